Context: an optimization exercise on an open-source flow, tuned for small area and few clock cycles per item. The choices shown serve that exercise and are no tape-out recipe.
RTL that was checked went through simulation tests only; none was proved equivalent to the original.
Runs are listed by start time; runs that overlapped did not see each other's results, and the first one shown may already differ from the original design.
Some runs may be left out. An edit can pass the tests and still lose a function that they never use.
No functional check of the RTL was part of runs 1 to 5, 7, 8, 11 to 14, 18, 19 and 26.
Power is estimated from default activity; no workload was simulated.

## flow/design.v

```verilog
module mac_prime2r #(
  parameter int MAX_TERMS = 1024,
  parameter int CNT_W     = 11
) (
  input  logic         clk,
  input  logic         rst_n,
  input  logic         in_valid,
  output logic         in_ready,
  input  logic         in_last,
  input  logic [23:0]  a,
  input  logic [23:0]  b,
  output logic         out_valid,
  input  logic         out_ready,
  output logic [69:0]  c,
  output logic         err
);
  if ((2 ** CNT_W) <= MAX_TERMS) begin : g_cnt_w_check
    $error("mac_prime2r: CNT_W too narrow for MAX_TERMS");
  end
  logic        acc_keep_s;    
  logic        in_xfer_s;
  logic [23:0] bg_s;          
  logic [69:0] acc_r;         
  logic        out_valid_r;
  logic        fresh_r;       
  assign in_ready   = ~out_valid_r | out_ready;
  assign in_xfer_s  = in_valid & in_ready;
  assign acc_keep_s = ~(fresh_r & in_xfer_s);
  assign bg_s       = b & {24{in_xfer_s}};
  assign out_valid  = out_valid_r;
  assign c          = acc_r;
  logic [69:0] nacc;
  assign nacc = ~(acc_r & {70{acc_keep_s}});
  logic [11:0] bo_one, bo_two, bo_neg;
  logic [299:0] nbp;       
  logic [25:0] b_ext;
  logic [11:0] bo_none, bo_ntwo;
  logic [23:0] na;
  assign na = ~a;
  assign bo_none = ~bo_one;
  assign bo_ntwo = ~bo_two;
  logic [25:0] a_ext;
  assign b_ext = {1'b0, bg_s, 1'b0};    
  assign a_ext = {1'b0, a, 1'b0};       
  for (genvar k = 0; k < 12; k++) begin : g_booth
    assign bo_one[k] = b_ext[2*k+1] ^ b_ext[2*k];
    assign bo_two[k] = (b_ext[2*k+2] & ~b_ext[2*k+1] & ~b_ext[2*k]) |
                       (~b_ext[2*k+2] & b_ext[2*k+1] & b_ext[2*k]);
    assign bo_neg[k] = b_ext[2*k+2];
    assign nbp[k*25] = ~((a[0] & bo_one[k]) ^ bo_neg[k]);
    assign nbp[k*25+24] = ~((a[23] & bo_two[k]) ^ bo_neg[k]);
    for (genvar i = 1; i < 24; i++) begin : g_sel
      logic sel;    
      mac_o22ai u_sel (.a1(na[i]), .a2(bo_none[k]), .b1(na[i-1]), .b2(bo_ntwo[k]), .y(sel));
      mac_xnor u_neg (.x(sel), .y(bo_neg[k]), .s(nbp[k*25+i]));
    end
  end
  logic [23:0] nbt;               
  assign nbt = ~(a & {24{bg_s[23]}});
  logic [301:0] fs, fc;
  logic [8:0] hs, hc;
  logic [31:0] ns, nc;
  mac_xnor u_nhs0 (.x(nacc[22]), .y(~bo_neg[11]), .s(ns[0]));
  mac_or u_nhc0 (.x(nacc[22]), .y(~bo_neg[11]), .c(nc[0]));
  mac_xnor u_nhs1 (.x(nacc[23]), .y(nbp[23]), .s(ns[1]));
  mac_or u_nhc1 (.x(nacc[23]), .y(nbp[23]), .c(nc[1]));
  mac_fa u_fa0 (.x(nbt[0]), .y(nacc[24]), .z(nbp[24]), .s(fs[0]), .c(fc[0]));
  mac_ha u_ha0 (.x(nbt[1]), .y(nacc[25]), .s(hs[0]), .c(hc[0]));
  mac_xnor u_nhs2 (.x(bo_neg[0]), .y(nbp[48]), .s(ns[2]));
  mac_or u_nhc2 (.x(bo_neg[0]), .y(nbp[48]), .c(nc[2]));
  mac_ha u_ha1 (.x(nbt[2]), .y(nacc[26]), .s(hs[1]), .c(hc[1]));
  mac_xnor u_nhs3 (.x(nbp[49]), .y(nbp[72]), .s(ns[3]));
  mac_or u_nhc3 (.x(nbp[49]), .y(nbp[72]), .c(nc[3]));
  mac_fa u_fa1 (.x(nbt[3]), .y(nacc[27]), .z(bo_neg[1]), .s(fs[1]), .c(fc[1]));
  mac_xnor u_nhs4 (.x(nacc[14]), .y(~bo_neg[7]), .s(ns[4]));
  mac_or u_nhc4 (.x(nacc[14]), .y(~bo_neg[7]), .c(nc[4]));
  mac_xnor u_nhs5 (.x(nacc[15]), .y(nbp[15]), .s(ns[5]));
  mac_or u_nhc5 (.x(nacc[15]), .y(nbp[15]), .c(nc[5]));
  mac_fa u_fa2 (.x(nacc[16]), .y(~bo_neg[8]), .z(nbp[16]), .s(fs[2]), .c(fc[2]));
  mac_xnor u_nhs6 (.x(nbp[39]), .y(nbp[62]), .s(ns[6]));
  mac_or u_nhc6 (.x(nbp[39]), .y(nbp[62]), .c(nc[6]));
  mac_fa u_fa3 (.x(nacc[17]), .y(nbp[17]), .z(nbp[40]), .s(fs[3]), .c(fc[3]));
  mac_xnor u_nhs7 (.x(nbp[63]), .y(nbp[86]), .s(ns[7]));
  mac_or u_nhc7 (.x(nbp[63]), .y(nbp[86]), .c(nc[7]));
  mac_fa u_fa4 (.x(nacc[18]), .y(~bo_neg[9]), .z(nbp[18]), .s(fs[4]), .c(fc[4]));
  mac_fa u_fa5 (.x(nbp[41]), .y(nbp[64]), .z(nbp[87]), .s(fs[5]), .c(fc[5]));
  mac_xnor u_nhs8 (.x(nbp[110]), .y(nbp[133]), .s(ns[8]));
  mac_or u_nhc8 (.x(nbp[110]), .y(nbp[133]), .c(nc[8]));
  mac_fa u_fa6 (.x(nacc[19]), .y(nbp[19]), .z(nbp[42]), .s(fs[6]), .c(fc[6]));
  mac_fa u_fa7 (.x(nbp[65]), .y(nbp[88]), .z(nbp[111]), .s(fs[7]), .c(fc[7]));
  mac_xnor u_nhs9 (.x(nbp[134]), .y(nbp[157]), .s(ns[9]));
  mac_or u_nhc9 (.x(nbp[134]), .y(nbp[157]), .c(nc[9]));
  mac_fa u_fa8 (.x(nacc[20]), .y(~bo_neg[10]), .z(nbp[20]), .s(fs[8]), .c(fc[8]));
  mac_fa u_fa9 (.x(nbp[43]), .y(nbp[66]), .z(nbp[89]), .s(fs[9]), .c(fc[9]));
  mac_fa u_fa10 (.x(nbp[112]), .y(nbp[135]), .z(nbp[158]), .s(fs[10]), .c(fc[10]));
  mac_xnor u_nhs10 (.x(nbp[181]), .y(nbp[204]), .s(ns[10]));
  mac_or u_nhc10 (.x(nbp[181]), .y(nbp[204]), .c(nc[10]));
  mac_fa u_fa11 (.x(nacc[21]), .y(nbp[21]), .z(nbp[44]), .s(fs[11]), .c(fc[11]));
  mac_fa u_fa12 (.x(nbp[67]), .y(nbp[90]), .z(nbp[113]), .s(fs[12]), .c(fc[12]));
  mac_fa u_fa13 (.x(nbp[136]), .y(nbp[159]), .z(nbp[182]), .s(fs[13]), .c(fc[13]));
  mac_xnor u_nhs11 (.x(nbp[205]), .y(nbp[228]), .s(ns[11]));
  mac_or u_nhc11 (.x(nbp[205]), .y(nbp[228]), .c(nc[11]));
  mac_fa u_fa14 (.x(ns[0]), .y(nbp[22]), .z(nbp[45]), .s(fs[14]), .c(fc[14]));
  mac_fa u_fa15 (.x(nbp[68]), .y(nbp[91]), .z(nbp[114]), .s(fs[15]), .c(fc[15]));
  mac_fa u_fa16 (.x(nbp[137]), .y(nbp[160]), .z(nbp[183]), .s(fs[16]), .c(fc[16]));
  mac_fa u_fa17 (.x(nbp[206]), .y(nbp[229]), .z(nbp[252]), .s(fs[17]), .c(fc[17]));
  mac_fa u_fa18 (.x(nc[0]), .y(nbp[46]), .z(nbp[69]), .s(fs[18]), .c(fc[18]));
  mac_fa u_fa19 (.x(nbp[92]), .y(nbp[115]), .z(nbp[138]), .s(fs[19]), .c(fc[19]));
  mac_fa u_fa20 (.x(nbp[161]), .y(nbp[184]), .z(nbp[207]), .s(fs[20]), .c(fc[20]));
  mac_fa u_fa21 (.x(nbp[230]), .y(nbp[253]), .z(nbp[276]), .s(fs[21]), .c(fc[21]));
  mac_fa u_fa22 (.x(nbp[47]), .y(nbp[70]), .z(nbp[93]), .s(fs[22]), .c(fc[22]));
  mac_fa u_fa23 (.x(nbp[116]), .y(nbp[139]), .z(nbp[162]), .s(fs[23]), .c(fc[23]));
  mac_fa u_fa24 (.x(nbp[185]), .y(nbp[208]), .z(nbp[231]), .s(fs[24]), .c(fc[24]));
  mac_fa u_fa25 (.x(nbp[254]), .y(nbp[277]), .z(nc[1]), .s(fs[25]), .c(fc[25]));
  mac_fa u_fa26 (.x(hs[0]), .y(nbp[71]), .z(nbp[94]), .s(fs[26]), .c(fc[26]));
  mac_fa u_fa27 (.x(nbp[117]), .y(nbp[140]), .z(nbp[163]), .s(fs[27]), .c(fc[27]));
  mac_fa u_fa28 (.x(nbp[186]), .y(nbp[209]), .z(nbp[232]), .s(fs[28]), .c(fc[28]));
  mac_fa u_fa29 (.x(nbp[255]), .y(nbp[278]), .z(ns[2]), .s(fs[29]), .c(fc[29]));
  mac_fa u_fa30 (.x(hc[0]), .y(hs[1]), .z(nbp[95]), .s(fs[30]), .c(fc[30]));
  mac_fa u_fa31 (.x(nbp[118]), .y(nbp[141]), .z(nbp[164]), .s(fs[31]), .c(fc[31]));
  mac_fa u_fa32 (.x(nbp[187]), .y(nbp[210]), .z(nbp[233]), .s(fs[32]), .c(fc[32]));
  mac_fa u_fa33 (.x(nbp[256]), .y(nbp[279]), .z(nc[2]), .s(fs[33]), .c(fc[33]));
  mac_fa u_fa34 (.x(hc[1]), .y(fs[1]), .z(nbp[73]), .s(fs[34]), .c(fc[34]));
  mac_fa u_fa35 (.x(nbp[96]), .y(nbp[119]), .z(nbp[142]), .s(fs[35]), .c(fc[35]));
  mac_fa u_fa36 (.x(nbp[165]), .y(nbp[188]), .z(nbp[211]), .s(fs[36]), .c(fc[36]));
  mac_fa u_fa37 (.x(nbp[234]), .y(nbp[257]), .z(nbp[280]), .s(fs[37]), .c(fc[37]));
  mac_fa u_fa38 (.x(nacc[28]), .y(~nbt[4]), .z(fc[1]), .s(fs[38]), .c(fc[38]));
  mac_fa u_fa39 (.x(nbp[74]), .y(nbp[97]), .z(nbp[120]), .s(fs[39]), .c(fc[39]));
  mac_fa u_fa40 (.x(nbp[143]), .y(nbp[166]), .z(nbp[189]), .s(fs[40]), .c(fc[40]));
  mac_fa u_fa41 (.x(nbp[212]), .y(nbp[235]), .z(nbp[258]), .s(fs[41]), .c(fc[41]));
  mac_fa u_fa42 (.x(nbt[4]), .y(nbt[5]), .z(nacc[29]), .s(fs[42]), .c(fc[42]));
  mac_fa u_fa43 (.x(bo_neg[2]), .y(nbp[98]), .z(nbp[121]), .s(fs[43]), .c(fc[43]));
  mac_fa u_fa44 (.x(nbp[144]), .y(nbp[167]), .z(nbp[190]), .s(fs[44]), .c(fc[44]));
  mac_fa u_fa45 (.x(nbp[213]), .y(nbp[236]), .z(nbp[259]), .s(fs[45]), .c(fc[45]));
  mac_ha u_ha2 (.x(nbt[6]), .y(nacc[30]), .s(hs[2]), .c(hc[2]));
  mac_fa u_fa46 (.x(nbp[99]), .y(nbp[122]), .z(nbp[145]), .s(fs[46]), .c(fc[46]));
  mac_fa u_fa47 (.x(nbp[168]), .y(nbp[191]), .z(nbp[214]), .s(fs[47]), .c(fc[47]));
  mac_xnor u_nhs12 (.x(nbp[237]), .y(nbp[260]), .s(ns[12]));
  mac_or u_nhc12 (.x(nbp[237]), .y(nbp[260]), .c(nc[12]));
  mac_fa u_fa48 (.x(nbt[7]), .y(nacc[31]), .z(bo_neg[3]), .s(fs[48]), .c(fc[48]));
  mac_fa u_fa49 (.x(nbp[123]), .y(nbp[146]), .z(nbp[169]), .s(fs[49]), .c(fc[49]));
  mac_fa u_fa50 (.x(nbp[192]), .y(nbp[215]), .z(nbp[238]), .s(fs[50]), .c(fc[50]));
  mac_ha u_ha3 (.x(nbt[8]), .y(nacc[32]), .s(hs[3]), .c(hc[3]));
  mac_fa u_fa51 (.x(nbp[124]), .y(nbp[147]), .z(nbp[170]), .s(fs[51]), .c(fc[51]));
  mac_xnor u_nhs13 (.x(nbp[193]), .y(nbp[216]), .s(ns[13]));
  mac_or u_nhc13 (.x(nbp[193]), .y(nbp[216]), .c(nc[13]));
  mac_fa u_fa52 (.x(nbt[9]), .y(nacc[33]), .z(bo_neg[4]), .s(fs[52]), .c(fc[52]));
  mac_fa u_fa53 (.x(nbp[148]), .y(nbp[171]), .z(nbp[194]), .s(fs[53]), .c(fc[53]));
  mac_ha u_ha4 (.x(nbt[10]), .y(nacc[34]), .s(hs[4]), .c(hc[4]));
  mac_xnor u_nhs14 (.x(nbp[149]), .y(nbp[172]), .s(ns[14]));
  mac_or u_nhc14 (.x(nbp[149]), .y(nbp[172]), .c(nc[14]));
  mac_fa u_fa54 (.x(nbt[11]), .y(nacc[35]), .z(bo_neg[5]), .s(fs[54]), .c(fc[54]));
  mac_xnor u_nhs15 (.x(nacc[8]), .y(~bo_neg[4]), .s(ns[15]));
  mac_or u_nhc15 (.x(nacc[8]), .y(~bo_neg[4]), .c(nc[15]));
  mac_xnor u_nhs16 (.x(nacc[9]), .y(nbp[9]), .s(ns[16]));
  mac_or u_nhc16 (.x(nacc[9]), .y(nbp[9]), .c(nc[16]));
  mac_fa u_fa55 (.x(nacc[10]), .y(~bo_neg[5]), .z(nbp[10]), .s(fs[55]), .c(fc[55]));
  mac_xnor u_nhs17 (.x(nbp[33]), .y(nbp[56]), .s(ns[17]));
  mac_or u_nhc17 (.x(nbp[33]), .y(nbp[56]), .c(nc[17]));
  mac_fa u_fa56 (.x(nacc[11]), .y(nbp[11]), .z(nbp[34]), .s(fs[56]), .c(fc[56]));
  mac_xnor u_nhs18 (.x(nbp[57]), .y(nbp[80]), .s(ns[18]));
  mac_or u_nhc18 (.x(nbp[57]), .y(nbp[80]), .c(nc[18]));
  mac_fa u_fa57 (.x(nacc[12]), .y(~bo_neg[6]), .z(nbp[12]), .s(fs[57]), .c(fc[57]));
  mac_fa u_fa58 (.x(nbp[35]), .y(nbp[58]), .z(nbp[81]), .s(fs[58]), .c(fc[58]));
  mac_xnor u_nhs19 (.x(nbp[104]), .y(nbp[127]), .s(ns[19]));
  mac_or u_nhc19 (.x(nbp[104]), .y(nbp[127]), .c(nc[19]));
  mac_fa u_fa59 (.x(nacc[13]), .y(nbp[13]), .z(nbp[36]), .s(fs[59]), .c(fc[59]));
  mac_fa u_fa60 (.x(nbp[59]), .y(nbp[82]), .z(nbp[105]), .s(fs[60]), .c(fc[60]));
  mac_xnor u_nhs20 (.x(nbp[128]), .y(nbp[151]), .s(ns[20]));
  mac_or u_nhc20 (.x(nbp[128]), .y(nbp[151]), .c(nc[20]));
  mac_fa u_fa61 (.x(ns[4]), .y(nbp[14]), .z(nbp[37]), .s(fs[61]), .c(fc[61]));
  mac_fa u_fa62 (.x(nbp[60]), .y(nbp[83]), .z(nbp[106]), .s(fs[62]), .c(fc[62]));
  mac_fa u_fa63 (.x(nbp[129]), .y(nbp[152]), .z(nbp[175]), .s(fs[63]), .c(fc[63]));
  mac_fa u_fa64 (.x(nc[4]), .y(nbp[38]), .z(nbp[61]), .s(fs[64]), .c(fc[64]));
  mac_fa u_fa65 (.x(nbp[84]), .y(nbp[107]), .z(nbp[130]), .s(fs[65]), .c(fc[65]));
  mac_fa u_fa66 (.x(nbp[153]), .y(nbp[176]), .z(ns[5]), .s(fs[66]), .c(fc[66]));
  mac_fa u_fa67 (.x(nbp[85]), .y(nbp[108]), .z(nbp[131]), .s(fs[67]), .c(fc[67]));
  mac_fa u_fa68 (.x(nbp[154]), .y(nbp[177]), .z(nbp[200]), .s(fs[68]), .c(fc[68]));
  mac_fa u_fa69 (.x(nc[5]), .y(ns[6]), .z(fs[2]), .s(fs[69]), .c(fc[69]));
  mac_fa u_fa70 (.x(nbp[109]), .y(nbp[132]), .z(nbp[155]), .s(fs[70]), .c(fc[70]));
  mac_fa u_fa71 (.x(nbp[178]), .y(nbp[201]), .z(nc[6]), .s(fs[71]), .c(fc[71]));
  mac_fa u_fa72 (.x(ns[7]), .y(fc[2]), .z(fs[3]), .s(fs[72]), .c(fc[72]));
  mac_fa u_fa73 (.x(nbp[156]), .y(nbp[179]), .z(nbp[202]), .s(fs[73]), .c(fc[73]));
  mac_fa u_fa74 (.x(nbp[225]), .y(nc[7]), .z(ns[8]), .s(fs[74]), .c(fc[74]));
  mac_fa u_fa75 (.x(fc[3]), .y(fs[4]), .z(fs[5]), .s(fs[75]), .c(fc[75]));
  mac_fa u_fa76 (.x(nbp[180]), .y(nbp[203]), .z(nbp[226]), .s(fs[76]), .c(fc[76]));
  mac_fa u_fa77 (.x(nc[8]), .y(ns[9]), .z(fc[4]), .s(fs[77]), .c(fc[77]));
  mac_fa u_fa78 (.x(fc[5]), .y(fs[6]), .z(fs[7]), .s(fs[78]), .c(fc[78]));
  mac_fa u_fa79 (.x(nbp[227]), .y(nbp[250]), .z(nc[9]), .s(fs[79]), .c(fc[79]));
  mac_fa u_fa80 (.x(ns[10]), .y(fc[6]), .z(fc[7]), .s(fs[80]), .c(fc[80]));
  mac_fa u_fa81 (.x(fs[8]), .y(fs[9]), .z(fs[10]), .s(fs[81]), .c(fc[81]));
  mac_fa u_fa82 (.x(nbp[251]), .y(nc[10]), .z(ns[11]), .s(fs[82]), .c(fc[82]));
  mac_fa u_fa83 (.x(fc[8]), .y(fc[9]), .z(fc[10]), .s(fs[83]), .c(fc[83]));
  mac_fa u_fa84 (.x(fs[11]), .y(fs[12]), .z(fs[13]), .s(fs[84]), .c(fc[84]));
  mac_fa u_fa85 (.x(nbp[275]), .y(nc[11]), .z(fc[11]), .s(fs[85]), .c(fc[85]));
  mac_fa u_fa86 (.x(fc[12]), .y(fc[13]), .z(fs[14]), .s(fs[86]), .c(fc[86]));
  mac_fa u_fa87 (.x(fs[15]), .y(fs[16]), .z(fs[17]), .s(fs[87]), .c(fc[87]));
  mac_fa u_fa88 (.x(ns[1]), .y(fc[14]), .z(fc[15]), .s(fs[88]), .c(fc[88]));
  mac_fa u_fa89 (.x(fc[16]), .y(fc[17]), .z(fs[18]), .s(fs[89]), .c(fc[89]));
  mac_fa u_fa90 (.x(fs[19]), .y(fs[20]), .z(fs[21]), .s(fs[90]), .c(fc[90]));
  mac_fa u_fa91 (.x(fc[18]), .y(fc[19]), .z(fc[20]), .s(fs[91]), .c(fc[91]));
  mac_fa u_fa92 (.x(fc[21]), .y(fs[22]), .z(fs[23]), .s(fs[92]), .c(fc[92]));
  mac_fa u_fa93 (.x(fs[24]), .y(fs[0]), .z(fs[25]), .s(fs[93]), .c(fc[93]));
  mac_fa u_fa94 (.x(fc[22]), .y(fc[23]), .z(fc[24]), .s(fs[94]), .c(fc[94]));
  mac_fa u_fa95 (.x(fc[0]), .y(fs[26]), .z(fs[27]), .s(fs[95]), .c(fc[95]));
  mac_fa u_fa96 (.x(fs[28]), .y(fc[25]), .z(fs[29]), .s(fs[96]), .c(fc[96]));
  mac_fa u_fa97 (.x(ns[3]), .y(fc[26]), .z(fc[27]), .s(fs[97]), .c(fc[97]));
  mac_fa u_fa98 (.x(fc[28]), .y(fs[30]), .z(fs[31]), .s(fs[98]), .c(fc[98]));
  mac_fa u_fa99 (.x(fs[32]), .y(fs[33]), .z(fc[29]), .s(fs[99]), .c(fc[99]));
  mac_fa u_fa100 (.x(nc[3]), .y(fc[30]), .z(fc[31]), .s(fs[100]), .c(fc[100]));
  mac_fa u_fa101 (.x(fc[32]), .y(fs[34]), .z(fs[35]), .s(fs[101]), .c(fc[101]));
  mac_fa u_fa102 (.x(fs[36]), .y(fs[37]), .z(fc[33]), .s(fs[102]), .c(fc[102]));
  mac_fa u_fa103 (.x(nbp[281]), .y(fs[38]), .z(fc[34]), .s(fs[103]), .c(fc[103]));
  mac_fa u_fa104 (.x(fc[35]), .y(fc[36]), .z(fc[37]), .s(fs[104]), .c(fc[104]));
  mac_fa u_fa105 (.x(fs[39]), .y(fs[40]), .z(fs[41]), .s(fs[105]), .c(fc[105]));
  mac_fa u_fa106 (.x(fs[42]), .y(nbp[282]), .z(fc[38]), .s(fs[106]), .c(fc[106]));
  mac_fa u_fa107 (.x(fc[39]), .y(fc[40]), .z(fc[41]), .s(fs[107]), .c(fc[107]));
  mac_fa u_fa108 (.x(fs[43]), .y(fs[44]), .z(fs[45]), .s(fs[108]), .c(fc[108]));
  mac_fa u_fa109 (.x(hs[2]), .y(fc[42]), .z(nbp[283]), .s(fs[109]), .c(fc[109]));
  mac_fa u_fa110 (.x(ns[12]), .y(fc[43]), .z(fc[44]), .s(fs[110]), .c(fc[110]));
  mac_fa u_fa111 (.x(fc[45]), .y(fs[46]), .z(fs[47]), .s(fs[111]), .c(fc[111]));
  mac_fa u_fa112 (.x(hc[2]), .y(fs[48]), .z(nbp[261]), .s(fs[112]), .c(fc[112]));
  mac_fa u_fa113 (.x(nbp[284]), .y(nc[12]), .z(fc[46]), .s(fs[113]), .c(fc[113]));
  mac_fa u_fa114 (.x(fc[47]), .y(fs[49]), .z(fs[50]), .s(fs[114]), .c(fc[114]));
  mac_fa u_fa115 (.x(hs[3]), .y(fc[48]), .z(nbp[239]), .s(fs[115]), .c(fc[115]));
  mac_fa u_fa116 (.x(nbp[262]), .y(nbp[285]), .z(ns[13]), .s(fs[116]), .c(fc[116]));
  mac_fa u_fa117 (.x(fc[49]), .y(fc[50]), .z(fs[51]), .s(fs[117]), .c(fc[117]));
  mac_fa u_fa118 (.x(hc[3]), .y(fs[52]), .z(nbp[217]), .s(fs[118]), .c(fc[118]));
  mac_fa u_fa119 (.x(nbp[240]), .y(nbp[263]), .z(nbp[286]), .s(fs[119]), .c(fc[119]));
  mac_fa u_fa120 (.x(nc[13]), .y(fc[51]), .z(fs[53]), .s(fs[120]), .c(fc[120]));
  mac_fa u_fa121 (.x(hs[4]), .y(fc[52]), .z(nbp[195]), .s(fs[121]), .c(fc[121]));
  mac_fa u_fa122 (.x(nbp[218]), .y(nbp[241]), .z(nbp[264]), .s(fs[122]), .c(fc[122]));
  mac_fa u_fa123 (.x(nbp[287]), .y(ns[14]), .z(fc[53]), .s(fs[123]), .c(fc[123]));
  mac_fa u_fa124 (.x(hc[4]), .y(fs[54]), .z(nbp[173]), .s(fs[124]), .c(fc[124]));
  mac_fa u_fa125 (.x(nbp[196]), .y(nbp[219]), .z(nbp[242]), .s(fs[125]), .c(fc[125]));
  mac_fa u_fa126 (.x(nbp[265]), .y(nbp[288]), .z(nc[14]), .s(fs[126]), .c(fc[126]));
  mac_fa u_fa127 (.x(nacc[36]), .y(~nbt[12]), .z(fc[54]), .s(fs[127]), .c(fc[127]));
  mac_fa u_fa128 (.x(nbp[174]), .y(nbp[197]), .z(nbp[220]), .s(fs[128]), .c(fc[128]));
  mac_fa u_fa129 (.x(nbp[243]), .y(nbp[266]), .z(nbp[289]), .s(fs[129]), .c(fc[129]));
  mac_fa u_fa130 (.x(nbt[12]), .y(nbt[13]), .z(nacc[37]), .s(fs[130]), .c(fc[130]));
  mac_fa u_fa131 (.x(bo_neg[6]), .y(nbp[198]), .z(nbp[221]), .s(fs[131]), .c(fc[131]));
  mac_fa u_fa132 (.x(nbp[244]), .y(nbp[267]), .z(nbp[290]), .s(fs[132]), .c(fc[132]));
  mac_ha u_ha5 (.x(nbt[14]), .y(nacc[38]), .s(hs[5]), .c(hc[5]));
  mac_fa u_fa133 (.x(nbp[199]), .y(nbp[222]), .z(nbp[245]), .s(fs[133]), .c(fc[133]));
  mac_xnor u_nhs21 (.x(nbp[268]), .y(nbp[291]), .s(ns[21]));
  mac_or u_nhc21 (.x(nbp[268]), .y(nbp[291]), .c(nc[21]));
  mac_fa u_fa134 (.x(nbt[15]), .y(nacc[39]), .z(bo_neg[7]), .s(fs[134]), .c(fc[134]));
  mac_fa u_fa135 (.x(nbp[223]), .y(nbp[246]), .z(nbp[269]), .s(fs[135]), .c(fc[135]));
  mac_ha u_ha6 (.x(nbt[16]), .y(nacc[40]), .s(hs[6]), .c(hc[6]));
  mac_xnor u_nhs22 (.x(nbp[224]), .y(nbp[247]), .s(ns[22]));
  mac_or u_nhc22 (.x(nbp[224]), .y(nbp[247]), .c(nc[22]));
  mac_fa u_fa136 (.x(nbt[17]), .y(nacc[41]), .z(bo_neg[8]), .s(fs[136]), .c(fc[136]));
  mac_xnor u_nhs23 (.x(nacc[4]), .y(~bo_neg[2]), .s(ns[23]));
  mac_or u_nhc23 (.x(nacc[4]), .y(~bo_neg[2]), .c(nc[23]));
  mac_xnor u_nhs24 (.x(nacc[5]), .y(nbp[5]), .s(ns[24]));
  mac_or u_nhc24 (.x(nacc[5]), .y(nbp[5]), .c(nc[24]));
  mac_fa u_fa137 (.x(nacc[6]), .y(~bo_neg[3]), .z(nbp[6]), .s(fs[137]), .c(fc[137]));
  mac_xnor u_nhs25 (.x(nbp[29]), .y(nbp[52]), .s(ns[25]));
  mac_or u_nhc25 (.x(nbp[29]), .y(nbp[52]), .c(nc[25]));
  mac_fa u_fa138 (.x(nacc[7]), .y(nbp[7]), .z(nbp[30]), .s(fs[138]), .c(fc[138]));
  mac_xnor u_nhs26 (.x(nbp[53]), .y(nbp[76]), .s(ns[26]));
  mac_or u_nhc26 (.x(nbp[53]), .y(nbp[76]), .c(nc[26]));
  mac_fa u_fa139 (.x(ns[15]), .y(nbp[8]), .z(nbp[31]), .s(fs[139]), .c(fc[139]));
  mac_fa u_fa140 (.x(nbp[54]), .y(nbp[77]), .z(nbp[100]), .s(fs[140]), .c(fc[140]));
  mac_fa u_fa141 (.x(nc[15]), .y(nbp[32]), .z(nbp[55]), .s(fs[141]), .c(fc[141]));
  mac_fa u_fa142 (.x(nbp[78]), .y(nbp[101]), .z(ns[16]), .s(fs[142]), .c(fc[142]));
  mac_fa u_fa143 (.x(nbp[79]), .y(nbp[102]), .z(nbp[125]), .s(fs[143]), .c(fc[143]));
  mac_fa u_fa144 (.x(nc[16]), .y(ns[17]), .z(fs[55]), .s(fs[144]), .c(fc[144]));
  mac_fa u_fa145 (.x(nbp[103]), .y(nbp[126]), .z(nc[17]), .s(fs[145]), .c(fc[145]));
  mac_fa u_fa146 (.x(ns[18]), .y(fc[55]), .z(fs[56]), .s(fs[146]), .c(fc[146]));
  mac_fa u_fa147 (.x(nbp[150]), .y(nc[18]), .z(ns[19]), .s(fs[147]), .c(fc[147]));
  mac_fa u_fa148 (.x(fc[56]), .y(fs[57]), .z(fs[58]), .s(fs[148]), .c(fc[148]));
  mac_fa u_fa149 (.x(nc[19]), .y(ns[20]), .z(fc[57]), .s(fs[149]), .c(fc[149]));
  mac_fa u_fa150 (.x(fc[58]), .y(fs[59]), .z(fs[60]), .s(fs[150]), .c(fc[150]));
  mac_fa u_fa151 (.x(nc[20]), .y(fc[59]), .z(fc[60]), .s(fs[151]), .c(fc[151]));
  mac_fa u_fa152 (.x(fs[61]), .y(fs[62]), .z(fs[63]), .s(fs[152]), .c(fc[152]));
  mac_fa u_fa153 (.x(fc[61]), .y(fc[62]), .z(fc[63]), .s(fs[153]), .c(fc[153]));
  mac_fa u_fa154 (.x(fs[64]), .y(fs[65]), .z(fs[66]), .s(fs[154]), .c(fc[154]));
  mac_fa u_fa155 (.x(fc[64]), .y(fc[65]), .z(fs[67]), .s(fs[155]), .c(fc[155]));
  mac_fa u_fa156 (.x(fs[68]), .y(fc[66]), .z(fs[69]), .s(fs[156]), .c(fc[156]));
  mac_fa u_fa157 (.x(fc[67]), .y(fc[68]), .z(fs[70]), .s(fs[157]), .c(fc[157]));
  mac_fa u_fa158 (.x(fs[71]), .y(fc[69]), .z(fs[72]), .s(fs[158]), .c(fc[158]));
  mac_fa u_fa159 (.x(fc[70]), .y(fs[73]), .z(fc[71]), .s(fs[159]), .c(fc[159]));
  mac_fa u_fa160 (.x(fs[74]), .y(fc[72]), .z(fs[75]), .s(fs[160]), .c(fc[160]));
  mac_fa u_fa161 (.x(fc[73]), .y(fs[76]), .z(fc[74]), .s(fs[161]), .c(fc[161]));
  mac_fa u_fa162 (.x(fc[75]), .y(fs[77]), .z(fs[78]), .s(fs[162]), .c(fc[162]));
  mac_fa u_fa163 (.x(fc[76]), .y(fs[79]), .z(fc[77]), .s(fs[163]), .c(fc[163]));
  mac_fa u_fa164 (.x(fc[78]), .y(fs[80]), .z(fs[81]), .s(fs[164]), .c(fc[164]));
  mac_fa u_fa165 (.x(fc[79]), .y(fs[82]), .z(fc[80]), .s(fs[165]), .c(fc[165]));
  mac_fa u_fa166 (.x(fc[81]), .y(fs[83]), .z(fs[84]), .s(fs[166]), .c(fc[166]));
  mac_fa u_fa167 (.x(fc[82]), .y(fc[83]), .z(fc[84]), .s(fs[167]), .c(fc[167]));
  mac_fa u_fa168 (.x(fs[85]), .y(fs[86]), .z(fs[87]), .s(fs[168]), .c(fc[168]));
  mac_fa u_fa169 (.x(fc[85]), .y(fc[86]), .z(fc[87]), .s(fs[169]), .c(fc[169]));
  mac_fa u_fa170 (.x(fs[88]), .y(fs[89]), .z(fs[90]), .s(fs[170]), .c(fc[170]));
  mac_fa u_fa171 (.x(fc[88]), .y(fc[89]), .z(fc[90]), .s(fs[171]), .c(fc[171]));
  mac_fa u_fa172 (.x(fs[91]), .y(fs[92]), .z(fs[93]), .s(fs[172]), .c(fc[172]));
  mac_fa u_fa173 (.x(fc[91]), .y(fc[92]), .z(fs[94]), .s(fs[173]), .c(fc[173]));
  mac_fa u_fa174 (.x(fs[95]), .y(fc[93]), .z(fs[96]), .s(fs[174]), .c(fc[174]));
  mac_fa u_fa175 (.x(fc[94]), .y(fc[95]), .z(fs[97]), .s(fs[175]), .c(fc[175]));
  mac_fa u_fa176 (.x(fs[98]), .y(fc[96]), .z(fs[99]), .s(fs[176]), .c(fc[176]));
  mac_fa u_fa177 (.x(fc[97]), .y(fc[98]), .z(fs[100]), .s(fs[177]), .c(fc[177]));
  mac_fa u_fa178 (.x(fs[101]), .y(fs[102]), .z(fc[99]), .s(fs[178]), .c(fc[178]));
  mac_fa u_fa179 (.x(fc[100]), .y(fc[101]), .z(fs[103]), .s(fs[179]), .c(fc[179]));
  mac_fa u_fa180 (.x(fs[104]), .y(fs[105]), .z(fc[102]), .s(fs[180]), .c(fc[180]));
  mac_fa u_fa181 (.x(fs[106]), .y(fc[103]), .z(fc[104]), .s(fs[181]), .c(fc[181]));
  mac_fa u_fa182 (.x(fc[105]), .y(fs[107]), .z(fs[108]), .s(fs[182]), .c(fc[182]));
  mac_fa u_fa183 (.x(fs[109]), .y(fc[106]), .z(fc[107]), .s(fs[183]), .c(fc[183]));
  mac_fa u_fa184 (.x(fc[108]), .y(fs[110]), .z(fs[111]), .s(fs[184]), .c(fc[184]));
  mac_fa u_fa185 (.x(fc[109]), .y(fs[112]), .z(fc[110]), .s(fs[185]), .c(fc[185]));
  mac_fa u_fa186 (.x(fc[111]), .y(fs[113]), .z(fs[114]), .s(fs[186]), .c(fc[186]));
  mac_fa u_fa187 (.x(fc[112]), .y(fs[115]), .z(fs[116]), .s(fs[187]), .c(fc[187]));
  mac_fa u_fa188 (.x(fc[113]), .y(fc[114]), .z(fs[117]), .s(fs[188]), .c(fc[188]));
  mac_fa u_fa189 (.x(fc[115]), .y(fs[118]), .z(fs[119]), .s(fs[189]), .c(fc[189]));
  mac_fa u_fa190 (.x(fc[116]), .y(fc[117]), .z(fs[120]), .s(fs[190]), .c(fc[190]));
  mac_fa u_fa191 (.x(fc[118]), .y(fc[119]), .z(fs[121]), .s(fs[191]), .c(fc[191]));
  mac_fa u_fa192 (.x(fs[122]), .y(fc[120]), .z(fs[123]), .s(fs[192]), .c(fc[192]));
  mac_fa u_fa193 (.x(fc[121]), .y(fc[122]), .z(fs[124]), .s(fs[193]), .c(fc[193]));
  mac_fa u_fa194 (.x(fs[125]), .y(fs[126]), .z(fc[123]), .s(fs[194]), .c(fc[194]));
  mac_fa u_fa195 (.x(fs[127]), .y(fc[124]), .z(fc[125]), .s(fs[195]), .c(fc[195]));
  mac_fa u_fa196 (.x(fs[128]), .y(fs[129]), .z(fc[126]), .s(fs[196]), .c(fc[196]));
  mac_fa u_fa197 (.x(fs[130]), .y(fc[127]), .z(fc[128]), .s(fs[197]), .c(fc[197]));
  mac_fa u_fa198 (.x(fc[129]), .y(fs[131]), .z(fs[132]), .s(fs[198]), .c(fc[198]));
  mac_fa u_fa199 (.x(hs[5]), .y(fc[130]), .z(ns[21]), .s(fs[199]), .c(fc[199]));
  mac_fa u_fa200 (.x(fc[131]), .y(fc[132]), .z(fs[133]), .s(fs[200]), .c(fc[200]));
  mac_fa u_fa201 (.x(hc[5]), .y(fs[134]), .z(nbp[292]), .s(fs[201]), .c(fc[201]));
  mac_fa u_fa202 (.x(nc[21]), .y(fc[133]), .z(fs[135]), .s(fs[202]), .c(fc[202]));
  mac_fa u_fa203 (.x(hs[6]), .y(fc[134]), .z(nbp[270]), .s(fs[203]), .c(fc[203]));
  mac_fa u_fa204 (.x(nbp[293]), .y(ns[22]), .z(fc[135]), .s(fs[204]), .c(fc[204]));
  mac_fa u_fa205 (.x(hc[6]), .y(fs[136]), .z(nbp[248]), .s(fs[205]), .c(fc[205]));
  mac_fa u_fa206 (.x(nbp[271]), .y(nbp[294]), .z(nc[22]), .s(fs[206]), .c(fc[206]));
  mac_fa u_fa207 (.x(nacc[42]), .y(~nbt[18]), .z(fc[136]), .s(fs[207]), .c(fc[207]));
  mac_fa u_fa208 (.x(nbp[249]), .y(nbp[272]), .z(nbp[295]), .s(fs[208]), .c(fc[208]));
  mac_fa u_fa209 (.x(nbt[18]), .y(nbt[19]), .z(nacc[43]), .s(fs[209]), .c(fc[209]));
  mac_fa u_fa210 (.x(bo_neg[9]), .y(nbp[273]), .z(nbp[296]), .s(fs[210]), .c(fc[210]));
  mac_ha u_ha7 (.x(nbt[20]), .y(nacc[44]), .s(hs[7]), .c(hc[7]));
  mac_xnor u_nhs27 (.x(nbp[274]), .y(nbp[297]), .s(ns[27]));
  mac_or u_nhc27 (.x(nbp[274]), .y(nbp[297]), .c(nc[27]));
  mac_fa u_fa211 (.x(nbt[21]), .y(nacc[45]), .z(bo_neg[10]), .s(fs[211]), .c(fc[211]));
  mac_xnor u_nhs28 (.x(nacc[2]), .y(~bo_neg[1]), .s(ns[28]));
  mac_or u_nhc28 (.x(nacc[2]), .y(~bo_neg[1]), .c(nc[28]));
  mac_xnor u_nhs29 (.x(nacc[3]), .y(nbp[3]), .s(ns[29]));
  mac_or u_nhc29 (.x(nacc[3]), .y(nbp[3]), .c(nc[29]));
  mac_fa u_fa212 (.x(ns[23]), .y(nbp[4]), .z(nbp[27]), .s(fs[212]), .c(fc[212]));
  mac_fa u_fa213 (.x(nc[23]), .y(nbp[28]), .z(nbp[51]), .s(fs[213]), .c(fc[213]));
  mac_fa u_fa214 (.x(nbp[75]), .y(nc[24]), .z(ns[25]), .s(fs[214]), .c(fc[214]));
  mac_fa u_fa215 (.x(nc[25]), .y(ns[26]), .z(fc[137]), .s(fs[215]), .c(fc[215]));
  mac_fa u_fa216 (.x(nc[26]), .y(fc[138]), .z(fs[139]), .s(fs[216]), .c(fc[216]));
  mac_fa u_fa217 (.x(fc[139]), .y(fc[140]), .z(fs[141]), .s(fs[217]), .c(fc[217]));
  mac_fa u_fa218 (.x(fc[141]), .y(fs[143]), .z(fc[142]), .s(fs[218]), .c(fc[218]));
  mac_fa u_fa219 (.x(fc[143]), .y(fs[145]), .z(fc[144]), .s(fs[219]), .c(fc[219]));
  mac_fa u_fa220 (.x(fc[145]), .y(fs[147]), .z(fc[146]), .s(fs[220]), .c(fc[220]));
  mac_fa u_fa221 (.x(fc[147]), .y(fc[148]), .z(fs[149]), .s(fs[221]), .c(fc[221]));
  mac_fa u_fa222 (.x(fc[149]), .y(fc[150]), .z(fs[151]), .s(fs[222]), .c(fc[222]));
  mac_fa u_fa223 (.x(fc[151]), .y(fc[152]), .z(fs[153]), .s(fs[223]), .c(fc[223]));
  mac_fa u_fa224 (.x(fc[153]), .y(fs[155]), .z(fc[154]), .s(fs[224]), .c(fc[224]));
  mac_fa u_fa225 (.x(fc[155]), .y(fs[157]), .z(fc[156]), .s(fs[225]), .c(fc[225]));
  mac_fa u_fa226 (.x(fc[157]), .y(fs[159]), .z(fc[158]), .s(fs[226]), .c(fc[226]));
  mac_fa u_fa227 (.x(fc[159]), .y(fs[161]), .z(fc[160]), .s(fs[227]), .c(fc[227]));
  mac_fa u_fa228 (.x(fc[161]), .y(fs[163]), .z(fc[162]), .s(fs[228]), .c(fc[228]));
  mac_fa u_fa229 (.x(fc[163]), .y(fs[165]), .z(fc[164]), .s(fs[229]), .c(fc[229]));
  mac_fa u_fa230 (.x(fc[165]), .y(fc[166]), .z(fs[167]), .s(fs[230]), .c(fc[230]));
  mac_fa u_fa231 (.x(fc[167]), .y(fc[168]), .z(fs[169]), .s(fs[231]), .c(fc[231]));
  mac_fa u_fa232 (.x(fc[169]), .y(fc[170]), .z(fs[171]), .s(fs[232]), .c(fc[232]));
  mac_fa u_fa233 (.x(fc[171]), .y(fs[173]), .z(fc[172]), .s(fs[233]), .c(fc[233]));
  mac_fa u_fa234 (.x(fc[173]), .y(fs[175]), .z(fc[174]), .s(fs[234]), .c(fc[234]));
  mac_fa u_fa235 (.x(fc[175]), .y(fs[177]), .z(fc[176]), .s(fs[235]), .c(fc[235]));
  mac_fa u_fa236 (.x(fc[177]), .y(fs[179]), .z(fs[180]), .s(fs[236]), .c(fc[236]));
  mac_fa u_fa237 (.x(fc[179]), .y(fs[181]), .z(fs[182]), .s(fs[237]), .c(fc[237]));
  mac_fa u_fa238 (.x(fc[181]), .y(fs[183]), .z(fc[182]), .s(fs[238]), .c(fc[238]));
  mac_fa u_fa239 (.x(fc[183]), .y(fs[185]), .z(fc[184]), .s(fs[239]), .c(fc[239]));
  mac_fa u_fa240 (.x(fc[185]), .y(fs[187]), .z(fc[186]), .s(fs[240]), .c(fc[240]));
  mac_fa u_fa241 (.x(fs[189]), .y(fc[187]), .z(fc[188]), .s(fs[241]), .c(fc[241]));
  mac_fa u_fa242 (.x(fc[189]), .y(fs[191]), .z(fc[190]), .s(fs[242]), .c(fc[242]));
  mac_fa u_fa243 (.x(fc[191]), .y(fs[193]), .z(fc[192]), .s(fs[243]), .c(fc[243]));
  mac_fa u_fa244 (.x(fc[193]), .y(fs[195]), .z(fs[196]), .s(fs[244]), .c(fc[244]));
  mac_fa u_fa245 (.x(fc[195]), .y(fs[197]), .z(fs[198]), .s(fs[245]), .c(fc[245]));
  mac_fa u_fa246 (.x(fs[199]), .y(fc[197]), .z(fc[198]), .s(fs[246]), .c(fc[246]));
  mac_fa u_fa247 (.x(fs[201]), .y(fc[199]), .z(fc[200]), .s(fs[247]), .c(fc[247]));
  mac_fa u_fa248 (.x(fc[201]), .y(fs[203]), .z(fc[202]), .s(fs[248]), .c(fc[248]));
  mac_fa u_fa249 (.x(fc[203]), .y(fs[205]), .z(fs[206]), .s(fs[249]), .c(fc[249]));
  mac_fa u_fa250 (.x(fs[207]), .y(fc[205]), .z(fs[208]), .s(fs[250]), .c(fc[250]));
  mac_fa u_fa251 (.x(fs[209]), .y(fc[207]), .z(fc[208]), .s(fs[251]), .c(fc[251]));
  mac_fa u_fa252 (.x(hs[7]), .y(fc[209]), .z(ns[27]), .s(fs[252]), .c(fc[252]));
  mac_fa u_fa253 (.x(hc[7]), .y(fs[211]), .z(nbp[298]), .s(fs[253]), .c(fc[253]));
  mac_fa u_fa254 (.x(nacc[46]), .y(~nbt[22]), .z(fc[211]), .s(fs[254]), .c(fc[254]));
  mac_fa u_fa255 (.x(nbt[22]), .y(nbt[23]), .z(nacc[47]), .s(fs[255]), .c(fc[255]));
  mac_xnor u_nhs30 (.x(nacc[0]), .y(~bo_neg[0]), .s(ns[30]));
  mac_or u_nhc30 (.x(nacc[0]), .y(~bo_neg[0]), .c(nc[30]));
  mac_xnor u_nhs31 (.x(nacc[1]), .y(nbp[1]), .s(ns[31]));
  mac_or u_nhc31 (.x(nacc[1]), .y(nbp[1]), .c(nc[31]));
  mac_fa u_fa256 (.x(ns[28]), .y(nbp[2]), .z(nbp[25]), .s(fs[256]), .c(fc[256]));
  mac_fa u_fa257 (.x(nc[28]), .y(nbp[26]), .z(ns[29]), .s(fs[257]), .c(fc[257]));
  mac_fa u_fa258 (.x(nbp[50]), .y(nc[29]), .z(fs[212]), .s(fs[258]), .c(fc[258]));
  mac_fa u_fa259 (.x(ns[24]), .y(fc[212]), .z(fs[213]), .s(fs[259]), .c(fc[259]));
  mac_fa u_fa260 (.x(fc[213]), .y(fs[137]), .z(fs[214]), .s(fs[260]), .c(fc[260]));
  mac_fa u_fa261 (.x(fs[138]), .y(fc[214]), .z(fs[215]), .s(fs[261]), .c(fc[261]));
  mac_fa u_fa262 (.x(fs[140]), .y(fc[215]), .z(fs[216]), .s(fs[262]), .c(fc[262]));
  mac_fa u_fa263 (.x(fs[142]), .y(fc[216]), .z(fs[217]), .s(fs[263]), .c(fc[263]));
  mac_fa u_fa264 (.x(fc[217]), .y(fs[144]), .z(fs[218]), .s(fs[264]), .c(fc[264]));
  mac_fa u_fa265 (.x(fs[146]), .y(fc[218]), .z(fs[219]), .s(fs[265]), .c(fc[265]));
  mac_fa u_fa266 (.x(fs[148]), .y(fc[219]), .z(fs[220]), .s(fs[266]), .c(fc[266]));
  mac_fa u_fa267 (.x(fs[150]), .y(fc[220]), .z(fs[221]), .s(fs[267]), .c(fc[267]));
  mac_fa u_fa268 (.x(fs[152]), .y(fc[221]), .z(fs[222]), .s(fs[268]), .c(fc[268]));
  mac_fa u_fa269 (.x(fs[154]), .y(fc[222]), .z(fs[223]), .s(fs[269]), .c(fc[269]));
  mac_fa u_fa270 (.x(fc[223]), .y(fs[156]), .z(fs[224]), .s(fs[270]), .c(fc[270]));
  mac_fa u_fa271 (.x(fs[158]), .y(fc[224]), .z(fs[225]), .s(fs[271]), .c(fc[271]));
  mac_fa u_fa272 (.x(fs[160]), .y(fc[225]), .z(fs[226]), .s(fs[272]), .c(fc[272]));
  mac_fa u_fa273 (.x(fs[162]), .y(fc[226]), .z(fs[227]), .s(fs[273]), .c(fc[273]));
  mac_fa u_fa274 (.x(fs[164]), .y(fc[227]), .z(fs[228]), .s(fs[274]), .c(fc[274]));
  mac_fa u_fa275 (.x(fs[166]), .y(fc[228]), .z(fs[229]), .s(fs[275]), .c(fc[275]));
  mac_fa u_fa276 (.x(fs[168]), .y(fc[229]), .z(fs[230]), .s(fs[276]), .c(fc[276]));
  mac_fa u_fa277 (.x(fs[170]), .y(fc[230]), .z(fs[231]), .s(fs[277]), .c(fc[277]));
  mac_fa u_fa278 (.x(fs[172]), .y(fc[231]), .z(fs[232]), .s(fs[278]), .c(fc[278]));
  mac_fa u_fa279 (.x(fs[174]), .y(fc[232]), .z(fs[233]), .s(fs[279]), .c(fc[279]));
  mac_fa u_fa280 (.x(fs[176]), .y(fc[233]), .z(fs[234]), .s(fs[280]), .c(fc[280]));
  mac_fa u_fa281 (.x(fs[178]), .y(fc[234]), .z(fs[235]), .s(fs[281]), .c(fc[281]));
  mac_fa u_fa282 (.x(fc[178]), .y(fs[236]), .z(fc[235]), .s(fs[282]), .c(fc[282]));
  mac_fa u_fa283 (.x(fc[180]), .y(fs[237]), .z(fc[236]), .s(fs[283]), .c(fc[283]));
  mac_fa u_fa284 (.x(fs[184]), .y(fc[237]), .z(fs[238]), .s(fs[284]), .c(fc[284]));
  mac_fa u_fa285 (.x(fs[186]), .y(fc[238]), .z(fs[239]), .s(fs[285]), .c(fc[285]));
  mac_fa u_fa286 (.x(fs[188]), .y(fc[239]), .z(fs[240]), .s(fs[286]), .c(fc[286]));
  mac_fa u_fa287 (.x(fs[190]), .y(fc[240]), .z(fs[241]), .s(fs[287]), .c(fc[287]));
  mac_fa u_fa288 (.x(fs[192]), .y(fc[241]), .z(fs[242]), .s(fs[288]), .c(fc[288]));
  mac_fa u_fa289 (.x(fs[194]), .y(fc[242]), .z(fs[243]), .s(fs[289]), .c(fc[289]));
  mac_fa u_fa290 (.x(fc[194]), .y(fs[244]), .z(fc[243]), .s(fs[290]), .c(fc[290]));
  mac_fa u_fa291 (.x(fc[196]), .y(fs[245]), .z(fc[244]), .s(fs[291]), .c(fc[291]));
  mac_fa u_fa292 (.x(fs[200]), .y(fc[245]), .z(fs[246]), .s(fs[292]), .c(fc[292]));
  mac_fa u_fa293 (.x(fs[202]), .y(fc[246]), .z(fs[247]), .s(fs[293]), .c(fc[293]));
  mac_fa u_fa294 (.x(fs[204]), .y(fc[247]), .z(fs[248]), .s(fs[294]), .c(fc[294]));
  mac_fa u_fa295 (.x(fc[204]), .y(fs[249]), .z(fc[248]), .s(fs[295]), .c(fc[295]));
  mac_fa u_fa296 (.x(fc[206]), .y(fs[250]), .z(fc[249]), .s(fs[296]), .c(fc[296]));
  mac_fa u_fa297 (.x(fs[210]), .y(fc[250]), .z(fs[251]), .s(fs[297]), .c(fc[297]));
  mac_fa u_fa298 (.x(fc[210]), .y(fs[252]), .z(fc[251]), .s(fs[298]), .c(fc[298]));
  mac_fa u_fa299 (.x(nc[27]), .y(fs[253]), .z(fc[252]), .s(fs[299]), .c(fc[299]));
  mac_fa u_fa300 (.x(nbp[299]), .y(fs[254]), .z(fc[253]), .s(fs[300]), .c(fc[300]));
  mac_fa u_fa301 (.x(bo_neg[11]), .y(fs[255]), .z(fc[254]), .s(fs[301]), .c(fc[301]));
  mac_ha u_ha8 (.x(nacc[48]), .y(fc[255]), .s(hs[8]), .c(hc[8]));
  logic [69:0] nx, ny, sum_s;
  assign nx[0] = ns[30];  assign ny[0] = nbp[0];
  assign nx[1] = nc[30];  assign ny[1] = ns[31];
  assign nx[2] = nc[31];  assign ny[2] = fs[256];
  assign nx[3] = fc[256];  assign ny[3] = fs[257];
  assign nx[4] = fc[257];  assign ny[4] = fs[258];
  assign nx[5] = fc[258];  assign ny[5] = fs[259];
  assign nx[6] = fc[259];  assign ny[6] = fs[260];
  assign nx[7] = fc[260];  assign ny[7] = fs[261];
  assign nx[8] = fc[261];  assign ny[8] = fs[262];
  assign nx[9] = fc[262];  assign ny[9] = fs[263];
  assign nx[10] = fc[263];  assign ny[10] = fs[264];
  assign nx[11] = fc[264];  assign ny[11] = fs[265];
  assign nx[12] = fc[265];  assign ny[12] = fs[266];
  assign nx[13] = fc[266];  assign ny[13] = fs[267];
  assign nx[14] = fc[267];  assign ny[14] = fs[268];
  assign nx[15] = fc[268];  assign ny[15] = fs[269];
  assign nx[16] = fc[269];  assign ny[16] = fs[270];
  assign nx[17] = fc[270];  assign ny[17] = fs[271];
  assign nx[18] = fc[271];  assign ny[18] = fs[272];
  assign nx[19] = fc[272];  assign ny[19] = fs[273];
  assign nx[20] = fc[273];  assign ny[20] = fs[274];
  assign nx[21] = fc[274];  assign ny[21] = fs[275];
  assign nx[22] = fc[275];  assign ny[22] = fs[276];
  assign nx[23] = fc[276];  assign ny[23] = fs[277];
  assign nx[24] = fc[277];  assign ny[24] = fs[278];
  assign nx[25] = fc[278];  assign ny[25] = fs[279];
  assign nx[26] = fc[279];  assign ny[26] = fs[280];
  assign nx[27] = fc[280];  assign ny[27] = fs[281];
  assign nx[28] = fc[281];  assign ny[28] = fs[282];
  assign nx[29] = fs[283];  assign ny[29] = fc[282];
  assign nx[30] = fs[284];  assign ny[30] = fc[283];
  assign nx[31] = fc[284];  assign ny[31] = fs[285];
  assign nx[32] = fc[285];  assign ny[32] = fs[286];
  assign nx[33] = fc[286];  assign ny[33] = fs[287];
  assign nx[34] = fc[287];  assign ny[34] = fs[288];
  assign nx[35] = fc[288];  assign ny[35] = fs[289];
  assign nx[36] = fc[289];  assign ny[36] = fs[290];
  assign nx[37] = fs[291];  assign ny[37] = fc[290];
  assign nx[38] = fs[292];  assign ny[38] = fc[291];
  assign nx[39] = fc[292];  assign ny[39] = fs[293];
  assign nx[40] = fc[293];  assign ny[40] = fs[294];
  assign nx[41] = fc[294];  assign ny[41] = fs[295];
  assign nx[42] = fs[296];  assign ny[42] = fc[295];
  assign nx[43] = fs[297];  assign ny[43] = fc[296];
  assign nx[44] = fc[297];  assign ny[44] = fs[298];
  assign nx[45] = fs[299];  assign ny[45] = fc[298];
  assign nx[46] = fs[300];  assign ny[46] = fc[299];
  assign nx[47] = fs[301];  assign ny[47] = fc[300];
  assign nx[48] = hs[8];  assign ny[48] = fc[301];
  assign nx[49] = ~nacc[49];  assign ny[49] = hc[8];
  assign nx[50] = nacc[49];  assign ny[50] = ~nacc[50];
  assign nx[51] = nacc[50];  assign ny[51] = ~nacc[51];
  assign nx[52] = nacc[51];  assign ny[52] = ~nacc[52];
  assign nx[53] = nacc[52];  assign ny[53] = ~nacc[53];
  assign nx[54] = nacc[53];  assign ny[54] = ~nacc[54];
  assign nx[55] = nacc[54];  assign ny[55] = ~nacc[55];
  assign nx[56] = nacc[55];  assign ny[56] = ~nacc[56];
  assign nx[57] = nacc[56];  assign ny[57] = ~nacc[57];
  assign nx[58] = nacc[57];  assign ny[58] = ~nacc[58];
  assign nx[59] = nacc[58];  assign ny[59] = ~nacc[59];
  assign nx[60] = nacc[59];  assign ny[60] = ~nacc[60];
  assign nx[61] = nacc[60];  assign ny[61] = ~nacc[61];
  assign nx[62] = nacc[61];  assign ny[62] = ~nacc[62];
  assign nx[63] = nacc[62];  assign ny[63] = ~nacc[63];
  assign nx[64] = nacc[63];  assign ny[64] = ~nacc[64];
  assign nx[65] = nacc[64];  assign ny[65] = ~nacc[65];
  assign nx[66] = nacc[65];  assign ny[66] = ~nacc[66];
  assign nx[67] = nacc[66];  assign ny[67] = ~nacc[67];
  assign nx[68] = nacc[67];  assign ny[68] = ~nacc[68];
  assign nx[69] = nacc[68];  assign ny[69] = ~nacc[69];
  logic [69:0] pg, gg, cy;
  mac_ha u_cpa0 (.x(nx[0]), .y(ny[0]), .s(pg[0]), .c(gg[0]));
  mac_ha u_cpa1 (.x(nx[1]), .y(ny[1]), .s(pg[1]), .c(gg[1]));
  mac_ha u_cpa2 (.x(nx[2]), .y(ny[2]), .s(pg[2]), .c(gg[2]));
  mac_ha u_cpa3 (.x(nx[3]), .y(ny[3]), .s(pg[3]), .c(gg[3]));
  mac_ha u_cpa4 (.x(nx[4]), .y(ny[4]), .s(pg[4]), .c(gg[4]));
  mac_ha u_cpa5 (.x(nx[5]), .y(ny[5]), .s(pg[5]), .c(gg[5]));
  mac_ha u_cpa6 (.x(nx[6]), .y(ny[6]), .s(pg[6]), .c(gg[6]));
  mac_ha u_cpa7 (.x(nx[7]), .y(ny[7]), .s(pg[7]), .c(gg[7]));
  mac_ha u_cpa8 (.x(nx[8]), .y(ny[8]), .s(pg[8]), .c(gg[8]));
  mac_ha u_cpa9 (.x(nx[9]), .y(ny[9]), .s(pg[9]), .c(gg[9]));
  mac_ha u_cpa10 (.x(nx[10]), .y(ny[10]), .s(pg[10]), .c(gg[10]));
  mac_ha u_cpa11 (.x(nx[11]), .y(ny[11]), .s(pg[11]), .c(gg[11]));
  mac_ha u_cpa12 (.x(nx[12]), .y(ny[12]), .s(pg[12]), .c(gg[12]));
  mac_ha u_cpa13 (.x(nx[13]), .y(ny[13]), .s(pg[13]), .c(gg[13]));
  mac_ha u_cpa14 (.x(nx[14]), .y(ny[14]), .s(pg[14]), .c(gg[14]));
  mac_ha u_cpa15 (.x(nx[15]), .y(ny[15]), .s(pg[15]), .c(gg[15]));
  mac_ha u_cpa16 (.x(nx[16]), .y(ny[16]), .s(pg[16]), .c(gg[16]));
  mac_ha u_cpa17 (.x(nx[17]), .y(ny[17]), .s(pg[17]), .c(gg[17]));
  mac_ha u_cpa18 (.x(nx[18]), .y(ny[18]), .s(pg[18]), .c(gg[18]));
  mac_ha u_cpa19 (.x(nx[19]), .y(ny[19]), .s(pg[19]), .c(gg[19]));
  mac_ha u_cpa20 (.x(nx[20]), .y(ny[20]), .s(pg[20]), .c(gg[20]));
  mac_ha u_cpa21 (.x(nx[21]), .y(ny[21]), .s(pg[21]), .c(gg[21]));
  mac_ha u_cpa22 (.x(nx[22]), .y(ny[22]), .s(pg[22]), .c(gg[22]));
  mac_ha u_cpa23 (.x(nx[23]), .y(ny[23]), .s(pg[23]), .c(gg[23]));
  mac_ha u_cpa24 (.x(nx[24]), .y(ny[24]), .s(pg[24]), .c(gg[24]));
  mac_ha u_cpa25 (.x(nx[25]), .y(ny[25]), .s(pg[25]), .c(gg[25]));
  mac_ha u_cpa26 (.x(nx[26]), .y(ny[26]), .s(pg[26]), .c(gg[26]));
  mac_ha u_cpa27 (.x(nx[27]), .y(ny[27]), .s(pg[27]), .c(gg[27]));
  mac_ha u_cpa28 (.x(nx[28]), .y(ny[28]), .s(pg[28]), .c(gg[28]));
  mac_ha u_cpa29 (.x(nx[29]), .y(ny[29]), .s(pg[29]), .c(gg[29]));
  mac_ha u_cpa30 (.x(nx[30]), .y(ny[30]), .s(pg[30]), .c(gg[30]));
  mac_ha u_cpa31 (.x(nx[31]), .y(ny[31]), .s(pg[31]), .c(gg[31]));
  mac_ha u_cpa32 (.x(nx[32]), .y(ny[32]), .s(pg[32]), .c(gg[32]));
  mac_ha u_cpa33 (.x(nx[33]), .y(ny[33]), .s(pg[33]), .c(gg[33]));
  mac_ha u_cpa34 (.x(nx[34]), .y(ny[34]), .s(pg[34]), .c(gg[34]));
  mac_ha u_cpa35 (.x(nx[35]), .y(ny[35]), .s(pg[35]), .c(gg[35]));
  mac_ha u_cpa36 (.x(nx[36]), .y(ny[36]), .s(pg[36]), .c(gg[36]));
  mac_ha u_cpa37 (.x(nx[37]), .y(ny[37]), .s(pg[37]), .c(gg[37]));
  mac_ha u_cpa38 (.x(nx[38]), .y(ny[38]), .s(pg[38]), .c(gg[38]));
  mac_ha u_cpa39 (.x(nx[39]), .y(ny[39]), .s(pg[39]), .c(gg[39]));
  mac_ha u_cpa40 (.x(nx[40]), .y(ny[40]), .s(pg[40]), .c(gg[40]));
  mac_ha u_cpa41 (.x(nx[41]), .y(ny[41]), .s(pg[41]), .c(gg[41]));
  mac_ha u_cpa42 (.x(nx[42]), .y(ny[42]), .s(pg[42]), .c(gg[42]));
  mac_ha u_cpa43 (.x(nx[43]), .y(ny[43]), .s(pg[43]), .c(gg[43]));
  mac_ha u_cpa44 (.x(nx[44]), .y(ny[44]), .s(pg[44]), .c(gg[44]));
  mac_ha u_cpa45 (.x(nx[45]), .y(ny[45]), .s(pg[45]), .c(gg[45]));
  mac_ha u_cpa46 (.x(nx[46]), .y(ny[46]), .s(pg[46]), .c(gg[46]));
  mac_ha u_cpa47 (.x(nx[47]), .y(ny[47]), .s(pg[47]), .c(gg[47]));
  mac_ha u_cpa48 (.x(nx[48]), .y(ny[48]), .s(pg[48]), .c(gg[48]));
  mac_ha u_cpa49 (.x(nx[49]), .y(ny[49]), .s(pg[49]), .c(gg[49]));
  mac_ha u_cpa50 (.x(nx[50]), .y(ny[50]), .s(pg[50]), .c(gg[50]));
  mac_ha u_cpa51 (.x(nx[51]), .y(ny[51]), .s(pg[51]), .c(gg[51]));
  mac_ha u_cpa52 (.x(nx[52]), .y(ny[52]), .s(pg[52]), .c(gg[52]));
  mac_ha u_cpa53 (.x(nx[53]), .y(ny[53]), .s(pg[53]), .c(gg[53]));
  mac_ha u_cpa54 (.x(nx[54]), .y(ny[54]), .s(pg[54]), .c(gg[54]));
  mac_ha u_cpa55 (.x(nx[55]), .y(ny[55]), .s(pg[55]), .c(gg[55]));
  mac_ha u_cpa56 (.x(nx[56]), .y(ny[56]), .s(pg[56]), .c(gg[56]));
  mac_ha u_cpa57 (.x(nx[57]), .y(ny[57]), .s(pg[57]), .c(gg[57]));
  mac_ha u_cpa58 (.x(nx[58]), .y(ny[58]), .s(pg[58]), .c(gg[58]));
  mac_ha u_cpa59 (.x(nx[59]), .y(ny[59]), .s(pg[59]), .c(gg[59]));
  mac_ha u_cpa60 (.x(nx[60]), .y(ny[60]), .s(pg[60]), .c(gg[60]));
  mac_ha u_cpa61 (.x(nx[61]), .y(ny[61]), .s(pg[61]), .c(gg[61]));
  mac_ha u_cpa62 (.x(nx[62]), .y(ny[62]), .s(pg[62]), .c(gg[62]));
  mac_ha u_cpa63 (.x(nx[63]), .y(ny[63]), .s(pg[63]), .c(gg[63]));
  mac_ha u_cpa64 (.x(nx[64]), .y(ny[64]), .s(pg[64]), .c(gg[64]));
  mac_ha u_cpa65 (.x(nx[65]), .y(ny[65]), .s(pg[65]), .c(gg[65]));
  mac_ha u_cpa66 (.x(nx[66]), .y(ny[66]), .s(pg[66]), .c(gg[66]));
  mac_ha u_cpa67 (.x(nx[67]), .y(ny[67]), .s(pg[67]), .c(gg[67]));
  mac_ha u_cpa68 (.x(nx[68]), .y(ny[68]), .s(pg[68]), .c(gg[68]));
  mac_ha u_cpa69 (.x(nx[69]), .y(ny[69]), .s(pg[69]), .c(gg[69]));
  logic [129:0] cg, cp;
  assign cg[0] = gg[1] | (pg[1] & (gg[0] | pg[0]));
  assign cp[0] = pg[1] & 1'b0;
  assign cg[1] = gg[3] | (pg[3] & gg[2]);
  assign cp[1] = pg[3] & pg[2];
  assign cg[2] = gg[5] | (pg[5] & gg[4]);
  assign cp[2] = pg[5] & pg[4];
  assign cg[3] = gg[7] | (pg[7] & gg[6]);
  assign cp[3] = pg[7] & pg[6];
  assign cg[4] = gg[9] | (pg[9] & gg[8]);
  assign cp[4] = pg[9] & pg[8];
  assign cg[5] = gg[11] | (pg[11] & gg[10]);
  assign cp[5] = pg[11] & pg[10];
  assign cg[6] = gg[13] | (pg[13] & gg[12]);
  assign cp[6] = pg[13] & pg[12];
  assign cg[7] = gg[15] | (pg[15] & gg[14]);
  assign cp[7] = pg[15] & pg[14];
  assign cg[8] = gg[17] | (pg[17] & gg[16]);
  assign cp[8] = pg[17] & pg[16];
  assign cg[9] = gg[19] | (pg[19] & gg[18]);
  assign cp[9] = pg[19] & pg[18];
  assign cg[10] = gg[21] | (pg[21] & gg[20]);
  assign cp[10] = pg[21] & pg[20];
  assign cg[11] = gg[23] | (pg[23] & gg[22]);
  assign cp[11] = pg[23] & pg[22];
  assign cg[12] = gg[25] | (pg[25] & gg[24]);
  assign cp[12] = pg[25] & pg[24];
  assign cg[13] = gg[27] | (pg[27] & gg[26]);
  assign cp[13] = pg[27] & pg[26];
  assign cg[14] = gg[29] | (pg[29] & gg[28]);
  assign cp[14] = pg[29] & pg[28];
  assign cg[15] = gg[31] | (pg[31] & gg[30]);
  assign cp[15] = pg[31] & pg[30];
  assign cg[16] = gg[33] | (pg[33] & gg[32]);
  assign cp[16] = pg[33] & pg[32];
  assign cg[17] = gg[35] | (pg[35] & gg[34]);
  assign cp[17] = pg[35] & pg[34];
  assign cg[18] = gg[37] | (pg[37] & gg[36]);
  assign cp[18] = pg[37] & pg[36];
  assign cg[19] = gg[39] | (pg[39] & gg[38]);
  assign cp[19] = pg[39] & pg[38];
  assign cg[20] = gg[41] | (pg[41] & gg[40]);
  assign cp[20] = pg[41] & pg[40];
  assign cg[21] = gg[43] | (pg[43] & gg[42]);
  assign cp[21] = pg[43] & pg[42];
  assign cg[22] = gg[45] | (pg[45] & gg[44]);
  assign cp[22] = pg[45] & pg[44];
  assign cg[23] = gg[47] | (pg[47] & gg[46]);
  assign cp[23] = pg[47] & pg[46];
  assign cg[24] = gg[49] | (pg[49] & gg[48]);
  assign cp[24] = pg[49] & pg[48];
  assign cg[25] = gg[51] | (pg[51] & gg[50]);
  assign cp[25] = pg[51] & pg[50];
  assign cg[26] = gg[53] | (pg[53] & gg[52]);
  assign cp[26] = pg[53] & pg[52];
  assign cg[27] = gg[55] | (pg[55] & gg[54]);
  assign cp[27] = pg[55] & pg[54];
  assign cg[28] = gg[57] | (pg[57] & gg[56]);
  assign cp[28] = pg[57] & pg[56];
  assign cg[29] = gg[59] | (pg[59] & gg[58]);
  assign cp[29] = pg[59] & pg[58];
  assign cg[30] = gg[61] | (pg[61] & gg[60]);
  assign cp[30] = pg[61] & pg[60];
  assign cg[31] = gg[63] | (pg[63] & gg[62]);
  assign cp[31] = pg[63] & pg[62];
  assign cg[32] = gg[65] | (pg[65] & gg[64]);
  assign cp[32] = pg[65] & pg[64];
  assign cg[33] = gg[67] | (pg[67] & gg[66]);
  assign cp[33] = pg[67] & pg[66];
  assign cg[34] = gg[69] | (pg[69] & gg[68]);
  assign cp[34] = pg[69] & pg[68];
  assign cg[35] = cg[1] | (cp[1] & cg[0]);
  assign cp[35] = cp[1] & cp[0];
  assign cg[36] = cg[3] | (cp[3] & cg[2]);
  assign cp[36] = cp[3] & cp[2];
  assign cg[37] = cg[5] | (cp[5] & cg[4]);
  assign cp[37] = cp[5] & cp[4];
  assign cg[38] = cg[7] | (cp[7] & cg[6]);
  assign cp[38] = cp[7] & cp[6];
  assign cg[39] = cg[9] | (cp[9] & cg[8]);
  assign cp[39] = cp[9] & cp[8];
  assign cg[40] = cg[11] | (cp[11] & cg[10]);
  assign cp[40] = cp[11] & cp[10];
  assign cg[41] = cg[13] | (cp[13] & cg[12]);
  assign cp[41] = cp[13] & cp[12];
  assign cg[42] = cg[15] | (cp[15] & cg[14]);
  assign cp[42] = cp[15] & cp[14];
  assign cg[43] = cg[17] | (cp[17] & cg[16]);
  assign cp[43] = cp[17] & cp[16];
  assign cg[44] = cg[19] | (cp[19] & cg[18]);
  assign cp[44] = cp[19] & cp[18];
  assign cg[45] = cg[21] | (cp[21] & cg[20]);
  assign cp[45] = cp[21] & cp[20];
  assign cg[46] = cg[23] | (cp[23] & cg[22]);
  assign cp[46] = cp[23] & cp[22];
  assign cg[47] = cg[25] | (cp[25] & cg[24]);
  assign cp[47] = cp[25] & cp[24];
  assign cg[48] = cg[27] | (cp[27] & cg[26]);
  assign cp[48] = cp[27] & cp[26];
  assign cg[49] = cg[29] | (cp[29] & cg[28]);
  assign cp[49] = cp[29] & cp[28];
  assign cg[50] = cg[31] | (cp[31] & cg[30]);
  assign cp[50] = cp[31] & cp[30];
  assign cg[51] = cg[33] | (cp[33] & cg[32]);
  assign cp[51] = cp[33] & cp[32];
  assign cg[52] = cg[36] | (cp[36] & cg[35]);
  assign cp[52] = cp[36] & cp[35];
  assign cg[53] = cg[38] | (cp[38] & cg[37]);
  assign cp[53] = cp[38] & cp[37];
  assign cg[54] = cg[40] | (cp[40] & cg[39]);
  assign cp[54] = cp[40] & cp[39];
  assign cg[55] = cg[42] | (cp[42] & cg[41]);
  assign cp[55] = cp[42] & cp[41];
  assign cg[56] = cg[44] | (cp[44] & cg[43]);
  assign cp[56] = cp[44] & cp[43];
  assign cg[57] = cg[46] | (cp[46] & cg[45]);
  assign cp[57] = cp[46] & cp[45];
  assign cg[58] = cg[48] | (cp[48] & cg[47]);
  assign cp[58] = cp[48] & cp[47];
  assign cg[59] = cg[50] | (cp[50] & cg[49]);
  assign cp[59] = cp[50] & cp[49];
  assign cg[60] = cg[53] | (cp[53] & cg[52]);
  assign cp[60] = cp[53] & cp[52];
  assign cg[61] = cg[55] | (cp[55] & cg[54]);
  assign cp[61] = cp[55] & cp[54];
  assign cg[62] = cg[57] | (cp[57] & cg[56]);
  assign cp[62] = cp[57] & cp[56];
  assign cg[63] = cg[59] | (cp[59] & cg[58]);
  assign cp[63] = cp[59] & cp[58];
  assign cg[64] = cg[61] | (cp[61] & cg[60]);
  assign cp[64] = cp[61] & cp[60];
  assign cg[65] = cg[63] | (cp[63] & cg[62]);
  assign cp[65] = cp[63] & cp[62];
  assign cg[66] = cg[65] | (cp[65] & cg[64]);
  assign cp[66] = cp[65] & cp[64];
  assign cg[67] = cg[62] | (cp[62] & cg[64]);
  assign cp[67] = cp[62] & cp[64];
  assign cg[68] = cg[54] | (cp[54] & cg[60]);
  assign cp[68] = cp[54] & cp[60];
  assign cg[69] = cg[56] | (cp[56] & cg[64]);
  assign cp[69] = cp[56] & cp[64];
  assign cg[70] = cg[58] | (cp[58] & cg[67]);
  assign cp[70] = cp[58] & cp[67];
  assign cg[71] = cg[37] | (cp[37] & cg[52]);
  assign cp[71] = cp[37] & cp[52];
  assign cg[72] = cg[39] | (cp[39] & cg[60]);
  assign cp[72] = cp[39] & cp[60];
  assign cg[73] = cg[41] | (cp[41] & cg[68]);
  assign cp[73] = cp[41] & cp[68];
  assign cg[74] = cg[43] | (cp[43] & cg[64]);
  assign cp[74] = cp[43] & cp[64];
  assign cg[75] = cg[45] | (cp[45] & cg[69]);
  assign cp[75] = cp[45] & cp[69];
  assign cg[76] = cg[47] | (cp[47] & cg[67]);
  assign cp[76] = cp[47] & cp[67];
  assign cg[77] = cg[49] | (cp[49] & cg[70]);
  assign cp[77] = cp[49] & cp[70];
  assign cg[78] = cg[51] | (cp[51] & cg[66]);
  assign cp[78] = cp[51] & cp[66];
  assign cg[79] = cg[2] | (cp[2] & cg[35]);
  assign cp[79] = cp[2] & cp[35];
  assign cg[80] = cg[4] | (cp[4] & cg[52]);
  assign cp[80] = cp[4] & cp[52];
  assign cg[81] = cg[6] | (cp[6] & cg[71]);
  assign cp[81] = cp[6] & cp[71];
  assign cg[82] = cg[8] | (cp[8] & cg[60]);
  assign cp[82] = cp[8] & cp[60];
  assign cg[83] = cg[10] | (cp[10] & cg[72]);
  assign cp[83] = cp[10] & cp[72];
  assign cg[84] = cg[12] | (cp[12] & cg[68]);
  assign cp[84] = cp[12] & cp[68];
  assign cg[85] = cg[14] | (cp[14] & cg[73]);
  assign cp[85] = cp[14] & cp[73];
  assign cg[86] = cg[16] | (cp[16] & cg[64]);
  assign cp[86] = cp[16] & cp[64];
  assign cg[87] = cg[18] | (cp[18] & cg[74]);
  assign cp[87] = cp[18] & cp[74];
  assign cg[88] = cg[20] | (cp[20] & cg[69]);
  assign cp[88] = cp[20] & cp[69];
  assign cg[89] = cg[22] | (cp[22] & cg[75]);
  assign cp[89] = cp[22] & cp[75];
  assign cg[90] = cg[24] | (cp[24] & cg[67]);
  assign cp[90] = cp[24] & cp[67];
  assign cg[91] = cg[26] | (cp[26] & cg[76]);
  assign cp[91] = cp[26] & cp[76];
  assign cg[92] = cg[28] | (cp[28] & cg[70]);
  assign cp[92] = cp[28] & cp[70];
  assign cg[93] = cg[30] | (cp[30] & cg[77]);
  assign cp[93] = cp[30] & cp[77];
  assign cg[94] = cg[32] | (cp[32] & cg[66]);
  assign cp[94] = cp[32] & cp[66];
  assign cg[95] = cg[34] | (cp[34] & cg[78]);
  assign cp[95] = cp[34] & cp[78];
  assign cg[96] = gg[2] | (pg[2] & cg[0]);
  assign cp[96] = pg[2] & cp[0];
  assign cg[97] = gg[4] | (pg[4] & cg[35]);
  assign cp[97] = pg[4] & cp[35];
  assign cg[98] = gg[6] | (pg[6] & cg[79]);
  assign cp[98] = pg[6] & cp[79];
  assign cg[99] = gg[8] | (pg[8] & cg[52]);
  assign cp[99] = pg[8] & cp[52];
  assign cg[100] = gg[10] | (pg[10] & cg[80]);
  assign cp[100] = pg[10] & cp[80];
  assign cg[101] = gg[12] | (pg[12] & cg[71]);
  assign cp[101] = pg[12] & cp[71];
  assign cg[102] = gg[14] | (pg[14] & cg[81]);
  assign cp[102] = pg[14] & cp[81];
  assign cg[103] = gg[16] | (pg[16] & cg[60]);
  assign cp[103] = pg[16] & cp[60];
  assign cg[104] = gg[18] | (pg[18] & cg[82]);
  assign cp[104] = pg[18] & cp[82];
  assign cg[105] = gg[20] | (pg[20] & cg[72]);
  assign cp[105] = pg[20] & cp[72];
  assign cg[106] = gg[22] | (pg[22] & cg[83]);
  assign cp[106] = pg[22] & cp[83];
  assign cg[107] = gg[24] | (pg[24] & cg[68]);
  assign cp[107] = pg[24] & cp[68];
  assign cg[108] = gg[26] | (pg[26] & cg[84]);
  assign cp[108] = pg[26] & cp[84];
  assign cg[109] = gg[28] | (pg[28] & cg[73]);
  assign cp[109] = pg[28] & cp[73];
  assign cg[110] = gg[30] | (pg[30] & cg[85]);
  assign cp[110] = pg[30] & cp[85];
  assign cg[111] = gg[32] | (pg[32] & cg[64]);
  assign cp[111] = pg[32] & cp[64];
  assign cg[112] = gg[34] | (pg[34] & cg[86]);
  assign cp[112] = pg[34] & cp[86];
  assign cg[113] = gg[36] | (pg[36] & cg[74]);
  assign cp[113] = pg[36] & cp[74];
  assign cg[114] = gg[38] | (pg[38] & cg[87]);
  assign cp[114] = pg[38] & cp[87];
  assign cg[115] = gg[40] | (pg[40] & cg[69]);
  assign cp[115] = pg[40] & cp[69];
  assign cg[116] = gg[42] | (pg[42] & cg[88]);
  assign cp[116] = pg[42] & cp[88];
  assign cg[117] = gg[44] | (pg[44] & cg[75]);
  assign cp[117] = pg[44] & cp[75];
  assign cg[118] = gg[46] | (pg[46] & cg[89]);
  assign cp[118] = pg[46] & cp[89];
  assign cg[119] = gg[48] | (pg[48] & cg[67]);
  assign cp[119] = pg[48] & cp[67];
  assign cg[120] = gg[50] | (pg[50] & cg[90]);
  assign cp[120] = pg[50] & cp[90];
  assign cg[121] = gg[52] | (pg[52] & cg[76]);
  assign cp[121] = pg[52] & cp[76];
  assign cg[122] = gg[54] | (pg[54] & cg[91]);
  assign cp[122] = pg[54] & cp[91];
  assign cg[123] = gg[56] | (pg[56] & cg[70]);
  assign cp[123] = pg[56] & cp[70];
  assign cg[124] = gg[58] | (pg[58] & cg[92]);
  assign cp[124] = pg[58] & cp[92];
  assign cg[125] = gg[60] | (pg[60] & cg[77]);
  assign cp[125] = pg[60] & cp[77];
  assign cg[126] = gg[62] | (pg[62] & cg[93]);
  assign cp[126] = pg[62] & cp[93];
  assign cg[127] = gg[64] | (pg[64] & cg[66]);
  assign cp[127] = pg[64] & cp[66];
  assign cg[128] = gg[66] | (pg[66] & cg[94]);
  assign cp[128] = pg[66] & cp[94];
  assign cg[129] = gg[68] | (pg[68] & cg[78]);
  assign cp[129] = pg[68] & cp[78];
  assign cy[0] = 1'b1;
  assign cy[1] = (gg[0] | pg[0]);
  assign cy[2] = cg[0];
  assign cy[3] = cg[96];
  assign cy[4] = cg[35];
  assign cy[5] = cg[97];
  assign cy[6] = cg[79];
  assign cy[7] = cg[98];
  assign cy[8] = cg[52];
  assign cy[9] = cg[99];
  assign cy[10] = cg[80];
  assign cy[11] = cg[100];
  assign cy[12] = cg[71];
  assign cy[13] = cg[101];
  assign cy[14] = cg[81];
  assign cy[15] = cg[102];
  assign cy[16] = cg[60];
  assign cy[17] = cg[103];
  assign cy[18] = cg[82];
  assign cy[19] = cg[104];
  assign cy[20] = cg[72];
  assign cy[21] = cg[105];
  assign cy[22] = cg[83];
  assign cy[23] = cg[106];
  assign cy[24] = cg[68];
  assign cy[25] = cg[107];
  assign cy[26] = cg[84];
  assign cy[27] = cg[108];
  assign cy[28] = cg[73];
  assign cy[29] = cg[109];
  assign cy[30] = cg[85];
  assign cy[31] = cg[110];
  assign cy[32] = cg[64];
  assign cy[33] = cg[111];
  assign cy[34] = cg[86];
  assign cy[35] = cg[112];
  assign cy[36] = cg[74];
  assign cy[37] = cg[113];
  assign cy[38] = cg[87];
  assign cy[39] = cg[114];
  assign cy[40] = cg[69];
  assign cy[41] = cg[115];
  assign cy[42] = cg[88];
  assign cy[43] = cg[116];
  assign cy[44] = cg[75];
  assign cy[45] = cg[117];
  assign cy[46] = cg[89];
  assign cy[47] = cg[118];
  assign cy[48] = cg[67];
  assign cy[49] = cg[119];
  assign cy[50] = cg[90];
  assign cy[51] = cg[120];
  assign cy[52] = cg[76];
  assign cy[53] = cg[121];
  assign cy[54] = cg[91];
  assign cy[55] = cg[122];
  assign cy[56] = cg[70];
  assign cy[57] = cg[123];
  assign cy[58] = cg[92];
  assign cy[59] = cg[124];
  assign cy[60] = cg[77];
  assign cy[61] = cg[125];
  assign cy[62] = cg[93];
  assign cy[63] = cg[126];
  assign cy[64] = cg[66];
  assign cy[65] = cg[127];
  assign cy[66] = cg[94];
  assign cy[67] = cg[128];
  assign cy[68] = cg[78];
  assign cy[69] = cg[129];
  assign sum_s = ~(pg ^ cy);
  always_ff @(posedge clk) begin
    acc_r <= sum_s;
  end
  always_ff @(posedge clk or negedge rst_n) begin
    if (!rst_n) begin
      out_valid_r <= 1'b0;
      fresh_r     <= 1'b1;
    end else begin
      out_valid_r <= (in_xfer_s & in_last) | (out_valid_r & ~out_ready);
      if (in_xfer_s) begin
        fresh_r <= in_last;
      end
    end
  end
  localparam int TW = (MAX_TERMS > 1) ? $clog2(MAX_TERMS) : 1;
  localparam logic [TW-1:0] LAST_CNT = TW'(MAX_TERMS - 1);
  logic [TW-1:0] cnt_r;
  logic          err_r;
  always_ff @(posedge clk or negedge rst_n) begin
    if (!rst_n) begin
      cnt_r <= '0;
      err_r <= 1'b0;
    end else if (in_xfer_s) begin
      if (in_last) begin
        cnt_r <= '0;
      end else begin
        if (cnt_r == LAST_CNT) begin
          err_r <= 1'b1;
        end
        cnt_r <= cnt_r + 1'b1;
      end
    end
  end
  assign err = err_r;
endmodule
module mac_fa (
  input  logic x,
  input  logic y,
  input  logic z,
  output logic s,
  output logic c
);
  assign s = x ^ y ^ z;
  assign c = (x & y) | (z & (x ^ y));
endmodule
module mac_o22ai (
  input  logic a1,
  input  logic a2,
  input  logic b1,
  input  logic b2,
  output logic y
);
  assign y = ~((a1 | a2) & (b1 | b2));
endmodule
module mac_ha (
  input  logic x,
  input  logic y,
  output logic s,
  output logic c
);
  assign s = x ^ y;
  assign c = x & y;
endmodule
module mac_xnor (
  input  logic x,
  input  logic y,
  output logic s
);
  assign s = ~(x ^ y);
endmodule
module mac_or (
  input  logic x,
  input  logic y,
  output logic c
);
  assign c = x | y;
endmodule
```

## flow/run.sh

```bash
#!/bin/bash
# synth_recipe.tcl (not shown) runs the flow's synth.tcl, then flattens the netlist and writes it again
# the make line also repeats each setting of config.mk as NAME=value (left out here)
make -C /OpenROAD-flow-scripts/flow DESIGN_CONFIG=/design/flow/config.mk WORK_HOME=/design/flow/orfs CLKGATE_MAP_FILE= SYNTH_SCRIPT=/design/flow/synth_recipe.tcl finish
```

## flow/config.mk

```make
export PLATFORM = sky130hd
export DESIGN_NAME = mac_prime2r
export DESIGN_NICKNAME = mac_prime2r
export VERILOG_FILES = /design/flow/design.v
export SDC_FILE = /design/flow/constraint.sdc
export NUM_CORES = 4
export LEC_CHECK = 0
export CAP_MARGIN = 20
export CORE_MARGIN = 2
export CORE_UTILIZATION = 40
export SLEW_MARGIN = 20
export SYNTH_HIERARCHICAL = 1
```

## flow/constraint.sdc

```tcl
create_clock -name core_clock -period 8.0 [get_ports {clk}]
set_input_delay 1.6000 -clock core_clock [delete_from_list [all_inputs] [get_ports {clk}]]
set_output_delay 1.6000 -clock core_clock [all_outputs]
set_load 0.01 [all_outputs]
```

==> notes.md, run 1 <==
run status finished clean; routed wire length 60,800 µm; GR peak layer met2; Initial Util 40.7%; H-tree depth 3; hold path cells 1; post-cts hold buffer count 0; Worst Slack Setup Final 0.127 ns; post-DR vias/cell 5.62; Ports 126; CTS tree done; die width 211 µm; drt first-iter violations 1,319; worst slew pin tran 0.625 ns; critical path startpoint category input port; r2r setup slk 1.16 ns; Clock transition at path regs 0.08 ns; Clk Tree Root Cell clkbuf_16; grt met3 use 3.90%; crit-path max FO 7; Max Cap Violations 0; fin crit share 98.4%; Setup CP Type in -> reg; final hold vios 0; largest net degree at the start of global routing 32; ratio of cells with drive above 1 in the final layout 29.5%; grt met2 use 48.0%; Crit. Startpoint a[22]; DRC Markers 0; GR Overflow Total 0; Critical Path End Type flip-flop; WL per Instance 21.4 µm; RePlAce Congestion 0.945; Seq/Total Area, Yosys 10.1%; Avg Cell Area, Syn 9.72 µm²; 1st-pass router iterations 6; Area Overhead vs Synth 44.9%; FF-to-FF path depth 27; fin. max-slew vios 0; final setup violation count 0; clock sinks 83; routed vias 15,940; most common library cell in the layout ignoring fill and taps buf_4; Total Die Area 44,400 µm²; CTS Buffer Depth 2; Total GRT Usage 28.1%; fillers 3,564; met1 Use GR 34.8%; number of synthesized register bits 83; die height 211 µm; row count 75; PortBufs 125; final instance area 24,800 µm²; Slew HR 57.9%; synthesized area 17,100 µm²; CP required 8.30 ns; count of cell types in the netlist 50; max frequency 127 MHz; Syn Inst Count 1,759; WP data arrival 8.17 ns; min Tclk post-route 7.87 ns; Post-DP Area 22,600 µm²; CTS Buf Count 9; commonest cells after routing, fill and taps aside buf_4, xnor2_1, fa_1; initial antenna violation count 0; HPWL after DPL 48,800 µm; # nets final 2,761; pre-CTS WS -1.02 ns; yosys warns 7; min-delay worst type reg -> reg; Hold Crit Start err_r$_DFFE_PN0P_; worst r2r src out_valid_r$_DFF_PN0_; Final Skew 0.0182 ns; hold endpoint err_r$_DFFE_PN0P_; CORE AREA 42,000 µm²; RSZ-0062 raised after global routing false; Diodes inserted 0; vias in the first global route 16,939; post-route ant nets 0; RR Endpoint acc_r[47]$_DFF_P_; Worst-Skew Late Latency 0.40 ns; global-route wire length before repair 95,200 µm
synthesized netlist by cell type, drive strengths merged:
master	number	area share, %
and4	3	0.15
ha	115	8.4
a21oi	31	0.91
fa	302	35
or2	37	1.4
buf	5	0.11
o31ai	1	0.044
nor2b	1	0.037
a21bo	1	0.059
xor2	44	2.3
nor3	6	0.18
a221o	1	0.059
nand4	8	0.29
o22ai	278	10
and2	2	0.073
a21o	29	1.3
dfstp	1	0.15
or3	3	0.11
mux2i	2	0.12
xnor2	335	17
inv	107	2.3
nand2	191	4.2
nand3b	1	0.044
a2bb2oi	1	0.088
dfxtp	70	8.2
nor4bb	1	0.059
o21bai	3	0.15
a31o	1	0.051
nand3	34	1.0
nor4	1	0.037
nor4b	1	0.051
nand2b	6	0.22
o21a	3	0.13
mux2	2	0.13
dfrtp	12	1.8
a41o	1	0.059
clkbuf	15	0.33
a211oi	2	0.12
o22a	1	0.051
o21ai	35	1.0
a41oi	1	0.095
a21boi	1	0.044
a221oi	3	0.15
nor2	61	1.3
area by class of cell:
| cell class | count | area [µm²] | share of cell area [%] |
|---|---|---|---|
| clock buffer | 10 | 250 | 1.01 |
| clock inverter | 6 | 57.6 | 0.232 |
| inverter | 107 | 433 | 1.75 |
| multi-input combinational | 1552 | 16400 | 66.4 |
| sequential | 83 | 1730 | 6.98 |
| tap | 539 | 674 | 2.72 |
| timing repair buffer | 538 | 5170 | 20.9 |
cell families (layout without fill, tap and decap cells):
group                      count (synthesis)  in the layout  synth area share, %
muxes                                      4              4                0.249
DFF                                       83             83                 10.1
and+or+nand+nor                          356            359                 9.15
xor gates and xnor gates                 379            379                 19.4
buffers and inverters                    127            661                 2.79
adders and majority gates                417            417                 43.8
AOI/OAI and AO/OA                        393            393                 14.5
modules after synthesis, one instance, submodules excluded:
module	cells	times used	flip-flops and latches	cell area [µm²]
mac_prime2r	762	1	83	5430
mac_fa	1	302	0	20.0
mac_xnor	1	308	0	8.76
mac_ha	1	79	0	12.5
mac_o22ai	1	276	0	6.26
mac_or	1	32	0	6.26
routing by layer:
layer / vias to the layer above / wire, µm / part of all wire (%)
met1: 7961 / 24100 / 40
met4: 0 / 3410 / 5.6
li1: 7187 / - / -
met3: 164 / 3560 / 5.9
met2: 628 / 29800 / 49
met5: - / 0 / 0
what timing repair did:
action,4_1_cts,5_1_grt
endpoints found under the hold margin,0,0
resized for setup,177,88
pin swaps,99,81
endpoints found under the setup margin,36,21
gates cloned,6,0
setup buffers,39,14
registers in the layout, summed over array words and instances (netlist names):
register	count
acc_r	70
cnt_r	10
err_r	1
fresh_r	1
out_valid_r	1
worst max-delay path by stage:
stage / to / slack [ns] / depth (start not counted)
after global placement: acc_r[69]$_DFF_P_ / -1.01 / 28
after global routing: acc_r[47]$_DFF_P_ / 0.003 / 28
final: acc_r[47]$_DFF_P_ / 0.13 / 24
after detailed placement: acc_r[69]$_DFF_P_ / -1.02 / 28
after CTS: acc_r[47]$_DFF_P_ / 0.006 / 28
after floorplan: acc_r[47]$_DFF_P_ / -0.02 / 27
worst max-delay path, stage by stage:
cell and delay [ns]:
clkdlybuf4s50_1 0.58, inv_1 0.20, buf_4 0.22, o22ai_2 0.20
xnor2_2 0.11, fa_1 0.53, fa_2 0.62, fa_1 0.44
fa_2 0.54, fa_1 0.41, ha_1 0.32, nand4_1 0.19
or2_4 0.32, or3_4 0.35, a2bb2oi_4 0.23, a211oi_4 0.30
o22ai_2 0.14, o21bai_2 0.17, buf_4 0.14, a21o_1 0.10
a21o_1 0.11, ha_2 0.16, nor2_2 0.04, xor2_1 0.13
metrics by stage:
stage               hold WS, ns  utilization (%)  cells  TNS, ns
floorplan                 0.439                -   1759  -0.0213
global placement          0.475             53.7   2761   -28.78
detailed placement        0.480             53.7   2761   -28.54
CTS                       0.496             57.5   2821        0
global route              0.503             58.9   2835        0
finish                    0.491             58.9   2835        0
Power of run 1 is left out: the tool's default activity adds up to more than one toggle a clock period on the data nets, which glitch-free logic cannot reach.
==> run 2: changes to the inputs <==
--- a/flow/config.mk
+++ b/flow/config.mk
@@ -8,5 +8,6 @@
 export CAP_MARGIN = 20
 export CORE_MARGIN = 2
 export CORE_UTILIZATION = 40
+export GPL_TIMING_DRIVEN = 0
 export SLEW_MARGIN = 20
 export SYNTH_HIERARCHICAL = 1
==> run 2 against run 1 <==
  * The layout now fails its checks (setup timing)
  * Maximum frequency is 3.8% lower
  * Setup slack lost 0.31 ns
  * Non-clock buffer count shrank 234
  * Critical path depth down 1
  * Final cell count down 6.6%
  * Via count increased by 5.3%
  * Die area stayed put
  * Synthesized cell count unchanged
  * Sequential share of layout area rose by 0.42 points
  * Count of clock-buffer cells in the layout unchanged
  * Cell area shrank 5.6%
==> notes.md, run 2 <==
most flop-heavy register acc_r; routed vias 16,789 (+5.3%); worst slew pin tran 0.683 ns (+0.0575 ns); Area Overhead vs Synth 36.7%; Slew HR 54.1% (-3.7 points); clock sinks 83 (unchanged); most common library cell in the layout ignoring fill and taps xnor2_1; min Tclk post-route 8.18 ns (+0.311 ns); synthesized area 17,100 µm² (unchanged); vias in the first global route 17,585 (+3.8%); Worst-Skew Late Latency 0.41 ns (about the same); Setup CP Type in -> reg; die height 211 µm (unchanged); Ports 126 (unchanged); Post-DP Area 19,500 µm² (-14%); DRC Markers 0 (unchanged); ratio of cells with drive above 1 in the final layout 22.9% (-6.6 points); global-route wire length before repair 106,000 µm (+12%); PortBufs 125 (unchanged); top-count cell post-synth xnor2_1; fillers 3,517 (-1.3%); CTS Buffer Depth 2 (unchanged); pre-CTS WS -2.05 ns (-1.03 ns); RePlAce Congestion 0.899 (-4.9%); GR Overflow Total 0 (unchanged); Max Cap Violations 0 (unchanged); final instance area 23,400 µm² (-5.6%); max frequency 122 MHz (-3.8%); Clk Tree Root Cell clkbuf_16; Post-synth top cells xnor2_1, fa_1, o22ai_1; critical path startpoint category input port; final setup violation count 9 (+9); Total Die Area 44,400 µm² (unchanged); WL per Instance 27.0 µm (+26%); HPWL after DPL 41,900 µm (-14%); number of synthesized register bits 83 (unchanged); initial antenna violation count 5 (+5); routed wire length 71,600 µm (+18%); WP data arrival 8.52 ns (+0.35 ns); Initial Util 40.7% (unchanged); fin crit share 102% (+3.9 points); Syn Inst Count 1,759 (unchanged); CTS tree done; Final Skew 0.0194 ns (+0.00115 ns); Synth top area share 35.4% (unchanged); Seq/Total Area, Yosys 10.1% (unchanged); 1st-pass router iterations 12 (+6); Critical Path End Type flip-flop; synth top area cells fa_1, xnor2_1, o22ai_1; Total GRT Usage 32.2% (+4.1 points); Largest register FFs 70 (unchanged); Regs by FF count acc_r: 70 flops, cnt_r: 10 flops; yosys warns 7 (unchanged); number of flops mapped to enable cells by yosys 0 (unchanged); RSZ-0062 raised after global routing true; run status complete, but fails checks; Register Area 1730 µm² (unchanged); Worst Slack Setup Final -0.184 ns (-0.311 ns); die width 211 µm (unchanged); layout check faults setup timing; min-delay worst type reg -> reg; CP required 8.34 ns (+0.04 ns); post-DR vias/cell 6.34 (+13%); commonest cells after routing, fill and taps aside xnor2_1, fa_1, o22ai_1; fin. max-slew vios 0 (unchanged); row count 75 (unchanged); CORE AREA 42,000 µm² (unchanged); Clock transition at path regs 0.07 ns (about the same); Avg Cell Area, Syn 9.72 µm² (unchanged); area occupied by multi-input gates 16,800 µm² (+2.3%); crit-path max FO 12 (+5); cell taking the most area after synthesis fa_1; count of cell types in the netlist 50 (unchanged); r2r setup slk 0.95 ns (-0.21 ns); final hold vios 0 (unchanged); H-tree depth 3 (unchanged); CTS Buf Count 9 (unchanged); post-synthesis async set-or-reset flop share 15.7% (unchanged); largest net degree at the start of global routing 34 (+6.3%); Synth Flop Type dfxtp_1; drt first-iter violations 2,301 (+74%); # nets final 2,569 (-7.0%); post-route ant nets 0 (unchanged)
## run 2: logic make-up (layout without fill, tap and decap cells)
| group | after synthesis | after routing | synth area share [%] |
|---|---|---|---|
| fa+ha+maj | 417 | 417 | 43.8 |
| simple gates | 356 | 372 | 9.15 |
| compound gates | 393 | 393 | 14.5 |
| other cells | 0 | 4 | 0 |
| flops | 83 | 83 | 10.1 |
| mux | 4 | 4 | 0.249 |
| xor+xnor | 379 | 379 | 19.4 |
| buf+inv | 127 | 456 | 2.79 |
## run 2: layout make-up
| type | count | area share (%) |
|---|---|---|
| antenna | 4 | 0.0428 |
| buffer | 20 | 1.04 |
| clock buffer | 10 | 0.980 |
| clock inverter | 6 | 0.214 |
| inverter | 107 | 2.37 |
| multi-input combinational | 1565 | 72.0 |
| sequential | 83 | 7.40 |
| tap | 539 | 2.89 |
| timing repair buffer | 284 | 12.2 |
| timing repair inverter | 29 | 0.900 |
## run 2: Yosys stat by module, one instance, submodules excluded
module | flip-flops and latches | copies in the design | cells | area, µm²
mac_prime2r | 83 | 1 | 762 | 5430
mac_fa | 0 | 302 | 1 | 20.0
mac_ha | 0 | 79 | 1 | 12.5
mac_xnor | 0 | 308 | 1 | 8.76
mac_o22ai | 0 | 276 | 1 | 6.26
mac_or | 0 | 32 | 1 | 6.26
## run 2: worst max-delay path, stage by stage
cell	delay, ns
clkdlybuf4s50_1	0.89
clkinvlp_4	0.64
o22ai_1	0.38
xnor2_1	0.18
fa_1	0.53
fa_1	0.53
fa_1	0.49
fa_1	0.60
ha_4	0.22
a21oi_2	0.18
o21ai_0	0.14
a221oi_2	0.28
buf_4	0.19
o21a_4	0.19
buf_4	0.13
a211oi_4	0.07
buf_4	0.17
or2_2	0.30
a21o_1	0.18
a21o_1	0.17
ha_1	0.17
nor2_1	0.11
xor2_1	0.15
## run 2: metal layers
layer  up-vias  share of wire, %  wire length [µm]  track usage, %
met5         -             0.046                33               0
met2      1400                43             30700            48.2
met4         2               8.7              6230            21.2
li1       6813                 -                 -               -
met1      8083                34             24400            38.0
met3       491                14             10200            13.4
## run 2: per-stage QoR
step | std cells | util, % | hold WS (ns) | TNS, ns
finish | 2647 | 55.6 | 0.472 | -0.689
global route | 2647 | 55.6 | 0.510 | -3.08
CTS | 2602 | 54.1 | 0.475 | -0.0115
detailed placement | 2426 | 46.3 | 0.459 | -76.33
global placement | 2423 | 46.1 | 0.452 | -71.47
floorplan | 1759 | - | 0.439 | -0.0213
## run 2: repair_timing
item | 4_1_cts | 5_1_grt
pin swaps | 74 | 31
gates resized for setup | 331 | 80
setup buffers | 118 | 37
gates cloned | 42 | 5
hold buffers | 0 | 0
endpoints found under the setup margin | 53 | 42
## run 2: worst paths after layout
check	start	endpoint	cells after the start
setup / recovery	a[6]	acc_r[39]$_DFF_P_	23
hold / removal	err_r$_DFFE_PN0P_	err_r$_DFFE_PN0P_	1
setup reg to reg	out_valid_r$_DFF_PN0_	acc_r[39]$_DFF_P_	27
hold reg to reg	err_r$_DFFE_PN0P_	err_r$_DFFE_PN0P_	1
max in group asynchronous	rst_n	cnt_r[5]$_DFFE_PN0P_	1
min in group asynchronous	rst_n	out_valid_r$_DFF_PN0_	1
Power of run 2 is left out for the same reason.
==> run 3: changes to the inputs <==
==> flow/flow/run.sh (new file) <==
#!/bin/bash
# Own layout flow: the standard flow (standard.sh), with the standard
# synthesis unchanged, then the layout steps with a few extra ORFS settings
# read from flow/knobs.txt (one VAR=value per line):
#  - port buffers are plain buffers instead of the default delay-cell choice,
#  - optional extra repair/recovery settings.
# Each step's full output goes to its own log file in this folder.
set -euo pipefail
here=$(pwd)
knobs=()
if [[ -f flow/knobs.txt ]]; then
  while IFS= read -r line; do
    [[ -z "$line" || "$line" == \#* ]] && continue
    knobs+=("$line")
  done < flow/knobs.txt
fi
bash standard.sh synth > "$here/flow_synth.log" 2>&1
bash standard.sh "${knobs[@]}" finish > "$here/flow_layout.log" 2>&1
test -s out/final.def
==> flow/flow/knobs.txt (new file) <==
BUFFER_PORTS_ARGS=-buffer_cell sky130_fd_sc_hd__buf_1
==> flow/standard.sh (new file) <==
#!/bin/bash
# synth_recipe.tcl (not shown) runs the flow's synth.tcl, then flattens the netlist and writes it again
# the make line also repeats each setting of config.mk as NAME=value (left out here)
make -C /OpenROAD-flow-scripts/flow DESIGN_CONFIG=/design/flow/config.mk WORK_HOME=/design/flow/orfs CLKGATE_MAP_FILE= SYNTH_SCRIPT=/design/flow/synth_recipe.tcl "${@:-finish}"
removed: flow/run.sh
==> run 3 against run 2 <==
  * Still fails the layout checks on setup timing
  * First-iteration DRC count is 5.7% lower
  * Clock skew is 0.0051 ns lower
  * Largest cell class unchanged
  * Setup slack better by 0.0048 ns
  * Flip-flop and latch count stayed put
  * Maximum frequency hardly changed
  * Area after synthesis stayed put
  * Via count is 2.9% lower
==> notes.md, run 3 <==
run status complete, but fails checks; layout check faults setup timing; RR Endpoint acc_r[47]$_DFF_P_; number of flops mapped to enable cells by yosys 0 (unchanged); Crit. Startpoint out_ready; initial antenna violation count 3 (-2); Post-DP Area 18,700 µm² (-4.0%); post-synthesis async set-or-reset flop share 15.7% (unchanged); Synth Flop Type dfxtp_1; max frequency 122 MHz (about the same); global-route wire length before repair 96,700 µm (-9.0%); min Tclk post-route 8.18 ns (-0.00479 ns); met1 Use GR 35.5% (-2.5 points); drt first-iter violations 2,170 (-5.7%); WL per Instance 26.7 µm (-1.3%); Clock transition at path regs 0.07 ns (about the same); clock sinks 83 (unchanged); CTS Buf Count 9 (unchanged); critical path startpoint category input port; post-DR vias/cell 6.36 (+0.25%); Total GRT Usage 29.0% (-3.3 points); Clk Tree Root Cell clkbuf_16; most flop-heavy register acc_r; Worst Slack Setup Final -0.179 ns (+0.00479 ns); WP data arrival 8.46 ns (-0.06 ns); Ports 126 (unchanged); Slew HR 6.21% (-48 points); vias in the first global route 16,431 (-6.6%); Seq/Total Area, Yosys 10.1% (unchanged); Synth top area share 35.4% (unchanged); crit path to acc_r[47]$_DFF_P_; die width 211 µm (unchanged); Largest register FFs 70 (unchanged); Area Overhead vs Synth 28.9%; Worst-Skew Late Latency 0.40 ns (about the same); yosys warns 7 (unchanged); CTS Buffer Depth 2 (unchanged); CTS tree done; post-route ant nets 0 (unchanged); routed vias 16,297 (-2.9%); top-count cell post-synth xnor2_1; crit-path max FO 12 (unchanged); ratio of cells with drive above 1 in the final layout 20.2% (-2.7 points); Setup CP Type in -> reg; most common library cell in the layout ignoring fill and taps xnor2_1; r2r setup slk 0.75 ns (-0.20 ns); GR Overflow Total 0 (unchanged); RSZ-0062 raised after global routing true; # nets final 2,485 (-3.3%); largest net degree at the start of global routing 34 (unchanged); routed wire length 68,400 µm (-4.4%); row count 75 (unchanged); DRC Markers 0 (unchanged); worst r2r src out_valid_r$_DFF_PN0_; final hold vios 0 (unchanged); Post-synth top cells xnor2_1, fa_1, o22ai_1; final setup violation count 9 (unchanged); min-delay worst type reg -> reg; grt met2 use 45.1% (-3.1 points); cell taking the most area after synthesis fa_1; commonest cells after routing, fill and taps aside xnor2_1, fa_1, o22ai_1; Final Skew 0.0143 ns (-0.00507 ns); pre-CTS WS -1.62 ns (+0.430 ns); grt met3 use 9.83% (-3.6 points); FF-to-FF path depth 26 (-3.7%); PortBufs 125 (unchanged); Critical Path End Type flip-flop; fin crit share 102% (about the same); H-tree depth 3 (unchanged); count of cell types in the netlist 50 (unchanged); fin. max-slew vios 0 (unchanged); number of synthesized register bits 83 (unchanged); Max Cap Violations 0 (unchanged); HPWL after DPL 41,600 µm (-0.68%); Initial Util 40.7% (unchanged); synth top area cells fa_1, xnor2_1, o22ai_1; die height 211 µm (unchanged); 1st-pass router iterations 13 (+1); worst slew pin tran 1.41 ns (+0.722 ns); CORE AREA 42,000 µm² (unchanged); final instance area 22,000 µm² (-5.7%); GR peak layer met2; RePlAce Congestion 0.908 (+1.1%); Regs by FF count acc_r: 70 flops, cnt_r: 10 flops; CP required 8.28 ns (-0.06 ns); synthesized area 17,100 µm² (unchanged); final setup TNS -0.599 ns (+0.0898 ns); Total Die Area 44,400 µm² (unchanged); Avg Cell Area, Syn 9.72 µm² (unchanged); Syn Inst Count 1,759 (unchanged)
## run 3: cell counts after synthesis
Identical to the previous run, type by type.
## run 3: worst max-delay path, cell delays in order
cell,delay (ns)
buf_1,0.07
nand2b_4,0.14
and2_4,0.17
clkbuf_16,0.17
buf_16,0.16
buf_16,0.17
buf_12,0.13
nand2_8,0.15
o22ai_2,0.12
xnor2_1,0.39
fa_2,0.54
fa_2,0.42
fa_2,0.46
fa_2,0.58
fa_1,0.45
ha_4,0.30
nand4_1,0.14
or2_4,0.37
or3_4,0.36
a2bb2oi_4,0.21
a211oi_4,0.28
o22ai_2,0.13
o21bai_2,0.24
a21o_1,0.16
a21o_1,0.17
ha_4,0.14
nor2_1,0.05
xor2_1,0.14
## run 3: worst min path at each step
stage / start / end / slack (ns) / cells past startpoint
5_1_grt: err_r$_DFFE_PN0P_ / err_r$_DFFE_PN0P_ / 0.50 / 1
3_5_place_dp: fresh_r$_DFFE_PN1P_ / fresh_r$_DFFE_PN1P_ / 0.46 / 2
3_3_place_gp: fresh_r$_DFFE_PN1P_ / fresh_r$_DFFE_PN1P_ / 0.45 / 2
6_report: err_r$_DFFE_PN0P_ / err_r$_DFFE_PN0P_ / 0.47 / 1
2_1_floorplan: fresh_r$_DFFE_PN1P_ / fresh_r$_DFFE_PN1P_ / 0.44 / 2
4_1_cts: err_r$_DFFE_PN0P_ / err_r$_DFFE_PN0P_ / 0.47 / 1
## run 3: through the flow
step	hold slack, ns	util, %	cells
after global placement	0.453	44.3	2423
after CTS	0.475	48.7	2511
final	0.471	52.4	2563
after detailed placement	0.457	44.5	2426
after global routing	0.502	52.4	2561
after floorplan	0.439	-	1759
## run 3: logic make-up after synthesis
kind of cell	count (synthesis)	share of synthesized area [%]
adders and majority gates	417	43.8
AOI/OAI and AO/OA	393	14.5
xor gates and xnor gates	379	19.4
and+or+nand+nor	356	9.15
buffers and inverters	127	2.79
DFF	83	10.1
muxes	4	0.249
## run 3: area by class of cell
| type | count | area [µm²] |
|---|---|---|
| diodes | 4 | 10.0 |
| plain buffers | 20 | 241 |
| clock buffers | 9 | 225 |
| clock inverters | 7 | 56.3 |
| fillers | 3675 | 20000 |
| inverters | 107 | 479 |
| multi-input cells | 1579 | 17200 |
| flip-flops and latches | 83 | 1730 |
| well taps | 539 | 674 |
| repair buffers | 208 | 1400 |
| repair inverters | 7 | 52.6 |
## run 3: modules after synthesis, one instance, submodules excluded
module | cells inside | flops+latches | copies in the design
mac_ha | 1 | 0 | 79
mac_fa | 1 | 0 | 302
mac_prime2r | 762 | 83 | 1
mac_xnor | 1 | 0 | 308
mac_or | 1 | 0 | 32
mac_o22ai | 1 | 0 | 276
## run 3: metal layers
metal / vias to the layer above / wire length, µm / part of all wire, %
li1: 6662 / - / -
met1: 7911 / 24300 / 36
met2: 1279 / 29800 / 44
met3: 443 / 8830 / 13
met4: 2 / 5390 / 7.9
met5: - / 28 / 0.041
## run 3: timing repair
item	CTS	global route
setup buffers	41	30
cloned	28	17
pin swaps	14	89
gates resized for setup	162	184
hold buffers	0	0
endpoints found under the setup margin	48	36
Power of run 3 is left out for the same reason.
==> run 4: changes to the inputs <==
==> flow/flow/knobs.txt (replaced) <==
BUFFER_PORTS_ARGS=-buffer_cell sky130_fd_sc_hd__buf_1
RECOVER_POWER=100
==> run 4 against run 3 <==
  * Still fails the layout checks on setup timing
  * Die area is the same
  * Largest cell class unchanged
  * Via count shrank 0.15%
  * First-iteration DRC count is the same
  * Area after synthesis is the same
  * Clock skew is essentially flat
  * Setup slack gained 0.0014 ns
  * Flip-flop and latch count is the same
  * Count of clock-buffer cells in the layout is the same
  * Non-clock buffer count is the same
  * Highest routed layer is now met4
  * Synthesized cell count is the same
  * Maximum frequency is essentially flat
==> notes.md, run 4 <==
final hold vios 0 (unchanged); GR Overflow Total 0 (unchanged); fin cells 2,563 (unchanged); count of cell types in the netlist 50 (unchanged); number of flops mapped to enable cells by yosys 0 (unchanged); Synth Flop Type dfxtp_1; ratio of cells with drive above 1 in the final layout 20.2% (unchanged); final instance area 22,000 µm² (unchanged); post-cts hold buffer count 0 (unchanged); Clock transition at path regs 0.07 ns (about the same); Total GRT Usage 29.0% (unchanged); Seq/Total Area, Yosys 10.1% (unchanged); vias in the first global route 16,431 (unchanged); layout check faults setup timing; largest net degree at the start of global routing 34 (unchanged); met1 Use GR 35.5% (unchanged); row count 75 (unchanged); crit-path max FO 7 (-5); worst r2r src out_valid_r$_DFF_PN0_; fin crit share 102% (about the same); r2r setup slk 0.75 ns (about the same); critical path startpoint category input port; Worst-Skew Late Latency 0.40 ns (about the same); cell taking the most area after synthesis fa_1; Worst Slack Setup Final -0.178 ns (+0.00142 ns); Total Die Area 44,400 µm² (unchanged); min Tclk post-route 8.18 ns (-0.00142 ns); Final Skew 0.0142 ns (-0.0000825 ns); worst slew pin tran 1.41 ns (+0.00127 ns); fin. max-slew vios 0 (unchanged); CP required 8.29 ns (about the same); run status complete, but fails checks; CP Buf/Inv Count 2 (-3); 1st-pass router iterations 19 (+6); CP max-delay cell fa_2; most flop-heavy register acc_r; H-tree depth 3 (unchanged); synth top area cells fa_1, xnor2_1, o22ai_1; # nets final 2,485 (unchanged); area occupied by multi-input gates 17,200 µm² (unchanged); top-count cell post-synth xnor2_1; GR peak layer met2; CORE AREA 42,000 µm² (unchanged); Post-DP Area 18,700 µm² (unchanged); Setup CP Type in -> reg; die height 211 µm (unchanged); final setup violation count 9 (unchanged); yosys warns 7 (unchanged); commonest cells after routing, fill and taps aside xnor2_1, fa_1, o22ai_1; grt met2 use 45.1% (unchanged); drt first-iter violations 2,170 (unchanged); max frequency 122 MHz (about the same); FF-to-FF path depth 26 (unchanged); CTS Buf Count 9 (unchanged); Clk Tree Root Cell clkbuf_16; placed cell count 2,426 (unchanged); Largest register FFs 70 (unchanged); Regs by FF count acc_r: 70 flops, cnt_r: 10 flops; RSZ-0062 raised after global routing true; most common library cell in the layout ignoring fill and taps xnor2_1; clock sinks 83 (unchanged); crit-path leading delay family adder cells; Worst path most repeated cell fa_2; Initial Util 40.7% (unchanged); initial antenna violation count 3 (unchanged); hold path cells 1 (unchanged); fillers 3,675 (unchanged); RR Endpoint acc_r[47]$_DFF_P_; Syn Inst Count 1,759 (unchanged); WL per Instance 26.7 µm (about the same); Hold Crit Start err_r$_DFFE_PN0P_; die width 211 µm (unchanged); Max Cap Violations 0 (unchanged); Area Overhead vs Synth 28.9% (unchanged); PortBufs 125 (unchanged); synthesized area 17,100 µm² (unchanged); grt met3 use 9.83% (unchanged); Critical Path End Type flip-flop; post-synthesis async set-or-reset flop share 15.7% (unchanged); CTS tree done; Slew HR 6.13% (-0.085 points); routed wire length 68,300 µm (about the same); DRC Markers 0 (unchanged); Ports 126 (unchanged); WP data arrival 8.46 ns (about the same); min-delay worst type reg -> reg; Post-synth top cells xnor2_1, fa_1, o22ai_1; CP max stage delay 0.58 ns (about the same); number of synthesized register bits 83 (unchanged); global-route wire length before repair 96,700 µm (unchanged); Synth top area share 35.4% (unchanged); Avg Cell Area, Syn 9.72 µm² (unchanged); Register Area 1730 µm² (unchanged); RePlAce Congestion 0.908 (unchanged); CTS Buffer Depth 2 (unchanged); post-route ant nets 0 (unchanged); hold endpoint err_r$_DFFE_PN0P_; routed vias 16,273 (-0.15%); HPWL after DPL 41,600 µm (unchanged); post-DR vias/cell 6.35 (-0.15%)
## run 4: per-module statistics from Yosys (local to each module, per instance)
module / area, µm² / cells
mac_fa: 20.0 / 1
mac_o22ai: 6.26 / 1
mac_xnor: 8.76 / 1
mac_prime2r: 5430 / 762
mac_ha: 12.5 / 1
mac_or: 6.26 / 1
## run 4: final cells by class
cell class,count,area share (%)
repair buffers,208,6.35
diodes,4,0.0454
clock buffers,9,1.02
repair inverters,7,0.239
plain buffers,20,1.10
well taps,539,3.06
clock inverters,7,0.256
multi-input cells,1579,77.9
flip-flops and latches,83,7.84
inverters,107,2.18
## run 4: cells by family (layout without fill, tap and decap cells)
kind of cell | after synthesis | count (layout) | share of synthesized area, %
other | 0 | 4 | 0
buffers and inverters | 127 | 358 | 2.79
AND/OR/NAND/NOR | 356 | 386 | 9.15
multiplexers | 4 | 4 | 0.249
flip-flops | 83 | 83 | 10.1
XOR/XNOR | 379 | 379 | 19.4
AO/OA/AOI/OAI | 393 | 393 | 14.5
adder cells (fa/ha/maj) | 417 | 417 | 43.8
## run 4: worst max path at each step
stage | cells after the start | to | startpoint | slack, ns
2_1_floorplan | 27 | acc_r[47]$_DFF_P_ | out_ready | -0.02
3_3_place_gp | 26 | acc_r[69]$_DFF_P_ | out_ready | -1.56
3_5_place_dp | 26 | acc_r[67]$_DFF_P_ | out_ready | -1.62
4_1_cts | 27 | acc_r[69]$_DFF_P_ | out_ready | -0.008
5_1_grt | 23 | acc_r[47]$_DFF_P_ | b[7] | -0.42
6_report | 25 | acc_r[47]$_DFF_P_ | b[7] | -0.18
## run 4: routing by layer
metal  routed length, µm  share of wire, %
met1               24500                36
met2               29800                44
met3                8660                13
met4                5400               7.9
met5                   0                 0
## run 4: repair_timing
item	CTS	global route
setup buffers	41	30
gates cloned	28	17
setup endpoints to repair	48	36
gates resized for setup	162	184
pin swaps	14	89
## run 4: through the flow
step | setup TNS, ns | hold WS (ns) | setup slack, ns | utilization (%)
5_1_grt | -4.33 | 0.502 | -0.419 | 52.4
3_5_place_dp | -53.19 | 0.457 | -1.62 | 44.5
6_report | -0.617 | 0.471 | -0.178 | 52.4
4_1_cts | -0.00804 | 0.475 | -0.00804 | 48.7
2_1_floorplan | -0.0213 | 0.439 | -0.0154 | -
3_3_place_gp | -51.28 | 0.453 | -1.56 | 44.3
Power of run 4 is left out for the same reason.
==> run 5: changes to the inputs <==
--- a/flow/design.v
+++ b/flow/design.v
@@ -19,70 +19,73 @@
   end
   logic        acc_keep_s;    
   logic        in_xfer_s;
-  logic [23:0] bg_s;          
   logic [69:0] acc_r;         
   logic        out_valid_r;
-  logic        fresh_r;       
+  logic        clr_r;         
   assign in_ready   = ~out_valid_r | out_ready;
   assign in_xfer_s  = in_valid & in_ready;
-  assign acc_keep_s = ~(fresh_r & in_xfer_s);
-  assign bg_s       = b & {24{in_xfer_s}};
+  assign acc_keep_s = ~((out_valid_r & out_ready) | clr_r);
   assign out_valid  = out_valid_r;
   assign c          = acc_r;
   logic [69:0] nacc;
   assign nacc = ~(acc_r & {70{acc_keep_s}});
-  logic [11:0] bo_one, bo_two, bo_neg;
+  logic [11:0] bo_one, bo_two, bo_neg;    
+  logic [11:0] bo_none, bo_ntwo, bo_gneg;
   logic [299:0] nbp;       
   logic [25:0] b_ext;
-  logic [11:0] bo_none, bo_ntwo;
-  logic [23:0] na;
-  assign na = ~a;
-  assign bo_none = ~bo_one;
-  assign bo_ntwo = ~bo_two;
-  logic [25:0] a_ext;
-  assign b_ext = {1'b0, bg_s, 1'b0};    
-  assign a_ext = {1'b0, a, 1'b0};       
+  assign b_ext = {1'b0, b, 1'b0};       
   for (genvar k = 0; k < 12; k++) begin : g_booth
     assign bo_one[k] = b_ext[2*k+1] ^ b_ext[2*k];
     assign bo_two[k] = (b_ext[2*k+2] & ~b_ext[2*k+1] & ~b_ext[2*k]) |
                        (~b_ext[2*k+2] & b_ext[2*k+1] & b_ext[2*k]);
     assign bo_neg[k] = b_ext[2*k+2];
-    assign nbp[k*25] = ~((a[0] & bo_one[k]) ^ bo_neg[k]);
-    assign nbp[k*25+24] = ~((a[23] & bo_two[k]) ^ bo_neg[k]);
+    assign bo_none[k] = ~bo_one[k];
+    assign bo_ntwo[k] = ~bo_two[k];
+    assign bo_gneg[k] = bo_neg[k];
+  end
+  logic [23:0] na [3];
+  for (genvar g = 0; g < 3; g++) begin : g_na
+    for (genvar i = 0; i < 24; i++) begin : g_bit
+      mac_nand2 u_nand (.x(a[i]), .y(in_xfer_s), .z(na[g][i]));
+    end
+  end
+  for (genvar k = 0; k < 12; k++) begin : g_row
+    assign nbp[k*25] = ~((~na[k/4][0] & bo_one[k]) ^ bo_neg[k]);
+    assign nbp[k*25+24] = ~((~na[k/4][23] & bo_two[k]) ^ bo_neg[k]);
     for (genvar i = 1; i < 24; i++) begin : g_sel
       logic sel;    
-      mac_o22ai u_sel (.a1(na[i]), .a2(bo_none[k]), .b1(na[i-1]), .b2(bo_ntwo[k]), .y(sel));
-      mac_xnor u_neg (.x(sel), .y(bo_neg[k]), .s(nbp[k*25+i]));
+      mac_o22ai u_sel (.a1(na[k/4][i]), .a2(bo_none[k]), .b1(na[k/4][i-1]), .b2(bo_ntwo[k]), .y(sel));
+      mac_xnor u_neg (.x(sel), .y(bo_gneg[k]), .s(nbp[k*25+i]));
     end
   end
   logic [23:0] nbt;               
-  assign nbt = ~(a & {24{bg_s[23]}});
+  assign nbt = ~(~na[2] & {24{b[23]}});
   logic [301:0] fs, fc;
   logic [8:0] hs, hc;
   logic [31:0] ns, nc;
-  mac_xnor u_nhs0 (.x(nacc[22]), .y(~bo_neg[11]), .s(ns[0]));
-  mac_or u_nhc0 (.x(nacc[22]), .y(~bo_neg[11]), .c(nc[0]));
+  mac_xnor u_nhs0 (.x(nacc[22]), .y(~bo_gneg[11]), .s(ns[0]));
+  mac_or u_nhc0 (.x(nacc[22]), .y(~bo_gneg[11]), .c(nc[0]));
   mac_xnor u_nhs1 (.x(nacc[23]), .y(nbp[23]), .s(ns[1]));
   mac_or u_nhc1 (.x(nacc[23]), .y(nbp[23]), .c(nc[1]));
   mac_fa u_fa0 (.x(nbt[0]), .y(nacc[24]), .z(nbp[24]), .s(fs[0]), .c(fc[0]));
   mac_ha u_ha0 (.x(nbt[1]), .y(nacc[25]), .s(hs[0]), .c(hc[0]));
-  mac_xnor u_nhs2 (.x(bo_neg[0]), .y(nbp[48]), .s(ns[2]));
-  mac_or u_nhc2 (.x(bo_neg[0]), .y(nbp[48]), .c(nc[2]));
+  mac_xnor u_nhs2 (.x(bo_gneg[0]), .y(nbp[48]), .s(ns[2]));
+  mac_or u_nhc2 (.x(bo_gneg[0]), .y(nbp[48]), .c(nc[2]));
   mac_ha u_ha1 (.x(nbt[2]), .y(nacc[26]), .s(hs[1]), .c(hc[1]));
   mac_xnor u_nhs3 (.x(nbp[49]), .y(nbp[72]), .s(ns[3]));
   mac_or u_nhc3 (.x(nbp[49]), .y(nbp[72]), .c(nc[3]));
-  mac_fa u_fa1 (.x(nbt[3]), .y(nacc[27]), .z(bo_neg[1]), .s(fs[1]), .c(fc[1]));
-  mac_xnor u_nhs4 (.x(nacc[14]), .y(~bo_neg[7]), .s(ns[4]));
-  mac_or u_nhc4 (.x(nacc[14]), .y(~bo_neg[7]), .c(nc[4]));
+  mac_fa u_fa1 (.x(nbt[3]), .y(nacc[27]), .z(bo_gneg[1]), .s(fs[1]), .c(fc[1]));
+  mac_xnor u_nhs4 (.x(nacc[14]), .y(~bo_gneg[7]), .s(ns[4]));
+  mac_or u_nhc4 (.x(nacc[14]), .y(~bo_gneg[7]), .c(nc[4]));
   mac_xnor u_nhs5 (.x(nacc[15]), .y(nbp[15]), .s(ns[5]));
   mac_or u_nhc5 (.x(nacc[15]), .y(nbp[15]), .c(nc[5]));
-  mac_fa u_fa2 (.x(nacc[16]), .y(~bo_neg[8]), .z(nbp[16]), .s(fs[2]), .c(fc[2]));
+  mac_fa u_fa2 (.x(nacc[16]), .y(~bo_gneg[8]), .z(nbp[16]), .s(fs[2]), .c(fc[2]));
   mac_xnor u_nhs6 (.x(nbp[39]), .y(nbp[62]), .s(ns[6]));
   mac_or u_nhc6 (.x(nbp[39]), .y(nbp[62]), .c(nc[6]));
   mac_fa u_fa3 (.x(nacc[17]), .y(nbp[17]), .z(nbp[40]), .s(fs[3]), .c(fc[3]));
   mac_xnor u_nhs7 (.x(nbp[63]), .y(nbp[86]), .s(ns[7]));
   mac_or u_nhc7 (.x(nbp[63]), .y(nbp[86]), .c(nc[7]));
-  mac_fa u_fa4 (.x(nacc[18]), .y(~bo_neg[9]), .z(nbp[18]), .s(fs[4]), .c(fc[4]));
+  mac_fa u_fa4 (.x(nacc[18]), .y(~bo_gneg[9]), .z(nbp[18]), .s(fs[4]), .c(fc[4]));
   mac_fa u_fa5 (.x(nbp[41]), .y(nbp[64]), .z(nbp[87]), .s(fs[5]), .c(fc[5]));
   mac_xnor u_nhs8 (.x(nbp[110]), .y(nbp[133]), .s(ns[8]));
   mac_or u_nhc8 (.x(nbp[110]), .y(nbp[133]), .c(nc[8]));
@@ -90,7 +93,7 @@
   mac_fa u_fa7 (.x(nbp[65]), .y(nbp[88]), .z(nbp[111]), .s(fs[7]), .c(fc[7]));
   mac_xnor u_nhs9 (.x(nbp[134]), .y(nbp[157]), .s(ns[9]));
   mac_or u_nhc9 (.x(nbp[134]), .y(nbp[157]), .c(nc[9]));
-  mac_fa u_fa8 (.x(nacc[20]), .y(~bo_neg[10]), .z(nbp[20]), .s(fs[8]), .c(fc[8]));
+  mac_fa u_fa8 (.x(nacc[20]), .y(~bo_gneg[10]), .z(nbp[20]), .s(fs[8]), .c(fc[8]));
   mac_fa u_fa9 (.x(nbp[43]), .y(nbp[66]), .z(nbp[89]), .s(fs[9]), .c(fc[9]));
   mac_fa u_fa10 (.x(nbp[112]), .y(nbp[135]), .z(nbp[158]), .s(fs[10]), .c(fc[10]));
   mac_xnor u_nhs10 (.x(nbp[181]), .y(nbp[204]), .s(ns[10]));
@@ -129,7 +132,7 @@
   mac_fa u_fa40 (.x(nbp[143]), .y(nbp[166]), .z(nbp[189]), .s(fs[40]), .c(fc[40]));
   mac_fa u_fa41 (.x(nbp[212]), .y(nbp[235]), .z(nbp[258]), .s(fs[41]), .c(fc[41]));
   mac_fa u_fa42 (.x(nbt[4]), .y(nbt[5]), .z(nacc[29]), .s(fs[42]), .c(fc[42]));
-  mac_fa u_fa43 (.x(bo_neg[2]), .y(nbp[98]), .z(nbp[121]), .s(fs[43]), .c(fc[43]));
+  mac_fa u_fa43 (.x(bo_gneg[2]), .y(nbp[98]), .z(nbp[121]), .s(fs[43]), .c(fc[43]));
   mac_fa u_fa44 (.x(nbp[144]), .y(nbp[167]), .z(nbp[190]), .s(fs[44]), .c(fc[44]));
   mac_fa u_fa45 (.x(nbp[213]), .y(nbp[236]), .z(nbp[259]), .s(fs[45]), .c(fc[45]));
   mac_ha u_ha2 (.x(nbt[6]), .y(nacc[30]), .s(hs[2]), .c(hc[2]));
@@ -137,30 +140,30 @@
   mac_fa u_fa47 (.x(nbp[168]), .y(nbp[191]), .z(nbp[214]), .s(fs[47]), .c(fc[47]));
   mac_xnor u_nhs12 (.x(nbp[237]), .y(nbp[260]), .s(ns[12]));
   mac_or u_nhc12 (.x(nbp[237]), .y(nbp[260]), .c(nc[12]));
-  mac_fa u_fa48 (.x(nbt[7]), .y(nacc[31]), .z(bo_neg[3]), .s(fs[48]), .c(fc[48]));
+  mac_fa u_fa48 (.x(nbt[7]), .y(nacc[31]), .z(bo_gneg[3]), .s(fs[48]), .c(fc[48]));
   mac_fa u_fa49 (.x(nbp[123]), .y(nbp[146]), .z(nbp[169]), .s(fs[49]), .c(fc[49]));
   mac_fa u_fa50 (.x(nbp[192]), .y(nbp[215]), .z(nbp[238]), .s(fs[50]), .c(fc[50]));
   mac_ha u_ha3 (.x(nbt[8]), .y(nacc[32]), .s(hs[3]), .c(hc[3]));
   mac_fa u_fa51 (.x(nbp[124]), .y(nbp[147]), .z(nbp[170]), .s(fs[51]), .c(fc[51]));
   mac_xnor u_nhs13 (.x(nbp[193]), .y(nbp[216]), .s(ns[13]));
   mac_or u_nhc13 (.x(nbp[193]), .y(nbp[216]), .c(nc[13]));
-  mac_fa u_fa52 (.x(nbt[9]), .y(nacc[33]), .z(bo_neg[4]), .s(fs[52]), .c(fc[52]));
+  mac_fa u_fa52 (.x(nbt[9]), .y(nacc[33]), .z(bo_gneg[4]), .s(fs[52]), .c(fc[52]));
   mac_fa u_fa53 (.x(nbp[148]), .y(nbp[171]), .z(nbp[194]), .s(fs[53]), .c(fc[53]));
   mac_ha u_ha4 (.x(nbt[10]), .y(nacc[34]), .s(hs[4]), .c(hc[4]));
   mac_xnor u_nhs14 (.x(nbp[149]), .y(nbp[172]), .s(ns[14]));
   mac_or u_nhc14 (.x(nbp[149]), .y(nbp[172]), .c(nc[14]));
-  mac_fa u_fa54 (.x(nbt[11]), .y(nacc[35]), .z(bo_neg[5]), .s(fs[54]), .c(fc[54]));
-  mac_xnor u_nhs15 (.x(nacc[8]), .y(~bo_neg[4]), .s(ns[15]));
-  mac_or u_nhc15 (.x(nacc[8]), .y(~bo_neg[4]), .c(nc[15]));
+  mac_fa u_fa54 (.x(nbt[11]), .y(nacc[35]), .z(bo_gneg[5]), .s(fs[54]), .c(fc[54]));
+  mac_xnor u_nhs15 (.x(nacc[8]), .y(~bo_gneg[4]), .s(ns[15]));
+  mac_or u_nhc15 (.x(nacc[8]), .y(~bo_gneg[4]), .c(nc[15]));
   mac_xnor u_nhs16 (.x(nacc[9]), .y(nbp[9]), .s(ns[16]));
   mac_or u_nhc16 (.x(nacc[9]), .y(nbp[9]), .c(nc[16]));
-  mac_fa u_fa55 (.x(nacc[10]), .y(~bo_neg[5]), .z(nbp[10]), .s(fs[55]), .c(fc[55]));
+  mac_fa u_fa55 (.x(nacc[10]), .y(~bo_gneg[5]), .z(nbp[10]), .s(fs[55]), .c(fc[55]));
   mac_xnor u_nhs17 (.x(nbp[33]), .y(nbp[56]), .s(ns[17]));
   mac_or u_nhc17 (.x(nbp[33]), .y(nbp[56]), .c(nc[17]));
   mac_fa u_fa56 (.x(nacc[11]), .y(nbp[11]), .z(nbp[34]), .s(fs[56]), .c(fc[56]));
   mac_xnor u_nhs18 (.x(nbp[57]), .y(nbp[80]), .s(ns[18]));
   mac_or u_nhc18 (.x(nbp[57]), .y(nbp[80]), .c(nc[18]));
-  mac_fa u_fa57 (.x(nacc[12]), .y(~bo_neg[6]), .z(nbp[12]), .s(fs[57]), .c(fc[57]));
+  mac_fa u_fa57 (.x(nacc[12]), .y(~bo_gneg[6]), .z(nbp[12]), .s(fs[57]), .c(fc[57]));
   mac_fa u_fa58 (.x(nbp[35]), .y(nbp[58]), .z(nbp[81]), .s(fs[58]), .c(fc[58]));
   mac_xnor u_nhs19 (.x(nbp[104]), .y(nbp[127]), .s(ns[19]));
   mac_or u_nhc19 (.x(nbp[104]), .y(nbp[127]), .c(nc[19]));
@@ -238,23 +241,23 @@
   mac_fa u_fa128 (.x(nbp[174]), .y(nbp[197]), .z(nbp[220]), .s(fs[128]), .c(fc[128]));
   mac_fa u_fa129 (.x(nbp[243]), .y(nbp[266]), .z(nbp[289]), .s(fs[129]), .c(fc[129]));
   mac_fa u_fa130 (.x(nbt[12]), .y(nbt[13]), .z(nacc[37]), .s(fs[130]), .c(fc[130]));
-  mac_fa u_fa131 (.x(bo_neg[6]), .y(nbp[198]), .z(nbp[221]), .s(fs[131]), .c(fc[131]));
+  mac_fa u_fa131 (.x(bo_gneg[6]), .y(nbp[198]), .z(nbp[221]), .s(fs[131]), .c(fc[131]));
   mac_fa u_fa132 (.x(nbp[244]), .y(nbp[267]), .z(nbp[290]), .s(fs[132]), .c(fc[132]));
   mac_ha u_ha5 (.x(nbt[14]), .y(nacc[38]), .s(hs[5]), .c(hc[5]));
   mac_fa u_fa133 (.x(nbp[199]), .y(nbp[222]), .z(nbp[245]), .s(fs[133]), .c(fc[133]));
   mac_xnor u_nhs21 (.x(nbp[268]), .y(nbp[291]), .s(ns[21]));
   mac_or u_nhc21 (.x(nbp[268]), .y(nbp[291]), .c(nc[21]));
-  mac_fa u_fa134 (.x(nbt[15]), .y(nacc[39]), .z(bo_neg[7]), .s(fs[134]), .c(fc[134]));
+  mac_fa u_fa134 (.x(nbt[15]), .y(nacc[39]), .z(bo_gneg[7]), .s(fs[134]), .c(fc[134]));
   mac_fa u_fa135 (.x(nbp[223]), .y(nbp[246]), .z(nbp[269]), .s(fs[135]), .c(fc[135]));
   mac_ha u_ha6 (.x(nbt[16]), .y(nacc[40]), .s(hs[6]), .c(hc[6]));
   mac_xnor u_nhs22 (.x(nbp[224]), .y(nbp[247]), .s(ns[22]));
   mac_or u_nhc22 (.x(nbp[224]), .y(nbp[247]), .c(nc[22]));
-  mac_fa u_fa136 (.x(nbt[17]), .y(nacc[41]), .z(bo_neg[8]), .s(fs[136]), .c(fc[136]));
-  mac_xnor u_nhs23 (.x(nacc[4]), .y(~bo_neg[2]), .s(ns[23]));
-  mac_or u_nhc23 (.x(nacc[4]), .y(~bo_neg[2]), .c(nc[23]));
+  mac_fa u_fa136 (.x(nbt[17]), .y(nacc[41]), .z(bo_gneg[8]), .s(fs[136]), .c(fc[136]));
+  mac_xnor u_nhs23 (.x(nacc[4]), .y(~bo_gneg[2]), .s(ns[23]));
+  mac_or u_nhc23 (.x(nacc[4]), .y(~bo_gneg[2]), .c(nc[23]));
   mac_xnor u_nhs24 (.x(nacc[5]), .y(nbp[5]), .s(ns[24]));
   mac_or u_nhc24 (.x(nacc[5]), .y(nbp[5]), .c(nc[24]));
-  mac_fa u_fa137 (.x(nacc[6]), .y(~bo_neg[3]), .z(nbp[6]), .s(fs[137]), .c(fc[137]));
+  mac_fa u_fa137 (.x(nacc[6]), .y(~bo_gneg[3]), .z(nbp[6]), .s(fs[137]), .c(fc[137]));
   mac_xnor u_nhs25 (.x(nbp[29]), .y(nbp[52]), .s(ns[25]));
   mac_or u_nhc25 (.x(nbp[29]), .y(nbp[52]), .c(nc[25]));
   mac_fa u_fa138 (.x(nacc[7]), .y(nbp[7]), .z(nbp[30]), .s(fs[138]), .c(fc[138]));
@@ -331,13 +334,13 @@
   mac_fa u_fa207 (.x(nacc[42]), .y(~nbt[18]), .z(fc[136]), .s(fs[207]), .c(fc[207]));
   mac_fa u_fa208 (.x(nbp[249]), .y(nbp[272]), .z(nbp[295]), .s(fs[208]), .c(fc[208]));
   mac_fa u_fa209 (.x(nbt[18]), .y(nbt[19]), .z(nacc[43]), .s(fs[209]), .c(fc[209]));
-  mac_fa u_fa210 (.x(bo_neg[9]), .y(nbp[273]), .z(nbp[296]), .s(fs[210]), .c(fc[210]));
+  mac_fa u_fa210 (.x(bo_gneg[9]), .y(nbp[273]), .z(nbp[296]), .s(fs[210]), .c(fc[210]));
   mac_ha u_ha7 (.x(nbt[20]), .y(nacc[44]), .s(hs[7]), .c(hc[7]));
   mac_xnor u_nhs27 (.x(nbp[274]), .y(nbp[297]), .s(ns[27]));
   mac_or u_nhc27 (.x(nbp[274]), .y(nbp[297]), .c(nc[27]));
-  mac_fa u_fa211 (.x(nbt[21]), .y(nacc[45]), .z(bo_neg[10]), .s(fs[211]), .c(fc[211]));
-  mac_xnor u_nhs28 (.x(nacc[2]), .y(~bo_neg[1]), .s(ns[28]));
-  mac_or u_nhc28 (.x(nacc[2]), .y(~bo_neg[1]), .c(nc[28]));
+  mac_fa u_fa211 (.x(nbt[21]), .y(nacc[45]), .z(bo_gneg[10]), .s(fs[211]), .c(fc[211]));
+  mac_xnor u_nhs28 (.x(nacc[2]), .y(~bo_gneg[1]), .s(ns[28]));
+  mac_or u_nhc28 (.x(nacc[2]), .y(~bo_gneg[1]), .c(nc[28]));
   mac_xnor u_nhs29 (.x(nacc[3]), .y(nbp[3]), .s(ns[29]));
   mac_or u_nhc29 (.x(nacc[3]), .y(nbp[3]), .c(nc[29]));
   mac_fa u_fa212 (.x(ns[23]), .y(nbp[4]), .z(nbp[27]), .s(fs[212]), .c(fc[212]));
@@ -384,8 +387,8 @@
   mac_fa u_fa253 (.x(hc[7]), .y(fs[211]), .z(nbp[298]), .s(fs[253]), .c(fc[253]));
   mac_fa u_fa254 (.x(nacc[46]), .y(~nbt[22]), .z(fc[211]), .s(fs[254]), .c(fc[254]));
   mac_fa u_fa255 (.x(nbt[22]), .y(nbt[23]), .z(nacc[47]), .s(fs[255]), .c(fc[255]));
-  mac_xnor u_nhs30 (.x(nacc[0]), .y(~bo_neg[0]), .s(ns[30]));
-  mac_or u_nhc30 (.x(nacc[0]), .y(~bo_neg[0]), .c(nc[30]));
+  mac_xnor u_nhs30 (.x(nacc[0]), .y(~bo_gneg[0]), .s(ns[30]));
+  mac_or u_nhc30 (.x(nacc[0]), .y(~bo_gneg[0]), .c(nc[30]));
   mac_xnor u_nhs31 (.x(nacc[1]), .y(nbp[1]), .s(ns[31]));
   mac_or u_nhc31 (.x(nacc[1]), .y(nbp[1]), .c(nc[31]));
   mac_fa u_fa256 (.x(ns[28]), .y(nbp[2]), .z(nbp[25]), .s(fs[256]), .c(fc[256]));
@@ -433,7 +436,7 @@
   mac_fa u_fa298 (.x(fc[210]), .y(fs[252]), .z(fc[251]), .s(fs[298]), .c(fc[298]));
   mac_fa u_fa299 (.x(nc[27]), .y(fs[253]), .z(fc[252]), .s(fs[299]), .c(fc[299]));
   mac_fa u_fa300 (.x(nbp[299]), .y(fs[254]), .z(fc[253]), .s(fs[300]), .c(fc[300]));
-  mac_fa u_fa301 (.x(bo_neg[11]), .y(fs[255]), .z(fc[254]), .s(fs[301]), .c(fc[301]));
+  mac_fa u_fa301 (.x(bo_gneg[11]), .y(fs[255]), .z(fc[254]), .s(fs[301]), .c(fc[301]));
   mac_ha u_ha8 (.x(nacc[48]), .y(fc[255]), .s(hs[8]), .c(hc[8]));
   logic [69:0] nx, ny, sum_s;
   assign nx[0] = ns[30];  assign ny[0] = nbp[0];
@@ -915,12 +918,10 @@
   always_ff @(posedge clk or negedge rst_n) begin
     if (!rst_n) begin
       out_valid_r <= 1'b0;
-      fresh_r     <= 1'b1;
+      clr_r       <= 1'b1;
     end else begin
       out_valid_r <= (in_xfer_s & in_last) | (out_valid_r & ~out_ready);
-      if (in_xfer_s) begin
-        fresh_r <= in_last;
-      end
+      clr_r       <= 1'b0;
     end
   end
   localparam int TW = (MAX_TERMS > 1) ? $clog2(MAX_TERMS) : 1;
@@ -954,6 +955,13 @@
   assign s = x ^ y ^ z;
   assign c = (x & y) | (z & (x ^ y));
 endmodule
+module mac_nand2 (
+  input  logic x,
+  input  logic y,
+  output logic z
+);
+  assign z = ~(x & y);
+endmodule
 module mac_o22ai (
   input  logic a1,
   input  logic a2,
==> flow/flow/knobs.txt (replaced) <==
BUFFER_PORTS_ARGS=-buffer_cell sky130_fd_sc_hd__buf_1
--- a/flow/config.mk
+++ b/flow/config.mk
@@ -8,6 +8,6 @@
 export CAP_MARGIN = 20
 export CORE_MARGIN = 2
 export CORE_UTILIZATION = 40
-export GPL_TIMING_DRIVEN = 0
+export GPL_TIMING_DRIVEN = 1
 export SLEW_MARGIN = 20
 export SYNTH_HIERARCHICAL = 1
==> run 5 against run 4 <==
  * The run now finishes clean
  * Critical path type unchanged
  * Largest cell class unchanged
  * Routed wire length down 16%
  * Maximum frequency increased by 5.1%
  * Register-to-register slack improved by 0.37 ns
  * Die area grew 0.94%
  * Via count shrank 5.7%
  * Utilization shrank 2.5 points
  * Clock skew down 0.0019 ns
  * Worst hold slack lost 0.0074 ns
==> notes.md, run 5 <==
1st-pass router iterations 6 (-13); Total GRT Usage 26.8% (-2.2 points); run status finished clean; WP data arrival 8.11 ns (-0.35 ns); number of flops mapped to enable cells by yosys 0 (unchanged); crit-path leading delay family adder cells; Slew HR 46.3% (+40 points); min Tclk post-route 7.78 ns (-0.396 ns); final setup violation count 0 (-9); Synth Flop Type dfxtp_1; H-tree depth 3 (unchanged); HPWL after DPL 48,700 µm (+17%); initial antenna violation count 1 (-2); WL per Instance 21.0 µm (-21%); drt first-iter violations 1,143 (-47%); CTS Buf Count 9 (unchanged); r2r setup slk 1.12 ns (+0.37 ns); die height 212 µm (+0.47%); row count 76 (+1.3%); RSZ-0062 raised after global routing true; clock sinks 83 (unchanged); Regs by FF count acc_r: 70 flops, cnt_r: 10 flops; critical path startpoint category input port; Post-synth top cells xnor2_1, fa_1, o22ai_1; fin crit share 97.3% (-5.0 points); Worst path most repeated cell buf_4; post-synthesis async set-or-reset flop share 15.7% (unchanged); fin. max-slew vios 0 (unchanged); largest net degree at the start of global routing 46 (+35%); synthesized area 17,300 µm² (+0.96%); worst slew pin tran 0.797 ns (-0.609 ns); Diodes inserted 0 (-4); cell taking the most area after synthesis fa_1; ratio of cells with drive above 1 in the final layout 18.2% (-2.0 points); PortBufs 125 (unchanged); max frequency 129 MHz (+5.1%); # nets final 2,660 (+7.0%); fillers 4,063 (+11%); CORE AREA 42,800 µm² (+1.8%); GR Overflow Total 0 (unchanged); post-route ant nets 0 (unchanged); Setup CP Type in -> reg; crit-path max FO 24 (+17); most common library cell in the layout ignoring fill and taps xnor2_1; Syn Inst Count 1,779 (+1.1%); Final Skew 0.0123 ns (-0.00195 ns); Worst-Skew Late Latency 0.40 ns (about the same); Avg Cell Area, Syn 9.70 µm² (-0.18%); final instance area 21,300 µm² (-3.1%); number of synthesized register bits 83 (unchanged); yosys warns 8 (+1); RePlAce Congestion 0.982 (+8.1%); CP max stage delay 0.55 ns (-0.03 ns); final setup TNS 0 ns (+0.617 ns); CTS tree done; min-delay worst type reg -> reg; vias in the first global route 16,190 (-1.5%); Post-DP Area 20,900 µm² (+12%); Critical Path End Type flip-flop; CP required 8.33 ns (+0.04 ns); synth top area cells fa_1, xnor2_1, o22ai_1; final hold vios 0 (unchanged); most flop-heavy register acc_r; DRC Markers 0 (unchanged); CP max-delay cell fa_1; Initial Util 40.3% (-0.33 points); count of cell types in the netlist 53 (+6.0%); Max Cap Violations 0 (unchanged); routed wire length 57,500 µm (-16%); top-count cell post-synth xnor2_1; CP Buf/Inv Count 10 (+8); Clock transition at path regs 0.07 ns (about the same); Synth top area share 35.0% (-0.34 points); commonest cells after routing, fill and taps aside xnor2_1, fa_1, buf_4; Ports 126 (unchanged); CTS Buffer Depth 2 (unchanged); die width 212 µm (+0.47%); Total Die Area 44,800 µm² (+0.94%); global-route wire length before repair 91,100 µm (-5.8%); Clk Tree Root Cell clkbuf_16; post-cts hold buffer count 0 (unchanged); Seq/Total Area, Yosys 10.0% (-0.096 points); Area Overhead vs Synth 23.7%; Largest register FFs 70 (unchanged); post-DR vias/cell 5.60 (-12%); routed vias 15,340 (-5.7%)
## run 5: changes by cell type after synthesis, sizes merged, moves of 3 or more
cell	previous run	this run
clkbuf	15	23
nand3	34	8
a31o	1	4
xor2	44	36
a21oi	31	47
and3	0	4
inv	107	84
nor3	6	15
a21o	29	26
o21ai	35	44
o21bai	3	0
nand2b	6	29
nor2b	1	22
buf	5	0
## run 5: area by class of cell
class	instances	area [µm²]	area share (%)
Tap cell	546	683	3.20
Multi-Input combinational cell	1589	15400	72.3
Sequential cell	83	1730	8.09
Timing Repair Buffer	423	2890	13.5
Inverter	84	315	1.48
Clock inverter	7	73.8	0.346
Clock buffer	9	225	1.06
## run 5: path summary, 6_finish.rpt
path | start | to | cells past startpoint
worst min-delay path | err_r$_DFFE_PN0P_ | err_r$_DFFE_PN0P_ | 2
max in group asynchronous | rst_n | cnt_r[6]$_DFFE_PN0P_ | 1
worst max-delay path | out_ready | acc_r[69]$_DFF_P_ | 31
min in group asynchronous | rst_n | out_valid_r$_DFF_PN0_ | 1
worst min register to register | err_r$_DFFE_PN0P_ | err_r$_DFFE_PN0P_ | 2
worst max register to register | out_valid_r$_DFF_PN0_ | acc_r[69]$_DFF_P_ | 30
## run 5: timing repair
action                                  4_1_cts  5_1_grt
endpoints found under the setup margin        2       32
gates resized for setup                       1       41
setup buffers                                 0        1
hold endpoints to repair                      0        0
pin swaps                                     0        5
## run 5: cells by family (layout without fill, tap and decap cells)
logic type	after synthesis	count (layout)	synth area share [%]
AND/OR/NAND/NOR	381	381	10.1
adder cells (fa/ha/maj)	417	417	43.4
buffers and inverters	107	523	2.33
XOR/XNOR	370	370	18.8
flip-flops	83	83	10.0
AO/OA/AOI/OAI	418	418	15.3
other	1	1	0.0217
multiplexers	2	2	0.131
## run 5: through the flow
step	std cells	util, %	hold slack (ns)	worst slack [ns]
floorplan	1779	-	0.466	0.0288
global placement	2724	48.8	0.447	-0.338
detailed placement	2724	48.8	0.457	-0.392
CTS	2740	49.5	0.472	0.0283
global route	2741	49.9	0.512	-0.0624
finish	2741	49.9	0.464	0.219
## run 5: metal layers
layer | up-vias | global-route usage [%] | routed length [µm]
met5 | - | 0 | 10
met4 | 2 | 9.45 | 2010
met3 | 116 | 4.90 | 3680
met2 | 590 | 45.8 | 28400
met1 | 7622 | 33.9 | 23500
li1 | 7010 | - | -
## run 5: tightest hold or removal path, stage by stage, from the launching register on
cell,delay [ns]
dfrtp_1,0.34
inv_1,0.04
o41ai_1,0.05
## run 5: modules after synthesis (local to each module, per instance)
module	copies in the design	flip-flops and latches
mac_fa	302	0
mac_ha	79	0
mac_nand2	72	0
mac_o22ai	276	0
mac_or	32	0
mac_prime2r	1	83
mac_xnor	308	0
Power of run 5 is left out for the same reason.
==> run 6: changes to the inputs <==
--- a/flow/design.v
+++ b/flow/design.v
@@ -924,7 +924,7 @@
       clr_r       <= 1'b0;
     end
   end
-  localparam int TW = (MAX_TERMS > 1) ? $clog2(MAX_TERMS) : 1;
+  localparam int TW = ((2 ** (CNT_W - 1)) >= MAX_TERMS) ? CNT_W - 1 : CNT_W;
   localparam logic [TW-1:0] LAST_CNT = TW'(MAX_TERMS - 1);
   logic [TW-1:0] cnt_r;
   logic          err_r;
==> run 6 against run 5 <==
  * Still clean on timing, DRC and antenna
  * Clock skew unchanged
  * Non-clock buffer count unchanged
  * Sequential share of layout area unchanged
  * Count of clock-buffer cells in the layout unchanged
  * Worst hold slack unchanged
  * Largest cell class unchanged
  * Highest routed layer unchanged
==> notes.md, run 6 <==
yosys warns 8 (unchanged); fillers 4,063 (unchanged); die width 212 µm (unchanged); Avg Cell Area, Syn 9.70 µm² (unchanged); initial antenna violation count 1 (unchanged); Synth Flop Type dfxtp_1; worst slew pin tran 0.797 ns (unchanged); most flop-heavy register acc_r; routed wire length 57,500 µm (unchanged); Regs by FF count acc_r: 70 flops, cnt_r: 10 flops; clock sinks 83 (unchanged); final setup violation count 0 (unchanged); Total Die Area 44,800 µm² (unchanged); Synth top area share 35.0% (unchanged); HPWL after DPL 48,700 µm (unchanged); fin. max-slew vios 0 (unchanged); count of cell types in the netlist 53 (unchanged); largest family of logic cells by synthesized area adder cells; CORE AREA 42,800 µm² (unchanged); Post-DP Area 20,900 µm² (unchanged); Clk Tree Root Cell clkbuf_16; Setup CP Type in -> reg; Area Overhead vs Synth 23.7% (unchanged); crit-path max FO 24 (unchanged); Max Cap Violations 0 (unchanged); commonest cells after routing, fill and taps aside xnor2_1, fa_1, buf_4; CTS Buf Count 9 (unchanged); Diodes inserted 0 (unchanged); fin crit share 97.3% (unchanged); cell taking the most area after synthesis fa_1; simple-gate area share of the yosys netlist 10.1% (unchanged); routed vias 15,340 (unchanged); CP required 8.33 ns (about the same); row count 76 (unchanged); WP data arrival 8.11 ns (about the same); GR Overflow Total 0 (unchanged); number of flops mapped to enable cells by yosys 0 (unchanged); Min Hold Slack 0.464 ns (unchanged); Hold Crit Start err_r$_DFFE_PN0P_; top-count cell post-synth xnor2_1; Ports 126 (unchanged); critical path startpoint category input port; H-tree depth 3 (unchanged); run status finished clean; number of synthesized register bits 83 (unchanged); min Tclk post-route 7.78 ns (unchanged); mux cell area share after synthesis 0.131% (unchanged); Syn Inst Count 1,779 (unchanged); XOR/XNOR Fraction of Synth Area 18.8% (unchanged); die height 212 µm (unchanged); Final Skew 0.0123 ns (unchanged); 1st-pass router iterations 6 (unchanged); ratio of cells with drive above 1 in the final layout 18.2% (unchanged); WL per Instance 21.0 µm (unchanged); CP max stage delay 0.55 ns (about the same); Worst path most repeated cell buf_4; most common library cell in the layout ignoring fill and taps xnor2_1; CTS tree done; drt first-iter violations 1,143 (unchanged); Crit. Startpoint out_ready; synthesized area 17,300 µm² (unchanged); RSZ-0062 raised after global routing true; final instance area 21,300 µm² (unchanged); min-delay worst type reg -> reg; final hold vios 0 (unchanged); Worst-Skew Late Latency 0.40 ns (about the same); global-route wire length before repair 91,100 µm (unchanged); area share of fa/ha/maj cells after synthesis 43.4% (unchanged); post-DR vias/cell 5.60 (unchanged); Seq/Total Area, Yosys 10.0% (unchanged); post-route ant nets 0 (unchanged); CTS Buffer Depth 2 (unchanged); CP max-delay cell fa_1; # nets final 2,660 (unchanged); largest net degree at the start of global routing 46 (unchanged); PortBufs 125 (unchanged); worst r2r src out_valid_r$_DFF_PN0_; Critical Path End Type flip-flop; synth top area cells fa_1, xnor2_1, o22ai_1; DRC Markers 0 (unchanged); RePlAce Congestion 0.982 (unchanged); max frequency 129 MHz (unchanged); Post-synth top cells xnor2_1, fa_1, o22ai_1; complex-gate fraction of the synthesized area 15.3% (unchanged); Slew HR 46.3% (unchanged); Total GRT Usage 26.8% (unchanged); Clock transition at path regs 0.07 ns (about the same); vias in the first global route 16,190 (unchanged); Initial Util 40.3% (unchanged); Largest register FFs 70 (unchanged); post-synthesis async set-or-reset flop share 15.7% (unchanged)
-- run 6: cell counts in the layout (fill, tap and decap cells not counted) --
Identical to the previous run, type by type.
-- run 6: layer usage --
layer / GRT usage (%) / share of wire (%) / wire [µm]
met1: 33.9 / 41 / 23500
met2: 45.8 / 49 / 28400
met3: 4.90 / 6.4 / 3680
met4: 9.45 / 3.5 / 2010
met5: 0 / 0.017 / 10
-- run 6: worst max-delay path, delay by kind of cell --
family	cells	cell delay, ns
fa+ha+maj	6	2.55
buf+inv	10	1.49
compound gates	6	1.23
simple gates	7	0.88
xor+xnor	2	0.33
-- run 6: what timing repair did --
action	in CTS	in global routing
pin swaps	0	5
setup endpoints to repair	2	32
hold buffers	0	0
resized for setup	1	41
setup buffers	0	1
-- run 6: cell type report --
class                           instances  area [µm²]  share of cell area (%)
Clock buffer                            9         225                    1.06
Clock inverter                          7        73.8                   0.346
Inverter                               84         315                    1.48
Multi-Input combinational cell       1589       15400                    72.3
Sequential cell                        83        1730                    8.09
Tap cell                              546         683                    3.20
Timing Repair Buffer                  423        2890                    13.5
-- run 6: per-stage QoR --
step	TNS, ns	instances	util [%]	setup WS (ns)
6_report	0	2741	49.9	0.219
2_1_floorplan	0	1779	-	0.0288
3_5_place_dp	-7.13	2724	48.8	-0.392
4_1_cts	0	2740	49.5	0.0283
5_1_grt	-0.185	2741	49.9	-0.0624
3_3_place_gp	-4.82	2724	48.8	-0.338
-- run 6: Yosys stat by module, one instance, submodules excluded --
module,cells inside,cell area [µm²]
mac_nand2,1,3.75
mac_ha,1,12.5
mac_o22ai,1,6.26
mac_xnor,1,8.76
mac_or,1,6.26
mac_prime2r,710,5330
mac_fa,1,20.0
-- run 6: worst paths after layout --
check / to / slack, ns / cells past startpoint
setup / recovery: acc_r[69]$_DFF_P_ / 0.22 / 31
hold / removal: err_r$_DFFE_PN0P_ / 0.46 / 2
setup reg to reg: acc_r[69]$_DFF_P_ / 1.12 / 30
hold reg to reg: err_r$_DFFE_PN0P_ / 0.46 / 2
max in group asynchronous: cnt_r[6]$_DFFE_PN0P_ / 6.31 / 1
min in group asynchronous: out_valid_r$_DFF_PN0_ / 1.24 / 1
-- run 6: cells by family (layout without fill, tap and decap cells) --
kind of cell | Yosys count | after routing
flops | 83 | 83
fa+ha+maj | 417 | 417
mux | 2 | 2
buf+inv | 107 | 523
simple gates | 381 | 381
compound gates | 418 | 418
other cells | 1 | 1
xor+xnor | 370 | 370
Testbench counts for the RTL of run 6, summed over its fixed seeds: cycles 31,914, items 31,906.
Power of run 6 is left out for the same reason.
## Run 7: large edit since run 6, in outline
flow/design.v: 996 -> 876 lines; modules unchanged: 6
  mac_prime2r: edited, 947 -> 809 lines, shown in part
  mac_benc: new, 10 lines
  mac_mux2: new, 8 lines
==> module mac_prime2r, changes in run 7, first 46 of 946 lines <==
@@ -20,6 +20,7 @@
   logic        acc_keep_s;    
   logic        in_xfer_s;
   logic [69:0] acc_r;         
+  logic [69:0] sum_s;
   logic        out_valid_r;
   logic        clr_r;         
   assign in_ready   = ~out_valid_r | out_ready;
@@ -27,21 +28,18 @@
   assign acc_keep_s = ~((out_valid_r & out_ready) | clr_r);
   assign out_valid  = out_valid_r;
   assign c          = acc_r;
-  logic [69:0] nacc;
-  assign nacc = ~(acc_r & {70{acc_keep_s}});
-  logic [11:0] bo_one, bo_two, bo_neg;    
-  logic [11:0] bo_none, bo_ntwo, bo_gneg;
-  logic [299:0] nbp;       
+  logic [47:0] nacc;
+  assign nacc = ~(acc_r[47:0] & {48{acc_keep_s}});
+  logic [11:0] bo_neg;
+  logic [11:0] bo_none, bo_ntwo;    
   logic [25:0] b_ext;
-  assign b_ext = {1'b0, b, 1'b0};       
+  assign b_ext = {1'b0, b, 1'b0};         
   for (genvar k = 0; k < 12; k++) begin : g_booth
-    assign bo_one[k] = b_ext[2*k+1] ^ b_ext[2*k];
-    assign bo_two[k] = (b_ext[2*k+2] & ~b_ext[2*k+1] & ~b_ext[2*k]) |
-                       (~b_ext[2*k+2] & b_ext[2*k+1] & b_ext[2*k]);
     assign bo_neg[k] = b_ext[2*k+2];
-    assign bo_none[k] = ~bo_one[k];
-    assign bo_ntwo[k] = ~bo_two[k];
-    assign bo_gneg[k] = bo_neg[k];
+    for (genvar e = 0; e < 1; e++) begin : g_enc
+      mac_benc u_enc (.b2(b_ext[2*k+2]), .b1(b_ext[2*k+1]), .b0(b_ext[2*k]),
+                      .none(bo_none[k*1+e]), .ntwo(bo_ntwo[k*1+e]));
+    end
   end
   logic [23:0] na [3];
   for (genvar g = 0; g < 3; g++) begin : g_na
@@ -49,43 +47,46 @@
       mac_nand2 u_nand (.x(a[i]), .y(in_xfer_s), .z(na[g][i]));
     end
   end
+  logic [299:0] nbp;
   for (genvar k = 0; k < 12; k++) begin : g_row
-    assign nbp[k*25] = ~((~na[k/4][0] & bo_one[k]) ^ bo_neg[k]);
==> module mac_benc as of run 7 <==
module mac_benc (
  input  logic b2,
  input  logic b1,
  input  logic b0,
  output logic none,
  output logic ntwo
);
  assign none = ~(b1 ^ b0);
  assign ntwo = ~((b2 & ~b1 & ~b0) | (~b2 & b1 & b0));
endmodule
==> module mac_mux2 as of run 7 <==
module mac_mux2 (
  input  logic s,
  input  logic a,
  input  logic b,
  output logic y
);
  assign y = s ? a : b;
endmodule
--- a/flow/config.mk
+++ b/flow/config.mk
@@ -8,6 +8,6 @@
 export CAP_MARGIN = 20
 export CORE_MARGIN = 2
 export CORE_UTILIZATION = 40
-export GPL_TIMING_DRIVEN = 1
+export GPL_TIMING_DRIVEN = 0
 export SLEW_MARGIN = 20
 export SYNTH_HIERARCHICAL = 1
==> run 7 against run 6 <==
  * Flip-flop and latch count did not move
  * Utilization grew 0.28 points
  * Largest cell class unchanged
  * Critical path type unchanged
  * Sequential share of layout area grew 0.099 points
  * Still clean
  * Cell area is 1.2% lower
  * First-iteration DRC count rose by 28%
==> notes.md, run 7 <==
final setup violation count 0 (unchanged); Synth Flop Type dfxtp_1; Worst-Skew Late Latency 0.40 ns (about the same); FF-to-FF path depth 25 (-17%); Largest register FFs 70 (unchanged); synthesized area 17,000 µm² (-1.2%); clock sinks 83 (unchanged); commonest cells after routing, fill and taps aside xnor2_1, fa_1, o22ai_1; worst slew pin tran 0.823 ns (+0.0254 ns); CTS tree done; area occupied by multi-input gates 16,200 µm² (+5.2%); Worst Slack Setup Final 0.160 ns (-0.0586 ns); fin crit share 98.0% (+0.73 points); synth top area cells fa_1, xnor2_1, o22ai_1; Clk Tree Root Cell clkbuf_16; Syn Inst Count 1,693 (-4.8%); Regs by FF count acc_r: 70 flops, cnt_r: 10 flops; CTS Buf Count 9 (unchanged); number of synthesized register bits 83 (unchanged); CTS Buffer Depth 2 (unchanged); Clock transition at path regs 0.07 ns (about the same); largest net degree at the start of global routing 27 (-41%); Crit. Startpoint out_ready; crit-path leading delay family adder cells; Final Skew 0.0145 ns (+0.00224 ns); Area Overhead vs Synth 23.7% (about the same); # nets final 2,375 (-11%); drt first-iter violations 1,464 (+28%); WP data arrival 8.12 ns (about the same); CP Buf/Inv Count 5 (-5); H-tree depth 3 (unchanged); Seq/Total Area, Yosys 10.1% (+0.13 points); Initial Util 40.5% (+0.21 points); most flop-heavy register acc_r; row count 75 (-1.3%); yosys warns 8 (unchanged); most common library cell in the layout ignoring fill and taps xnor2_1; pre-CTS WS -1.40 ns (-1.01 ns); initial antenna violation count 4 (+3); WL per Instance 24.0 µm (+14%); Register Area 1730 µm² (unchanged); global-route wire length before repair 92,000 µm (+0.98%); routed vias 15,006 (-2.2%); Max Cap Violations 0 (unchanged); Setup CP Type in -> reg; count of cell types in the netlist 55 (+3.8%); RePlAce Congestion 0.900 (-8.4%); 1st-pass router iterations 6 (unchanged); crit-path max FO 9 (-63%); Avg Cell Area, Syn 10.1 µm² (+3.8%); cell taking the most area after synthesis fa_1; CORE AREA 42,000 µm² (-1.8%); die height 210 µm (-0.61%); post-synthesis async set-or-reset flop share 15.7% (unchanged); CP required 8.28 ns (-0.05 ns); vias in the first global route 15,583 (-3.7%); GR Overflow Total 0 (unchanged); top-count cell post-synth xnor2_1; critical path startpoint category input port; Ports 126 (unchanged); fillers 3,852 (-5.2%); min Tclk post-route 7.84 ns (+0.0586 ns); r2r setup slk 1.08 ns (-0.04 ns); Slew HR 45.2% (-1.1 points); critical path depth in cells 26 (-16%); ratio of cells with drive above 1 in the final layout 16.1% (-2.1 points); Synth top area share 35.5% (+0.44 points); Total Die Area 44,300 µm² (-1.2%); worst r2r src out_valid_r$_DFF_PN0_; CP max-delay cell fa_1; die width 210 µm (-0.61%); RR Endpoint acc_r[68]$_DFF_P_; Hold Crit Start cnt_r[1]$_DFFE_PN0P_; routed wire length 59,600 µm (+3.6%); final hold vios 0 (unchanged); Critical Path End Type flip-flop; max frequency 128 MHz (-0.75%); HPWL after DPL 43,400 µm (-11%); PortBufs 125 (unchanged); Min Hold Slack 0.495 ns (+0.0312 ns); DRC Markers 0 (unchanged); Post-synth top cells xnor2_1, fa_1, o22ai_1; crit path to acc_r[68]$_DFF_P_; fin. max-slew vios 0 (unchanged); Total GRT Usage 27.2% (+0.45 points); post-DR vias/cell 6.04 (+7.9%); CP max stage delay 0.58 ns (+0.03 ns); post-route ant nets 0 (unchanged); number of flops mapped to enable cells by yosys 0 (unchanged); run status finished clean; Worst path most repeated cell fa_1; min-delay worst type reg -> reg
## run 7: cell type report
| cell class | instances | share of cell area (%) |
|---|---|---|
| flip-flops and latches | 83 | 8.19 |
| clock inverters | 7 | 0.386 |
| multi-input cells | 1566 | 77.0 |
| plain buffers | 10 | 0.291 |
| diodes | 3 | 0.0356 |
| well taps | 539 | 3.20 |
| inverters | 50 | 0.908 |
| repair buffers | 217 | 8.90 |
| clock buffers | 9 | 1.07 |
## run 7: cell families after synthesis
logic type	after synthesis	synth area share, %
mux	24	2.06
simple gates	392	11.1
other cells	1	0.0220
buf+inv	60	1.33
flops	83	10.1
compound gates	357	13.7
fa+ha+maj	385	41.6
xor+xnor	391	20.1
## run 7: per-stage QoR
step	cell area [µm²]	instances	utilization, %	setup TNS (ns)
after global routing	21100	2484	50.2	-0.129
after detailed placement	19100	2392	45.4	-42.22
after CTS	20200	2456	48.0	0
after global placement	18400	2360	43.7	-148.06
final	21100	2484	50.2	0
after floorplan	17200	1696	-	-12.78
## run 7: metal layers
metal	share of wire, %	GRT usage [%]	vias to the layer above
met3	10	6.29	195
met4	5.5	13.8	2
met5	0.017	0	-
met2	45	42.1	877
met1	39	35.8	7471
li1	-	-	6461
## run 7: what timing repair did
action | in CTS | in global routing
hold buffers | 0 | 0
endpoints found under the setup margin | 37 | 22
pin swaps | 10 | 38
hold endpoints to repair | 0 | 0
gates cloned | 15 | 7
setup buffers | 33 | 18
gates resized for setup | 49 | 114
## run 7: Yosys stat by module, one instance, submodules excluded
module / cells inside / flip-flops and latches / copies in the design / area (µm²)
mac_fa: 1 / 0 / 302 / 20.0
mac_benc: 4 / 0 / 12 / 30.0
mac_prime2r: 577 / 83 / 1 / 4710
mac_mux2: 1 / 0 / 22 / 15.0
mac_nand2: 1 / 0 / 72 / 3.75
mac_xnor: 1 / 0 / 308 / 8.76
mac_o22ai: 1 / 0 / 276 / 6.26
mac_or: 1 / 0 / 32 / 6.26
mac_ha: 1 / 0 / 56 / 12.5
## run 7: how the worst min path moves through the flow
stage,cells past startpoint,end
after detailed placement,1,err_r$_DFFE_PN0P_
after CTS,1,err_r$_DFFE_PN0P_
final,2,cnt_r[1]$_DFFE_PN0P_
after floorplan,2,cnt_r[1]$_DFFE_PN0P_
after global placement,1,err_r$_DFFE_PN0P_
after global routing,2,cnt_r[1]$_DFFE_PN0P_
## run 7: worst reg2reg max path: stages, from the launching register on
cell	delay (ns)
dfrtp_1	0.45
nand2b_4	0.14
nand2_8	0.07
clkinvlp_4	0.09
buf_12	0.14
buf_12	0.16
clkbuf_16	0.20
nand2_4	0.11
o22ai_2	0.21
xnor2_1	0.18
fa_1	0.50
fa_1	0.50
fa_1	0.43
fa_2	0.56
fa_1	0.46
ha_4	0.31
inv_1	0.04
a221o_1	0.35
a31oi_4	0.24
a22o_1	0.18
a21o_4	0.15
nand4b_1	0.17
a31o_1	0.30
ha_4	0.29
a21o_4	0.28
mux2_4	0.31
Power of run 7 is left out for the same reason.
==> run 8: changes to the inputs <==
--- a/flow/config.mk
+++ b/flow/config.mk
@@ -8,6 +8,6 @@
 export CAP_MARGIN = 20
 export CORE_MARGIN = 2
 export CORE_UTILIZATION = 40
-export GPL_TIMING_DRIVEN = 0
+export GPL_TIMING_DRIVEN = 1
 export SLEW_MARGIN = 20
 export SYNTH_HIERARCHICAL = 1
==> run 8 against run 7 <==
  * Flip-flop and latch count unchanged
  * Routed wire length down 3.8%
  * Via count up 1.3%
  * Setup slack better by 0.034 ns
  * Non-clock buffer count up 194
  * Utilization up 0.69 points
  * First-iteration DRC count up 5.0%
  * Worst hold slack worse by 0.013 ns
  * Maximum frequency up 0.43%
  * Synthesized cell count unchanged
  * Area after synthesis unchanged
==> notes.md, run 8 <==
vias in the first global route 15,723 (+0.90%); Area Overhead vs Synth 25.4%; Regs by FF count acc_r: 70 flops, cnt_r: 10 flops; RePlAce Congestion 0.958 (+6.5%); Total GRT Usage 26.7% (-0.50 points); CTS Buf Count 9 (unchanged); max frequency 128 MHz (+0.43%); synthesized area 17,000 µm² (unchanged); final hold vios 0 (unchanged); largest net degree at the start of global routing 52 (+93%); Critical Path End Type flip-flop; min Tclk post-route 7.81 ns (-0.0337 ns); Min Hold Slack 0.482 ns (-0.0130 ns); number of flops mapped to enable cells by yosys 0 (unchanged); routed vias 15,196 (+1.3%); post-synthesis async set-or-reset flop share 15.7% (unchanged); CTS Buffer Depth 2 (unchanged); Initial Util 40.5% (unchanged); Final Skew 0.0234 ns (+0.00886 ns); fillers 3,908 (+1.5%); Avg Cell Area, Syn 10.1 µm² (unchanged); buffers inserted by post-CTS timing repair 0 (-100%); cell taking the most area after synthesis fa_1; min-delay worst type reg -> reg; Total Die Area 44,300 µm² (unchanged); GR Overflow Total 0 (unchanged); Setup CP Type in -> reg; Seq/Total Area, Yosys 10.1% (unchanged); Synth Flop Type dfxtp_1; most common library cell in the layout ignoring fill and taps xnor2_1; CP required 8.27 ns (about the same); crit-path max FO 16 (+7); ratio of cells with drive above 1 in the final layout 20.8% (+4.7 points); 1st-pass router iterations 5 (-1); Ports 126 (unchanged); met3 WL 4570 µm (-26%); run status finished clean; final setup violation count 0 (unchanged); CTS tree done; M1 WL 23,800 µm (+2.6%); # nets final 2,559 (+7.7%); count of cell types in the netlist 55 (unchanged); PortBufs 125 (unchanged); die height 210 µm (unchanged); post-layout util 50.8% (+0.69 points); post-cts hold buffer count 0 (unchanged); die width 210 µm (unchanged); final setup TNS 0 ns (unchanged); commonest cells after routing, fill and taps aside xnor2_1, fa_1, o22ai_1, buf_4; WP data arrival 8.07 ns (-0.05 ns); Slew HR 53.1% (+7.9 points); Clock transition at path regs 0.08 ns (about the same); worst slew pin tran 0.704 ns (-0.119 ns); initial antenna violation count 6 (+2); fin crit share 97.6% (-0.42 points); Routed met2 length 26,700 µm (-0.70%); DRC Markers 0 (unchanged); number of synthesized register bits 83 (unchanged); Max Cap Violations 0 (unchanged); Clk Tree Root Cell clkbuf_16; top-count cell post-synth xnor2_1; synth top area cells fa_1, xnor2_1, o22ai_1; CORE AREA 42,000 µm² (unchanged); routed wire length 57,300 µm (-3.8%); Post-synth top cells xnor2_1, fa_1, o22ai_1; global-route wire length before repair 90,700 µm (-1.5%); most flop-heavy register acc_r; final instance area 21,400 µm² (+1.4%); Largest register FFs 70 (unchanged); WL per Instance 21.5 µm (-10%); Syn Inst Count 1,693 (unchanged); Worst-Skew Late Latency 0.40 ns (about the same); critical path startpoint category input port; yosys warns 8 (unchanged); clock sinks 83 (unchanged); Synth top area share 35.5% (unchanged); post-DR vias/cell 5.70 (-5.7%); RSZ-0062 raised after global routing false; Post-DP Area 20,900 µm² (+9.6%); H-tree depth 3 (unchanged); fin. max-slew vios 0 (unchanged); HPWL after DPL 47,900 µm (+10%); drt first-iter violations 1,537 (+5.0%); row count 75 (unchanged); top layer in use met5; post-route ant nets 0 (unchanged)
-- run 8: cell counts after synthesis --
Identical to the previous run, type by type.
-- run 8: per-layer routing --
layer  GRT usage [%]  up-vias
met5               0        -
met4            9.42        8
met3            5.18      125
met2            43.0      668
met1            36.1     7596
li1                -     6799
-- run 8: modules after synthesis, one instance, submodules excluded, a selection --
module | cells | copies in the design
mac_o22ai | 1 | 276
mac_benc | 4 | 12
mac_prime2r | 577 | 1
mac_nand2 | 1 | 72
mac_fa | 1 | 302
mac_xnor | 1 | 308
mac_or | 1 | 32
mac_mux2 | 1 | 22
-- run 8: path summary, 6_finish.rpt --
check                                       from  depth (start not counted)  slack, ns                   end
setup / recovery                       out_ready                         26       0.19     acc_r[56]$_DFF_P_
hold / removal                 err_r$_DFFE_PN0P_                          1       0.48     err_r$_DFFE_PN0P_
setup reg to reg           out_valid_r$_DFF_PN0_                         25       1.07     acc_r[56]$_DFF_P_
hold reg to reg                err_r$_DFFE_PN0P_                          1       0.48     err_r$_DFFE_PN0P_
max in group asynchronous                  rst_n                          1       6.31  cnt_r[1]$_DFFE_PN0P_
min in group asynchronous                  rst_n                          1       1.23  cnt_r[6]$_DFFE_PN0P_
-- run 8: timing repair --
action	4_1_cts	5_1_grt
resized for setup	3	20
pin swaps	1	3
cloned	1	2
setup endpoints to repair	22	23
-- run 8: layout make-up --
class	instances	area (µm²)	share of cell area [%]
clock inverter	7	68.8	0.322
inverter	50	191	0.896
timing repair buffer	421	2990	14.0
clock buffer	9	225	1.05
sequential	83	1730	8.08
tap	539	674	3.15
multi-input combinational	1556	15500	72.5
antenna	2	5.00	0.0234
-- run 8: stage by stage --
| step | worst slack [ns] | cells |
|---|---|---|
| after floorplan | -0.566 | 1696 |
| after global placement | -0.558 | 2646 |
| after detailed placement | -0.613 | 2646 |
| after CTS | 0.0143 | 2663 |
| after global routing | 0.0101 | 2666 |
| final | 0.194 | 2667 |
-- run 8: kinds of logic (layout without fill, tap and decap cells) --
family	count (synthesis)	after routing	share of synthesized area, %
AND/OR/NAND/NOR	392	392	11.1
adder cells (fa/ha/maj)	385	385	41.6
buffers and inverters	60	487	1.33
other	1	6	0.0220
XOR/XNOR	391	391	20.1
flip-flops	83	83	10.1
multiplexers	24	24	2.06
AO/OA/AOI/OAI	357	360	13.7
-- run 8: critical path: stages --
cell,delay [ns]
buf_1,0.11
nand2b_4,0.15
nand2_4,0.05
clkinvlp_4,0.07
buf_12,0.16
buf_4,0.18
nand2_2,0.09
buf_4,0.16
buf_4,0.13
nand2b_1,0.17
or2_1,0.26
fa_1,0.44
fa_2,0.41
fa_1,0.57
fa_2,0.46
fa_1,0.49
ha_1,0.26
a2111oi_4,0.40
o21ai_1,0.17
a22o_1,0.28
a21o_4,0.23
nand4b_1,0.12
a31o_1,0.16
ha_2,0.32
a21o_4,0.29
mux2_4,0.31
Power of run 8 is left out for the same reason.
==> run 9: changes to the inputs <==
--- a/flow/design.v
+++ b/flow/design.v
@@ -42,9 +42,12 @@
     end
   end
   logic [23:0] na [3];
+  logic [2:0] xfer_g;
   for (genvar g = 0; g < 3; g++) begin : g_na
+    mac_xfer u_xfer (.in_valid(in_valid), .out_valid(out_valid_r), .out_ready(out_ready),
+                     .xfer(xfer_g[g]));
     for (genvar i = 0; i < 24; i++) begin : g_bit
-      mac_nand2 u_nand (.x(a[i]), .y(in_xfer_s), .z(na[g][i]));
+      mac_nand2 u_nand (.x(a[i]), .y(xfer_g[g]), .z(na[g][i]));
     end
   end
   logic [299:0] nbp;
@@ -764,15 +767,15 @@
   assign cy[47] = cg[87];
   assign cy[48] = cg[46];
   assign sum_s[47:0] = ~(pg ^ cy[47:0]);
-  logic [2:0] top_w;
-  logic       inc_hi;
-  assign top_w = {2'b0, ~fc[255]} + {2'b0, ~fc[301]} + {2'b0, ~cy[48]};
-  assign inc_hi = top_w[1];
+  logic [1:0] inc_hi;
+  for (genvar j = 0; j < 2; j++) begin : g_inc
+    mac_nmaj u_maj (.x(fc[255]), .y(fc[301]), .z(cy[48]), .m(inc_hi[j]));
+  end
   logic [69:48] x_hi, x_hi_inc;
   assign x_hi = acc_r[69:48] & {22{acc_keep_s}};
   assign x_hi_inc = x_hi + 1'b1;
   for (genvar i = 48; i < 70; i++) begin : g_hi
-    mac_mux2 u_mux (.s(inc_hi), .a(x_hi_inc[i]), .b(x_hi[i]), .y(sum_s[i]));
+    mac_mux2 u_mux (.s(inc_hi[(i - 48) * 2 / 22]), .a(x_hi_inc[i]), .b(x_hi[i]), .y(sum_s[i]));
   end
   always_ff @(posedge clk) begin
     acc_r <= sum_s;
@@ -817,6 +820,22 @@
   assign none = ~(b1 ^ b0);
   assign ntwo = ~((b2 & ~b1 & ~b0) | (~b2 & b1 & b0));
 endmodule
+module mac_xfer (
+  input  logic in_valid,
+  input  logic out_valid,
+  input  logic out_ready,
+  output logic xfer
+);
+  assign xfer = in_valid & (~out_valid | out_ready);
+endmodule
+module mac_nmaj (
+  input  logic x,
+  input  logic y,
+  input  logic z,
+  output logic m
+);
+  assign m = ~((x & y) | (z & (x | y)));
+endmodule
 module mac_nand2 (
   input  logic x,
   input  logic y,
--- a/flow/config.mk
+++ b/flow/config.mk
@@ -8,6 +8,6 @@
 export CAP_MARGIN = 20
 export CORE_MARGIN = 2
 export CORE_UTILIZATION = 40
-export GPL_TIMING_DRIVEN = 1
+export GPL_TIMING_DRIVEN = 0
 export SLEW_MARGIN = 20
 export SYNTH_HIERARCHICAL = 1
==> run 9 against run 8 <==
  * Count of clock-buffer cells in the layout unchanged
  * Die area about the same
  * Register-to-register slack worse by 0.39 ns
  * Area after synthesis about the same
  * Highest routed layer unchanged
  * Still clean
  * Maximum frequency down 0.84%
  * Worst hold slack worse by 0.013 ns
  * Largest cell class unchanged
  * Cell area down 3.2%
==> notes.md, run 9 <==
fin crit share 98.4% (+0.82 points); WP data arrival 8.15 ns (+0.08 ns); largest net degree at the start of global routing 25 (-52%); ratio of cells with drive above 1 in the final layout 13.8% (-7.0 points); fillers 3,910 (+0.051%); # nets final 2,384 (-6.8%); crit-path max FO 12 (-4); Post-synth top cells xnor2_1, fa_1, o22ai_1; min Tclk post-route 7.87 ns (+0.0658 ns); post-DR vias/cell 6.07 (+6.4%); CTS Buffer Depth 2 (unchanged); Hold Crit Start err_r$_DFFE_PN0P_; clock sinks 83 (unchanged); row count 75 (unchanged); Largest register FFs 70 (unchanged); post-cts hold buffer count 0 (unchanged); routed wire length 59,400 µm (+3.6%); number of flops mapped to enable cells by yosys 0 (unchanged); Critical Path End Type flip-flop; grt met2 use 43.3% (+0.38 points); critical path startpoint category input port; Diodes inserted 0 (-2); grt met3 use 6.85% (+1.7 points); final hold vios 0 (unchanged); H-tree depth 3 (unchanged); most flop-heavy register acc_r; Avg Cell Area, Syn 9.99 µm² (-0.73%); vias in the first global route 15,626 (-0.62%); Clk Tree Root Cell clkbuf_16; Synth Flop Type dfxtp_1; HPWL after DPL 42,800 µm (-11%); Worst-Skew Late Latency 0.39 ns (about the same); yosys warns 8 (unchanged); WL per Instance 23.8 µm (+11%); initial antenna violation count 1 (-5); max frequency 127 MHz (-0.84%); final setup TNS 0 ns (unchanged); Max Cap Violations 0 (unchanged); synthesized area 17,000 µm² (about the same); Synth top area share 35.5% (about the same); post-synthesis async set-or-reset flop share 15.7% (unchanged); Seq/Total Area, Yosys 10.1% (about the same); CTS tree done; cell taking the most area after synthesis fa_1; 1st-pass router iterations 5 (unchanged); worst r2r src out_valid_r$_DFF_PN0_; final setup violation count 0 (unchanged); drt first-iter violations 1,482 (-3.6%); PortBufs 125 (unchanged); CTS Buf Count 9 (unchanged); fin. max-slew vios 0 (unchanged); Setup CP Type in -> reg; DRC Markers 0 (unchanged); Total GRT Usage 27.0% (+0.33 points); top-count cell post-synth xnor2_1; global-route wire length before repair 91,000 µm (+0.36%); Syn Inst Count 1,706 (+0.77%); Regs by FF count acc_r: 70 flops, cnt_r: 10 flops; worst slew pin tran 0.974 ns (+0.270 ns); post-route ant nets 0 (unchanged); die width 210 µm (about the same); commonest cells after routing, fill and taps aside xnor2_1, fa_1, o22ai_1; run status finished clean; Final Skew 0.0128 ns (-0.0105 ns); count of cell types in the netlist 53 (-3.6%); CORE AREA 42,000 µm² (unchanged); synth top area cells fa_1, xnor2_1, o22ai_1; number of synthesized register bits 83 (unchanged); Clock transition at path regs 0.07 ns (about the same); Slew HR 35.1% (-18 points); CP required 8.28 ns (about the same); Total Die Area 44,300 µm² (about the same); routed vias 15,108 (-0.58%); GR peak layer met2; RePlAce Congestion 0.920 (-4.0%); min-delay worst type reg -> reg; Crit. Startpoint b[17]; Initial Util 40.6% (about the same); GR Overflow Total 0 (unchanged); met1 Use GR 34.9% (-1.2 points); Ports 126 (unchanged); most common library cell in the layout ignoring fill and taps xnor2_1; die height 210 µm (about the same); Area Overhead vs Synth 21.3%
run 9: cell count changes after synthesis, moves of 4 or more:
cell / change
o21ai_0: +7
inv_1: +4
nand2_1: +6
a21oi_1: +7
nor3_1: +6
and3_1: -10
run 9: layer usage:
layer,share of wire [%],up-vias
met5,0.029,-
met4,4.5,2
met3,10,200
met2,47,892
met1,38,7542
li1,-,6472
run 9: final cells by class:
type                    instances  area (µm²)  share of cell area, %
flip-flops and latches         83        1730                   8.35
inverters                      54         203                  0.980
clock buffers                   9         225                   1.09
plain buffers                  12        86.3                  0.417
well taps                     539         674                   3.26
repair buffers                212        1760                   8.49
clock inverters                 7        81.3                  0.393
multi-input cells            1575       15900                   77.0
run 9: path summary, 6_finish.rpt:
check,slack (ns),cells past startpoint,to
max in group asynchronous,6.33,1,cnt_r[3]$_DFFE_PN0P_
min in group asynchronous,1.23,1,err_r$_DFFE_PN0P_
worst max register to register,0.68,22,acc_r[68]$_DFF_P_
worst min register to register,0.47,1,err_r$_DFFE_PN0P_
worst max-delay path,0.13,24,acc_r[68]$_DFF_P_
worst min-delay path,0.47,1,err_r$_DFFE_PN0P_
run 9: per-stage QoR:
stage	utilization (%)	area (µm²)	hold slack, ns	setup WS, ns	cells
2_1_floorplan	-	17100	0.466	-0.0607	1709
3_3_place_gp	43.4	18200	0.464	-3.58	2373
3_5_place_dp	45.0	18900	0.467	-2.25	2399
4_1_cts	47.3	19900	0.484	0.0258	2449
5_1_grt	49.2	20700	0.510	-0.0253	2491
6_report	49.2	20700	0.469	0.128	2491
run 9: cell families (layout without fill, tap and decap cells):
| family | after synthesis | count (layout) | share of synthesized area (%) |
|---|---|---|---|
| AO/OA/AOI/OAI | 372 | 385 | 14.0 |
| buffers and inverters | 66 | 294 | 1.46 |
| other | 1 | 4 | 0.0220 |
| XOR/XNOR | 389 | 391 | 20.0 |
| adder cells (fa/ha/maj) | 384 | 384 | 41.5 |
| multiplexers | 24 | 24 | 2.07 |
| AND/OR/NAND/NOR | 387 | 387 | 10.8 |
| flip-flops | 83 | 83 | 10.1 |
run 9: timing repair:
action                                  CTS  global route
gates resized for setup                  60            83
hold endpoints to repair                  0             0
pin swaps                                18            17
gates cloned                             14             4
endpoints found under the setup margin   46            25
setup buffers                            20            38
run 9: modules after synthesis, one instance, submodules excluded:
module       copies in the design  cell area [µm²]  cells inside
mac_ha                         56             12.5             1
mac_nand2                      72             3.75             1
mac_benc                       12             30.0             4
mac_xfer                        3             11.3             2
mac_or                         32             6.26             1
mac_prime2r                     1             4660           580
mac_nmaj                        2             12.5             2
mac_o22ai                     276             6.26             1
mac_xnor                      308             8.76             1
mac_mux2                       22             15.0             1
mac_fa                        302             20.0             1
run 9: worst max-delay path, stage by stage:
cell and delay (ns):
buf_6 0.20, buf_12 0.20, and3b_2 0.29, a21oi_4 0.24
buf_12 0.17, o22ai_1 0.09, xnor2_1 0.20, fa_1 0.48
fa_1 0.50, fa_1 0.44, fa_1 0.52, fa_1 0.61
ha_2 0.25, nor2_1 0.05, a221o_1 0.39, a31oi_4 0.31
a22o_1 0.20, a21o_4 0.18, nand4b_1 0.20, a31oi_4 0.26
a21o_1 0.19, o21ai_4 0.08, buf_12 0.16, mux2_4 0.30
Testbench counts for the RTL of run 9, summed over its fixed seeds: cycles 31,914, items 31,906.
Power of run 9 is left out for the same reason.
==> run 10: changes to the inputs <==
--- a/flow/config.mk
+++ b/flow/config.mk
@@ -5,9 +5,10 @@
 export SDC_FILE = /design/flow/constraint.sdc
 export NUM_CORES = 4
 export LEC_CHECK = 0
-export CAP_MARGIN = 20
+export CAP_MARGIN = 0
 export CORE_MARGIN = 2
 export CORE_UTILIZATION = 40
+export CTS_BUF_LIST = sky130_fd_sc_hd__clkbuf_4 sky130_fd_sc_hd__clkbuf_8
 export GPL_TIMING_DRIVEN = 0
-export SLEW_MARGIN = 20
+export SLEW_MARGIN = 0
 export SYNTH_HIERARCHICAL = 1
==> run 10 against run 9 <==
  * Non-clock buffer count is 2 higher
  * Area after synthesis unchanged
  * Register-to-register slack got worse by 0.04 ns
  * Clock skew is 0.0014 ns higher
  * Synthesized cell count unchanged
  * Die area did not move
  * Critical path depth shrank 2
  * Final cell count is 0.16% higher
  * Setup slack got worse by 0.031 ns
  * Global-route usage up 0.31 points
  * Cell area shrank 0.60%
  * Critical endpoint is now acc_r[61]$_DFF_P_
  * Highest routed layer is now met4
==> notes.md, run 10 <==
Initial Util 40.6% (unchanged); DRC Markers 0 (unchanged); min Tclk post-route 7.90 ns (+0.0313 ns); Total GRT Usage 27.4% (+0.31 points); Setup CP Type in -> reg; Largest register FFs 70 (unchanged); largest net degree at the start of global routing 34 (+36%); fin. max-slew vios 0 (unchanged); RR Endpoint acc_r[61]$_DFF_P_; count of cell types in the netlist 53 (unchanged); drt first-iter violations 1,458 (-1.6%); critical path depth in cells 22 (-8.3%); number of synthesized register bits 83 (unchanged); post-DR vias/cell 6.10 (+0.62%); post-route ant nets 0 (unchanged); Avg Cell Area, Syn 9.99 µm² (unchanged); top-count cell post-synth xnor2_1; CP max-delay cell fa_1; synthesized area 17,000 µm² (unchanged); Diodes inserted 0 (unchanged); CTS Buf Count 9 (unchanged); r2r setup slk 0.64 ns (-0.04 ns); critical path startpoint category input port; worst r2r src out_valid_r$_DFF_PN0_; fin crit share 98.8% (+0.39 points); final setup violation count 0 (unchanged); Crit. Startpoint b[21]; crit-path leading delay family adder cells; crit path to acc_r[61]$_DFF_P_; final setup TNS 0 ns (unchanged); CP Buf/Inv Count 2 (-2); FF-to-FF path depth 22 (unchanged); CTS Buffer Depth 2 (unchanged); min-delay worst type reg -> reg; global-route wire length before repair 91,700 µm (+0.83%); Slew HR 35.8% (+0.70 points); initial antenna violation count 0 (-1); RePlAce Congestion 0.920 (unchanged); routed wire length 61,000 µm (+2.8%); most flop-heavy register acc_r; Final Skew 0.0143 ns (+0.00143 ns); Seq/Total Area, Yosys 10.1% (unchanged); Clock transition at path regs 0.11 ns (+0.04 ns); Worst path most repeated cell fa_1; Area Overhead vs Synth 20.6%; worst-path cell chain buf_2 -> and3b_1 -> a21oi_4 -> o22ai_2 -> xnor2_1 -> fa_1 -> fa_1 -> fa_1 -> fa_1 -> fa_1 -> ha_2 -> nor2_1 -> a221o_1 -> a31oi_4 -> a22o_1 -> a21o_4 -> nand4b_1 -> a31oi_4 -> a21o_1 -> o21ai_4 -> buf_12 -> mux2_4; run status finished clean; # nets final 2,388 (+0.17%); Synth Flop Type dfxtp_1; GR Overflow Total 0 (unchanged); Clk Tree Root Cell clkbuf_8; yosys warns 8 (unchanged); Post-DP Area 18,800 µm² (-0.78%); most common library cell in the layout ignoring fill and taps xnor2_1; Worst-Skew Late Latency 0.46 ns (+0.07 ns); Regs by FF count acc_r: 70 flops, cnt_r: 10 flops; number of flops mapped to enable cells by yosys 0 (unchanged); CORE AREA 42,000 µm² (unchanged); clock sinks 83 (unchanged); post-layout util 48.9% (-0.30 points); Synth top area share 35.5% (unchanged); post-cts hold buffer count 0 (unchanged); cell taking the most area after synthesis fa_1; vias in the first global route 15,554 (-0.46%); CTS tree done; H-tree depth 3 (unchanged); WP data arrival 8.26 ns (+0.11 ns); 1st-pass router iterations 5 (unchanged); Critical Path End Type flip-flop; synth top area cells fa_1, xnor2_1, o22ai_1; CP required 8.36 ns (+0.08 ns); Post-synth top cells xnor2_1, fa_1, o22ai_1; Syn Inst Count 1,706 (unchanged); PortBufs 125 (unchanged); die height 210 µm (unchanged); final hold vios 0 (unchanged); CP max stage delay 0.61 ns (about the same); Total Die Area 44,300 µm² (unchanged); HPWL after DPL 42,200 µm (-1.4%); ratio of cells with drive above 1 in the final layout 13.4% (-0.44 points); Max Cap Violations 0 (unchanged); WL per Instance 24.5 µm (+2.6%); post-synthesis async set-or-reset flop share 15.7% (unchanged); worst slew pin tran 0.963 ns (-0.0105 ns); row count 75 (unchanged); final instance area 20,600 µm² (-0.60%); routed vias 15,226 (+0.78%); crit-path max FO 12 (unchanged); max frequency 127 MHz (-0.40%); Ports 126 (unchanged); commonest cells after routing, fill and taps aside xnor2_1, fa_1, o22ai_1; die width 210 µm (unchanged)
## run 10: kinds of logic after synthesis
logic type / after synthesis / share of synthesized area (%)
AO/OA/AOI/OAI: 372 / 14.0
XOR/XNOR: 389 / 20.0
adder cells (fa/ha/maj): 384 / 41.5
buffers and inverters: 66 / 1.46
flip-flops: 83 / 10.1
multiplexers: 24 / 2.07
other: 1 / 0.0220
AND/OR/NAND/NOR: 387 / 10.8
## run 10: layout make-up
class	count	area (µm²)
clock inverters	7	93.8
inverters	54	210
plain buffers	12	83.8
well taps	539	674
clock buffers	9	124
multi-input cells	1577	15900
repair buffers	214	1750
flip-flops and latches	83	1730
fillers	3936	21500
## run 10: per-layer routing
metal / global-route usage, % / vias to the layer above / routed length, µm
met3: 6.60 / 212 / 6420
met5: 0 / - / 0
met2: 43.6 / 941 / 28200
met4: 11.8 / 0 / 2880
li1: - / 6496 / -
met1: 35.6 / 7577 / 23500
## run 10: Yosys stat by module (local to each module, per instance)
module       times used  cells
mac_or               32      1
mac_fa              302      1
mac_ha               56      1
mac_benc             12      4
mac_nand2            72      1
mac_mux2             22      1
mac_nmaj              2      2
mac_prime2r           1    580
mac_xfer              3      2
mac_o22ai           276      1
mac_xnor            308      1
## run 10: per-stage QoR
step           setup WS (ns)  hold slack [ns]  instances
6_report              0.0966            0.478       2495
5_1_grt              -0.0622            0.520       2495
4_1_cts              0.00293            0.493       2461
3_5_place_dp           -2.23            0.467       2395
3_3_place_gp           -3.58            0.464       2373
2_1_floorplan        -0.0607            0.466       1709
## run 10: worst reg2reg max path: cells and delay by family, from the launching register on
family	cells	cell delay, ns
flops	1	0.99
compound gates	9	1.92
fa+ha+maj	6	2.88
mux	1	0.31
xor+xnor	1	0.18
buf+inv	2	0.35
simple gates	3	0.62
## run 10: what timing repair did
action	4_1_cts	5_1_grt
cloned	15	7
gates resized for setup	59	74
pin swaps	14	15
endpoints found under the setup margin	46	23
setup buffers	35	27
## run 10: worst min-delay path by stage
stage,start,to,depth (start not counted)
after global placement,err_r$_DFFE_PN0P_,err_r$_DFFE_PN0P_,1
after CTS,err_r$_DFFE_PN0P_,err_r$_DFFE_PN0P_,1
final,err_r$_DFFE_PN0P_,err_r$_DFFE_PN0P_,1
after global routing,err_r$_DFFE_PN0P_,err_r$_DFFE_PN0P_,1
after detailed placement,err_r$_DFFE_PN0P_,err_r$_DFFE_PN0P_,1
after floorplan,cnt_r[1]$_DFFE_PN0P_,cnt_r[1]$_DFFE_PN0P_,2
Power of run 10 is left out for the same reason.
==> run 11: changes to the inputs <==
--- a/flow/design.v
+++ b/flow/design.v
@@ -540,231 +540,184 @@
   mac_ha u_cpa45 (.x(nx[45]), .y(ny[45]), .s(pg[45]), .c(gg[45]));
   mac_ha u_cpa46 (.x(nx[46]), .y(ny[46]), .s(pg[46]), .c(gg[46]));
   mac_ha u_cpa47 (.x(nx[47]), .y(ny[47]), .s(pg[47]), .c(gg[47]));
-  logic [87:0] cg, cp;
+  logic [82:0] cg, cp;
   assign cg[0] = gg[1] | (pg[1] & (gg[0] | pg[0]));
-  assign cp[0] = pg[1] & 1'b0;
-  assign cg[1] = gg[3] | (pg[3] & gg[2]);
-  assign cp[1] = pg[3] & pg[2];
-  assign cg[2] = gg[5] | (pg[5] & gg[4]);
-  assign cp[2] = pg[5] & pg[4];
-  assign cg[3] = gg[7] | (pg[7] & gg[6]);
-  assign cp[3] = pg[7] & pg[6];
-  assign cg[4] = gg[9] | (pg[9] & gg[8]);
-  assign cp[4] = pg[9] & pg[8];
-  assign cg[5] = gg[11] | (pg[11] & gg[10]);
-  assign cp[5] = pg[11] & pg[10];
-  assign cg[6] = gg[13] | (pg[13] & gg[12]);
-  assign cp[6] = pg[13] & pg[12];
-  assign cg[7] = gg[15] | (pg[15] & gg[14]);
-  assign cp[7] = pg[15] & pg[14];
-  assign cg[8] = gg[17] | (pg[17] & gg[16]);
-  assign cp[8] = pg[17] & pg[16];
-  assign cg[9] = gg[19] | (pg[19] & gg[18]);
-  assign cp[9] = pg[19] & pg[18];
-  assign cg[10] = gg[21] | (pg[21] & gg[20]);
-  assign cp[10] = pg[21] & pg[20];
-  assign cg[11] = gg[23] | (pg[23] & gg[22]);
-  assign cp[11] = pg[23] & pg[22];
-  assign cg[12] = gg[25] | (pg[25] & gg[24]);
-  assign cp[12] = pg[25] & pg[24];
-  assign cg[13] = gg[27] | (pg[27] & gg[26]);
-  assign cp[13] = pg[27] & pg[26];
-  assign cg[14] = gg[29] | (pg[29] & gg[28]);
-  assign cp[14] = pg[29] & pg[28];
-  assign cg[15] = gg[31] | (pg[31] & gg[30]);
-  assign cp[15] = pg[31] & pg[30];
-  assign cg[16] = gg[33] | (pg[33] & gg[32]);
-  assign cp[16] = pg[33] & pg[32];
-  assign cg[17] = gg[35] | (pg[35] & gg[34]);
-  assign cp[17] = pg[35] & pg[34];
-  assign cg[18] = gg[37] | (pg[37] & gg[36]);
-  assign cp[18] = pg[37] & pg[36];
-  assign cg[19] = gg[39] | (pg[39] & gg[38]);
-  assign cp[19] = pg[39] & pg[38];
-  assign cg[20] = gg[41] | (pg[41] & gg[40]);
-  assign cp[20] = pg[41] & pg[40];
-  assign cg[21] = gg[43] | (pg[43] & gg[42]);
-  assign cp[21] = pg[43] & pg[42];
-  assign cg[22] = gg[45] | (pg[45] & gg[44]);
-  assign cp[22] = pg[45] & pg[44];
-  assign cg[23] = gg[47] | (pg[47] & gg[46]);
-  assign cp[23] = pg[47] & pg[46];
-  assign cg[24] = cg[1] | (cp[1] & cg[0]);
-  assign cp[24] = cp[1] & cp[0];
-  assign cg[25] = cg[3] | (cp[3] & cg[2]);
-  assign cp[25] = cp[3] & cp[2];
-  assign cg[26] = cg[5] | (cp[5] & cg[4]);
-  assign cp[26] = cp[5] & cp[4];
-  assign cg[27] = cg[7] | (cp[7] & cg[6]);
-  assign cp[27] = cp[7] & cp[6];
-  assign cg[28] = cg[9] | (cp[9] & cg[8]);
-  assign cp[28] = cp[9] & cp[8];
-  assign cg[29] = cg[11] | (cp[11] & cg[10]);
-  assign cp[29] = cp[11] & cp[10];
-  assign cg[30] = cg[13] | (cp[13] & cg[12]);
-  assign cp[30] = cp[13] & cp[12];
-  assign cg[31] = cg[15] | (cp[15] & cg[14]);
-  assign cp[31] = cp[15] & cp[14];
-  assign cg[32] = cg[17] | (cp[17] & cg[16]);
-  assign cp[32] = cp[17] & cp[16];
-  assign cg[33] = cg[19] | (cp[19] & cg[18]);
-  assign cp[33] = cp[19] & cp[18];
-  assign cg[34] = cg[21] | (cp[21] & cg[20]);
-  assign cp[34] = cp[21] & cp[20];
-  assign cg[35] = cg[23] | (cp[23] & cg[22]);
-  assign cp[35] = cp[23] & cp[22];
-  assign cg[36] = cg[25] | (cp[25] & cg[24]);
-  assign cp[36] = cp[25] & cp[24];
-  assign cg[37] = cg[27] | (cp[27] & cg[26]);
-  assign cp[37] = cp[27] & cp[26];
-  assign cg[38] = cg[29] | (cp[29] & cg[28]);
-  assign cp[38] = cp[29] & cp[28];
-  assign cg[39] = cg[31] | (cp[31] & cg[30]);
-  assign cp[39] = cp[31] & cp[30];
-  assign cg[40] = cg[33] | (cp[33] & cg[32]);
-  assign cp[40] = cp[33] & cp[32];
-  assign cg[41] = cg[35] | (cp[35] & cg[34]);
-  assign cp[41] = cp[35] & cp[34];
-  assign cg[42] = cg[37] | (cp[37] & cg[36]);
-  assign cp[42] = cp[37] & cp[36];
-  assign cg[43] = cg[39] | (cp[39] & cg[38]);
-  assign cp[43] = cp[39] & cp[38];
-  assign cg[44] = cg[41] | (cp[41] & cg[40]);
-  assign cp[44] = cp[41] & cp[40];
-  assign cg[45] = cg[43] | (cp[43] & cg[42]);
-  assign cp[45] = cp[43] & cp[42];
-  assign cg[46] = cg[44] | (cp[44] & cg[45]);
-  assign cp[46] = cp[44] & cp[45];
-  assign cg[47] = cg[38] | (cp[38] & cg[42]);
-  assign cp[47] = cp[38] & cp[42];
-  assign cg[48] = cg[40] | (cp[40] & cg[45]);
-  assign cp[48] = cp[40] & cp[45];
-  assign cg[49] = cg[26] | (cp[26] & cg[36]);
-  assign cp[49] = cp[26] & cp[36];
-  assign cg[50] = cg[28] | (cp[28] & cg[42]);
-  assign cp[50] = cp[28] & cp[42];
-  assign cg[51] = cg[30] | (cp[30] & cg[47]);
-  assign cp[51] = cp[30] & cp[47];
-  assign cg[52] = cg[32] | (cp[32] & cg[45]);
-  assign cp[52] = cp[32] & cp[45];
-  assign cg[53] = cg[34] | (cp[34] & cg[48]);
-  assign cp[53] = cp[34] & cp[48];
-  assign cg[54] = cg[2] | (cp[2] & cg[24]);
-  assign cp[54] = cp[2] & cp[24];
-  assign cg[55] = cg[4] | (cp[4] & cg[36]);
-  assign cp[55] = cp[4] & cp[36];
-  assign cg[56] = cg[6] | (cp[6] & cg[49]);
-  assign cp[56] = cp[6] & cp[49];
-  assign cg[57] = cg[8] | (cp[8] & cg[42]);
-  assign cp[57] = cp[8] & cp[42];
-  assign cg[58] = cg[10] | (cp[10] & cg[50]);
-  assign cp[58] = cp[10] & cp[50];
-  assign cg[59] = cg[12] | (cp[12] & cg[47]);
-  assign cp[59] = cp[12] & cp[47];
-  assign cg[60] = cg[14] | (cp[14] & cg[51]);
-  assign cp[60] = cp[14] & cp[51];
-  assign cg[61] = cg[16] | (cp[16] & cg[45]);
-  assign cp[61] = cp[16] & cp[45];
-  assign cg[62] = cg[18] | (cp[18] & cg[52]);
-  assign cp[62] = cp[18] & cp[52];
-  assign cg[63] = cg[20] | (cp[20] & cg[48]);
-  assign cp[63] = cp[20] & cp[48];
-  assign cg[64] = cg[22] | (cp[22] & cg[53]);
-  assign cp[64] = cp[22] & cp[53];
-  assign cg[65] = gg[2] | (pg[2] & cg[0]);
-  assign cp[65] = pg[2] & cp[0];
-  assign cg[66] = gg[4] | (pg[4] & cg[24]);
-  assign cp[66] = pg[4] & cp[24];
-  assign cg[67] = gg[6] | (pg[6] & cg[54]);
-  assign cp[67] = pg[6] & cp[54];
-  assign cg[68] = gg[8] | (pg[8] & cg[36]);
-  assign cp[68] = pg[8] & cp[36];
-  assign cg[69] = gg[10] | (pg[10] & cg[55]);
-  assign cp[69] = pg[10] & cp[55];
-  assign cg[70] = gg[12] | (pg[12] & cg[49]);
-  assign cp[70] = pg[12] & cp[49];
-  assign cg[71] = gg[14] | (pg[14] & cg[56]);
-  assign cp[71] = pg[14] & cp[56];
-  assign cg[72] = gg[16] | (pg[16] & cg[42]);
-  assign cp[72] = pg[16] & cp[42];
-  assign cg[73] = gg[18] | (pg[18] & cg[57]);
-  assign cp[73] = pg[18] & cp[57];
-  assign cg[74] = gg[20] | (pg[20] & cg[50]);
-  assign cp[74] = pg[20] & cp[50];
-  assign cg[75] = gg[22] | (pg[22] & cg[58]);
-  assign cp[75] = pg[22] & cp[58];
-  assign cg[76] = gg[24] | (pg[24] & cg[47]);
-  assign cp[76] = pg[24] & cp[47];
-  assign cg[77] = gg[26] | (pg[26] & cg[59]);
-  assign cp[77] = pg[26] & cp[59];
-  assign cg[78] = gg[28] | (pg[28] & cg[51]);
-  assign cp[78] = pg[28] & cp[51];
-  assign cg[79] = gg[30] | (pg[30] & cg[60]);
-  assign cp[79] = pg[30] & cp[60];
-  assign cg[80] = gg[32] | (pg[32] & cg[45]);
-  assign cp[80] = pg[32] & cp[45];
-  assign cg[81] = gg[34] | (pg[34] & cg[61]);
-  assign cp[81] = pg[34] & cp[61];
-  assign cg[82] = gg[36] | (pg[36] & cg[52]);
-  assign cp[82] = pg[36] & cp[52];
-  assign cg[83] = gg[38] | (pg[38] & cg[62]);
-  assign cp[83] = pg[38] & cp[62];
-  assign cg[84] = gg[40] | (pg[40] & cg[48]);
-  assign cp[84] = pg[40] & cp[48];
-  assign cg[85] = gg[42] | (pg[42] & cg[63]);
-  assign cp[85] = pg[42] & cp[63];
-  assign cg[86] = gg[44] | (pg[44] & cg[53]);
-  assign cp[86] = pg[44] & cp[53];
-  assign cg[87] = gg[46] | (pg[46] & cg[64]);
-  assign cp[87] = pg[46] & cp[64];
+  mac_ao21 u_pg1 (.a(gg[2]), .b(pg[2]), .c(cg[0]), .y(cg[1]));
+  mac_and2 u_pp1 (.x(pg[2]), .y(cp[0]), .z(cp[1]));
+  mac_ao21 u_pg2 (.a(gg[3]), .b(pg[3]), .c(cg[1]), .y(cg[2]));
+  mac_and2 u_pp2 (.x(pg[3]), .y(cp[1]), .z(cp[2]));
+  mac_ao21 u_pg3 (.a(gg[5]), .b(pg[5]), .c(gg[4]), .y(cg[3]));
+  mac_and2 u_pp3 (.x(pg[5]), .y(pg[4]), .z(cp[3]));
+  mac_ao21 u_pg4 (.a(gg[47]), .b(pg[47]), .c(gg[46]), .y(cg[4]));
+  mac_and2 u_pp4 (.x(pg[47]), .y(pg[46]), .z(cp[4]));
+  mac_ao21 u_pg5 (.a(cg[3]), .b(cp[3]), .c(cg[2]), .y(cg[5]));
+  mac_and2 u_pp5 (.x(cp[3]), .y(cp[2]), .z(cp[5]));
+  mac_ao21 u_pg6 (.a(gg[7]), .b(pg[7]), .c(gg[6]), .y(cg[6]));
+  mac_and2 u_pp6 (.x(pg[7]), .y(pg[6]), .z(cp[6]));
+  mac_ao21 u_pg7 (.a(gg[9]), .b(pg[9]), .c(gg[8]), .y(cg[7]));
+  mac_and2 u_pp7 (.x(pg[9]), .y(pg[8]), .z(cp[7]));
+  mac_ao21 u_pg8 (.a(gg[45]), .b(pg[45]), .c(gg[44]), .y(cg[8]));
+  mac_and2 u_pp8 (.x(pg[45]), .y(pg[44]), .z(cp[8]));
+  mac_ao21 u_pg9 (.a(cg[6]), .b(cp[6]), .c(cg[5]), .y(cg[9]));
+  mac_and2 u_pp9 (.x(cp[6]), .y(cp[5]), .z(cp[9]));
+  mac_ao21 u_pg10 (.a(cg[8]), .b(cp[8]), .c(gg[43]), .y(cg[10]));
+  mac_and2 u_pp10 (.x(cp[8]), .y(pg[43]), .z(cp[10]));
+  mac_ao21 u_pg11 (.a(gg[10]), .b(pg[10]), .c(cg[7]), .y(cg[11]));
+  mac_and2 u_pp11 (.x(pg[10]), .y(cp[7]), .z(cp[11]));
+  mac_ao21 u_pg12 (.a(gg[42]), .b(pg[42]), .c(gg[41]), .y(cg[12]));
+  mac_and2 u_pp12 (.x(pg[42]), .y(pg[41]), .z(cp[12]));
+  mac_ao21 u_pg13 (.a(gg[12]), .b(pg[12]), .c(gg[11]), .y(cg[13]));
+  mac_and2 u_pp13 (.x(pg[12]), .y(pg[11]), .z(cp[13]));
+  mac_ao21 u_pg14 (.a(gg[14]), .b(pg[14]), .c(gg[13]), .y(cg[14]));
+  mac_and2 u_pp14 (.x(pg[14]), .y(pg[13]), .z(cp[14]));
+  mac_ao21 u_pg15 (.a(gg[40]), .b(pg[40]), .c(gg[39]), .y(cg[15]));
+  mac_and2 u_pp15 (.x(pg[40]), .y(pg[39]), .z(cp[15]));
+  mac_ao21 u_pg16 (.a(cg[4]), .b(cp[4]), .c(cg[10]), .y(cg[16]));
+  mac_and2 u_pp16 (.x(cp[4]), .y(cp[10]), .z(cp[16]));
+  mac_ao21 u_pg17 (.a(cg[11]), .b(cp[11]), .c(cg[9]), .y(cg[17]));
+  mac_and2 u_pp17 (.x(cp[11]), .y(cp[9]), .z(cp[17]));
+  mac_ao21 u_pg18 (.a(cg[14]), .b(cp[14]), .c(cg[13]), .y(cg[18]));
+  mac_and2 u_pp18 (.x(cp[14]), .y(cp[13]), .z(cp[18]));
+  mac_ao21 u_pg19 (.a(cg[15]), .b(cp[15]), .c(gg[38]), .y(cg[19]));
+  mac_and2 u_pp19 (.x(cp[15]), .y(pg[38]), .z(cp[19]));
+  mac_ao21 u_pg20 (.a(gg[16]), .b(pg[16]), .c(gg[15]), .y(cg[20]));
+  mac_and2 u_pp20 (.x(pg[16]), .y(pg[15]), .z(cp[20]));
+  mac_ao21 u_pg21 (.a(gg[37]), .b(pg[37]), .c(gg[36]), .y(cg[21]));
+  mac_and2 u_pp21 (.x(pg[37]), .y(pg[36]), .z(cp[21]));
+  mac_ao21 u_pg22 (.a(cg[16]), .b(cp[16]), .c(cg[12]), .y(cg[22]));
+  mac_and2 u_pp22 (.x(cp[16]), .y(cp[12]), .z(cp[22]));
+  mac_ao21 u_pg23 (.a(gg[18]), .b(pg[18]), .c(gg[17]), .y(cg[23]));
+  mac_and2 u_pp23 (.x(pg[18]), .y(pg[17]), .z(cp[23]));
+  mac_ao21 u_pg24 (.a(gg[20]), .b(pg[20]), .c(gg[19]), .y(cg[24]));
+  mac_and2 u_pp24 (.x(pg[20]), .y(pg[19]), .z(cp[24]));
+  mac_ao21 u_pg25 (.a(gg[22]), .b(pg[22]), .c(gg[21]), .y(cg[25]));
+  mac_and2 u_pp25 (.x(pg[22]), .y(pg[21]), .z(cp[25]));
+  mac_ao21 u_pg26 (.a(gg[24]), .b(pg[24]), .c(gg[23]), .y(cg[26]));
+  mac_and2 u_pp26 (.x(pg[24]), .y(pg[23]), .z(cp[26]));
+  mac_ao21 u_pg27 (.a(gg[32]), .b(pg[32]), .c(gg[31]), .y(cg[27]));
+  mac_and2 u_pp27 (.x(pg[32]), .y(pg[31]), .z(cp[27]));
+  mac_ao21 u_pg28 (.a(gg[34]), .b(pg[34]), .c(gg[33]), .y(cg[28]));
+  mac_and2 u_pp28 (.x(pg[34]), .y(pg[33]), .z(cp[28]));
+  mac_ao21 u_pg29 (.a(cg[18]), .b(cp[18]), .c(cg[17]), .y(cg[29]));
+  mac_and2 u_pp29 (.x(cp[18]), .y(cp[17]), .z(cp[29]));
+  mac_ao21 u_pg30 (.a(gg[30]), .b(pg[30]), .c(gg[29]), .y(cg[30]));
+  mac_and2 u_pp30 (.x(pg[30]), .y(pg[29]), .z(cp[30]));
+  mac_ao21 u_pg31 (.a(cg[21]), .b(cp[21]), .c(gg[35]), .y(cg[31]));
+  mac_and2 u_pp31 (.x(cp[21]), .y(pg[35]), .z(cp[31]));
+  mac_ao21 u_pg32 (.a(cg[22]), .b(cp[22]), .c(cg[19]), .y(cg[32]));
+  mac_and2 u_pp32 (.x(cp[22]), .y(cp[19]), .z(cp[32]));
+  mac_ao21 u_pg33 (.a(cg[23]), .b(cp[23]), .c(cg[20]), .y(cg[33]));
+  mac_and2 u_pp33 (.x(cp[23]), .y(cp[20]), .z(cp[33]));
+  mac_ao21 u_pg34 (.a(cg[25]), .b(cp[25]), .c(cg[24]), .y(cg[34]));
+  mac_and2 u_pp34 (.x(cp[25]), .y(cp[24]), .z(cp[34]));
+  mac_ao21 u_pg35 (.a(gg[25]), .b(pg[25]), .c(cg[26]), .y(cg[35]));
+  mac_and2 u_pp35 (.x(pg[25]), .y(cp[26]), .z(cp[35]));
+  mac_ao21 u_pg36 (.a(gg[28]), .b(pg[28]), .c(gg[27]), .y(cg[36]));
+  mac_and2 u_pp36 (.x(pg[28]), .y(pg[27]), .z(cp[36]));
+  mac_ao21 u_pg37 (.a(cg[28]), .b(cp[28]), .c(cg[27]), .y(cg[37]));
+  mac_and2 u_pp37 (.x(cp[28]), .y(cp[27]), .z(cp[37]));
+  mac_ao21 u_pg38 (.a(cg[32]), .b(cp[32]), .c(cg[31]), .y(cg[38]));
+  mac_and2 u_pp38 (.x(cp[32]), .y(cp[31]), .z(cp[38]));
+  mac_ao21 u_pg39 (.a(cg[33]), .b(cp[33]), .c(cg[29]), .y(cg[39]));
+  mac_and2 u_pp39 (.x(cp[33]), .y(cp[29]), .z(cp[39]));
+  mac_ao21 u_pg40 (.a(cg[35]), .b(cp[35]), .c(cg[34]), .y(cg[40]));
+  mac_and2 u_pp40 (.x(cp[35]), .y(cp[34]), .z(cp[40]));
+  mac_ao21 u_pg41 (.a(cg[36]), .b(cp[36]), .c(gg[26]), .y(cg[41]));
+  mac_and2 u_pp41 (.x(cp[36]), .y(pg[26]), .z(cp[41]));
+  mac_ao21 u_pg42 (.a(cg[37]), .b(cp[37]), .c(cg[30]), .y(cg[42]));
+  mac_and2 u_pp42 (.x(cp[37]), .y(cp[30]), .z(cp[42]));
+  mac_ao21 u_pg43 (.a(cg[40]), .b(cp[40]), .c(cg[39]), .y(cg[43]));
+  mac_and2 u_pp43 (.x(cp[40]), .y(cp[39]), .z(cp[43]));
+  mac_ao21 u_pg44 (.a(cg[42]), .b(cp[42]), .c(cg[41]), .y(cg[44]));
+  mac_and2 u_pp44 (.x(cp[42]), .y(cp[41]), .z(cp[44]));
+  mac_ao21 u_pg45 (.a(cg[44]), .b(cp[44]), .c(cg[43]), .y(cg[45]));
+  mac_and2 u_pp45 (.x(cp[44]), .y(cp[43]), .z(cp[45]));
+  mac_ao21 u_pg46 (.a(cg[38]), .b(cp[38]), .c(cg[45]), .y(cg[46]));
+  mac_and2 u_pp46 (.x(cp[38]), .y(cp[45]), .z(cp[46]));
+  mac_ao21 u_pg47 (.a(gg[4]), .b(pg[4]), .c(cg[2]), .y(cg[47]));
+  mac_ao21 u_pg48 (.a(gg[6]), .b(pg[6]), .c(cg[5]), .y(cg[48]));
+  mac_ao21 u_pg49 (.a(gg[8]), .b(pg[8]), .c(cg[9]), .y(cg[49]));
+  mac_ao21 u_pg50 (.a(cg[7]), .b(cp[7]), .c(cg[9]), .y(cg[50]));
+  mac_ao21 u_pg51 (.a(gg[11]), .b(pg[11]), .c(cg[17]), .y(cg[51]));
+  mac_ao21 u_pg52 (.a(cg[13]), .b(cp[13]), .c(cg[17]), .y(cg[52]));
+  mac_ao21 u_pg53 (.a(gg[13]), .b(pg[13]), .c(cg[52]), .y(cg[53]));
+  mac_ao21 u_pg54 (.a(gg[15]), .b(pg[15]), .c(cg[29]), .y(cg[54]));
+  mac_ao21 u_pg55 (.a(cg[20]), .b(cp[20]), .c(cg[29]), .y(cg[55]));
+  mac_ao21 u_pg56 (.a(gg[17]), .b(pg[17]), .c(cg[55]), .y(cg[56]));
+  mac_ao21 u_pg57 (.a(gg[19]), .b(pg[19]), .c(cg[39]), .y(cg[57]));
+  mac_ao21 u_pg58 (.a(cg[24]), .b(cp[24]), .c(cg[39]), .y(cg[58]));
+  mac_ao21 u_pg59 (.a(gg[21]), .b(pg[21]), .c(cg[58]), .y(cg[59]));
+  mac_ao21 u_pg60 (.a(cg[34]), .b(cp[34]), .c(cg[39]), .y(cg[60]));
+  mac_ao21 u_pg61 (.a(gg[23]), .b(pg[23]), .c(cg[60]), .y(cg[61]));
+  mac_ao21 u_pg62 (.a(cg[26]), .b(cp[26]), .c(cg[60]), .y(cg[62]));
+  mac_ao21 u_pg63 (.a(gg[26]), .b(pg[26]), .c(cg[43]), .y(cg[63]));
+  mac_ao21 u_pg64 (.a(gg[27]), .b(pg[27]), .c(cg[63]), .y(cg[64]));
+  mac_ao21 u_pg65 (.a(cg[41]), .b(cp[41]), .c(cg[43]), .y(cg[65]));
+  mac_ao21 u_pg66 (.a(gg[29]), .b(pg[29]), .c(cg[65]), .y(cg[66]));
+  mac_ao21 u_pg67 (.a(cg[30]), .b(cp[30]), .c(cg[65]), .y(cg[67]));
+  mac_ao21 u_pg68 (.a(gg[31]), .b(pg[31]), .c(cg[67]), .y(cg[68]));
+  mac_ao21 u_pg69 (.a(cg[27]), .b(cp[27]), .c(cg[67]), .y(cg[69]));
+  mac_ao21 u_pg70 (.a(gg[33]), .b(pg[33]), .c(cg[69]), .y(cg[70]));
+  mac_ao21 u_pg71 (.a(gg[35]), .b(pg[35]), .c(cg[45]), .y(cg[71]));
+  mac_ao21 u_pg72 (.a(gg[36]), .b(pg[36]), .c(cg[71]), .y(cg[72]));
+  mac_ao21 u_pg73 (.a(cg[31]), .b(cp[31]), .c(cg[45]), .y(cg[73]));
+  mac_ao21 u_pg74 (.a(gg[38]), .b(pg[38]), .c(cg[73]), .y(cg[74]));
+  mac_ao21 u_pg75 (.a(gg[39]), .b(pg[39]), .c(cg[74]), .y(cg[75]));
+  mac_ao21 u_pg76 (.a(cg[19]), .b(cp[19]), .c(cg[73]), .y(cg[76]));
+  mac_ao21 u_pg77 (.a(gg[41]), .b(pg[41]), .c(cg[76]), .y(cg[77]));
+  mac_ao21 u_pg78 (.a(cg[12]), .b(cp[12]), .c(cg[76]), .y(cg[78]));
+  mac_ao21 u_pg79 (.a(gg[43]), .b(pg[43]), .c(cg[78]), .y(cg[79]));
+  mac_ao21 u_pg80 (.a(gg[44]), .b(pg[44]), .c(cg[79]), .y(cg[80]));
+  mac_ao21 u_pg81 (.a(cg[10]), .b(cp[10]), .c(cg[78]), .y(cg[81]));
+  mac_ao21 u_pg82 (.a(gg[46]), .b(pg[46]), .c(cg[81]), .y(cg[82]));
   assign cy[0] = 1'b1;
   assign cy[1] = (gg[0] | pg[0]);
   assign cy[2] = cg[0];
-  assign cy[3] = cg[65];
-  assign cy[4] = cg[24];
-  assign cy[5] = cg[66];
-  assign cy[6] = cg[54];
-  assign cy[7] = cg[67];
-  assign cy[8] = cg[36];
-  assign cy[9] = cg[68];
-  assign cy[10] = cg[55];
-  assign cy[11] = cg[69];
-  assign cy[12] = cg[49];
-  assign cy[13] = cg[70];
-  assign cy[14] = cg[56];
-  assign cy[15] = cg[71];
-  assign cy[16] = cg[42];
-  assign cy[17] = cg[72];
-  assign cy[18] = cg[57];
-  assign cy[19] = cg[73];
-  assign cy[20] = cg[50];
-  assign cy[21] = cg[74];
-  assign cy[22] = cg[58];
-  assign cy[23] = cg[75];
-  assign cy[24] = cg[47];
-  assign cy[25] = cg[76];
-  assign cy[26] = cg[59];
-  assign cy[27] = cg[77];
-  assign cy[28] = cg[51];
-  assign cy[29] = cg[78];
-  assign cy[30] = cg[60];
-  assign cy[31] = cg[79];
-  assign cy[32] = cg[45];
-  assign cy[33] = cg[80];
-  assign cy[34] = cg[61];
-  assign cy[35] = cg[81];
-  assign cy[36] = cg[52];
-  assign cy[37] = cg[82];
-  assign cy[38] = cg[62];
-  assign cy[39] = cg[83];
-  assign cy[40] = cg[48];
-  assign cy[41] = cg[84];
-  assign cy[42] = cg[63];
-  assign cy[43] = cg[85];
-  assign cy[44] = cg[53];
-  assign cy[45] = cg[86];
-  assign cy[46] = cg[64];
-  assign cy[47] = cg[87];
+  assign cy[3] = cg[1];
+  assign cy[4] = cg[2];
+  assign cy[5] = cg[47];
+  assign cy[6] = cg[5];
+  assign cy[7] = cg[48];
+  assign cy[8] = cg[9];
+  assign cy[9] = cg[49];
+  assign cy[10] = cg[50];
+  assign cy[11] = cg[17];
+  assign cy[12] = cg[51];
+  assign cy[13] = cg[52];
+  assign cy[14] = cg[53];
+  assign cy[15] = cg[29];
+  assign cy[16] = cg[54];
+  assign cy[17] = cg[55];
+  assign cy[18] = cg[56];
+  assign cy[19] = cg[39];
+  assign cy[20] = cg[57];
+  assign cy[21] = cg[58];
+  assign cy[22] = cg[59];
+  assign cy[23] = cg[60];
+  assign cy[24] = cg[61];
+  assign cy[25] = cg[62];
+  assign cy[26] = cg[43];
+  assign cy[27] = cg[63];
+  assign cy[28] = cg[64];
+  assign cy[29] = cg[65];
+  assign cy[30] = cg[66];
+  assign cy[31] = cg[67];
+  assign cy[32] = cg[68];
+  assign cy[33] = cg[69];
+  assign cy[34] = cg[70];
+  assign cy[35] = cg[45];
+  assign cy[36] = cg[71];
+  assign cy[37] = cg[72];
+  assign cy[38] = cg[73];
+  assign cy[39] = cg[74];
+  assign cy[40] = cg[75];
+  assign cy[41] = cg[76];
+  assign cy[42] = cg[77];
+  assign cy[43] = cg[78];
+  assign cy[44] = cg[79];
+  assign cy[45] = cg[80];
+  assign cy[46] = cg[81];
+  assign cy[47] = cg[82];
   assign cy[48] = cg[46];
   assign sum_s[47:0] = ~(pg ^ cy[47:0]);
   logic [1:0] inc_hi;
@@ -836,6 +789,21 @@
 );
   assign m = ~((x & y) | (z & (x | y)));
 endmodule
+module mac_ao21 (
+  input  logic a,
+  input  logic b,
+  input  logic c,
+  output logic y
+);
+  assign y = a | (b & c);
+endmodule
+module mac_and2 (
+  input  logic x,
+  input  logic y,
+  output logic z
+);
+  assign z = x & y;
+endmodule
 module mac_nand2 (
   input  logic x,
   input  logic y,
--- a/flow/config.mk
+++ b/flow/config.mk
@@ -8,7 +8,7 @@
 export CAP_MARGIN = 0
 export CORE_MARGIN = 2
 export CORE_UTILIZATION = 40
-export CTS_BUF_LIST = sky130_fd_sc_hd__clkbuf_4 sky130_fd_sc_hd__clkbuf_8
+export CTS_BUF_LIST = sky130_fd_sc_hd__clkbuf_4 sky130_fd_sc_hd__clkbuf_8 sky130_fd_sc_hd__clkbuf_16
 export GPL_TIMING_DRIVEN = 0
 export SLEW_MARGIN = 0
 export SYNTH_HIERARCHICAL = 1
==> run 11 against run 10 <==
  * First-iteration DRC count fell by 4.6%
  * Die area rose by 0.18%
  * Still clean on timing, DRC and antenna
  * Setup slack improved by 0.023 ns
  * Register-to-register slack improved by 0.08 ns
==> notes.md, run 11 <==
run status finished clean; ratio of cells with drive above 1 in the final layout 10.6% (-2.8 points); fillers 3,906 (-0.76%); fin crit share 98.5% (-0.29 points); Total GRT Usage 26.4% (-0.92 points); hold endpoint err_r$_DFFE_PN0P_; H-tree depth 3 (unchanged); routed wire length 58,100 µm (-4.8%); 1st-pass router iterations 9 (+4); complex-gate fraction of the synthesized area 15.1% (+1.1 points); DRC Markers 0 (unchanged); Setup CP Type in -> reg; routed vias 14,715 (-3.4%); WL per Instance 23.8 µm (-2.6%); Avg Cell Area, Syn 10.2 µm² (+2.0%); Area Overhead vs Synth 18.3%; drt first-iter violations 1,391 (-4.6%); CTS Buf Count 9 (unchanged); Slew HR 38.9% (+3.1 points); FF-to-FF path depth 21 (-4.5%); RePlAce Congestion 0.952 (+3.4%); most common library cell in the layout ignoring fill and taps xnor2_1; Clk Tree Root Cell clkbuf_16; Synth Flop Type dfxtp_1; Hold Crit Start err_r$_DFFE_PN0P_; max frequency 127 MHz (+0.29%); CTS tree done; Ports 126 (unchanged); post-synthesis async set-or-reset flop share 15.7% (unchanged); post-route ant nets 0 (unchanged); post-DR vias/cell 6.04 (-1.1%); worst r2r src out_valid_r$_DFF_PN0_; yosys warns 8 (unchanged); number of synthesized register bits 83 (unchanged); Synth top area share 35.4% (-0.065 points); Largest register FFs 70 (unchanged); cell taking the most area after synthesis fa_1; Post-DP Area 18,700 µm² (-0.52%); count of cell types in the netlist 45 (-15%); CORE AREA 42,000 µm² (unchanged); simple-gate area share of the yosys netlist 10.9% (+0.11 points); XOR/XNOR Fraction of Synth Area 21.0% (+1.0 points); top-count cell post-synth xnor2_1; min Tclk post-route 7.88 ns (-0.0232 ns); Clock transition at path regs 0.08 ns (-0.03 ns); Critical Path End Type flip-flop; Total Die Area 44,400 µm² (+0.18%); Initial Util 40.6% (+0.074 points); Regs by FF count acc_r: 70 flops, cnt_r: 10 flops; HPWL after DPL 41,700 µm (-1.2%); Post-synth top cells xnor2_1, fa_1, o22ai_1; synth top area cells fa_1, xnor2_1, o22ai_1; die width 211 µm (about the same); min-delay worst type reg -> reg; WP data arrival 8.16 ns (-0.10 ns); commonest cells after routing, fill and taps aside xnor2_1, fa_1, o22ai_1; die height 211 µm (about the same); GR Overflow Total 0 (unchanged); initial antenna violation count 4 (+4); most flop-heavy register acc_r; synthesized area 17,100 µm² (+0.18%); row count 75 (unchanged); Final Skew 0.0194 ns (+0.00514 ns); critical path startpoint category input port; mux cell area share after synthesis 2.07% (-0.0038 points); largest family of logic cells by synthesized area adder cells; worst slew pin tran 0.916 ns (-0.0468 ns); # nets final 2,307 (-3.4%); crit-path max FO 12 (unchanged); final instance area 20,200 µm² (-1.8%); largest net degree at the start of global routing 33 (-2.9%); vias in the first global route 15,196 (-2.3%); clock sinks 83 (unchanged); PortBufs 125 (unchanged); fin. max-slew vios 0 (unchanged); number of flops mapped to enable cells by yosys 0 (unchanged); Crit. Startpoint out_ready; r2r setup slk 0.72 ns (+0.08 ns); area occupied by multi-input gates 15,900 µm² (about the same); RR Endpoint acc_r[49]$_DFF_P_; area share of fa/ha/maj cells after synthesis 39.7% (-1.8 points); Register Area 1730 µm² (unchanged); hold path cells 2 (+1); final setup violation count 0 (unchanged); Worst-Skew Late Latency 0.40 ns (-0.06 ns); placed cell count 2,359 (-1.5%); CP required 8.28 ns (-0.08 ns); fin cells 2,438 (-2.3%); CTS Buffer Depth 2 (unchanged); Max Cap Violations 0 (unchanged); Syn Inst Count 1,676 (-1.8%); final hold vios 0 (unchanged); global-route wire length before repair 89,400 µm (-2.5%); Seq/Total Area, Yosys 10.1% (-0.019 points)
==> run 11: cell families after synthesis <==
kind of cell / count (synthesis)
buf+inv: 40
compound gates: 392
flops: 83
xor+xnor: 410
mux: 24
simple gates: 365
other cells: 1
fa+ha+maj: 361
==> run 11: worst max-delay path by stage <==
stage,to,depth (start not counted)
2_1_floorplan,acc_r[48]$_DFF_P_,18
3_3_place_gp,acc_r[49]$_DFF_P_,18
3_5_place_dp,acc_r[69]$_DFF_P_,20
4_1_cts,acc_r[49]$_DFF_P_,22
5_1_grt,acc_r[45]$_DFF_P_,24
6_report,acc_r[49]$_DFF_P_,22
==> run 11: layout make-up <==
| cell class | count | area share [%] |
|---|---|---|
| diodes | 1 | 0.0124 |
| clock buffers | 9 | 1.12 |
| clock inverters | 7 | 0.471 |
| well taps | 539 | 3.34 |
| multi-input cells | 1574 | 78.7 |
| inverters | 24 | 0.446 |
| plain buffers | 15 | 0.403 |
| flip-flops and latches | 83 | 8.56 |
| repair buffers | 186 | 7.01 |
==> run 11: worst max-delay path, cell delays in order <==
cell and delay, ns:
buf_2 0.17, inv_1 0.17, a21boi_4 0.42, nand2_1 0.41
o22ai_1 0.32, xnor2_1 0.17, fa_1 0.48, fa_1 0.52
fa_1 0.48, fa_1 0.45, fa_1 0.51, ha_1 0.35
and2_1 0.16, and2_1 0.15, and2_1 0.17, and2_1 0.16
a21o_2 0.28, a21o_2 0.29, a21o_1 0.23, o21ai_4 0.14
buf_6 0.20, mux2_4 0.31
==> run 11: per-module statistics from Yosys, one instance, submodules excluded, a selection <==
module / copies in the design / cells / cell area [µm²]
mac_o22ai: 276 / 1 / 6.26
mac_or: 32 / 1 / 6.26
mac_mux2: 22 / 1 / 15.0
mac_xfer: 3 / 2 / 11.3
mac_nand2: 72 / 1 / 3.75
mac_fa: 302 / 1 / 20.0
mac_and2: 36 / 1 / 6.26
mac_benc: 12 / 4 / 30.0
==> run 11: timing repair <==
| action | 4_1_cts | 5_1_grt |
|---|---|---|
| gates cloned | 17 | 3 |
| gates resized for setup | 52 | 37 |
| pin swaps | 9 | 8 |
| hold buffers | 0 | 0 |
| endpoints found under the setup margin | 37 | 26 |
| setup buffers | 23 | 20 |
==> run 11: routing by layer <==
metal | track usage, % | up-vias | part of all wire [%]
met1 | 34.8 | 7411 | 40
met2 | 41.2 | 782 | 46
met4 | 11.6 | 6 | 4.5
met3 | 6.90 | 156 | 10
met5 | 0 | - | 0.064
li1 | - | 6360 | -
==> run 11: metrics by stage <==
step | utilization [%] | TNS (ns) | hold slack [ns] | worst slack, ns
floorplan | - | -1.65 | 0.468 | -0.0752
finish | 48.0 | 0 | 0.472 | 0.120
global route | 48.0 | -0.0424 | 0.497 | -0.0154
detailed placement | 44.4 | -50.77 | 0.458 | -1.86
global placement | 43.6 | -147.46 | 0.456 | -3.74
CTS | 47.0 | 0 | 0.476 | 0.000399
Power of run 11 is left out for the same reason.
==> run 12: changes to the inputs <==
--- a/flow/config.mk
+++ b/flow/config.mk
@@ -7,8 +7,8 @@
 export LEC_CHECK = 0
 export CAP_MARGIN = 0
 export CORE_MARGIN = 2
-export CORE_UTILIZATION = 40
-export CTS_BUF_LIST = sky130_fd_sc_hd__clkbuf_4 sky130_fd_sc_hd__clkbuf_8 sky130_fd_sc_hd__clkbuf_16
+export CORE_UTILIZATION = 55
+export CTS_BUF_LIST = sky130_fd_sc_hd__clkbuf_8
 export GPL_TIMING_DRIVEN = 0
 export SLEW_MARGIN = 0
 export SYNTH_HIERARCHICAL = 1
==> run 12 against run 11 <==
  * Routed wire length decreased by 1.6%
  * Cell area is 2.4% lower
  * Register-to-register slack is essentially flat
  * Synthesized cell count unchanged
==> notes.md, run 12 <==
Synth top area share 35.4% (unchanged); Clock transition at path regs 0.11 ns (+0.03 ns); largest net degree at the start of global routing 33 (unchanged); synthesized area 17,100 µm² (unchanged); post-route ant nets 0 (unchanged); 1st-pass router iterations 6 (-3); number of flops mapped to enable cells by yosys 0 (unchanged); DRC Markers 0 (unchanged); post-cts hold buffer count 0 (unchanged); FF-to-FF path depth 21 (unchanged); Synth Flop Type dfxtp_1; global-route wire length before repair 87,900 µm (-1.7%); clock sinks 83 (unchanged); pre-CTS WS -1.53 ns (+0.332 ns); Total Die Area 32,500 µm² (-27%); fillers 2,610 (-33%); CTS Buffer Depth 2 (unchanged); final hold vios 0 (unchanged); Initial Util 55.8% (+15 points); most flop-heavy register acc_r; row count 64 (-15%); Largest register FFs 70 (unchanged); routed wire length 57,200 µm (-1.6%); RePlAce Congestion 0.909 (-4.4%); Seq/Total Area, Yosys 10.1% (unchanged); Slew HR 38.3% (-0.59 points); Setup CP Type in -> reg; vias in the first global route 15,195 (-0.0066%); initial antenna violation count 2 (-2); # nets final 2,294 (-0.56%); Crit. Startpoint out_ready; Regs by FF count acc_r: 70 flops, cnt_r: 10 flops; placed cell count 2,215 (-6.1%); die height 180 µm (-14%); worst slew pin tran 0.925 ns (+0.00892 ns); post-synthesis async set-or-reset flop share 15.7% (unchanged); Avg Cell Area, Syn 10.2 µm² (unchanged); number of synthesized register bits 83 (unchanged); post-layout util 64.4% (+16 points); Worst-Skew Late Latency 0.44 ns (+0.04 ns); r2r setup slk 0.71 ns (about the same); max frequency 128 MHz (+1.1%); Hold Crit Start err_r$_DFFE_PN0P_; top-count cell post-synth xnor2_1; CP required 8.33 ns (+0.05 ns); final setup violation count 0 (unchanged); synth top area cells fa_1, xnor2_1, o22ai_1; commonest cells after routing, fill and taps aside xnor2_1, fa_1, o22ai_1; Clk Tree Root Cell clkbuf_8; yosys warns 8 (unchanged); WP data arrival 8.12 ns (-0.04 ns); H-tree depth 3 (unchanged); hold path cells 2 (unchanged); Syn Inst Count 1,676 (unchanged); min Tclk post-route 7.79 ns (-0.0894 ns); CORE AREA 30,600 µm² (-27%); Max Cap Violations 0 (unchanged); drt first-iter violations 1,546 (+11%); critical path startpoint category input port; Critical Path End Type flip-flop; routed vias 14,726 (+0.075%); CTS tree done; crit-path max FO 12 (unchanged); ratio of cells with drive above 1 in the final layout 9.02% (-1.6 points); Total GRT Usage 34.8% (+8.4 points); cell taking the most area after synthesis fa_1; count of cell types in the netlist 45 (unchanged); Area Overhead vs Synth 15.4%; min-delay worst type reg -> reg; die width 180 µm (-14%); most common library cell in the layout ignoring fill and taps xnor2_1; RR Endpoint acc_r[47]$_DFF_P_; hold endpoint err_r$_DFFE_PN0P_; fin crit share 97.4% (-1.1 points); run status finished clean; final setup TNS 0 ns (unchanged); RSZ-0062 raised after global routing false; GR Overflow Total 0 (unchanged); worst r2r src out_valid_r$_DFF_PN0_; HPWL after DPL 40,000 µm (-4.0%); Post-synth top cells xnor2_1, fa_1, o22ai_1; PortBufs 125 (unchanged); post-DR vias/cell 6.45 (+6.9%); WL per Instance 25.1 µm (+5.2%); Worst Slack Setup Final 0.209 ns (+0.0894 ns); Final Skew 0.0263 ns (+0.00688 ns); fin cells 2,282 (-6.4%); fin. max-slew vios 0 (unchanged); CTS Buf Count 9 (unchanged); Ports 126 (unchanged)
[run 12: cell count changes in the layout (fill, tap and decap cells not counted), moves of 4 or more]
cell and delta:
buf_4 -13, a21o_2 -4, clkbuf_8 +9, nand2_1 +11
nand2_2 -11, clkbuf_16 -11
[run 12: cells by family (layout without fill, tap and decap cells)]
| logic type | Yosys count | in the layout | synth area share, % |
|---|---|---|---|
| XOR/XNOR | 410 | 413 | 21.0 |
| AO/OA/AOI/OAI | 392 | 407 | 15.1 |
| AND/OR/NAND/NOR | 365 | 365 | 10.9 |
| adder cells (fa/ha/maj) | 361 | 361 | 39.7 |
| flip-flops | 83 | 83 | 10.1 |
| buffers and inverters | 40 | 228 | 0.989 |
| multiplexers | 24 | 24 | 2.07 |
| other | 1 | 5 | 0.0220 |
[run 12: layer usage]
metal | global-route usage [%] | up-vias | routed length (µm)
met2 | 55.0 | 832 | 26600
met4 | 16.7 | 4 | 3030
li1 | - | 6330 | -
met5 | 0 | - | 20
met1 | 46.3 | 7366 | 22300
met3 | 6.63 | 194 | 5210
[run 12: timing repair]
item	in CTS	in global routing
setup endpoints to repair	35	27
gates resized for setup	37	25
pin swaps	4	9
hold endpoints to repair	0	0
gates cloned	11	7
setup buffers	12	20
[run 12: critical path, stage by stage]
cell	delay (ns)
clkbuf_2	0.18
inv_1	0.16
a21boi_4	0.41
nand2_1	0.39
o22ai_1	0.34
xnor2_1	0.18
fa_1	0.48
fa_1	0.49
fa_1	0.48
fa_1	0.56
fa_1	0.42
ha_1	0.35
and2_1	0.17
and2_1	0.16
and2_1	0.17
and2_1	0.15
a21o_1	0.25
a21o_1	0.22
a21o_1	0.23
a21o_1	0.23
a21o_1	0.20
a21o_1	0.17
xnor2_1	0.12
[run 12: worst max-delay path by stage]
stage,slack (ns),end,depth (start not counted)
after CTS,0.004,acc_r[47]$_DFF_P_,23
after floorplan,-0.08,acc_r[48]$_DFF_P_,18
after detailed placement,-1.53,acc_r[68]$_DFF_P_,20
final,0.21,acc_r[47]$_DFF_P_,23
after global routing,0.005,acc_r[47]$_DFF_P_,23
after global placement,-3.47,acc_r[69]$_DFF_P_,18
[run 12: stage by stage]
stage / hold WS [ns] / instance area, µm²
2_1_floorplan: 0.468 / 17200
3_3_place_gp: 0.461 / 18100
3_5_place_dp: 0.460 / 18500
4_1_cts: 0.490 / 19200
5_1_grt: 0.522 / 19700
6_report: 0.481 / 19700
[run 12: final cells by class]
cell class	count	area, µm²	area share, %
multi-input combinational	1574	15800	80.3
clock buffer	9	124	0.629
inverter	24	90.1	0.457
buffer	16	86.3	0.438
antenna	1	2.50	0.0127
timing repair buffer	172	1270	6.46
sequential	83	1730	8.77
clock inverter	7	76.3	0.387
tap	396	495	2.51
[run 12: per-module statistics from Yosys (local to each module, per instance)]
| module | cells inside | cell area, µm² | times used |
|---|---|---|---|
| mac_prime2r | 432 | 3850 | 1 |
| mac_benc | 4 | 30.0 | 12 |
| mac_fa | 1 | 20.0 | 302 |
| mac_mux2 | 1 | 15.0 | 22 |
| mac_ha | 1 | 12.5 | 56 |
| mac_nmaj | 2 | 12.5 | 2 |
| mac_xfer | 2 | 11.3 | 3 |
| mac_xnor | 1 | 8.76 | 308 |
| mac_ao21 | 1 | 7.51 | 82 |
| mac_and2 | 1 | 6.26 | 36 |
| mac_o22ai | 1 | 6.26 | 276 |
| mac_or | 1 | 6.26 | 32 |
| mac_nand2 | 1 | 3.75 | 72 |
Power of run 12 is left out for the same reason.
==> run 13: changes to the inputs <==
--- a/flow/design.v
+++ b/flow/design.v
@@ -31,14 +31,15 @@
   logic [47:0] nacc;
   assign nacc = ~(acc_r[47:0] & {48{acc_keep_s}});
   logic [11:0] bo_neg;
-  logic [11:0] bo_none, bo_ntwo;    
+  logic [11:0] bo_none, bo_ntwo, bo_nneg;    
   logic [25:0] b_ext;
   assign b_ext = {1'b0, b, 1'b0};         
   for (genvar k = 0; k < 12; k++) begin : g_booth
     assign bo_neg[k] = b_ext[2*k+2];
     for (genvar e = 0; e < 1; e++) begin : g_enc
       mac_benc u_enc (.b2(b_ext[2*k+2]), .b1(b_ext[2*k+1]), .b0(b_ext[2*k]),
-                      .none(bo_none[k*1+e]), .ntwo(bo_ntwo[k*1+e]));
+                      .none(bo_none[k*1+e]), .ntwo(bo_ntwo[k*1+e]),
+                      .nneg(bo_nneg[k*1+e]));
     end
   end
   logic [23:0] na [3];
@@ -59,7 +60,7 @@
       logic sel;
       mac_o22ai u_sel (.a1(na[k/4][i]), .a2(bo_none[k*1+E]),
                        .b1(na[k/4][i-1]), .b2(bo_ntwo[k*1+E]), .y(sel));
-      mac_xnor u_neg (.x(sel), .y(bo_neg[k]), .s(nbp[k*25+i]));
+      mac_xor2 u_neg (.x(sel), .y(bo_nneg[k*1+E]), .s(nbp[k*25+i]));
     end
   end
   logic [23:0] nbt;
@@ -720,15 +721,15 @@
   assign cy[47] = cg[82];
   assign cy[48] = cg[46];
   assign sum_s[47:0] = ~(pg ^ cy[47:0]);
-  logic [1:0] inc_hi;
-  for (genvar j = 0; j < 2; j++) begin : g_inc
+  logic [3:0] inc_hi;
+  for (genvar j = 0; j < 4; j++) begin : g_inc
     mac_nmaj u_maj (.x(fc[255]), .y(fc[301]), .z(cy[48]), .m(inc_hi[j]));
   end
   logic [69:48] x_hi, x_hi_inc;
   assign x_hi = acc_r[69:48] & {22{acc_keep_s}};
   assign x_hi_inc = x_hi + 1'b1;
   for (genvar i = 48; i < 70; i++) begin : g_hi
-    mac_mux2 u_mux (.s(inc_hi[(i - 48) * 2 / 22]), .a(x_hi_inc[i]), .b(x_hi[i]), .y(sum_s[i]));
+    mac_mux2 u_mux (.s(inc_hi[(i - 48) * 4 / 22]), .a(x_hi_inc[i]), .b(x_hi[i]), .y(sum_s[i]));
   end
   always_ff @(posedge clk) begin
     acc_r <= sum_s;
@@ -768,10 +769,19 @@
   input  logic b1,
   input  logic b0,
   output logic none,
-  output logic ntwo
+  output logic ntwo,
+  output logic nneg
 );
   assign none = ~(b1 ^ b0);
   assign ntwo = ~((b2 & ~b1 & ~b0) | (~b2 & b1 & b0));
+  assign nneg = ~b2;
+endmodule
+module mac_xor2 (
+  input  logic x,
+  input  logic y,
+  output logic s
+);
+  assign s = x ^ y;
 endmodule
 module mac_xfer (
   input  logic in_valid,
==> run 13 against run 12 <==
  * Global-route usage is 1.9 points higher
  * Synthesized cell count is 0.95% higher
  * Utilization is 0.74 points higher
  * Clock skew hardly changed
  * Count of clock-buffer cells in the layout stayed put
  * Critical path type unchanged
  * Critical path depth is 1 higher
==> notes.md, run 13 <==
global-route wire length before repair 91,000 µm (+3.5%); RePlAce Congestion 0.926 (+1.8%); post-route ant nets 0 (unchanged); area occupied by multi-input gates 16,100 µm² (+1.6%); Seq/Total Area, Yosys 10.1% (-0.015 points); synthesized area 17,100 µm² (+0.15%); Post-DP Area 18,200 µm² (-1.3%); Regs by FF count acc_r: 70 flops, cnt_r: 10 flops; Synth top area share 35.3% (-0.052 points); worst-path cell chain clkbuf_4 -> clkinvlp_4 -> a21boi_4 -> buf_12 -> nand2_1 -> o22ai_1 -> xor2_1 -> fa_1 -> fa_1 -> fa_1 -> fa_1 -> fa_1 -> ha_1 -> a21o_1 -> a21o_1 -> a21o_1 -> a21o_4 -> a21o_2 -> a21o_1 -> a21o_1 -> a21o_1 -> a21o_1 -> a21o_1 -> xnor2_1; Synth Flop Type dfxtp_1; post-DR vias/cell 6.47 (+0.23%); max frequency 128 MHz (-0.65%); Ports 126 (unchanged); run status finished clean; initial antenna violation count 0 (-2); cell taking the most area after synthesis fa_1; most flop-heavy register acc_r; Clk Tree Root Cell clkbuf_8; PortBufs 125 (unchanged); CP required 8.32 ns (about the same); Slew HR 32.6% (-5.7 points); number of synthesized register bits 83 (unchanged); final hold vios 0 (unchanged); Area Overhead vs Synth 16.5%; Register Area 1730 µm² (unchanged); routed wire length 58,900 µm (+3.0%); critical path startpoint category input port; WP data arrival 8.17 ns (+0.05 ns); Worst-Skew Late Latency 0.44 ns (about the same); CP Buf/Inv Count 3 (+1); yosys warns 8 (unchanged); crit-path max FO 11 (-1); count of cell types in the netlist 45 (unchanged); CP max-delay cell fa_1; fin. max-slew vios 0 (unchanged); post-synthesis async set-or-reset flop share 15.7% (unchanged); 1st-pass router iterations 6 (unchanged); CORE AREA 30,600 µm² (unchanged); die width 180 µm (about the same); crit-path leading delay family adder cells; fillers 2,609 (-0.038%); Clock transition at path regs 0.09 ns (-0.02 ns); CTS Buffer Depth 2 (unchanged); commonest cells after routing, fill and taps aside fa_1, xor2_1, o22ai_1; WL per Instance 25.3 µm (+0.98%); HPWL after DPL 39,300 µm (-1.8%); Setup CP Type in -> reg; worst slew pin tran 1.01 ns (+0.0851 ns); RSZ-0062 raised after global routing false; min-delay worst type reg -> reg; Min Hold Slack 0.474 ns (-0.00718 ns); drt first-iter violations 1,652 (+6.9%); synth top area cells fa_1, xor2_1, o22ai_1; CTS Buf Count 9 (unchanged); number of flops mapped to enable cells by yosys 0 (unchanged); largest net degree at the start of global routing 25 (-24%); vias in the first global route 15,520 (+2.1%); most common library cell in the layout ignoring fill and taps fa_1; Total GRT Usage 36.8% (+1.9 points); routed vias 15,051 (+2.2%); clock sinks 83 (unchanged); GR Overflow Total 0 (unchanged); row count 64 (unchanged); die height 180 µm (about the same); min Tclk post-route 7.84 ns (+0.0508 ns); Largest register FFs 70 (unchanged); Final Skew 0.0258 ns (-0.000452 ns); DRC Markers 0 (unchanged); final instance area 19,900 µm² (+1.2%); ratio of cells with drive above 1 in the final layout 13.3% (+4.2 points); top-count cell post-synth fa_1; Diodes inserted 0 (-1); CTS tree done; final setup violation count 0 (unchanged); Total Die Area 32,500 µm² (+0.14%); Critical Path End Type flip-flop; Initial Util 55.9% (+0.082 points); Worst path most repeated cell a21o_1; post-cts hold buffer count 0 (unchanged); Max Cap Violations 0 (unchanged); # nets final 2,340 (+2.0%); Post-synth top cells fa_1, xor2_1, o22ai_1; H-tree depth 3 (unchanged); CP max stage delay 0.59 ns (+0.03 ns); Syn Inst Count 1,692 (+0.95%); Avg Cell Area, Syn 10.1 µm² (-0.80%); fin crit share 98.0% (+0.63 points)
run 13: cell types whose count changed in the layout (fill, tap and decap cells not counted), sizes merged:
cell,before,now
clkinvlp,0,27
xor2,11,287
buf,173,186
diode,1,0
bufinv,1,0
xnor2,402,131
a21o,86,88
o21ai,9,11
inv,29,27
run 13: tightest hold or removal path: stages (launching register included):
cell,delay (ns)
dfrtp_1,0.35
inv_1,0.04
o41ai_1,0.05
run 13: routing by layer:
layer	up-vias	GRT usage, %	part of all wire [%]
li1	6438	-	-
met1	7417	47.2	39
met2	930	57.7	45
met3	266	8.57	9.8
met4	0	20.0	6.4
met5	-	0.148	0
run 13: final cells by class:
class	instances	area share, %
clock buffer	9	0.621
clock inverter	7	0.257
inverter	36	0.942
buffer	16	0.427
multi-input combinational	1583	80.7
timing repair buffer	185	5.52
timing repair inverter	12	0.352
sequential	83	8.67
tap	396	2.49
run 13: kinds of logic after synthesis:
kind of cell / after synthesis / synth area share (%)
AND/OR/NAND/NOR: 365 / 10.9
buffers and inverters: 52 / 1.25
AO/OA/AOI/OAI: 396 / 15.0
adder cells (fa/ha/maj): 361 / 39.7
flip-flops: 83 / 10.1
other: 1 / 0.0219
multiplexers: 24 / 2.06
XOR/XNOR: 410 / 21.0
run 13: worst paths after layout:
| path | start | endpoint | slack, ns | cells past startpoint |
|---|---|---|---|---|
| worst min register to register | err_r$_DFFE_PN0P_ | err_r$_DFFE_PN0P_ | 0.47 | 2 |
| worst max-delay path | out_ready | acc_r[45]$_DFF_P_ | 0.16 | 24 |
| worst max register to register | out_valid_r$_DFF_PN0_ | acc_r[45]$_DFF_P_ | 0.59 | 22 |
| worst min-delay path | err_r$_DFFE_PN0P_ | err_r$_DFFE_PN0P_ | 0.47 | 2 |
| max in group asynchronous | rst_n | out_valid_r$_DFF_PN0_ | 6.34 | 1 |
| min in group asynchronous | rst_n | cnt_r[1]$_DFFE_PN0P_ | 1.19 | 1 |
run 13: timing repair:
| item | 4_1_cts | 5_1_grt |
|---|---|---|
| setup buffers | 32 | 27 |
| endpoints found under the setup margin | 40 | 25 |
| gates resized for setup | 115 | 65 |
| pin swaps | 12 | 8 |
| gates cloned | 34 | 1 |
run 13: Yosys stat by module (local to each module, per instance), a selection:
| module | cells | flops+latches | area (µm²) | copies in the design |
|---|---|---|---|---|
| mac_and2 | 1 | 0 | 6.26 | 36 |
| mac_ao21 | 1 | 0 | 7.51 | 82 |
| mac_benc | 5 | 0 | 30.0 | 12 |
| mac_mux2 | 1 | 0 | 15.0 | 22 |
| mac_nmaj | 2 | 0 | 12.5 | 4 |
| mac_o22ai | 1 | 0 | 6.26 | 276 |
| mac_xor2 | 1 | 0 | 8.76 | 276 |
run 13: metrics by stage:
step / setup TNS [ns] / std cells / utilization (%) / setup WS (ns)
2_1_floorplan: -0.154 / 1695 / - / -0.0129
3_3_place_gp: -58.36 / 2216 / 59.6 / -2.06
3_5_place_dp: -57.46 / 2217 / 59.6 / -1.97
4_1_cts: 0 / 2299 / 63.6 / 0.0100
5_1_grt: 0 / 2327 / 65.2 / 0.00399
6_report: 0 / 2327 / 65.2 / 0.158
Power of run 13 is left out for the same reason.
==> run 14: changes to the inputs <==
--- a/flow/design.v
+++ b/flow/design.v
@@ -37,18 +37,15 @@
   for (genvar k = 0; k < 12; k++) begin : g_booth
     assign bo_neg[k] = b_ext[2*k+2];
     for (genvar e = 0; e < 1; e++) begin : g_enc
-      mac_benc u_enc (.b2(b_ext[2*k+2]), .b1(b_ext[2*k+1]), .b0(b_ext[2*k]),
+      mac_benc u_enc (.b2(b_ext[2*k+2]), .b1(b_ext[2*k+1]), .b0(b_ext[2*k]), .xfer(in_xfer_s),
                       .none(bo_none[k*1+e]), .ntwo(bo_ntwo[k*1+e]),
                       .nneg(bo_nneg[k*1+e]));
     end
   end
   logic [23:0] na [3];
-  logic [2:0] xfer_g;
   for (genvar g = 0; g < 3; g++) begin : g_na
-    mac_xfer u_xfer (.in_valid(in_valid), .out_valid(out_valid_r), .out_ready(out_ready),
-                     .xfer(xfer_g[g]));
     for (genvar i = 0; i < 24; i++) begin : g_bit
-      mac_nand2 u_nand (.x(a[i]), .y(xfer_g[g]), .z(na[g][i]));
+      mac_inv u_inv (.x(a[i]), .y(na[g][i]));
     end
   end
   logic [299:0] nbp;
@@ -64,7 +61,7 @@
     end
   end
   logic [23:0] nbt;
-  assign nbt = ~(~na[2] & {24{b[23]}});
+  assign nbt = ~(~na[2] & {24{b[23] & in_xfer_s}});
   logic [301:0] fs, fc;
   logic [7:0] hs, hc;
   logic [31:0] ns, nc;
@@ -541,195 +538,199 @@
   mac_ha u_cpa45 (.x(nx[45]), .y(ny[45]), .s(pg[45]), .c(gg[45]));
   mac_ha u_cpa46 (.x(nx[46]), .y(ny[46]), .s(pg[46]), .c(gg[46]));
   mac_ha u_cpa47 (.x(nx[47]), .y(ny[47]), .s(pg[47]), .c(gg[47]));
-  logic [82:0] cg, cp;
+  logic [86:0] cg, cp;
   assign cg[0] = gg[1] | (pg[1] & (gg[0] | pg[0]));
-  mac_ao21 u_pg1 (.a(gg[2]), .b(pg[2]), .c(cg[0]), .y(cg[1]));
-  mac_and2 u_pp1 (.x(pg[2]), .y(cp[0]), .z(cp[1]));
-  mac_ao21 u_pg2 (.a(gg[3]), .b(pg[3]), .c(cg[1]), .y(cg[2]));
-  mac_and2 u_pp2 (.x(pg[3]), .y(cp[1]), .z(cp[2]));
-  mac_ao21 u_pg3 (.a(gg[5]), .b(pg[5]), .c(gg[4]), .y(cg[3]));
-  mac_and2 u_pp3 (.x(pg[5]), .y(pg[4]), .z(cp[3]));
-  mac_ao21 u_pg4 (.a(gg[47]), .b(pg[47]), .c(gg[46]), .y(cg[4]));
-  mac_and2 u_pp4 (.x(pg[47]), .y(pg[46]), .z(cp[4]));
-  mac_ao21 u_pg5 (.a(cg[3]), .b(cp[3]), .c(cg[2]), .y(cg[5]));
-  mac_and2 u_pp5 (.x(cp[3]), .y(cp[2]), .z(cp[5]));
-  mac_ao21 u_pg6 (.a(gg[7]), .b(pg[7]), .c(gg[6]), .y(cg[6]));
-  mac_and2 u_pp6 (.x(pg[7]), .y(pg[6]), .z(cp[6]));
-  mac_ao21 u_pg7 (.a(gg[9]), .b(pg[9]), .c(gg[8]), .y(cg[7]));
-  mac_and2 u_pp7 (.x(pg[9]), .y(pg[8]), .z(cp[7]));
-  mac_ao21 u_pg8 (.a(gg[45]), .b(pg[45]), .c(gg[44]), .y(cg[8]));
-  mac_and2 u_pp8 (.x(pg[45]), .y(pg[44]), .z(cp[8]));
-  mac_ao21 u_pg9 (.a(cg[6]), .b(cp[6]), .c(cg[5]), .y(cg[9]));
-  mac_and2 u_pp9 (.x(cp[6]), .y(cp[5]), .z(cp[9]));
-  mac_ao21 u_pg10 (.a(cg[8]), .b(cp[8]), .c(gg[43]), .y(cg[10]));
-  mac_and2 u_pp10 (.x(cp[8]), .y(pg[43]), .z(cp[10]));
-  mac_ao21 u_pg11 (.a(gg[10]), .b(pg[10]), .c(cg[7]), .y(cg[11]));
-  mac_and2 u_pp11 (.x(pg[10]), .y(cp[7]), .z(cp[11]));
-  mac_ao21 u_pg12 (.a(gg[42]), .b(pg[42]), .c(gg[41]), .y(cg[12]));
-  mac_and2 u_pp12 (.x(pg[42]), .y(pg[41]), .z(cp[12]));
-  mac_ao21 u_pg13 (.a(gg[12]), .b(pg[12]), .c(gg[11]), .y(cg[13]));
-  mac_and2 u_pp13 (.x(pg[12]), .y(pg[11]), .z(cp[13]));
-  mac_ao21 u_pg14 (.a(gg[14]), .b(pg[14]), .c(gg[13]), .y(cg[14]));
-  mac_and2 u_pp14 (.x(pg[14]), .y(pg[13]), .z(cp[14]));
-  mac_ao21 u_pg15 (.a(gg[40]), .b(pg[40]), .c(gg[39]), .y(cg[15]));
-  mac_and2 u_pp15 (.x(pg[40]), .y(pg[39]), .z(cp[15]));
-  mac_ao21 u_pg16 (.a(cg[4]), .b(cp[4]), .c(cg[10]), .y(cg[16]));
-  mac_and2 u_pp16 (.x(cp[4]), .y(cp[10]), .z(cp[16]));
-  mac_ao21 u_pg17 (.a(cg[11]), .b(cp[11]), .c(cg[9]), .y(cg[17]));
-  mac_and2 u_pp17 (.x(cp[11]), .y(cp[9]), .z(cp[17]));
-  mac_ao21 u_pg18 (.a(cg[14]), .b(cp[14]), .c(cg[13]), .y(cg[18]));
-  mac_and2 u_pp18 (.x(cp[14]), .y(cp[13]), .z(cp[18]));
-  mac_ao21 u_pg19 (.a(cg[15]), .b(cp[15]), .c(gg[38]), .y(cg[19]));
-  mac_and2 u_pp19 (.x(cp[15]), .y(pg[38]), .z(cp[19]));
-  mac_ao21 u_pg20 (.a(gg[16]), .b(pg[16]), .c(gg[15]), .y(cg[20]));
-  mac_and2 u_pp20 (.x(pg[16]), .y(pg[15]), .z(cp[20]));
-  mac_ao21 u_pg21 (.a(gg[37]), .b(pg[37]), .c(gg[36]), .y(cg[21]));
-  mac_and2 u_pp21 (.x(pg[37]), .y(pg[36]), .z(cp[21]));
-  mac_ao21 u_pg22 (.a(cg[16]), .b(cp[16]), .c(cg[12]), .y(cg[22]));
-  mac_and2 u_pp22 (.x(cp[16]), .y(cp[12]), .z(cp[22]));
-  mac_ao21 u_pg23 (.a(gg[18]), .b(pg[18]), .c(gg[17]), .y(cg[23]));
-  mac_and2 u_pp23 (.x(pg[18]), .y(pg[17]), .z(cp[23]));
-  mac_ao21 u_pg24 (.a(gg[20]), .b(pg[20]), .c(gg[19]), .y(cg[24]));
-  mac_and2 u_pp24 (.x(pg[20]), .y(pg[19]), .z(cp[24]));
-  mac_ao21 u_pg25 (.a(gg[22]), .b(pg[22]), .c(gg[21]), .y(cg[25]));
-  mac_and2 u_pp25 (.x(pg[22]), .y(pg[21]), .z(cp[25]));
-  mac_ao21 u_pg26 (.a(gg[24]), .b(pg[24]), .c(gg[23]), .y(cg[26]));
-  mac_and2 u_pp26 (.x(pg[24]), .y(pg[23]), .z(cp[26]));
-  mac_ao21 u_pg27 (.a(gg[32]), .b(pg[32]), .c(gg[31]), .y(cg[27]));
-  mac_and2 u_pp27 (.x(pg[32]), .y(pg[31]), .z(cp[27]));
-  mac_ao21 u_pg28 (.a(gg[34]), .b(pg[34]), .c(gg[33]), .y(cg[28]));
-  mac_and2 u_pp28 (.x(pg[34]), .y(pg[33]), .z(cp[28]));
-  mac_ao21 u_pg29 (.a(cg[18]), .b(cp[18]), .c(cg[17]), .y(cg[29]));
-  mac_and2 u_pp29 (.x(cp[18]), .y(cp[17]), .z(cp[29]));
-  mac_ao21 u_pg30 (.a(gg[30]), .b(pg[30]), .c(gg[29]), .y(cg[30]));
-  mac_and2 u_pp30 (.x(pg[30]), .y(pg[29]), .z(cp[30]));
-  mac_ao21 u_pg31 (.a(cg[21]), .b(cp[21]), .c(gg[35]), .y(cg[31]));
-  mac_and2 u_pp31 (.x(cp[21]), .y(pg[35]), .z(cp[31]));
-  mac_ao21 u_pg32 (.a(cg[22]), .b(cp[22]), .c(cg[19]), .y(cg[32]));
-  mac_and2 u_pp32 (.x(cp[22]), .y(cp[19]), .z(cp[32]));
-  mac_ao21 u_pg33 (.a(cg[23]), .b(cp[23]), .c(cg[20]), .y(cg[33]));
-  mac_and2 u_pp33 (.x(cp[23]), .y(cp[20]), .z(cp[33]));
-  mac_ao21 u_pg34 (.a(cg[25]), .b(cp[25]), .c(cg[24]), .y(cg[34]));
-  mac_and2 u_pp34 (.x(cp[25]), .y(cp[24]), .z(cp[34]));
-  mac_ao21 u_pg35 (.a(gg[25]), .b(pg[25]), .c(cg[26]), .y(cg[35]));
-  mac_and2 u_pp35 (.x(pg[25]), .y(cp[26]), .z(cp[35]));
-  mac_ao21 u_pg36 (.a(gg[28]), .b(pg[28]), .c(gg[27]), .y(cg[36]));
-  mac_and2 u_pp36 (.x(pg[28]), .y(pg[27]), .z(cp[36]));
-  mac_ao21 u_pg37 (.a(cg[28]), .b(cp[28]), .c(cg[27]), .y(cg[37]));
-  mac_and2 u_pp37 (.x(cp[28]), .y(cp[27]), .z(cp[37]));
-  mac_ao21 u_pg38 (.a(cg[32]), .b(cp[32]), .c(cg[31]), .y(cg[38]));
-  mac_and2 u_pp38 (.x(cp[32]), .y(cp[31]), .z(cp[38]));
-  mac_ao21 u_pg39 (.a(cg[33]), .b(cp[33]), .c(cg[29]), .y(cg[39]));
-  mac_and2 u_pp39 (.x(cp[33]), .y(cp[29]), .z(cp[39]));
-  mac_ao21 u_pg40 (.a(cg[35]), .b(cp[35]), .c(cg[34]), .y(cg[40]));
-  mac_and2 u_pp40 (.x(cp[35]), .y(cp[34]), .z(cp[40]));
-  mac_ao21 u_pg41 (.a(cg[36]), .b(cp[36]), .c(gg[26]), .y(cg[41]));
-  mac_and2 u_pp41 (.x(cp[36]), .y(pg[26]), .z(cp[41]));
-  mac_ao21 u_pg42 (.a(cg[37]), .b(cp[37]), .c(cg[30]), .y(cg[42]));
-  mac_and2 u_pp42 (.x(cp[37]), .y(cp[30]), .z(cp[42]));
-  mac_ao21 u_pg43 (.a(cg[40]), .b(cp[40]), .c(cg[39]), .y(cg[43]));
-  mac_and2 u_pp43 (.x(cp[40]), .y(cp[39]), .z(cp[43]));
-  mac_ao21 u_pg44 (.a(cg[42]), .b(cp[42]), .c(cg[41]), .y(cg[44]));
-  mac_and2 u_pp44 (.x(cp[42]), .y(cp[41]), .z(cp[44]));
-  mac_ao21 u_pg45 (.a(cg[44]), .b(cp[44]), .c(cg[43]), .y(cg[45]));
-  mac_and2 u_pp45 (.x(cp[44]), .y(cp[43]), .z(cp[45]));
-  mac_ao21 u_pg46 (.a(cg[38]), .b(cp[38]), .c(cg[45]), .y(cg[46]));
-  mac_and2 u_pp46 (.x(cp[38]), .y(cp[45]), .z(cp[46]));
-  mac_ao21 u_pg47 (.a(gg[4]), .b(pg[4]), .c(cg[2]), .y(cg[47]));
-  mac_ao21 u_pg48 (.a(gg[6]), .b(pg[6]), .c(cg[5]), .y(cg[48]));
-  mac_ao21 u_pg49 (.a(gg[8]), .b(pg[8]), .c(cg[9]), .y(cg[49]));
-  mac_ao21 u_pg50 (.a(cg[7]), .b(cp[7]), .c(cg[9]), .y(cg[50]));
-  mac_ao21 u_pg51 (.a(gg[11]), .b(pg[11]), .c(cg[17]), .y(cg[51]));
-  mac_ao21 u_pg52 (.a(cg[13]), .b(cp[13]), .c(cg[17]), .y(cg[52]));
-  mac_ao21 u_pg53 (.a(gg[13]), .b(pg[13]), .c(cg[52]), .y(cg[53]));
-  mac_ao21 u_pg54 (.a(gg[15]), .b(pg[15]), .c(cg[29]), .y(cg[54]));
-  mac_ao21 u_pg55 (.a(cg[20]), .b(cp[20]), .c(cg[29]), .y(cg[55]));
-  mac_ao21 u_pg56 (.a(gg[17]), .b(pg[17]), .c(cg[55]), .y(cg[56]));
-  mac_ao21 u_pg57 (.a(gg[19]), .b(pg[19]), .c(cg[39]), .y(cg[57]));
-  mac_ao21 u_pg58 (.a(cg[24]), .b(cp[24]), .c(cg[39]), .y(cg[58]));
-  mac_ao21 u_pg59 (.a(gg[21]), .b(pg[21]), .c(cg[58]), .y(cg[59]));
-  mac_ao21 u_pg60 (.a(cg[34]), .b(cp[34]), .c(cg[39]), .y(cg[60]));
-  mac_ao21 u_pg61 (.a(gg[23]), .b(pg[23]), .c(cg[60]), .y(cg[61]));
-  mac_ao21 u_pg62 (.a(cg[26]), .b(cp[26]), .c(cg[60]), .y(cg[62]));
-  mac_ao21 u_pg63 (.a(gg[26]), .b(pg[26]), .c(cg[43]), .y(cg[63]));
-  mac_ao21 u_pg64 (.a(gg[27]), .b(pg[27]), .c(cg[63]), .y(cg[64]));
-  mac_ao21 u_pg65 (.a(cg[41]), .b(cp[41]), .c(cg[43]), .y(cg[65]));
-  mac_ao21 u_pg66 (.a(gg[29]), .b(pg[29]), .c(cg[65]), .y(cg[66]));
-  mac_ao21 u_pg67 (.a(cg[30]), .b(cp[30]), .c(cg[65]), .y(cg[67]));
-  mac_ao21 u_pg68 (.a(gg[31]), .b(pg[31]), .c(cg[67]), .y(cg[68]));
-  mac_ao21 u_pg69 (.a(cg[27]), .b(cp[27]), .c(cg[67]), .y(cg[69]));
-  mac_ao21 u_pg70 (.a(gg[33]), .b(pg[33]), .c(cg[69]), .y(cg[70]));
-  mac_ao21 u_pg71 (.a(gg[35]), .b(pg[35]), .c(cg[45]), .y(cg[71]));
-  mac_ao21 u_pg72 (.a(gg[36]), .b(pg[36]), .c(cg[71]), .y(cg[72]));
-  mac_ao21 u_pg73 (.a(cg[31]), .b(cp[31]), .c(cg[45]), .y(cg[73]));
-  mac_ao21 u_pg74 (.a(gg[38]), .b(pg[38]), .c(cg[73]), .y(cg[74]));
-  mac_ao21 u_pg75 (.a(gg[39]), .b(pg[39]), .c(cg[74]), .y(cg[75]));
-  mac_ao21 u_pg76 (.a(cg[19]), .b(cp[19]), .c(cg[73]), .y(cg[76]));
-  mac_ao21 u_pg77 (.a(gg[41]), .b(pg[41]), .c(cg[76]), .y(cg[77]));
-  mac_ao21 u_pg78 (.a(cg[12]), .b(cp[12]), .c(cg[76]), .y(cg[78]));
-  mac_ao21 u_pg79 (.a(gg[43]), .b(pg[43]), .c(cg[78]), .y(cg[79]));
-  mac_ao21 u_pg80 (.a(gg[44]), .b(pg[44]), .c(cg[79]), .y(cg[80]));
-  mac_ao21 u_pg81 (.a(cg[10]), .b(cp[10]), .c(cg[78]), .y(cg[81]));
-  mac_ao21 u_pg82 (.a(gg[46]), .b(pg[46]), .c(cg[81]), .y(cg[82]));
+  mac_ao21 u_pg1 (.a(gg[3]), .b(pg[3]), .c(gg[2]), .y(cg[1]));
+  mac_and2 u_pp1 (.x(pg[3]), .y(pg[2]), .z(cp[1]));
+  mac_ao21 u_pg2 (.a(gg[5]), .b(pg[5]), .c(gg[4]), .y(cg[2]));
+  mac_and2 u_pp2 (.x(pg[5]), .y(pg[4]), .z(cp[2]));
+  mac_ao21 u_pg3 (.a(gg[7]), .b(pg[7]), .c(gg[6]), .y(cg[3]));
+  mac_and2 u_pp3 (.x(pg[7]), .y(pg[6]), .z(cp[3]));
+  mac_ao21 u_pg4 (.a(gg[9]), .b(pg[9]), .c(gg[8]), .y(cg[4]));
+  mac_and2 u_pp4 (.x(pg[9]), .y(pg[8]), .z(cp[4]));
+  mac_ao21 u_pg5 (.a(gg[11]), .b(pg[11]), .c(gg[10]), .y(cg[5]));
+  mac_and2 u_pp5 (.x(pg[11]), .y(pg[10]), .z(cp[5]));
+  mac_ao21 u_pg6 (.a(gg[13]), .b(pg[13]), .c(gg[12]), .y(cg[6]));
+  mac_and2 u_pp6 (.x(pg[13]), .y(pg[12]), .z(cp[6]));
+  mac_ao21 u_pg7 (.a(gg[15]), .b(pg[15]), .c(gg[14]), .y(cg[7]));
+  mac_and2 u_pp7 (.x(pg[15]), .y(pg[14]), .z(cp[7]));
+  mac_ao21 u_pg8 (.a(gg[39]), .b(pg[39]), .c(gg[38]), .y(cg[8]));
+  mac_and2 u_pp8 (.x(pg[39]), .y(pg[38]), .z(cp[8]));
+  mac_ao21 u_pg9 (.a(gg[41]), .b(pg[41]), .c(gg[40]), .y(cg[9]));
+  mac_and2 u_pp9 (.x(pg[41]), .y(pg[40]), .z(cp[9]));
+  mac_ao21 u_pg10 (.a(gg[43]), .b(pg[43]), .c(gg[42]), .y(cg[10]));
+  mac_and2 u_pp10 (.x(pg[43]), .y(pg[42]), .z(cp[10]));
+  mac_ao21 u_pg11 (.a(gg[45]), .b(pg[45]), .c(gg[44]), .y(cg[11]));
+  mac_and2 u_pp11 (.x(pg[45]), .y(pg[44]), .z(cp[11]));
+  mac_ao21 u_pg12 (.a(gg[47]), .b(pg[47]), .c(gg[46]), .y(cg[12]));
+  mac_and2 u_pp12 (.x(pg[47]), .y(pg[46]), .z(cp[12]));
+  mac_ao21 u_pg13 (.a(gg[37]), .b(pg[37]), .c(gg[36]), .y(cg[13]));
+  mac_and2 u_pp13 (.x(pg[37]), .y(pg[36]), .z(cp[13]));
+  mac_ao21 u_pg14 (.a(cg[1]), .b(cp[1]), .c(cg[0]), .y(cg[14]));
+  mac_and2 u_pp14 (.x(cp[1]), .y(cp[0]), .z(cp[14]));
+  mac_ao21 u_pg15 (.a(cg[3]), .b(cp[3]), .c(cg[2]), .y(cg[15]));
+  mac_and2 u_pp15 (.x(cp[3]), .y(cp[2]), .z(cp[15]));
+  mac_ao21 u_pg16 (.a(cg[5]), .b(cp[5]), .c(cg[4]), .y(cg[16]));
+  mac_and2 u_pp16 (.x(cp[5]), .y(cp[4]), .z(cp[16]));
+  mac_ao21 u_pg17 (.a(cg[7]), .b(cp[7]), .c(cg[6]), .y(cg[17]));
+  mac_and2 u_pp17 (.x(cp[7]), .y(cp[6]), .z(cp[17]));
+  mac_ao21 u_pg18 (.a(cg[9]), .b(cp[9]), .c(cg[8]), .y(cg[18]));
+  mac_and2 u_pp18 (.x(cp[9]), .y(cp[8]), .z(cp[18]));
+  mac_ao21 u_pg19 (.a(cg[11]), .b(cp[11]), .c(cg[10]), .y(cg[19]));
+  mac_and2 u_pp19 (.x(cp[11]), .y(cp[10]), .z(cp[19]));
+  mac_ao21 u_pg20 (.a(gg[17]), .b(pg[17]), .c(gg[16]), .y(cg[20]));
+  mac_and2 u_pp20 (.x(pg[17]), .y(pg[16]), .z(cp[20]));
+  mac_ao21 u_pg21 (.a(gg[19]), .b(pg[19]), .c(gg[18]), .y(cg[21]));
+  mac_and2 u_pp21 (.x(pg[19]), .y(pg[18]), .z(cp[21]));
+  mac_ao21 u_pg22 (.a(gg[21]), .b(pg[21]), .c(gg[20]), .y(cg[22]));
+  mac_and2 u_pp22 (.x(pg[21]), .y(pg[20]), .z(cp[22]));
+  mac_ao21 u_pg23 (.a(gg[23]), .b(pg[23]), .c(gg[22]), .y(cg[23]));
+  mac_and2 u_pp23 (.x(pg[23]), .y(pg[22]), .z(cp[23]));
+  mac_ao21 u_pg24 (.a(gg[32]), .b(pg[32]), .c(gg[31]), .y(cg[24]));
+  mac_and2 u_pp24 (.x(pg[32]), .y(pg[31]), .z(cp[24]));
+  mac_ao21 u_pg25 (.a(gg[34]), .b(pg[34]), .c(gg[33]), .y(cg[25]));
+  mac_and2 u_pp25 (.x(pg[34]), .y(pg[33]), .z(cp[25]));
+  mac_ao21 u_pg26 (.a(gg[30]), .b(pg[30]), .c(gg[29]), .y(cg[26]));
+  mac_and2 u_pp26 (.x(pg[30]), .y(pg[29]), .z(cp[26]));
+  mac_ao21 u_pg27 (.a(cg[13]), .b(cp[13]), .c(gg[35]), .y(cg[27]));
+  mac_and2 u_pp27 (.x(cp[13]), .y(pg[35]), .z(cp[27]));
+  mac_ao21 u_pg28 (.a(cg[15]), .b(cp[15]), .c(cg[14]), .y(cg[28]));
+  mac_and2 u_pp28 (.x(cp[15]), .y(cp[14]), .z(cp[28]));
+  mac_ao21 u_pg29 (.a(cg[17]), .b(cp[17]), .c(cg[16]), .y(cg[29]));
+  mac_and2 u_pp29 (.x(cp[17]), .y(cp[16]), .z(cp[29]));
+  mac_ao21 u_pg30 (.a(gg[25]), .b(pg[25]), .c(gg[24]), .y(cg[30]));
+  mac_and2 u_pp30 (.x(pg[25]), .y(pg[24]), .z(cp[30]));
+  mac_ao21 u_pg31 (.a(cg[19]), .b(cp[19]), .c(cg[18]), .y(cg[31]));
+  mac_and2 u_pp31 (.x(cp[19]), .y(cp[18]), .z(cp[31]));
+  mac_ao21 u_pg32 (.a(cg[21]), .b(cp[21]), .c(cg[20]), .y(cg[32]));
+  mac_and2 u_pp32 (.x(cp[21]), .y(cp[20]), .z(cp[32]));
+  mac_ao21 u_pg33 (.a(cg[23]), .b(cp[23]), .c(cg[22]), .y(cg[33]));
+  mac_and2 u_pp33 (.x(cp[23]), .y(cp[22]), .z(cp[33]));
+  mac_ao21 u_pg34 (.a(gg[28]), .b(pg[28]), .c(gg[27]), .y(cg[34]));
+  mac_and2 u_pp34 (.x(pg[28]), .y(pg[27]), .z(cp[34]));
+  mac_ao21 u_pg35 (.a(cg[25]), .b(cp[25]), .c(cg[24]), .y(cg[35]));
+  mac_and2 u_pp35 (.x(cp[25]), .y(cp[24]), .z(cp[35]));
+  mac_ao21 u_pg36 (.a(cg[29]), .b(cp[29]), .c(cg[28]), .y(cg[36]));
+  mac_and2 u_pp36 (.x(cp[29]), .y(cp[28]), .z(cp[36]));
+  mac_ao21 u_pg37 (.a(gg[26]), .b(pg[26]), .c(cg[30]), .y(cg[37]));
+  mac_and2 u_pp37 (.x(pg[26]), .y(cp[30]), .z(cp[37]));
+  mac_ao21 u_pg38 (.a(cg[31]), .b(cp[31]), .c(cg[27]), .y(cg[38]));
+  mac_and2 u_pp38 (.x(cp[31]), .y(cp[27]), .z(cp[38]));
+  mac_ao21 u_pg39 (.a(cg[33]), .b(cp[33]), .c(cg[32]), .y(cg[39]));
+  mac_and2 u_pp39 (.x(cp[33]), .y(cp[32]), .z(cp[39]));
+  mac_ao21 u_pg40 (.a(cg[26]), .b(cp[26]), .c(cg[34]), .y(cg[40]));
+  mac_and2 u_pp40 (.x(cp[26]), .y(cp[34]), .z(cp[40]));
+  mac_ao21 u_pg41 (.a(cg[38]), .b(cp[38]), .c(cg[35]), .y(cg[41]));
+  mac_and2 u_pp41 (.x(cp[38]), .y(cp[35]), .z(cp[41]));
+  mac_ao21 u_pg42 (.a(cg[39]), .b(cp[39]), .c(cg[36]), .y(cg[42]));
+  mac_and2 u_pp42 (.x(cp[39]), .y(cp[36]), .z(cp[42]));
+  mac_ao21 u_pg43 (.a(cg[40]), .b(cp[40]), .c(cg[37]), .y(cg[43]));
+  mac_and2 u_pp43 (.x(cp[40]), .y(cp[37]), .z(cp[43]));
+  mac_ao21 u_pg44 (.a(cg[12]), .b(cp[12]), .c(cg[41]), .y(cg[44]));
+  mac_and2 u_pp44 (.x(cp[12]), .y(cp[41]), .z(cp[44]));
+  mac_ao21 u_pg45 (.a(cg[43]), .b(cp[43]), .c(cg[42]), .y(cg[45]));
+  mac_and2 u_pp45 (.x(cp[43]), .y(cp[42]), .z(cp[45]));
+  mac_ao21 u_pg46 (.a(cg[44]), .b(cp[44]), .c(cg[45]), .y(cg[46]));
+  mac_and2 u_pp46 (.x(cp[44]), .y(cp[45]), .z(cp[46]));
+  mac_ao21 u_pg47 (.a(gg[2]), .b(pg[2]), .c(cg[0]), .y(cg[47]));
+  mac_ao21 u_pg48 (.a(gg[4]), .b(pg[4]), .c(cg[14]), .y(cg[48]));
+  mac_ao21 u_pg49 (.a(cg[2]), .b(cp[2]), .c(cg[14]), .y(cg[49]));
+  mac_ao21 u_pg50 (.a(gg[6]), .b(pg[6]), .c(cg[49]), .y(cg[50]));
+  mac_ao21 u_pg51 (.a(gg[8]), .b(pg[8]), .c(cg[28]), .y(cg[51]));
+  mac_ao21 u_pg52 (.a(cg[4]), .b(cp[4]), .c(cg[28]), .y(cg[52]));
+  mac_ao21 u_pg53 (.a(gg[10]), .b(pg[10]), .c(cg[52]), .y(cg[53]));
+  mac_ao21 u_pg54 (.a(cg[16]), .b(cp[16]), .c(cg[28]), .y(cg[54]));
+  mac_ao21 u_pg55 (.a(gg[12]), .b(pg[12]), .c(cg[54]), .y(cg[55]));
+  mac_ao21 u_pg56 (.a(cg[6]), .b(cp[6]), .c(cg[54]), .y(cg[56]));
+  mac_ao21 u_pg57 (.a(gg[14]), .b(pg[14]), .c(cg[56]), .y(cg[57]));
+  mac_ao21 u_pg58 (.a(gg[16]), .b(pg[16]), .c(cg[36]), .y(cg[58]));
+  mac_ao21 u_pg59 (.a(cg[20]), .b(cp[20]), .c(cg[36]), .y(cg[59]));
+  mac_ao21 u_pg60 (.a(gg[18]), .b(pg[18]), .c(cg[59]), .y(cg[60]));
+  mac_ao21 u_pg61 (.a(cg[32]), .b(cp[32]), .c(cg[36]), .y(cg[61]));
+  mac_ao21 u_pg62 (.a(gg[20]), .b(pg[20]), .c(cg[61]), .y(cg[62]));
+  mac_ao21 u_pg63 (.a(cg[22]), .b(cp[22]), .c(cg[61]), .y(cg[63]));
+  mac_ao21 u_pg64 (.a(gg[22]), .b(pg[22]), .c(cg[63]), .y(cg[64]));
+  mac_ao21 u_pg65 (.a(gg[24]), .b(pg[24]), .c(cg[42]), .y(cg[65]));
+  mac_ao21 u_pg66 (.a(cg[30]), .b(cp[30]), .c(cg[42]), .y(cg[66]));
+  mac_ao21 u_pg67 (.a(cg[37]), .b(cp[37]), .c(cg[42]), .y(cg[67]));
+  mac_ao21 u_pg68 (.a(gg[27]), .b(pg[27]), .c(cg[67]), .y(cg[68]));
+  mac_ao21 u_pg69 (.a(cg[34]), .b(cp[34]), .c(cg[67]), .y(cg[69]));
+  mac_ao21 u_pg70 (.a(gg[29]), .b(pg[29]), .c(cg[69]), .y(cg[70]));
+  mac_ao21 u_pg71 (.a(gg[31]), .b(pg[31]), .c(cg[45]), .y(cg[71]));
+  mac_ao21 u_pg72 (.a(cg[24]), .b(cp[24]), .c(cg[45]), .y(cg[72]));
+  mac_ao21 u_pg73 (.a(gg[33]), .b(pg[33]), .c(cg[72]), .y(cg[73]));
+  mac_ao21 u_pg74 (.a(cg[35]), .b(cp[35]), .c(cg[45]), .y(cg[74]));
+  mac_ao21 u_pg75 (.a(gg[35]), .b(pg[35]), .c(cg[74]), .y(cg[75]));
+  mac_ao21 u_pg76 (.a(gg[36]), .b(pg[36]), .c(cg[75]), .y(cg[76]));
+  mac_ao21 u_pg77 (.a(cg[27]), .b(cp[27]), .c(cg[74]), .y(cg[77]));
+  mac_ao21 u_pg78 (.a(gg[38]), .b(pg[38]), .c(cg[77]), .y(cg[78]));
+  mac_ao21 u_pg79 (.a(cg[8]), .b(cp[8]), .c(cg[77]), .y(cg[79]));
+  mac_ao21 u_pg80 (.a(gg[40]), .b(pg[40]), .c(cg[79]), .y(cg[80]));
+  mac_ao21 u_pg81 (.a(cg[18]), .b(cp[18]), .c(cg[77]), .y(cg[81]));
+  mac_ao21 u_pg82 (.a(gg[42]), .b(pg[42]), .c(cg[81]), .y(cg[82]));
+  mac_ao21 u_pg83 (.a(cg[10]), .b(cp[10]), .c(cg[81]), .y(cg[83]));
+  mac_ao21 u_pg84 (.a(gg[44]), .b(pg[44]), .c(cg[83]), .y(cg[84]));
+  mac_ao21 u_pg85 (.a(cg[41]), .b(cp[41]), .c(cg[45]), .y(cg[85]));
+  mac_ao21 u_pg86 (.a(gg[46]), .b(pg[46]), .c(cg[85]), .y(cg[86]));
   assign cy[0] = 1'b1;
   assign cy[1] = (gg[0] | pg[0]);
   assign cy[2] = cg[0];
-  assign cy[3] = cg[1];
-  assign cy[4] = cg[2];
-  assign cy[5] = cg[47];
-  assign cy[6] = cg[5];
-  assign cy[7] = cg[48];
-  assign cy[8] = cg[9];
-  assign cy[9] = cg[49];
-  assign cy[10] = cg[50];
-  assign cy[11] = cg[17];
-  assign cy[12] = cg[51];
-  assign cy[13] = cg[52];
-  assign cy[14] = cg[53];
-  assign cy[15] = cg[29];
-  assign cy[16] = cg[54];
-  assign cy[17] = cg[55];
-  assign cy[18] = cg[56];
-  assign cy[19] = cg[39];
-  assign cy[20] = cg[57];
-  assign cy[21] = cg[58];
-  assign cy[22] = cg[59];
-  assign cy[23] = cg[60];
-  assign cy[24] = cg[61];
-  assign cy[25] = cg[62];
-  assign cy[26] = cg[43];
-  assign cy[27] = cg[63];
-  assign cy[28] = cg[64];
-  assign cy[29] = cg[65];
-  assign cy[30] = cg[66];
-  assign cy[31] = cg[67];
-  assign cy[32] = cg[68];
-  assign cy[33] = cg[69];
-  assign cy[34] = cg[70];
-  assign cy[35] = cg[45];
-  assign cy[36] = cg[71];
-  assign cy[37] = cg[72];
-  assign cy[38] = cg[73];
-  assign cy[39] = cg[74];
-  assign cy[40] = cg[75];
-  assign cy[41] = cg[76];
-  assign cy[42] = cg[77];
-  assign cy[43] = cg[78];
-  assign cy[44] = cg[79];
-  assign cy[45] = cg[80];
-  assign cy[46] = cg[81];
-  assign cy[47] = cg[82];
+  assign cy[3] = cg[47];
+  assign cy[4] = cg[14];
+  assign cy[5] = cg[48];
+  assign cy[6] = cg[49];
+  assign cy[7] = cg[50];
+  assign cy[8] = cg[28];
+  assign cy[9] = cg[51];
+  assign cy[10] = cg[52];
+  assign cy[11] = cg[53];
+  assign cy[12] = cg[54];
+  assign cy[13] = cg[55];
+  assign cy[14] = cg[56];
+  assign cy[15] = cg[57];
+  assign cy[16] = cg[36];
+  assign cy[17] = cg[58];
+  assign cy[18] = cg[59];
+  assign cy[19] = cg[60];
+  assign cy[20] = cg[61];
+  assign cy[21] = cg[62];
+  assign cy[22] = cg[63];
+  assign cy[23] = cg[64];
+  assign cy[24] = cg[42];
+  assign cy[25] = cg[65];
+  assign cy[26] = cg[66];
+  assign cy[27] = cg[67];
+  assign cy[28] = cg[68];
+  assign cy[29] = cg[69];
+  assign cy[30] = cg[70];
+  assign cy[31] = cg[45];
+  assign cy[32] = cg[71];
+  assign cy[33] = cg[72];
+  assign cy[34] = cg[73];
+  assign cy[35] = cg[74];
+  assign cy[36] = cg[75];
+  assign cy[37] = cg[76];
+  assign cy[38] = cg[77];
+  assign cy[39] = cg[78];
+  assign cy[40] = cg[79];
+  assign cy[41] = cg[80];
+  assign cy[42] = cg[81];
+  assign cy[43] = cg[82];
+  assign cy[44] = cg[83];
+  assign cy[45] = cg[84];
+  assign cy[46] = cg[85];
+  assign cy[47] = cg[86];
   assign cy[48] = cg[46];
   assign sum_s[47:0] = ~(pg ^ cy[47:0]);
   logic [3:0] inc_hi;
   for (genvar j = 0; j < 4; j++) begin : g_inc
     mac_nmaj u_maj (.x(fc[255]), .y(fc[301]), .z(cy[48]), .m(inc_hi[j]));
   end
-  logic [69:48] x_hi, x_hi_inc;
-  assign x_hi = acc_r[69:48] & {22{acc_keep_s}};
-  assign x_hi_inc = x_hi + 1'b1;
+  logic [69:48] nx_hi, nx_hi_dec;
+  assign nx_hi = ~(acc_r[69:48] & {22{acc_keep_s}});
+  assign nx_hi_dec = nx_hi - 1'b1;
   for (genvar i = 48; i < 70; i++) begin : g_hi
-    mac_mux2 u_mux (.s(inc_hi[(i - 48) * 4 / 22]), .a(x_hi_inc[i]), .b(x_hi[i]), .y(sum_s[i]));
+    mac_nmux2 u_mux (.s(inc_hi[(i - 48) * 4 / 22]), .a(nx_hi_dec[i]), .b(nx_hi[i]), .y(sum_s[i]));
   end
   always_ff @(posedge clk) begin
     acc_r <= sum_s;
@@ -768,14 +769,21 @@
   input  logic b2,
   input  logic b1,
   input  logic b0,
+  input  logic xfer,
   output logic none,
   output logic ntwo,
   output logic nneg
 );
-  assign none = ~(b1 ^ b0);
-  assign ntwo = ~((b2 & ~b1 & ~b0) | (~b2 & b1 & b0));
+  assign none = ~((b1 ^ b0) & xfer);
+  assign ntwo = ~(((b2 & ~b1 & ~b0) | (~b2 & b1 & b0)) & xfer);
   assign nneg = ~b2;
 endmodule
+module mac_inv (
+  input  logic x,
+  output logic y
+);
+  assign y = ~x;
+endmodule
 module mac_xor2 (
   input  logic x,
   input  logic y,
@@ -863,11 +871,11 @@
 );
   assign c = x | y;
 endmodule
-module mac_mux2 (
+module mac_nmux2 (
   input  logic s,
   input  logic a,
   input  logic b,
   output logic y
 );
-  assign y = s ? a : b;
+  assign y = ~(s ? a : b);
 endmodule
--- a/flow/config.mk
+++ b/flow/config.mk
@@ -8,7 +8,7 @@
 export CAP_MARGIN = 0
 export CORE_MARGIN = 2
 export CORE_UTILIZATION = 55
-export CTS_BUF_LIST = sky130_fd_sc_hd__clkbuf_8
+export CTS_BUF_LIST = sky130_fd_sc_hd__clkbuf_8 sky130_fd_sc_hd__clkbuf_16
 export GPL_TIMING_DRIVEN = 0
 export SLEW_MARGIN = 0
 export SYNTH_HIERARCHICAL = 1
==> run 14 against run 13 <==
  * The layout now fails its checks (setup timing)
  * Area after synthesis fell by 0.35%
  * Flip-flop and latch count is the same
  * Count of clock-buffer cells in the layout unchanged
  * Maximum frequency is 2.0% lower
  * Worst hold slack lost 0.0022 ns
  * Routed wire length is 0.78% higher
  * Via count shrank 0.95%
  * Final cell count fell by 1.4%
  * Utilization decreased by 1.5 points
==> notes.md, run 14 <==
run status complete, but fails checks; layout check faults setup timing; Final Skew 0.0209 ns (-0.00497 ns); max frequency 125 MHz (-2.0%); Critical Path End Type flip-flop; CTS Buf Count 9 (unchanged); Largest register FFs 70 (unchanged); clock sinks 83 (unchanged); post-layout util 63.7% (-1.5 points); die height 180 µm (-0.17%); die width 180 µm (-0.17%); fillers 2,689 (+3.1%); routed vias 14,908 (-0.95%); ratio of cells with drive above 1 in the final layout 8.59% (-4.7 points); placed cell count 2,225 (+0.36%); post-DR vias/cell 6.50 (+0.47%); min Tclk post-route 8.00 ns (+0.160 ns); area share of fa/ha/maj cells after synthesis 39.8% (+0.14 points); largest family of logic cells by synthesized area adder cells; Setup CP Type in -> reg; largest net degree at the start of global routing 25 (unchanged); PortBufs 125 (unchanged); Seq/Total Area, Yosys 10.1% (+0.036 points); Regs by FF count acc_r: 70 flops, cnt_r: 10 flops; HPWL after DPL 40,000 µm (+2.0%); Post-synth top cells xor2_1, fa_1, o22ai_1; vias in the first global route 15,764 (+1.6%); count of cell types in the netlist 48 (+6.7%); final instance area 19,500 µm² (-2.3%); number of flops mapped to enable cells by yosys 0 (unchanged); Synth Flop Type dfxtp_1; CTS tree done; 1st-pass router iterations 8 (+2); WP data arrival 8.27 ns (+0.10 ns); most common library cell in the layout ignoring fill and taps fa_1; final setup violation count 1 (+1); most flop-heavy register acc_r; Slew HR 9.58% (-23 points); Max Cap Violations 0 (unchanged); CP required 8.27 ns (-0.05 ns); Total Die Area 32,400 µm² (-0.34%); CORE AREA 30,600 µm² (unchanged); global-route wire length before repair 91,900 µm (+0.94%); number of synthesized register bits 83 (unchanged); synth top area cells fa_1, xor2_1, o22ai_1; complex-gate fraction of the synthesized area 15.3% (+0.26 points); row count 64 (unchanged); min-delay worst type reg -> reg; Clk Tree Root Cell clkbuf_16; CTS Buffer Depth 2 (unchanged); XOR/XNOR Fraction of Synth Area 21.2% (+0.23 points); routed wire length 59,400 µm (+0.78%); fin. max-slew vios 0 (unchanged); initial antenna violation count 0 (unchanged); Area Overhead vs Synth 14.3%; Initial Util 55.7% (-0.20 points); critical path startpoint category input port; Total GRT Usage 37.4% (+0.66 points); Worst Slack Setup Final -0.00169 ns (-0.160 ns); fin crit share 100% (+2.0 points); post-route ant nets 0 (unchanged); Clock transition at path regs 0.07 ns (-0.02 ns); Diodes inserted 0 (unchanged); Post-DP Area 18,200 µm² (-0.43%); post-synthesis async set-or-reset flop share 15.7% (unchanged); Ports 126 (unchanged); RSZ-0062 raised after global routing true; H-tree depth 3 (unchanged); fin cells 2,294 (-1.4%); Syn Inst Count 1,701 (+0.53%); Worst-Skew Late Latency 0.40 ns (-0.04 ns); DRC Markers 0 (unchanged); WL per Instance 25.9 µm (+2.2%); top-count cell post-synth xor2_1; simple-gate area share of the yosys netlist 9.46% (-1.4 points); yosys warns 8 (unchanged); Synth top area share 35.5% (+0.12 points); final hold vios 0 (unchanged); Avg Cell Area, Syn 10.0 µm² (-0.88%); crit-path max FO 12 (+1); drt first-iter violations 1,346 (-19%); worst slew pin tran 1.35 ns (+0.345 ns); cell taking the most area after synthesis fa_1; # nets final 2,307 (-1.4%); synthesized area 17,000 µm² (-0.35%); GR Overflow Total 0 (unchanged); mux cell area share after synthesis 1.36% (-0.70 points); commonest cells after routing, fill and taps aside fa_1, xor2_1, o22ai_1; RePlAce Congestion 0.941 (+1.6%)
run 14: cell types whose count changed after synthesis, sizes merged, moves of 11 or more:
| cell | delta |
|---|---|
| mux2 | -23 |
| mux2i | +22 |
| nor2 | -20 |
| xnor2 | -15 |
| and2 | -15 |
| nand2b | -24 |
| xor2 | +18 |
| nand2 | -33 |
| nor3b | +12 |
| inv | +71 |
| or3 | +23 |
| a21oi | -12 |
| o21ai | +11 |
run 14: per-stage QoR:
stage | hold slack [ns] | TNS [ns] | setup slack [ns]
final | 0.472 | -0.00169 | -0.00169
after global routing | 0.536 | -0.146 | -0.146
after CTS | 0.477 | 0 | 0.00383
after detailed placement | 0.454 | -56.19 | -1.75
after global placement | 0.449 | -55.44 | -1.73
after floorplan | 0.457 | -0.273 | -0.0228
run 14: final timing paths:
kind	from	endpoint	slack [ns]	depth (start not counted)
max	b[5]	acc_r[45]$_DFF_P_	-0.002	21
max reg2reg	out_valid_r$_DFF_PN0_	acc_r[45]$_DFF_P_	0.96	22
min	err_r$_DFFE_PN0P_	err_r$_DFFE_PN0P_	0.47	2
min reg2reg	err_r$_DFFE_PN0P_	err_r$_DFFE_PN0P_	0.47	2
max in group asynchronous	rst_n	cnt_r[6]$_DFFE_PN0P_	6.28	1
min in group asynchronous	rst_n	cnt_r[3]$_DFFE_PN0P_	1.24	1
run 14: logic make-up (layout without fill, tap and decap cells):
| logic type | Yosys count | count (layout) |
|---|---|---|
| adder cells (fa/ha/maj) | 361 | 361 |
| buffers and inverters | 124 | 306 |
| multiplexers | 23 | 23 |
| flip-flops | 83 | 83 |
| XOR/XNOR | 413 | 413 |
| other | 1 | 4 |
| AND/OR/NAND/NOR | 296 | 296 |
| AO/OA/AOI/OAI | 400 | 412 |
run 14: layout make-up:
type                       instances  area [µm²]  share of cell area [%]
multi-input combinational       1509       15500                    79.7
sequential                        83        1730                    8.87
timing repair buffer             154         787                    4.04
tap                              396         495                    2.54
inverter                         108         463                    2.38
clock buffer                       9         225                    1.16
clock inverter                     7        95.1                   0.488
timing repair inverter            13        87.6                   0.450
buffer                            15        66.3                   0.340
run 14: critical path: stages:
cell and delay, ns:
buf_2 0.36, and3b_1 0.32, o21ai_2 0.66, o22ai_1 0.25
xor2_1 0.26, fa_1 0.48, fa_1 0.50, fa_1 0.47
fa_1 0.55, fa_1 0.51, ha_1 0.34, a21o_1 0.20
a21o_1 0.17, a21o_1 0.17, a21o_4 0.26, a21o_1 0.21
a21o_1 0.24, a21o_1 0.23, a21o_1 0.19, a21o_1 0.17
xnor2_1 0.12
run 14: layer usage:
metal / part of all wire [%] / track usage, % / wire length (µm)
met5: 0 / 0 / 0
met4: 7.3 / 23.1 / 4310
met3: 10 / 9.28 / 5970
met1: 37 / 46.4 / 22100
met2: 46 / 59.1 / 27000
run 14: what timing repair did:
action | in CTS | in global routing
endpoints found under the setup margin | 42 | 26
gates resized for setup | 121 | 20
setup buffers | 28 | 1
pin swaps | 12 | 0
gates cloned | 25 | 0
hold buffers | 0 | 0
run 14: modules after synthesis, one instance, submodules excluded:
module | cells | flops+latches | area (µm²)
mac_fa | 1 | 0 | 20.0
mac_benc | 6 | 0 | 37.5
mac_prime2r | 427 | 83 | 3790
mac_xor2 | 1 | 0 | 8.76
mac_and2 | 1 | 0 | 6.26
mac_or | 1 | 0 | 6.26
mac_o22ai | 1 | 0 | 6.26
mac_xnor | 1 | 0 | 8.76
mac_ha | 1 | 0 | 12.5
mac_nmux2 | 1 | 0 | 10.0
mac_inv | 1 | 0 | 3.75
mac_nmaj | 2 | 0 | 12.5
mac_ao21 | 1 | 0 | 7.51
Power of run 14 is left out for the same reason.
==> run 15: changes to the inputs <==
--- a/flow/design.v
+++ b/flow/design.v
@@ -538,188 +538,184 @@
   mac_ha u_cpa45 (.x(nx[45]), .y(ny[45]), .s(pg[45]), .c(gg[45]));
   mac_ha u_cpa46 (.x(nx[46]), .y(ny[46]), .s(pg[46]), .c(gg[46]));
   mac_ha u_cpa47 (.x(nx[47]), .y(ny[47]), .s(pg[47]), .c(gg[47]));
-  logic [86:0] cg, cp;
+  logic [82:0] cg, cp;
   assign cg[0] = gg[1] | (pg[1] & (gg[0] | pg[0]));
-  mac_ao21 u_pg1 (.a(gg[3]), .b(pg[3]), .c(gg[2]), .y(cg[1]));
-  mac_and2 u_pp1 (.x(pg[3]), .y(pg[2]), .z(cp[1]));
-  mac_ao21 u_pg2 (.a(gg[5]), .b(pg[5]), .c(gg[4]), .y(cg[2]));
-  mac_and2 u_pp2 (.x(pg[5]), .y(pg[4]), .z(cp[2]));
-  mac_ao21 u_pg3 (.a(gg[7]), .b(pg[7]), .c(gg[6]), .y(cg[3]));
-  mac_and2 u_pp3 (.x(pg[7]), .y(pg[6]), .z(cp[3]));
-  mac_ao21 u_pg4 (.a(gg[9]), .b(pg[9]), .c(gg[8]), .y(cg[4]));
-  mac_and2 u_pp4 (.x(pg[9]), .y(pg[8]), .z(cp[4]));
-  mac_ao21 u_pg5 (.a(gg[11]), .b(pg[11]), .c(gg[10]), .y(cg[5]));
-  mac_and2 u_pp5 (.x(pg[11]), .y(pg[10]), .z(cp[5]));
-  mac_ao21 u_pg6 (.a(gg[13]), .b(pg[13]), .c(gg[12]), .y(cg[6]));
-  mac_and2 u_pp6 (.x(pg[13]), .y(pg[12]), .z(cp[6]));
-  mac_ao21 u_pg7 (.a(gg[15]), .b(pg[15]), .c(gg[14]), .y(cg[7]));
-  mac_and2 u_pp7 (.x(pg[15]), .y(pg[14]), .z(cp[7]));
-  mac_ao21 u_pg8 (.a(gg[39]), .b(pg[39]), .c(gg[38]), .y(cg[8]));
-  mac_and2 u_pp8 (.x(pg[39]), .y(pg[38]), .z(cp[8]));
-  mac_ao21 u_pg9 (.a(gg[41]), .b(pg[41]), .c(gg[40]), .y(cg[9]));
-  mac_and2 u_pp9 (.x(pg[41]), .y(pg[40]), .z(cp[9]));
-  mac_ao21 u_pg10 (.a(gg[43]), .b(pg[43]), .c(gg[42]), .y(cg[10]));
-  mac_and2 u_pp10 (.x(pg[43]), .y(pg[42]), .z(cp[10]));
-  mac_ao21 u_pg11 (.a(gg[45]), .b(pg[45]), .c(gg[44]), .y(cg[11]));
-  mac_and2 u_pp11 (.x(pg[45]), .y(pg[44]), .z(cp[11]));
-  mac_ao21 u_pg12 (.a(gg[47]), .b(pg[47]), .c(gg[46]), .y(cg[12]));
-  mac_and2 u_pp12 (.x(pg[47]), .y(pg[46]), .z(cp[12]));
-  mac_ao21 u_pg13 (.a(gg[37]), .b(pg[37]), .c(gg[36]), .y(cg[13]));
-  mac_and2 u_pp13 (.x(pg[37]), .y(pg[36]), .z(cp[13]));
-  mac_ao21 u_pg14 (.a(cg[1]), .b(cp[1]), .c(cg[0]), .y(cg[14]));
-  mac_and2 u_pp14 (.x(cp[1]), .y(cp[0]), .z(cp[14]));
-  mac_ao21 u_pg15 (.a(cg[3]), .b(cp[3]), .c(cg[2]), .y(cg[15]));
-  mac_and2 u_pp15 (.x(cp[3]), .y(cp[2]), .z(cp[15]));
-  mac_ao21 u_pg16 (.a(cg[5]), .b(cp[5]), .c(cg[4]), .y(cg[16]));
-  mac_and2 u_pp16 (.x(cp[5]), .y(cp[4]), .z(cp[16]));
-  mac_ao21 u_pg17 (.a(cg[7]), .b(cp[7]), .c(cg[6]), .y(cg[17]));
-  mac_and2 u_pp17 (.x(cp[7]), .y(cp[6]), .z(cp[17]));
-  mac_ao21 u_pg18 (.a(cg[9]), .b(cp[9]), .c(cg[8]), .y(cg[18]));
-  mac_and2 u_pp18 (.x(cp[9]), .y(cp[8]), .z(cp[18]));
-  mac_ao21 u_pg19 (.a(cg[11]), .b(cp[11]), .c(cg[10]), .y(cg[19]));
-  mac_and2 u_pp19 (.x(cp[11]), .y(cp[10]), .z(cp[19]));
-  mac_ao21 u_pg20 (.a(gg[17]), .b(pg[17]), .c(gg[16]), .y(cg[20]));
-  mac_and2 u_pp20 (.x(pg[17]), .y(pg[16]), .z(cp[20]));
-  mac_ao21 u_pg21 (.a(gg[19]), .b(pg[19]), .c(gg[18]), .y(cg[21]));
-  mac_and2 u_pp21 (.x(pg[19]), .y(pg[18]), .z(cp[21]));
-  mac_ao21 u_pg22 (.a(gg[21]), .b(pg[21]), .c(gg[20]), .y(cg[22]));
-  mac_and2 u_pp22 (.x(pg[21]), .y(pg[20]), .z(cp[22]));
-  mac_ao21 u_pg23 (.a(gg[23]), .b(pg[23]), .c(gg[22]), .y(cg[23]));
-  mac_and2 u_pp23 (.x(pg[23]), .y(pg[22]), .z(cp[23]));
-  mac_ao21 u_pg24 (.a(gg[32]), .b(pg[32]), .c(gg[31]), .y(cg[24]));
-  mac_and2 u_pp24 (.x(pg[32]), .y(pg[31]), .z(cp[24]));
-  mac_ao21 u_pg25 (.a(gg[34]), .b(pg[34]), .c(gg[33]), .y(cg[25]));
-  mac_and2 u_pp25 (.x(pg[34]), .y(pg[33]), .z(cp[25]));
-  mac_ao21 u_pg26 (.a(gg[30]), .b(pg[30]), .c(gg[29]), .y(cg[26]));
-  mac_and2 u_pp26 (.x(pg[30]), .y(pg[29]), .z(cp[26]));
-  mac_ao21 u_pg27 (.a(cg[13]), .b(cp[13]), .c(gg[35]), .y(cg[27]));
-  mac_and2 u_pp27 (.x(cp[13]), .y(pg[35]), .z(cp[27]));
-  mac_ao21 u_pg28 (.a(cg[15]), .b(cp[15]), .c(cg[14]), .y(cg[28]));
-  mac_and2 u_pp28 (.x(cp[15]), .y(cp[14]), .z(cp[28]));
-  mac_ao21 u_pg29 (.a(cg[17]), .b(cp[17]), .c(cg[16]), .y(cg[29]));
-  mac_and2 u_pp29 (.x(cp[17]), .y(cp[16]), .z(cp[29]));
-  mac_ao21 u_pg30 (.a(gg[25]), .b(pg[25]), .c(gg[24]), .y(cg[30]));
-  mac_and2 u_pp30 (.x(pg[25]), .y(pg[24]), .z(cp[30]));
-  mac_ao21 u_pg31 (.a(cg[19]), .b(cp[19]), .c(cg[18]), .y(cg[31]));
-  mac_and2 u_pp31 (.x(cp[19]), .y(cp[18]), .z(cp[31]));
-  mac_ao21 u_pg32 (.a(cg[21]), .b(cp[21]), .c(cg[20]), .y(cg[32]));
-  mac_and2 u_pp32 (.x(cp[21]), .y(cp[20]), .z(cp[32]));
-  mac_ao21 u_pg33 (.a(cg[23]), .b(cp[23]), .c(cg[22]), .y(cg[33]));
-  mac_and2 u_pp33 (.x(cp[23]), .y(cp[22]), .z(cp[33]));
-  mac_ao21 u_pg34 (.a(gg[28]), .b(pg[28]), .c(gg[27]), .y(cg[34]));
-  mac_and2 u_pp34 (.x(pg[28]), .y(pg[27]), .z(cp[34]));
-  mac_ao21 u_pg35 (.a(cg[25]), .b(cp[25]), .c(cg[24]), .y(cg[35]));
-  mac_and2 u_pp35 (.x(cp[25]), .y(cp[24]), .z(cp[35]));
-  mac_ao21 u_pg36 (.a(cg[29]), .b(cp[29]), .c(cg[28]), .y(cg[36]));
-  mac_and2 u_pp36 (.x(cp[29]), .y(cp[28]), .z(cp[36]));
-  mac_ao21 u_pg37 (.a(gg[26]), .b(pg[26]), .c(cg[30]), .y(cg[37]));
-  mac_and2 u_pp37 (.x(pg[26]), .y(cp[30]), .z(cp[37]));
-  mac_ao21 u_pg38 (.a(cg[31]), .b(cp[31]), .c(cg[27]), .y(cg[38]));
-  mac_and2 u_pp38 (.x(cp[31]), .y(cp[27]), .z(cp[38]));
-  mac_ao21 u_pg39 (.a(cg[33]), .b(cp[33]), .c(cg[32]), .y(cg[39]));
-  mac_and2 u_pp39 (.x(cp[33]), .y(cp[32]), .z(cp[39]));
-  mac_ao21 u_pg40 (.a(cg[26]), .b(cp[26]), .c(cg[34]), .y(cg[40]));
-  mac_and2 u_pp40 (.x(cp[26]), .y(cp[34]), .z(cp[40]));
-  mac_ao21 u_pg41 (.a(cg[38]), .b(cp[38]), .c(cg[35]), .y(cg[41]));
-  mac_and2 u_pp41 (.x(cp[38]), .y(cp[35]), .z(cp[41]));
-  mac_ao21 u_pg42 (.a(cg[39]), .b(cp[39]), .c(cg[36]), .y(cg[42]));
-  mac_and2 u_pp42 (.x(cp[39]), .y(cp[36]), .z(cp[42]));
-  mac_ao21 u_pg43 (.a(cg[40]), .b(cp[40]), .c(cg[37]), .y(cg[43]));
-  mac_and2 u_pp43 (.x(cp[40]), .y(cp[37]), .z(cp[43]));
-  mac_ao21 u_pg44 (.a(cg[12]), .b(cp[12]), .c(cg[41]), .y(cg[44]));
-  mac_and2 u_pp44 (.x(cp[12]), .y(cp[41]), .z(cp[44]));
-  mac_ao21 u_pg45 (.a(cg[43]), .b(cp[43]), .c(cg[42]), .y(cg[45]));
-  mac_and2 u_pp45 (.x(cp[43]), .y(cp[42]), .z(cp[45]));
-  mac_ao21 u_pg46 (.a(cg[44]), .b(cp[44]), .c(cg[45]), .y(cg[46]));
-  mac_and2 u_pp46 (.x(cp[44]), .y(cp[45]), .z(cp[46]));
-  mac_ao21 u_pg47 (.a(gg[2]), .b(pg[2]), .c(cg[0]), .y(cg[47]));
-  mac_ao21 u_pg48 (.a(gg[4]), .b(pg[4]), .c(cg[14]), .y(cg[48]));
-  mac_ao21 u_pg49 (.a(cg[2]), .b(cp[2]), .c(cg[14]), .y(cg[49]));
-  mac_ao21 u_pg50 (.a(gg[6]), .b(pg[6]), .c(cg[49]), .y(cg[50]));
-  mac_ao21 u_pg51 (.a(gg[8]), .b(pg[8]), .c(cg[28]), .y(cg[51]));
-  mac_ao21 u_pg52 (.a(cg[4]), .b(cp[4]), .c(cg[28]), .y(cg[52]));
-  mac_ao21 u_pg53 (.a(gg[10]), .b(pg[10]), .c(cg[52]), .y(cg[53]));
-  mac_ao21 u_pg54 (.a(cg[16]), .b(cp[16]), .c(cg[28]), .y(cg[54]));
-  mac_ao21 u_pg55 (.a(gg[12]), .b(pg[12]), .c(cg[54]), .y(cg[55]));
-  mac_ao21 u_pg56 (.a(cg[6]), .b(cp[6]), .c(cg[54]), .y(cg[56]));
-  mac_ao21 u_pg57 (.a(gg[14]), .b(pg[14]), .c(cg[56]), .y(cg[57]));
-  mac_ao21 u_pg58 (.a(gg[16]), .b(pg[16]), .c(cg[36]), .y(cg[58]));
-  mac_ao21 u_pg59 (.a(cg[20]), .b(cp[20]), .c(cg[36]), .y(cg[59]));
-  mac_ao21 u_pg60 (.a(gg[18]), .b(pg[18]), .c(cg[59]), .y(cg[60]));
-  mac_ao21 u_pg61 (.a(cg[32]), .b(cp[32]), .c(cg[36]), .y(cg[61]));
-  mac_ao21 u_pg62 (.a(gg[20]), .b(pg[20]), .c(cg[61]), .y(cg[62]));
-  mac_ao21 u_pg63 (.a(cg[22]), .b(cp[22]), .c(cg[61]), .y(cg[63]));
-  mac_ao21 u_pg64 (.a(gg[22]), .b(pg[22]), .c(cg[63]), .y(cg[64]));
-  mac_ao21 u_pg65 (.a(gg[24]), .b(pg[24]), .c(cg[42]), .y(cg[65]));
-  mac_ao21 u_pg66 (.a(cg[30]), .b(cp[30]), .c(cg[42]), .y(cg[66]));
-  mac_ao21 u_pg67 (.a(cg[37]), .b(cp[37]), .c(cg[42]), .y(cg[67]));
-  mac_ao21 u_pg68 (.a(gg[27]), .b(pg[27]), .c(cg[67]), .y(cg[68]));
-  mac_ao21 u_pg69 (.a(cg[34]), .b(cp[34]), .c(cg[67]), .y(cg[69]));
-  mac_ao21 u_pg70 (.a(gg[29]), .b(pg[29]), .c(cg[69]), .y(cg[70]));
-  mac_ao21 u_pg71 (.a(gg[31]), .b(pg[31]), .c(cg[45]), .y(cg[71]));
-  mac_ao21 u_pg72 (.a(cg[24]), .b(cp[24]), .c(cg[45]), .y(cg[72]));
-  mac_ao21 u_pg73 (.a(gg[33]), .b(pg[33]), .c(cg[72]), .y(cg[73]));
-  mac_ao21 u_pg74 (.a(cg[35]), .b(cp[35]), .c(cg[45]), .y(cg[74]));
-  mac_ao21 u_pg75 (.a(gg[35]), .b(pg[35]), .c(cg[74]), .y(cg[75]));
-  mac_ao21 u_pg76 (.a(gg[36]), .b(pg[36]), .c(cg[75]), .y(cg[76]));
-  mac_ao21 u_pg77 (.a(cg[27]), .b(cp[27]), .c(cg[74]), .y(cg[77]));
-  mac_ao21 u_pg78 (.a(gg[38]), .b(pg[38]), .c(cg[77]), .y(cg[78]));
-  mac_ao21 u_pg79 (.a(cg[8]), .b(cp[8]), .c(cg[77]), .y(cg[79]));
-  mac_ao21 u_pg80 (.a(gg[40]), .b(pg[40]), .c(cg[79]), .y(cg[80]));
-  mac_ao21 u_pg81 (.a(cg[18]), .b(cp[18]), .c(cg[77]), .y(cg[81]));
-  mac_ao21 u_pg82 (.a(gg[42]), .b(pg[42]), .c(cg[81]), .y(cg[82]));
-  mac_ao21 u_pg83 (.a(cg[10]), .b(cp[10]), .c(cg[81]), .y(cg[83]));
-  mac_ao21 u_pg84 (.a(gg[44]), .b(pg[44]), .c(cg[83]), .y(cg[84]));
-  mac_ao21 u_pg85 (.a(cg[41]), .b(cp[41]), .c(cg[45]), .y(cg[85]));
-  mac_ao21 u_pg86 (.a(gg[46]), .b(pg[46]), .c(cg[85]), .y(cg[86]));
+  mac_ao21 u_pg1 (.a(gg[2]), .b(pg[2]), .c(cg[0]), .y(cg[1]));
+  mac_and2 u_pp1 (.x(pg[2]), .y(cp[0]), .z(cp[1]));
+  mac_ao21 u_pg2 (.a(gg[3]), .b(pg[3]), .c(cg[1]), .y(cg[2]));
+  mac_and2 u_pp2 (.x(pg[3]), .y(cp[1]), .z(cp[2]));
+  mac_ao21 u_pg3 (.a(gg[5]), .b(pg[5]), .c(gg[4]), .y(cg[3]));
+  mac_and2 u_pp3 (.x(pg[5]), .y(pg[4]), .z(cp[3]));
+  mac_ao21 u_pg4 (.a(gg[47]), .b(pg[47]), .c(gg[46]), .y(cg[4]));
+  mac_and2 u_pp4 (.x(pg[47]), .y(pg[46]), .z(cp[4]));
+  mac_ao21 u_pg5 (.a(cg[3]), .b(cp[3]), .c(cg[2]), .y(cg[5]));
+  mac_and2 u_pp5 (.x(cp[3]), .y(cp[2]), .z(cp[5]));
+  mac_ao21 u_pg6 (.a(gg[7]), .b(pg[7]), .c(gg[6]), .y(cg[6]));
+  mac_and2 u_pp6 (.x(pg[7]), .y(pg[6]), .z(cp[6]));
+  mac_ao21 u_pg7 (.a(gg[9]), .b(pg[9]), .c(gg[8]), .y(cg[7]));
+  mac_and2 u_pp7 (.x(pg[9]), .y(pg[8]), .z(cp[7]));
+  mac_ao21 u_pg8 (.a(gg[45]), .b(pg[45]), .c(gg[44]), .y(cg[8]));
+  mac_and2 u_pp8 (.x(pg[45]), .y(pg[44]), .z(cp[8]));
+  mac_ao21 u_pg9 (.a(cg[6]), .b(cp[6]), .c(cg[5]), .y(cg[9]));
+  mac_and2 u_pp9 (.x(cp[6]), .y(cp[5]), .z(cp[9]));
+  mac_ao21 u_pg10 (.a(cg[8]), .b(cp[8]), .c(gg[43]), .y(cg[10]));
+  mac_and2 u_pp10 (.x(cp[8]), .y(pg[43]), .z(cp[10]));
+  mac_ao21 u_pg11 (.a(gg[10]), .b(pg[10]), .c(cg[7]), .y(cg[11]));
+  mac_and2 u_pp11 (.x(pg[10]), .y(cp[7]), .z(cp[11]));
+  mac_ao21 u_pg12 (.a(gg[42]), .b(pg[42]), .c(gg[41]), .y(cg[12]));
+  mac_and2 u_pp12 (.x(pg[42]), .y(pg[41]), .z(cp[12]));
+  mac_ao21 u_pg13 (.a(gg[12]), .b(pg[12]), .c(gg[11]), .y(cg[13]));
+  mac_and2 u_pp13 (.x(pg[12]), .y(pg[11]), .z(cp[13]));
+  mac_ao21 u_pg14 (.a(gg[14]), .b(pg[14]), .c(gg[13]), .y(cg[14]));
+  mac_and2 u_pp14 (.x(pg[14]), .y(pg[13]), .z(cp[14]));
+  mac_ao21 u_pg15 (.a(gg[40]), .b(pg[40]), .c(gg[39]), .y(cg[15]));
+  mac_and2 u_pp15 (.x(pg[40]), .y(pg[39]), .z(cp[15]));
+  mac_ao21 u_pg16 (.a(cg[4]), .b(cp[4]), .c(cg[10]), .y(cg[16]));
+  mac_and2 u_pp16 (.x(cp[4]), .y(cp[10]), .z(cp[16]));
+  mac_ao21 u_pg17 (.a(cg[11]), .b(cp[11]), .c(cg[9]), .y(cg[17]));
+  mac_and2 u_pp17 (.x(cp[11]), .y(cp[9]), .z(cp[17]));
+  mac_ao21 u_pg18 (.a(cg[14]), .b(cp[14]), .c(cg[13]), .y(cg[18]));
+  mac_and2 u_pp18 (.x(cp[14]), .y(cp[13]), .z(cp[18]));
+  mac_ao21 u_pg19 (.a(cg[15]), .b(cp[15]), .c(gg[38]), .y(cg[19]));
+  mac_and2 u_pp19 (.x(cp[15]), .y(pg[38]), .z(cp[19]));
+  mac_ao21 u_pg20 (.a(gg[16]), .b(pg[16]), .c(gg[15]), .y(cg[20]));
+  mac_and2 u_pp20 (.x(pg[16]), .y(pg[15]), .z(cp[20]));
+  mac_ao21 u_pg21 (.a(gg[37]), .b(pg[37]), .c(gg[36]), .y(cg[21]));
+  mac_and2 u_pp21 (.x(pg[37]), .y(pg[36]), .z(cp[21]));
+  mac_ao21 u_pg22 (.a(cg[16]), .b(cp[16]), .c(cg[12]), .y(cg[22]));
+  mac_and2 u_pp22 (.x(cp[16]), .y(cp[12]), .z(cp[22]));
+  mac_ao21 u_pg23 (.a(gg[18]), .b(pg[18]), .c(gg[17]), .y(cg[23]));
+  mac_and2 u_pp23 (.x(pg[18]), .y(pg[17]), .z(cp[23]));
+  mac_ao21 u_pg24 (.a(gg[20]), .b(pg[20]), .c(gg[19]), .y(cg[24]));
+  mac_and2 u_pp24 (.x(pg[20]), .y(pg[19]), .z(cp[24]));
+  mac_ao21 u_pg25 (.a(gg[22]), .b(pg[22]), .c(gg[21]), .y(cg[25]));
+  mac_and2 u_pp25 (.x(pg[22]), .y(pg[21]), .z(cp[25]));
+  mac_ao21 u_pg26 (.a(gg[24]), .b(pg[24]), .c(gg[23]), .y(cg[26]));
+  mac_and2 u_pp26 (.x(pg[24]), .y(pg[23]), .z(cp[26]));
+  mac_ao21 u_pg27 (.a(gg[32]), .b(pg[32]), .c(gg[31]), .y(cg[27]));
+  mac_and2 u_pp27 (.x(pg[32]), .y(pg[31]), .z(cp[27]));
+  mac_ao21 u_pg28 (.a(gg[34]), .b(pg[34]), .c(gg[33]), .y(cg[28]));
+  mac_and2 u_pp28 (.x(pg[34]), .y(pg[33]), .z(cp[28]));
+  mac_ao21 u_pg29 (.a(cg[18]), .b(cp[18]), .c(cg[17]), .y(cg[29]));
+  mac_and2 u_pp29 (.x(cp[18]), .y(cp[17]), .z(cp[29]));
+  mac_ao21 u_pg30 (.a(gg[30]), .b(pg[30]), .c(gg[29]), .y(cg[30]));
+  mac_and2 u_pp30 (.x(pg[30]), .y(pg[29]), .z(cp[30]));
+  mac_ao21 u_pg31 (.a(cg[21]), .b(cp[21]), .c(gg[35]), .y(cg[31]));
+  mac_and2 u_pp31 (.x(cp[21]), .y(pg[35]), .z(cp[31]));
+  mac_ao21 u_pg32 (.a(cg[22]), .b(cp[22]), .c(cg[19]), .y(cg[32]));
+  mac_and2 u_pp32 (.x(cp[22]), .y(cp[19]), .z(cp[32]));
+  mac_ao21 u_pg33 (.a(cg[23]), .b(cp[23]), .c(cg[20]), .y(cg[33]));
+  mac_and2 u_pp33 (.x(cp[23]), .y(cp[20]), .z(cp[33]));
+  mac_ao21 u_pg34 (.a(cg[25]), .b(cp[25]), .c(cg[24]), .y(cg[34]));
+  mac_and2 u_pp34 (.x(cp[25]), .y(cp[24]), .z(cp[34]));
+  mac_ao21 u_pg35 (.a(gg[25]), .b(pg[25]), .c(cg[26]), .y(cg[35]));
+  mac_and2 u_pp35 (.x(pg[25]), .y(cp[26]), .z(cp[35]));
+  mac_ao21 u_pg36 (.a(gg[28]), .b(pg[28]), .c(gg[27]), .y(cg[36]));
+  mac_and2 u_pp36 (.x(pg[28]), .y(pg[27]), .z(cp[36]));
+  mac_ao21 u_pg37 (.a(cg[28]), .b(cp[28]), .c(cg[27]), .y(cg[37]));
+  mac_and2 u_pp37 (.x(cp[28]), .y(cp[27]), .z(cp[37]));
+  mac_ao21 u_pg38 (.a(cg[32]), .b(cp[32]), .c(cg[31]), .y(cg[38]));
+  mac_and2 u_pp38 (.x(cp[32]), .y(cp[31]), .z(cp[38]));
+  mac_ao21 u_pg39 (.a(cg[33]), .b(cp[33]), .c(cg[29]), .y(cg[39]));
+  mac_and2 u_pp39 (.x(cp[33]), .y(cp[29]), .z(cp[39]));
+  mac_ao21 u_pg40 (.a(cg[35]), .b(cp[35]), .c(cg[34]), .y(cg[40]));
+  mac_and2 u_pp40 (.x(cp[35]), .y(cp[34]), .z(cp[40]));
+  mac_ao21 u_pg41 (.a(cg[36]), .b(cp[36]), .c(gg[26]), .y(cg[41]));
+  mac_and2 u_pp41 (.x(cp[36]), .y(pg[26]), .z(cp[41]));
+  mac_ao21 u_pg42 (.a(cg[37]), .b(cp[37]), .c(cg[30]), .y(cg[42]));
+  mac_and2 u_pp42 (.x(cp[37]), .y(cp[30]), .z(cp[42]));
+  mac_ao21 u_pg43 (.a(cg[40]), .b(cp[40]), .c(cg[39]), .y(cg[43]));
+  mac_and2 u_pp43 (.x(cp[40]), .y(cp[39]), .z(cp[43]));
+  mac_ao21 u_pg44 (.a(cg[42]), .b(cp[42]), .c(cg[41]), .y(cg[44]));
+  mac_and2 u_pp44 (.x(cp[42]), .y(cp[41]), .z(cp[44]));
+  mac_ao21 u_pg45 (.a(cg[44]), .b(cp[44]), .c(cg[43]), .y(cg[45]));
+  mac_and2 u_pp45 (.x(cp[44]), .y(cp[43]), .z(cp[45]));
+  mac_ao21 u_pg46 (.a(cg[38]), .b(cp[38]), .c(cg[45]), .y(cg[46]));
+  mac_and2 u_pp46 (.x(cp[38]), .y(cp[45]), .z(cp[46]));
+  mac_ao21 u_pg47 (.a(gg[4]), .b(pg[4]), .c(cg[2]), .y(cg[47]));
+  mac_ao21 u_pg48 (.a(gg[6]), .b(pg[6]), .c(cg[5]), .y(cg[48]));
+  mac_ao21 u_pg49 (.a(gg[8]), .b(pg[8]), .c(cg[9]), .y(cg[49]));
+  mac_ao21 u_pg50 (.a(cg[7]), .b(cp[7]), .c(cg[9]), .y(cg[50]));
+  mac_ao21 u_pg51 (.a(gg[11]), .b(pg[11]), .c(cg[17]), .y(cg[51]));
+  mac_ao21 u_pg52 (.a(cg[13]), .b(cp[13]), .c(cg[17]), .y(cg[52]));
+  mac_ao21 u_pg53 (.a(gg[13]), .b(pg[13]), .c(cg[52]), .y(cg[53]));
+  mac_ao21 u_pg54 (.a(gg[15]), .b(pg[15]), .c(cg[29]), .y(cg[54]));
+  mac_ao21 u_pg55 (.a(cg[20]), .b(cp[20]), .c(cg[29]), .y(cg[55]));
+  mac_ao21 u_pg56 (.a(gg[17]), .b(pg[17]), .c(cg[55]), .y(cg[56]));
+  mac_ao21 u_pg57 (.a(gg[19]), .b(pg[19]), .c(cg[39]), .y(cg[57]));
+  mac_ao21 u_pg58 (.a(cg[24]), .b(cp[24]), .c(cg[39]), .y(cg[58]));
+  mac_ao21 u_pg59 (.a(gg[21]), .b(pg[21]), .c(cg[58]), .y(cg[59]));
+  mac_ao21 u_pg60 (.a(cg[34]), .b(cp[34]), .c(cg[39]), .y(cg[60]));
+  mac_ao21 u_pg61 (.a(gg[23]), .b(pg[23]), .c(cg[60]), .y(cg[61]));
+  mac_ao21 u_pg62 (.a(cg[26]), .b(cp[26]), .c(cg[60]), .y(cg[62]));
+  mac_ao21 u_pg63 (.a(gg[26]), .b(pg[26]), .c(cg[43]), .y(cg[63]));
+  mac_ao21 u_pg64 (.a(gg[27]), .b(pg[27]), .c(cg[63]), .y(cg[64]));
+  mac_ao21 u_pg65 (.a(cg[41]), .b(cp[41]), .c(cg[43]), .y(cg[65]));
+  mac_ao21 u_pg66 (.a(gg[29]), .b(pg[29]), .c(cg[65]), .y(cg[66]));
+  mac_ao21 u_pg67 (.a(cg[30]), .b(cp[30]), .c(cg[65]), .y(cg[67]));
+  mac_ao21 u_pg68 (.a(gg[31]), .b(pg[31]), .c(cg[67]), .y(cg[68]));
+  mac_ao21 u_pg69 (.a(cg[27]), .b(cp[27]), .c(cg[67]), .y(cg[69]));
+  mac_ao21 u_pg70 (.a(gg[33]), .b(pg[33]), .c(cg[69]), .y(cg[70]));
+  mac_ao21 u_pg71 (.a(gg[35]), .b(pg[35]), .c(cg[45]), .y(cg[71]));
+  mac_ao21 u_pg72 (.a(gg[36]), .b(pg[36]), .c(cg[71]), .y(cg[72]));
+  mac_ao21 u_pg73 (.a(cg[31]), .b(cp[31]), .c(cg[45]), .y(cg[73]));
+  mac_ao21 u_pg74 (.a(gg[38]), .b(pg[38]), .c(cg[73]), .y(cg[74]));
+  mac_ao21 u_pg75 (.a(gg[39]), .b(pg[39]), .c(cg[74]), .y(cg[75]));
+  mac_ao21 u_pg76 (.a(cg[19]), .b(cp[19]), .c(cg[73]), .y(cg[76]));
+  mac_ao21 u_pg77 (.a(gg[41]), .b(pg[41]), .c(cg[76]), .y(cg[77]));
+  mac_ao21 u_pg78 (.a(cg[12]), .b(cp[12]), .c(cg[76]), .y(cg[78]));
+  mac_ao21 u_pg79 (.a(gg[43]), .b(pg[43]), .c(cg[78]), .y(cg[79]));
+  mac_ao21 u_pg80 (.a(gg[44]), .b(pg[44]), .c(cg[79]), .y(cg[80]));
+  mac_ao21 u_pg81 (.a(cg[10]), .b(cp[10]), .c(cg[78]), .y(cg[81]));
+  mac_ao21 u_pg82 (.a(gg[46]), .b(pg[46]), .c(cg[81]), .y(cg[82]));
   assign cy[0] = 1'b1;
   assign cy[1] = (gg[0] | pg[0]);
   assign cy[2] = cg[0];
-  assign cy[3] = cg[47];
-  assign cy[4] = cg[14];
-  assign cy[5] = cg[48];
-  assign cy[6] = cg[49];
-  assign cy[7] = cg[50];
-  assign cy[8] = cg[28];
-  assign cy[9] = cg[51];
-  assign cy[10] = cg[52];
-  assign cy[11] = cg[53];
-  assign cy[12] = cg[54];
-  assign cy[13] = cg[55];
-  assign cy[14] = cg[56];
-  assign cy[15] = cg[57];
-  assign cy[16] = cg[36];
-  assign cy[17] = cg[58];
-  assign cy[18] = cg[59];
-  assign cy[19] = cg[60];
-  assign cy[20] = cg[61];
-  assign cy[21] = cg[62];
-  assign cy[22] = cg[63];
-  assign cy[23] = cg[64];
-  assign cy[24] = cg[42];
-  assign cy[25] = cg[65];
-  assign cy[26] = cg[66];
-  assign cy[27] = cg[67];
-  assign cy[28] = cg[68];
-  assign cy[29] = cg[69];
-  assign cy[30] = cg[70];
-  assign cy[31] = cg[45];
-  assign cy[32] = cg[71];
-  assign cy[33] = cg[72];
-  assign cy[34] = cg[73];
-  assign cy[35] = cg[74];
-  assign cy[36] = cg[75];
-  assign cy[37] = cg[76];
-  assign cy[38] = cg[77];
-  assign cy[39] = cg[78];
-  assign cy[40] = cg[79];
-  assign cy[41] = cg[80];
-  assign cy[42] = cg[81];
-  assign cy[43] = cg[82];
-  assign cy[44] = cg[83];
-  assign cy[45] = cg[84];
-  assign cy[46] = cg[85];
-  assign cy[47] = cg[86];
+  assign cy[3] = cg[1];
+  assign cy[4] = cg[2];
+  assign cy[5] = cg[47];
+  assign cy[6] = cg[5];
+  assign cy[7] = cg[48];
+  assign cy[8] = cg[9];
+  assign cy[9] = cg[49];
+  assign cy[10] = cg[50];
+  assign cy[11] = cg[17];
+  assign cy[12] = cg[51];
+  assign cy[13] = cg[52];
+  assign cy[14] = cg[53];
+  assign cy[15] = cg[29];
+  assign cy[16] = cg[54];
+  assign cy[17] = cg[55];
+  assign cy[18] = cg[56];
+  assign cy[19] = cg[39];
+  assign cy[20] = cg[57];
+  assign cy[21] = cg[58];
+  assign cy[22] = cg[59];
+  assign cy[23] = cg[60];
+  assign cy[24] = cg[61];
+  assign cy[25] = cg[62];
+  assign cy[26] = cg[43];
+  assign cy[27] = cg[63];
+  assign cy[28] = cg[64];
+  assign cy[29] = cg[65];
+  assign cy[30] = cg[66];
+  assign cy[31] = cg[67];
+  assign cy[32] = cg[68];
+  assign cy[33] = cg[69];
+  assign cy[34] = cg[70];
+  assign cy[35] = cg[45];
+  assign cy[36] = cg[71];
+  assign cy[37] = cg[72];
+  assign cy[38] = cg[73];
+  assign cy[39] = cg[74];
+  assign cy[40] = cg[75];
+  assign cy[41] = cg[76];
+  assign cy[42] = cg[77];
+  assign cy[43] = cg[78];
+  assign cy[44] = cg[79];
+  assign cy[45] = cg[80];
+  assign cy[46] = cg[81];
+  assign cy[47] = cg[82];
   assign cy[48] = cg[46];
   assign sum_s[47:0] = ~(pg ^ cy[47:0]);
   logic [3:0] inc_hi;
==> run 15 against run 14 <==
  * The run now finishes clean
  * Worst hold slack better by 0.020 ns
  * Via count fell by 3.5%
  * Flip-flop and latch count is the same
  * Setup slack improved by 0.22 ns
  * Cell area is 1.3% higher
  * Clock skew fell by 0.0037 ns
  * Critical path depth increased by 4
  * Final cell count up 0.65%
  * Sequential share of layout area fell by 0.12 points
  * First-iteration DRC count rose by 2.0%
  * Largest cell class unchanged
  * Highest routed layer unchanged
==> notes.md, run 15 <==
ratio of cells with drive above 1 in the final layout 10.2% (+1.7 points); CP Buf/Inv Count 3 (+2); Total Die Area 32,300 µm² (-0.23%); Area Overhead vs Synth 16.1%; Final Skew 0.0172 ns (-0.00371 ns); Critical Path End Type flip-flop; H-tree depth 3 (unchanged); Clock transition at path regs 0.07 ns (about the same); Worst-Skew Late Latency 0.39 ns (about the same); Register Area 1730 µm² (unchanged); die height 180 µm (-0.12%); CTS Buf Count 9 (unchanged); # nets final 2,322 (+0.65%); die width 180 µm (-0.12%); fillers 2,621 (-2.5%); count of cell types in the netlist 45 (-6.3%); most common library cell in the layout ignoring fill and taps fa_1; clock sinks 83 (unchanged); Seq/Total Area, Yosys 10.2% (+0.025 points); Synth Flop Type dfxtp_1; CTS tree done; Max Cap Violations 0 (unchanged); critical path startpoint category input port; number of flops mapped to enable cells by yosys 0 (unchanged); global-route wire length before repair 85,100 µm (-7.4%); most flop-heavy register acc_r; Avg Cell Area, Syn 10.0 µm² (-0.24%); post-route ant nets 0 (unchanged); met1 Use GR 44.4% (-2.0 points); CP max-delay cell fa_1; Worst Slack Setup Final 0.218 ns (+0.220 ns); worst slew pin tran 0.943 ns (-0.411 ns); min-delay worst type reg -> reg; yosys warns 8 (unchanged); synth top area cells fa_1, xor2_1, o22ai_1; final setup violation count 0 (-1); fin. max-slew vios 0 (unchanged); WP data arrival 8.06 ns (-0.21 ns); CTS Buffer Depth 2 (unchanged); crit-path max FO 8 (-4); top-count cell post-synth xor2_1; Clk Tree Root Cell clkbuf_16; Initial Util 55.7% (about the same); Diodes inserted 0 (unchanged); Synth top area share 35.6% (+0.086 points); drt first-iter violations 1,373 (+2.0%); pre-CTS WS -2.44 ns (-0.684 ns); grt met3 use 5.85% (-3.4 points); Syn Inst Count 1,701 (unchanged); Slew HR 35.5% (+26 points); HPWL after DPL 40,000 µm (-0.13%); run status finished clean; CP required 8.28 ns (about the same); post-synthesis async set-or-reset flop share 15.7% (unchanged); cell taking the most area after synthesis fa_1; GR Overflow Total 0 (unchanged); post-DR vias/cell 6.23 (-4.1%); Largest register FFs 70 (unchanged); max frequency 129 MHz (+2.8%); Ports 126 (unchanged); Setup CP Type in -> reg; WL per Instance 23.8 µm (-7.8%); Regs by FF count acc_r: 70 flops, cnt_r: 10 flops; routed vias 14,393 (-3.5%); row count 64 (unchanged); PortBufs 123 (-1.6%); vias in the first global route 14,897 (-5.5%); area occupied by multi-input gates 15,500 µm² (-0.43%); Total GRT Usage 34.1% (-3.3 points); post-cts hold buffer count 0 (unchanged); DRC Markers 0 (unchanged); synthesized area 17,000 µm² (-0.24%); RePlAce Congestion 0.930 (-1.2%); final hold vios 0 (unchanged); CP max stage delay 0.54 ns (-0.12 ns); number of synthesized register bits 83 (unchanged); CORE AREA 30,500 µm² (-0.26%); crit-path leading delay family adder cells; Post-synth top cells xor2_1, fa_1, o22ai_1; largest net degree at the start of global routing 25 (unchanged); final setup TNS 0 ns (+0.00169 ns); GR peak layer met2; commonest cells after routing, fill and taps aside fa_1, xor2_1, o22ai_1; routed wire length 55,100 µm (-7.2%); fin crit share 97.3% (-2.7 points); initial antenna violation count 1 (+1); grt met2 use 55.7% (-3.4 points); 1st-pass router iterations 6 (-2); min Tclk post-route 7.78 ns (-0.220 ns)
run 15: cell types whose count changed after synthesis, moves of 2 or more:
cell	change
a21o_1	-5
xor2_1	-2
and2_1	-4
nand2_1	-3
nand4_1	+2
nor3_1	+3
nor4_1	-2
nor2_1	+6
inv_1	+4
run 15: worst paths after layout:
| kind | startpoint | to | slack (ns) | cells past startpoint |
|---|---|---|---|---|
| hold reg to reg | err_r$_DFFE_PN0P_ | err_r$_DFFE_PN0P_ | 0.49 | 2 |
| hold / removal | err_r$_DFFE_PN0P_ | err_r$_DFFE_PN0P_ | 0.49 | 2 |
| setup / recovery | out_ready | acc_r[47]$_DFF_P_ | 0.22 | 25 |
| min in group asynchronous | rst_n | cnt_r[4]$_DFFE_PN0P_ | 1.23 | 1 |
| setup reg to reg | out_valid_r$_DFF_PN0_ | acc_r[47]$_DFF_P_ | 1.17 | 22 |
| max in group asynchronous | rst_n | cnt_r[6]$_DFFE_PN0P_ | 6.31 | 1 |
run 15: kinds of logic (layout without fill, tap and decap cells):
family	count (synthesis)	count (layout)	synth area share, %
xor gates and xnor gates	412	412	21.2
AOI/OAI and AO/OA	394	395	15.0
adders and majority gates	361	361	39.9
and+or+nand+nor	298	302	9.44
buffers and inverters	129	333	2.86
DFF	83	83	10.2
muxes	23	23	1.36
other	1	4	0.0221
run 15: what timing repair did:
item	CTS	global route
resized for setup	87	83
pin swaps	0	21
setup buffers	25	16
endpoints found under the setup margin	54	26
gates cloned	13	6
run 15: Yosys stat by module (local to each module, per instance):
module,cells inside,copies in the design
mac_fa,1,302
mac_xnor,1,32
mac_nmaj,2,4
mac_prime2r,435,1
mac_nmux2,1,22
mac_o22ai,1,276
mac_benc,6,12
mac_or,1,32
mac_ao21,1,82
mac_and2,1,36
mac_xor2,1,276
mac_ha,1,56
mac_inv,1,72
run 15: per-layer routing:
| layer | wire [µm] | vias up |
|---|---|---|
| li1 | - | 6303 |
| met1 | 21800 | 7197 |
| met2 | 26200 | 714 |
| met3 | 4310 | 179 |
| met4 | 2820 | 0 |
| met5 | 0 | - |
run 15: worst min-delay path, cell delays in order (launching register included):
cell and delay, ns:
dfrtp_1 0.36, inv_1 0.05, o41ai_1 0.06
run 15: metrics by stage:
step / hold slack (ns) / util (%) / area, µm² / cells
6_report: 0.492 / 64.7 / 19700 / 2309
5_1_grt: 0.517 / 64.7 / 19700 / 2309
4_1_cts: 0.500 / 62.6 / 19100 / 2287
3_5_place_dp: 0.481 / 59.6 / 18200 / 2234
3_3_place_gp: 0.447 / 58.9 / 18000 / 2223
2_1_floorplan: 0.468 / - / 17000 / 1704
run 15: final cells by class:
| class | count | share of cell area [%] |
|---|---|---|
| Clock inverter | 5 | 0.222 |
| Buffer | 17 | 0.431 |
| Sequential cell | 83 | 8.76 |
| Clock buffer | 11 | 1.28 |
| Timing Repair Buffer | 176 | 5.67 |
| Timing Repair inverter | 13 | 0.418 |
| Multi-Input combinational cell | 1497 | 78.4 |
| Inverter | 111 | 2.36 |
| Tap cell | 396 | 2.51 |
Testbench counts for the RTL of run 15, summed over its fixed seeds: cycles 31,914, items 31,906.
Power of run 15 is left out for the same reason.
==> run 16: changes to the inputs <==
==> flow/flow/knobs.txt (replaced) <==
BUFFER_PORTS_ARGS=-buffer_cell sky130_fd_sc_hd__buf_1
RECOVER_POWER=100
==> run 16 against run 15 <==
  * Sequential share of layout area about the same
  * First-iteration DRC count down 17%
  * Worst hold slack better by 0.0025 ns
  * Utilization about the same
  * Register-to-register slack about the same
==> notes.md, run 16 <==
Max Cap Violations 0 (unchanged); min-delay worst type reg -> reg; Slew HR 34.2% (-1.3 points); Regs by FF count acc_r: 70 flops, cnt_r: 10 flops; vias in the first global route 14,897 (unchanged); CP max-delay cell fa_1; DRC Markers 0 (unchanged); pre-CTS WS -2.44 ns (unchanged); CTS Buffer Depth 2 (unchanged); number of synthesized register bits 83 (unchanged); yosys warns 8 (unchanged); Setup CP Type in -> reg; number of flops mapped to enable cells by yosys 0 (unchanged); routed vias 14,452 (+0.41%); Synth top area share 35.6% (unchanged); crit-path leading delay family adder cells; Area Overhead vs Synth 16.0% (about the same); cell taking the most area after synthesis fa_1; commonest cells after routing, fill and taps aside fa_1, xor2_1, o22ai_1; row count 64 (unchanged); Initial Util 55.7% (unchanged); critical path startpoint category input port; Synth Flop Type dfxtp_1; Worst Slack Setup Final 0.203 ns (-0.0153 ns); worst slew pin tran 0.963 ns (+0.0193 ns); PortBufs 123 (unchanged); top-count cell post-synth xor2_1; count of cell types in the netlist 45 (unchanged); crit-path max FO 8 (unchanged); Critical Path End Type flip-flop; post-DR vias/cell 6.26 (+0.41%); Largest register FFs 70 (unchanged); routed wire length 55,000 µm (about the same); Clk Tree Root Cell clkbuf_16; largest net degree at the start of global routing 25 (unchanged); Ports 126 (unchanged); H-tree depth 3 (unchanged); Avg Cell Area, Syn 10.0 µm² (unchanged); initial antenna violation count 1 (unchanged); fin crit share 97.5% (+0.19 points); ratio of cells with drive above 1 in the final layout 10.2% (-0.052 points); final hold vios 0 (unchanged); WL per Instance 23.8 µm (about the same); Total Die Area 32,300 µm² (unchanged); WP data arrival 8.07 ns (about the same); synthesized area 17,000 µm² (unchanged); fin. max-slew vios 0 (unchanged); Clock transition at path regs 0.07 ns (about the same); global-route wire length before repair 85,100 µm (unchanged); Worst-Skew Late Latency 0.39 ns (about the same); GR Overflow Total 0 (unchanged); CP Buf/Inv Count 3 (unchanged); CP max stage delay 0.54 ns (about the same); clock sinks 83 (unchanged); final setup violation count 0 (unchanged); CTS tree done; most flop-heavy register acc_r; CP required 8.28 ns (about the same); die height 180 µm (unchanged); Post-DP Area 18,200 µm² (unchanged); Final Skew 0.0174 ns (+0.000262 ns); die width 180 µm (unchanged); run status finished clean; Post-synth top cells xor2_1, fa_1, o22ai_1; Total GRT Usage 34.1% (unchanged); 1st-pass router iterations 5 (-1); CTS Buf Count 9 (unchanged); RePlAce Congestion 0.930 (unchanged); synth top area cells fa_1, xor2_1, o22ai_1; fillers 2,620 (-0.038%); post-route ant nets 0 (unchanged); drt first-iter violations 1,146 (-17%); post-synthesis async set-or-reset flop share 15.7% (unchanged); most common library cell in the layout ignoring fill and taps fa_1; min Tclk post-route 7.80 ns (+0.0153 ns); Diodes inserted 0 (unchanged); Seq/Total Area, Yosys 10.2% (unchanged); max frequency 128 MHz (-0.20%); # nets final 2,322 (unchanged); final instance area 19,700 µm² (about the same); HPWL after DPL 40,000 µm (unchanged); CORE AREA 30,500 µm² (unchanged); Syn Inst Count 1,701 (unchanged)
[run 16: cell counts after synthesis]
No cell type changed its count.
[run 16: area by class of cell]
type / count / area [µm²] / area share, %
inverter: 111 / 465 / 2.36
timing repair buffer: 176 / 1110 / 5.65
buffer: 17 / 85.1 / 0.431
multi-input combinational: 1497 / 15500 / 78.4
timing repair inverter: 13 / 82.6 / 0.419
tap: 396 / 495 / 2.51
clock inverter: 5 / 43.8 / 0.222
clock buffer: 11 / 253 / 1.28
sequential: 83 / 1730 / 8.76
[run 16: what timing repair did]
action	4_1_cts	5_1_grt
hold endpoints to repair	0	0
hold buffers	0	0
cloned	13	6
setup endpoints to repair	54	26
pin swaps	0	21
setup buffers	25	16
gates resized for setup	87	83
[run 16: per-stage QoR]
step	hold WS (ns)	instances	utilization (%)	TNS, ns
6_report	0.494	2309	64.7	0
5_1_grt	0.517	2309	64.7	-0.0115
4_1_cts	0.500	2287	62.6	0
3_5_place_dp	0.481	2234	59.6	-99.39
3_3_place_gp	0.447	2223	58.9	-87.24
2_1_floorplan	0.468	1704	-	-2.58
[run 16: path summary, 6_finish.rpt]
kind                                       start                   end  slack, ns  cells after the start
setup / recovery                       out_ready     acc_r[47]$_DFF_P_       0.20                     25
max in group asynchronous                  rst_n  cnt_r[6]$_DFFE_PN0P_       6.32                      1
min in group asynchronous                  rst_n  cnt_r[4]$_DFFE_PN0P_       1.23                      1
setup reg to reg           out_valid_r$_DFF_PN0_     acc_r[47]$_DFF_P_       1.16                     24
hold / removal                 err_r$_DFFE_PN0P_     err_r$_DFFE_PN0P_       0.49                      2
hold reg to reg                err_r$_DFFE_PN0P_     err_r$_DFFE_PN0P_       0.49                      2
[run 16: metal layers]
metal / track usage, % / vias to the layer above / wire length (µm)
li1: - / 6311 / -
met1: 44.4 / 7265 / 22000
met2: 55.7 / 698 / 26300
met3: 5.85 / 178 / 4050
met4: 16.0 / 0 / 2710
met5: 0 / - / 0
[run 16: worst register-to-register path, delay by kind of cell, from the launching register on]
kind,cells,cell delay [ns]
fa+ha+maj,6,2.88
compound gates,9,1.89
simple gates,5,0.90
flops,1,0.44
buf+inv,2,0.32
xor+xnor,2,0.30
[run 16: per-module statistics from Yosys (local to each module, per instance), a selection]
module       cells  cell area [µm²]  copies in the design
mac_benc         6             37.5                    12
mac_xnor         1             8.76                    32
mac_ao21         1             7.51                    82
mac_ha           1             12.5                    56
mac_and2         1             6.26                    36
mac_prime2r    435             3800                     1
mac_or           1             6.26                    32
mac_o22ai        1             6.26                   276
mac_nmux2        1             10.0                    22
mac_xor2         1             8.76                   276
mac_fa           1             20.0                   302
mac_inv          1             3.75                    72
[run 16: cell families after synthesis]
| logic type | count (synthesis) | share of synthesized area, % |
|---|---|---|
| xor gates and xnor gates | 412 | 21.2 |
| and+or+nand+nor | 298 | 9.44 |
| AOI/OAI and AO/OA | 394 | 15.0 |
| muxes | 23 | 1.36 |
| DFF | 83 | 10.2 |
| buffers and inverters | 129 | 2.86 |
| other | 1 | 0.0221 |
| adders and majority gates | 361 | 39.9 |
Power of run 16 is left out for the same reason.
==> run 17: changes to the inputs <==
==> flow/flow/knobs.txt (replaced) <==
BUFFER_PORTS_ARGS=-buffer_cell sky130_fd_sc_hd__buf_1
--- a/flow/config.mk
+++ b/flow/config.mk
@@ -7,7 +7,7 @@
 export LEC_CHECK = 0
 export CAP_MARGIN = 0
 export CORE_MARGIN = 2
-export CORE_UTILIZATION = 55
+export CORE_UTILIZATION = 65
 export CTS_BUF_LIST = sky130_fd_sc_hd__clkbuf_8 sky130_fd_sc_hd__clkbuf_16
 export GPL_TIMING_DRIVEN = 0
 export SLEW_MARGIN = 0
==> run 17 against run 16 <==
  * Final cell count shrank 3.4%
  * Die area decreased by 15%
  * Critical path depth fell by 3
  * Worst hold slack got worse by 0.029 ns
  * Clock skew rose by 0.0048 ns
  * Critical endpoint is now acc_r[53]$_DFF_P_
==> notes.md, run 17 <==
Syn Inst Count 1,701 (unchanged); Total GRT Usage 39.3% (+5.2 points); Total Die Area 27,500 µm² (-15%); Largest register FFs 70 (unchanged); fin. max-slew vios 0 (unchanged); RePlAce Congestion 1.03 (+11%); DRC Markers 0 (unchanged); min-delay worst type reg -> reg; routed vias 14,688 (+1.6%); HPWL after DPL 39,100 µm (-2.3%); Final Skew 0.0222 ns (+0.00477 ns); Max Cap Violations 0 (unchanged); CORE AREA 25,800 µm² (-15%); top-count cell post-synth xor2_1; CTS Buffer Depth 2 (unchanged); die width 166 µm (-7.8%); cell taking the most area after synthesis fa_1; fin cells 2,230 (-3.4%); row count 59 (-7.8%); clock sinks 83 (unchanged); crit-path max FO 8 (unchanged); fin crit share 98.3% (+0.85 points); Avg Cell Area, Syn 10.0 µm² (unchanged); # nets final 2,304 (-0.78%); Seq/Total Area, Yosys 10.2% (unchanged); number of synthesized register bits 83 (unchanged); Ports 126 (unchanged); final instance area 19,500 µm² (-1.2%); post-DR vias/cell 6.59 (+5.2%); post-layout util 75.5% (+11 points); post-route ant nets 0 (unchanged); run status finished clean; global-route wire length before repair 83,700 µm (-1.6%); WL per Instance 24.7 µm (+3.8%); yosys warns 8 (unchanged); Worst-Skew Late Latency 0.38 ns (about the same); synthesized area 17,000 µm² (unchanged); Setup CP Type in -> reg; Slew HR 34.3% (+0.14 points); most common library cell in the layout ignoring fill and taps fa_1; Clk Tree Root Cell clkbuf_16; routed wire length 55,100 µm (+0.25%); placed cell count 2,173 (-2.7%); ratio of cells with drive above 1 in the final layout 10.0% (-0.17 points); critical path startpoint category input port; PortBufs 123 (unchanged); 1st-pass router iterations 8 (+3); largest net degree at the start of global routing 25 (unchanged); Regs by FF count acc_r: 70 flops, cnt_r: 10 flops; H-tree depth 3 (unchanged); worst slew pin tran 0.980 ns (+0.0174 ns); final hold vios 0 (unchanged); max frequency 127 MHz (-0.86%); CTS Buf Count 9 (unchanged); commonest cells after routing, fill and taps aside fa_1, xor2_1, o22ai_1; final setup violation count 0 (unchanged); die height 166 µm (-7.8%); most flop-heavy register acc_r; number of flops mapped to enable cells by yosys 0 (unchanged); synth top area cells fa_1, xor2_1, o22ai_1; vias in the first global route 15,373 (+3.2%); drt first-iter violations 1,870 (+63%); WP data arrival 8.15 ns (+0.08 ns); Clock transition at path regs 0.07 ns (about the same); CTS tree done; Area Overhead vs Synth 14.7%; post-synthesis async set-or-reset flop share 15.7% (unchanged); Synth Flop Type dfxtp_1; Post-DP Area 18,100 µm² (-0.42%); initial antenna violation count 0 (-1); Critical Path End Type flip-flop; Initial Util 65.8% (+10 points); Post-synth top cells xor2_1, fa_1, o22ai_1; Synth top area share 35.6% (unchanged); count of cell types in the netlist 45 (unchanged); min Tclk post-route 7.87 ns (+0.0679 ns); GR Overflow Total 0 (unchanged); CP required 8.29 ns (about the same); Diodes inserted 0 (unchanged)
[run 17: stage by stage]
step | hold WS [ns] | setup TNS, ns | worst slack (ns)
after floorplan | 0.468 | -2.58 | -0.230
after global placement | 0.445 | -83.08 | -2.11
after detailed placement | 0.445 | -95.21 | -2.36
after CTS | 0.469 | 0 | 0.0172
after global routing | 0.534 | -0.246 | -0.0571
final | 0.465 | 0 | 0.135
[run 17: final timing paths]
kind | from | to | slack, ns | cells after the start
hold reg to reg | err_r$_DFFE_PN0P_ | err_r$_DFFE_PN0P_ | 0.47 | 2
max in group asynchronous | rst_n | cnt_r[8]$_DFFE_PN0P_ | 6.28 | 1
setup reg to reg | out_valid_r$_DFF_PN0_ | acc_r[53]$_DFF_P_ | 1.09 | 21
min in group asynchronous | rst_n | cnt_r[9]$_DFFE_PN0P_ | 1.24 | 1
hold / removal | err_r$_DFFE_PN0P_ | err_r$_DFFE_PN0P_ | 0.47 | 2
setup / recovery | out_ready | acc_r[53]$_DFF_P_ | 0.13 | 22
[run 17: Yosys stat by module, one instance, submodules excluded, excerpt]
module / cells / area [µm²]
mac_and2: 1 / 6.26
mac_ao21: 1 / 7.51
mac_benc: 6 / 37.5
mac_fa: 1 / 20.0
mac_ha: 1 / 12.5
mac_inv: 1 / 3.75
mac_nmaj: 2 / 12.5
mac_o22ai: 1 / 6.26
mac_or: 1 / 6.26
mac_prime2r: 435 / 3800
mac_xnor: 1 / 8.76
mac_xor2: 1 / 8.76
[run 17: metal layers]
metal	vias up	track usage, %	routed length [µm]
li1	6271	-	-
met1	7173	50.1	19900
met2	954	63.5	25600
met3	290	7.51	5540
met4	0	21.8	4080
met5	-	0	0
[run 17: critical path, cell delays in order]
cell and delay [ns]:
buf_1 0.11, nand2b_4 0.19, nand2_8 0.14, clkinvlp_4 0.19
clkbuf_16 0.22, o21ai_4 0.19, o22ai_2 0.16, xor2_1 0.18
or2_1 0.30, fa_1 0.53, fa_1 0.47, fa_1 0.44
fa_1 0.51, fa_2 0.66, ha_4 0.24, and2_1 0.16
and2_1 0.16, a21o_4 0.27, a21o_4 0.25, a21o_1 0.26
o21ai_1 0.62, mux2i_1 0.27
[run 17: cells by family after synthesis]
logic type      share of synthesized area [%]
xor+xnor                                 21.2
compound gates                           15.0
fa+ha+maj                                39.9
simple gates                             9.44
buf+inv                                  2.86
flops                                    10.2
mux                                      1.36
other cells                            0.0221
[run 17: final cells by class]
type                            count  area (µm²)
Buffer                             17        80.1
Clock buffer                        9         225
Clock inverter                      7        81.3
Fill cell                        1888        6340
Inverter                          111         465
Multi-Input combinational cell   1496       15500
Sequential cell                    83        1730
Tap cell                          335         419
Timing Repair Buffer              160         918
Timing Repair inverter             12        62.6
[run 17: what timing repair did]
action                                 CTS  global route
pin swaps                                1            20
gates cloned                             8             9
resized for setup                       68            89
setup endpoints to repair               54            26
endpoints found under the hold margin    0             0
setup buffers                           10            15
hold buffers                             0             0
Power of run 17 is left out for the same reason.
==> run 18: changes to the inputs <==
--- a/flow/design.v
+++ b/flow/design.v
@@ -744,19 +744,18 @@
   localparam logic [TW-1:0] LAST_CNT = TW'(MAX_TERMS - 1);
   logic [TW-1:0] cnt_r;
   logic          err_r;
+  always_ff @(posedge clk) begin
+    if (clr_r || (in_xfer_s && in_last)) begin
+      cnt_r <= '0;
+    end else if (in_xfer_s) begin
+      cnt_r <= cnt_r + 1'b1;
+    end
+  end
   always_ff @(posedge clk or negedge rst_n) begin
     if (!rst_n) begin
-      cnt_r <= '0;
       err_r <= 1'b0;
-    end else if (in_xfer_s) begin
-      if (in_last) begin
-        cnt_r <= '0;
-      end else begin
-        if (cnt_r == LAST_CNT) begin
-          err_r <= 1'b1;
-        end
-        cnt_r <= cnt_r + 1'b1;
-      end
+    end else if (in_xfer_s && !in_last && cnt_r == LAST_CNT) begin
+      err_r <= 1'b1;
     end
   end
   assign err = err_r;
==> flow/flow/knobs.txt (replaced) <==
BUFFER_PORTS_ARGS=-buffer_cell sky130_fd_sc_hd__buf_1
REMOVE_ABC_BUFFERS=1
==> run 18 against run 17 <==
  * Still clean
  * Maximum frequency fell by 0.29%
  * Routed wire length decreased by 1.4%
  * Sequential share of layout area is 0.22 points lower
  * Final cell count is 1.2% lower
  * Global-route usage is 0.78 points higher
  * Count of clock-buffer cells in the layout stayed put
  * Worst hold slack better by 0.023 ns
  * Flip-flop and latch count unchanged
  * Synthesized cell count shrank 0.47%
  * Critical path type unchanged
  * Critical endpoint is now acc_r[45]$_DFF_P_
==> notes.md, run 18 <==
largest net degree at the start of global routing 32 (+28%); ratio of cells with drive above 1 in the final layout 11.2% (+1.2 points); die height 165 µm (-0.22%); Synth top area share 35.7% (+0.16 points); Ports 126 (unchanged); number of flops mapped to enable cells by yosys 0 (unchanged); Diodes inserted 0 (unchanged); Setup CP Type in -> reg; RePlAce Congestion 0.954 (-7.4%); Final Skew 0.0121 ns (-0.0101 ns); FF-to-FF path depth 25 (+19%); CORE AREA 25,800 µm² (unchanged); initial antenna violation count 0 (unchanged); top-count cell post-synth xor2_1; synthesized area 16,900 µm² (-0.46%); CP max stage delay 0.58 ns (-0.08 ns); fin crit share 98.6% (+0.28 points); Clk Tree Root Cell clkbuf_16; PortBufs 125 (+1.6%); Synth Flop Type dfxtp_1; commonest cells after routing, fill and taps aside xor2_1, fa_1, o22ai_1; CTS Buf Count 9 (unchanged); HPWL after DPL 38,000 µm (-2.7%); drt first-iter violations 1,825 (-2.4%); synth top area cells fa_1, xor2_1, o22ai_1; worst slew pin tran 1.41 ns (+0.434 ns); Post-DP Area 18,100 µm² (-0.13%); Register Area 1680 µm² (-2.9%); final setup violation count 0 (unchanged); CTS tree done; die width 165 µm (-0.22%); Worst path most repeated cell a21o_1; global-route wire length before repair 82,500 µm (-1.5%); run status finished clean; Area Overhead vs Synth 14.7% (about the same); clock sinks 83 (unchanged); post-synthesis async set-or-reset flop share 3.61% (-12 points); worst r2r src out_valid_r$_DFF_PN0_; row count 59 (unchanged); most common library cell in the layout ignoring fill and taps xor2_1; vias in the first global route 14,918 (-3.0%); routed wire length 54,400 µm (-1.4%); Max Cap Violations 0 (unchanged); DRC Markers 0 (unchanged); count of cell types in the netlist 40 (-11%); Post-synth top cells xor2_1, fa_1, o22ai_1; post-route ant nets 0 (unchanged); most flop-heavy register acc_r; fillers 1,903 (+0.79%); Total GRT Usage 40.0% (+0.78 points); Slew HR 5.63% (-29 points); Critical Path End Type flip-flop; min-delay worst type reg -> reg; WL per Instance 24.7 µm (-0.17%); WP data arrival 8.15 ns (about the same); GR Overflow Total 0 (unchanged); CP max-delay cell fa_1; max frequency 127 MHz (-0.29%); post-DR vias/cell 6.70 (+1.7%); final instance area 19,400 µm² (-0.46%); 1st-pass router iterations 6 (-2); r2r setup slk 0.99 ns (-0.10 ns); number of synthesized register bits 83 (unchanged); cell taking the most area after synthesis fa_1; Total Die Area 27,300 µm² (-0.45%); final setup TNS 0 ns (unchanged); Avg Cell Area, Syn 10.0 µm² (about the same); yosys warns 8 (unchanged); Seq/Total Area, Yosys 9.91% (-0.25 points); Syn Inst Count 1,693 (-0.47%); Initial Util 65.5% (-0.30 points); # nets final 2,277 (-1.2%); area occupied by multi-input gates 15,600 µm² (+0.26%); routed vias 14,764 (+0.52%); CP required 8.26 ns (-0.03 ns); Regs by FF count acc_r: 70 flops, cnt_r: 10 flops; critical path startpoint category input port; final hold vios 0 (unchanged); Largest register FFs 70 (unchanged); Hold Crit Start cnt_r[6]$_SDFFE_PP0P_; fin. max-slew vios 0 (unchanged); min Tclk post-route 7.89 ns (+0.0227 ns); hold path cells 2 (unchanged); Worst-Skew Late Latency 0.37 ns (about the same); hold endpoint cnt_r[6]$_SDFFE_PP0P_; CTS Buffer Depth 2 (unchanged); RR Endpoint acc_r[45]$_DFF_P_; crit-path max FO 18 (+10); Clock transition at path regs 0.08 ns (about the same); H-tree depth 3 (unchanged)
run 18: per-layer routing:
metal | vias to the layer above | wire (µm) | track usage, % | part of all wire, %
met2 | 1032 | 24900 | 63.7 | 46
met4 | 0 | 3210 | 19.6 | 5.9
met1 | 7283 | 19900 | 51.8 | 37
met5 | - | 0 | 0 | 0
li1 | 6192 | - | - | -
met3 | 257 | 6400 | 9.37 | 12
run 18: worst max path at each step:
stage / from / to / slack (ns) / cells after the start
3_3_place_gp: out_ready / acc_r[52]$_DFF_P_ / -3.11 / 17
2_1_floorplan: out_ready / acc_r[61]$_DFF_P_ / -0.63 / 16
3_5_place_dp: out_ready / acc_r[52]$_DFF_P_ / -2.01 / 20
6_report: out_ready / acc_r[45]$_DFF_P_ / 0.11 / 26
5_1_grt: out_ready / acc_r[45]$_DFF_P_ / -0.009 / 25
4_1_cts: b[3] / acc_r[45]$_DFF_P_ / 0.05 / 23
run 18: Yosys stat by module, one instance, submodules excluded, excerpt:
module     flops+latches  area [µm²]  times used
mac_fa                 0        20.0         302
mac_nmaj               0        12.5           4
mac_ha                 0        12.5          56
mac_xnor               0        8.76          32
mac_o22ai              0        6.26         276
mac_or                 0        6.26          32
run 18: repair_timing:
action,CTS,global route
resized for setup,91,80
cloned,11,3
setup buffers,12,5
hold buffers,0,0
endpoints found under the setup margin,46,26
pin swaps,5,36
run 18: metrics by stage:
step                      util, %  worst slack (ns)  hold WS [ns]  cells
after floorplan                 -            -0.625         0.453   1681
after global placement       68.7             -3.11         0.452   2141
after detailed placement     70.0             -2.01         0.472   2156
after CTS                    73.0            0.0459         0.495   2195
after global routing         75.1          -0.00923         0.520   2203
final                        75.1             0.112         0.489   2203
run 18: logic make-up after synthesis:
logic type               synth area share, %
XOR/XNOR                                21.5
AO/OA/AOI/OAI                           14.9
adder cells (fa/ha/maj)                 40.1
AND/OR/NAND/NOR                         9.53
buffers and inverters                   2.71
flip-flops                              9.91
multiplexers                            1.36
other                                 0.0222
run 18: area by class of cell:
type                    count  share of cell area [%]
repair buffers            158                    5.04
clock inverters             7                   0.297
well taps                 335                    2.16
repair inverters           10                   0.309
inverters                 105                    2.22
multi-input cells        1496                    80.2
clock buffers               9                    1.16
flip-flops and latches     83                    8.65
run 18: critical path, delay by kind of cell:
family	cells	cell delay, ns
simple gates	3	0.61
fa+ha+maj	6	2.75
compound gates	11	2.16
xor+xnor	2	0.37
buf+inv	4	0.65
Power of run 18 is left out for the same reason.
==> run 19: changes to the inputs <==
--- a/flow/design.v
+++ b/flow/design.v
@@ -30,6 +30,11 @@
   assign c          = acc_r;
   logic [47:0] nacc;
   assign nacc = ~(acc_r[47:0] & {48{acc_keep_s}});
+  logic [2:0] xfer_e;
+  for (genvar g = 0; g < 3; g++) begin : g_xfer
+    mac_xfer u_xfer (.in_valid(in_valid), .out_valid(out_valid_r), .out_ready(out_ready),
+                     .xfer(xfer_e[g]));
+  end
   logic [11:0] bo_neg;
   logic [11:0] bo_none, bo_ntwo, bo_nneg;    
   logic [25:0] b_ext;
@@ -37,7 +42,7 @@
   for (genvar k = 0; k < 12; k++) begin : g_booth
     assign bo_neg[k] = b_ext[2*k+2];
     for (genvar e = 0; e < 1; e++) begin : g_enc
-      mac_benc u_enc (.b2(b_ext[2*k+2]), .b1(b_ext[2*k+1]), .b0(b_ext[2*k]), .xfer(in_xfer_s),
+      mac_benc u_enc (.b2(b_ext[2*k+2]), .b1(b_ext[2*k+1]), .b0(b_ext[2*k]), .xfer(xfer_e[k/4]),
                       .none(bo_none[k*1+e]), .ntwo(bo_ntwo[k*1+e]),
                       .nneg(bo_nneg[k*1+e]));
     end
@@ -61,7 +66,7 @@
     end
   end
   logic [23:0] nbt;
-  assign nbt = ~(~na[2] & {24{b[23] & in_xfer_s}});
+  assign nbt = ~(~na[2] & {24{b[23] & xfer_e[2]}});
   logic [301:0] fs, fc;
   logic [7:0] hs, hc;
   logic [31:0] ns, nc;
==> flow/config.mk (replaced) <==
export PLATFORM = sky130hd
export DESIGN_NAME = mac_prime2r
export DESIGN_NICKNAME = mac_prime2r
export VERILOG_FILES = /design/flow/design.v
export SDC_FILE = /design/flow/constraint.sdc
export NUM_CORES = 4
export LEC_CHECK = 0
export CAP_MARGIN = 10
export CORE_MARGIN = 2
export CORE_UTILIZATION = 60
export CTS_BUF_LIST = sky130_fd_sc_hd__clkbuf_8 sky130_fd_sc_hd__clkbuf_16
export GPL_TIMING_DRIVEN = 0
export SLEW_MARGIN = 10
export SYNTH_HIERARCHICAL = 1
==> run 19 against run 18 <==
  * Still clean
  * Critical path type unchanged
  * Global-route usage decreased by 4.9 points
  * Die area increased by 9.0%
  * Utilization decreased by 5.9 points
==> notes.md, run 19 <==
Slew HR 16.7% (+11 points); min-delay worst type reg -> reg; Setup CP Type in -> reg; number of synthesized register bits 83 (unchanged); post-cts hold buffer count 0 (unchanged); Initial Util 61.2% (-4.3 points); hold path cells 1 (-1); crit-path max FO 23 (+5); fin crit share 97.7% (-0.94 points); hold endpoint err_r$_DFFE_PN0P_; post-synthesis async set-or-reset flop share 3.61% (unchanged); CP required 8.30 ns (+0.04 ns); Synth Flop Type dfxtp_1; fin. max-slew vios 0 (unchanged); GR Overflow Total 0 (unchanged); Clk Tree Root Cell clkbuf_16; CTS Buf Count 9 (unchanged); most flop-heavy register acc_r; number of flops mapped to enable cells by yosys 0 (unchanged); Post-synth top cells xor2_1, fa_1, o22ai_1; run status finished clean; critical path startpoint category input port; final setup violation count 0 (unchanged); HPWL after DPL 38,700 µm (+1.8%); FF-to-FF path depth 21 (-16%); RePlAce Congestion 0.930 (-2.4%); RR Endpoint acc_r[45]$_DFF_P_; WP data arrival 8.12 ns (-0.03 ns); largest net degree at the start of global routing 25 (-22%); cell taking the most area after synthesis fa_1; Synth top area share 35.4% (-0.28 points); placed cell count 2,206 (+2.3%); global-route wire length before repair 81,700 µm (-0.90%); Clock transition at path regs 0.09 ns (about the same); vias in the first global route 15,020 (+0.68%); CTS Buffer Depth 2 (unchanged); worst r2r src out_valid_r$_DFF_PN0_; final hold vios 0 (unchanged); CP max-delay cell inv_1; initial antenna violation count 0 (unchanged); worst slew pin tran 1.25 ns (-0.166 ns); max frequency 128 MHz (+0.96%); Seq/Total Area, Yosys 9.84% (-0.078 points); # nets final 2,273 (-0.18%); H-tree depth 3 (unchanged); Largest register FFs 70 (unchanged); post-DR vias/cell 6.31 (-5.8%); Ports 126 (unchanged); min Tclk post-route 7.81 ns (-0.0750 ns); area occupied by multi-input gates 15,400 µm² (-1.1%); 1st-pass router iterations 5 (-1); Area Overhead vs Synth 13.0%; routed wire length 51,500 µm (-5.2%); commonest cells after routing, fill and taps aside fa_1, xor2_1, o22ai_1; Diodes inserted 0 (unchanged); ratio of cells with drive above 1 in the final layout 9.28% (-1.9 points); Hold Crit Start err_r$_DFFE_PN0P_; CORE AREA 27,900 µm² (+7.8%); Worst-Skew Late Latency 0.38 ns (about the same); DRC Markers 0 (unchanged); yosys warns 8 (unchanged); Register Area 1680 µm² (unchanged); top-count cell post-synth xor2_1; Regs by FF count acc_r: 70 flops, cnt_r: 10 flops; Total GRT Usage 35.1% (-4.9 points); Max Cap Violations 0 (unchanged); synthesized area 17,100 µm² (+0.79%); Total Die Area 29,800 µm² (+9.0%); Syn Inst Count 1,699 (+0.35%); fillers 2,263 (+19%); Critical Path End Type flip-flop; r2r setup slk 1.02 ns (+0.03 ns); die width 173 µm (+4.4%); WL per Instance 23.0 µm (-6.9%); synth top area cells fa_1, xor2_1, o22ai_1; CTS tree done; most common library cell in the layout ignoring fill and taps fa_1; worst-path cell chain buf_2 -> inv_1 -> xor2_1 -> fa_1 -> fa_1 -> fa_1 -> fa_1 -> fa_1 -> ha_1 -> and2_1 -> and2_1 -> and2_1 -> a21o_4 -> a21o_4 -> a21o_1 -> a21o_1 -> a21o_1 -> a21o_1 -> a21o_1 -> xnor2_1; row count 61 (+3.4%); count of cell types in the netlist 46 (+15%); CP max stage delay 0.95 ns (+0.37 ns); PortBufs 125 (unchanged); Final Skew 0.0172 ns (+0.00506 ns); drt first-iter violations 1,356 (-26%); fin cells 2,242 (+1.8%); die height 173 µm (+4.4%); clock sinks 83 (unchanged); post-route ant nets 0 (unchanged); Avg Cell Area, Syn 10.0 µm² (+0.44%); routed vias 14,156 (-4.1%)
[run 19: changes by cell type in the layout (fill, tap and decap cells not counted), moves of 9 or more]
cell / change
o22ai_1: +15
fa_1: +14
fa_2: -14
o22ai_2: -11
clkinvlp_4: -9
[run 19: per-module statistics from Yosys, one instance, submodules excluded]
module	flops+latches	area (µm²)	cells inside
mac_prime2r	83	3820	427
mac_or	0	6.26	1
mac_fa	0	20.0	1
mac_xnor	0	8.76	1
mac_nmaj	0	12.5	2
mac_and2	0	6.26	1
mac_o22ai	0	6.26	1
mac_ha	0	12.5	1
mac_inv	0	3.75	1
mac_xfer	0	11.3	2
mac_benc	0	37.5	6
mac_xor2	0	8.76	1
mac_nmux2	0	10.0	1
mac_ao21	0	7.51	1
[run 19: through the flow]
step                      cell area (µm²)  util (%)  worst slack [ns]  hold slack, ns  TNS [ns]
after floorplan                     17000         -            -0.818           0.449    -21.71
after global placement              17900      64.4             -3.45           0.455   -146.68
after detailed placement            18300      65.6             -2.32           0.459    -81.44
after CTS                           18900      67.8            0.0190           0.476         0
after global routing                19300      69.2          -0.00286           0.501  -0.00286
final                               19300      69.2             0.187           0.471         0
[run 19: cell families after synthesis]
| logic type | synth area share, % |
|---|---|
| flops | 9.84 |
| compound gates | 14.9 |
| other cells | 0.0220 |
| buf+inv | 2.82 |
| mux | 1.29 |
| simple gates | 10.0 |
| xor+xnor | 21.4 |
| fa+ha+maj | 39.8 |
[run 19: how the worst max path moves through the flow]
stage / from / end / slack (ns) / cells after the start
after global routing: out_ready / acc_r[45]$_DFF_P_ / -0.003 / 25
final: b[9] / acc_r[45]$_DFF_P_ / 0.19 / 20
after detailed placement: in_valid / acc_r[53]$_DFF_P_ / -2.32 / 19
after global placement: out_ready / acc_r[50]$_DFF_P_ / -3.45 / 17
after CTS: b[11] / acc_r[45]$_DFF_P_ / 0.02 / 23
after floorplan: out_ready / acc_r[63]$_DFF_P_ / -0.82 / 16
[run 19: area by class of cell]
type	instances	share of cell area [%]
tap	378	2.45
clock buffer	9	1.17
clock inverter	7	0.487
timing repair buffer	155	5.07
timing repair inverter	5	0.130
inverter	107	2.20
multi-input combinational	1498	79.8
sequential	83	8.70
[run 19: routing by layer]
layer | GRT usage [%] | vias to the layer above | part of all wire, %
met4 | 14.8 | 0 | 4.7
met1 | 45.0 | 6955 | 38
met2 | 57.4 | 838 | 47
met5 | 0 | - | 0
met3 | 8.31 | 178 | 10
li1 | - | 6185 | -
[run 19: what timing repair did]
action | CTS | global route
gates resized for setup | 56 | 55
pin swaps | 1 | 8
cloned | 4 | 2
setup endpoints to repair | 50 | 26
setup buffers | 6 | 6
[run 19: critical path, delay by kind of cell]
family                   cells  cell delay [ns]
adder cells (fa/ha/maj)      6             2.90
AO/OA/AOI/OAI                7             1.51
buffers and inverters        2             1.18
AND/OR/NAND/NOR              3             0.50
XOR/XNOR                     2             0.42
Power of run 19 is left out for the same reason.
==> run 20: changes to the inputs <==
--- a/flow/design.v
+++ b/flow/design.v
@@ -543,184 +543,230 @@
   mac_ha u_cpa45 (.x(nx[45]), .y(ny[45]), .s(pg[45]), .c(gg[45]));
   mac_ha u_cpa46 (.x(nx[46]), .y(ny[46]), .s(pg[46]), .c(gg[46]));
   mac_ha u_cpa47 (.x(nx[47]), .y(ny[47]), .s(pg[47]), .c(gg[47]));
-  logic [82:0] cg, cp;
+  logic [87:0] cg, cp;
   assign cg[0] = gg[1] | (pg[1] & (gg[0] | pg[0]));
-  mac_ao21 u_pg1 (.a(gg[2]), .b(pg[2]), .c(cg[0]), .y(cg[1]));
-  mac_and2 u_pp1 (.x(pg[2]), .y(cp[0]), .z(cp[1]));
-  mac_ao21 u_pg2 (.a(gg[3]), .b(pg[3]), .c(cg[1]), .y(cg[2]));
-  mac_and2 u_pp2 (.x(pg[3]), .y(cp[1]), .z(cp[2]));
-  mac_ao21 u_pg3 (.a(gg[5]), .b(pg[5]), .c(gg[4]), .y(cg[3]));
-  mac_and2 u_pp3 (.x(pg[5]), .y(pg[4]), .z(cp[3]));
-  mac_ao21 u_pg4 (.a(gg[47]), .b(pg[47]), .c(gg[46]), .y(cg[4]));
-  mac_and2 u_pp4 (.x(pg[47]), .y(pg[46]), .z(cp[4]));
-  mac_ao21 u_pg5 (.a(cg[3]), .b(cp[3]), .c(cg[2]), .y(cg[5]));
-  mac_and2 u_pp5 (.x(cp[3]), .y(cp[2]), .z(cp[5]));
-  mac_ao21 u_pg6 (.a(gg[7]), .b(pg[7]), .c(gg[6]), .y(cg[6]));
-  mac_and2 u_pp6 (.x(pg[7]), .y(pg[6]), .z(cp[6]));
-  mac_ao21 u_pg7 (.a(gg[9]), .b(pg[9]), .c(gg[8]), .y(cg[7]));
-  mac_and2 u_pp7 (.x(pg[9]), .y(pg[8]), .z(cp[7]));
-  mac_ao21 u_pg8 (.a(gg[45]), .b(pg[45]), .c(gg[44]), .y(cg[8]));
-  mac_and2 u_pp8 (.x(pg[45]), .y(pg[44]), .z(cp[8]));
-  mac_ao21 u_pg9 (.a(cg[6]), .b(cp[6]), .c(cg[5]), .y(cg[9]));
-  mac_and2 u_pp9 (.x(cp[6]), .y(cp[5]), .z(cp[9]));
-  mac_ao21 u_pg10 (.a(cg[8]), .b(cp[8]), .c(gg[43]), .y(cg[10]));
-  mac_and2 u_pp10 (.x(cp[8]), .y(pg[43]), .z(cp[10]));
-  mac_ao21 u_pg11 (.a(gg[10]), .b(pg[10]), .c(cg[7]), .y(cg[11]));
-  mac_and2 u_pp11 (.x(pg[10]), .y(cp[7]), .z(cp[11]));
-  mac_ao21 u_pg12 (.a(gg[42]), .b(pg[42]), .c(gg[41]), .y(cg[12]));
-  mac_and2 u_pp12 (.x(pg[42]), .y(pg[41]), .z(cp[12]));
-  mac_ao21 u_pg13 (.a(gg[12]), .b(pg[12]), .c(gg[11]), .y(cg[13]));
-  mac_and2 u_pp13 (.x(pg[12]), .y(pg[11]), .z(cp[13]));
-  mac_ao21 u_pg14 (.a(gg[14]), .b(pg[14]), .c(gg[13]), .y(cg[14]));
-  mac_and2 u_pp14 (.x(pg[14]), .y(pg[13]), .z(cp[14]));
-  mac_ao21 u_pg15 (.a(gg[40]), .b(pg[40]), .c(gg[39]), .y(cg[15]));
-  mac_and2 u_pp15 (.x(pg[40]), .y(pg[39]), .z(cp[15]));
-  mac_ao21 u_pg16 (.a(cg[4]), .b(cp[4]), .c(cg[10]), .y(cg[16]));
-  mac_and2 u_pp16 (.x(cp[4]), .y(cp[10]), .z(cp[16]));
-  mac_ao21 u_pg17 (.a(cg[11]), .b(cp[11]), .c(cg[9]), .y(cg[17]));
-  mac_and2 u_pp17 (.x(cp[11]), .y(cp[9]), .z(cp[17]));
-  mac_ao21 u_pg18 (.a(cg[14]), .b(cp[14]), .c(cg[13]), .y(cg[18]));
-  mac_and2 u_pp18 (.x(cp[14]), .y(cp[13]), .z(cp[18]));
-  mac_ao21 u_pg19 (.a(cg[15]), .b(cp[15]), .c(gg[38]), .y(cg[19]));
-  mac_and2 u_pp19 (.x(cp[15]), .y(pg[38]), .z(cp[19]));
-  mac_ao21 u_pg20 (.a(gg[16]), .b(pg[16]), .c(gg[15]), .y(cg[20]));
-  mac_and2 u_pp20 (.x(pg[16]), .y(pg[15]), .z(cp[20]));
-  mac_ao21 u_pg21 (.a(gg[37]), .b(pg[37]), .c(gg[36]), .y(cg[21]));
-  mac_and2 u_pp21 (.x(pg[37]), .y(pg[36]), .z(cp[21]));
-  mac_ao21 u_pg22 (.a(cg[16]), .b(cp[16]), .c(cg[12]), .y(cg[22]));
-  mac_and2 u_pp22 (.x(cp[16]), .y(cp[12]), .z(cp[22]));
-  mac_ao21 u_pg23 (.a(gg[18]), .b(pg[18]), .c(gg[17]), .y(cg[23]));
-  mac_and2 u_pp23 (.x(pg[18]), .y(pg[17]), .z(cp[23]));
-  mac_ao21 u_pg24 (.a(gg[20]), .b(pg[20]), .c(gg[19]), .y(cg[24]));
-  mac_and2 u_pp24 (.x(pg[20]), .y(pg[19]), .z(cp[24]));
-  mac_ao21 u_pg25 (.a(gg[22]), .b(pg[22]), .c(gg[21]), .y(cg[25]));
-  mac_and2 u_pp25 (.x(pg[22]), .y(pg[21]), .z(cp[25]));
-  mac_ao21 u_pg26 (.a(gg[24]), .b(pg[24]), .c(gg[23]), .y(cg[26]));
-  mac_and2 u_pp26 (.x(pg[24]), .y(pg[23]), .z(cp[26]));
-  mac_ao21 u_pg27 (.a(gg[32]), .b(pg[32]), .c(gg[31]), .y(cg[27]));
-  mac_and2 u_pp27 (.x(pg[32]), .y(pg[31]), .z(cp[27]));
-  mac_ao21 u_pg28 (.a(gg[34]), .b(pg[34]), .c(gg[33]), .y(cg[28]));
-  mac_and2 u_pp28 (.x(pg[34]), .y(pg[33]), .z(cp[28]));
-  mac_ao21 u_pg29 (.a(cg[18]), .b(cp[18]), .c(cg[17]), .y(cg[29]));
-  mac_and2 u_pp29 (.x(cp[18]), .y(cp[17]), .z(cp[29]));
-  mac_ao21 u_pg30 (.a(gg[30]), .b(pg[30]), .c(gg[29]), .y(cg[30]));
-  mac_and2 u_pp30 (.x(pg[30]), .y(pg[29]), .z(cp[30]));
-  mac_ao21 u_pg31 (.a(cg[21]), .b(cp[21]), .c(gg[35]), .y(cg[31]));
-  mac_and2 u_pp31 (.x(cp[21]), .y(pg[35]), .z(cp[31]));
-  mac_ao21 u_pg32 (.a(cg[22]), .b(cp[22]), .c(cg[19]), .y(cg[32]));
-  mac_and2 u_pp32 (.x(cp[22]), .y(cp[19]), .z(cp[32]));
-  mac_ao21 u_pg33 (.a(cg[23]), .b(cp[23]), .c(cg[20]), .y(cg[33]));
-  mac_and2 u_pp33 (.x(cp[23]), .y(cp[20]), .z(cp[33]));
-  mac_ao21 u_pg34 (.a(cg[25]), .b(cp[25]), .c(cg[24]), .y(cg[34]));
-  mac_and2 u_pp34 (.x(cp[25]), .y(cp[24]), .z(cp[34]));
-  mac_ao21 u_pg35 (.a(gg[25]), .b(pg[25]), .c(cg[26]), .y(cg[35]));
-  mac_and2 u_pp35 (.x(pg[25]), .y(cp[26]), .z(cp[35]));
-  mac_ao21 u_pg36 (.a(gg[28]), .b(pg[28]), .c(gg[27]), .y(cg[36]));
-  mac_and2 u_pp36 (.x(pg[28]), .y(pg[27]), .z(cp[36]));
-  mac_ao21 u_pg37 (.a(cg[28]), .b(cp[28]), .c(cg[27]), .y(cg[37]));
-  mac_and2 u_pp37 (.x(cp[28]), .y(cp[27]), .z(cp[37]));
-  mac_ao21 u_pg38 (.a(cg[32]), .b(cp[32]), .c(cg[31]), .y(cg[38]));
-  mac_and2 u_pp38 (.x(cp[32]), .y(cp[31]), .z(cp[38]));
-  mac_ao21 u_pg39 (.a(cg[33]), .b(cp[33]), .c(cg[29]), .y(cg[39]));
-  mac_and2 u_pp39 (.x(cp[33]), .y(cp[29]), .z(cp[39]));
-  mac_ao21 u_pg40 (.a(cg[35]), .b(cp[35]), .c(cg[34]), .y(cg[40]));
-  mac_and2 u_pp40 (.x(cp[35]), .y(cp[34]), .z(cp[40]));
-  mac_ao21 u_pg41 (.a(cg[36]), .b(cp[36]), .c(gg[26]), .y(cg[41]));
-  mac_and2 u_pp41 (.x(cp[36]), .y(pg[26]), .z(cp[41]));
-  mac_ao21 u_pg42 (.a(cg[37]), .b(cp[37]), .c(cg[30]), .y(cg[42]));
-  mac_and2 u_pp42 (.x(cp[37]), .y(cp[30]), .z(cp[42]));
-  mac_ao21 u_pg43 (.a(cg[40]), .b(cp[40]), .c(cg[39]), .y(cg[43]));
-  mac_and2 u_pp43 (.x(cp[40]), .y(cp[39]), .z(cp[43]));
-  mac_ao21 u_pg44 (.a(cg[42]), .b(cp[42]), .c(cg[41]), .y(cg[44]));
-  mac_and2 u_pp44 (.x(cp[42]), .y(cp[41]), .z(cp[44]));
-  mac_ao21 u_pg45 (.a(cg[44]), .b(cp[44]), .c(cg[43]), .y(cg[45]));
-  mac_and2 u_pp45 (.x(cp[44]), .y(cp[43]), .z(cp[45]));
-  mac_ao21 u_pg46 (.a(cg[38]), .b(cp[38]), .c(cg[45]), .y(cg[46]));
-  mac_and2 u_pp46 (.x(cp[38]), .y(cp[45]), .z(cp[46]));
-  mac_ao21 u_pg47 (.a(gg[4]), .b(pg[4]), .c(cg[2]), .y(cg[47]));
-  mac_ao21 u_pg48 (.a(gg[6]), .b(pg[6]), .c(cg[5]), .y(cg[48]));
-  mac_ao21 u_pg49 (.a(gg[8]), .b(pg[8]), .c(cg[9]), .y(cg[49]));
-  mac_ao21 u_pg50 (.a(cg[7]), .b(cp[7]), .c(cg[9]), .y(cg[50]));
-  mac_ao21 u_pg51 (.a(gg[11]), .b(pg[11]), .c(cg[17]), .y(cg[51]));
-  mac_ao21 u_pg52 (.a(cg[13]), .b(cp[13]), .c(cg[17]), .y(cg[52]));
-  mac_ao21 u_pg53 (.a(gg[13]), .b(pg[13]), .c(cg[52]), .y(cg[53]));
-  mac_ao21 u_pg54 (.a(gg[15]), .b(pg[15]), .c(cg[29]), .y(cg[54]));
-  mac_ao21 u_pg55 (.a(cg[20]), .b(cp[20]), .c(cg[29]), .y(cg[55]));
-  mac_ao21 u_pg56 (.a(gg[17]), .b(pg[17]), .c(cg[55]), .y(cg[56]));
-  mac_ao21 u_pg57 (.a(gg[19]), .b(pg[19]), .c(cg[39]), .y(cg[57]));
-  mac_ao21 u_pg58 (.a(cg[24]), .b(cp[24]), .c(cg[39]), .y(cg[58]));
-  mac_ao21 u_pg59 (.a(gg[21]), .b(pg[21]), .c(cg[58]), .y(cg[59]));
-  mac_ao21 u_pg60 (.a(cg[34]), .b(cp[34]), .c(cg[39]), .y(cg[60]));
-  mac_ao21 u_pg61 (.a(gg[23]), .b(pg[23]), .c(cg[60]), .y(cg[61]));
-  mac_ao21 u_pg62 (.a(cg[26]), .b(cp[26]), .c(cg[60]), .y(cg[62]));
-  mac_ao21 u_pg63 (.a(gg[26]), .b(pg[26]), .c(cg[43]), .y(cg[63]));
-  mac_ao21 u_pg64 (.a(gg[27]), .b(pg[27]), .c(cg[63]), .y(cg[64]));
-  mac_ao21 u_pg65 (.a(cg[41]), .b(cp[41]), .c(cg[43]), .y(cg[65]));
-  mac_ao21 u_pg66 (.a(gg[29]), .b(pg[29]), .c(cg[65]), .y(cg[66]));
-  mac_ao21 u_pg67 (.a(cg[30]), .b(cp[30]), .c(cg[65]), .y(cg[67]));
-  mac_ao21 u_pg68 (.a(gg[31]), .b(pg[31]), .c(cg[67]), .y(cg[68]));
-  mac_ao21 u_pg69 (.a(cg[27]), .b(cp[27]), .c(cg[67]), .y(cg[69]));
-  mac_ao21 u_pg70 (.a(gg[33]), .b(pg[33]), .c(cg[69]), .y(cg[70]));
-  mac_ao21 u_pg71 (.a(gg[35]), .b(pg[35]), .c(cg[45]), .y(cg[71]));
-  mac_ao21 u_pg72 (.a(gg[36]), .b(pg[36]), .c(cg[71]), .y(cg[72]));
-  mac_ao21 u_pg73 (.a(cg[31]), .b(cp[31]), .c(cg[45]), .y(cg[73]));
-  mac_ao21 u_pg74 (.a(gg[38]), .b(pg[38]), .c(cg[73]), .y(cg[74]));
-  mac_ao21 u_pg75 (.a(gg[39]), .b(pg[39]), .c(cg[74]), .y(cg[75]));
-  mac_ao21 u_pg76 (.a(cg[19]), .b(cp[19]), .c(cg[73]), .y(cg[76]));
-  mac_ao21 u_pg77 (.a(gg[41]), .b(pg[41]), .c(cg[76]), .y(cg[77]));
-  mac_ao21 u_pg78 (.a(cg[12]), .b(cp[12]), .c(cg[76]), .y(cg[78]));
-  mac_ao21 u_pg79 (.a(gg[43]), .b(pg[43]), .c(cg[78]), .y(cg[79]));
-  mac_ao21 u_pg80 (.a(gg[44]), .b(pg[44]), .c(cg[79]), .y(cg[80]));
-  mac_ao21 u_pg81 (.a(cg[10]), .b(cp[10]), .c(cg[78]), .y(cg[81]));
-  mac_ao21 u_pg82 (.a(gg[46]), .b(pg[46]), .c(cg[81]), .y(cg[82]));
+  mac_ao21 u_pg1 (.a(gg[3]), .b(pg[3]), .c(gg[2]), .y(cg[1]));
+  mac_and2 u_pp1 (.x(pg[3]), .y(pg[2]), .z(cp[1]));
+  mac_ao21 u_pg2 (.a(gg[5]), .b(pg[5]), .c(gg[4]), .y(cg[2]));
+  mac_and2 u_pp2 (.x(pg[5]), .y(pg[4]), .z(cp[2]));
+  mac_ao21 u_pg3 (.a(gg[7]), .b(pg[7]), .c(gg[6]), .y(cg[3]));
+  mac_and2 u_pp3 (.x(pg[7]), .y(pg[6]), .z(cp[3]));
+  mac_ao21 u_pg4 (.a(gg[9]), .b(pg[9]), .c(gg[8]), .y(cg[4]));
+  mac_and2 u_pp4 (.x(pg[9]), .y(pg[8]), .z(cp[4]));
+  mac_ao21 u_pg5 (.a(gg[11]), .b(pg[11]), .c(gg[10]), .y(cg[5]));
+  mac_and2 u_pp5 (.x(pg[11]), .y(pg[10]), .z(cp[5]));
+  mac_ao21 u_pg6 (.a(gg[13]), .b(pg[13]), .c(gg[12]), .y(cg[6]));
+  mac_and2 u_pp6 (.x(pg[13]), .y(pg[12]), .z(cp[6]));
+  mac_ao21 u_pg7 (.a(gg[15]), .b(pg[15]), .c(gg[14]), .y(cg[7]));
+  mac_and2 u_pp7 (.x(pg[15]), .y(pg[14]), .z(cp[7]));
+  mac_ao21 u_pg8 (.a(gg[17]), .b(pg[17]), .c(gg[16]), .y(cg[8]));
+  mac_and2 u_pp8 (.x(pg[17]), .y(pg[16]), .z(cp[8]));
+  mac_ao21 u_pg9 (.a(gg[19]), .b(pg[19]), .c(gg[18]), .y(cg[9]));
+  mac_and2 u_pp9 (.x(pg[19]), .y(pg[18]), .z(cp[9]));
+  mac_ao21 u_pg10 (.a(gg[21]), .b(pg[21]), .c(gg[20]), .y(cg[10]));
+  mac_and2 u_pp10 (.x(pg[21]), .y(pg[20]), .z(cp[10]));
+  mac_ao21 u_pg11 (.a(gg[23]), .b(pg[23]), .c(gg[22]), .y(cg[11]));
+  mac_and2 u_pp11 (.x(pg[23]), .y(pg[22]), .z(cp[11]));
+  mac_ao21 u_pg12 (.a(gg[25]), .b(pg[25]), .c(gg[24]), .y(cg[12]));
+  mac_and2 u_pp12 (.x(pg[25]), .y(pg[24]), .z(cp[12]));
+  mac_ao21 u_pg13 (.a(gg[27]), .b(pg[27]), .c(gg[26]), .y(cg[13]));
+  mac_and2 u_pp13 (.x(pg[27]), .y(pg[26]), .z(cp[13]));
+  mac_ao21 u_pg14 (.a(gg[29]), .b(pg[29]), .c(gg[28]), .y(cg[14]));
+  mac_and2 u_pp14 (.x(pg[29]), .y(pg[28]), .z(cp[14]));
+  mac_ao21 u_pg15 (.a(gg[31]), .b(pg[31]), .c(gg[30]), .y(cg[15]));
+  mac_and2 u_pp15 (.x(pg[31]), .y(pg[30]), .z(cp[15]));
+  mac_ao21 u_pg16 (.a(gg[33]), .b(pg[33]), .c(gg[32]), .y(cg[16]));
+  mac_and2 u_pp16 (.x(pg[33]), .y(pg[32]), .z(cp[16]));
+  mac_ao21 u_pg17 (.a(gg[35]), .b(pg[35]), .c(gg[34]), .y(cg[17]));
+  mac_and2 u_pp17 (.x(pg[35]), .y(pg[34]), .z(cp[17]));
+  mac_ao21 u_pg18 (.a(gg[37]), .b(pg[37]), .c(gg[36]), .y(cg[18]));
+  mac_and2 u_pp18 (.x(pg[37]), .y(pg[36]), .z(cp[18]));
+  mac_ao21 u_pg19 (.a(gg[39]), .b(pg[39]), .c(gg[38]), .y(cg[19]));
+  mac_and2 u_pp19 (.x(pg[39]), .y(pg[38]), .z(cp[19]));
+  mac_ao21 u_pg20 (.a(gg[41]), .b(pg[41]), .c(gg[40]), .y(cg[20]));
+  mac_and2 u_pp20 (.x(pg[41]), .y(pg[40]), .z(cp[20]));
+  mac_ao21 u_pg21 (.a(gg[43]), .b(pg[43]), .c(gg[42]), .y(cg[21]));
+  mac_and2 u_pp21 (.x(pg[43]), .y(pg[42]), .z(cp[21]));
+  mac_ao21 u_pg22 (.a(gg[45]), .b(pg[45]), .c(gg[44]), .y(cg[22]));
+  mac_and2 u_pp22 (.x(pg[45]), .y(pg[44]), .z(cp[22]));
+  mac_ao21 u_pg23 (.a(gg[47]), .b(pg[47]), .c(gg[46]), .y(cg[23]));
+  mac_and2 u_pp23 (.x(pg[47]), .y(pg[46]), .z(cp[23]));
+  mac_ao21 u_pg24 (.a(cg[1]), .b(cp[1]), .c(cg[0]), .y(cg[24]));
+  mac_and2 u_pp24 (.x(cp[1]), .y(cp[0]), .z(cp[24]));
+  mac_ao21 u_pg25 (.a(cg[3]), .b(cp[3]), .c(cg[2]), .y(cg[25]));
+  mac_and2 u_pp25 (.x(cp[3]), .y(cp[2]), .z(cp[25]));
+  mac_ao21 u_pg26 (.a(cg[5]), .b(cp[5]), .c(cg[4]), .y(cg[26]));
+  mac_and2 u_pp26 (.x(cp[5]), .y(cp[4]), .z(cp[26]));
+  mac_ao21 u_pg27 (.a(cg[7]), .b(cp[7]), .c(cg[6]), .y(cg[27]));
+  mac_and2 u_pp27 (.x(cp[7]), .y(cp[6]), .z(cp[27]));
+  mac_ao21 u_pg28 (.a(cg[9]), .b(cp[9]), .c(cg[8]), .y(cg[28]));
+  mac_and2 u_pp28 (.x(cp[9]), .y(cp[8]), .z(cp[28]));
+  mac_ao21 u_pg29 (.a(cg[11]), .b(cp[11]), .c(cg[10]), .y(cg[29]));
+  mac_and2 u_pp29 (.x(cp[11]), .y(cp[10]), .z(cp[29]));
+  mac_ao21 u_pg30 (.a(cg[13]), .b(cp[13]), .c(cg[12]), .y(cg[30]));
+  mac_and2 u_pp30 (.x(cp[13]), .y(cp[12]), .z(cp[30]));
+  mac_ao21 u_pg31 (.a(cg[15]), .b(cp[15]), .c(cg[14]), .y(cg[31]));
+  mac_and2 u_pp31 (.x(cp[15]), .y(cp[14]), .z(cp[31]));
+  mac_ao21 u_pg32 (.a(cg[17]), .b(cp[17]), .c(cg[16]), .y(cg[32]));
+  mac_and2 u_pp32 (.x(cp[17]), .y(cp[16]), .z(cp[32]));
+  mac_ao21 u_pg33 (.a(cg[19]), .b(cp[19]), .c(cg[18]), .y(cg[33]));
+  mac_and2 u_pp33 (.x(cp[19]), .y(cp[18]), .z(cp[33]));
+  mac_ao21 u_pg34 (.a(cg[21]), .b(cp[21]), .c(cg[20]), .y(cg[34]));
+  mac_and2 u_pp34 (.x(cp[21]), .y(cp[20]), .z(cp[34]));
+  mac_ao21 u_pg35 (.a(cg[23]), .b(cp[23]), .c(cg[22]), .y(cg[35]));
+  mac_and2 u_pp35 (.x(cp[23]), .y(cp[22]), .z(cp[35]));
+  mac_ao21 u_pg36 (.a(cg[25]), .b(cp[25]), .c(cg[24]), .y(cg[36]));
+  mac_and2 u_pp36 (.x(cp[25]), .y(cp[24]), .z(cp[36]));
+  mac_ao21 u_pg37 (.a(cg[27]), .b(cp[27]), .c(cg[26]), .y(cg[37]));
+  mac_and2 u_pp37 (.x(cp[27]), .y(cp[26]), .z(cp[37]));
+  mac_ao21 u_pg38 (.a(cg[29]), .b(cp[29]), .c(cg[28]), .y(cg[38]));
+  mac_and2 u_pp38 (.x(cp[29]), .y(cp[28]), .z(cp[38]));
+  mac_ao21 u_pg39 (.a(cg[31]), .b(cp[31]), .c(cg[30]), .y(cg[39]));
+  mac_and2 u_pp39 (.x(cp[31]), .y(cp[30]), .z(cp[39]));
+  mac_ao21 u_pg40 (.a(cg[33]), .b(cp[33]), .c(cg[32]), .y(cg[40]));
+  mac_and2 u_pp40 (.x(cp[33]), .y(cp[32]), .z(cp[40]));
+  mac_ao21 u_pg41 (.a(cg[35]), .b(cp[35]), .c(cg[34]), .y(cg[41]));
+  mac_and2 u_pp41 (.x(cp[35]), .y(cp[34]), .z(cp[41]));
+  mac_ao21 u_pg42 (.a(cg[37]), .b(cp[37]), .c(cg[36]), .y(cg[42]));
+  mac_and2 u_pp42 (.x(cp[37]), .y(cp[36]), .z(cp[42]));
+  mac_ao21 u_pg43 (.a(cg[39]), .b(cp[39]), .c(cg[38]), .y(cg[43]));
+  mac_and2 u_pp43 (.x(cp[39]), .y(cp[38]), .z(cp[43]));
+  mac_ao21 u_pg44 (.a(cg[41]), .b(cp[41]), .c(cg[40]), .y(cg[44]));
+  mac_and2 u_pp44 (.x(cp[41]), .y(cp[40]), .z(cp[44]));
+  mac_ao21 u_pg45 (.a(cg[43]), .b(cp[43]), .c(cg[42]), .y(cg[45]));
+  mac_and2 u_pp45 (.x(cp[43]), .y(cp[42]), .z(cp[45]));
+  mac_ao21 u_pg46 (.a(cg[44]), .b(cp[44]), .c(cg[45]), .y(cg[46]));
+  mac_and2 u_pp46 (.x(cp[44]), .y(cp[45]), .z(cp[46]));
+  mac_ao21 u_pg47 (.a(cg[38]), .b(cp[38]), .c(cg[42]), .y(cg[47]));
+  mac_and2 u_pp47 (.x(cp[38]), .y(cp[42]), .z(cp[47]));
+  mac_ao21 u_pg48 (.a(cg[40]), .b(cp[40]), .c(cg[45]), .y(cg[48]));
+  mac_and2 u_pp48 (.x(cp[40]), .y(cp[45]), .z(cp[48]));
+  mac_ao21 u_pg49 (.a(cg[26]), .b(cp[26]), .c(cg[36]), .y(cg[49]));
+  mac_and2 u_pp49 (.x(cp[26]), .y(cp[36]), .z(cp[49]));
+  mac_ao21 u_pg50 (.a(cg[28]), .b(cp[28]), .c(cg[42]), .y(cg[50]));
+  mac_and2 u_pp50 (.x(cp[28]), .y(cp[42]), .z(cp[50]));
+  mac_ao21 u_pg51 (.a(cg[30]), .b(cp[30]), .c(cg[47]), .y(cg[51]));
+  mac_and2 u_pp51 (.x(cp[30]), .y(cp[47]), .z(cp[51]));
+  mac_ao21 u_pg52 (.a(cg[32]), .b(cp[32]), .c(cg[45]), .y(cg[52]));
+  mac_and2 u_pp52 (.x(cp[32]), .y(cp[45]), .z(cp[52]));
+  mac_ao21 u_pg53 (.a(cg[34]), .b(cp[34]), .c(cg[48]), .y(cg[53]));
+  mac_and2 u_pp53 (.x(cp[34]), .y(cp[48]), .z(cp[53]));
+  mac_ao21 u_pg54 (.a(cg[2]), .b(cp[2]), .c(cg[24]), .y(cg[54]));
+  mac_and2 u_pp54 (.x(cp[2]), .y(cp[24]), .z(cp[54]));
+  mac_ao21 u_pg55 (.a(cg[4]), .b(cp[4]), .c(cg[36]), .y(cg[55]));
+  mac_and2 u_pp55 (.x(cp[4]), .y(cp[36]), .z(cp[55]));
+  mac_ao21 u_pg56 (.a(cg[6]), .b(cp[6]), .c(cg[49]), .y(cg[56]));
+  mac_and2 u_pp56 (.x(cp[6]), .y(cp[49]), .z(cp[56]));
+  mac_ao21 u_pg57 (.a(cg[8]), .b(cp[8]), .c(cg[42]), .y(cg[57]));
+  mac_and2 u_pp57 (.x(cp[8]), .y(cp[42]), .z(cp[57]));
+  mac_ao21 u_pg58 (.a(cg[10]), .b(cp[10]), .c(cg[50]), .y(cg[58]));
+  mac_and2 u_pp58 (.x(cp[10]), .y(cp[50]), .z(cp[58]));
+  mac_ao21 u_pg59 (.a(cg[12]), .b(cp[12]), .c(cg[47]), .y(cg[59]));
+  mac_and2 u_pp59 (.x(cp[12]), .y(cp[47]), .z(cp[59]));
+  mac_ao21 u_pg60 (.a(cg[14]), .b(cp[14]), .c(cg[51]), .y(cg[60]));
+  mac_and2 u_pp60 (.x(cp[14]), .y(cp[51]), .z(cp[60]));
+  mac_ao21 u_pg61 (.a(cg[16]), .b(cp[16]), .c(cg[45]), .y(cg[61]));
+  mac_and2 u_pp61 (.x(cp[16]), .y(cp[45]), .z(cp[61]));
+  mac_ao21 u_pg62 (.a(cg[18]), .b(cp[18]), .c(cg[52]), .y(cg[62]));
+  mac_and2 u_pp62 (.x(cp[18]), .y(cp[52]), .z(cp[62]));
+  mac_ao21 u_pg63 (.a(cg[20]), .b(cp[20]), .c(cg[48]), .y(cg[63]));
+  mac_and2 u_pp63 (.x(cp[20]), .y(cp[48]), .z(cp[63]));
+  mac_ao21 u_pg64 (.a(cg[22]), .b(cp[22]), .c(cg[53]), .y(cg[64]));
+  mac_and2 u_pp64 (.x(cp[22]), .y(cp[53]), .z(cp[64]));
+  mac_ao21 u_pg65 (.a(gg[2]), .b(pg[2]), .c(cg[0]), .y(cg[65]));
+  mac_and2 u_pp65 (.x(pg[2]), .y(cp[0]), .z(cp[65]));
+  mac_ao21 u_pg66 (.a(gg[4]), .b(pg[4]), .c(cg[24]), .y(cg[66]));
+  mac_and2 u_pp66 (.x(pg[4]), .y(cp[24]), .z(cp[66]));
+  mac_ao21 u_pg67 (.a(gg[6]), .b(pg[6]), .c(cg[54]), .y(cg[67]));
+  mac_and2 u_pp67 (.x(pg[6]), .y(cp[54]), .z(cp[67]));
+  mac_ao21 u_pg68 (.a(gg[8]), .b(pg[8]), .c(cg[36]), .y(cg[68]));
+  mac_and2 u_pp68 (.x(pg[8]), .y(cp[36]), .z(cp[68]));
+  mac_ao21 u_pg69 (.a(gg[10]), .b(pg[10]), .c(cg[55]), .y(cg[69]));
+  mac_and2 u_pp69 (.x(pg[10]), .y(cp[55]), .z(cp[69]));
+  mac_ao21 u_pg70 (.a(gg[12]), .b(pg[12]), .c(cg[49]), .y(cg[70]));
+  mac_and2 u_pp70 (.x(pg[12]), .y(cp[49]), .z(cp[70]));
+  mac_ao21 u_pg71 (.a(gg[14]), .b(pg[14]), .c(cg[56]), .y(cg[71]));
+  mac_and2 u_pp71 (.x(pg[14]), .y(cp[56]), .z(cp[71]));
+  mac_ao21 u_pg72 (.a(gg[16]), .b(pg[16]), .c(cg[42]), .y(cg[72]));
+  mac_and2 u_pp72 (.x(pg[16]), .y(cp[42]), .z(cp[72]));
+  mac_ao21 u_pg73 (.a(gg[18]), .b(pg[18]), .c(cg[57]), .y(cg[73]));
+  mac_and2 u_pp73 (.x(pg[18]), .y(cp[57]), .z(cp[73]));
+  mac_ao21 u_pg74 (.a(gg[20]), .b(pg[20]), .c(cg[50]), .y(cg[74]));
+  mac_and2 u_pp74 (.x(pg[20]), .y(cp[50]), .z(cp[74]));
+  mac_ao21 u_pg75 (.a(gg[22]), .b(pg[22]), .c(cg[58]), .y(cg[75]));
+  mac_and2 u_pp75 (.x(pg[22]), .y(cp[58]), .z(cp[75]));
+  mac_ao21 u_pg76 (.a(gg[24]), .b(pg[24]), .c(cg[47]), .y(cg[76]));
+  mac_and2 u_pp76 (.x(pg[24]), .y(cp[47]), .z(cp[76]));
+  mac_ao21 u_pg77 (.a(gg[26]), .b(pg[26]), .c(cg[59]), .y(cg[77]));
+  mac_and2 u_pp77 (.x(pg[26]), .y(cp[59]), .z(cp[77]));
+  mac_ao21 u_pg78 (.a(gg[28]), .b(pg[28]), .c(cg[51]), .y(cg[78]));
+  mac_and2 u_pp78 (.x(pg[28]), .y(cp[51]), .z(cp[78]));
+  mac_ao21 u_pg79 (.a(gg[30]), .b(pg[30]), .c(cg[60]), .y(cg[79]));
+  mac_and2 u_pp79 (.x(pg[30]), .y(cp[60]), .z(cp[79]));
+  mac_ao21 u_pg80 (.a(gg[32]), .b(pg[32]), .c(cg[45]), .y(cg[80]));
+  mac_and2 u_pp80 (.x(pg[32]), .y(cp[45]), .z(cp[80]));
+  mac_ao21 u_pg81 (.a(gg[34]), .b(pg[34]), .c(cg[61]), .y(cg[81]));
+  mac_and2 u_pp81 (.x(pg[34]), .y(cp[61]), .z(cp[81]));
+  mac_ao21 u_pg82 (.a(gg[36]), .b(pg[36]), .c(cg[52]), .y(cg[82]));
+  mac_and2 u_pp82 (.x(pg[36]), .y(cp[52]), .z(cp[82]));
+  mac_ao21 u_pg83 (.a(gg[38]), .b(pg[38]), .c(cg[62]), .y(cg[83]));
+  mac_and2 u_pp83 (.x(pg[38]), .y(cp[62]), .z(cp[83]));
+  mac_ao21 u_pg84 (.a(gg[40]), .b(pg[40]), .c(cg[48]), .y(cg[84]));
+  mac_and2 u_pp84 (.x(pg[40]), .y(cp[48]), .z(cp[84]));
+  mac_ao21 u_pg85 (.a(gg[42]), .b(pg[42]), .c(cg[63]), .y(cg[85]));
+  mac_and2 u_pp85 (.x(pg[42]), .y(cp[63]), .z(cp[85]));
+  mac_ao21 u_pg86 (.a(gg[44]), .b(pg[44]), .c(cg[53]), .y(cg[86]));
+  mac_and2 u_pp86 (.x(pg[44]), .y(cp[53]), .z(cp[86]));
+  mac_ao21 u_pg87 (.a(gg[46]), .b(pg[46]), .c(cg[64]), .y(cg[87]));
+  mac_and2 u_pp87 (.x(pg[46]), .y(cp[64]), .z(cp[87]));
   assign cy[0] = 1'b1;
   assign cy[1] = (gg[0] | pg[0]);
   assign cy[2] = cg[0];
-  assign cy[3] = cg[1];
-  assign cy[4] = cg[2];
-  assign cy[5] = cg[47];
-  assign cy[6] = cg[5];
-  assign cy[7] = cg[48];
-  assign cy[8] = cg[9];
-  assign cy[9] = cg[49];
-  assign cy[10] = cg[50];
-  assign cy[11] = cg[17];
-  assign cy[12] = cg[51];
-  assign cy[13] = cg[52];
-  assign cy[14] = cg[53];
-  assign cy[15] = cg[29];
-  assign cy[16] = cg[54];
-  assign cy[17] = cg[55];
-  assign cy[18] = cg[56];
-  assign cy[19] = cg[39];
-  assign cy[20] = cg[57];
-  assign cy[21] = cg[58];
-  assign cy[22] = cg[59];
-  assign cy[23] = cg[60];
-  assign cy[24] = cg[61];
-  assign cy[25] = cg[62];
-  assign cy[26] = cg[43];
-  assign cy[27] = cg[63];
-  assign cy[28] = cg[64];
-  assign cy[29] = cg[65];
-  assign cy[30] = cg[66];
-  assign cy[31] = cg[67];
-  assign cy[32] = cg[68];
-  assign cy[33] = cg[69];
-  assign cy[34] = cg[70];
-  assign cy[35] = cg[45];
-  assign cy[36] = cg[71];
-  assign cy[37] = cg[72];
-  assign cy[38] = cg[73];
-  assign cy[39] = cg[74];
-  assign cy[40] = cg[75];
-  assign cy[41] = cg[76];
-  assign cy[42] = cg[77];
-  assign cy[43] = cg[78];
-  assign cy[44] = cg[79];
-  assign cy[45] = cg[80];
-  assign cy[46] = cg[81];
-  assign cy[47] = cg[82];
+  assign cy[3] = cg[65];
+  assign cy[4] = cg[24];
+  assign cy[5] = cg[66];
+  assign cy[6] = cg[54];
+  assign cy[7] = cg[67];
+  assign cy[8] = cg[36];
+  assign cy[9] = cg[68];
+  assign cy[10] = cg[55];
+  assign cy[11] = cg[69];
+  assign cy[12] = cg[49];
+  assign cy[13] = cg[70];
+  assign cy[14] = cg[56];
+  assign cy[15] = cg[71];
+  assign cy[16] = cg[42];
+  assign cy[17] = cg[72];
+  assign cy[18] = cg[57];
+  assign cy[19] = cg[73];
+  assign cy[20] = cg[50];
+  assign cy[21] = cg[74];
+  assign cy[22] = cg[58];
+  assign cy[23] = cg[75];
+  assign cy[24] = cg[47];
+  assign cy[25] = cg[76];
+  assign cy[26] = cg[59];
+  assign cy[27] = cg[77];
+  assign cy[28] = cg[51];
+  assign cy[29] = cg[78];
+  assign cy[30] = cg[60];
+  assign cy[31] = cg[79];
+  assign cy[32] = cg[45];
+  assign cy[33] = cg[80];
+  assign cy[34] = cg[61];
+  assign cy[35] = cg[81];
+  assign cy[36] = cg[52];
+  assign cy[37] = cg[82];
+  assign cy[38] = cg[62];
+  assign cy[39] = cg[83];
+  assign cy[40] = cg[48];
+  assign cy[41] = cg[84];
+  assign cy[42] = cg[63];
+  assign cy[43] = cg[85];
+  assign cy[44] = cg[53];
+  assign cy[45] = cg[86];
+  assign cy[46] = cg[64];
+  assign cy[47] = cg[87];
   assign cy[48] = cg[46];
   assign sum_s[47:0] = ~(pg ^ cy[47:0]);
   logic [3:0] inc_hi;
==> run 20 against run 19 <==
  * Count of clock-buffer cells in the layout unchanged
  * First-iteration DRC count increased by 6.3%
  * Area after synthesis decreased by 0.17%
  * Critical endpoint is now acc_r[47]$_DFF_P_
  * Clock skew decreased by 0.0066 ns
  * Setup slack improved by 0.056 ns
  * Still clean
  * Flip-flop and latch count unchanged
  * Register-to-register slack improved by 0.16 ns
==> notes.md, run 20 <==
final setup TNS 0 ns (unchanged); final hold vios 0 (unchanged); met1 Use GR 46.6% (+1.6 points); hold path cells 1 (unchanged); Slew HR 13.9% (-2.8 points); post-layout util 68.3% (-0.89 points); routed wire length 51,700 µm (+0.31%); die height 172 µm (about the same); HPWL after DPL 38,500 µm (-0.47%); Syn Inst Count 1,699 (unchanged); post-DR vias/cell 6.37 (+0.92%); WP data arrival 8.02 ns (-0.10 ns); H-tree depth 3 (unchanged); initial antenna violation count 1 (+1); synthesized area 17,000 µm² (-0.17%); die width 172 µm (about the same); ratio of cells with drive above 1 in the final layout 7.99% (-1.3 points); fin. max-slew vios 0 (unchanged); Diodes inserted 0 (unchanged); post-synthesis async set-or-reset flop share 3.61% (unchanged); Ports 126 (unchanged); largest net degree at the start of global routing 29 (+16%); count of cell types in the netlist 46 (unchanged); PortBufs 125 (unchanged); CTS Buffer Depth 2 (unchanged); Clock transition at path regs 0.07 ns (-0.02 ns); CORE AREA 27,900 µm² (unchanged); final setup violation count 0 (unchanged); Post-DP Area 18,200 µm² (-0.29%); final instance area 19,000 µm² (-1.3%); GR Overflow Total 0 (unchanged); Avg Cell Area, Syn 10.0 µm² (-0.17%); DRC Markers 0 (unchanged); grt met3 use 6.80% (-1.5 points); post-route ant nets 0 (unchanged); clock sinks 83 (unchanged); grt met2 use 60.4% (+3.0 points); CTS tree done; fillers 2,256 (-0.31%); commonest cells after routing, fill and taps aside xor2_1, fa_1, o22ai_1; GR peak layer met2; CP required 8.27 ns (-0.03 ns); CTS Buf Count 9 (unchanged); WL per Instance 23.1 µm (+0.31%); min Tclk post-route 7.76 ns (-0.0564 ns); number of synthesized register bits 83 (unchanged); vias in the first global route 14,763 (-1.7%); min-delay worst type reg -> reg; Clk Tree Root Cell clkbuf_16; number of flops mapped to enable cells by yosys 0 (unchanged); most flop-heavy register acc_r; Total Die Area 29,700 µm² (-0.16%); Min Hold Slack 0.465 ns (-0.00647 ns); Worst-Skew Late Latency 0.38 ns (about the same); # nets final 2,273 (unchanged); 1st-pass router iterations 8 (+3); FF-to-FF path depth 23 (+9.5%); critical path startpoint category input port; Synth Flop Type dfxtp_1; fin crit share 97.0% (-0.71 points); RePlAce Congestion 0.969 (+4.2%); Regs by FF count acc_r: 70 flops, cnt_r: 10 flops; routed vias 14,286 (+0.92%); Initial Util 61.1% (-0.10 points); global-route wire length before repair 81,200 µm (-0.65%); Largest register FFs 70 (unchanged); Setup CP Type in -> reg; Total GRT Usage 36.1% (+1.0 points); Final Skew 0.0106 ns (-0.00662 ns); RSZ-0062 raised after global routing false; post-cts hold buffer count 0 (unchanged); Post-synth top cells xor2_1, fa_1, o22ai_1; row count 61 (unchanged); Critical Path End Type flip-flop; Seq/Total Area, Yosys 9.85% (+0.017 points); max frequency 129 MHz (+0.73%); top-count cell post-synth xor2_1; Area Overhead vs Synth 11.8%; Max Cap Violations 0 (unchanged); run status finished clean; cell taking the most area after synthesis fa_1; yosys warns 8 (unchanged); crit-path max FO 17 (-26%); worst slew pin tran 1.29 ns (+0.0426 ns); drt first-iter violations 1,441 (+6.3%); synth top area cells fa_1, xor2_1, o22ai_1; Synth top area share 35.5% (+0.060 points)
==> run 20: modules after synthesis, one instance, submodules excluded, excerpt <==
module	flops+latches	cells	cell area (µm²)	copies in the design
mac_and2	0	1	6.26	41
mac_ha	0	1	12.5	56
mac_nmux2	0	1	10.0	22
mac_nmaj	0	2	12.5	4
mac_prime2r	83	417	3720	1
mac_xfer	0	2	11.3	3
mac_xnor	0	1	8.76	32
mac_o22ai	0	1	6.26	276
mac_benc	0	6	37.5	12
mac_ao21	0	1	7.51	87
mac_xor2	0	1	8.76	276
==> run 20: layout make-up <==
class                      count  area [µm²]  share of cell area (%)
clock inverter                 7        75.1                   0.394
clock buffer                   9         225                    1.18
sequential                    83        1680                    8.81
inverter                     108         437                    2.29
timing repair inverter         5        25.0                   0.131
multi-input combinational   1500       15200                    79.9
tap                          378         473                    2.48
timing repair buffer         152         908                    4.77
==> run 20: repair_timing <==
action | in CTS | in global routing
setup buffers | 7 | 4
gates resized for setup | 54 | 38
pin swaps | 0 | 2
gates cloned | 3 | 2
endpoints found under the setup margin | 47 | 36
==> run 20: cells by family (layout without fill, tap and decap cells) <==
kind of cell,count (synthesis),after routing,share of synthesized area [%]
flip-flops,83,83,9.85
AND/OR/NAND/NOR,301,301,9.72
multiplexers,22,22,1.29
buffers and inverters,119,281,2.72
adder cells (fa/ha/maj),361,361,39.8
AO/OA/AOI/OAI,396,396,15.2
XOR/XNOR,416,416,21.4
other,1,4,0.0220
==> run 20: metal layers <==
layer	vias to the layer above	part of all wire, %	wire (µm)
met4	0	3.6	1870
li1	6183	-	-
met2	827	49	25400
met1	7134	39	20000
met5	-	0	0
met3	142	8.6	4460
==> run 20: worst paths after layout <==
kind / slack (ns) / startpoint / to
setup / recovery: 0.24 / in_valid / acc_r[47]$_DFF_P_
min in group asynchronous: 1.02 / rst_n / err_r$_DFFE_PN0P_
max in group asynchronous: 6.74 / rst_n / clr_r$_DFF_PN1_
hold reg to reg: 0.46 / err_r$_DFFE_PN0P_ / err_r$_DFFE_PN0P_
hold / removal: 0.46 / err_r$_DFFE_PN0P_ / err_r$_DFFE_PN0P_
setup reg to reg: 1.18 / out_valid_r$_DFF_PN0_ / acc_r[47]$_DFF_P_
==> run 20: metrics by stage <==
stage / worst slack [ns] / instances
2_1_floorplan: -0.0566 / 1691
3_3_place_gp: -2.16 / 2194
3_5_place_dp: -1.93 / 2209
4_1_cts: 0.0174 / 2235
5_1_grt: 0.0262 / 2242
6_report: 0.244 / 2242
==> run 20: worst max-delay path: stages <==
cell and delay, ns:
buf_2 0.22, a21boi_4 0.27, buf_4 0.23, buf_4 0.14
o21ai_2 0.13, buf_8 0.21, o22ai_1 0.16, xor2_1 0.23
fa_1 0.51, fa_1 0.52, fa_1 0.43, fa_1 0.54
fa_1 0.45, ha_1 0.35, and2_1 0.18, and2_1 0.17
and2_1 0.22, and2_1 0.19, a21o_2 0.30, a21o_1 0.25
a21o_1 0.22, a21o_1 0.20, a21o_1 0.17, xnor2_1 0.12
Testbench counts for the RTL of run 20, summed over its fixed seeds: cycles 31,914, items 31,906.
Power of run 20 is left out for the same reason.
==> run 21: changes to the inputs <==
--- a/flow/config.mk
+++ b/flow/config.mk
@@ -12,3 +12,4 @@
 export GPL_TIMING_DRIVEN = 0
 export SLEW_MARGIN = 10
 export SYNTH_HIERARCHICAL = 1
+export TNS_END_PERCENT = 0
==> run 21 against run 20 <==
  * Flip-flop and latch count stayed put
  * Still clean
  * Highest routed layer unchanged
  * Critical path depth is the same
  * Count of clock-buffer cells in the layout unchanged
  * Maximum frequency is the same
  * Via count stayed put
  * Final cell count stayed put
  * Die area unchanged
  * Synthesized cell count did not move
  * Global-route usage did not move
  * Cell area unchanged
  * Area after synthesis unchanged
==> notes.md, run 21 <==
run status finished clean; CP required 8.27 ns (about the same); CTS tree done; min Tclk post-route 7.76 ns (unchanged); Critical Path End Type flip-flop; CTS Buf Count 9 (unchanged); final setup violation count 0 (unchanged); post-synthesis async set-or-reset flop share 3.61% (unchanged); Setup CP Type in -> reg; Clock transition at path regs 0.07 ns (about the same); Worst-Skew Late Latency 0.38 ns (about the same); Final Skew 0.0106 ns (unchanged); most flop-heavy register acc_r; synth top area cells fa_1, xor2_1, o22ai_1; Total GRT Usage 36.1% (unchanged); crit-path max FO 17 (unchanged); synthesized area 17,000 µm² (unchanged); ratio of cells with drive above 1 in the final layout 7.99% (unchanged); # nets final 2,273 (unchanged); post-route ant nets 0 (unchanged); Largest register FFs 70 (unchanged); pre-CTS WS -1.93 ns (unchanged); cell taking the most area after synthesis fa_1; Seq/Total Area, Yosys 9.85% (unchanged); worst slew pin tran 1.29 ns (unchanged); yosys warns 8 (unchanged); RSZ-0062 raised after global routing false; placed cell count 2,209 (unchanged); GR Overflow Total 0 (unchanged); Diodes inserted 0 (unchanged); CTS Buffer Depth 2 (unchanged); WL per Instance 23.1 µm (unchanged); vias in the first global route 14,763 (unchanged); max frequency 129 MHz (unchanged); initial antenna violation count 1 (unchanged); Synth Flop Type dfxtp_1; Syn Inst Count 1,699 (unchanged); top-count cell post-synth xor2_1; Area Overhead vs Synth 11.8% (unchanged); global-route wire length before repair 81,200 µm (unchanged); Total Die Area 29,700 µm² (unchanged); Post-synth top cells xor2_1, fa_1, o22ai_1; PortBufs 125 (unchanged); CORE AREA 27,900 µm² (unchanged); number of synthesized register bits 83 (unchanged); Regs by FF count acc_r: 70 flops, cnt_r: 10 flops; largest net degree at the start of global routing 29 (unchanged); hold path cells 1 (unchanged); drt first-iter violations 1,441 (unchanged); Avg Cell Area, Syn 10.0 µm² (unchanged); number of flops mapped to enable cells by yosys 0 (unchanged); Ports 126 (unchanged); min-delay worst type reg -> reg; H-tree depth 3 (unchanged); fin. max-slew vios 0 (unchanged); commonest cells after routing, fill and taps aside xor2_1, fa_1, o22ai_1; 1st-pass router iterations 8 (unchanged); count of cell types in the netlist 46 (unchanged); Clk Tree Root Cell clkbuf_16; routed vias 14,286 (unchanged); Slew HR 13.9% (unchanged); HPWL after DPL 38,500 µm (unchanged); critical path startpoint category input port; row count 61 (unchanged); clock sinks 83 (unchanged); routed wire length 51,700 µm (unchanged); die height 172 µm (unchanged); final hold vios 0 (unchanged); die width 172 µm (unchanged); RePlAce Congestion 0.969 (unchanged); Synth top area share 35.5% (unchanged); WP data arrival 8.02 ns (about the same); FF-to-FF path depth 23 (unchanged); Worst Slack Setup Final 0.244 ns (unchanged); Max Cap Violations 0 (unchanged); post-layout util 68.3% (unchanged); Min Hold Slack 0.465 ns (unchanged); Initial Util 61.1% (unchanged); post-DR vias/cell 6.37 (unchanged); fin cells 2,242 (unchanged); DRC Markers 0 (unchanged); fin crit share 97.0% (unchanged)
-- run 21: worst paths after layout --
| path | end | slack (ns) | from |
|---|---|---|---|
| min in group asynchronous | err_r$_DFFE_PN0P_ | 1.02 | rst_n |
| hold reg to reg | err_r$_DFFE_PN0P_ | 0.46 | err_r$_DFFE_PN0P_ |
| setup / recovery | acc_r[47]$_DFF_P_ | 0.24 | in_valid |
| setup reg to reg | acc_r[47]$_DFF_P_ | 1.18 | out_valid_r$_DFF_PN0_ |
| hold / removal | err_r$_DFFE_PN0P_ | 0.46 | err_r$_DFFE_PN0P_ |
| max in group asynchronous | clr_r$_DFF_PN1_ | 6.74 | rst_n |
-- run 21: metal layers --
metal  GRT usage, %  vias to the layer above  wire [µm]
met5              0                        -          0
met1           46.6                     7134      20000
met2           60.4                      827      25400
met3           6.80                      142       4460
li1               -                     6183          -
met4           14.1                        0       1870
-- run 21: through the flow --
step	setup TNS (ns)	cell area (µm²)
3_5_place_dp	-63.11	18200
2_1_floorplan	-0.679	17000
6_report	0	19000
4_1_cts	0	18800
5_1_grt	0	19000
3_3_place_gp	-78.75	17900
-- run 21: Yosys stat by module (local to each module, per instance), a selection --
module       flip-flops and latches  times used  cells
mac_ha                            0          56      1
mac_inv                           0          72      1
mac_xnor                          0          32      1
mac_fa                            0         302      1
mac_prime2r                      83           1    417
mac_xfer                          0           3      2
mac_benc                          0          12      6
mac_or                            0          32      1
-- run 21: logic make-up (layout without fill, tap and decap cells) --
| logic type | Yosys count | after routing | synth area share, % |
|---|---|---|---|
| AO/OA/AOI/OAI | 396 | 396 | 15.2 |
| XOR/XNOR | 416 | 416 | 21.4 |
| adder cells (fa/ha/maj) | 361 | 361 | 39.8 |
| buffers and inverters | 119 | 281 | 2.72 |
| flip-flops | 83 | 83 | 9.85 |
| multiplexers | 22 | 22 | 1.29 |
| other | 1 | 4 | 0.0220 |
| AND/OR/NAND/NOR | 301 | 301 | 9.72 |
-- run 21: critical path: stages --
cell and delay, ns:
buf_2 0.22, a21boi_4 0.27, buf_4 0.23, buf_4 0.14, o21ai_2 0.13, buf_8 0.21
o22ai_1 0.16, xor2_1 0.23, fa_1 0.51, fa_1 0.52, fa_1 0.43, fa_1 0.54
fa_1 0.45, ha_1 0.35, and2_1 0.18, and2_1 0.17, and2_1 0.22, and2_1 0.19
a21o_2 0.30, a21o_1 0.25, a21o_1 0.22, a21o_1 0.20, a21o_1 0.17, xnor2_1 0.12
-- run 21: cell type report --
cell class	instances	area [µm²]
clock buffer	9	225
tap	378	473
sequential	83	1680
fill	2256	8820
timing repair buffer	152	908
multi-input combinational	1500	15200
timing repair inverter	5	25.0
inverter	108	437
clock inverter	7	75.1
-- run 21: what timing repair did --
action | 4_1_cts | 5_1_grt
setup buffers | 7 | 4
gates cloned | 3 | 2
pin swaps | 0 | 2
hold buffers | 0 | 0
gates resized for setup | 54 | 38
setup endpoints to repair | 47 | 36
Power of run 21 is left out for the same reason.
==> run 22: changes to the inputs <==
--- a/flow/config.mk
+++ b/flow/config.mk
@@ -8,8 +8,7 @@
 export CAP_MARGIN = 10
 export CORE_MARGIN = 2
 export CORE_UTILIZATION = 60
-export CTS_BUF_LIST = sky130_fd_sc_hd__clkbuf_8 sky130_fd_sc_hd__clkbuf_16
+export CTS_BUF_LIST = sky130_fd_sc_hd__clkbuf_8
 export GPL_TIMING_DRIVEN = 0
 export SLEW_MARGIN = 10
 export SYNTH_HIERARCHICAL = 1
-export TNS_END_PERCENT = 0
==> run 22 against run 21 <==
  * Global-route usage fell by 0.29 points
  * Critical path type unchanged
  * Highest routed layer unchanged
  * Area after synthesis unchanged
  * Largest cell class unchanged
  * Flip-flop and latch count unchanged
==> notes.md, run 22 <==
fillers 2,275 (+0.84%); ratio of cells with drive above 1 in the final layout 7.68% (-0.31 points); Post-synth top cells xor2_1, fa_1, o22ai_1; post-synthesis async set-or-reset flop share 3.61% (unchanged); row count 61 (unchanged); Ports 126 (unchanged); CORE AREA 27,900 µm² (unchanged); Worst-Skew Late Latency 0.42 ns (+0.04 ns); run status finished clean; placed cell count 2,209 (unchanged); final setup violation count 0 (unchanged); fin cells 2,239 (-0.13%); cell taking the most area after synthesis fa_1; vias in the first global route 14,639 (-0.84%); Max Cap Violations 0 (unchanged); H-tree depth 3 (unchanged); fin. max-slew vios 0 (unchanged); simple-gate area share of the yosys netlist 9.72% (unchanged); crit-path max FO 18 (+1); clock sinks 83 (unchanged); Area Overhead vs Synth 11.0%; largest net degree at the start of global routing 29 (unchanged); largest family of logic cells by synthesized area adder cells; Clock transition at path regs 0.10 ns (+0.03 ns); WP data arrival 8.15 ns (+0.13 ns); Slew HR 13.4% (-0.48 points); pre-CTS WS -1.93 ns (unchanged); post-DR vias/cell 6.32 (-0.89%); Critical Path End Type flip-flop; Diodes inserted 0 (unchanged); CTS tree done; min-delay worst type reg -> reg; commonest cells after routing, fill and taps aside xor2_1, fa_1, o22ai_1; Crit. Startpoint b[7]; RePlAce Congestion 0.969 (unchanged); CTS Buf Count 9 (unchanged); Regs by FF count acc_r: 70 flops, cnt_r: 10 flops; Setup CP Type in -> reg; 1st-pass router iterations 8 (unchanged); post-cts hold buffer count 0 (unchanged); Seq/Total Area, Yosys 9.85% (unchanged); number of flops mapped to enable cells by yosys 0 (unchanged); WL per Instance 22.9 µm (-0.90%); Total GRT Usage 35.8% (-0.29 points); Total Die Area 29,700 µm² (unchanged); DRC Markers 0 (unchanged); Hold Crit Start err_r$_DFFE_PN0P_; drt first-iter violations 1,387 (-3.7%); most common library cell in the layout ignoring fill and taps xor2_1; Avg Cell Area, Syn 10.0 µm² (unchanged); die width 172 µm (unchanged); mux cell area share after synthesis 1.29% (unchanged); routed vias 14,140 (-1.0%); GR Overflow Total 0 (unchanged); complex-gate fraction of the synthesized area 15.2% (unchanged); XOR/XNOR Fraction of Synth Area 21.4% (unchanged); min Tclk post-route 7.84 ns (+0.0812 ns); Synth Flop Type dfxtp_1; Worst Slack Setup Final 0.162 ns (-0.0812 ns); post-route ant nets 0 (unchanged); Initial Util 61.1% (unchanged); final instance area 18,900 µm² (-0.74%); global-route wire length before repair 80,400 µm (-0.93%); worst r2r src out_valid_r$_DFF_PN0_; fin crit share 98.0% (+1.0 points); post-layout util 67.8% (-0.50 points); CTS Buffer Depth 2 (unchanged); die height 172 µm (unchanged); synth top area cells fa_1, xor2_1, o22ai_1; PortBufs 125 (unchanged); count of cell types in the netlist 46 (unchanged); # nets final 2,270 (-0.13%); yosys warns 8 (unchanged); Post-DP Area 18,200 µm² (unchanged); worst slew pin tran 1.30 ns (+0.00726 ns); final hold vios 0 (unchanged); number of synthesized register bits 83 (unchanged); synthesized area 17,000 µm² (unchanged); Syn Inst Count 1,699 (unchanged); max frequency 128 MHz (-1.0%); Final Skew 0.0148 ns (+0.00424 ns); CP required 8.31 ns (+0.04 ns); initial antenna violation count 0 (-1); routed wire length 51,200 µm (-1.0%); top-count cell post-synth xor2_1; Largest register FFs 70 (unchanged); Synth top area share 35.5% (unchanged); area share of fa/ha/maj cells after synthesis 39.8% (unchanged); HPWL after DPL 38,500 µm (unchanged); critical path startpoint category input port; most flop-heavy register acc_r; Clk Tree Root Cell clkbuf_8
## run 22: cell counts after synthesis
No cell type changed its count.
## run 22: Yosys stat by module (local to each module, per instance), excerpt
module / flops+latches / cell area [µm²] / cells
mac_fa: 0 / 20.0 / 1
mac_ao21: 0 / 7.51 / 1
mac_nmux2: 0 / 10.0 / 1
mac_xor2: 0 / 8.76 / 1
mac_or: 0 / 6.26 / 1
mac_nmaj: 0 / 12.5 / 2
mac_inv: 0 / 3.75 / 1
mac_xfer: 0 / 11.3 / 2
mac_o22ai: 0 / 6.26 / 1
mac_and2: 0 / 6.26 / 1
## run 22: layer usage
layer	track usage [%]	part of all wire [%]	vias to the layer above
li1	-	-	6187
met1	46.7	39	7047
met2	60.0	49	778
met3	6.36	8.1	128
met4	13.2	3.4	0
met5	0	0	-
## run 22: per-stage QoR
stage          hold WS, ns  setup TNS (ns)
6_report             0.475               0
5_1_grt              0.513         -0.0199
4_1_cts              0.480               0
3_5_place_dp         0.447          -63.11
3_3_place_gp         0.445          -78.75
2_1_floorplan        0.447          -0.679
## run 22: layout make-up
cell class / instances / area [µm²] / area share (%)
Multi-Input combinational cell: 1500 / 15200 / 80.3
Sequential cell: 83 / 1680 / 8.88
Timing Repair Buffer: 148 / 902 / 4.77
Tap cell: 378 / 473 / 2.50
Inverter: 108 / 437 / 2.31
Clock buffer: 9 / 124 / 0.656
Clock inverter: 7 / 75.1 / 0.397
Timing Repair inverter: 6 / 30.0 / 0.159
## run 22: path summary, 6_finish.rpt
check / to / slack (ns) / cells past startpoint
max: acc_r[47]$_DFF_P_ / 0.16 / 22
min: err_r$_DFFE_PN0P_ / 0.47 / 1
max reg2reg: acc_r[47]$_DFF_P_ / 1.16 / 20
min reg2reg: err_r$_DFFE_PN0P_ / 0.47 / 1
max in group asynchronous: clr_r$_DFF_PN1_ / 6.77 / 1
min in group asynchronous: err_r$_DFFE_PN0P_ / 0.99 / 1
## run 22: critical path, cell delays in order
cell,delay (ns)
clkdlybuf4s18_2,0.41
nor3b_2,0.29
o21ai_4,0.34
buf_8,0.24
o22ai_1,0.12
xor2_1,0.18
fa_1,0.60
fa_1,0.48
fa_1,0.44
fa_1,0.49
fa_1,0.53
ha_1,0.36
and2_1,0.18
a21o_1,0.24
a21o_1,0.19
a21o_1,0.15
a21o_1,0.29
a21o_1,0.28
a21o_1,0.22
a21o_1,0.20
a21o_1,0.17
xnor2_1,0.12
## run 22: cells by family (layout without fill, tap and decap cells)
| kind of cell | after synthesis | in the layout |
|---|---|---|
| other | 1 | 4 |
| XOR/XNOR | 416 | 416 |
| AND/OR/NAND/NOR | 301 | 301 |
| buffers and inverters | 119 | 278 |
| adder cells (fa/ha/maj) | 361 | 361 |
| multiplexers | 22 | 22 |
| flip-flops | 83 | 83 |
| AO/OA/AOI/OAI | 396 | 396 |
## run 22: timing repair
item	CTS	global route
endpoints found under the setup margin	46	41
cloned	3	3
resized for setup	51	33
setup buffers	5	2
pin swaps	0	1
Power of run 22 is left out for the same reason.
==> run 23: changes to the inputs <==
==> flow/config.mk (replaced) <==
export PLATFORM = sky130hd
export DESIGN_NAME = mac_prime2r
export DESIGN_NICKNAME = mac_prime2r
export VERILOG_FILES = /design/flow/design.v
export SDC_FILE = /design/flow/constraint.sdc
export NUM_CORES = 4
export LEC_CHECK = 0
export CAP_MARGIN = 0
export CORE_MARGIN = 2
export CORE_UTILIZATION = 60
export CTS_BUF_LIST = sky130_fd_sc_hd__clkbuf_8 sky130_fd_sc_hd__clkbuf_16
export GPL_TIMING_DRIVEN = 0
export SLEW_MARGIN = 0
export SYNTH_HIERARCHICAL = 1
==> run 23 against run 22 <==
  * Count of clock-buffer cells in the layout did not move
  * Highest routed layer unchanged
  * Synthesized cell count did not move
  * Maximum frequency rose by 1.0%
  * Die area did not move
  * Area after synthesis did not move
  * Critical path type unchanged
  * Setup slack improved by 0.078 ns
  * Via count barely moved
  * Global-route usage rose by 0.18 points
  * Flip-flop and latch count did not move
  * Clock skew fell by 0.0090 ns
  * Sequential share of layout area barely moved
==> notes.md, run 23 <==
Critical Path End Type flip-flop; cell taking the most area after synthesis fa_1; Synth top area share 35.5% (unchanged); crit-path leading delay family adder cells; Regs by FF count acc_r: 70 flops, cnt_r: 10 flops; fin crit share 97.0% (-0.97 points); yosys warns 8 (unchanged); DRC Markers 0 (unchanged); vias in the first global route 14,735 (+0.66%); die height 172 µm (unchanged); Largest register FFs 70 (unchanged); Total GRT Usage 36.0% (+0.18 points); synth top area cells fa_1, xor2_1, o22ai_1; post-DR vias/cell 6.32 (about the same); Final Skew 0.00580 ns (-0.00901 ns); CTS tree done; CP max stage delay 0.73 ns (+0.13 ns); routed wire length 51,400 µm (+0.50%); most flop-heavy register acc_r; worst-path cell chain buf_2 -> clkinvlp_4 -> xor2_1 -> fa_1 -> fa_1 -> fa_1 -> fa_1 -> fa_1 -> ha_1 -> and2_1 -> and2_1 -> and2_1 -> and2_1 -> a21o_1 -> a21o_1 -> a21o_1 -> a21o_1 -> a21o_1 -> xnor2_1; Area Overhead vs Synth 11.3%; # nets final 2,267 (-0.13%); M1 WL 20,000 µm (-0.95%); Syn Inst Count 1,699 (unchanged); Avg Cell Area, Syn 10.0 µm² (unchanged); commonest cells after routing, fill and taps aside xor2_1, fa_1, o22ai_1; CTS Buf Count 9 (unchanged); initial antenna violation count 0 (unchanged); Synth Flop Type dfxtp_1; max frequency 129 MHz (+1.0%); met3 WL 4220 µm (+1.2%); CP Buf/Inv Count 2 (unchanged); CTS Buffer Depth 2 (unchanged); largest net degree at the start of global routing 41 (+41%); Ports 126 (unchanged); drt first-iter violations 1,278 (-7.9%); CORE AREA 27,900 µm² (unchanged); post-synthesis async set-or-reset flop share 3.61% (unchanged); post-route ant nets 0 (unchanged); routed vias 14,128 (-0.085%); global-route wire length before repair 81,000 µm (+0.70%); Worst-Skew Late Latency 0.37 ns (-0.05 ns); count of cell types in the netlist 46 (unchanged); CP max-delay cell clkinvlp_4; final hold vios 0 (unchanged); number of synthesized register bits 83 (unchanged); Total Die Area 29,700 µm² (unchanged); Slew HR 12.7% (-0.66 points); row count 61 (unchanged); Crit. Startpoint b[9]; placed cell count 2,208 (-0.045%); fin cells 2,236 (-0.13%); GR Overflow Total 0 (unchanged); fin. max-slew vios 0 (unchanged); PortBufs 125 (unchanged); post-cts hold buffer count 0 (unchanged); ratio of cells with drive above 1 in the final layout 7.53% (-0.15 points); Clock transition at path regs 0.07 ns (-0.03 ns); final setup violation count 0 (unchanged); HPWL after DPL 38,600 µm (+0.15%); Clk Tree Root Cell clkbuf_16; crit-path max FO 23 (+5); CP required 8.26 ns (-0.05 ns); area occupied by multi-input gates 15,200 µm² (+0.20%); most common library cell in the layout ignoring fill and taps xor2_1; WP data arrival 8.02 ns (-0.13 ns); RePlAce Congestion 0.969 (unchanged); worst slew pin tran 1.31 ns (+0.00989 ns); critical path startpoint category input port; top-count cell post-synth xor2_1; H-tree depth 3 (unchanged); run status finished clean; Seq/Total Area, Yosys 9.85% (unchanged); top layer in use met4; Post-synth top cells xor2_1, fa_1, o22ai_1; Diodes inserted 0 (unchanged); fillers 2,273 (-0.088%); clock sinks 83 (unchanged); min Tclk post-route 7.76 ns (-0.0780 ns); Register Area 1680 µm² (unchanged); synthesized area 17,000 µm² (unchanged); Hold Crit Start err_r$_DFFE_PN0P_; min-delay worst type reg -> reg; 1st-pass router iterations 6 (-2); Initial Util 61.1% (unchanged); die width 172 µm (unchanged); Max Cap Violations 0 (unchanged); WL per Instance 23.0 µm (+0.63%); worst r2r src out_valid_r$_DFF_PN0_; Routed met2 length 24,900 µm (-0.77%); Setup CP Type in -> reg; number of flops mapped to enable cells by yosys 0 (unchanged); RSZ-0062 raised after global routing false
run 23: cell counts after synthesis:
Identical to the previous run, type by type.
run 23: path summary, 6_finish.rpt:
kind | endpoint | slack, ns | cells after the start
worst min-delay path | err_r$_DFFE_PN0P_ | 0.47 | 1
worst min register to register | err_r$_DFFE_PN0P_ | 0.47 | 1
min in group asynchronous | err_r$_DFFE_PN0P_ | 1.04 | 1
worst max register to register | acc_r[47]$_DFF_P_ | 1.10 | 20
max in group asynchronous | clr_r$_DFF_PN1_ | 6.72 | 1
worst max-delay path | acc_r[47]$_DFF_P_ | 0.24 | 19
run 23: cell families after synthesis:
logic type	synth area share (%)
xor gates and xnor gates	21.4
AOI/OAI and AO/OA	15.2
adders and majority gates	39.8
and+or+nand+nor	9.72
buffers and inverters	2.72
DFF	9.85
muxes	1.29
other	0.0220
run 23: routing by layer:
metal | global-route usage, % | vias to the layer above
met3 | 6.34 | 153
met4 | 15.9 | 0
li1 | - | 6181
met1 | 47.3 | 7040
met5 | 0 | -
met2 | 58.7 | 754
run 23: stage by stage:
step	instance area (µm²)	setup slack (ns)	hold WS (ns)	TNS [ns]	utilization (%)
detailed placement	18200	-1.97	0.447	-64.87	65.5
CTS	18800	0.00465	0.473	0	67.6
floorplan	17000	-0.0566	0.447	-0.679	-
global placement	17900	-2.16	0.445	-78.75	64.4
global route	19000	0.00414	0.504	0	68.1
finish	19000	0.240	0.474	0	68.1
run 23: final cells by class:
type                            instances  area share, %
Sequential cell                        83           8.85
Clock buffer                            9           1.19
Tap cell                              378           2.49
Timing Repair inverter                  7          0.185
Inverter                              108           2.34
Timing Repair Buffer                  144           4.34
Clock inverter                          7          0.396
Multi-Input combinational cell       1500           80.2
run 23: timing repair:
item                                    4_1_cts  5_1_grt
pin swaps                                     0        1
endpoints found under the setup margin       47       27
setup buffers                                 4        1
gates cloned                                  4        3
resized for setup                            57       38
run 23: modules after synthesis (local to each module, per instance), excerpt:
module       area (µm²)  flops+latches  times used  cells
mac_xor2           8.76              0         276      1
mac_inv            3.75              0          72      1
mac_ha             12.5              0          56      1
mac_xfer           11.3              0           3      2
mac_prime2r        3720             83           1    417
mac_ao21           7.51              0          87      1
mac_o22ai          6.26              0         276      1
mac_and2           6.26              0          41      1
mac_benc           37.5              0          12      6
mac_nmux2          10.0              0          22      1
mac_or             6.26              0          32      1
Power of run 23 is left out for the same reason.
==> run 24: changes to the inputs <==
--- a/flow/config.mk
+++ b/flow/config.mk
@@ -5,10 +5,11 @@
 export SDC_FILE = /design/flow/constraint.sdc
 export NUM_CORES = 4
 export LEC_CHECK = 0
-export CAP_MARGIN = 0
+export CAP_MARGIN = 10
 export CORE_MARGIN = 2
 export CORE_UTILIZATION = 60
 export CTS_BUF_LIST = sky130_fd_sc_hd__clkbuf_8 sky130_fd_sc_hd__clkbuf_16
 export GPL_TIMING_DRIVEN = 0
-export SLEW_MARGIN = 0
+export PLACE_DENSITY = 0.75
+export SLEW_MARGIN = 10
 export SYNTH_HIERARCHICAL = 1
==> run 24 against run 23 <==
  * Final cell count up 0.13%
  * Synthesized cell count is the same
  * Cell area grew 0.20%
  * Die area unchanged
  * Clock skew up 0.0048 ns
  * Critical path type unchanged
  * Largest cell class unchanged
==> notes.md, run 24 <==
Total GRT Usage 36.1% (+0.049 points); min-delay worst type reg -> reg; pre-CTS WS -2.37 ns (-0.399 ns); cell taking the most area after synthesis fa_1; Clock transition at path regs 0.07 ns (about the same); Avg Cell Area, Syn 10.0 µm² (unchanged); # nets final 2,270 (+0.13%); fin. max-slew vios 0 (unchanged); final hold vios 0 (unchanged); Setup CP Type in -> reg; final setup violation count 0 (unchanged); WL per Instance 22.9 µm (-0.40%); PortBufs 125 (unchanged); Total Die Area 29,700 µm² (unchanged); WP data arrival 8.08 ns (+0.06 ns); post-DR vias/cell 6.44 (+2.0%); HPWL after DPL 39,300 µm (+1.9%); ratio of cells with drive above 1 in the final layout 7.58% (+0.042 points); number of flops mapped to enable cells by yosys 0 (unchanged); yosys warns 8 (unchanged); grt met2 use 59.2% (+0.43 points); top-count cell post-synth xor2_1; min Tclk post-route 7.82 ns (+0.0629 ns); Syn Inst Count 1,699 (unchanged); Post-synth top cells xor2_1, fa_1, o22ai_1; CORE AREA 27,900 µm² (unchanged); CTS Buffer Depth 2 (unchanged); routed wire length 51,300 µm (-0.26%); count of cell types in the netlist 46 (unchanged); global-route wire length before repair 81,200 µm (+0.26%); commonest cells after routing, fill and taps aside xor2_1, fa_1, o22ai_1; Critical Path End Type flip-flop; post-layout util 68.2% (+0.13 points); GR Overflow Total 0 (unchanged); synthesized area 17,000 µm² (unchanged); post-route ant nets 0 (unchanged); RePlAce Congestion 0.998 (+3.0%); largest net degree at the start of global routing 33 (-20%); clock sinks 83 (unchanged); post-synthesis async set-or-reset flop share 3.61% (unchanged); Synth Flop Type dfxtp_1; GR peak layer met2; number of synthesized register bits 83 (unchanged); Slew HR 11.8% (-0.95 points); Min Hold Slack 0.469 ns (-0.00441 ns); Worst-Skew Late Latency 0.38 ns (about the same); drt first-iter violations 1,796 (+41%); DRC Markers 0 (unchanged); Ports 126 (unchanged); Final Skew 0.0106 ns (+0.00484 ns); Diodes inserted 0 (unchanged); crit-path max FO 23 (unchanged); max frequency 128 MHz (-0.80%); die width 172 µm (unchanged); die height 172 µm (unchanged); Synth top area share 35.5% (unchanged); row count 61 (unchanged); Largest register FFs 70 (unchanged); Initial Util 61.1% (unchanged); most flop-heavy register acc_r; fin cells 2,239 (+0.13%); H-tree depth 3 (unchanged); Worst Slack Setup Final 0.177 ns (-0.0629 ns); met1 Use GR 45.4% (-1.8 points); synth top area cells fa_1, xor2_1, o22ai_1; Seq/Total Area, Yosys 9.85% (unchanged); Clk Tree Root Cell clkbuf_16; CTS tree done; worst slew pin tran 1.32 ns (+0.0143 ns); Area Overhead vs Synth 11.5%; Max Cap Violations 0 (unchanged); CTS Buf Count 9 (unchanged); critical path startpoint category input port; Regs by FF count acc_r: 70 flops, cnt_r: 10 flops; placed cell count 2,209 (+0.045%); 1st-pass router iterations 6 (unchanged); run status finished clean; CP required 8.26 ns (about the same); initial antenna violation count 0 (unchanged); vias in the first global route 15,162 (+2.9%); most common library cell in the layout ignoring fill and taps xor2_1; RSZ-0062 raised after global routing false; routed vias 14,426 (+2.1%); grt met3 use 7.21% (+0.87 points); fin crit share 97.8% (+0.79 points); post-cts hold buffer count 0 (unchanged)
==> run 24: critical path, cell delays in order <==
cell and delay (ns):
buf_2 0.32, clkinvlp_4 0.72, xor2_1 0.48, fa_1 0.51
fa_1 0.52, fa_1 0.43, fa_1 0.49, fa_1 0.54
ha_1 0.38, and2_1 0.19, a21o_1 0.27, a21o_1 0.20
a21o_1 0.15, a21o_2 0.30, a21o_1 0.26, a21o_1 0.22
a21o_1 0.20, a21o_1 0.17, xnor2_1 0.11
==> run 24: routing by layer <==
| layer | up-vias | wire, µm |
|---|---|---|
| met5 | - | 0 |
| met4 | 0 | 2930 |
| met3 | 215 | 5070 |
| met2 | 924 | 24800 |
| met1 | 7103 | 18500 |
| li1 | 6184 | - |
==> run 24: per-module statistics from Yosys, one instance, submodules excluded, excerpt <==
module       flops+latches  area, µm²
mac_and2                 0       6.26
mac_ao21                 0       7.51
mac_benc                 0       37.5
mac_fa                   0       20.0
mac_inv                  0       3.75
mac_nmaj                 0       12.5
mac_nmux2                0       10.0
mac_o22ai                0       6.26
mac_or                   0       6.26
mac_prime2r             83       3720
mac_xfer                 0       11.3
mac_xnor                 0       8.76
mac_xor2                 0       8.76
==> run 24: cell type report <==
| type | count | area, µm² |
|---|---|---|
| sequential | 83 | 1680 |
| timing repair buffer | 151 | 897 |
| timing repair inverter | 3 | 15.0 |
| multi-input combinational | 1500 | 15200 |
| tap | 378 | 473 |
| clock buffer | 9 | 225 |
| inverter | 108 | 429 |
| fill | 2241 | 8860 |
| clock inverter | 7 | 76.3 |
==> run 24: worst paths after layout <==
check                                      start                 to  slack, ns  cells past startpoint
setup / recovery                            b[7]  acc_r[47]$_DFF_P_       0.18                     19
hold / removal                 err_r$_DFFE_PN0P_  err_r$_DFFE_PN0P_       0.47                      1
setup reg to reg           out_valid_r$_DFF_PN0_  acc_r[47]$_DFF_P_       1.22                     22
hold reg to reg                err_r$_DFFE_PN0P_  err_r$_DFFE_PN0P_       0.47                      1
max in group asynchronous                  rst_n    clr_r$_DFF_PN1_       6.74                      1
min in group asynchronous                  rst_n  err_r$_DFFE_PN0P_       1.02                      1
==> run 24: cells by family (layout without fill, tap and decap cells) <==
family | count (synthesis) | count (layout) | synth area share (%)
other | 1 | 4 | 0.0220
DFF | 83 | 83 | 9.85
buffers and inverters | 119 | 278 | 2.72
AOI/OAI and AO/OA | 396 | 396 | 15.2
muxes | 22 | 22 | 1.29
adders and majority gates | 361 | 361 | 39.8
and+or+nand+nor | 301 | 301 | 9.72
xor gates and xnor gates | 416 | 416 | 21.4
==> run 24: repair_timing <==
action                                  4_1_cts  5_1_grt
gates resized for setup                      47       35
pin swaps                                     0        1
setup buffers                                 6        3
cloned                                        2        1
endpoints found under the setup margin       53       32
==> run 24: stage by stage <==
| stage | TNS, ns | cell area, µm² |
|---|---|---|
| after floorplan | -0.679 | 17000 |
| after global placement | -75.78 | 17900 |
| after detailed placement | -86.23 | 18200 |
| after CTS | 0 | 18800 |
| after global routing | 0 | 19000 |
| final | 0 | 19000 |
Power of run 24 is left out for the same reason.
==> run 25: changes to the inputs <==
==> flow/config.mk (replaced) <==
export PLATFORM = sky130hd
export DESIGN_NAME = mac_prime2r
export DESIGN_NICKNAME = mac_prime2r
export VERILOG_FILES = /design/flow/design.v
export SDC_FILE = /design/flow/constraint.sdc
export NUM_CORES = 4
export LEC_CHECK = 0
export CAP_MARGIN = 0
export CORE_MARGIN = 2
export CORE_UTILIZATION = 60
export CTS_BUF_LIST = sky130_fd_sc_hd__clkbuf_8
export GPL_TIMING_DRIVEN = 0
export SLEW_MARGIN = 0
export SYNTH_HIERARCHICAL = 1
==> run 25 against run 24 <==
  * Highest routed layer unchanged
  * Non-clock buffer count down 9
  * Die area unchanged
  * Still clean
  * Synthesized cell count unchanged
  * Largest cell class unchanged
  * Critical path type unchanged
  * Worst hold slack better by 0.019 ns
  * Maximum frequency up 0.60%
==> notes.md, run 25 <==
die width 172 µm (unchanged); cell taking the most area after synthesis fa_1; largest net degree at the start of global routing 41 (+24%); Diodes inserted 0 (unchanged); Seq/Total Area, Yosys 9.85% (unchanged); number of synthesized register bits 83 (unchanged); Ports 126 (unchanged); commonest cells after routing, fill and taps aside xor2_1, fa_1, o22ai_1; final setup TNS 0 ns (unchanged); # nets final 2,266 (-0.18%); Regs by FF count acc_r: 70 flops, cnt_r: 10 flops; CTS Buffer Depth 2 (unchanged); Worst-Skew Late Latency 0.41 ns (+0.03 ns); fillers 2,293 (+2.3%); routed wire length 51,000 µm (-0.46%); DRC Markers 0 (unchanged); post-synthesis async set-or-reset flop share 3.61% (unchanged); row count 61 (unchanged); number of flops mapped to enable cells by yosys 0 (unchanged); CP max-delay cell fa_1; GR Overflow Total 0 (unchanged); Total GRT Usage 35.8% (-0.30 points); CTS Buf Count 9 (unchanged); Avg Cell Area, Syn 10.0 µm² (unchanged); Slew HR 9.74% (-2.1 points); die height 172 µm (unchanged); global-route wire length before repair 80,400 µm (-0.94%); Clock transition at path regs 0.10 ns (+0.03 ns); routed vias 14,118 (-2.1%); HPWL after DPL 38,600 µm (-1.9%); CORE AREA 27,900 µm² (unchanged); Total Die Area 29,700 µm² (unchanged); Synth top area share 35.5% (unchanged); CP required 8.31 ns (+0.05 ns); drt first-iter violations 1,359 (-24%); Max Cap Violations 0 (unchanged); Syn Inst Count 1,699 (unchanged); CP Buf/Inv Count 2 (unchanged); H-tree depth 3 (unchanged); CP max stage delay 0.58 ns (-0.14 ns); post-DR vias/cell 6.32 (-2.0%); crit-path max FO 18 (-22%); synth top area cells fa_1, xor2_1, o22ai_1; vias in the first global route 14,650 (-3.4%); 1st-pass router iterations 5 (-1); WL per Instance 22.8 µm (-0.28%); Initial Util 61.1% (unchanged); initial antenna violation count 0 (unchanged); CTS tree done; critical path startpoint category input port; final setup violation count 0 (unchanged); Hold Crit Start err_r$_DFFE_PN0P_; Synth Flop Type dfxtp_1; post-route ant nets 0 (unchanged); most flop-heavy register acc_r; worst r2r src out_valid_r$_DFF_PN0_; Final Skew 0.00695 ns (-0.00368 ns); PortBufs 125 (unchanged); worst-path cell chain buf_2 -> and3b_1 -> o21ai_4 -> buf_16 -> o22ai_1 -> xor2_1 -> fa_1 -> fa_1 -> fa_1 -> fa_1 -> fa_1 -> ha_1 -> and2_1 -> a21o_1 -> a21o_1 -> a21o_1 -> a21o_1 -> a21o_1 -> a21o_1 -> a21o_1 -> a21o_1 -> xnor2_1; post-cts hold buffer count 0 (unchanged); Area Overhead vs Synth 10.4%; synthesized area 17,000 µm² (unchanged); Crit. Startpoint b[7]; final hold vios 0 (unchanged); most common library cell in the layout ignoring fill and taps xor2_1; ratio of cells with drive above 1 in the final layout 7.27% (-0.31 points); Critical Path End Type flip-flop; Worst path most repeated cell a21o_1; fin crit share 97.2% (-0.58 points); Clk Tree Root Cell clkbuf_8; worst slew pin tran 1.35 ns (+0.0308 ns); crit-path leading delay family adder cells; Largest register FFs 70 (unchanged); WP data arrival 8.09 ns (about the same); Setup CP Type in -> reg; max frequency 129 MHz (+0.60%); RePlAce Congestion 0.969 (-2.9%); top-count cell post-synth xor2_1; Post-synth top cells xor2_1, fa_1, o22ai_1; count of cell types in the netlist 46 (unchanged); clock sinks 83 (unchanged); min-delay worst type reg -> reg; run status finished clean; min Tclk post-route 7.78 ns (-0.0465 ns); yosys warns 8 (unchanged); fin. max-slew vios 0 (unchanged)
run 25: layout make-up:
type | count | area (µm²) | area share [%]
clock buffer | 9 | 124 | 0.659
clock inverter | 7 | 75.1 | 0.399
inverter | 108 | 440 | 2.34
multi-input combinational | 1500 | 15200 | 80.6
sequential | 83 | 1680 | 8.92
tap | 378 | 473 | 2.52
timing repair buffer | 142 | 811 | 4.31
timing repair inverter | 8 | 40.0 | 0.213
run 25: worst paths after layout:
kind	to	slack [ns]	cells after the start
worst min-delay path	err_r$_DFFE_PN0P_	0.49	1
worst max register to register	acc_r[47]$_DFF_P_	1.11	20
worst min register to register	err_r$_DFFE_PN0P_	0.49	1
worst max-delay path	acc_r[47]$_DFF_P_	0.22	22
max in group asynchronous	clr_r$_DFF_PN1_	6.77	1
min in group asynchronous	err_r$_DFFE_PN0P_	0.98	1
run 25: through the flow:
step	hold WS [ns]	cells	worst slack (ns)	utilization (%)	cell area [µm²]
2_1_floorplan	0.447	1691	-0.0566	-	17000
3_3_place_gp	0.445	2194	-2.16	64.4	17900
3_5_place_dp	0.447	2208	-1.97	65.5	18200
4_1_cts	0.480	2231	0.0112	67.1	18700
5_1_grt	0.513	2235	-0.0144	67.5	18800
6_report	0.488	2235	0.224	67.5	18800
run 25: timing repair:
item,in CTS,in global routing
resized for setup,52,33
hold endpoints to repair,0,0
endpoints found under the setup margin,46,26
gates cloned,4,4
setup buffers,3,0
run 25: logic make-up (layout without fill, tap and decap cells):
kind of cell | after synthesis | after routing | share of synthesized area [%]
compound gates | 396 | 396 | 15.2
mux | 22 | 22 | 1.29
flops | 83 | 83 | 9.85
other cells | 1 | 4 | 0.0220
fa+ha+maj | 361 | 361 | 39.8
buf+inv | 119 | 274 | 2.72
simple gates | 301 | 301 | 9.72
xor+xnor | 416 | 416 | 21.4
run 25: per-module statistics from Yosys, one instance, submodules excluded, a selection:
module     cells inside  area [µm²]  flip-flops and latches
mac_ao21              1        7.51                       0
mac_benc              6        37.5                       0
mac_inv               1        3.75                       0
mac_nmaj              2        12.5                       0
mac_nmux2             1        10.0                       0
mac_or                1        6.26                       0
mac_xfer              2        11.3                       0
mac_xor2              1        8.76                       0
run 25: metal layers:
layer  global-route usage [%]  routed length, µm
met5                        0                  0
met4                     15.5               2360
met3                     6.52               4050
met2                     58.4              24600
met1                     46.8              20000
Power of run 25 is left out for the same reason.
--- run 26: outline of the changes from run 25 ---
flow/design.v: 927 -> 827 lines; modules unchanged: 9
  mac_prime2r: edited, 813 -> 733 lines, shown in part
  mac_uenc: new, 12 lines
  mac_a222oi: new, 11 lines
  removed: mac_benc, mac_inv, mac_xor2, mac_nmaj, mac_o22ai
==> module mac_prime2r, changes in run 26, first 41 of 846 lines <==
@@ -35,464 +35,384 @@
     mac_xfer u_xfer (.in_valid(in_valid), .out_valid(out_valid_r), .out_ready(out_ready),
                      .xfer(xfer_e[g]));
   end
-  logic [11:0] bo_neg;
-  logic [11:0] bo_none, bo_ntwo, bo_nneg;    
-  logic [25:0] b_ext;
-  assign b_ext = {1'b0, b, 1'b0};         
-  for (genvar k = 0; k < 12; k++) begin : g_booth
-    assign bo_neg[k] = b_ext[2*k+2];
-    for (genvar e = 0; e < 1; e++) begin : g_enc
-      mac_benc u_enc (.b2(b_ext[2*k+2]), .b1(b_ext[2*k+1]), .b0(b_ext[2*k]), .xfer(xfer_e[k/4]),
-                      .none(bo_none[k*1+e]), .ntwo(bo_ntwo[k*1+e]),
-                      .nneg(bo_nneg[k*1+e]));
-    end
-  end
-  logic [23:0] na [3];
-  for (genvar g = 0; g < 3; g++) begin : g_na
-    for (genvar i = 0; i < 24; i++) begin : g_bit
-      mac_inv u_inv (.x(a[i]), .y(na[g][i]));
-    end
+  logic [11:0] sel1, sel2, sel3;
+  for (genvar k = 0; k < 12; k++) begin : g_enc
+    mac_uenc u_enc (.b1(b[2*k+1]), .b0(b[2*k]), .xfer(xfer_e[k/4]),
+                    .s1(sel1[k]), .s2(sel2[k]), .s3(sel3[k]));
   end
-  logic [299:0] nbp;
+  logic [25:0] a3;
+  assign a3 = {2'b0, a} + {1'b0, a, 1'b0};
+  logic [311:0] npp;
   for (genvar k = 0; k < 12; k++) begin : g_row
-    assign nbp[k*25]    = ~((~na[k/4][0] & ~bo_none[k*1]) ^ bo_neg[k]);
-    assign nbp[k*25+24] = ~((~na[k/4][23] & ~bo_ntwo[k*1+0]) ^ bo_neg[k]);
+    assign npp[k*26]    = ~((sel1[k] | sel3[k]) & a[0]);
+    assign npp[k*26+24] = ~((sel2[k] & a[23]) | (sel3[k] & a3[24]));
+    assign npp[k*26+25] = ~(sel3[k] & a3[25]);
     for (genvar i = 1; i < 24; i++) begin : g_sel
-      localparam int E = (i * 1) / 24;
-      logic sel;
-      mac_o22ai u_sel (.a1(na[k/4][i]), .a2(bo_none[k*1+E]),
-                       .b1(na[k/4][i-1]), .b2(bo_ntwo[k*1+E]), .y(sel));
==> module mac_uenc as of run 26 <==
module mac_uenc (
  input  logic b1,
  input  logic b0,
  input  logic xfer,
  output logic s1,
  output logic s2,
  output logic s3
);
  assign s1 = ~b1 & b0 & xfer;
  assign s2 = b1 & ~b0 & xfer;
  assign s3 = b1 & b0 & xfer;
endmodule
==> module mac_a222oi as of run 26 <==
module mac_a222oi (
  input  logic a1,
  input  logic a2,
  input  logic b1,
  input  logic b2,
  input  logic c1,
  input  logic c2,
  output logic y
);
  assign y = ~((a1 & a2) | (b1 & b2) | (c1 & c2));
endmodule
==> flow/config.mk (replaced) <==
export PLATFORM = sky130hd
export DESIGN_NAME = mac_prime2r
export DESIGN_NICKNAME = mac_prime2r
export VERILOG_FILES = /design/flow/design.v
export SDC_FILE = /design/flow/constraint.sdc
export NUM_CORES = 4
export LEC_CHECK = 0
export CAP_MARGIN = 10
export CELL_PAD_IN_SITES_DETAIL_PLACEMENT = 1
export CELL_PAD_IN_SITES_GLOBAL_PLACEMENT = 2
export CORE_MARGIN = 2
export CORE_UTILIZATION = 45
export CTS_BUF_LIST = sky130_fd_sc_hd__clkbuf_8 sky130_fd_sc_hd__clkbuf_16
export GPL_TIMING_DRIVEN = 0
export SETUP_SLACK_MARGIN = 0.2
export SLEW_MARGIN = 10
export SYNTH_HIERARCHICAL = 1
==> run 26 against run 25 <==
  * The layout now fails its checks (setup timing)
  * Cell area is 2.9% lower
  * Sequential share of layout area grew 0.27 points
  * Critical path type unchanged
  * Utilization fell by 12 points
  * Routed wire length increased by 32%
  * Worst hold slack got worse by 0.0023 ns
  * Critical path depth increased by 4
  * Largest cell class unchanged
  * Global-route usage is 2.1 points higher
  * Area after synthesis fell by 12%
  * Critical endpoint unchanged
==> notes.md, run 26 <==
Regs by FF count acc_r: 70 flops, cnt_r: 10 flops; Diodes inserted 0 (unchanged); Worst path most repeated cell a21o_1; CTS tree done; fin crit share 104% (+7.0 points); global-route wire length before repair 101,000 µm (+25%); Sw Share 45.6%; Seq/Total Area, Yosys 11.2% (+1.3 points); routed wire length 67,200 µm (+32%); die width 187 µm (+8.3%); final setup violation count 36 (+36); fillers 3,473 (+51%); RePlAce Congestion 0.902 (-6.9%); WL per Instance 33.6 µm (+47%); Syn Inst Count 1,370 (-19%); CP max stage delay 0.56 ns (-0.02 ns); Largest register FFs 70 (unchanged); # nets final 1,947 (-14%); largest family of logic cells by synthesized area adder cells; post-layout util 55.8% (-12 points); layout check faults setup timing; clock sinks 83 (unchanged); Reg power frac 8.2%; crit-path max FO 26 (+8); row count 66 (+8.2%); max frequency 120 MHz (-6.7%); complex-gate fraction of the synthesized area 27.7% (+12 points); top-count cell post-synth a222oi_1; Total Die Area 34,900 µm² (+17%); sw power 0.00409 W; CORE AREA 32,700 µm² (+17%); Avg Cell Area, Syn 11.0 µm² (+9.5%); synth top area cells fa_1, a222oi_1, dfxtp_1; Final Power 0.00898 W; Setup CP Type in -> reg; worst slew pin tran 1.19 ns (-0.159 ns); internal power 0.00489 W; Ports 126 (unchanged); clock power share 5.5%; Initial Util 46.0% (-15 points); vias in the first global route 16,650 (+14%); largest net degree at the start of global routing 32 (-22%); CTS Buffer Depth 2 (unchanged); most common library cell in the layout ignoring fill and taps a222oi_1; number of synthesized register bits 83 (unchanged); CP max-delay cell fa_1; post-DR vias/cell 7.57 (+20%); die height 187 µm (+8.3%); cell taking the most area after synthesis fa_1; worst r2r src out_valid_r$_DFF_PN0_; crit path to acc_r[47]$_DFF_P_; initial antenna violation count 0 (unchanged); leakage 5.71 nW; PortBufs 125 (unchanged); Final Skew 0.0227 ns (+0.0157 ns); most flop-heavy register acc_r; drt first-iter violations 3,443 (+150%); Post-synth top cells a222oi_1, fa_1, nand2_1; Clk Tree Root Cell clkbuf_16; synthesized area 15,000 µm² (-12%); Synth top area share 35.2% (-0.34 points); Slew HR 20.5% (+11 points); Crit. Startpoint a[15]; number of flops mapped to enable cells by yosys 0 (unchanged); run status complete, but fails checks; CP required 8.28 ns (-0.03 ns); P per Cell Area 492 nW/µm²; FF-to-FF path depth 19 (-5.0%); commonest cells after routing, fill and taps aside a222oi_1, fa_1, nand2_1; r2r setup slk 0.93 ns (-0.18 ns); final hold vios 0 (unchanged); Worst Slack Setup Final -0.332 ns (-0.556 ns); Area Overhead vs Synth 21.4%; min-delay worst type reg -> reg; critical path startpoint category input port; count of cell types in the netlist 56 (+22%); post-synthesis async set-or-reset flop share 3.61% (unchanged); CTS Buf Count 9 (unchanged); 1st-pass router iterations 13 (+8); H-tree depth 3 (unchanged); Total GRT Usage 37.9% (+2.1 points); Min Hold Slack 0.486 ns (-0.00226 ns); Synth Flop Type dfxtp_1; Combinational Power Share 86.3%; WP data arrival 8.61 ns (+0.52 ns); simple-gate area share of the yosys netlist 10.2% (+0.53 points); ratio of cells with drive above 1 in the final layout 18.4% (+11 points); area share of fa/ha/maj cells after synthesis 41.4% (+1.6 points); post-cts hold buffer count 0 (unchanged); GR Overflow Total 0 (unchanged); Worst-Skew Late Latency 0.40 ns (about the same); XOR/XNOR Fraction of Synth Area 6.76% (-15 points); DRC Markers 0 (unchanged); VDD IR max 479 µV; yosys warns 7 (-1); final setup TNS -5.05 ns (-5.05 ns); Clock transition at path regs 0.07 ns (-0.03 ns); hold path cells 1 (unchanged); mux cell area share after synthesis 1.61% (+0.31 points); min Tclk post-route 8.33 ns (+0.556 ns); RR Endpoint acc_r[47]$_DFF_P_; routed vias 15,161 (+7.4%); RSZ-0062 raised after global routing true; fin. max-slew vios 0 (unchanged); Critical Path End Type flip-flop; HPWL after DPL 41,900 µm (+8.5%); post-route ant nets 0 (unchanged); Max Cap Violations 0 (unchanged)
run 26: kinds of logic after synthesis:
kind of cell             after synthesis
AO/OA/AOI/OAI                        478
XOR/XNOR                             116
adder cells (fa/ha/maj)              339
buffers and inverters                 39
flip-flops                            83
multiplexers                          24
other                                  1
AND/OR/NAND/NOR                      290
run 26: how the worst min path moves through the flow:
| stage | to | slack [ns] | from |
|---|---|---|---|
| 2_1_floorplan | cnt_r[5]$_SDFFE_PP0P_ | 0.45 | cnt_r[5]$_SDFFE_PP0P_ |
| 3_3_place_gp | err_r$_DFFE_PN0P_ | 0.46 | err_r$_DFFE_PN0P_ |
| 3_5_place_dp | err_r$_DFFE_PN0P_ | 0.46 | err_r$_DFFE_PN0P_ |
| 4_1_cts | err_r$_DFFE_PN0P_ | 0.49 | err_r$_DFFE_PN0P_ |
| 5_1_grt | err_r$_DFFE_PN0P_ | 0.50 | err_r$_DFFE_PN0P_ |
| 6_report | err_r$_DFFE_PN0P_ | 0.49 | err_r$_DFFE_PN0P_ |
run 26: worst max-delay path, delay by kind of cell:
family                   cells  cell delay [ns]
buffers and inverters        2             0.38
AO/OA/AOI/OAI               15             3.14
XOR/XNOR                     2             0.37
adder cells (fa/ha/maj)      7             3.08
run 26: modules after synthesis, one instance, submodules excluded:
module,cell area [µm²],cells inside,flip-flops and latches
mac_a222oi,10.0,1,0
mac_and2,6.26,1,0
mac_ao21,7.51,1,0
mac_fa,20.0,1,0
mac_ha,12.5,1,0
mac_nand2,3.75,1,0
mac_nmux2,10.0,1,0
mac_or,6.26,1,0
mac_prime2r,4580,541,83
mac_uenc,25.0,3,0
mac_xfer,11.3,2,0
mac_xnor,8.76,1,0
run 26: area by class of cell:
type	instances	area, µm²	area share (%)
Tap cell	442	553	3.03
Clock buffer	9	225	1.23
Multi-Input combinational cell	1248	14100	77.4
Clock inverter	7	96.3	0.528
Timing Repair Buffer	196	1510	8.29
Inverter	17	63.8	0.350
Sequential cell	83	1680	9.19
run 26: power by group through the flow:
stage	combinational, W	sequential [W]	clock, W
detailed placement	0.00597	0.000745	0
finish	0.00775	0.000738	0.000492
CTS	0.00683	0.000737	0.000501
global route	0.00839	0.000754	0.000515
global placement	0.00576	0.000739	0
floorplan	0.00434	0.000789	0
run 26: timing repair:
| action | in CTS | in global routing |
|---|---|---|
| setup buffers | 29 | 23 |
| gates resized for setup | 195 | 49 |
| endpoints found under the setup margin | 54 | 44 |
| cloned | 2 | 1 |
| pin swaps | 128 | 81 |
run 26: stage by stage:
stage | std cells | setup WS [ns] | area (µm²)
2_1_floorplan | 1348 | -0.376 | 14900
3_3_place_gp | 1915 | -3.39 | 15900
3_5_place_dp | 1931 | -2.55 | 16400
4_1_cts | 1978 | -0.211 | 17800
5_1_grt | 2002 | -0.495 | 18300
6_report | 2002 | -0.332 | 18300
run 26: per-layer routing:
layer / global-route usage, % / wire length [µm] / vias to the layer above
li1: - / - / 6005
met1: 46.8 / 24100 / 7529
met2: 58.9 / 30400 / 1304
met3: 11.1 / 8690 / 323
met4: 22.3 / 4060 / 0
met5: 0 / 0 / -

==> afterwards: timing with drivers on the ports <==
No port has a modelled driver above. Below, the same layouts with a new extraction and two added sets of constraints.
Step 1: set_driving_cell puts a clkbuf_16 on clk and a buf_2 on each other input, an assumption about the parent block.
Step 2 times the ports against the registers' clock, not the clock port: input delays grow and output delays shrink by t, the midpoint of the rising clock arrivals with the driver on.
Slacks: ideal / step 1 / step 2; pairs: ideal / step 1.
run | shift t [ns] | setup slack, ns | worst slew at a driven data input, ns | pins driven straight from the clock port
run 1 | 0.445 | 0.127 / 0.155 / -0.290 | 0.06 | 1
run 2 | 0.447 | -0.184 / -0.161 / -0.608 | 0.09 | 1
run 3 | 0.444 | -0.179 / -0.174 / -0.618 | 0.11 | 1
run 4 | 0.444 | -0.178 / -0.178 / -0.622 | 0.11 | 1
run 5 | 0.446 | 0.219 / 0.251 / -0.195 | 0.10 | 1
run 6 | 0.446 | 0.219 / 0.251 / -0.195 | 0.10 | 1
run 7 | 0.452 | 0.160 / 0.161 / -0.290 | 0.11 | 1
run 8 | 0.438 | 0.194 / 0.200 / -0.238 | 0.13 | 1
run 9 | 0.435 | 0.128 / 0.125 / -0.310 | 0.06 | 1
run 10 | 0.500 | 0.097 / 0.124 / -0.376 | 0.06 | 1
run 11 | 0.454 | 0.120 / 0.146 / -0.308 | 0.08 | 1
run 12 | 0.474 | 0.209 / 0.235 / -0.239 | 0.07 | 1
run 13 | 0.484 | 0.158 / 0.187 / -0.297 | 0.05 | 1
run 14 | 0.440 | -0.002 / 0.031 / -0.408 | 0.06 | 1
run 15 | 0.432 | 0.218 / 0.249 / -0.184 | 0.05 | 1
run 16 | 0.434 | 0.203 / 0.234 / -0.200 | 0.05 | 1
run 17 | 0.421 | 0.135 / 0.166 / -0.255 | 0.06 | 1
run 18 | 0.414 | 0.112 / 0.135 / -0.280 | 0.07 | 1
run 19 | 0.428 | 0.187 / 0.214 / -0.215 | 0.07 | 1
run 20 | 0.426 | 0.244 / 0.274 / -0.152 | 0.05 | 1
run 21 | 0.426 | 0.244 / 0.274 / -0.152 | 0.05 | 1
run 22 | 0.461 | 0.162 / 0.186 / -0.275 | 0.05 | 1
run 23 | 0.420 | 0.240 / 0.271 / -0.149 | 0.04 | 1
run 24 | 0.425 | 0.177 / 0.205 / -0.220 | 0.05 | 1
run 25 | 0.456 | 0.224 / 0.248 / -0.208 | 0.04 | 1
run 26 | 0.436 | -0.332 / -0.413 / -0.850 | 0.18 | 1
With both steps, setup timing fails in 21 of these runs, where it was met with ideal ports. For run 26, which loses most, drivers alone change the setup slack by -0.081 ns; drivers and shift together by -0.518 ns.
